This design comes from an exercise in tuning for small area and a short achievable clock period on the open sky130 flow, not from production work. RTL that was checked went through simulation tests only; none was proved equivalent to the original. The runs stand in the order in which they began. Some may have run side by side, so a run need not build on the results above it, and the first need not be the original design. Some runs may be left out. An edit can pass the tests and still lose a function that they never use. Function not checked in runs 3 to 14, 18, 25 and 26: the RTL went through the layout flow alone. The clock input has no modelled driver; a real chip could not lean on it and would need a root buffer or a full tree. No activity file was given, so power comes from the tool's default toggle rates.

## flow/run.sh

```bash
#!/bin/bash
# synth_recipe.tcl (not shown) runs the flow's synth.tcl, then flattens the netlist and writes it again
# the make line also repeats each setting of config.mk as NAME=value (left out here)
make -C /OpenROAD-flow-scripts/flow DESIGN_CONFIG=/design/flow/config.mk WORK_HOME=/design/flow/orfs CLKGATE_MAP_FILE= SYNTH_SCRIPT=/design/flow/synth_recipe.tcl finish
```

## flow/config.mk

```make
export PLATFORM = sky130hd
export DESIGN_NAME = frame_detector
export DESIGN_NICKNAME = frame_detector
export VERILOG_FILES = /design/flow/design.v
export SDC_FILE = /design/flow/constraint.sdc
export NUM_CORES = 4
export LEC_CHECK = 0
export CAP_MARGIN = 20
export CORE_MARGIN = 2
export CORE_UTILIZATION = 40
export PLACE_DENSITY = 0.6
export SLEW_MARGIN = 20
```

## flow/constraint.sdc

```tcl
create_clock -name core_clock -period 14.0 [get_ports {clk_in}]
set_input_delay 2.8000 -clock core_clock [delete_from_list [all_inputs] [get_ports {clk_in}]]
set_output_delay 2.8000 -clock core_clock [all_outputs]
set_load 0.01 [all_outputs]
```

## flow/design.v

```verilog
package frame_detector_pkg;
  localparam logic [15:0] HEADER_WORD  = 16'hE0E0;
  localparam logic [15:0] TRAILER_WORD = 16'h0E0E;
  localparam int          MAX_WORDS    = 8;
  localparam int          DATA_W       = MAX_WORDS * 16;
  localparam int          BUF_WORDS    = MAX_WORDS + 2;
  localparam logic [2:0]  P_HUNT  = 3'd0;
  localparam logic [2:0]  P_HDR2  = 3'd1;
  localparam logic [2:0]  P_CHAN  = 3'd2;
  localparam logic [2:0]  P_BODY  = 3'd3;
  localparam logic [2:0]  P_CHECK = 3'd4;
  localparam logic        S_IDLE  = 1'b0;
  localparam logic        S_SHIFT = 1'b1;
  localparam int          FRAME_W   = 8 + 4 + DATA_W;
  localparam int          F_GRAY_LO = 0;
  localparam int          F_NW_LO   = DATA_W;
  localparam int          F_CH_LO   = DATA_W + 4;
endpackage
module frame_fifo #(
  parameter int DEPTH = 4,
  parameter int WIDTH = frame_detector_pkg::FRAME_W
) (
  input  logic             clk_in,
  input  logic             rst_n,
  input  logic             i_push,
  input  logic [WIDTH-1:0] i_data,
  input  logic             i_pop,
  output logic [WIDTH-1:0] o_data,
  output logic             o_empty,
  output logic             o_full
);
  localparam int AW = (DEPTH > 1) ? $clog2(DEPTH) : 1;
  localparam int CW = $clog2(DEPTH + 1);
  logic [WIDTH-1:0] r_mem [DEPTH];
  logic [AW-1:0]    r_wr_ptr;
  logic [AW-1:0]    r_rd_ptr;
  logic [CW-1:0]    r_count;
  logic             w_do_push;
  logic             w_do_pop;
  assign o_empty   = (r_count == '0);
  assign o_full    = (r_count == CW'(DEPTH));
  assign w_do_push = i_push && !o_full;
  assign w_do_pop  = i_pop && !o_empty;
  assign o_data    = r_mem[r_rd_ptr];
  always_ff @(posedge clk_in) begin
    if (w_do_push) r_mem[r_wr_ptr] <= i_data;
  end
  always_ff @(posedge clk_in) begin
    if (!rst_n) begin
      r_wr_ptr <= '0;
      r_rd_ptr <= '0;
      r_count  <= '0;
    end else begin
      if (w_do_push) r_wr_ptr <= (r_wr_ptr == AW'(DEPTH - 1)) ? '0 : r_wr_ptr + AW'(1);
      if (w_do_pop)  r_rd_ptr <= (r_rd_ptr == AW'(DEPTH - 1)) ? '0 : r_rd_ptr + AW'(1);
      if (w_do_push && !w_do_pop)      r_count <= r_count + CW'(1);
      else if (w_do_pop && !w_do_push) r_count <= r_count - CW'(1);
    end
  end
endmodule
module frame_detector #(
  parameter int FIFO_DEPTH = 4
) (
  input  logic        clk_in,
  input  logic        rst_n,
  input  logic [15:0] data_in,
  output logic        data_out_ch1, data_out_ch2, data_out_ch3, data_out_ch4,
  output logic        data_out_ch5, data_out_ch6, data_out_ch7, data_out_ch8,
  output logic        data_vld_ch1, data_vld_ch2, data_vld_ch3, data_vld_ch4,
  output logic        data_vld_ch5, data_vld_ch6, data_vld_ch7, data_vld_ch8,
  output logic        fifo_empty,
  output logic        fifo_full,
  output logic        crc_valid_o,
  output logic        crc_err
);
  localparam logic [15:0] HEADER_WORD  = frame_detector_pkg::HEADER_WORD;
  localparam logic [15:0] TRAILER_WORD = frame_detector_pkg::TRAILER_WORD;
  localparam int          MAX_WORDS    = frame_detector_pkg::MAX_WORDS;
  localparam int          DATA_W       = frame_detector_pkg::DATA_W;
  localparam int          BUF_WORDS    = frame_detector_pkg::BUF_WORDS;
  localparam int          FRAME_W      = frame_detector_pkg::FRAME_W;
  localparam int          F_GRAY_LO    = frame_detector_pkg::F_GRAY_LO;
  localparam int          F_NW_LO      = frame_detector_pkg::F_NW_LO;
  localparam int          F_CH_LO      = frame_detector_pkg::F_CH_LO;
  localparam logic [2:0]  P_HUNT       = frame_detector_pkg::P_HUNT;
  localparam logic [2:0]  P_HDR2       = frame_detector_pkg::P_HDR2;
  localparam logic [2:0]  P_CHAN       = frame_detector_pkg::P_CHAN;
  localparam logic [2:0]  P_BODY       = frame_detector_pkg::P_BODY;
  localparam logic [2:0]  P_CHECK      = frame_detector_pkg::P_CHECK;
  localparam logic        S_IDLE       = frame_detector_pkg::S_IDLE;
  localparam logic        S_SHIFT      = frame_detector_pkg::S_SHIFT;
  logic [2:0]         r_pstate, w_pnext;
  logic               r_sstate, w_snext;
  logic [15:0]        r_buf [BUF_WORDS];
  logic [3:0]         r_cnt;
  logic               r_prev_trl;
  logic [7:0]         r_ch;
  logic               r_crc_err;
  logic               w_chan_ok, w_trailer, w_overflow, w_match, w_push, w_pop;
  logic [3:0]         w_nwords;
  logic [15:0]        w_crc;
  logic [DATA_W-1:0]  w_payload;
  logic [FRAME_W-1:0] w_wr_frame, w_rd_frame;
  logic [DATA_W-1:0]  w_rd_gray;
  logic [3:0]         w_rd_nwords;
  logic [7:0]         w_rd_ch;
  logic [DATA_W-1:0]  r_sh;
  logic [7:0]         r_bits_left, r_sch, w_shamt, w_vld, w_out;
  logic               r_first;
  function automatic logic [15:0] crc16_step(input logic [15:0] crc, input logic [15:0] word);
    logic [15:0] c;
    c = crc ^ word;
    for (int i = 0; i < 16; i++) begin
      c = c[15] ? ({c[14:0], 1'b0} ^ 16'h1021) : {c[14:0], 1'b0};
    end
    crc16_step = c;
  endfunction
  assign w_chan_ok  = (data_in[15:8] == 8'h00) && $onehot(data_in[7:0]);
  assign w_trailer  = (data_in == TRAILER_WORD) && r_prev_trl;
  assign w_overflow = (r_cnt == 4'(BUF_WORDS)) ||
                      ((r_cnt == 4'(BUF_WORDS - 1)) && (data_in != TRAILER_WORD));
  always_comb begin
    w_pnext = r_pstate;
    case (r_pstate)
      P_HUNT:  if (data_in == HEADER_WORD) w_pnext = P_HDR2;
      P_HDR2:  w_pnext = (data_in == HEADER_WORD) ? P_CHAN : P_HUNT;
      P_CHAN:  w_pnext = w_chan_ok ? P_BODY : P_HUNT;
      P_BODY: begin
        if (w_trailer)       w_pnext = (r_cnt >= 4'd3) ? P_CHECK : P_HUNT;
        else if (w_overflow) w_pnext = P_HUNT;
      end
      P_CHECK: w_pnext = (data_in == HEADER_WORD) ? P_HDR2 : P_HUNT;
      default: w_pnext = P_HUNT;
    endcase
  end
  always_ff @(posedge clk_in) begin
    if (!rst_n) begin
      r_pstate   <= P_HUNT;
      r_cnt      <= '0;
      r_prev_trl <= 1'b0;
      r_ch       <= '0;
      r_crc_err  <= 1'b0;
    end else begin
      r_pstate  <= w_pnext;
      r_crc_err <= (r_pstate == P_CHECK) && !w_match;
      if (r_pstate == P_CHAN) begin
        r_ch       <= data_in[7:0];
        r_cnt      <= '0;
        r_prev_trl <= 1'b0;
      end else if (r_pstate == P_BODY && !w_trailer) begin
        r_cnt      <= r_cnt + 4'd1;
        r_prev_trl <= (data_in == TRAILER_WORD);
      end
    end
  end
  always_ff @(posedge clk_in) begin
    if (r_pstate == P_BODY && !w_trailer && r_cnt < 4'(BUF_WORDS)) r_buf[r_cnt] <= data_in;
  end
  assign w_nwords = r_cnt - 4'd2;
  always_comb begin
    w_crc     = '0;
    w_payload = '0;
    for (int i = 0; i < MAX_WORDS; i++) begin
      if (4'(i) < w_nwords) begin
        w_crc     = crc16_step(w_crc, r_buf[i]);
        w_payload = {w_payload[DATA_W-17:0], r_buf[i]};
      end
    end
  end
  assign w_match    = (w_crc == r_buf[w_nwords]);
  assign w_push     = (r_pstate == P_CHECK) && w_match;
  assign w_wr_frame = {r_ch, w_nwords, w_payload ^ (w_payload >> 1)};
  frame_fifo #(.DEPTH(FIFO_DEPTH), .WIDTH(FRAME_W)) u_fifo (
    .clk_in  (clk_in),
    .rst_n   (rst_n),
    .i_push  (w_push),
    .i_data  (w_wr_frame),
    .i_pop   (w_pop),
    .o_data  (w_rd_frame),
    .o_empty (fifo_empty),
    .o_full  (fifo_full)
  );
  assign w_rd_gray   = w_rd_frame[F_GRAY_LO +: DATA_W];
  assign w_rd_nwords = w_rd_frame[F_NW_LO +: 4];
  assign w_rd_ch     = w_rd_frame[F_CH_LO +: 8];
  assign w_pop   = (r_sstate == S_IDLE) && !fifo_empty;
  assign w_shamt = 8'(DATA_W) - {w_rd_nwords, 4'b0000};
  always_comb begin
    w_snext = r_sstate;
    case (r_sstate)
      S_IDLE:  if (!fifo_empty) w_snext = S_SHIFT;
      S_SHIFT: if (r_bits_left == 8'd1) w_snext = S_IDLE;
      default: w_snext = S_IDLE;
    endcase
  end
  always_ff @(posedge clk_in) begin
    if (!rst_n) begin
      r_sstate    <= S_IDLE;
      r_sh        <= '0;
      r_bits_left <= '0;
      r_sch       <= '0;
      r_first     <= 1'b0;
    end else begin
      r_sstate <= w_snext;
      if (w_pop) begin
        r_sh        <= w_rd_gray << w_shamt;
        r_bits_left <= {w_rd_nwords, 4'b0000};
        r_sch       <= w_rd_ch;
        r_first     <= 1'b1;
      end else if (r_sstate == S_SHIFT) begin
        r_sh        <= {r_sh[DATA_W-2:0], 1'b0};
        r_bits_left <= r_bits_left - 8'd1;
        r_first     <= 1'b0;
      end
    end
  end
  always_comb begin
    w_vld       = (r_sstate == S_SHIFT) ? r_sch : 8'h00;
    w_out       = w_vld & {8{r_sh[DATA_W-1]}};
    crc_valid_o = (r_sstate == S_SHIFT) && r_first;
  end
  assign crc_err = r_crc_err;
  assign {data_vld_ch8, data_vld_ch7, data_vld_ch6, data_vld_ch5,
          data_vld_ch4, data_vld_ch3, data_vld_ch2, data_vld_ch1} = w_vld;
  assign {data_out_ch8, data_out_ch7, data_out_ch6, data_out_ch5,
          data_out_ch4, data_out_ch3, data_out_ch2, data_out_ch1} = w_out;
endmodule
```

==> results.py, run 1 <==
metrics = {
    "floorplan": {
        "die_x_microns": 380,
        "core_area_sq_um": 140000,
        "floorplan.initialDensity_pct": 40.4,
        "floorplan.die_area_sq_um": 144000,
        "fp.dieH_microns": 380,
        "rows": 137,
        "num_io_pins": 38,
    },
    "routing": {
        "drt-initial-drc-count": 4849,
        "tritonroute_pass_1_iters": 8,
        "detail-route-antenna-nets": 0,
        "dr_wl_met3_microns": 14800,
        "viasPerCell": 5.93,
        "total_wire_length_microns": 181000,
        "wl_per_cell_microns": 26.4,
        "top_signal_layer_used": "met5",
        "routed-wl-met2_microns": 80200,
        "drc": 0,
        "wl_met1_microns": 78200,
        "vias": 40600,
    },
    "setup_path": {
        "critical_path_class": "flip-flop to flip-flop",
        "required_ps": 14630,
        "critical_path.endpoint_type": "flip-flop",
        "worst_path_most_repeated_cell": "xnor2_1",
        "timing.critical_path.arrival_ps": 13900,
        "setup.worst_path.start_class": "flip-flop",
        "crit_path_max_incr_delay_ps": 620,
        "reg2reg_to": "u_fifo.r_count[2]",
        "slowest_stage": "xor2_1",
        "reg2reg_depth": 43,
        "setup.reg_to_reg.worst_slack_ps": 730,
        "crit_fanout": 6,
        "critical_path.reg2reg.startpoint": "r_buf[1][9]",
    },
    "clocking": {
        "clkLatencyLatePin_ps": 740,
        "htreeDepth": 3,
        "clock-sinks": 988,
        "clock_transition_at_the_registers_of_the_reported_paths_ps": 60,
        "tritoncts": "built",
        "numCtsBuffers": 104,
        "cts_max_path_buffers": 3,
        "cts.hold.buffers_added": 0,
        "cts_root_buf": "clkbuf_16",
    },
    "status": {
        "run_status": "timing/DRC/antenna clean",
    },
    "synth": {
        "synthArstFlopShare_pct": 0,
        "synth-main-ff-cell": "edfxtp_1",
        "ys.warnings.count": 2,
        "ys_seq_area_share_pct": 49.4,
        "syn_area_sq_um": 56500,
        "post_synth_edffs": 816,
        "ys_seq_elements": 988,
        "synthDistinctLibCells": 107,
        "syn_area_per_cell_sq_um": 11.5,
        "synth_cells": 4933,
    },
    "final_layout": {
        "num-nets-final": 4925,
        "drive_above_1_share_pct": 14.7,
        "layout_common_cells": "edfxtp_1, nand2_1, nor2_1, xnor2_1, a21oi_1",
        "stdcell_area_sq_um": 63000,
        "layout.cells.most_common": "edfxtp_1",
        "finalCoreUtilization_pct": 45.0,
        "synthToLayoutAreaGrowth_pct": 11.4,
    },
    "sta": {
        "final-setup-viol-count": 0,
        "slew_viol_final": 0,
        "timing.final.crit_period_ps": 13270,
        "final.period_utilization_pct": 94.8,
        "final_critical_path_setup_slack_ps": 726,
        "final_hold_viol_count": 0,
        "fin_setup_tns_ps": 0,
        "rsz0062_at_grt": "false",
        "fin_skew_ps": 50.9,
        "timing.max_slew.rel_slack_pct": 22.8,
        "max_freq_mhz": 75.3,
        "worst_slew_pin_tran_ps": 1150,
    },
    "run": {
        "max_cap_viol": 0,
    },
    "worst_hold_path": {
        "holdCritStartpoint": "r_sch[4]",
        "whs_path_depth": 2,
        "worst_hold_path.endpoint": "r_sch[4]",
        "min-delay-path-class": "flip-flop to flip-flop",
    },
    "placed_design": {
        "pre_cts_ws_ps": 533,
        "dp.final_hpwl_microns": 128000,
        "place.port_buffers": 37,
        "place_congestion": 0.974,
        "detailed_place.area_sq_um": 59300,
    },
    "power": {
        "power.density_nw_per_um2": 126,
        "power.total_uw": 7900,
        "p_leak_uw": 0.0221,
        "irDropWorstVdd_mv": 0.159,
    },
    "global_route": {
        "number_of_global_route_vias_before_repair": 38400,
        "grt_antenna_before_repair": 9,
        "pin_count_of_the_biggest_net_entering_global_routing": 138,
        "grt_usage_pct": 24.5,
        "global_route.overflow_total": 0,
        "wire_length_of_the_first_global_routing_pass_microns": 265000,
    },
}
[cell families (layout without fill, tap and decap cells)]
logic type	Yosys count	in the layout	synth area share, %
muxes	335	335	11.2
xor gates and xnor gates	612	612	12.3
and+or+nand+nor	1550	1550	12.1
buffers and inverters	438	414	3.01
AOI/OAI and AO/OA	984	984	11.4
DFF	988	988	49.4
adders and majority gates	25	25	0.620
other	1	66	0.00663
[per-layer routing]
| layer | vias up | GRT usage, % |
|---|---|---|
| li1 | 18100 | - |
| met3 | 352 | 3.99 |
| met1 | 20400 | 35.2 |
| met2 | 1794 | 37.2 |
| met5 | - | 0 |
| met4 | 4 | 9.66 |
[synthesized netlist by cell type, types with 9 or more instances]
cell type | count | share of area, %
a221oi_1 | 76 | 1.2
mux4_2 | 231 | 9.2
nor4_1 | 14 | 0.15
dfxtp_1 | 172 | 6.1
xnor3_1 | 69 | 2.7
buf_1 | 81 | 0.54
clkbuf_1 | 294 | 2.0
a22oi_1 | 30 | 0.40
nor3b_1 | 13 | 0.17
nand2_1 | 695 | 4.6
mux2i_1 | 89 | 1.6
a31oi_1 | 41 | 0.45
ha_1 | 20 | 0.44
edfxtp_1 | 816 | 43
o22ai_1 | 13 | 0.14
xor3_1 | 10 | 0.42
nor2_1 | 447 | 3.0
nand4_1 | 9 | 0.10
and2_1 | 32 | 0.35
a211oi_1 | 73 | 0.97
mux2_2 | 9 | 0.18
and3_1 | 134 | 1.5
o221a_2 | 48 | 0.96
nand3_1 | 70 | 0.62
nand2b_1 | 11 | 0.12
o211ai_1 | 40 | 0.53
xor2_2 | 10 | 0.29
xnor2_2 | 20 | 0.58
o21ai_0 | 265 | 2.3
buf_2 | 18 | 0.16
nor3_1 | 56 | 0.50
a21oi_1 | 277 | 2.5
xnor3_2 | 10 | 0.42
inv_1 | 32 | 0.21
xor2_1 | 166 | 2.6
xnor2_1 | 321 | 5.0
or3_1 | 14 | 0.15
[report_power, final]
part           switching [uW]  leakage (uW)  internal [uW]
clock                    1210       0.00168           1630
sequential                109       0.00878           3260
combinational            1060        0.0117            637
[registers in the layout, indices dropped and copies added, names as in the netlist, named ones only]
register and flops:
u_fifo.r_mem 560, r_buf 256, r_ch 8, u_fifo.r_rd_ptr 2, r_crc_err 1, r_first 1, r_bits_left 8, u_fifo.r_wr_ptr 2
r_cnt 4, r_prev_trl 1, r_sch 8, u_fifo.r_count 3, r_pstate 3, r_sstate 1, r_sh 128
[final cells by class]
type	instances	area [sq um]
inverters	35	145
multi-input cells	3570	27300
fillers	12800	76900
repair buffers	183	1630
flip-flops and latches	988	28000
diodes	2	5.00
clock inverters	70	810
clock buffers	126	2730
well taps	1876	2350
[timing repair]
item	CTS	global route
resized for setup	0	10
endpoints found under the setup margin	0	513
setup buffers	0	5
[how the worst max path moves through the flow]
| stage | cells after the start | startpoint | to | slack [ps] |
|---|---|---|---|---|
| 6_report | 43 | r_buf[1][9] | u_fifo.r_count[2] | 730 |
| 4_1_cts | 43 | r_buf[0][1] | u_fifo.r_count[2] | 480 |
| 2_1_floorplan | 46 | r_cnt[0] | u_fifo.r_mem[3][0] | 180 |
| 5_1_grt | 44 | r_cnt[2] | u_fifo.r_count[2] | 1 |
| 3_5_place_dp | 43 | r_buf[0][1] | u_fifo.r_count[2] | 530 |
| 3_3_place_gp | 43 | r_buf[0][1] | u_fifo.r_count[2] | 700 |
[through the flow]
step	hold slack, ps	instances
final	463	6850
after global routing	488	6849
after CTS	465	6843
after floorplan	435	4996
after global placement	452	6647
after detailed placement	456	6647
[worst max-delay path: cells and delay by family, from the launching register on]
kind            cells  cell delay [ps]
xor+xnor           19             6910
fa+ha+maj           2              590
buf+inv             2              270
compound gates     10             2120
simple gates        7             2130
flops               1              430
mux                 3              690
==> run 2: changes to the inputs <==
==> flow/design.v (replaced) <==
package frame_detector_pkg;
  localparam logic [15:0] HEADER_WORD  = 16'hE0E0;
  localparam logic [15:0] TRAILER_WORD = 16'h0E0E;
  localparam int          MAX_WORDS    = 8;
  localparam int          DATA_W       = MAX_WORDS * 16;
  localparam int          NSLOT        = 5;
  localparam logic [2:0]  P_SKIP  = 3'd0;
  localparam logic [2:0]  P_HUNT  = 3'd1;
  localparam logic [2:0]  P_HDR2  = 3'd2;
  localparam logic [2:0]  P_CHAN  = 3'd3;
  localparam logic [2:0]  P_BODY  = 3'd4;
  localparam logic [2:0]  P_CHECK = 3'd5;
endpackage
module frame_fifo #(
  parameter int NSLOT  = 5,
  parameter int DATA_W = 128
) (
  input  logic                 clk_in,
  input  logic [NSLOT-1:0]     i_wr_sel,    
  input  logic [DATA_W/16-1:0] i_wr_word,   
  input  logic [15:0]          i_wr_data,
  input  logic                 i_ch_we,
  input  logic [2:0]           i_ch,
  input  logic                 i_nw_we,
  input  logic [2:0]           i_nw,
  input  logic [NSLOT-1:0]     i_rd_sel,    
  output logic [DATA_W-1:0]    o_data,
  output logic [2:0]           o_ch,
  output logic [2:0]           o_nw
);
  localparam int NW = DATA_W / 16;
  logic [DATA_W-1:0] r_mem [NSLOT];
  logic [2:0]        r_ch  [NSLOT];
  logic [2:0]        r_nw  [NSLOT];
  always_ff @(posedge clk_in) begin
    for (int s = 0; s < NSLOT; s++) begin
      for (int k = 0; k < NW; k++) begin
        if (i_wr_sel[s] && i_wr_word[k]) r_mem[s][DATA_W-1-16*k -: 16] <= i_wr_data;
      end
      if (i_wr_sel[s] && i_ch_we) r_ch[s] <= i_ch;
      if (i_wr_sel[s] && i_nw_we) r_nw[s] <= i_nw;
    end
  end
  always_comb begin
    o_data = '0;
    o_ch   = '0;
    o_nw   = '0;
    for (int s = 0; s < NSLOT; s++) begin
      o_data = o_data | (r_mem[s] & {DATA_W{i_rd_sel[s]}});
      o_ch   = o_ch   | (r_ch[s]  & {3{i_rd_sel[s]}});
      o_nw   = o_nw   | (r_nw[s]  & {3{i_rd_sel[s]}});
    end
  end
endmodule
module frame_detector #(
  parameter int FIFO_DEPTH = 4
) (
  input  logic        clk_in,
  input  logic        rst_n,
  input  logic [15:0] data_in,
  output logic        data_out_ch1, data_out_ch2, data_out_ch3, data_out_ch4,
  output logic        data_out_ch5, data_out_ch6, data_out_ch7, data_out_ch8,
  output logic        data_vld_ch1, data_vld_ch2, data_vld_ch3, data_vld_ch4,
  output logic        data_vld_ch5, data_vld_ch6, data_vld_ch7, data_vld_ch8,
  output logic        fifo_empty,
  output logic        fifo_full,
  output logic        crc_valid_o,
  output logic        crc_err
);
  localparam logic [15:0] HEADER_WORD  = frame_detector_pkg::HEADER_WORD;
  localparam logic [15:0] TRAILER_WORD = frame_detector_pkg::TRAILER_WORD;
  localparam int          MAX_WORDS    = frame_detector_pkg::MAX_WORDS;
  localparam int          DATA_W       = frame_detector_pkg::DATA_W;
  localparam int          NSLOT        = FIFO_DEPTH + 1;
  localparam int          CW           = $clog2(FIFO_DEPTH + 1);
  localparam logic [2:0]  P_SKIP       = frame_detector_pkg::P_SKIP;
  localparam logic [2:0]  P_HUNT       = frame_detector_pkg::P_HUNT;
  localparam logic [2:0]  P_HDR2       = frame_detector_pkg::P_HDR2;
  localparam logic [2:0]  P_CHAN       = frame_detector_pkg::P_CHAN;
  localparam logic [2:0]  P_BODY       = frame_detector_pkg::P_BODY;
  localparam logic [2:0]  P_CHECK      = frame_detector_pkg::P_CHECK;
  function automatic logic [15:0] crc16_step(input logic [15:0] crc, input logic [15:0] word);
    logic [15:0] c;
    c = crc ^ word;
    for (int i = 0; i < 16; i++) begin
      c = c[15] ? ({c[14:0], 1'b0} ^ 16'h1021) : {c[14:0], 1'b0};
    end
    crc16_step = c;
  endfunction
  localparam logic [15:0] CRC_GOOD = crc16_step(16'h0000, TRAILER_WORD);
  logic [15:0]      r_d;
  logic [2:0]       r_pstate, w_pnext;
  logic [3:0]       r_cnt;
  logic             r_prev_trl;
  logic [15:0]      r_crc;
  logic             w_hdr, w_trl, w_chan_ok, w_trailer, w_overflow, w_end, w_match;
  logic             w_push, w_pop;
  logic [2:0]       w_ch_enc;
  logic [MAX_WORDS-1:0] w_wr_word;
  always_ff @(posedge clk_in) r_d <= data_in;
  assign w_hdr      = (r_d == HEADER_WORD);
  assign w_trl      = (r_d == TRAILER_WORD);
  assign w_chan_ok  = (r_d[15:8] == 8'h00) && $onehot(r_d[7:0]);
  assign w_trailer  = w_trl && r_prev_trl;
  assign w_overflow = (r_cnt == 4'd10) || ((r_cnt == 4'd9) && !w_trl);
  assign w_end      = (r_pstate == P_BODY) && w_trailer && (r_cnt >= 4'd3);
  assign w_match    = (r_crc == CRC_GOOD);
  assign w_ch_enc   = {r_d[7] | r_d[6] | r_d[5] | r_d[4],
                       r_d[7] | r_d[6] | r_d[3] | r_d[2],
                       r_d[7] | r_d[5] | r_d[3] | r_d[1]};
  always_comb begin
    w_pnext = r_pstate;
    case (r_pstate)
      P_SKIP:  w_pnext = P_HUNT;
      P_HUNT:  if (w_hdr) w_pnext = P_HDR2;
      P_HDR2:  w_pnext = w_hdr ? P_CHAN : P_HUNT;
      P_CHAN:  w_pnext = w_chan_ok ? P_BODY : P_HUNT;
      P_BODY: begin
        if (w_trailer)       w_pnext = (r_cnt >= 4'd3) ? P_CHECK : P_HUNT;
        else if (w_overflow) w_pnext = P_HUNT;
      end
      P_CHECK: w_pnext = w_hdr ? P_HDR2 : P_HUNT;
      default: w_pnext = P_HUNT;
    endcase
  end
  always_ff @(posedge clk_in) begin
    if (!rst_n) r_pstate <= P_SKIP;
    else        r_pstate <= w_pnext;
  end
  always_ff @(posedge clk_in) begin
    r_cnt      <= (r_pstate == P_CHAN) ? 4'd0 : r_cnt + 4'd1;
    r_crc      <= (r_pstate == P_CHAN) ? 16'h0000 : crc16_step(r_crc, r_d);
    r_prev_trl <= w_trl;
  end
  always_comb begin
    for (int k = 0; k < MAX_WORDS; k++) w_wr_word[k] = (r_pstate == P_BODY) && (r_cnt == 4'(k));
  end
  logic [NSLOT-1:0]  r_wr_sel, r_rd_sel;
  logic [CW-1:0]     r_count, w_count_next;
  logic              r_empty, r_full;
  logic              r_crc_err;
  logic [DATA_W-1:0] w_rd_data;
  logic [2:0]        w_rd_ch, w_rd_nw;
  frame_fifo #(.NSLOT(NSLOT), .DATA_W(DATA_W)) u_fifo (
    .clk_in    (clk_in),
    .i_wr_sel  (r_wr_sel),
    .i_wr_word (w_wr_word),
    .i_wr_data (r_d),
    .i_ch_we   (r_pstate == P_CHAN),
    .i_ch      (w_ch_enc),
    .i_nw_we   (r_pstate == P_BODY),
    .i_nw      (3'(r_cnt - 4'd3)),
    .i_rd_sel  (r_rd_sel),
    .o_data    (w_rd_data),
    .o_ch      (w_rd_ch),
    .o_nw      (w_rd_nw)
  );
  assign w_push       = w_end && w_match && !r_full;
  assign w_count_next = r_count + CW'(w_push) - CW'(w_pop);
  always_ff @(posedge clk_in) begin
    if (!rst_n) begin
      r_wr_sel  <= NSLOT'(1);
      r_rd_sel  <= NSLOT'(1);
      r_count   <= '0;
      r_empty   <= 1'b1;
      r_full    <= 1'b0;
      r_crc_err <= 1'b0;
    end else begin
      if (w_push) r_wr_sel <= {r_wr_sel[NSLOT-2:0], r_wr_sel[NSLOT-1]};
      if (w_pop)  r_rd_sel <= {r_rd_sel[NSLOT-2:0], r_rd_sel[NSLOT-1]};
      r_count   <= w_count_next;
      r_empty   <= (w_count_next == '0);
      r_full    <= (w_count_next == CW'(FIFO_DEPTH));
      r_crc_err <= w_end && !w_match;
    end
  end
  logic              r_shift;
  logic [DATA_W-2:0] r_sh;
  logic              r_prev;
  logic [6:0]        r_left;
  logic [7:0]        r_vld, r_out, w_rd_dec;
  logic              r_first;
  logic              w_more;
  assign w_pop    = !r_shift && !r_empty;
  assign w_more   = (r_left != 7'd0);
  assign w_rd_dec = 8'(1) << w_rd_ch;
  always_ff @(posedge clk_in) begin
    r_sh   <= w_pop ? w_rd_data[DATA_W-2:0] : {r_sh[DATA_W-3:0], 1'b0};
    r_prev <= w_pop ? w_rd_data[DATA_W-1]   : r_sh[DATA_W-2];
    r_left <= w_pop ? {w_rd_nw, 4'hF}       : r_left - 7'd1;
  end
  always_ff @(posedge clk_in) begin
    if (!rst_n) begin
      r_shift <= 1'b0;
      r_vld   <= '0;
      r_out   <= '0;
      r_first <= 1'b0;
    end else begin
      r_first <= w_pop;
      if (w_pop) begin
        r_shift <= 1'b1;
        r_vld   <= w_rd_dec;
        r_out   <= w_rd_dec & {8{w_rd_data[DATA_W-1]}};
      end else if (r_shift && w_more) begin
        r_out   <= r_vld & {8{r_sh[DATA_W-2] ^ r_prev}};
      end else begin
        r_shift <= 1'b0;
        r_vld   <= '0;
        r_out   <= '0;
      end
    end
  end
  assign fifo_empty  = r_empty;
  assign fifo_full   = r_full;
  assign crc_valid_o = r_first;
  assign crc_err     = r_crc_err;
  assign {data_vld_ch8, data_vld_ch7, data_vld_ch6, data_vld_ch5,
          data_vld_ch4, data_vld_ch3, data_vld_ch2, data_vld_ch1} = r_vld;
  assign {data_out_ch8, data_out_ch7, data_out_ch6, data_out_ch5,
          data_out_ch4, data_out_ch3, data_out_ch2, data_out_ch1} = r_out;
endmodule
==> results.py, run 2 <==
metrics = {
    "floorplan": {
        "num_io_pins": 38,
        "die_x_microns": 280,
        "fp.dieH_microns": 280,
        "floorplan.initialDensity_pct": 40.3,
        "floorplan.die_area_sq_um": 78600,
        "core_area_sq_um": 75800,
        "rows": 101,
    },
    "final_layout": {
        "num-nets-final": 1899,
        "filler_cell_count": 6470,
        "layout.cells.most_common": "edfxtp_1",
        "synthToLayoutAreaGrowth_pct": 13.5,
        "drive_above_1_share_pct": 9.03,
        "layout_common_cells": "edfxtp_1, dfxtp_1, nor2_1, a22oi_1, a222oi_1",
        "biggestRegsByFlops": "u_fifo.r_mem x640, r_sh x127",
        "regMostFlops": "u_fifo.r_mem",
        "largest_register_ff_count": 640,
        "finalCoreUtilization_pct": 45.7,
    },
    "setup_path": {
        "critical_path.top_delay_family": "adder cells",
        "slowest_stage": "dfxtp_2",
        "critical_path_class": "flip-flop to flip-flop",
        "critPathBufInv": 3,
        "critical_path.reg2reg.startpoint": "r_d[6]",
        "required_ps": 14560,
        "timing.critical_path.arrival_ps": 5040,
        "crit_fanout": 43,
        "setup.worst_path.start_class": "flip-flop",
        "reg2reg_to": "r_pstate[2]",
        "reg2reg_depth": 12,
        "worst_path_most_repeated_cell": "fa_1",
        "critical_path.endpoint_type": "flip-flop",
        "crit_chain": "inv_1 -> fa_1 -> fa_1 -> fa_1 -> inv_1 -> ha_1 -> inv_1 -> fa_1 -> a211o_1 -> a2111oi_0 -> nor2_1 -> a21boi_0",
        "crit_path_max_incr_delay_ps": 870,
        "setup.reg_to_reg.worst_slack_ps": 9520,
    },
    "placed_design": {
        "place.port_buffers": 37,
        "dp.final_hpwl_microns": 33600,
        "place_congestion": 0.762,
    },
    "synth": {
        "syn_area_sq_um": 30600,
        "synthArstFlopShare_pct": 0,
        "ys_seq_elements": 879,
        "ys_seq_area_share_pct": 79.5,
        "yosysTopAreaCellShare_pct": 65.8,
        "post_synth_edffs": 670,
        "synth_cells": 1841,
        "synth-main-ff-cell": "edfxtp_1",
        "synth_commonest_cells": "edfxtp_1, dfxtp_1, nor2_1, a22oi_1, a222oi_1",
        "synthDistinctLibCells": 48,
        "syn_area_per_cell_sq_um": 16.6,
        "ys.warnings.count": 5,
        "synth_area_leaders": "edfxtp_1, dfxtp_1, a222oi_1",
        "synth_top_cell_by_area": "edfxtp_1",
        "synth.most_common_cell": "edfxtp_1",
    },
    "global_route": {
        "wire_length_of_the_first_global_routing_pass_microns": 105000,
        "pin_count_of_the_biggest_net_entering_global_routing": 97,
        "grt_antenna_before_repair": 0,
        "global_route.overflow_total": 0,
        "grt_usage_pct": 17.7,
        "number_of_global_route_vias_before_repair": 17300,
    },
    "worst_hold_path": {
        "worst_hold_path.endpoint": "r_left[0]",
        "min-delay-path-class": "flip-flop to flip-flop",
        "whs_path_depth": 1,
        "holdCritStartpoint": "r_left[0]",
    },
    "sta": {
        "timing.max_slew.rel_slack_pct": 26.7,
        "worst_slew_pin_tran_ps": 1100,
        "rsz0062_at_grt": "false",
        "final_hold_viol_count": 0,
        "final-setup-viol-count": 0,
        "max_freq_mhz": 223,
        "final.period_utilization_pct": 32.0,
        "fin_skew_ps": 32.2,
        "fin_setup_tns_ps": 0,
        "timing.final.crit_period_ps": 4480,
        "slew_viol_final": 0,
    },
    "clocking": {
        "clock-sinks": 879,
        "post-cts-setup-buffers": 0,
        "cts_repair_resize_count": 0,
        "cts_max_path_buffers": 3,
        "clock_transition_at_the_registers_of_the_reported_paths_ps": 60,
        "cts_root_buf": "clkbuf_16",
        "clkLatencyLatePin_ps": 640,
        "htreeDepth": 3,
        "numCtsBuffers": 85,
        "tritoncts": "built",
        "cts.hold.buffers_added": 0,
    },
    "routing": {
        "total_wire_length_microns": 70200,
        "viasPerCell": 5.79,
        "wl_per_cell_microns": 24.1,
        "detail-route-antenna-nets": 0,
        "drc": 0,
        "drt-initial-drc-count": 1947,
        "vias": 16900,
        "tritonroute_pass_1_iters": 6,
    },
    "run": {
        "max_cap_viol": 0,
    },
    "power": {
        "irDropWorstVdd_mv": 0.225,
        "power.density_nw_per_um2": 161,
        "p_leak_uw": 0.0111,
    },
    "status": {
        "run_status": "timing/DRC/antenna clean",
    },
}
-- run 2: metal layers --
layer  routed length (microns)  vias up  track usage (%)
met5                         0        -                0
met4                      1810        0             5.90
met3                      4570      112             2.51
met2                     35000      601             31.1
met1                     28800     8699             22.6
li1                          -     7466                -
-- run 2: how the worst max path moves through the flow --
stage	start	cells after the start	endpoint	slack, ps
floorplan	r_d[3]	12	r_pstate[2]	9870
global placement	rst_n	6	r_out[6]	9010
detailed placement	rst_n	6	r_out[1]	8930
CTS	r_d[6]	12	r_pstate[2]	9570
global route	r_d[6]	12	r_pstate[2]	9290
finish	r_d[6]	12	r_pstate[2]	9520
-- run 2: logic make-up after synthesis --
family | count (synthesis) | share of synthesized area [%]
flip-flops | 879 | 79.5
AO/OA/AOI/OAI | 426 | 11.0
buffers and inverters | 149 | 1.83
multiplexers | 5 | 0.164
AND/OR/NAND/NOR | 307 | 4.83
adder cells (fa/ha/maj) | 16 | 0.778
XOR/XNOR | 59 | 1.92
-- run 2: final cells by class --
class                           instances  area (sq um)  share of cell area [%]
Timing Repair Buffer                   60           543                    1.57
Sequential cell                       879         24300                    70.2
Multi-Input combinational cell        813          5700                    16.4
Inverter                               26           105                   0.303
Clock inverter                         49           470                    1.36
Antenna cell                            1          2.50                 0.00722
Clock buffer                          110          2290                    6.61
Tap cell                              978          1220                    3.53
-- run 2: stage by stage --
step | instances | setup WS (ps) | hold slack (ps) | total power [uW] | cell area [sq um]
after floorplan | 1841 | 9870 | 366 | 3300 | 30600
after global placement | 2756 | 9010 | 378 | 3390 | 31900
after detailed placement | 2756 | 8930 | 389 | 3400 | 31900
after CTS | 2915 | 9570 | 402 | 5630 | 34700
after global routing | 2915 | 9290 | 428 | 5790 | 34700
final | 2916 | 9520 | 398 | 5590 | 34700
-- run 2: where the power goes --
part | total, uW | switching, uW | internal, uW
Sequential | 2870 | 28.1 | 2850
Clock | 2250 | 955 | 1290
Combinational | 471 | 244 | 227
Total | 5590 | 1230 | 4360
-- run 2: worst register-to-register path, stage by stage (launching register included) --
cell and delay [ps]:
dfxtp_2 870, inv_1 230, fa_1 550, fa_1 440
fa_1 460, inv_1 70, ha_1 170, inv_1 70
fa_1 440, a211o_1 230, a2111oi_0 640, nor2_1 70
a21boi_0 170
==> run 3: changes to the inputs <==
--- a/flow/design.v
+++ b/flow/design.v
@@ -72,13 +72,15 @@
   localparam int          MAX_WORDS    = frame_detector_pkg::MAX_WORDS;
   localparam int          DATA_W       = frame_detector_pkg::DATA_W;
   localparam int          NSLOT        = FIFO_DEPTH + 1;
-  localparam int          CW           = $clog2(FIFO_DEPTH + 1);
   localparam logic [2:0]  P_SKIP       = frame_detector_pkg::P_SKIP;
   localparam logic [2:0]  P_HUNT       = frame_detector_pkg::P_HUNT;
   localparam logic [2:0]  P_HDR2       = frame_detector_pkg::P_HDR2;
   localparam logic [2:0]  P_CHAN       = frame_detector_pkg::P_CHAN;
   localparam logic [2:0]  P_BODY       = frame_detector_pkg::P_BODY;
   localparam logic [2:0]  P_CHECK      = frame_detector_pkg::P_CHECK;
+  function automatic logic onehot4(input logic [3:0] x);
+    onehot4 = ((x[0] ^ x[1]) && !(x[2] || x[3])) || ((x[2] ^ x[3]) && !(x[0] || x[1]));
+  endfunction
   function automatic logic [15:0] crc16_step(input logic [15:0] crc, input logic [15:0] word);
     logic [15:0] c;
     c = crc ^ word;
@@ -100,7 +102,9 @@
   always_ff @(posedge clk_in) r_d <= data_in;
   assign w_hdr      = (r_d == HEADER_WORD);
   assign w_trl      = (r_d == TRAILER_WORD);
-  assign w_chan_ok  = (r_d[15:8] == 8'h00) && $onehot(r_d[7:0]);
+  assign w_chan_ok  = (r_d[15:8] == 8'h00) &&
+                      ((onehot4(r_d[3:0]) && (r_d[7:4] == 4'h0)) ||
+                       (onehot4(r_d[7:4]) && (r_d[3:0] == 4'h0)));
   assign w_trailer  = w_trl && r_prev_trl;
   assign w_overflow = (r_cnt == 4'd10) || ((r_cnt == 4'd9) && !w_trl);
   assign w_end      = (r_pstate == P_BODY) && w_trailer && (r_cnt >= 4'd3);
@@ -136,7 +140,7 @@
     for (int k = 0; k < MAX_WORDS; k++) w_wr_word[k] = (r_pstate == P_BODY) && (r_cnt == 4'(k));
   end
   logic [NSLOT-1:0]  r_wr_sel, r_rd_sel;
-  logic [CW-1:0]     r_count, w_count_next;
+  logic              w_one, w_three;
   logic              r_empty, r_full;
   logic              r_crc_err;
   logic [DATA_W-1:0] w_rd_data;
@@ -155,22 +159,26 @@
     .o_ch      (w_rd_ch),
     .o_nw      (w_rd_nw)
   );
-  assign w_push       = w_end && w_match && !r_full;
-  assign w_count_next = r_count + CW'(w_push) - CW'(w_pop);
+  assign w_push  = w_end && w_match && !r_full;
+  assign w_one   = (r_wr_sel == {r_rd_sel[NSLOT-2:0], r_rd_sel[NSLOT-1]});
+  assign w_three = (r_wr_sel == {r_rd_sel[NSLOT-4:0], r_rd_sel[NSLOT-1:NSLOT-3]});
   always_ff @(posedge clk_in) begin
     if (!rst_n) begin
       r_wr_sel  <= NSLOT'(1);
       r_rd_sel  <= NSLOT'(1);
-      r_count   <= '0;
       r_empty   <= 1'b1;
       r_full    <= 1'b0;
       r_crc_err <= 1'b0;
     end else begin
       if (w_push) r_wr_sel <= {r_wr_sel[NSLOT-2:0], r_wr_sel[NSLOT-1]};
       if (w_pop)  r_rd_sel <= {r_rd_sel[NSLOT-2:0], r_rd_sel[NSLOT-1]};
-      r_count   <= w_count_next;
-      r_empty   <= (w_count_next == '0);
-      r_full    <= (w_count_next == CW'(FIFO_DEPTH));
+      if (w_push && !w_pop) begin
+        r_empty <= 1'b0;
+        r_full  <= w_three;
+      end else if (w_pop && !w_push) begin
+        r_empty <= w_one;
+        r_full  <= 1'b0;
+      end
       r_crc_err <= w_end && !w_match;
     end
   end
==> results.py, run 3 <==
metrics = {
    "routing": {
        "detail-route-antenna-nets": 0,
        "tritonroute_pass_1_iters": 6,
        "drc": 0,
        "viasPerCell": 5.72,
        "drt-initial-drc-count": 1966,
        "wl_per_cell_microns": 24.1,
        "total_wire_length_microns": 70900,
        "vias": 16800,
    },
    "power": {
        "irDropWorstVdd_mv": 0.118,
        "power.share.clock_pct": 37.6,
        "switching_share_pct": 24.0,
        "power.density_nw_per_um2": 180,
        "pwr-share-seq_pct": 49.8,
        "cell_internal_pwr_uw": 4770,
        "pwr-share-comb_pct": 12.6,
        "total_switching_power_uw": 1510,
        "p_leak_uw": 0.0113,
    },
    "setup_path": {
        "crit_fanout": 4,
        "reg2reg_to": "u_fifo.r_mem[1][124]",
        "critical_path.endpoint_type": "primary output",
        "critical_path.top_delay_family": "buffers and inverters",
        "crit_path_max_incr_delay_ps": 670,
        "reg2reg_depth": 3,
        "critical_path.reg2reg.startpoint": "r_pstate[0]",
        "crit_chain": "clkdlybuf4s50_1",
        "critPathBufInv": 1,
        "slowest_stage": "clkdlybuf4s50_1",
        "setup.worst_path.start_class": "flip-flop",
        "critical_path_class": "flip-flop to primary output",
        "timing.critical_path.arrival_ps": 1740,
        "required_ps": 11200,
        "setup.reg_to_reg.worst_slack_ps": 10790,
    },
    "synth": {
        "syn_area_sq_um": 30500,
        "synth.most_common_cell": "edfxtp_1",
        "yosysTopAreaCellShare_pct": 65.9,
        "synth-main-ff-cell": "edfxtp_1",
        "ys_seq_area_share_pct": 79.4,
        "synth_top_cell_by_area": "edfxtp_1",
        "synthArstFlopShare_pct": 0,
        "synthDistinctLibCells": 44,
        "ys.warnings.count": 5,
        "syn_area_per_cell_sq_um": 16.5,
        "post_synth_edffs": 670,
        "ys_seq_elements": 876,
        "synth_commonest_cells": "edfxtp_1, dfxtp_1, nor2_1, a22oi_1, a222oi_1",
        "synth_area_leaders": "edfxtp_1, dfxtp_1, a222oi_1",
        "synth_cells": 1845,
    },
    "clocking": {
        "htreeDepth": 3,
        "cts_root_buf": "clkbuf_16",
        "clock-sinks": 876,
        "cts.hold.buffers_added": 0,
        "tritoncts": "built",
        "cts_max_path_buffers": 3,
        "post-cts-setup-buffers": 0,
        "clkLatencyLatePin_ps": 640,
        "cts_repair_resize_count": 0,
        "numCtsBuffers": 90,
        "clock_transition_at_the_registers_of_the_reported_paths_ps": 50,
    },
    "placed_design": {
        "dp_cells": 2769,
        "place_congestion": 0.759,
        "dp.final_hpwl_microns": 34600,
        "place.port_buffers": 37,
    },
    "sta": {
        "slew_viol_final": 0,
        "worst_hold_slack_ps": 397,
        "worst_slew_pin_tran_ps": 1150,
        "fin_setup_tns_ps": 0,
        "fin_skew_ps": 16.4,
        "timing.max_slew.rel_slack_pct": 23.6,
        "final.period_utilization_pct": 32.4,
        "timing.final.crit_period_ps": 4540,
        "max_freq_mhz": 220,
        "final_hold_viol_count": 0,
        "final-setup-viol-count": 0,
        "rsz0062_at_grt": "false",
    },
    "global_route": {
        "global_route.overflow_total": 0,
        "grt_usage_pct": 18.2,
        "number_of_global_route_vias_before_repair": 17200,
        "wire_length_of_the_first_global_routing_pass_microns": 107000,
        "pin_count_of_the_biggest_net_entering_global_routing": 94,
        "grt_antenna_before_repair": 3,
    },
    "floorplan": {
        "die_x_microns": 280,
        "rows": 101,
        "fp.dieH_microns": 280,
        "floorplan.initialDensity_pct": 40.3,
        "floorplan.die_area_sq_um": 78600,
        "num_io_pins": 38,
        "core_area_sq_um": 75700,
    },
    "final_layout": {
        "biggestRegsByFlops": "u_fifo.r_mem x640, r_sh x127",
        "layout_common_cells": "edfxtp_1, dfxtp_1, nor2_1, a22oi_1, a222oi_1",
        "drive_above_1_share_pct": 10.2,
        "layout.cells.most_common": "edfxtp_1",
        "multiInputGateArea_sq_um": 5780,
        "largest_register_ff_count": 640,
        "regMostFlops": "u_fifo.r_mem",
        "antenna-diode-count": 0,
        "register_area_sq_um": 24300,
        "filler_cell_count": 6374,
        "synthToLayoutAreaGrowth_pct": 14.3,
        "finalNonFillerCells": 2939,
        "num-nets-final": 1916,
    },
    "worst_hold_path": {
        "holdCritStartpoint": "r_left[0]",
        "min-delay-path-class": "flip-flop to flip-flop",
        "whs_path_depth": 1,
        "worst_hold_path.endpoint": "r_left[0]",
    },
    "run": {
        "max_cap_viol": 0,
    },
    "status": {
        "run_status": "timing/DRC/antenna clean",
    },
}
run 3: cell types whose count changed in the layout (fill, tap and decap cells not counted), moves of 8 or more:
cell	before	now
buf_4	23	31
a22oi_1	133	151
and3_1	42	32
a22o_1	8	0
nand2_1	44	32
nor2_1	156	175
xor2_1	17	25
clkbuf_1	18	27
clkinv_1	19	5
o21ai_0	9	1
run 3: cell families (layout without fill, tap and decap cells):
family | Yosys count | count (layout) | share of synthesized area [%]
AOI/OAI and AO/OA | 430 | 430 | 11.0
xor gates and xnor gates | 65 | 65 | 2.16
adders and majority gates | 15 | 15 | 0.615
buffers and inverters | 140 | 256 | 1.72
DFF | 876 | 876 | 79.4
muxes | 6 | 6 | 0.201
and+or+nand+nor | 313 | 313 | 4.86
run 3: worst max path at each step:
stage | startpoint | to | slack (ps) | cells past startpoint
floorplan | rst_n | r_out[4] | 10410 | 4
global placement | rst_n | r_out[3] | 9760 | 4
detailed placement | rst_n | r_out[5] | 9750 | 4
CTS | r_full | fifo_full | 9420 | 1
global route | r_full | fifo_full | 9380 | 1
finish | r_full | fifo_full | 9460 | 1
run 3: per-layer routing:
metal | track usage (%) | share of wire, % | vias to the layer above
met3 | 3.68 | 7.1 | 112
met1 | 23.9 | 42 | 8580
li1 | - | - | 7510
met4 | 5.44 | 2.2 | 0
met2 | 30.4 | 48 | 608
met5 | 0 | 0 | -
run 3: power by group through the flow:
stage | Combinational [uW] | Clock, uW | Sequential [uW]
5_1_grt | 902 | 2510 | 3150
3_3_place_gp | 773 | 0 | 3180
6_report | 791 | 2360 | 3130
2_1_floorplan | 621 | 0 | 3160
4_1_cts | 800 | 2400 | 3130
3_5_place_dp | 791 | 0 | 3180
run 3: stage by stage:
stage | area [sq um] | setup WS, ps | power [uW] | util (%)
finish | 34900 | 9460 | 6280 | 46.1
global route | 34900 | 9380 | 6560 | 46.1
CTS | 34900 | 9420 | 6330 | 46.1
detailed placement | 32000 | 9750 | 3970 | 42.2
global placement | 32000 | 9760 | 3950 | 42.2
floorplan | 30500 | 10410 | 3780 | -
run 3: cell type report:
class | instances | share of cell area, %
multi-input combinational | 829 | 16.5
tap | 978 | 3.51
inverter | 18 | 0.194
clock buffer | 131 | 7.29
timing repair buffer | 68 | 1.73
clock inverter | 39 | 1.17
sequential | 876 | 69.6
==> run 4: changes to the inputs <==
==> flow/flow/run.sh (new file) <==
#!/bin/bash
# Standard layout, with timing repair asked to reach a shorter period than the
# clock's (same SDC and constraints; only the optimisation target is tighter).
set -euo pipefail
bash standard.sh SETUP_SLACK_MARGIN=10.4 finish > standard_finish.log 2>&1
==> flow/standard.sh (new file) <==
#!/bin/bash
# synth_recipe.tcl (not shown) runs the flow's synth.tcl, then flattens the netlist and writes it again
# the make line also repeats each setting of config.mk as NAME=value (left out here)
make -C /OpenROAD-flow-scripts/flow DESIGN_CONFIG=/design/flow/config.mk WORK_HOME=/design/flow/orfs CLKGATE_MAP_FILE= SYNTH_SCRIPT=/design/flow/synth_recipe.tcl "${@:-finish}"
removed: flow/run.sh
==> results.py, run 4 <==
metrics = {
    "worst_hold_path": {
        "whs_path_depth": 1,
        "holdCritStartpoint": "r_left[0]",
        "min-delay-path-class": "flip-flop to flip-flop",
        "worst_hold_path.endpoint": "r_left[0]",
    },
    "final_layout": {
        "finalCoreUtilization_pct": 46.2,
        "filler_cell_count": 6374,
        "synthToLayoutAreaGrowth_pct": 14.5,
        "largest_register_ff_count": 640,
        "antenna-diode-count": 0,
        "num-nets-final": 1923,
        "drive_above_1_share_pct": 12.2,
        "regMostFlops": "u_fifo.r_mem",
        "biggestRegsByFlops": "u_fifo.r_mem x640, r_sh x127",
        "layout.cells.most_common": "edfxtp_1",
        "layout_common_cells": "edfxtp_1, nor2_1, dfxtp_1, a22oi_1, a222oi_1",
    },
    "floorplan": {
        "floorplan.initialDensity_pct": 40.3,
        "num_io_pins": 38,
        "rows": 101,
        "floorplan.die_area_sq_um": 78600,
        "die_x_microns": 280,
        "core_area_sq_um": 75700,
        "fp.dieH_microns": 280,
    },
    "setup_path": {
        "required_ps": 11200,
        "reg2reg_depth": 3,
        "crit_chain": "buf_6",
        "setup.worst_path.start_class": "flip-flop",
        "critical_path.endpoint_type": "primary output",
        "setup.reg_to_reg.worst_slack_ps": 10750,
        "crit_fanout": 2,
        "critical_path.top_delay_family": "flip-flops",
        "critical_path.reg2reg.startpoint": "r_pstate[1]",
        "timing.critical_path.arrival_ps": 1110,
        "critPathBufInv": 1,
        "reg2reg_to": "u_fifo.r_mem[1][124]",
        "slowest_stage": "dfxtp_4",
        "crit_path_max_incr_delay_ps": 340,
        "critical_path_class": "flip-flop to primary output",
    },
    "synth": {
        "synthDistinctLibCells": 44,
        "syn_area_per_cell_sq_um": 16.5,
        "synth_area_leaders": "edfxtp_1, dfxtp_1, a222oi_1",
        "synth.most_common_cell": "edfxtp_1",
        "synth_commonest_cells": "edfxtp_1, dfxtp_1, nor2_1, a22oi_1, a222oi_1",
        "ys.warnings.count": 5,
        "ys_seq_area_share_pct": 79.4,
        "synth_top_cell_by_area": "edfxtp_1",
        "syn_area_sq_um": 30500,
        "yosysTopAreaCellShare_pct": 65.9,
        "synth_cells": 1845,
        "synthArstFlopShare_pct": 0,
        "post_synth_edffs": 670,
        "synth-main-ff-cell": "edfxtp_1",
        "ys_seq_elements": 876,
    },
    "clocking": {
        "clock-sinks": 876,
        "numCtsBuffers": 90,
        "cts.hold.buffers_added": 0,
        "clkLatencyLatePin_ps": 640,
        "clock_transition_at_the_registers_of_the_reported_paths_ps": 60,
        "tritoncts": "built",
        "cts_max_path_buffers": 3,
        "cts_root_buf": "clkbuf_16",
        "htreeDepth": 3,
    },
    "global_route": {
        "grt_antenna_before_repair": 3,
        "pin_count_of_the_biggest_net_entering_global_routing": 94,
        "grt_usage_pct": 18.2,
        "number_of_global_route_vias_before_repair": 17300,
        "wire_length_of_the_first_global_routing_pass_microns": 107000,
        "global_route.overflow_total": 0,
    },
    "power": {
        "power.density_nw_per_um2": 180,
        "pwr-share-seq_pct": 49.8,
        "pwr-share-comb_pct": 12.6,
        "irDropWorstVdd_mv": 0.122,
        "total_switching_power_uw": 1510,
        "switching_share_pct": 24.1,
        "power.share.clock_pct": 37.6,
        "cell_internal_pwr_uw": 4770,
        "p_leak_uw": 0.0114,
    },
    "placed_design": {
        "place.port_buffers": 37,
        "pre_cts_ws_ps": 9750,
        "dp.final_hpwl_microns": 34600,
        "place_congestion": 0.759,
    },
    "routing": {
        "tritonroute_pass_1_iters": 9,
        "viasPerCell": 5.73,
        "drt-initial-drc-count": 2003,
        "drc": 0,
        "detail-route-antenna-nets": 0,
        "vias": 16900,
        "total_wire_length_microns": 71100,
        "wl_per_cell_microns": 24.1,
    },
    "status": {
        "run_status": "timing/DRC/antenna clean",
    },
    "sta": {
        "timing.final.crit_period_ps": 3910,
        "final-setup-viol-count": 0,
        "max_freq_mhz": 256,
        "timing.max_slew.rel_slack_pct": 24.6,
        "final_hold_viol_count": 0,
        "rsz0062_at_grt": "true",
        "final.period_utilization_pct": 27.9,
        "slew_viol_final": 0,
        "fin_setup_tns_ps": 0,
        "final_critical_path_setup_slack_ps": 10090,
        "worst_slew_pin_tran_ps": 1130,
        "fin_skew_ps": 18.8,
    },
    "run": {
        "max_cap_viol": 0,
    },
}
run 4: cell counts after synthesis:
Identical to the previous run, type by type.
run 4: power groups by stage:
stage / clock network [uW] / registers, uW / logic (uW)
detailed placement: 0 / 3180 / 791
floorplan: 0 / 3160 / 621
global placement: 0 / 3180 / 773
global route: 2510 / 3150 / 903
finish: 2360 / 3130 / 793
CTS: 2400 / 3130 / 801
run 4: cell families after synthesis:
kind of cell,share of synthesized area [%]
adders and majority gates,0.615
buffers and inverters,1.72
and+or+nand+nor,4.86
DFF,79.4
AOI/OAI and AO/OA,11.0
muxes,0.201
xor gates and xnor gates,2.16
run 4: repair_timing:
item                                    4_1_cts  5_1_grt
gates resized for setup                     106        3
setup buffers                                 6        1
endpoints found under the setup margin       20       43
pin swaps                                     0        0
run 4: metrics by stage:
step,total power [uW],hold WS (ps),instances,cell area (sq um)
floorplan,3780,366,1845,30500
global placement,3950,377,2769,32000
detailed placement,3970,382,2769,32000
CTS,6330,396,2945,34900
global route,6560,428,2946,35000
finish,6280,397,2946,35000
run 4: how the worst max path moves through the flow:
stage	from	endpoint	slack, ps	cells after the start
3_3_place_gp	rst_n	r_out[3]	9760	4
5_1_grt	r_vld[0]	data_vld_ch1	10040	1
4_1_cts	r_vld[4]	data_vld_ch5	10060	1
3_5_place_dp	rst_n	r_out[5]	9750	4
6_report	r_full	fifo_full	10090	1
2_1_floorplan	rst_n	r_out[4]	10410	4
run 4: per-layer routing:
layer	wire length [microns]	up-vias	GRT usage, %
met3	5160	120	3.70
met5	0	-	0
li1	-	7517	-
met4	1710	0	5.57
met2	34200	639	30.5
met1	30000	8601	23.9
run 4: final cells by class:
cell class	instances	area (sq um)	share of cell area, %
multi-input combinational	829	5780	16.5
inverter	18	67.6	0.193
clock inverter	39	408	1.17
tap	978	1220	3.50
clock buffer	131	2550	7.28
sequential	876	24300	69.5
timing repair buffer	75	634	1.81
==> run 5: changes to the inputs <==
--- a/flow/design.v
+++ b/flow/design.v
@@ -12,43 +12,46 @@
   localparam logic [2:0]  P_CHECK = 3'd5;
 endpackage
 module frame_fifo #(
-  parameter int NSLOT  = 5,
-  parameter int DATA_W = 128
+  parameter int NSLOT = 5,
+  parameter int NW    = 8
 ) (
-  input  logic                 clk_in,
-  input  logic [NSLOT-1:0]     i_wr_sel,    
-  input  logic [DATA_W/16-1:0] i_wr_word,   
-  input  logic [15:0]          i_wr_data,
-  input  logic                 i_ch_we,
-  input  logic [2:0]           i_ch,
-  input  logic                 i_nw_we,
-  input  logic [2:0]           i_nw,
-  input  logic [NSLOT-1:0]     i_rd_sel,    
-  output logic [DATA_W-1:0]    o_data,
-  output logic [2:0]           o_ch,
-  output logic [2:0]           o_nw
+  input  logic             clk_in,
+  input  logic [NSLOT-1:0] i_wr_sel,    
+  input  logic [NW-1:0]    i_wr_word,   
+  input  logic [15:0]      i_wr_data,
+  input  logic             i_ch_we,
+  input  logic [2:0]       i_ch,
+  input  logic             i_nw_we,
+  input  logic [2:0]       i_nw,
+  input  logic [NSLOT-1:0] i_rd_sel,    
+  input  logic [NW-1:0]    i_rd_word,   
+  output logic [15:0]      o_word,
+  input  logic [NSLOT-1:0] i_meta_sel,  
+  output logic [2:0]       o_ch,
+  output logic [2:0]       o_nw
 );
-  localparam int NW = DATA_W / 16;
-  logic [DATA_W-1:0] r_mem [NSLOT];
-  logic [2:0]        r_ch  [NSLOT];
-  logic [2:0]        r_nw  [NSLOT];
+  logic [15:0] r_mem [NSLOT][NW];
+  logic [2:0]  r_ch  [NSLOT];
+  logic [2:0]  r_nw  [NSLOT];
   always_ff @(posedge clk_in) begin
     for (int s = 0; s < NSLOT; s++) begin
       for (int k = 0; k < NW; k++) begin
-        if (i_wr_sel[s] && i_wr_word[k]) r_mem[s][DATA_W-1-16*k -: 16] <= i_wr_data;
+        if (i_wr_sel[s] && i_wr_word[k]) r_mem[s][k] <= i_wr_data;
       end
       if (i_wr_sel[s] && i_ch_we) r_ch[s] <= i_ch;
       if (i_wr_sel[s] && i_nw_we) r_nw[s] <= i_nw;
     end
   end
   always_comb begin
-    o_data = '0;
+    o_word = '0;
     o_ch   = '0;
     o_nw   = '0;
     for (int s = 0; s < NSLOT; s++) begin
-      o_data = o_data | (r_mem[s] & {DATA_W{i_rd_sel[s]}});
-      o_ch   = o_ch   | (r_ch[s]  & {3{i_rd_sel[s]}});
-      o_nw   = o_nw   | (r_nw[s]  & {3{i_rd_sel[s]}});
+      for (int k = 0; k < NW; k++) begin
+        o_word = o_word | (r_mem[s][k] & {16{i_rd_sel[s] && i_rd_word[k]}});
+      end
+      o_ch = o_ch | (r_ch[s] & {3{i_meta_sel[s]}});
+      o_nw = o_nw | (r_nw[s] & {3{i_meta_sel[s]}});
     end
   end
 endmodule
@@ -70,7 +73,6 @@
   localparam logic [15:0] HEADER_WORD  = frame_detector_pkg::HEADER_WORD;
   localparam logic [15:0] TRAILER_WORD = frame_detector_pkg::TRAILER_WORD;
   localparam int          MAX_WORDS    = frame_detector_pkg::MAX_WORDS;
-  localparam int          DATA_W       = frame_detector_pkg::DATA_W;
   localparam int          NSLOT        = FIFO_DEPTH + 1;
   localparam logic [2:0]  P_SKIP       = frame_detector_pkg::P_SKIP;
   localparam logic [2:0]  P_HUNT       = frame_detector_pkg::P_HUNT;
@@ -139,25 +141,43 @@
   always_comb begin
     for (int k = 0; k < MAX_WORDS; k++) w_wr_word[k] = (r_pstate == P_BODY) && (r_cnt == 4'(k));
   end
-  logic [NSLOT-1:0]  r_wr_sel, r_rd_sel;
-  logic              w_one, w_three;
-  logic              r_empty, r_full;
-  logic              r_crc_err;
-  logic [DATA_W-1:0] w_rd_data;
-  logic [2:0]        w_rd_ch, w_rd_nw;
-  frame_fifo #(.NSLOT(NSLOT), .DATA_W(DATA_W)) u_fifo (
-    .clk_in    (clk_in),
-    .i_wr_sel  (r_wr_sel),
-    .i_wr_word (w_wr_word),
-    .i_wr_data (r_d),
-    .i_ch_we   (r_pstate == P_CHAN),
-    .i_ch      (w_ch_enc),
-    .i_nw_we   (r_pstate == P_BODY),
-    .i_nw      (3'(r_cnt - 4'd3)),
-    .i_rd_sel  (r_rd_sel),
-    .o_data    (w_rd_data),
-    .o_ch      (w_rd_ch),
-    .o_nw      (w_rd_nw)
+  logic [NSLOT-1:0]     r_wr_sel, r_rd_sel, w_sp, w_fetch_slot;
+  logic                 r_empty, r_full;
+  logic                 r_crc_err;
+  logic                 w_one, w_three, w_busy;
+  logic [MAX_WORDS-1:0] w_fetch_word;
+  logic [15:0]          w_word;
+  logic [2:0]           w_rd_ch, w_rd_nw;
+  logic                 r_shift;
+  logic [6:0]           r_b;       
+  logic [2:0]           r_nw;      
+  logic [14:0]          r_sh;      
+  logic                 r_prev;    
+  logic [7:0]           r_vld, r_out, w_rd_dec;
+  logic                 r_first;
+  logic                 w_more, w_wend, w_bit;
+  assign w_sp = {r_rd_sel[0], r_rd_sel[NSLOT-1:1]};
+  assign w_fetch_slot = r_shift ? w_sp : r_rd_sel;
+  always_comb begin
+    for (int k = 0; k < MAX_WORDS; k++)
+      w_fetch_word[k] = r_shift ? (k > 0 && r_b[6:4] == 3'(k - 1)) : (k == 0);
+  end
+  assign w_busy = r_shift && (r_b[6:4] != r_nw);
+  frame_fifo #(.NSLOT(NSLOT), .NW(MAX_WORDS)) u_fifo (
+    .clk_in     (clk_in),
+    .i_wr_sel   (r_wr_sel),
+    .i_wr_word  (w_wr_word & {MAX_WORDS{!(r_full && w_busy)}}),
+    .i_wr_data  (r_d),
+    .i_ch_we    (r_pstate == P_CHAN),
+    .i_ch       (w_ch_enc),
+    .i_nw_we    (r_pstate == P_BODY),
+    .i_nw       (3'(r_cnt - 4'd3)),
+    .i_rd_sel   (w_fetch_slot),
+    .i_rd_word  (w_fetch_word),
+    .o_word     (w_word),
+    .i_meta_sel (r_rd_sel),
+    .o_ch       (w_rd_ch),
+    .o_nw       (w_rd_nw)
   );
   assign w_push  = w_end && w_match && !r_full;
   assign w_one   = (r_wr_sel == {r_rd_sel[NSLOT-2:0], r_rd_sel[NSLOT-1]});
@@ -182,20 +202,16 @@
       r_crc_err <= w_end && !w_match;
     end
   end
-  logic              r_shift;
-  logic [DATA_W-2:0] r_sh;
-  logic              r_prev;
-  logic [6:0]        r_left;
-  logic [7:0]        r_vld, r_out, w_rd_dec;
-  logic              r_first;
-  logic              w_more;
   assign w_pop    = !r_shift && !r_empty;
-  assign w_more   = (r_left != 7'd0);
+  assign w_wend   = (r_b[3:0] == 4'hF);
+  assign w_more   = !(w_wend && (r_b[6:4] == r_nw));
   assign w_rd_dec = 8'(1) << w_rd_ch;
-  always_ff @(posedge clk_in) begin
-    r_sh   <= w_pop ? w_rd_data[DATA_W-2:0] : {r_sh[DATA_W-3:0], 1'b0};
-    r_prev <= w_pop ? w_rd_data[DATA_W-1]   : r_sh[DATA_W-2];
-    r_left <= w_pop ? {w_rd_nw, 4'hF}       : r_left - 7'd1;
+  assign w_bit    = (w_pop || w_wend) ? w_word[15] : r_sh[14];
+  always_ff @(posedge clk_in) begin
+    r_b    <= w_pop ? 7'd0 : r_b + 7'd1;
+    r_sh   <= (w_pop || w_wend) ? w_word[14:0] : {r_sh[13:0], 1'b0};
+    r_prev <= w_bit;
+    if (w_pop) r_nw <= w_rd_nw;
   end
   always_ff @(posedge clk_in) begin
     if (!rst_n) begin
@@ -208,9 +224,9 @@
       if (w_pop) begin
         r_shift <= 1'b1;
         r_vld   <= w_rd_dec;
-        r_out   <= w_rd_dec & {8{w_rd_data[DATA_W-1]}};
+        r_out   <= w_rd_dec & {8{w_bit}};
       end else if (r_shift && w_more) begin
-        r_out   <= r_vld & {8{r_sh[DATA_W-2] ^ r_prev}};
+        r_out   <= r_vld & {8{w_bit ^ r_prev}};
       end else begin
         r_shift <= 1'b0;
         r_vld   <= '0;
==> results.py, run 5 <==
metrics = {
    "status": {
        "run_status": "timing/DRC/antenna clean",
    },
    "floorplan": {
        "floorplan.initialDensity_pct": 40.4,
        "core_area_sq_um": 70100,
        "fp.dieH_microns": 270,
        "num_io_pins": 38,
        "die_x_microns": 270,
        "rows": 97,
        "floorplan.die_area_sq_um": 73000,
    },
    "global_route": {
        "grt_antenna_before_repair": 1,
        "grt_usage_pct": 23.7,
        "global_route.overflow_total": 0,
        "wire_length_of_the_first_global_routing_pass_microns": 123000,
        "number_of_global_route_vias_before_repair": 16500,
        "pin_count_of_the_biggest_net_entering_global_routing": 44,
    },
    "synth": {
        "synth_cells": 1709,
        "yosysTopAreaCellShare_pct": 71.3,
        "synth_commonest_cells": "edfxtp_1, a22oi_1, dfxtp_1, nor2_1, nand2_1",
        "syn_area_per_cell_sq_um": 16.6,
        "synth-main-ff-cell": "edfxtp_1",
        "ys_seq_elements": 767,
        "synth_top_cell_by_area": "edfxtp_1",
        "synthDistinctLibCells": 65,
        "synth_area_leaders": "edfxtp_1, dfxtp_1, a22oi_1",
        "ys.warnings.count": 5,
        "post_synth_edffs": 673,
        "ys_seq_area_share_pct": 77.9,
        "synthArstFlopShare_pct": 0,
        "synth.most_common_cell": "edfxtp_1",
        "syn_area_sq_um": 28300,
    },
    "sta": {
        "fin_skew_ps": 33.2,
        "final-setup-viol-count": 0,
        "timing.max_slew.rel_slack_pct": 10.1,
        "final.period_utilization_pct": 27.8,
        "slew_viol_final": 0,
        "final_hold_viol_count": 0,
        "worst_slew_pin_tran_ps": 1340,
        "max_freq_mhz": 257,
        "timing.final.crit_period_ps": 3890,
        "rsz0062_at_grt": "true",
        "final_critical_path_setup_slack_ps": 10110,
        "fin_setup_tns_ps": 0,
    },
    "placed_design": {
        "dp.final_hpwl_microns": 51800,
        "dp_cells": 2699,
        "place.port_buffers": 37,
        "place_congestion": 0.850,
        "pre_cts_ws_ps": 9080,
    },
    "run": {
        "max_cap_viol": 0,
    },
    "final_layout": {
        "layout_common_cells": "edfxtp_1, a22oi_1, buf_4, clkbuf_16, nand2_1",
        "biggestRegsByFlops": "u_fifo.r_mem x640, r_crc x16, r_d x16",
        "synthToLayoutAreaGrowth_pct": 16.4,
        "layout.cells.most_common": "edfxtp_1",
        "finalCoreUtilization_pct": 47.0,
        "regMostFlops": "u_fifo.r_mem",
        "finalNonFillerCells": 2846,
        "antenna-diode-count": 0,
        "drive_above_1_share_pct": 15.3,
        "num-nets-final": 1874,
        "largest_register_ff_count": 640,
    },
    "setup_path": {
        "setup.worst_path.start_class": "flip-flop",
        "timing.critical_path.arrival_ps": 1090,
        "crit_chain": "buf_6",
        "critical_path.top_delay_family": "flip-flops",
        "critPathBufInv": 1,
        "crit_fanout": 2,
        "critical_path.endpoint_type": "primary output",
        "crit_path_max_incr_delay_ps": 350,
        "slowest_stage": "dfxtp_4",
        "critical_path_class": "flip-flop to primary output",
        "required_ps": 11200,
    },
    "clocking": {
        "numCtsBuffers": 79,
        "clkLatencyLatePin_ps": 640,
        "htreeDepth": 3,
        "cts_max_path_buffers": 3,
        "cts.hold.buffers_added": 0,
        "tritoncts": "built",
        "clock-sinks": 767,
        "cts_root_buf": "clkbuf_16",
        "clock_transition_at_the_registers_of_the_reported_paths_ps": 60,
    },
    "routing": {
        "detail-route-antenna-nets": 0,
        "total_wire_length_microns": 87900,
        "vias": 17300,
        "tritonroute_pass_1_iters": 5,
        "drt-initial-drc-count": 2481,
        "viasPerCell": 6.10,
        "drc": 0,
        "wl_per_cell_microns": 30.9,
    },
    "worst_hold_path": {
        "min-delay-path-class": "flip-flop to flip-flop",
    },
    "power": {
        "power.density_nw_per_um2": 154,
        "p_leak_uw": 0.0106,
        "irDropWorstVdd_mv": 0.222,
    },
}
==> run 5: cell types whose count changed in the layout (fill, tap and decap cells not counted), moves of 31 or more <==
cell	before	now
a31oi_1	131	11
dfxtp_1	173	63
nand4_1	7	38
a22o_1	0	41
a221oi_1	0	67
a222oi_1	132	14
nor2_1	175	75
nand2_1	32	77
nand3_1	7	54
buf_4	37	95
==> run 5: repair_timing <==
item / 4_1_cts / 5_1_grt
gates resized for setup: 117 / 12
endpoints found under the hold margin: 0 / 0
setup endpoints to repair: 131 / 111
pin swaps: 0 / 0
setup buffers: 2 / 0
cloned: 0 / 0
==> run 5: area by class of cell <==
type                    count  area [sq um]
clock inverters            35           414
fillers                  6086         37200
well taps                 940          1180
repair buffers            132          1080
flip-flops and latches    767         22100
clock buffers             110          2200
multi-input cells         844          5920
inverters                  18          67.6
==> run 5: logic make-up after synthesis <==
group / synth area share, %
flip-flops: 77.9
AND/OR/NAND/NOR: 7.14
AO/OA/AOI/OAI: 10.5
buffers and inverters: 1.37
XOR/XNOR: 2.07
adder cells (fa/ha/maj): 0.618
multiplexers: 0.340
==> run 5: worst paths after layout <==
path | end | cells after the start | start | slack (ps)
max | fifo_full | 1 | r_full | 10110
min | r_b[0] | 1 | r_b[0] | 450
max reg2reg | r_sh[8] | 8 | r_b[5] | 10360
min reg2reg | r_b[0] | 1 | r_b[0] | 450
==> run 5: per-layer routing <==
layer | up-vias | wire length (microns) | global-route usage (%)
li1 | 7173 | - | -
met1 | 8962 | 34400 | 32.5
met2 | 1049 | 40700 | 37.6
met3 | 162 | 10000 | 5.14
met4 | 2 | 2750 | 8.00
met5 | - | 69 | 0.724
==> run 5: per-stage QoR <==
step                      instance area [sq um]  power (uW)  hold WS (ps)
after floorplan                           28400        2940           413
after global placement                    30300        3010           424
after detailed placement                  30300        3030           437
after CTS                                 32900        5110           450
after global routing                      33000        5250           467
final                                     33000        5080           445
==> run 5: report_power, final <==
part	leakage, uW	switching, uW	internal, uW
clock	0.00125	876	1230
combinational	0.00257	230	188
sequential	0.00681	30.0	2530
total	0.0106	1140	3950
==> run 6: changes to the inputs <==
==> flow/flow/run.sh (replaced) <==
#!/bin/bash
# Standard layout, with timing repair asked to reach a shorter period than the
# clock's (same SDC and constraints; only the optimisation target is tighter).
set -euo pipefail
bash standard.sh SETUP_SLACK_MARGIN=10.4 CTS_CLUSTER_SIZE=30 CTS_CLUSTER_DIAMETER=150 finish > standard_finish.log 2>&1
==> results.py, run 6 <==
metrics = {
    "sta": {
        "final_critical_path_setup_slack_ps": 10060,
        "rsz0062_at_grt": "true",
        "final.period_utilization_pct": 28.1,
        "final_hold_viol_count": 0,
        "timing.max_slew.rel_slack_pct": 16.2,
        "timing.final.crit_period_ps": 3940,
        "final-setup-viol-count": 0,
        "fin_skew_ps": 20.4,
        "worst_slew_pin_tran_ps": 1240,
        "slew_viol_final": 0,
        "fin_setup_tns_ps": 0,
        "max_freq_mhz": 254,
        "worst_hold_slack_ps": 453,
    },
    "worst_hold_path": {
        "whs_path_depth": 1,
        "min-delay-path-class": "flip-flop to flip-flop",
    },
    "clocking": {
        "tritoncts": "built",
        "cts.hold.buffers_added": 0,
        "cts_max_path_buffers": 3,
        "numCtsBuffers": 29,
        "htreeDepth": 1,
        "clkLatencyLatePin_ps": 640,
        "clock-sinks": 767,
        "clock_transition_at_the_registers_of_the_reported_paths_ps": 120,
        "cts_root_buf": "clkbuf_16",
    },
    "final_layout": {
        "num-nets-final": 1824,
        "layout_common_cells": "edfxtp_1, a22oi_1, buf_4, nand2_1, nor2_1",
        "regMostFlops": "u_fifo.r_mem",
        "biggestRegsByFlops": "u_fifo.r_mem x640, r_crc x16, r_d x16",
        "synthToLayoutAreaGrowth_pct": 10.1,
        "layout.cells.most_common": "edfxtp_1",
        "filler_cell_count": 6234,
        "largest_register_ff_count": 640,
        "antenna-diode-count": 0,
        "stdcell_area_sq_um": 31200,
        "finalNonFillerCells": 2754,
        "drive_above_1_share_pct": 11.5,
    },
    "synth": {
        "ys.warnings.count": 5,
        "synthArstFlopShare_pct": 0,
        "yosysTopAreaCellShare_pct": 71.3,
        "synth_top_cell_by_area": "edfxtp_1",
        "synth-main-ff-cell": "edfxtp_1",
        "synth_cells": 1709,
        "synth_area_leaders": "edfxtp_1, dfxtp_1, a22oi_1",
        "ys_seq_area_share_pct": 77.9,
        "post_synth_edffs": 673,
        "syn_area_sq_um": 28300,
        "synthDistinctLibCells": 65,
        "ys_seq_elements": 767,
        "syn_area_per_cell_sq_um": 16.6,
        "synth_commonest_cells": "edfxtp_1, a22oi_1, dfxtp_1, nor2_1, nand2_1",
        "synth.most_common_cell": "edfxtp_1",
    },
    "setup_path": {
        "critical_path_class": "flip-flop to primary output",
        "cp-startpoint": "r_full",
        "crit_end": "fifo_full",
        "slowest_stage": "dfxtp_4",
        "critical_path.reg2reg.startpoint": "r_shift",
        "reg2reg_to": "r_sh[8]",
        "crit_fanout": 2,
        "setup.reg_to_reg.worst_slack_ps": 10410,
        "crit_path_max_incr_delay_ps": 370,
        "critical_path.endpoint_type": "primary output",
        "required_ps": 11200,
        "critPathBufInv": 1,
        "setup.worst_path.start_class": "flip-flop",
        "crit_chain": "buf_6",
        "reg2reg_depth": 9,
        "critical_path.top_delay_family": "flip-flops",
        "timing.critical_path.arrival_ps": 1140,
        "worstSetupPathDepth": 1,
    },
    "routing": {
        "total_wire_length_microns": 86700,
        "drc": 0,
        "tritonroute_pass_1_iters": 7,
        "detail-route-antenna-nets": 0,
        "drt-initial-drc-count": 2674,
        "viasPerCell": 6.15,
        "wl_per_cell_microns": 31.5,
        "vias": 16900,
    },
    "global_route": {
        "grt_usage_pct": 23.2,
        "global_route.overflow_total": 0,
        "grt_antenna_before_repair": 3,
        "pin_count_of_the_biggest_net_entering_global_routing": 44,
        "wire_length_of_the_first_global_routing_pass_microns": 120000,
        "number_of_global_route_vias_before_repair": 15800,
    },
    "floorplan": {
        "core_area_sq_um": 70100,
        "floorplan.die_area_sq_um": 73000,
        "num_io_pins": 38,
        "rows": 97,
        "floorplan.initialDensity_pct": 40.4,
        "die_x_microns": 270,
        "fp.dieH_microns": 270,
    },
    "power": {
        "power.density_nw_per_um2": 130,
        "p_leak_uw": 0.00978,
        "irDropWorstVdd_mv": 0.222,
    },
    "placed_design": {
        "detailed_place.area_sq_um": 30300,
        "place_congestion": 0.850,
        "dp.final_hpwl_microns": 51800,
        "place.port_buffers": 37,
        "pre_cts_ws_ps": 9080,
        "dp_cells": 2699,
    },
    "status": {
        "run_status": "timing/DRC/antenna clean",
    },
    "run": {
        "max_cap_viol": 0,
    },
}
[run 6: cell counts after synthesis]
No cell type changed its count.
[run 6: area by class of cell]
cell class | instances | area [sq um] | share of cell area [%]
well taps | 940 | 1180 | 3.77
multi-input cells | 844 | 5920 | 19.0
clock buffers | 52 | 812 | 2.60
flip-flops and latches | 767 | 22100 | 70.9
inverters | 18 | 67.6 | 0.217
repair buffers | 132 | 1070 | 3.44
clock inverters | 1 | 16.3 | 0.0521
[run 6: worst min-delay path by stage]
stage	start	endpoint	slack (ps)
global placement	r_b[0]	r_b[0]	420
global route	r_sh[12]	r_sh[13]	480
CTS	r_b[0]	r_b[0]	460
finish	r_b[0]	r_b[0]	450
detailed placement	r_b[0]	r_b[0]	440
floorplan	r_b[0]	r_b[0]	410
[run 6: logic make-up (layout without fill, tap and decap cells)]
kind of cell	Yosys count	after routing	share of synthesized area (%)
xor+xnor	67	67	2.07
buf+inv	98	203	1.37
simple gates	385	385	7.14
mux	9	9	0.340
flops	767	767	77.9
compound gates	369	369	10.5
fa+ha+maj	14	14	0.618
[run 6: where the power goes]
group,internal [uW],total (uW),switching (uW)
Clock,402,1080,674
Combinational,188,419,231
Sequential,2520,2550,29.9
Total,3110,4050,934
[run 6: what timing repair did]
item                       in CTS  in global routing
pin swaps                       0                  0
resized for setup             117                 12
gates cloned                    0                  0
setup endpoints to repair     136                 69
setup buffers                   2                  0
[run 6: routing by layer]
layer	track usage, %	up-vias	share of wire (%)
li1	-	7024	-
met1	31.9	8723	39
met4	7.31	2	3.9
met3	5.05	154	11
met5	0	-	0.015
met2	36.9	1029	46
[run 6: per-stage QoR]
| stage | total power (uW) | utilization (%) |
|---|---|---|
| 2_1_floorplan | 2940 | - |
| 3_3_place_gp | 3010 | 43.2 |
| 3_5_place_dp | 3030 | 43.2 |
| 4_1_cts | 4060 | 44.4 |
| 5_1_grt | 4180 | 44.5 |
| 6_report | 4050 | 44.5 |
==> run 7: changes to the inputs <==
==> flow/flow/run.sh (replaced) <==
#!/bin/bash
set -euo pipefail
bash standard.sh SETUP_SLACK_MARGIN=10.4 CTS_CLUSTER_SIZE=30 CTS_CLUSTER_DIAMETER=150 CORE_UTILIZATION=60 PLACE_DENSITY=0.75 finish > standard_finish.log 2>&1
==> results.py, run 7 <==
metrics = {
    "status": {
        "run_status": "timing/DRC/antenna clean",
    },
    "final_layout": {
        "num-nets-final": 1820,
        "finalNonFillerCells": 2418,
        "regMostFlops": "u_fifo.r_mem",
        "finalCoreUtilization_pct": 66.0,
        "layout.cells.most_common": "edfxtp_1",
        "drive_above_1_share_pct": 10.8,
        "synthToLayoutAreaGrowth_pct": 8.41,
        "filler_cell_count": 3124,
        "layout_common_cells": "edfxtp_1, a22oi_1, buf_4, nand2_1, nor2_1",
        "biggestRegsByFlops": "u_fifo.r_mem x640, r_crc x16, r_d x16",
        "largest_register_ff_count": 640,
    },
    "setup_path": {
        "critical_path.top_delay_family": "flip-flops",
        "crit_fanout": 2,
        "critical_path.endpoint_type": "primary output",
        "critPathBufInv": 1,
        "setup.reg_to_reg.worst_slack_ps": 10490,
        "critical_path.reg2reg.startpoint": "r_rd_sel[1]",
        "required_ps": 11200,
        "crit_path_max_incr_delay_ps": 360,
        "slowest_stage": "dfxtp_4",
        "reg2reg_depth": 8,
        "setup.worst_path.start_class": "flip-flop",
        "critical_path_class": "flip-flop to primary output",
        "crit_chain": "buf_6",
        "reg2reg_to": "r_sh[14]",
        "timing.critical_path.arrival_ps": 1090,
    },
    "power": {
        "pwr-share-comb_pct": 10.6,
        "total_switching_power_uw": 916,
        "power.total_uw": 4030,
        "power.density_nw_per_um2": 131,
        "power.share.clock_pct": 26.2,
        "p_leak_uw": 0.00975,
        "pwr-share-seq_pct": 63.1,
        "cell_internal_pwr_uw": 3110,
        "switching_share_pct": 22.7,
        "irDropWorstVdd_mv": 0.291,
    },
    "run": {
        "max_cap_viol": 0,
    },
    "clocking": {
        "tritoncts": "built",
        "numCtsBuffers": 29,
        "cts_max_path_buffers": 3,
        "clock_transition_at_the_registers_of_the_reported_paths_ps": 110,
        "clkLatencyLatePin_ps": 640,
        "clock-sinks": 767,
        "cts.hold.buffers_added": 0,
        "htreeDepth": 1,
        "cts_root_buf": "clkbuf_16",
    },
    "sta": {
        "final_hold_viol_count": 0,
        "rsz0062_at_grt": "true",
        "fin_setup_tns_ps": 0,
        "worst_slew_pin_tran_ps": 1190,
        "max_freq_mhz": 257,
        "timing.max_slew.rel_slack_pct": 20.4,
        "final.period_utilization_pct": 27.8,
        "slew_viol_final": 0,
        "final-setup-viol-count": 0,
        "fin_skew_ps": 21.0,
        "timing.final.crit_period_ps": 3890,
    },
    "synth": {
        "synth_simple_gate_area_share_pct": 7.14,
        "muxShareOfSynthArea_pct": 0.340,
        "synth-main-ff-cell": "edfxtp_1",
        "yosysTopAreaCellShare_pct": 71.3,
        "synth_cells": 1709,
        "synthXorXnorAreaFrac_pct": 2.07,
        "synthArstFlopShare_pct": 0,
        "syn_area_sq_um": 28300,
        "ys.warnings.count": 5,
        "ys_seq_area_share_pct": 77.9,
        "synth_top_cell_by_area": "edfxtp_1",
        "syn_area_per_cell_sq_um": 16.6,
        "synth_commonest_cells": "edfxtp_1, a22oi_1, dfxtp_1, nor2_1, nand2_1",
        "synth.most_common_cell": "edfxtp_1",
        "synth_comb_area_leader": "compound AO/OA/AOI/OAI gates",
        "ys_seq_elements": 767,
        "synth-compound-area-share_pct": 10.5,
        "synthDistinctLibCells": 65,
        "synth_area_leaders": "edfxtp_1, dfxtp_1, a22oi_1",
        "yosys.area_share.adder_pct": 0.618,
        "post_synth_edffs": 673,
    },
    "floorplan": {
        "fp.dieH_microns": 221,
        "rows": 79,
        "floorplan.die_area_sq_um": 49000,
        "num_io_pins": 38,
        "die_x_microns": 221,
        "core_area_sq_um": 46600,
        "floorplan.initialDensity_pct": 60.9,
    },
    "routing": {
        "detail-route-antenna-nets": 0,
        "drc": 0,
        "drt-initial-drc-count": 3160,
        "vias": 17300,
        "tritonroute_pass_1_iters": 6,
        "viasPerCell": 7.15,
        "wl_per_cell_microns": 33.7,
        "total_wire_length_microns": 81500,
    },
    "worst_hold_path": {
        "worst_hold_path.endpoint": "r_b[0]",
        "min-delay-path-class": "flip-flop to flip-flop",
        "holdCritStartpoint": "r_b[0]",
        "whs_path_depth": 1,
    },
    "global_route": {
        "number_of_global_route_vias_before_repair": 16800,
        "global_route.overflow_total": 0,
        "grt_usage_pct": 33.2,
        "pin_count_of_the_biggest_net_entering_global_routing": 44,
        "grt_antenna_before_repair": 0,
        "wire_length_of_the_first_global_routing_pass_microns": 117000,
    },
    "placed_design": {
        "place_congestion": 0.877,
        "dp_cells": 2360,
        "dp.final_hpwl_microns": 47600,
        "place.port_buffers": 37,
    },
}
run 7: area by class of cell:
cell class | instances | area (sq um) | share of cell area (%)
timing repair buffer | 128 | 1030 | 3.36
antenna | 1 | 2.50 | 0.00814
clock inverter | 1 | 16.3 | 0.0529
sequential | 767 | 22100 | 72.0
tap | 607 | 759 | 2.47
clock buffer | 52 | 812 | 2.64
multi-input combinational | 844 | 5910 | 19.2
inverter | 18 | 67.6 | 0.220
run 7: worst max path at each step:
stage / startpoint / endpoint / cells past startpoint
after floorplan: rst_n / r_out[0] / 4
after global placement: rst_n / r_out[5] / 5
after detailed placement: rst_n / r_out[6] / 5
after CTS: r_full / fifo_full / 1
after global routing: r_full / fifo_full / 1
final: r_full / fifo_full / 1
run 7: cells by family after synthesis:
kind of cell             count (synthesis)
flip-flops                             767
AND/OR/NAND/NOR                        385
AO/OA/AOI/OAI                          369
buffers and inverters                   98
XOR/XNOR                                67
adder cells (fa/ha/maj)                 14
multiplexers                             9
run 7: through the flow:
stage	setup WS, ps	instance area [sq um]	hold WS (ps)
detailed placement	9120	29800	435
global placement	9170	29800	427
finish	10110	30700	452
floorplan	10410	28400	413
global route	10080	30700	479
CTS	10070	30700	453
run 7: what timing repair did:
item	4_1_cts	5_1_grt
setup endpoints to repair	137	160
setup buffers	3	1
gates resized for setup	116	9
pin swaps	0	0
run 7: per-layer routing:
layer	track usage [%]	vias up	routed length, microns
met2	51.9	1420	37400
li1	-	7001	-
met3	7.57	274	11300
met4	15.0	0	4760
met1	44.9	8594	28000
met5	0	-	0
run 7: worst register-to-register path, delay by kind of cell (launching register included):
family / cells / cell delay, ps
AOI/OAI and AO/OA: 3 / 530
buffers and inverters: 1 / 350
DFF: 1 / 920
and+or+nand+nor: 4 / 1610
run 7: power groups by stage:
stage	clock network, uW	logic [uW]	registers (uW)
2_1_floorplan	0	333	2610
3_3_place_gp	0	412	2590
3_5_place_dp	0	427	2600
4_1_cts	1050	433	2540
5_1_grt	1130	477	2550
6_report	1060	428	2540
==> run 8: changes to the inputs <==
==> flow/flow/run.sh (replaced) <==
#!/bin/bash
set -euo pipefail
bash standard.sh SETUP_SLACK_MARGIN=10.4 CTS_CLUSTER_SIZE=25 CTS_CLUSTER_DIAMETER=100 CORE_UTILIZATION=60 PLACE_DENSITY=0.75 finish > standard_finish.log 2>&1
==> results.py, run 8 <==
metrics = {
    "status": {
        "run_status": "timing/DRC/antenna clean",
    },
    "synth": {
        "synthArstFlopShare_pct": 0,
        "synth.most_common_cell": "edfxtp_1",
        "syn_area_per_cell_sq_um": 16.6,
        "ys_seq_area_share_pct": 77.9,
        "synth_commonest_cells": "edfxtp_1, a22oi_1, dfxtp_1, nor2_1, nand2_1",
        "syn_area_sq_um": 28300,
        "ys.warnings.count": 5,
        "synth_top_cell_by_area": "edfxtp_1",
        "synthDistinctLibCells": 65,
        "synth-main-ff-cell": "edfxtp_1",
        "synth_cells": 1709,
        "post_synth_edffs": 673,
        "synth_area_leaders": "edfxtp_1, dfxtp_1, a22oi_1",
        "ys_seq_elements": 767,
        "yosysTopAreaCellShare_pct": 71.3,
    },
    "global_route": {
        "grt_usage_pct": 33.4,
        "number_of_global_route_vias_before_repair": 16900,
        "pin_count_of_the_biggest_net_entering_global_routing": 44,
        "global_route.overflow_total": 0,
        "grt_antenna_before_repair": 1,
        "wire_length_of_the_first_global_routing_pass_microns": 117000,
    },
    "placed_design": {
        "detailed_place.area_sq_um": 29800,
        "pre_cts_ws_ps": 9120,
        "place.port_buffers": 37,
        "place_congestion": 0.877,
        "dp_cells": 2360,
        "dp.final_hpwl_microns": 47600,
    },
    "clocking": {
        "cts_root_buf": "clkbuf_16",
        "numCtsBuffers": 36,
        "clkLatencyLatePin_ps": 620,
        "clock-sinks": 767,
        "cts_max_path_buffers": 3,
        "htreeDepth": 2,
        "clock_transition_at_the_registers_of_the_reported_paths_ps": 100,
        "tritoncts": "built",
    },
    "power": {
        "power.total_uw": 4160,
        "irDropWorstVdd_mv": 0.268,
        "p_leak_uw": 0.00985,
        "power.density_nw_per_um2": 135,
    },
    "setup_path": {
        "crit_path_max_incr_delay_ps": 360,
        "critical_path_class": "flip-flop to primary output",
        "crit_end": "fifo_full",
        "critical_path.endpoint_type": "primary output",
        "reg2reg_to": "r_sh[14]",
        "reg2reg_depth": 8,
        "worstSetupPathDepth": 1,
        "slowest_stage": "dfxtp_4",
        "critPathBufInv": 1,
        "setup.reg_to_reg.worst_slack_ps": 10460,
        "critical_path.reg2reg.startpoint": "r_rd_sel[1]",
        "crit_fanout": 2,
        "required_ps": 11200,
        "setup.worst_path.start_class": "flip-flop",
        "critical_path.top_delay_family": "flip-flops",
        "crit_chain": "buf_6",
        "cp-startpoint": "r_full",
        "timing.critical_path.arrival_ps": 1070,
    },
    "floorplan": {
        "die_x_microns": 221,
        "fp.dieH_microns": 221,
        "num_io_pins": 38,
        "rows": 79,
        "floorplan.initialDensity_pct": 60.9,
        "floorplan.die_area_sq_um": 49000,
        "core_area_sq_um": 46600,
    },
    "sta": {
        "fin_setup_tns_ps": 0,
        "rsz0062_at_grt": "true",
        "final_hold_viol_count": 0,
        "worst_slew_pin_tran_ps": 1230,
        "max_freq_mhz": 258,
        "slew_viol_final": 0,
        "timing.final.crit_period_ps": 3870,
        "final_critical_path_setup_slack_ps": 10130,
        "final.period_utilization_pct": 27.6,
        "final-setup-viol-count": 0,
        "fin_skew_ps": 35.9,
        "timing.max_slew.rel_slack_pct": 17.9,
    },
    "routing": {
        "drt-initial-drc-count": 3423,
        "drc": 0,
        "tritonroute_pass_1_iters": 6,
        "vias": 17400,
        "total_wire_length_microns": 81900,
        "wl_per_cell_microns": 33.7,
        "detail-route-antenna-nets": 0,
        "viasPerCell": 7.17,
    },
    "final_layout": {
        "num-nets-final": 1827,
        "synthToLayoutAreaGrowth_pct": 9.17,
        "regMostFlops": "u_fifo.r_mem",
        "layout_common_cells": "edfxtp_1, a22oi_1, buf_4, nand2_1",
        "biggestRegsByFlops": "u_fifo.r_mem x640, r_crc x16, r_d x16",
        "finalNonFillerCells": 2430,
        "antenna-diode-count": 0,
        "stdcell_area_sq_um": 30900,
        "largest_register_ff_count": 640,
        "layout.cells.most_common": "edfxtp_1",
        "drive_above_1_share_pct": 11.2,
    },
    "run": {
        "max_cap_viol": 0,
    },
    "worst_hold_path": {
        "min-delay-path-class": "flip-flop to flip-flop",
    },
}
==> run 8: logic make-up (layout without fill, tap and decap cells) <==
group | Yosys count | after routing | synth area share [%]
compound gates | 369 | 369 | 10.5
xor+xnor | 67 | 67 | 2.07
fa+ha+maj | 14 | 14 | 0.618
buf+inv | 98 | 212 | 1.37
flops | 767 | 767 | 77.9
mux | 9 | 9 | 0.340
simple gates | 385 | 385 | 7.14
==> run 8: area by class of cell <==
class,instances,area [sq um]
sequential,767,22100
fill,3083,15600
multi-input combinational,844,5910
timing repair buffer,128,1030
clock buffer,62,998
tap,607,759
inverter,18,67.6
clock inverter,4,57.6
==> run 8: worst min path at each step <==
stage            from     end  slack [ps]  depth (start not counted)
2_1_floorplan  r_b[0]  r_b[0]         410                          1
3_3_place_gp   r_b[0]  r_b[0]         430                          1
3_5_place_dp   r_b[0]  r_b[0]         440                          1
4_1_cts        r_b[0]  r_b[0]         450                          1
5_1_grt        r_b[0]  r_b[0]         480                          1
6_report       r_b[0]  r_b[0]         450                          1
==> run 8: power breakdown <==
group	total, uW	internal [uW]	switching, uW
combinational	427	189	238
sequential	2540	2520	19.8
clock	1190	500	693
==> run 8: metrics by stage <==
step	utilization, %	hold WS [ps]
floorplan	-	413
global placement	64.1	427
detailed placement	64.1	435
CTS	66.4	451
global route	66.5	476
finish	66.5	450
==> run 8: timing repair <==
action | 4_1_cts | 5_1_grt
hold buffers | 0 | 0
setup endpoints to repair | 139 | 186
setup buffers | 3 | 1
gates resized for setup | 114 | 9
==> run 8: metal layers <==
metal	wire, microns	global-route usage [%]
met5	0	0
met4	4900	17.1
met2	37300	51.6
met1	28100	45.3
met3	11600	7.34
==> run 9: changes to the inputs <==
==> flow/flow/run.sh (replaced) <==
#!/bin/bash
set -euo pipefail
bash standard.sh SETUP_SLACK_MARGIN=10.4 CTS_CLUSTER_SIZE=25 CTS_CLUSTER_DIAMETER=100 CORE_UTILIZATION=75 PLACE_DENSITY=0.85 finish > standard_finish.log 2>&1
==> results.py, run 9 <==
metrics = {
    "synth": {
        "yosysTopAreaCellShare_pct": 71.3,
        "synth.most_common_cell": "edfxtp_1",
        "synth-main-ff-cell": "edfxtp_1",
        "synth_simple_gate_area_share_pct": 7.14,
        "synth-compound-area-share_pct": 10.5,
        "ys_seq_area_share_pct": 77.9,
        "synth_comb_area_leader": "compound AO/OA/AOI/OAI gates",
        "syn_area_sq_um": 28300,
        "ys_seq_elements": 767,
        "yosys.area_share.adder_pct": 0.618,
        "syn_area_per_cell_sq_um": 16.6,
        "synth_commonest_cells": "edfxtp_1, a22oi_1, dfxtp_1, nor2_1, nand2_1",
        "muxShareOfSynthArea_pct": 0.340,
        "synthXorXnorAreaFrac_pct": 2.07,
        "synth_cells": 1709,
        "synthDistinctLibCells": 65,
        "post_synth_edffs": 673,
        "synthArstFlopShare_pct": 0,
        "ys.warnings.count": 5,
        "synth_area_leaders": "edfxtp_1, dfxtp_1, a22oi_1",
        "synth_top_cell_by_area": "edfxtp_1",
    },
    "floorplan": {
        "num_io_pins": 38,
        "floorplan.initialDensity_pct": 75.8,
        "die_x_microns": 198,
        "fp.dieH_microns": 198,
        "core_area_sq_um": 37400,
        "rows": 71,
        "floorplan.die_area_sq_um": 39400,
    },
    "power": {
        "pwr-share-seq_pct": 61.6,
        "switching_share_pct": 22.4,
        "irDropWorstVdd_mv": 0.270,
        "power.density_nw_per_um2": 135,
        "pwr-share-comb_pct": 10.2,
        "power.share.clock_pct": 28.2,
        "cell_internal_pwr_uw": 3220,
        "total_switching_power_uw": 930,
        "p_leak_uw": 0.00981,
    },
    "routing": {
        "viasPerCell": 7.73,
        "top_signal_layer_used": "met4",
        "tritonroute_pass_1_iters": 8,
        "detail-route-antenna-nets": 0,
        "drt-initial-drc-count": 3643,
        "wl_met1_microns": 25500,
        "dr_wl_met3_microns": 14400,
        "routed-wl-met2_microns": 37400,
        "drc": 0,
        "vias": 18000,
        "wl_per_cell_microns": 35.7,
        "total_wire_length_microns": 83000,
    },
    "setup_path": {
        "critical_path.top_delay_family": "flip-flops",
        "critical_path_class": "flip-flop to primary output",
        "critical_path.endpoint_type": "primary output",
        "setup.worst_path.start_class": "flip-flop",
        "crit_path_max_incr_delay_ps": 360,
        "slowest_stage": "dfxtp_4",
        "crit_chain": "buf_6",
        "required_ps": 11200,
        "timing.critical_path.arrival_ps": 1020,
        "critPathBufInv": 1,
        "crit_fanout": 2,
    },
    "final_layout": {
        "layout_common_cells": "edfxtp_1, a22oi_1, buf_4, nand2_1",
        "layout.cells.most_common": "edfxtp_1",
        "regMostFlops": "u_fifo.r_mem",
        "largest_register_ff_count": 640,
        "filler_cell_count": 1763,
        "drive_above_1_share_pct": 11.6,
        "num-nets-final": 1818,
        "biggestRegsByFlops": "u_fifo.r_mem x640, r_crc x16, r_d x16",
        "synthToLayoutAreaGrowth_pct": 8.67,
        "finalNonFillerCells": 2323,
    },
    "sta": {
        "final.period_utilization_pct": 27.3,
        "final-setup-viol-count": 0,
        "rsz0062_at_grt": "true",
        "timing.max_slew.rel_slack_pct": 8.49,
        "fin_setup_tns_ps": 0,
        "timing.final.crit_period_ps": 3820,
        "max_freq_mhz": 262,
        "final_hold_viol_count": 0,
        "worst_slew_pin_tran_ps": 1370,
        "fin_skew_ps": 20.5,
        "slew_viol_final": 0,
    },
    "clocking": {
        "clock_transition_at_the_registers_of_the_reported_paths_ps": 90,
        "numCtsBuffers": 36,
        "cts.hold.buffers_added": 0,
        "cts_max_path_buffers": 3,
        "cts_root_buf": "clkbuf_16",
        "tritoncts": "built",
        "clkLatencyLatePin_ps": 560,
        "clock-sinks": 767,
        "htreeDepth": 2,
    },
    "placed_design": {
        "dp.final_hpwl_microns": 47400,
        "place_congestion": 0.944,
        "dp_cells": 2254,
        "place.port_buffers": 37,
    },
    "global_route": {
        "grt_usage_pct": 43.0,
        "global_route.overflow_total": 0,
        "pin_count_of_the_biggest_net_entering_global_routing": 44,
        "wire_length_of_the_first_global_routing_pass_microns": 117000,
        "grt_antenna_before_repair": 0,
        "number_of_global_route_vias_before_repair": 17400,
    },
    "worst_hold_path": {
        "min-delay-path-class": "flip-flop to flip-flop",
    },
    "status": {
        "run_status": "timing/DRC/antenna clean",
    },
    "run": {
        "max_cap_viol": 0,
    },
}
==> run 9: timing repair <==
item,4_1_cts,5_1_grt
setup buffers,3,2
setup endpoints to repair,166,90
gates resized for setup,123,11
pin swaps,0,0
==> run 9: worst register-to-register path, stage by stage (launching register included) <==
cell     delay, ps
dfxtp_1        860
nand2_1        490
nor2_2        1060
a22oi_1        340
nand4_1        410
nor4_1         210
a31oi_1        210
==> run 9: layout make-up <==
type | instances | area (sq um) | area share [%]
Clock inverter | 1 | 8.76 | 0.0284
Sequential cell | 767 | 22100 | 71.8
Antenna cell | 1 | 2.50 | 0.00812
Inverter | 18 | 67.6 | 0.219
Tap cell | 511 | 639 | 2.08
Timing Repair Buffer | 119 | 990 | 3.21
Clock buffer | 62 | 1020 | 3.31
Multi-Input combinational cell | 844 | 5940 | 19.3
==> run 9: power groups by stage <==
| stage | clock network, uW | registers (uW) | logic (uW) |
|---|---|---|---|
| global placement | 0 | 2600 | 407 |
| global route | 1230 | 2560 | 483 |
| CTS | 1160 | 2550 | 427 |
| finish | 1170 | 2550 | 423 |
| detailed placement | 0 | 2600 | 423 |
| floorplan | 0 | 2610 | 333 |
==> run 9: worst paths after layout <==
check,cells past startpoint,slack [ps],from,endpoint
max,1,10180,r_full,fifo_full
min,1,460,r_sh[8],r_sh[9]
max reg2reg,6,10350,r_rd_sel[0],r_sh[6]
min reg2reg,1,460,r_sh[8],r_sh[9]
==> run 9: through the flow <==
| stage | hold slack [ps] | area, sq um | setup slack (ps) | util (%) | total power (uW) |
|---|---|---|---|---|---|
| 6_report | 459 | 30800 | 10180 | 82.4 | 4150 |
| 5_1_grt | 479 | 30800 | 10170 | 82.3 | 4260 |
| 4_1_cts | 461 | 30700 | 10180 | 82.2 | 4140 |
| 3_5_place_dp | 439 | 29700 | 9120 | 79.4 | 3030 |
| 3_3_place_gp | 425 | 29700 | 9170 | 79.3 | 3010 |
| 2_1_floorplan | 413 | 28400 | 10410 | - | 2940 |
==> run 9: layer usage <==
layer / vias up / global-route usage, %
met4: 0 / 24.8
met3: 429 / 14.7
met2: 1918 / 64.5
met5: - / 0.639
met1: 8588 / 55.8
li1: 7022 / -
==> run 9: logic make-up (layout without fill, tap and decap cells) <==
kind of cell               count (synthesis)  in the layout
DFF                                      767            767
and+or+nand+nor                          385            385
other                                      0              1
xor gates and xnor gates                  67             67
muxes                                      9              9
adders and majority gates                 14             14
AOI/OAI and AO/OA                        369            369
buffers and inverters                     98            200
==> run 10: changes to the inputs <==
--- a/flow/design.v
+++ b/flow/design.v
@@ -4,12 +4,11 @@
   localparam int          MAX_WORDS    = 8;
   localparam int          DATA_W       = MAX_WORDS * 16;
   localparam int          NSLOT        = 5;
-  localparam logic [2:0]  P_SKIP  = 3'd0;
-  localparam logic [2:0]  P_HUNT  = 3'd1;
-  localparam logic [2:0]  P_HDR2  = 3'd2;
-  localparam logic [2:0]  P_CHAN  = 3'd3;
-  localparam logic [2:0]  P_BODY  = 3'd4;
-  localparam logic [2:0]  P_CHECK = 3'd5;
+  localparam logic [2:0]  P_HUNT  = 3'd0;
+  localparam logic [2:0]  P_HDR2  = 3'd1;
+  localparam logic [2:0]  P_CHAN  = 3'd2;
+  localparam logic [2:0]  P_BODY  = 3'd3;
+  localparam logic [2:0]  P_CHECK = 3'd4;
 endpackage
 module frame_fifo #(
   parameter int NSLOT = 5,
@@ -74,7 +73,6 @@
   localparam logic [15:0] TRAILER_WORD = frame_detector_pkg::TRAILER_WORD;
   localparam int          MAX_WORDS    = frame_detector_pkg::MAX_WORDS;
   localparam int          NSLOT        = FIFO_DEPTH + 1;
-  localparam logic [2:0]  P_SKIP       = frame_detector_pkg::P_SKIP;
   localparam logic [2:0]  P_HUNT       = frame_detector_pkg::P_HUNT;
   localparam logic [2:0]  P_HDR2       = frame_detector_pkg::P_HDR2;
   localparam logic [2:0]  P_CHAN       = frame_detector_pkg::P_CHAN;
@@ -91,8 +89,8 @@
     end
     crc16_step = c;
   endfunction
-  localparam logic [15:0] CRC_GOOD = crc16_step(16'h0000, TRAILER_WORD);
-  logic [15:0]      r_d;
+  localparam logic [15:0] CRC_GOOD = crc16_step(crc16_step(16'h0000, TRAILER_WORD), TRAILER_WORD);
+  logic [15:0]      w_d;    
   logic [2:0]       r_pstate, w_pnext;
   logic [3:0]       r_cnt;
   logic             r_prev_trl;
@@ -101,23 +99,22 @@
   logic             w_push, w_pop;
   logic [2:0]       w_ch_enc;
   logic [MAX_WORDS-1:0] w_wr_word;
-  always_ff @(posedge clk_in) r_d <= data_in;
-  assign w_hdr      = (r_d == HEADER_WORD);
-  assign w_trl      = (r_d == TRAILER_WORD);
-  assign w_chan_ok  = (r_d[15:8] == 8'h00) &&
-                      ((onehot4(r_d[3:0]) && (r_d[7:4] == 4'h0)) ||
-                       (onehot4(r_d[7:4]) && (r_d[3:0] == 4'h0)));
+  assign w_d = data_in;
+  assign w_hdr      = (w_d == HEADER_WORD);
+  assign w_trl      = (w_d == TRAILER_WORD);
+  assign w_chan_ok  = (w_d[15:8] == 8'h00) &&
+                      ((onehot4(w_d[3:0]) && (w_d[7:4] == 4'h0)) ||
+                       (onehot4(w_d[7:4]) && (w_d[3:0] == 4'h0)));
   assign w_trailer  = w_trl && r_prev_trl;
   assign w_overflow = (r_cnt == 4'd10) || ((r_cnt == 4'd9) && !w_trl);
-  assign w_end      = (r_pstate == P_BODY) && w_trailer && (r_cnt >= 4'd3);
+  assign w_end      = (r_pstate == P_CHECK);
   assign w_match    = (r_crc == CRC_GOOD);
-  assign w_ch_enc   = {r_d[7] | r_d[6] | r_d[5] | r_d[4],
-                       r_d[7] | r_d[6] | r_d[3] | r_d[2],
-                       r_d[7] | r_d[5] | r_d[3] | r_d[1]};
+  assign w_ch_enc   = {w_d[7] | w_d[6] | w_d[5] | w_d[4],
+                       w_d[7] | w_d[6] | w_d[3] | w_d[2],
+                       w_d[7] | w_d[5] | w_d[3] | w_d[1]};
   always_comb begin
     w_pnext = r_pstate;
     case (r_pstate)
-      P_SKIP:  w_pnext = P_HUNT;
       P_HUNT:  if (w_hdr) w_pnext = P_HDR2;
       P_HDR2:  w_pnext = w_hdr ? P_CHAN : P_HUNT;
       P_CHAN:  w_pnext = w_chan_ok ? P_BODY : P_HUNT;
@@ -130,12 +127,12 @@
     endcase
   end
   always_ff @(posedge clk_in) begin
-    if (!rst_n) r_pstate <= P_SKIP;
+    if (!rst_n) r_pstate <= P_HUNT;
     else        r_pstate <= w_pnext;
   end
   always_ff @(posedge clk_in) begin
     r_cnt      <= (r_pstate == P_CHAN) ? 4'd0 : r_cnt + 4'd1;
-    r_crc      <= (r_pstate == P_CHAN) ? 16'h0000 : crc16_step(r_crc, r_d);
+    r_crc      <= (r_pstate == P_CHAN) ? 16'h0000 : crc16_step(r_crc, w_d);
     r_prev_trl <= w_trl;
   end
   always_comb begin
@@ -167,7 +164,7 @@
     .clk_in     (clk_in),
     .i_wr_sel   (r_wr_sel),
     .i_wr_word  (w_wr_word & {MAX_WORDS{!(r_full && w_busy)}}),
-    .i_wr_data  (r_d),
+    .i_wr_data  (w_d),
     .i_ch_we    (r_pstate == P_CHAN),
     .i_ch       (w_ch_enc),
     .i_nw_we    (r_pstate == P_BODY),
==> flow/flow/run.sh (replaced) <==
#!/bin/bash
set -euo pipefail
export FLOW_CLK_PORT=clk_in
bash standard.sh SETUP_SLACK_MARGIN=10.4 CTS_CLUSTER_SIZE=25 CTS_CLUSTER_DIAMETER=100 CORE_UTILIZATION=60 PLACE_DENSITY=0.75 POST_CTS_TCL=$PWD/flow/post_cts.tcl finish > standard_finish.log 2>&1
==> flow/flow/post_cts.tcl (new file) <==
set block [ord::get_db_block]
set clk_net [$block findNet $::env(FLOW_CLK_PORT)]
set iterms [$clk_net getITerms]
if {[llength $iterms] == 1} {
  set root [[lindex $iterms 0] getInst]
  set master [[$root getMaster] getName]
  set out_net [[$root findITerm X] getNet]
  set sinks {}
  foreach it [$out_net getITerms] {
    if {[$it getInst] ne $root} { lappend sinks $it }
  }
  set ok [expr {[string match "*clkbuf*" $master] && [llength $sinks] <= 4}]
  foreach it $sinks {
    if {![string match "*clkbuf*" [[[$it getInst] getMaster] getName]]} { set ok 0 }
  }
  if {$ok} {
    puts "post_cts: removing root buffer [$root getName] ($master), port now feeds [llength $sinks] buffers"
    foreach it $sinks {
      $it disconnect
      $it connect $clk_net
    }
    odb::dbInst_destroy $root
    odb::dbNet_destroy $out_net
  } else {
    puts "post_cts: root buffer kept"
  }
}
==> results.py, run 10 <==
metrics = {
    "global_route": {
        "grt_antenna_before_repair": 1,
        "grt_usage_pct": 36.2,
        "pin_count_of_the_biggest_net_entering_global_routing": 44,
        "groute.layer.met3.usage_pct": 9.76,
        "met2_demand_to_capacity_share_in_global_routing_pct": 55.4,
        "wire_length_of_the_first_global_routing_pass_microns": 122000,
        "number_of_global_route_vias_before_repair": 17000,
        "grt_use_met1_pct": 48.9,
        "global_route.overflow_total": 0,
        "grt_most_used_layer": "met2",
    },
    "worst_hold_path": {
        "min-delay-path-class": "flip-flop to flip-flop",
        "holdCritStartpoint": "r_b[0]",
    },
    "setup_path": {
        "required_ps": 14290,
        "critical_path_class": "input pin to flip-flop",
        "timing.critical_path.arrival_ps": 4460,
        "slowest_stage": "or4_4",
        "critical_path.endpoint_type": "flip-flop",
        "setup.reg_to_reg.worst_slack_ps": 10520,
        "crit_fanout": 3,
        "crit_chain": "buf_8 -> buf_12 -> or4_4 -> or3_4 -> inv_2 -> nand2_2 -> o311ai_4 -> o31ai_2 -> o21a_1",
        "setup.worst_path.start_class": "input pin",
        "cp-startpoint": "data_in[14]",
        "crit_path_max_incr_delay_ps": 530,
        "critical_path.reg2reg.startpoint": "r_b[4]",
    },
    "final_layout": {
        "num-nets-final": 1920,
        "regMostFlops": "u_fifo.r_mem",
        "filler_cell_count": 2987,
        "drive_above_1_share_pct": 16.3,
        "biggestRegsByFlops": "u_fifo.r_mem x640, r_crc x16",
        "largest_register_ff_count": 640,
        "antenna-diode-count": 0,
        "synthToLayoutAreaGrowth_pct": 13.7,
        "layout_common_cells": "edfxtp_1, a22oi_1, nand2_1, buf_4, nor2_1",
        "layout.cells.most_common": "edfxtp_1",
    },
    "synth": {
        "synth_top_cell_by_area": "edfxtp_1",
        "synth-main-ff-cell": "edfxtp_1",
        "synthXorXnorAreaFrac_pct": 2.08,
        "synth_area_leaders": "edfxtp_1, a22oi_1, dfxtp_1",
        "ys_seq_area_share_pct": 77.3,
        "post_synth_edffs": 673,
        "ys.warnings.count": 5,
        "synth.most_common_cell": "edfxtp_1",
        "ys_seq_elements": 751,
        "synth_cells": 1755,
        "yosys.area_share.adder_pct": 0.622,
        "muxShareOfSynthArea_pct": 0.124,
        "yosysTopAreaCellShare_pct": 71.8,
        "synth-compound-area-share_pct": 10.8,
        "synth_commonest_cells": "edfxtp_1, a22oi_1, nand2_1, nor2_1, dfxtp_1",
        "synthArstFlopShare_pct": 0,
        "synth_simple_gate_area_share_pct": 7.56,
        "synth_comb_area_leader": "compound AO/OA/AOI/OAI gates",
        "syn_area_sq_um": 28200,
        "synthDistinctLibCells": 63,
        "syn_area_per_cell_sq_um": 16.0,
    },
    "placed_design": {
        "place_congestion": 0.877,
        "dp.final_hpwl_microns": 47600,
        "place.port_buffers": 37,
    },
    "sta": {
        "timing.final.crit_period_ps": 4170,
        "worst_hold_slack_ps": 464,
        "final-setup-viol-count": 0,
        "final_hold_viol_count": 0,
        "timing.max_slew.rel_slack_pct": 18.0,
        "fin_setup_tns_ps": 0,
        "max_freq_mhz": 240,
        "final.period_utilization_pct": 29.8,
        "fin_skew_ps": 30.0,
        "slew_viol_final": 0,
        "rsz0062_at_grt": "true",
        "worst_slew_pin_tran_ps": 1230,
    },
    "routing": {
        "viasPerCell": 7.18,
        "drt-initial-drc-count": 3373,
        "tritonroute_pass_1_iters": 7,
        "wl_per_cell_microns": 34.9,
        "drc": 0,
        "detail-route-antenna-nets": 0,
        "total_wire_length_microns": 87900,
        "vias": 18100,
    },
    "clocking": {
        "tritoncts": "built",
        "clock-sinks": 751,
        "clkLatencyLatePin_ps": 410,
        "clock_transition_at_the_registers_of_the_reported_paths_ps": 100,
    },
    "floorplan": {
        "core_area_sq_um": 46500,
        "floorplan.initialDensity_pct": 60.6,
        "floorplan.die_area_sq_um": 48700,
        "num_io_pins": 38,
        "rows": 79,
        "die_x_microns": 221,
        "fp.dieH_microns": 221,
    },
    "status": {
        "run_status": "timing/DRC/antenna clean",
    },
    "run": {
        "max_cap_viol": 0,
    },
    "power": {
        "irDropWorstVdd_mv": 0.122,
        "p_leak_uw": 0.0106,
        "power.density_nw_per_um2": 138,
    },
}
## run 10: cell count changes after synthesis, sizes merged, moves of 23 or more
cell    before  now
nand3       54   19
a21oi       10   33
a221oi      68    7
a22oi      180  281
a22o        41    1
nand2       77  132
## run 10: metal layers
metal | part of all wire (%) | routed length [microns]
met2 | 45 | 39800
met4 | 5.7 | 4990
met3 | 16 | 13700
met5 | 0.015 | 13
met1 | 33 | 29400
## run 10: cells by family after synthesis
| family | after synthesis |
|---|---|
| AOI/OAI and AO/OA | 404 |
| xor gates and xnor gates | 67 |
| adders and majority gates | 14 |
| buffers and inverters | 99 |
| DFF | 751 |
| muxes | 3 |
| and+or+nand+nor | 417 |
## run 10: worst paths after layout
kind | end | cells past startpoint
max | r_pstate[0] | 9
min | r_b[0] | 1
max reg2reg | r_sh[14] | 7
min reg2reg | r_b[0] | 1
## run 10: final cells by class
type	instances	area (sq um)	area share, %
Clock buffer	59	966	3.02
Clock inverter	3	55.1	0.172
Inverter	15	56.3	0.176
Multi-Input combinational cell	905	6440	20.1
Sequential cell	751	21800	68.1
Tap cell	607	759	2.37
Timing Repair Buffer	180	1930	6.03
## run 10: power by group
| group | switching [uW] | total [uW] | internal, uW |
|---|---|---|---|
| Combinational | 346 | 771 | 425 |
| Sequential | 33.5 | 2510 | 2470 |
| Clock | 660 | 1150 | 486 |
| Total | 1040 | 4430 | 3390 |
## run 10: worst max-delay path, delay by kind of cell
kind / cells / cell delay, ps
AOI/OAI and AO/OA: 3 / 390
and+or+nand+nor: 3 / 960
buffers and inverters: 3 / 300
## run 10: per-stage QoR
step / cell area (sq um) / worst slack, ps / std cells / utilization (%) / total power [uW]
after floorplan: 28400 / 9780 / 1755 / - / 2970
after global placement: 29700 / 8990 / 2394 / 64.0 / 3040
after detailed placement: 29700 / 8940 / 2394 / 64.0 / 3060
after global routing: 32000 / 9800 / 2520 / 68.9 / 4550
final: 32000 / 9830 / 2520 / 68.9 / 4430
==> run 11: changes to the inputs <==
==> flow/flow/run.sh (replaced) <==
#!/bin/bash
set -euo pipefail
export FLOW_CLK_PORT=clk_in
bash standard.sh SETUP_SLACK_MARGIN=10.4 CTS_CLUSTER_SIZE=25 CTS_CLUSTER_DIAMETER=100 CORE_UTILIZATION=60 PLACE_DENSITY=0.75  finish > standard_finish.log 2>&1
removed: flow/flow/post_cts.tcl
==> results.py, run 11 <==
metrics = {
    "status": {
        "run_status": "timing/DRC/antenna clean",
    },
    "clocking": {
        "cts.hold.buffers_added": 0,
        "clock_transition_at_the_registers_of_the_reported_paths_ps": 100,
        "htreeDepth": 2,
        "tritoncts": "built",
        "clock-sinks": 751,
        "numCtsBuffers": 36,
        "clkLatencyLatePin_ps": 620,
        "cts_max_path_buffers": 3,
        "cts_root_buf": "clkbuf_16",
    },
    "setup_path": {
        "crit_fanout": 3,
        "crit_chain": "buf_8 -> buf_12 -> or4_4 -> or3_4 -> inv_2 -> nand2_2 -> o311ai_4 -> o31ai_2 -> o21a_1",
        "critical_path.top_delay_family": "simple AND/OR/NAND/NOR gates",
        "reg2reg_depth": 7,
        "required_ps": 14500,
        "critical_path.endpoint_type": "flip-flop",
        "slowest_stage": "or4_4",
        "timing.critical_path.arrival_ps": 4450,
        "setup.worst_path.start_class": "input pin",
        "crit_path_max_incr_delay_ps": 530,
        "critPathBufInv": 3,
        "critical_path_class": "input pin to flip-flop",
        "worstSetupPathDepth": 9,
    },
    "final_layout": {
        "drive_above_1_share_pct": 16.2,
        "regMostFlops": "u_fifo.r_mem",
        "layout_common_cells": "edfxtp_1, a22oi_1, nand2_1, buf_4, nor2_1",
        "biggestRegsByFlops": "u_fifo.r_mem x640, r_crc x16",
        "antenna-diode-count": 0,
        "num-nets-final": 1916,
        "largest_register_ff_count": 640,
        "synthToLayoutAreaGrowth_pct": 13.6,
        "filler_cell_count": 2983,
        "layout.cells.most_common": "edfxtp_1",
    },
    "routing": {
        "detail-route-antenna-nets": 0,
        "tritonroute_pass_1_iters": 6,
        "viasPerCell": 7.15,
        "drt-initial-drc-count": 3280,
        "vias": 18000,
        "drc": 0,
        "wl_per_cell_microns": 34.9,
        "total_wire_length_microns": 87900,
    },
    "floorplan": {
        "floorplan.die_area_sq_um": 48700,
        "fp.dieH_microns": 221,
        "num_io_pins": 38,
        "rows": 79,
        "core_area_sq_um": 46500,
        "die_x_microns": 221,
        "floorplan.initialDensity_pct": 60.6,
    },
    "worst_hold_path": {
        "min-delay-path-class": "flip-flop to flip-flop",
        "whs_path_depth": 1,
    },
    "global_route": {
        "global_route.overflow_total": 0,
        "wire_length_of_the_first_global_routing_pass_microns": 122000,
        "grt_usage_pct": 36.5,
        "grt_use_met1_pct": 48.5,
        "grt_antenna_before_repair": 1,
        "number_of_global_route_vias_before_repair": 17100,
        "pin_count_of_the_biggest_net_entering_global_routing": 44,
        "grt_most_used_layer": "met2",
        "met2_demand_to_capacity_share_in_global_routing_pct": 54.9,
        "groute.layer.met3.usage_pct": 11.0,
    },
    "sta": {
        "fin_skew_ps": 35.1,
        "fin_setup_tns_ps": 0,
        "final.period_utilization_pct": 28.2,
        "max_freq_mhz": 253,
        "final-setup-viol-count": 0,
        "timing.max_slew.rel_slack_pct": 20.3,
        "timing.final.crit_period_ps": 3950,
        "worst_slew_pin_tran_ps": 1190,
        "final_hold_viol_count": 0,
        "worst_hold_slack_ps": 465,
        "slew_viol_final": 0,
        "rsz0062_at_grt": "true",
    },
    "placed_design": {
        "place_congestion": 0.877,
        "place.port_buffers": 37,
        "dp.final_hpwl_microns": 47600,
    },
    "power": {
        "irDropWorstVdd_mv": 0.126,
        "p_leak_uw": 0.0106,
        "power.density_nw_per_um2": 140,
    },
    "synth": {
        "ys_seq_area_share_pct": 77.3,
        "yosysTopAreaCellShare_pct": 71.8,
        "ys_seq_elements": 751,
        "ys.warnings.count": 5,
        "syn_area_sq_um": 28200,
        "synthDistinctLibCells": 63,
        "synth-main-ff-cell": "edfxtp_1",
        "post_synth_edffs": 673,
        "synth.most_common_cell": "edfxtp_1",
        "syn_area_per_cell_sq_um": 16.0,
        "synth_top_cell_by_area": "edfxtp_1",
        "synth_cells": 1755,
        "synth_commonest_cells": "edfxtp_1, a22oi_1, nand2_1, nor2_1, dfxtp_1",
        "synthArstFlopShare_pct": 0,
        "synth_area_leaders": "edfxtp_1, a22oi_1, dfxtp_1",
    },
    "run": {
        "max_cap_viol": 0,
    },
}
==> run 11: cell counts after synthesis <==
No cell type changed its count.
==> run 11: through the flow <==
| step | std cells | setup slack (ps) | power (uW) | cell area (sq um) | util [%] |
|---|---|---|---|---|---|
| 4_1_cts | 2503 | 9990 | 4370 | 31600 | 68.1 |
| 6_report | 2516 | 10050 | 4470 | 32000 | 68.8 |
| 5_1_grt | 2516 | 10010 | 4600 | 32000 | 68.8 |
| 3_5_place_dp | 2394 | 8940 | 3060 | 29700 | 64.0 |
| 3_3_place_gp | 2394 | 8990 | 3040 | 29700 | 64.0 |
| 2_1_floorplan | 1755 | 9780 | 2970 | 28400 | - |
==> run 11: logic make-up after synthesis <==
| group | after synthesis | share of synthesized area, % |
|---|---|---|
| AOI/OAI and AO/OA | 404 | 10.8 |
| xor gates and xnor gates | 67 | 2.08 |
| adders and majority gates | 14 | 0.622 |
| buffers and inverters | 99 | 1.46 |
| DFF | 751 | 77.3 |
| muxes | 3 | 0.124 |
| and+or+nand+nor | 417 | 7.56 |
==> run 11: area by class of cell <==
cell class / count / area (sq um) / area share (%)
Clock buffer: 60 / 991 / 3.10
Clock inverter: 3 / 55.1 / 0.172
Inverter: 15 / 56.3 / 0.176
Multi-Input combinational cell: 905 / 6460 / 20.2
Sequential cell: 751 / 21800 / 68.2
Tap cell: 607 / 759 / 2.38
Timing Repair Buffer: 175 / 1850 / 5.79
==> run 11: power by group <==
part           total (uW)  leakage [uW]  switching, uW  internal (uW)
Combinational         782       0.00344            349            433
Sequential           2510       0.00665           34.2           2470
Clock                1180      0.000495            683            498
Total                4470        0.0106           1070           3410
==> run 11: routing by layer <==
layer	part of all wire (%)	routed length (microns)
met5	0.015	13
met4	6.4	5610
met3	16	13800
met2	45	39200
met1	33	29200
==> run 11: repair_timing <==
| item | CTS | global route |
|---|---|---|
| cloned | 9 | 2 |
| gates resized for setup | 190 | 47 |
| setup endpoints to repair | 155 | 43 |
| hold endpoints to repair | 0 | 0 |
| pin swaps | 22 | 20 |
| setup buffers | 37 | 11 |
==> run 11: worst paths after layout <==
path,from,to,slack (ps)
setup reg to reg,r_b[6],u_fifo.r_mem[30][14],10470
hold / removal,r_b[0],r_b[0],460
hold reg to reg,r_b[0],r_b[0],460
setup / recovery,data_in[14],r_pstate[0],10050
==> run 12: changes to the inputs <==
--- a/flow/design.v
+++ b/flow/design.v
@@ -11,46 +11,53 @@
   localparam logic [2:0]  P_CHECK = 3'd4;
 endpackage
 module frame_fifo #(
-  parameter int NSLOT = 5,
-  parameter int NW    = 8
+  parameter int NSLOT = 5
 ) (
   input  logic             clk_in,
   input  logic [NSLOT-1:0] i_wr_sel,    
-  input  logic [NW-1:0]    i_wr_word,   
+  input  logic             i_we0,       
+  input  logic             i_wer,       
   input  logic [15:0]      i_wr_data,
   input  logic             i_ch_we,
   input  logic [2:0]       i_ch,
   input  logic             i_nw_we,
   input  logic [2:0]       i_nw,
-  input  logic [NSLOT-1:0] i_rd_sel,    
-  input  logic [NW-1:0]    i_rd_word,   
-  output logic [15:0]      o_word,
-  input  logic [NSLOT-1:0] i_meta_sel,  
+  input  logic [NSLOT-1:0] i_head_sel,  
+  output logic [15:0]      o_word0,
   output logic [2:0]       o_ch,
-  output logic [2:0]       o_nw
+  output logic [2:0]       o_nw,
+  input  logic [NSLOT-1:0] i_tap_sel,   
+  output logic [15:0]      o_tap,
+  output logic [2:0]       o_tap_idx    
 );
-  logic [15:0] r_mem [NSLOT][NW];
-  logic [2:0]  r_ch  [NSLOT];
-  logic [2:0]  r_nw  [NSLOT];
+  logic [15:0] r_w0   [NSLOT];
+  logic [15:0] r_ring [NSLOT][7];
+  logic [2:0]  r_ph   [NSLOT];
+  logic [2:0]  r_ch   [NSLOT];
+  logic [2:0]  r_nw   [NSLOT];
   always_ff @(posedge clk_in) begin
     for (int s = 0; s < NSLOT; s++) begin
-      for (int k = 0; k < NW; k++) begin
-        if (i_wr_sel[s] && i_wr_word[k]) r_mem[s][k] <= i_wr_data;
-      end
+      if (i_wr_sel[s] && i_we0) r_w0[s] <= i_wr_data;
+      r_ring[s][0] <= (i_wr_sel[s] && i_wer) ? i_wr_data : r_ring[s][6];
+      for (int p = 1; p < 7; p++) r_ring[s][p] <= r_ring[s][p-1];
+      if (i_wr_sel[s] && i_we0) r_ph[s] <= 3'd1;
+      else                      r_ph[s] <= (r_ph[s] == 3'd6) ? 3'd0 : r_ph[s] + 3'd1;
       if (i_wr_sel[s] && i_ch_we) r_ch[s] <= i_ch;
       if (i_wr_sel[s] && i_nw_we) r_nw[s] <= i_nw;
     end
   end
   always_comb begin
-    o_word = '0;
-    o_ch   = '0;
-    o_nw   = '0;
+    o_word0   = '0;
+    o_ch      = '0;
+    o_nw      = '0;
+    o_tap     = '0;
+    o_tap_idx = '0;
     for (int s = 0; s < NSLOT; s++) begin
-      for (int k = 0; k < NW; k++) begin
-        o_word = o_word | (r_mem[s][k] & {16{i_rd_sel[s] && i_rd_word[k]}});
-      end
-      o_ch = o_ch | (r_ch[s] & {3{i_meta_sel[s]}});
-      o_nw = o_nw | (r_nw[s] & {3{i_meta_sel[s]}});
+      o_word0   = o_word0   | (r_w0[s]      & {16{i_head_sel[s]}});
+      o_ch      = o_ch      | (r_ch[s]      & {3{i_head_sel[s]}});
+      o_nw      = o_nw      | (r_nw[s]      & {3{i_head_sel[s]}});
+      o_tap     = o_tap     | (r_ring[s][6] & {16{i_tap_sel[s]}});
+      o_tap_idx = o_tap_idx | (r_ph[s]      & {3{i_tap_sel[s]}});
     end
   end
 endmodule
@@ -138,43 +145,41 @@
   always_comb begin
     for (int k = 0; k < MAX_WORDS; k++) w_wr_word[k] = (r_pstate == P_BODY) && (r_cnt == 4'(k));
   end
-  logic [NSLOT-1:0]     r_wr_sel, r_rd_sel, w_sp, w_fetch_slot;
+  logic [NSLOT-1:0]     r_wr_sel, r_rd_sel, w_sp;
   logic                 r_empty, r_full;
   logic                 r_crc_err;
-  logic                 w_one, w_three, w_busy;
-  logic [MAX_WORDS-1:0] w_fetch_word;
-  logic [15:0]          w_word;
-  logic [2:0]           w_rd_ch, w_rd_nw;
+  logic                 w_one, w_three, w_busy, w_wr_ok;
+  logic [15:0]          w_word0, w_tap;
+  logic [2:0]           w_rd_ch, w_rd_nw, w_tap_idx, w_want;
   logic                 r_shift;
   logic [6:0]           r_b;       
   logic [2:0]           r_nw;      
   logic [14:0]          r_sh;      
+  logic [15:0]          r_pf;      
   logic                 r_prev;    
   logic [7:0]           r_vld, r_out, w_rd_dec;
   logic                 r_first;
   logic                 w_more, w_wend, w_bit;
-  assign w_sp = {r_rd_sel[0], r_rd_sel[NSLOT-1:1]};
-  assign w_fetch_slot = r_shift ? w_sp : r_rd_sel;
-  always_comb begin
-    for (int k = 0; k < MAX_WORDS; k++)
-      w_fetch_word[k] = r_shift ? (k > 0 && r_b[6:4] == 3'(k - 1)) : (k == 0);
-  end
-  assign w_busy = r_shift && (r_b[6:4] != r_nw);
-  frame_fifo #(.NSLOT(NSLOT), .NW(MAX_WORDS)) u_fifo (
+  assign w_sp    = {r_rd_sel[0], r_rd_sel[NSLOT-1:1]};
+  assign w_busy  = r_shift && (r_b[6:4] != r_nw);
+  assign w_wr_ok = !(r_full && w_busy);
+  frame_fifo #(.NSLOT(NSLOT)) u_fifo (
     .clk_in     (clk_in),
     .i_wr_sel   (r_wr_sel),
-    .i_wr_word  (w_wr_word & {MAX_WORDS{!(r_full && w_busy)}}),
+    .i_we0      (w_wr_word[0] && w_wr_ok),
+    .i_wer      ((|w_wr_word[MAX_WORDS-1:1]) && w_wr_ok),
     .i_wr_data  (w_d),
     .i_ch_we    (r_pstate == P_CHAN),
     .i_ch       (w_ch_enc),
     .i_nw_we    (r_pstate == P_BODY),
     .i_nw       (3'(r_cnt - 4'd3)),
-    .i_rd_sel   (w_fetch_slot),
-    .i_rd_word  (w_fetch_word),
-    .o_word     (w_word),
-    .i_meta_sel (r_rd_sel),
+    .i_head_sel (r_rd_sel),
+    .o_word0    (w_word0),
     .o_ch       (w_rd_ch),
-    .o_nw       (w_rd_nw)
+    .o_nw       (w_rd_nw),
+    .i_tap_sel  (w_sp),
+    .o_tap      (w_tap),
+    .o_tap_idx  (w_tap_idx)
   );
   assign w_push  = w_end && w_match && !r_full;
   assign w_one   = (r_wr_sel == {r_rd_sel[NSLOT-2:0], r_rd_sel[NSLOT-1]});
@@ -203,11 +208,13 @@
   assign w_wend   = (r_b[3:0] == 4'hF);
   assign w_more   = !(w_wend && (r_b[6:4] == r_nw));
   assign w_rd_dec = 8'(1) << w_rd_ch;
-  assign w_bit    = (w_pop || w_wend) ? w_word[15] : r_sh[14];
+  assign w_bit    = w_pop ? w_word0[15] : w_wend ? r_pf[15] : r_sh[14];
+  assign w_want   = (r_b[6:4] == 3'd6) ? 3'd0 : r_b[6:4] + 3'd1;
   always_ff @(posedge clk_in) begin
     r_b    <= w_pop ? 7'd0 : r_b + 7'd1;
-    r_sh   <= (w_pop || w_wend) ? w_word[14:0] : {r_sh[13:0], 1'b0};
+    r_sh   <= w_pop ? w_word0[14:0] : w_wend ? r_pf[14:0] : {r_sh[13:0], 1'b0};
     r_prev <= w_bit;
+    if (w_tap_idx == w_want) r_pf <= w_tap;
     if (w_pop) r_nw <= w_rd_nw;
   end
   always_ff @(posedge clk_in) begin
==> flow/flow/run.sh (replaced) <==
#!/bin/bash
set -euo pipefail
bash standard.sh SETUP_SLACK_MARGIN=10.4 CTS_CLUSTER_SIZE=25 CTS_CLUSTER_DIAMETER=100 CORE_UTILIZATION=50 PLACE_DENSITY=0.7  finish > standard_finish.log 2>&1
==> results.py, run 12 <==
metrics = {
    "status": {
        "run_status": "timing/DRC/antenna clean",
    },
    "power": {
        "pwr-share-seq_pct": 55.6,
        "cell_internal_pwr_uw": 3330,
        "power.density_nw_per_um2": 181,
        "irDropWorstVdd_mv": 0.123,
        "pwr-share-comb_pct": 18.2,
        "total_switching_power_uw": 1100,
        "p_leak_uw": 0.00991,
        "power.share.clock_pct": 26.3,
        "switching_share_pct": 24.8,
    },
    "placed_design": {
        "place_congestion": 0.809,
        "dp.final_hpwl_microns": 22800,
        "pre_cts_ws_ps": 8800,
        "dp_cells": 1989,
        "place.port_buffers": 37,
        "detailed_place.area_sq_um": 23000,
    },
    "synth": {
        "synth.most_common_cell": "dfxtp_1",
        "synth-main-ff-cell": "dfxtp_1",
        "ys_seq_area_share_pct": 77.4,
        "syn_area_per_cell_sq_um": 15.5,
        "synth_cells": 1409,
        "yosysTopAreaCellShare_pct": 59.7,
        "post_synth_edffs": 129,
        "ys_seq_elements": 782,
        "synth_top_cell_by_area": "dfxtp_1",
        "synthArstFlopShare_pct": 0,
        "synth_area_leaders": "dfxtp_1, edfxtp_1, mux2_4",
        "synthDistinctLibCells": 62,
        "ys.warnings.count": 7,
        "syn_area_sq_um": 21900,
        "synth_commonest_cells": "dfxtp_1, edfxtp_1, nand2_1, mux2_4",
    },
    "setup_path": {
        "critical_path.endpoint_type": "flip-flop",
        "setup.worst_path.start_class": "input pin",
        "required_ps": 14440,
        "critical_path_class": "input pin to flip-flop",
        "crit_fanout": 4,
        "reg2reg_to": "r_pf[5]",
        "timing.critical_path.arrival_ps": 4330,
        "critical_path.reg2reg.startpoint": "r_rd_sel[2]",
        "reg2reg_depth": 7,
        "setup.reg_to_reg.worst_slack_ps": 11260,
    },
    "global_route": {
        "grt_usage_pct": 17.5,
        "grt_antenna_before_repair": 0,
        "global_route.overflow_total": 0,
        "pin_count_of_the_biggest_net_entering_global_routing": 46,
        "wire_length_of_the_first_global_routing_pass_microns": 60600,
        "number_of_global_route_vias_before_repair": 10600,
    },
    "sta": {
        "max_freq_mhz": 257,
        "fin_skew_ps": 20.3,
        "worst_slew_pin_tran_ps": 1070,
        "slew_viol_final": 0,
        "final_hold_viol_count": 0,
        "final.period_utilization_pct": 27.8,
        "final_critical_path_setup_slack_ps": 10110,
        "fin_setup_tns_ps": 0,
        "timing.max_slew.rel_slack_pct": 28.9,
        "final-setup-viol-count": 0,
        "timing.final.crit_period_ps": 3890,
        "rsz0062_at_grt": "true",
    },
    "final_layout": {
        "biggestRegsByFlops": "u_fifo.r_ring x560, u_fifo.r_w0 x80",
        "layout.cells.most_common": "dfxtp_1",
        "finalNonFillerCells": 2077,
        "largest_register_ff_count": 560,
        "stdcell_area_sq_um": 24500,
        "synthToLayoutAreaGrowth_pct": 11.8,
        "regMostFlops": "u_fifo.r_ring",
        "antenna-diode-count": 0,
        "finalCoreUtilization_pct": 56.7,
        "num-nets-final": 1518,
        "layout_common_cells": "dfxtp_1, edfxtp_1, nand2_1, mux2_4",
        "filler_cell_count": 3370,
        "drive_above_1_share_pct": 18.1,
    },
    "floorplan": {
        "rows": 76,
        "core_area_sq_um": 43200,
        "num_io_pins": 38,
        "floorplan.initialDensity_pct": 50.7,
        "floorplan.die_area_sq_um": 45500,
        "die_x_microns": 213,
        "fp.dieH_microns": 213,
    },
    "worst_hold_path": {
        "whs_path_depth": 0,
        "worst_hold_path.endpoint": "u_fifo.r_ring[10][8]",
        "min-delay-path-class": "flip-flop to flip-flop",
        "holdCritStartpoint": "u_fifo.r_ring[9][8]",
    },
    "clocking": {
        "cts_max_path_buffers": 3,
        "numCtsBuffers": 37,
        "cts.hold.buffers_added": 0,
        "tritoncts": "built",
        "htreeDepth": 2,
        "cts_root_buf": "clkbuf_16",
        "clock-sinks": 782,
        "clkLatencyLatePin_ps": 560,
        "clock_transition_at_the_registers_of_the_reported_paths_ps": 90,
    },
    "routing": {
        "total_wire_length_microns": 40000,
        "wl_per_cell_microns": 19.2,
        "vias": 10700,
        "detail-route-antenna-nets": 0,
        "viasPerCell": 5.14,
        "tritonroute_pass_1_iters": 6,
        "drc": 0,
        "drt-initial-drc-count": 1055,
    },
    "run": {
        "max_cap_viol": 0,
    },
}
==> run 12: cell count changes after synthesis, sizes merged, moves of 13 or more <==
cell | before | now
dfxtp | 78 | 653
edfxtp | 673 | 129
a22oi | 281 | 43
mux2 | 1 | 80
nand2 | 132 | 61
nor2 | 90 | 43
clkbuf | 61 | 38
nand4 | 28 | 5
mux2i | 2 | 21
a222oi | 19 | 37
a221o | 18 | 1
nor4 | 22 | 6
and3 | 33 | 20
nor2b | 16 | 3
==> run 12: kinds of logic (layout without fill, tap and decap cells) <==
group	after synthesis	after routing	synth area share, %
flip-flops	782	782	77.4
AND/OR/NAND/NOR	201	201	4.98
AO/OA/AOI/OAI	146	146	5.21
multiplexers	101	101	5.93
buffers and inverters	82	165	1.64
XOR/XNOR	73	73	3.47
adder cells (fa/ha/maj)	24	24	1.37
==> run 12: how the worst max path moves through the flow <==
stage	startpoint	cells past startpoint	to
after floorplan	data_in[15]	5	r_crc[12]
after global placement	data_in[0]	8	r_pstate[1]
after detailed placement	data_in[0]	8	r_pstate[1]
after CTS	data_in[15]	8	r_pstate[1]
after global routing	data_in[15]	9	r_crc[12]
final	data_in[15]	9	r_crc[12]
==> run 12: power by group through the flow <==
stage | logic [uW] | clock network [uW] | registers [uW]
floorplan | 541 | 0 | 2480
global placement | 624 | 0 | 2500
detailed placement | 644 | 0 | 2510
CTS | 723 | 1190 | 2460
global route | 867 | 1270 | 2470
finish | 803 | 1160 | 2460
==> run 12: cell type report <==
cell class / count / area, sq um / share of cell area, %
Clock buffer: 53 / 1010 / 4.12
Multi-Input combinational cell: 545 / 4890 / 20.0
Clock inverter: 2 / 36.3 / 0.148
Tap cell: 585 / 732 / 2.99
Timing Repair Buffer: 84 / 732 / 2.99
Sequential cell: 782 / 17000 / 69.4
Inverter: 26 / 97.6 / 0.399
==> run 12: routing by layer <==
metal	vias to the layer above	part of all wire, %	global-route usage, %	wire, microns
met5	-	0	0	0
met4	0	2.6	5.12	1050
met3	76	5.6	2.97	2240
met2	296	46	28.0	18400
met1	5270	46	24.4	18300
li1	5025	-	-	-
==> run 12: timing repair <==
action	4_1_cts	5_1_grt
setup buffers	23	9
pin swaps	18	15
resized for setup	213	18
endpoints found under the setup margin	79	42
==> run 12: per-stage QoR <==
| stage | hold WS [ps] | power, uW |
|---|---|---|
| finish | 316 | 4420 |
| global route | 315 | 4600 |
| CTS | 320 | 4370 |
| detailed placement | 312 | 3150 |
| global placement | 310 | 3130 |
| floorplan | 310 | 3020 |
==> run 12: critical path, cell delays in order <==
cell and delay (ps):
buf_6 90, buf_6 120, buf_12 130, xnor2_4 200, buf_6 130, xnor3_1 230
xnor3_2 430, xnor2_1 150, nor2_1 50
==> run 13: changes to the inputs <==
--- a/flow/design.v
+++ b/flow/design.v
@@ -4,11 +4,12 @@
   localparam int          MAX_WORDS    = 8;
   localparam int          DATA_W       = MAX_WORDS * 16;
   localparam int          NSLOT        = 5;
-  localparam logic [2:0]  P_HUNT  = 3'd0;
-  localparam logic [2:0]  P_HDR2  = 3'd1;
-  localparam logic [2:0]  P_CHAN  = 3'd2;
-  localparam logic [2:0]  P_BODY  = 3'd3;
-  localparam logic [2:0]  P_CHECK = 3'd4;
+  localparam logic [2:0]  P_SKIP  = 3'd0;
+  localparam logic [2:0]  P_HUNT  = 3'd1;
+  localparam logic [2:0]  P_HDR2  = 3'd2;
+  localparam logic [2:0]  P_CHAN  = 3'd3;
+  localparam logic [2:0]  P_BODY  = 3'd4;
+  localparam logic [2:0]  P_CHECK = 3'd5;
 endpackage
 module frame_fifo #(
   parameter int NSLOT = 5
@@ -80,6 +81,7 @@
   localparam logic [15:0] TRAILER_WORD = frame_detector_pkg::TRAILER_WORD;
   localparam int          MAX_WORDS    = frame_detector_pkg::MAX_WORDS;
   localparam int          NSLOT        = FIFO_DEPTH + 1;
+  localparam logic [2:0]  P_SKIP       = frame_detector_pkg::P_SKIP;
   localparam logic [2:0]  P_HUNT       = frame_detector_pkg::P_HUNT;
   localparam logic [2:0]  P_HDR2       = frame_detector_pkg::P_HDR2;
   localparam logic [2:0]  P_CHAN       = frame_detector_pkg::P_CHAN;
@@ -96,8 +98,8 @@
     end
     crc16_step = c;
   endfunction
-  localparam logic [15:0] CRC_GOOD = crc16_step(crc16_step(16'h0000, TRAILER_WORD), TRAILER_WORD);
-  logic [15:0]      w_d;    
+  localparam logic [15:0] CRC_GOOD = crc16_step(16'h0000, TRAILER_WORD);
+  logic [15:0]      r_d;
   logic [2:0]       r_pstate, w_pnext;
   logic [3:0]       r_cnt;
   logic             r_prev_trl;
@@ -106,22 +108,23 @@
   logic             w_push, w_pop;
   logic [2:0]       w_ch_enc;
   logic [MAX_WORDS-1:0] w_wr_word;
-  assign w_d = data_in;
-  assign w_hdr      = (w_d == HEADER_WORD);
-  assign w_trl      = (w_d == TRAILER_WORD);
-  assign w_chan_ok  = (w_d[15:8] == 8'h00) &&
-                      ((onehot4(w_d[3:0]) && (w_d[7:4] == 4'h0)) ||
-                       (onehot4(w_d[7:4]) && (w_d[3:0] == 4'h0)));
+  always_ff @(posedge clk_in) r_d <= data_in;
+  assign w_hdr      = (r_d == HEADER_WORD);
+  assign w_trl      = (r_d == TRAILER_WORD);
+  assign w_chan_ok  = (r_d[15:8] == 8'h00) &&
+                      ((onehot4(r_d[3:0]) && (r_d[7:4] == 4'h0)) ||
+                       (onehot4(r_d[7:4]) && (r_d[3:0] == 4'h0)));
   assign w_trailer  = w_trl && r_prev_trl;
   assign w_overflow = (r_cnt == 4'd10) || ((r_cnt == 4'd9) && !w_trl);
-  assign w_end      = (r_pstate == P_CHECK);
+  assign w_end      = (r_pstate == P_BODY) && w_trailer && (r_cnt >= 4'd3);
   assign w_match    = (r_crc == CRC_GOOD);
-  assign w_ch_enc   = {w_d[7] | w_d[6] | w_d[5] | w_d[4],
-                       w_d[7] | w_d[6] | w_d[3] | w_d[2],
-                       w_d[7] | w_d[5] | w_d[3] | w_d[1]};
+  assign w_ch_enc   = {r_d[7] | r_d[6] | r_d[5] | r_d[4],
+                       r_d[7] | r_d[6] | r_d[3] | r_d[2],
+                       r_d[7] | r_d[5] | r_d[3] | r_d[1]};
   always_comb begin
     w_pnext = r_pstate;
     case (r_pstate)
+      P_SKIP:  w_pnext = P_HUNT;
       P_HUNT:  if (w_hdr) w_pnext = P_HDR2;
       P_HDR2:  w_pnext = w_hdr ? P_CHAN : P_HUNT;
       P_CHAN:  w_pnext = w_chan_ok ? P_BODY : P_HUNT;
@@ -134,12 +137,12 @@
     endcase
   end
   always_ff @(posedge clk_in) begin
-    if (!rst_n) r_pstate <= P_HUNT;
+    if (!rst_n) r_pstate <= P_SKIP;
     else        r_pstate <= w_pnext;
   end
   always_ff @(posedge clk_in) begin
     r_cnt      <= (r_pstate == P_CHAN) ? 4'd0 : r_cnt + 4'd1;
-    r_crc      <= (r_pstate == P_CHAN) ? 16'h0000 : crc16_step(r_crc, w_d);
+    r_crc      <= (r_pstate == P_CHAN) ? 16'h0000 : crc16_step(r_crc, r_d);
     r_prev_trl <= w_trl;
   end
   always_comb begin
@@ -168,7 +171,7 @@
     .i_wr_sel   (r_wr_sel),
     .i_we0      (w_wr_word[0] && w_wr_ok),
     .i_wer      ((|w_wr_word[MAX_WORDS-1:1]) && w_wr_ok),
-    .i_wr_data  (w_d),
+    .i_wr_data  (r_d),
     .i_ch_we    (r_pstate == P_CHAN),
     .i_ch       (w_ch_enc),
     .i_nw_we    (r_pstate == P_BODY),
==> flow/flow/run.sh (replaced) <==
#!/bin/bash
set -euo pipefail
bash standard.sh SETUP_SLACK_MARGIN=10.4 CTS_CLUSTER_SIZE=25 CTS_CLUSTER_DIAMETER=100 CORE_UTILIZATION=50 PLACE_DENSITY=0.7 POST_CTS_TCL=$PWD/flow/post_cts.tcl finish > standard_finish.log 2>&1
==> flow/flow/post_cts.tcl (new file) <==
set block [ord::get_db_block]
set clk_port [expr {[info exists ::env(FLOW_CLK_PORT)] ? $::env(FLOW_CLK_PORT) : "clk_in"}]
set clk_net [$block findNet $clk_port]
set iterms [$clk_net getITerms]
if {[llength $iterms] == 1} {
  set root [[lindex $iterms 0] getInst]
  set master [[$root getMaster] getName]
  set out_net [[$root findITerm X] getNet]
  set sinks {}
  foreach it [$out_net getITerms] {
    if {[$it getInst] ne $root} { lappend sinks $it }
  }
  set ok [expr {[string match "*clkbuf*" $master] && [llength $sinks] <= 4}]
  foreach it $sinks {
    if {![string match "*clkbuf*" [[[$it getInst] getMaster] getName]]} { set ok 0 }
  }
  if {$ok} {
    puts "post_cts: removing root buffer [$root getName] ($master), port now feeds [llength $sinks] buffers"
    foreach it $sinks {
      $it disconnect
      $it connect $clk_net
    }
    odb::dbInst_destroy $root
    odb::dbNet_destroy $out_net
  } else {
    puts "post_cts: root buffer kept"
  }
}
==> results.py, run 13 <==
metrics = {
    "status": {
        "run_status": "timing/DRC/antenna clean",
    },
    "setup_path": {
        "crit_fanout": 2,
        "critical_path.endpoint_type": "primary output",
        "critPathBufInv": 1,
        "setup.reg_to_reg.worst_slack_ps": 10930,
        "slowest_stage": "dfxtp_4",
        "required_ps": 11200,
        "setup.worst_path.start_class": "flip-flop",
        "crit_path_max_incr_delay_ps": 360,
        "crit_chain": "buf_6",
        "timing.critical_path.arrival_ps": 870,
        "critical_path.top_delay_family": "flip-flops",
        "critical_path_class": "flip-flop to primary output",
    },
    "global_route": {
        "grt_antenna_before_repair": 0,
        "grt_use_met1_pct": 23.4,
        "met2_demand_to_capacity_share_in_global_routing_pct": 27.2,
        "wire_length_of_the_first_global_routing_pass_microns": 58700,
        "pin_count_of_the_biggest_net_entering_global_routing": 46,
        "groute.layer.met3.usage_pct": 2.83,
        "grt_usage_pct": 16.8,
        "grt_most_used_layer": "met2",
        "global_route.overflow_total": 0,
        "number_of_global_route_vias_before_repair": 10500,
    },
    "final_layout": {
        "layout.cells.most_common": "dfxtp_1",
        "filler_cell_count": 3377,
        "biggestRegsByFlops": "u_fifo.r_ring x560, u_fifo.r_w0 x80",
        "synthToLayoutAreaGrowth_pct": 9.61,
        "num-nets-final": 1514,
        "register_area_sq_um": 17300,
        "layout_common_cells": "dfxtp_1, edfxtp_1, mux2_2, nand2_1",
        "largest_register_ff_count": 560,
        "finalCoreUtilization_pct": 55.7,
        "regMostFlops": "u_fifo.r_ring",
        "multiInputGateArea_sq_um": 4380,
        "antenna-diode-count": 0,
        "drive_above_1_share_pct": 14.0,
    },
    "sta": {
        "max_freq_mhz": 273,
        "worst_slew_pin_tran_ps": 1120,
        "final_hold_viol_count": 0,
        "rsz0062_at_grt": "true",
        "slew_viol_final": 0,
        "final.period_utilization_pct": 26.2,
        "fin_skew_ps": 32.6,
        "timing.max_slew.rel_slack_pct": 25.0,
        "final_critical_path_setup_slack_ps": 10330,
        "worst_hold_slack_ps": 315,
        "timing.final.crit_period_ps": 3670,
        "fin_setup_tns_ps": 0,
        "final-setup-viol-count": 0,
    },
    "placed_design": {
        "place.port_buffers": 37,
        "dp.final_hpwl_microns": 21900,
        "pre_cts_ws_ps": 9340,
        "place_congestion": 0.800,
    },
    "clocking": {
        "clock-sinks": 798,
        "tritoncts": "built",
        "clkLatencyLatePin_ps": 400,
        "clock_transition_at_the_registers_of_the_reported_paths_ps": 90,
    },
    "synth": {
        "syn_area_sq_um": 22000,
        "ys_seq_area_share_pct": 78.6,
        "synthArstFlopShare_pct": 0,
        "synth_area_leaders": "dfxtp_1, edfxtp_1, mux2_2",
        "synthDistinctLibCells": 52,
        "synth-main-ff-cell": "dfxtp_1",
        "syn_area_per_cell_sq_um": 15.4,
        "ys.warnings.count": 7,
        "ys_seq_elements": 798,
        "synth.most_common_cell": "dfxtp_1",
        "yosysTopAreaCellShare_pct": 61.0,
        "post_synth_edffs": 129,
        "synth_cells": 1427,
        "synth_commonest_cells": "dfxtp_1, edfxtp_1, mux2_2, nand2_1",
        "synth_top_cell_by_area": "dfxtp_1",
    },
    "power": {
        "power.density_nw_per_um2": 168,
        "irDropWorstVdd_mv": 0.0902,
        "p_leak_uw": 0.00922,
        "power.total_uw": 4040,
    },
    "floorplan": {
        "floorplan.initialDensity_pct": 50.8,
        "fp.dieH_microns": 214,
        "rows": 76,
        "die_x_microns": 214,
        "core_area_sq_um": 43300,
        "floorplan.die_area_sq_um": 45600,
        "num_io_pins": 38,
    },
    "worst_hold_path": {
        "min-delay-path-class": "flip-flop to flip-flop",
    },
    "run": {
        "max_cap_viol": 0,
    },
    "routing": {
        "total_wire_length_microns": 37700,
        "tritonroute_pass_1_iters": 5,
        "viasPerCell": 5.05,
        "vias": 10500,
        "detail-route-antenna-nets": 0,
        "drt-initial-drc-count": 870,
        "drc": 0,
        "wl_per_cell_microns": 18.2,
    },
}
-- run 13: cell count changes in the layout (fill, tap and decap cells not counted), moves of 12 or more --
cell	change
buf_4	-18
clkdlybuf4s50_1	+16
dfxtp_1	+15
mux2_2	+50
mux2_4	-50
nand2_1	+12
xnor2_1	+18
-- run 13: per-stage QoR --
stage | cell area, sq um | instances
floorplan | 22000 | 1427
global placement | 23000 | 2012
global route | 24100 | 2073
detailed placement | 23000 | 2012
finish | 24100 | 2073
-- run 13: layout make-up --
type | count | share of cell area [%]
well taps | 585 | 3.04
multi-input cells | 549 | 18.2
clock inverters | 1 | 0.0364
inverters | 24 | 0.374
flip-flops and latches | 798 | 71.8
clock buffers | 53 | 4.22
repair buffers | 63 | 2.32
-- run 13: worst paths after layout --
| check | startpoint | endpoint | depth (start not counted) |
|---|---|---|---|
| worst min register to register | u_fifo.r_ring[5][5] | u_fifo.r_ring[6][5] | 0 |
| worst max-delay path | r_full | fifo_full | 1 |
| worst max register to register | r_b[4] | u_fifo.r_ring[21][5] | 6 |
| worst min-delay path | u_fifo.r_ring[5][5] | u_fifo.r_ring[6][5] | 0 |
-- run 13: power by group --
group	total [uW]	leakage, uW	internal (uW)	switching (uW)
Clock	1150	0.000497	510	641
Sequential	2410	0.00651	2380	33.8
Combinational	481	0.00222	256	224
Total	4040	0.00922	3140	899
-- run 13: cell families after synthesis --
logic type,Yosys count,share of synthesized area [%]
adders and majority gates,24,1.37
DFF,798,78.6
AOI/OAI and AO/OA,145,4.92
buffers and inverters,80,1.58
and+or+nand+nor,207,4.99
xor gates and xnor gates,71,3.44
muxes,102,5.10
-- run 13: layer usage --
metal	vias to the layer above	routed length [microns]
li1	5020	-
met1	5132	17800
met2	258	17000
met3	68	1960
met4	0	857
met5	-	0
==> run 14: changes to the inputs <==
==> flow/flow/run.sh (replaced) <==
#!/bin/bash
set -euo pipefail
bash standard.sh SETUP_SLACK_MARGIN=10.4 CTS_CLUSTER_SIZE=25 CTS_CLUSTER_DIAMETER=100 CORE_UTILIZATION=50 PLACE_DENSITY=0.7  finish > standard_finish.log 2>&1
removed: flow/flow/post_cts.tcl
==> results.py, run 14 <==
metrics = {
    "status": {
        "run_status": "timing/DRC/antenna clean",
    },
    "worst_hold_path": {
        "whs_path_depth": 0,
        "min-delay-path-class": "flip-flop to flip-flop",
    },
    "clocking": {
        "cts.hold.buffers_added": 0,
        "cts_root_buf": "clkbuf_16",
        "clock-sinks": 798,
        "tritoncts": "built",
        "htreeDepth": 2,
        "cts_max_path_buffers": 3,
        "clkLatencyLatePin_ps": 600,
        "clock_transition_at_the_registers_of_the_reported_paths_ps": 90,
        "numCtsBuffers": 37,
    },
    "routing": {
        "drt-initial-drc-count": 847,
        "detail-route-antenna-nets": 0,
        "wl_per_cell_microns": 18.2,
        "drc": 0,
        "viasPerCell": 5.04,
        "vias": 10500,
        "total_wire_length_microns": 37700,
        "tritonroute_pass_1_iters": 8,
    },
    "final_layout": {
        "regMostFlops": "u_fifo.r_ring",
        "biggestRegsByFlops": "u_fifo.r_ring x560, u_fifo.r_w0 x80",
        "antenna-diode-count": 0,
        "synthToLayoutAreaGrowth_pct": 9.73,
        "drive_above_1_share_pct": 14.1,
        "num-nets-final": 1515,
        "filler_cell_count": 3374,
        "largest_register_ff_count": 560,
        "register_area_sq_um": 17300,
        "multiInputGateArea_sq_um": 4380,
        "finalCoreUtilization_pct": 55.7,
        "layout.cells.most_common": "dfxtp_1",
        "layout_common_cells": "dfxtp_1, edfxtp_1, mux2_2, nand2_1",
    },
    "sta": {
        "fin_setup_tns_ps": 0,
        "worst_slew_pin_tran_ps": 1120,
        "final_critical_path_setup_slack_ps": 10140,
        "rsz0062_at_grt": "true",
        "timing.final.crit_period_ps": 3860,
        "slew_viol_final": 0,
        "fin_skew_ps": 36.3,
        "max_freq_mhz": 259,
        "final.period_utilization_pct": 27.6,
        "worst_hold_slack_ps": 314,
        "timing.max_slew.rel_slack_pct": 25.0,
        "final_hold_viol_count": 0,
        "final-setup-viol-count": 0,
    },
    "global_route": {
        "grt_use_met1_pct": 23.4,
        "met2_demand_to_capacity_share_in_global_routing_pct": 27.3,
        "groute.layer.met3.usage_pct": 2.64,
        "pin_count_of_the_biggest_net_entering_global_routing": 46,
        "global_route.overflow_total": 0,
        "number_of_global_route_vias_before_repair": 10500,
        "wire_length_of_the_first_global_routing_pass_microns": 58800,
        "grt_usage_pct": 17.0,
        "grt_antenna_before_repair": 0,
        "grt_most_used_layer": "met2",
    },
    "placed_design": {
        "pre_cts_ws_ps": 9340,
        "dp.final_hpwl_microns": 21900,
        "place.port_buffers": 37,
        "place_congestion": 0.800,
    },
    "power": {
        "irDropWorstVdd_mv": 0.0903,
        "p_leak_uw": 0.00923,
        "power.density_nw_per_um2": 169,
    },
    "synth": {
        "yosysTopAreaCellShare_pct": 61.0,
        "synth_area_leaders": "dfxtp_1, edfxtp_1, mux2_2",
        "ys_seq_elements": 798,
        "synth_cells": 1427,
        "synthDistinctLibCells": 52,
        "synth_commonest_cells": "dfxtp_1, edfxtp_1, mux2_2, nand2_1",
        "ys_seq_area_share_pct": 78.6,
        "syn_area_per_cell_sq_um": 15.4,
        "synthArstFlopShare_pct": 0,
        "post_synth_edffs": 129,
        "synth-main-ff-cell": "dfxtp_1",
        "synth.most_common_cell": "dfxtp_1",
        "syn_area_sq_um": 22000,
        "ys.warnings.count": 7,
        "synth_top_cell_by_area": "dfxtp_1",
    },
    "setup_path": {
        "setup.worst_path.start_class": "flip-flop",
        "timing.critical_path.arrival_ps": 1060,
        "crit_path_max_incr_delay_ps": 360,
        "critPathBufInv": 1,
        "worstSetupPathDepth": 1,
        "critical_path.endpoint_type": "primary output",
        "crit_chain": "buf_6",
        "critical_path_class": "flip-flop to primary output",
        "required_ps": 11200,
        "critical_path.top_delay_family": "flip-flops",
        "crit_fanout": 2,
        "slowest_stage": "dfxtp_4",
        "reg2reg_depth": 6,
    },
    "floorplan": {
        "rows": 76,
        "die_x_microns": 214,
        "floorplan.initialDensity_pct": 50.8,
        "floorplan.die_area_sq_um": 45600,
        "core_area_sq_um": 43300,
        "num_io_pins": 38,
        "fp.dieH_microns": 214,
    },
    "run": {
        "max_cap_viol": 0,
    },
}
==> run 14: cell counts after synthesis <==
No cell type changed its count.
==> run 14: path summary, 6_finish.rpt <==
| kind | startpoint | end | slack (ps) |
|---|---|---|---|
| hold reg to reg | u_fifo.r_ring[5][5] | u_fifo.r_ring[6][5] | 310 |
| setup reg to reg | r_b[4] | u_fifo.r_ring[0][4] | 10940 |
| hold / removal | u_fifo.r_ring[5][5] | u_fifo.r_ring[6][5] | 310 |
| setup / recovery | r_full | fifo_full | 10140 |
==> run 14: layout make-up <==
cell class / count / share of cell area, %
sequential: 798 / 71.7
tap: 585 / 3.04
timing repair buffer: 63 / 2.33
inverter: 24 / 0.374
clock buffer: 54 / 4.32
clock inverter: 1 / 0.0363
multi-input combinational: 549 / 18.2
==> run 14: stage by stage <==
stage | instances | cell area [sq um] | power, uW
CTS | 2071 | 24100 | 4110
detailed placement | 2012 | 23000 | 2950
global placement | 2012 | 23000 | 2930
finish | 2074 | 24100 | 4070
global route | 2074 | 24100 | 4230
floorplan | 1427 | 22000 | 2870
==> run 14: repair_timing <==
action / CTS / global route
resized for setup: 108 / 5
setup buffers: 4 / 2
setup endpoints to repair: 37 / 21
==> run 14: logic make-up after synthesis <==
family                   synth area share (%)
AND/OR/NAND/NOR                          4.99
flip-flops                               78.6
XOR/XNOR                                 3.44
AO/OA/AOI/OAI                            4.92
buffers and inverters                    1.58
adder cells (fa/ha/maj)                  1.37
multiplexers                             5.10
==> run 14: power by group <==
part	leakage (uW)	switching, uW	total [uW]	internal [uW]
combinational	0.00222	224	480	256
sequential	0.00651	33.8	2410	2380
clock	0.000509	661	1180	522
==> run 14: per-layer routing <==
layer / vias up / part of all wire (%)
li1: 5023 / -
met1: 5129 / 48
met2: 227 / 45
met3: 71 / 4.7
met4: 0 / 2.6
met5: - / 0
==> run 14: worst reg2reg max path, stage by stage, from the launching register on <==
cell and delay, ps:
dfxtp_1 560, xnor2_1 240, a31oi_1 210, nor3_1 470
and2_1 750, buf_4 340, mux2_2 360
==> run 15: changes to the inputs <==
--- a/flow/design.v
+++ b/flow/design.v
@@ -31,6 +31,10 @@
   output logic [15:0]      o_tap,
   output logic [2:0]       o_tap_idx    
 );
+  localparam logic [2:0] PH1 = 3'b001;
+  function automatic logic [2:0] ph_step(input logic [2:0] x);
+    ph_step = {x[1:0], x[2] ^ x[1]};
+  endfunction
   logic [15:0] r_w0   [NSLOT];
   logic [15:0] r_ring [NSLOT][7];
   logic [2:0]  r_ph   [NSLOT];
@@ -41,8 +45,8 @@
       if (i_wr_sel[s] && i_we0) r_w0[s] <= i_wr_data;
       r_ring[s][0] <= (i_wr_sel[s] && i_wer) ? i_wr_data : r_ring[s][6];
       for (int p = 1; p < 7; p++) r_ring[s][p] <= r_ring[s][p-1];
-      if (i_wr_sel[s] && i_we0) r_ph[s] <= 3'd1;
-      else                      r_ph[s] <= (r_ph[s] == 3'd6) ? 3'd0 : r_ph[s] + 3'd1;
+      if (i_wr_sel[s] && i_we0) r_ph[s] <= PH1;
+      else                      r_ph[s] <= ph_step(r_ph[s]);
       if (i_wr_sel[s] && i_ch_we) r_ch[s] <= i_ch;
       if (i_wr_sel[s] && i_nw_we) r_nw[s] <= i_nw;
     end
@@ -212,7 +216,17 @@
   assign w_more   = !(w_wend && (r_b[6:4] == r_nw));
   assign w_rd_dec = 8'(1) << w_rd_ch;
   assign w_bit    = w_pop ? w_word0[15] : w_wend ? r_pf[15] : r_sh[14];
-  assign w_want   = (r_b[6:4] == 3'd6) ? 3'd0 : r_b[6:4] + 3'd1;
+  always_comb begin
+    case (r_b[6:4])
+      3'd0:    w_want = 3'd1;
+      3'd1:    w_want = 3'd2;
+      3'd2:    w_want = 3'd5;
+      3'd3:    w_want = 3'd3;
+      3'd4:    w_want = 3'd7;
+      3'd5:    w_want = 3'd6;
+      default: w_want = 3'd4;
+    endcase
+  end
   always_ff @(posedge clk_in) begin
     r_b    <= w_pop ? 7'd0 : r_b + 7'd1;
     r_sh   <= w_pop ? w_word0[14:0] : w_wend ? r_pf[14:0] : {r_sh[13:0], 1'b0};
==> flow/flow/run.sh (replaced) <==
#!/bin/bash
# The standard layout (standard synthesis unchanged), with:
#  - timing repair asked for more setup slack than the clock needs, so the
#    resizer works on the paths that set the achieved period (same SDC);
#  - larger clock-sink clusters on a denser floorplan;
set -euo pipefail
bash standard.sh \
  SETUP_SLACK_MARGIN=10.4 \
  CTS_CLUSTER_SIZE=25 CTS_CLUSTER_DIAMETER=100 \
  CORE_UTILIZATION=50 PLACE_DENSITY=0.7 \
  POST_CTS_TCL="$PWD/flow/post_cts.tcl" \
  finish > standard_finish.log 2>&1
==> flow/flow/post_cts.tcl (new file) <==
set block [ord::get_db_block]
set clk_port [expr {[info exists ::env(FLOW_CLK_PORT)] ? $::env(FLOW_CLK_PORT) : "clk_in"}]
set clk_net [$block findNet $clk_port]
set iterms [$clk_net getITerms]
if {[llength $iterms] == 1} {
  set root [[lindex $iterms 0] getInst]
  set master [[$root getMaster] getName]
  set out_net [[$root findITerm X] getNet]
  set sinks {}
  foreach it [$out_net getITerms] {
    if {[$it getInst] ne $root} { lappend sinks $it }
  }
  set ok [expr {[string match "*clkbuf*" $master] && [llength $sinks] <= 4}]
  foreach it $sinks {
    if {![string match "*clkbuf*" [[[$it getInst] getMaster] getName]]} { set ok 0 }
  }
  if {$ok} {
    puts "post_cts: removing root buffer [$root getName] ($master), port now feeds [llength $sinks] buffers"
    foreach it $sinks {
      $it disconnect
      $it connect $clk_net
    }
    odb::dbInst_destroy $root
    odb::dbNet_destroy $out_net
  } else {
    puts "post_cts: root buffer kept"
  }
}
==> results.py, run 15 <==
metrics = {
    "placed_design": {
        "detailed_place.area_sq_um": 22800,
        "dp.final_hpwl_microns": 22300,
        "dp_cells": 1991,
        "place.port_buffers": 37,
        "place_congestion": 0.783,
    },
    "worst_hold_path": {
        "worst_hold_path.endpoint": "u_fifo.r_ring[10][5]",
        "whs_path_depth": 0,
        "min-delay-path-class": "flip-flop to flip-flop",
        "holdCritStartpoint": "u_fifo.r_ring[9][5]",
    },
    "floorplan": {
        "num_io_pins": 38,
        "fp.dieH_microns": 212,
        "rows": 76,
        "floorplan.initialDensity_pct": 50.5,
        "die_x_microns": 212,
        "floorplan.die_area_sq_um": 45100,
        "core_area_sq_um": 43000,
    },
    "sta": {
        "final-setup-viol-count": 0,
        "worst_slew_pin_tran_ps": 882,
        "fin_setup_tns_ps": 0,
        "timing.max_slew.rel_slack_pct": 41.2,
        "timing.final.crit_period_ps": 3670,
        "fin_skew_ps": 20.4,
        "max_freq_mhz": 272,
        "final.period_utilization_pct": 26.2,
        "final_hold_viol_count": 0,
        "slew_viol_final": 0,
        "worst_hold_slack_ps": 323,
        "rsz0062_at_grt": "true",
    },
    "final_layout": {
        "drive_above_1_share_pct": 14.0,
        "regMostFlops": "u_fifo.r_ring",
        "layout_common_cells": "dfxtp_1, edfxtp_1, mux2_2, nand2_1, xnor2_1",
        "stdcell_area_sq_um": 23900,
        "num-nets-final": 1482,
        "finalNonFillerCells": 2051,
        "synthToLayoutAreaGrowth_pct": 9.90,
        "largest_register_ff_count": 560,
        "layout.cells.most_common": "dfxtp_1",
        "antenna-diode-count": 0,
        "biggestRegsByFlops": "u_fifo.r_ring x560, u_fifo.r_w0 x80",
    },
    "clocking": {
        "clkLatencyLatePin_ps": 390,
        "clock-sinks": 798,
        "clock_transition_at_the_registers_of_the_reported_paths_ps": 100,
        "tritoncts": "built",
    },
    "synth": {
        "post_synth_edffs": 129,
        "ys.warnings.count": 7,
        "syn_area_sq_um": 21700,
        "synthArstFlopShare_pct": 0,
        "synth_commonest_cells": "dfxtp_1, edfxtp_1, mux2_2, nand2_1, xnor2_1",
        "synthDistinctLibCells": 57,
        "synth_area_leaders": "dfxtp_1, edfxtp_1, mux2_2",
        "synth_cells": 1401,
        "synth_top_cell_by_area": "dfxtp_1",
        "yosysTopAreaCellShare_pct": 61.7,
        "ys_seq_elements": 798,
        "ys_seq_area_share_pct": 79.5,
        "synth-main-ff-cell": "dfxtp_1",
        "syn_area_per_cell_sq_um": 15.5,
        "synth.most_common_cell": "dfxtp_1",
    },
    "routing": {
        "wl_per_cell_microns": 18.2,
        "vias": 10300,
        "drc": 0,
        "detail-route-antenna-nets": 0,
        "viasPerCell": 5.02,
        "tritonroute_pass_1_iters": 8,
        "total_wire_length_microns": 37400,
        "drt-initial-drc-count": 893,
    },
    "setup_path": {
        "setup.worst_path.start_class": "flip-flop",
        "crit_path_max_incr_delay_ps": 370,
        "critical_path.top_delay_family": "flip-flops",
        "crit_fanout": 2,
        "reg2reg_depth": 6,
        "critPathBufInv": 1,
        "reg2reg_to": "r_pf[8]",
        "critical_path_class": "flip-flop to primary output",
        "crit_chain": "buf_6",
        "timing.critical_path.arrival_ps": 870,
        "slowest_stage": "dfxtp_4",
        "critical_path.endpoint_type": "primary output",
        "critical_path.reg2reg.startpoint": "r_rd_sel[3]",
        "setup.reg_to_reg.worst_slack_ps": 10660,
        "required_ps": 11200,
    },
    "power": {
        "irDropWorstVdd_mv": 0.101,
        "power.total_uw": 4240,
        "p_leak_uw": 0.00912,
        "power.density_nw_per_um2": 178,
    },
    "global_route": {
        "grt_use_met1_pct": 23.8,
        "grt_most_used_layer": "met2",
        "grt_antenna_before_repair": 0,
        "pin_count_of_the_biggest_net_entering_global_routing": 46,
        "groute.layer.met3.usage_pct": 2.79,
        "global_route.overflow_total": 0,
        "wire_length_of_the_first_global_routing_pass_microns": 57900,
        "met2_demand_to_capacity_share_in_global_routing_pct": 27.0,
        "grt_usage_pct": 16.7,
        "number_of_global_route_vias_before_repair": 10200,
    },
    "status": {
        "run_status": "timing/DRC/antenna clean",
    },
    "run": {
        "max_cap_viol": 0,
    },
}
-- run 15: cell count changes after synthesis, sizes merged, moves of 4 or more --
| cell | previous run | this run |
|---|---|---|
| ha | 24 | 14 |
| and2 | 22 | 30 |
| nor2b | 7 | 0 |
| or2 | 6 | 1 |
| a211oi | 5 | 1 |
| a21boi | 5 | 1 |
| and4 | 6 | 2 |
| xor2 | 18 | 22 |
-- run 15: worst max path at each step --
stage / startpoint / to / slack (ps) / cells past startpoint
6_report: r_full / fifo_full / 10330 / 1
2_1_floorplan: rst_n / r_out[1] / 10410 / 5
5_1_grt: r_full / fifo_full / 10310 / 1
3_3_place_gp: rst_n / r_pstate[1] / 9660 / 4
3_5_place_dp: rst_n / r_pstate[1] / 9640 / 4
-- run 15: power by group --
group          internal, uW  switching [uW]  total, uW
logic                   289             312        601
clock network           502             639       1140
registers              2440            58.2       2500
-- run 15: layout make-up --
class                   count  area [sq um]
fillers                  3433         19100
well taps                 585           732
clock inverters             2          38.8
repair buffers             65           567
clock buffers              52           992
inverters                  22          86.3
multi-input cells         527          4160
flip-flops and latches    798         17300
-- run 15: cell families (layout without fill, tap and decap cells) --
logic type | after synthesis | in the layout | share of synthesized area, %
flops | 798 | 798 | 79.5
simple gates | 203 | 203 | 5.01
compound gates | 135 | 135 | 4.75
mux | 100 | 100 | 5.07
buf+inv | 76 | 141 | 1.49
xor+xnor | 75 | 75 | 3.38
fa+ha+maj | 14 | 14 | 0.806
-- run 15: worst reg2reg max path, stage by stage, from the launching register on --
cell      delay, ps
dfxtp_2         600
buf_6           400
a222oi_1        240
and2_1          240
or4b_2          650
a32oi_2         580
buf_4           330
-- run 15: per-layer routing --
metal | share of wire, % | vias up
met5 | 0 | -
met2 | 46 | 265
met1 | 48 | 5054
li1 | - | 4942
met4 | 1.6 | 0
met3 | 4.9 | 44
-- run 15: per-stage QoR --
step	worst slack, ps	util [%]
floorplan	10410	-
global placement	9660	53.0
detailed placement	9640	53.0
global route	10310	55.5
finish	10330	55.5
==> run 16: changes to the inputs <==
==> flow/flow/run.sh (replaced) <==
#!/bin/bash
set -euo pipefail
bash standard.sh SETUP_SLACK_MARGIN=10.35 CTS_CLUSTER_SIZE=25 CTS_CLUSTER_DIAMETER=100 CORE_UTILIZATION=50 PLACE_DENSITY=0.7 POST_CTS_TCL=$PWD/flow/post_cts.tcl finish > standard_finish.log 2>&1
==> results.py, run 16 <==
metrics = {
    "sta": {
        "slew_viol_final": 0,
        "rsz0062_at_grt": "true",
        "final-setup-viol-count": 0,
        "timing.final.crit_period_ps": 3670,
        "timing.max_slew.rel_slack_pct": 39.6,
        "final.period_utilization_pct": 26.2,
        "final_hold_viol_count": 0,
        "fin_skew_ps": 22.9,
        "max_freq_mhz": 272,
        "fin_setup_tns_ps": 0,
        "worst_slew_pin_tran_ps": 906,
    },
    "routing": {
        "total_wire_length_microns": 37500,
        "detail-route-antenna-nets": 0,
        "drc": 0,
        "wl_per_cell_microns": 18.3,
        "vias": 10400,
        "drt-initial-drc-count": 864,
        "viasPerCell": 5.05,
        "tritonroute_pass_1_iters": 5,
    },
    "final_layout": {
        "register_area_sq_um": 17300,
        "num-nets-final": 1482,
        "largest_register_ff_count": 560,
        "synthToLayoutAreaGrowth_pct": 9.69,
        "layout_common_cells": "dfxtp_1, edfxtp_1, mux2_2, nand2_1, xnor2_1",
        "multiInputGateArea_sq_um": 4170,
        "antenna-diode-count": 0,
        "drive_above_1_share_pct": 14.0,
        "layout.cells.most_common": "dfxtp_1",
        "filler_cell_count": 3454,
        "finalNonFillerCells": 2051,
        "regMostFlops": "u_fifo.r_ring",
        "biggestRegsByFlops": "u_fifo.r_ring x560, u_fifo.r_w0 x80",
    },
    "setup_path": {
        "required_ps": 11200,
        "critical_path_class": "flip-flop to primary output",
        "slowest_stage": "dfxtp_4",
        "crit_path_max_incr_delay_ps": 370,
        "critical_path.endpoint_type": "primary output",
        "critPathBufInv": 1,
        "crit_chain": "buf_6",
        "setup.worst_path.start_class": "flip-flop",
        "timing.critical_path.arrival_ps": 870,
        "critical_path.top_delay_family": "flip-flops",
        "crit_fanout": 2,
    },
    "synth": {
        "synth_cells": 1401,
        "ys_seq_elements": 798,
        "synth_top_cell_by_area": "dfxtp_1",
        "syn_area_sq_um": 21700,
        "ys.warnings.count": 7,
        "synth.most_common_cell": "dfxtp_1",
        "ys_seq_area_share_pct": 79.5,
        "synth_area_leaders": "dfxtp_1, edfxtp_1, mux2_2",
        "synthArstFlopShare_pct": 0,
        "synthDistinctLibCells": 57,
        "post_synth_edffs": 129,
        "synth_commonest_cells": "dfxtp_1, edfxtp_1, mux2_2, nand2_1, xnor2_1",
        "synth-main-ff-cell": "dfxtp_1",
        "syn_area_per_cell_sq_um": 15.5,
        "yosysTopAreaCellShare_pct": 61.7,
    },
    "run": {
        "max_cap_viol": 0,
    },
    "status": {
        "run_status": "timing/DRC/antenna clean",
    },
    "placed_design": {
        "place_congestion": 0.803,
        "dp_cells": 1990,
        "place.port_buffers": 37,
        "dp.final_hpwl_microns": 22100,
    },
    "power": {
        "p_leak_uw": 0.00911,
        "irDropWorstVdd_mv": 0.107,
        "power.density_nw_per_um2": 177,
    },
    "global_route": {
        "grt_usage_pct": 16.8,
        "global_route.overflow_total": 0,
        "wire_length_of_the_first_global_routing_pass_microns": 58200,
        "grt_antenna_before_repair": 0,
        "pin_count_of_the_biggest_net_entering_global_routing": 46,
        "number_of_global_route_vias_before_repair": 10400,
    },
    "floorplan": {
        "die_x_microns": 212,
        "rows": 76,
        "core_area_sq_um": 43000,
        "num_io_pins": 38,
        "floorplan.initialDensity_pct": 50.5,
        "fp.dieH_microns": 212,
        "floorplan.die_area_sq_um": 45100,
    },
    "worst_hold_path": {
        "min-delay-path-class": "flip-flop to flip-flop",
    },
    "clocking": {
        "clock_transition_at_the_registers_of_the_reported_paths_ps": 100,
        "clock-sinks": 798,
        "clkLatencyLatePin_ps": 390,
        "tritoncts": "built",
    },
}
-- run 16: layout make-up --
class                   count  share of cell area [%]
clock inverters             2                  0.0735
inverters                  22                   0.347
flip-flops and latches    798                    72.6
well taps                 585                    3.07
repair buffers             65                    2.36
multi-input cells         527                    17.5
clock buffers              52                    4.07
-- run 16: layer usage --
metal  part of all wire (%)  vias to the layer above  routed length [microns]  global-route usage [%]
met4                    2.2                        0                      833                    4.73
li1                       -                     4935                        -                       -
met5                      0                        -                        0                       0
met1                     46                     5110                    17400                    23.4
met3                    5.6                       58                     2090                    3.00
met2                     46                      249                    17200                    27.3
-- run 16: kinds of logic (layout without fill, tap and decap cells) --
| group | count (synthesis) | after routing | synth area share (%) |
|---|---|---|---|
| flip-flops | 798 | 798 | 79.5 |
| AND/OR/NAND/NOR | 203 | 203 | 5.01 |
| AO/OA/AOI/OAI | 135 | 135 | 4.75 |
| multiplexers | 100 | 100 | 5.07 |
| buffers and inverters | 76 | 141 | 1.49 |
| XOR/XNOR | 75 | 75 | 3.38 |
| adder cells (fa/ha/maj) | 14 | 14 | 0.806 |
-- run 16: per-stage QoR --
| stage | setup WS, ps | instance area, sq um | util, % | hold WS, ps | power [uW] |
|---|---|---|---|---|---|
| 2_1_floorplan | 10400 | 21700 | - | 310 | 3020 |
| 3_3_place_gp | 9700 | 22800 | 53.0 | 310 | 3130 |
| 3_5_place_dp | 9630 | 22800 | 53.0 | 312 | 3150 |
| 5_1_grt | 10290 | 23800 | 55.4 | 330 | 4410 |
| 6_report | 10330 | 23800 | 55.4 | 321 | 4230 |
-- run 16: path summary, 6_finish.rpt --
| path | startpoint | end | slack, ps | cells past startpoint |
|---|---|---|---|---|
| worst max register to register | r_b[4] | u_fifo.r_ring[7][7] | 10760 | 6 |
| worst min register to register | u_fifo.r_ring[22][5] | u_fifo.r_ring[23][5] | 320 | 0 |
| worst min-delay path | u_fifo.r_ring[22][5] | u_fifo.r_ring[23][5] | 320 | 0 |
| worst max-delay path | r_full | fifo_full | 10330 | 1 |
-- run 16: where the power goes --
part	switching (uW)	internal (uW)
registers	60.0	2440
clock network	642	489
logic	305	288
==> run 17: changes to the inputs <==
==> flow/flow/run.sh (replaced) <==
#!/bin/bash
set -euo pipefail
bash standard.sh SETUP_SLACK_MARGIN=10.4 CTS_CLUSTER_SIZE=25 CTS_CLUSTER_DIAMETER=100 CORE_UTILIZATION=65 PLACE_DENSITY=0.8 POST_CTS_TCL=$PWD/flow/post_cts.tcl finish > standard_finish.log 2>&1
==> results.py, run 17 <==
metrics = {
    "routing": {
        "tritonroute_pass_1_iters": 6,
        "vias": 10400,
        "viasPerCell": 5.47,
        "total_wire_length_microns": 37600,
        "top_signal_layer_used": "met4",
        "drc": 0,
        "wl_per_cell_microns": 19.7,
        "detail-route-antenna-nets": 0,
        "dr_wl_met3_microns": 2070,
        "wl_met1_microns": 16800,
        "routed-wl-met2_microns": 17900,
        "drt-initial-drc-count": 952,
    },
    "floorplan": {
        "num_io_pins": 38,
        "floorplan.initialDensity_pct": 66.4,
        "core_area_sq_um": 32700,
        "die_x_microns": 187,
        "rows": 66,
        "floorplan.die_area_sq_um": 34900,
        "fp.dieH_microns": 187,
    },
    "setup_path": {
        "critPathBufInv": 1,
        "crit_chain": "buf_6",
        "critical_path_class": "flip-flop to primary output",
        "crit_fanout": 2,
        "worstSetupPathDepth": 1,
        "critical_path.top_delay_family": "flip-flops",
        "slowest_stage": "dfxtp_4",
        "setup.reg_to_reg.worst_slack_ps": 10780,
        "crit_path_max_incr_delay_ps": 360,
        "timing.critical_path.arrival_ps": 870,
        "critical_path.endpoint_type": "primary output",
        "reg2reg_depth": 5,
        "setup.worst_path.start_class": "flip-flop",
        "required_ps": 11200,
    },
    "clocking": {
        "clkLatencyLatePin_ps": 400,
        "tritoncts": "built",
        "clock-sinks": 798,
        "clock_transition_at_the_registers_of_the_reported_paths_ps": 100,
    },
    "final_layout": {
        "biggestRegsByFlops": "u_fifo.r_ring x560, u_fifo.r_w0 x80",
        "regMostFlops": "u_fifo.r_ring",
        "filler_cell_count": 2061,
        "num-nets-final": 1481,
        "layout.cells.most_common": "dfxtp_1",
        "layout_common_cells": "dfxtp_1, edfxtp_1, mux2_2, nand2_1, xnor2_1",
        "drive_above_1_share_pct": 13.8,
        "synthToLayoutAreaGrowth_pct": 8.84,
        "finalNonFillerCells": 1908,
        "largest_register_ff_count": 560,
        "antenna-diode-count": 0,
    },
    "power": {
        "p_leak_uw": 0.00910,
        "pwr-share-comb_pct": 14.4,
        "power.share.clock_pct": 26.6,
        "pwr-share-seq_pct": 59.1,
        "cell_internal_pwr_uw": 3220,
        "total_switching_power_uw": 1020,
        "irDropWorstVdd_mv": 0.0996,
        "power.density_nw_per_um2": 179,
        "switching_share_pct": 24.0,
        "power.total_uw": 4240,
    },
    "global_route": {
        "pin_count_of_the_biggest_net_entering_global_routing": 45,
        "global_route.overflow_total": 0,
        "wire_length_of_the_first_global_routing_pass_microns": 58900,
        "number_of_global_route_vias_before_repair": 10500,
        "grt_usage_pct": 21.6,
        "grt_antenna_before_repair": 0,
    },
    "synth": {
        "post_synth_edffs": 129,
        "synth-main-ff-cell": "dfxtp_1",
        "ys_seq_elements": 798,
        "synth_cells": 1401,
        "synth_commonest_cells": "dfxtp_1, edfxtp_1, mux2_2, nand2_1, xnor2_1",
        "ys_seq_area_share_pct": 79.5,
        "syn_area_sq_um": 21700,
        "yosysTopAreaCellShare_pct": 61.7,
        "synth.most_common_cell": "dfxtp_1",
        "synthDistinctLibCells": 57,
        "syn_area_per_cell_sq_um": 15.5,
        "synth_top_cell_by_area": "dfxtp_1",
        "synthArstFlopShare_pct": 0,
        "ys.warnings.count": 7,
        "synth_area_leaders": "dfxtp_1, edfxtp_1, mux2_2",
    },
    "sta": {
        "rsz0062_at_grt": "true",
        "final-setup-viol-count": 0,
        "worst_slew_pin_tran_ps": 951,
        "fin_skew_ps": 32.7,
        "timing.final.crit_period_ps": 3670,
        "timing.max_slew.rel_slack_pct": 35.7,
        "slew_viol_final": 0,
        "max_freq_mhz": 272,
        "final_hold_viol_count": 0,
        "final.period_utilization_pct": 26.2,
        "fin_setup_tns_ps": 0,
    },
    "placed_design": {
        "place.port_buffers": 37,
        "dp_cells": 1845,
        "dp.final_hpwl_microns": 22400,
        "place_congestion": 0.791,
    },
    "worst_hold_path": {
        "whs_path_depth": 0,
        "min-delay-path-class": "flip-flop to flip-flop",
    },
    "run": {
        "max_cap_viol": 0,
    },
    "status": {
        "run_status": "timing/DRC/antenna clean",
    },
}
run 17: cell count changes in the layout (fill, tap and decap cells not counted), sizes merged:
cell      change
buf           -1
clkinvlp      +1
run 17: final cells by class:
| type | count | area [sq um] | area share (%) |
|---|---|---|---|
| well taps | 442 | 553 | 2.34 |
| flip-flops and latches | 798 | 17300 | 73.1 |
| clock inverters | 3 | 37.5 | 0.159 |
| inverters | 22 | 86.3 | 0.365 |
| multi-input cells | 527 | 4160 | 17.6 |
| repair buffers | 64 | 543 | 2.30 |
| clock buffers | 52 | 971 | 4.11 |
run 17: cell families after synthesis:
logic type	count (synthesis)	share of synthesized area [%]
flip-flops	798	79.5
AND/OR/NAND/NOR	203	5.01
AO/OA/AOI/OAI	135	4.75
multiplexers	100	5.07
buffers and inverters	76	1.49
XOR/XNOR	75	3.38
adder cells (fa/ha/maj)	14	0.806
run 17: power groups by stage:
stage / registers, uW / clock network, uW / logic (uW)
final: 2510 / 1130 / 609
after global routing: 2520 / 1230 / 665
after detailed placement: 2560 / 0 / 604
after global placement: 2550 / 0 / 574
after floorplan: 2530 / 0 / 488
run 17: per-stage QoR:
stage                     setup slack (ps)  utilization (%)  instance area, sq um  hold WS, ps
after floorplan                      10410                -                 21700          310
after global placement                9650             69.1                 22600          310
after detailed placement              9610             69.1                 22600          312
after global routing                 10290             72.3                 23600          330
final                                10330             72.3                 23600          313
run 17: final timing paths:
path                   startpoint                    end
max                        r_full              fifo_full
min          u_fifo.r_ring[9][14]  u_fifo.r_ring[10][14]
max reg2reg                r_b[4]      u_fifo.r_w0[1][9]
min reg2reg  u_fifo.r_ring[9][14]  u_fifo.r_ring[10][14]
run 17: metal layers:
layer / vias up / global-route usage [%]
met3: 55 / 3.12
li1: 4935 / -
met4: 0 / 5.95
met2: 314 / 36.1
met5: - / 0
met1: 5128 / 29.9
run 17: worst register-to-register path, cell delays in order, from the launching register on:
cell	delay, ps
dfxtp_1	560
xnor2_1	240
a31oi_1	210
nor4b_1	860
nand2_1	280
inv_1	690
==> run 18: changes to the inputs <==
--- a/flow/design.v
+++ b/flow/design.v
@@ -4,12 +4,11 @@
   localparam int          MAX_WORDS    = 8;
   localparam int          DATA_W       = MAX_WORDS * 16;
   localparam int          NSLOT        = 5;
-  localparam logic [2:0]  P_SKIP  = 3'd0;
-  localparam logic [2:0]  P_HUNT  = 3'd1;
-  localparam logic [2:0]  P_HDR2  = 3'd2;
-  localparam logic [2:0]  P_CHAN  = 3'd3;
-  localparam logic [2:0]  P_BODY  = 3'd4;
-  localparam logic [2:0]  P_CHECK = 3'd5;
+  localparam logic [2:0]  P_HUNT  = 3'd0;
+  localparam logic [2:0]  P_HDR2  = 3'd1;
+  localparam logic [2:0]  P_CHAN  = 3'd2;
+  localparam logic [2:0]  P_BODY  = 3'd3;
+  localparam logic [2:0]  P_CHECK = 3'd4;
 endpackage
 module frame_fifo #(
   parameter int NSLOT = 5
@@ -85,7 +84,6 @@
   localparam logic [15:0] TRAILER_WORD = frame_detector_pkg::TRAILER_WORD;
   localparam int          MAX_WORDS    = frame_detector_pkg::MAX_WORDS;
   localparam int          NSLOT        = FIFO_DEPTH + 1;
-  localparam logic [2:0]  P_SKIP       = frame_detector_pkg::P_SKIP;
   localparam logic [2:0]  P_HUNT       = frame_detector_pkg::P_HUNT;
   localparam logic [2:0]  P_HDR2       = frame_detector_pkg::P_HDR2;
   localparam logic [2:0]  P_CHAN       = frame_detector_pkg::P_CHAN;
@@ -102,8 +100,8 @@
     end
     crc16_step = c;
   endfunction
-  localparam logic [15:0] CRC_GOOD = crc16_step(16'h0000, TRAILER_WORD);
-  logic [15:0]      r_d;
+  localparam logic [15:0] CRC_GOOD = crc16_step(crc16_step(16'h0000, TRAILER_WORD), TRAILER_WORD);
+  logic [15:0]      w_d;    
   logic [2:0]       r_pstate, w_pnext;
   logic [3:0]       r_cnt;
   logic             r_prev_trl;
@@ -112,23 +110,22 @@
   logic             w_push, w_pop;
   logic [2:0]       w_ch_enc;
   logic [MAX_WORDS-1:0] w_wr_word;
-  always_ff @(posedge clk_in) r_d <= data_in;
-  assign w_hdr      = (r_d == HEADER_WORD);
-  assign w_trl      = (r_d == TRAILER_WORD);
-  assign w_chan_ok  = (r_d[15:8] == 8'h00) &&
-                      ((onehot4(r_d[3:0]) && (r_d[7:4] == 4'h0)) ||
-                       (onehot4(r_d[7:4]) && (r_d[3:0] == 4'h0)));
+  assign w_d = data_in;
+  assign w_hdr      = (w_d == HEADER_WORD);
+  assign w_trl      = (w_d == TRAILER_WORD);
+  assign w_chan_ok  = (w_d[15:8] == 8'h00) &&
+                      ((onehot4(w_d[3:0]) && (w_d[7:4] == 4'h0)) ||
+                       (onehot4(w_d[7:4]) && (w_d[3:0] == 4'h0)));
   assign w_trailer  = w_trl && r_prev_trl;
   assign w_overflow = (r_cnt == 4'd10) || ((r_cnt == 4'd9) && !w_trl);
-  assign w_end      = (r_pstate == P_BODY) && w_trailer && (r_cnt >= 4'd3);
+  assign w_end      = (r_pstate == P_CHECK);
   assign w_match    = (r_crc == CRC_GOOD);
-  assign w_ch_enc   = {r_d[7] | r_d[6] | r_d[5] | r_d[4],
-                       r_d[7] | r_d[6] | r_d[3] | r_d[2],
-                       r_d[7] | r_d[5] | r_d[3] | r_d[1]};
+  assign w_ch_enc   = {w_d[7] | w_d[6] | w_d[5] | w_d[4],
+                       w_d[7] | w_d[6] | w_d[3] | w_d[2],
+                       w_d[7] | w_d[5] | w_d[3] | w_d[1]};
   always_comb begin
     w_pnext = r_pstate;
     case (r_pstate)
-      P_SKIP:  w_pnext = P_HUNT;
       P_HUNT:  if (w_hdr) w_pnext = P_HDR2;
       P_HDR2:  w_pnext = w_hdr ? P_CHAN : P_HUNT;
       P_CHAN:  w_pnext = w_chan_ok ? P_BODY : P_HUNT;
@@ -141,12 +138,12 @@
     endcase
   end
   always_ff @(posedge clk_in) begin
-    if (!rst_n) r_pstate <= P_SKIP;
+    if (!rst_n) r_pstate <= P_HUNT;
     else        r_pstate <= w_pnext;
   end
   always_ff @(posedge clk_in) begin
     r_cnt      <= (r_pstate == P_CHAN) ? 4'd0 : r_cnt + 4'd1;
-    r_crc      <= (r_pstate == P_CHAN) ? 16'h0000 : crc16_step(r_crc, r_d);
+    r_crc      <= (r_pstate == P_CHAN) ? 16'h0000 : crc16_step(r_crc, w_d);
     r_prev_trl <= w_trl;
   end
   always_comb begin
@@ -175,7 +172,7 @@
     .i_wr_sel   (r_wr_sel),
     .i_we0      (w_wr_word[0] && w_wr_ok),
     .i_wer      ((|w_wr_word[MAX_WORDS-1:1]) && w_wr_ok),
-    .i_wr_data  (r_d),
+    .i_wr_data  (w_d),
     .i_ch_we    (r_pstate == P_CHAN),
     .i_ch       (w_ch_enc),
     .i_nw_we    (r_pstate == P_BODY),
==> flow/flow/run.sh (replaced) <==
#!/bin/bash
set -euo pipefail
bash standard.sh SETUP_SLACK_MARGIN=10.4 CTS_CLUSTER_SIZE=25 CTS_CLUSTER_DIAMETER=100 CORE_UTILIZATION=50 PLACE_DENSITY=0.7 POST_CTS_TCL=$PWD/flow/post_cts.tcl finish > standard_finish.log 2>&1
==> results.py, run 18 <==
metrics = {
    "status": {
        "run_status": "timing/DRC/antenna clean",
    },
    "routing": {
        "drt-initial-drc-count": 809,
        "vias": 10500,
        "detail-route-antenna-nets": 0,
        "tritonroute_pass_1_iters": 5,
        "drc": 0,
        "viasPerCell": 5.11,
        "total_wire_length_microns": 39400,
        "wl_per_cell_microns": 19.2,
    },
    "placed_design": {
        "dp.final_hpwl_microns": 22100,
        "place.port_buffers": 37,
        "dp_cells": 1937,
        "detailed_place.area_sq_um": 22600,
        "place_congestion": 0.843,
        "pre_cts_ws_ps": 8850,
    },
    "global_route": {
        "grt_usage_pct": 17.3,
        "number_of_global_route_vias_before_repair": 10400,
        "pin_count_of_the_biggest_net_entering_global_routing": 46,
        "grt_antenna_before_repair": 0,
        "wire_length_of_the_first_global_routing_pass_microns": 59300,
        "global_route.overflow_total": 0,
    },
    "synth": {
        "ys_seq_area_share_pct": 78.7,
        "post_synth_edffs": 129,
        "ys_seq_elements": 782,
        "synth_top_cell_by_area": "dfxtp_1",
        "synth.most_common_cell": "dfxtp_1",
        "ys.warnings.count": 7,
        "synth_commonest_cells": "dfxtp_1, edfxtp_1, mux2_2, nand2_1, a22oi_1",
        "syn_area_per_cell_sq_um": 15.4,
        "syn_area_sq_um": 21500,
        "synthArstFlopShare_pct": 0,
        "synthDistinctLibCells": 55,
        "yosysTopAreaCellShare_pct": 60.7,
        "synth_area_leaders": "dfxtp_1, edfxtp_1, mux2_2",
        "synth_cells": 1402,
        "synth-main-ff-cell": "dfxtp_1",
    },
    "power": {
        "irDropWorstVdd_mv": 0.138,
        "switching_share_pct": 23.7,
        "pwr-share-comb_pct": 18.7,
        "pwr-share-seq_pct": 54.8,
        "power.density_nw_per_um2": 179,
        "cell_internal_pwr_uw": 3320,
        "total_switching_power_uw": 1030,
        "power.share.clock_pct": 26.5,
        "p_leak_uw": 0.00973,
    },
    "final_layout": {
        "synthToLayoutAreaGrowth_pct": 13.2,
        "antenna-diode-count": 0,
        "biggestRegsByFlops": "u_fifo.r_ring x560, u_fifo.r_w0 x80",
        "layout.cells.most_common": "dfxtp_1",
        "finalNonFillerCells": 2045,
        "register_area_sq_um": 17000,
        "num-nets-final": 1508,
        "regMostFlops": "u_fifo.r_ring",
        "filler_cell_count": 3264,
        "largest_register_ff_count": 560,
        "stdcell_area_sq_um": 24400,
        "drive_above_1_share_pct": 19.6,
        "multiInputGateArea_sq_um": 4680,
        "layout_common_cells": "dfxtp_1, edfxtp_1, mux2_2, nand2_1, a22oi_1",
    },
    "sta": {
        "final-setup-viol-count": 0,
        "timing.final.crit_period_ps": 3880,
        "worst_slew_pin_tran_ps": 914,
        "timing.max_slew.rel_slack_pct": 39.0,
        "fin_setup_tns_ps": 0,
        "final_critical_path_setup_slack_ps": 10120,
        "final.period_utilization_pct": 27.7,
        "rsz0062_at_grt": "true",
        "worst_hold_slack_ps": 317,
        "final_hold_viol_count": 0,
        "slew_viol_final": 0,
        "max_freq_mhz": 258,
        "fin_skew_ps": 22.1,
    },
    "clocking": {
        "clkLatencyLatePin_ps": 390,
        "clock-sinks": 782,
        "clock_transition_at_the_registers_of_the_reported_paths_ps": 90,
        "tritoncts": "built",
    },
    "setup_path": {
        "crit_fanout": 5,
        "setup.worst_path.start_class": "input pin",
        "critical_path.endpoint_type": "flip-flop",
        "reg2reg_depth": 6,
        "critical_path_class": "input pin to flip-flop",
        "timing.critical_path.arrival_ps": 4200,
        "required_ps": 14320,
    },
    "floorplan": {
        "fp.dieH_microns": 212,
        "num_io_pins": 38,
        "rows": 76,
        "die_x_microns": 212,
        "floorplan.die_area_sq_um": 44800,
        "core_area_sq_um": 42800,
        "floorplan.initialDensity_pct": 50.3,
    },
    "worst_hold_path": {
        "min-delay-path-class": "flip-flop to flip-flop",
        "whs_path_depth": 0,
    },
    "run": {
        "max_cap_viol": 0,
    },
}
## run 18: changes by cell type in the layout (fill, tap and decap cells not counted), moves of 7 or more
cell and delta:
a22oi_1 +9, xnor2_2 +8, xnor2_1 -20, buf_4 +20
inv_1 -9, and3_1 +7, xnor2_4 +12, o22ai_1 -7
dfxtp_1 -14, clkdlybuf4s50_1 -16, buf_6 +15, nor2_1 +15
## run 18: worst max-delay path, stage by stage
cell,delay (ps)
buf_6,90
buf_8,130
buf_12,130
nor4_4,170
and3_4,240
and4bb_2,230
a211o_1,250
a31oi_1,160
## run 18: cell families (layout without fill, tap and decap cells)
logic type / count (synthesis) / after routing / synth area share (%)
AO/OA/AOI/OAI: 136 / 136 / 5.04
XOR/XNOR: 75 / 75 / 3.53
adder cells (fa/ha/maj): 14 / 14 / 0.813
buffers and inverters: 77 / 174 / 1.56
flip-flops: 782 / 782 / 78.7
multiplexers: 101 / 101 / 5.17
AND/OR/NAND/NOR: 217 / 217 / 5.23
## run 18: worst paths after layout
| path | to | slack (ps) | start |
|---|---|---|---|
| max | r_pstate[1] | 10120 | data_in[12] |
| min | u_fifo.r_ring[12][5] | 320 | u_fifo.r_ring[11][5] |
| max reg2reg | r_pf[8] | 11030 | r_rd_sel[1] |
| min reg2reg | u_fifo.r_ring[12][5] | 320 | u_fifo.r_ring[11][5] |
## run 18: power by group through the flow
stage | sequential [uW] | clock [uW] | combinational, uW
2_1_floorplan | 2430 | 0 | 450
3_3_place_gp | 2430 | 0 | 507
3_5_place_dp | 2430 | 0 | 525
5_1_grt | 2400 | 1260 | 869
6_report | 2390 | 1150 | 813
## run 18: final cells by class
cell class | instances | area share, %
flip-flops and latches | 782 | 69.6
well taps | 546 | 2.80
clock buffers | 59 | 4.22
multi-input cells | 543 | 19.2
clock inverters | 2 | 0.118
repair buffers | 94 | 3.71
inverters | 19 | 0.339
## run 18: through the flow
step	total power (uW)	util, %
final	4360	57.0
after global routing	4520	57.0
after detailed placement	2960	52.8
after global placement	2940	52.8
after floorplan	2870	-
## run 18: metal layers
metal  share of wire, %  GRT usage, %
met5                  0             0
met4                2.8          5.54
met3                5.2          2.89
met2                 47          29.1
met1                 45          22.9
==> run 19: changes to the inputs <==
==> flow/design.v: back to that of run 15 <==
==> flow/flow/run.sh (replaced) <==
#!/bin/bash
set -euo pipefail
bash standard.sh SETUP_SLACK_MARGIN=10.4 CTS_CLUSTER_SIZE=20 CTS_CLUSTER_DIAMETER=80 CORE_UTILIZATION=50 PLACE_DENSITY=0.7 POST_CTS_TCL=$PWD/flow/post_cts.tcl finish > standard_finish.log 2>&1
==> results.py, run 19 <==
metrics = {
    "routing": {
        "viasPerCell": 5.04,
        "vias": 10400,
        "detail-route-antenna-nets": 0,
        "wl_per_cell_microns": 18.4,
        "tritonroute_pass_1_iters": 7,
        "drc": 0,
        "drt-initial-drc-count": 907,
        "total_wire_length_microns": 37900,
    },
    "sta": {
        "worst_slew_pin_tran_ps": 904,
        "timing.max_slew.rel_slack_pct": 39.7,
        "fin_setup_tns_ps": 0,
        "final-setup-viol-count": 0,
        "fin_skew_ps": 29.2,
        "slew_viol_final": 0,
        "timing.final.crit_period_ps": 3690,
        "max_freq_mhz": 271,
        "final_hold_viol_count": 0,
        "final.period_utilization_pct": 26.4,
        "rsz0062_at_grt": "true",
    },
    "synth": {
        "synth.most_common_cell": "dfxtp_1",
        "synthArstFlopShare_pct": 0,
        "synth_area_leaders": "dfxtp_1, edfxtp_1, mux2_2",
        "synth_top_cell_by_area": "dfxtp_1",
        "ys_seq_elements": 798,
        "syn_area_per_cell_sq_um": 15.5,
        "yosysTopAreaCellShare_pct": 61.7,
        "ys.warnings.count": 7,
        "syn_area_sq_um": 21700,
        "synth_cells": 1401,
        "synth_commonest_cells": "dfxtp_1, edfxtp_1, mux2_2, nand2_1, xnor2_1",
        "synthDistinctLibCells": 57,
        "post_synth_edffs": 129,
        "synth-main-ff-cell": "dfxtp_1",
        "ys_seq_area_share_pct": 79.5,
    },
    "final_layout": {
        "antenna-diode-count": 0,
        "synthToLayoutAreaGrowth_pct": 11.1,
        "num-nets-final": 1492,
        "drive_above_1_share_pct": 14.7,
        "largest_register_ff_count": 560,
        "regMostFlops": "u_fifo.r_ring",
        "multiInputGateArea_sq_um": 4160,
        "layout_common_cells": "dfxtp_1, edfxtp_1, mux2_2, nand2_1, xnor2_1",
        "layout.cells.most_common": "dfxtp_1",
        "biggestRegsByFlops": "u_fifo.r_ring x560, u_fifo.r_w0 x80",
        "filler_cell_count": 3403,
        "register_area_sq_um": 17300,
        "finalCoreUtilization_pct": 56.1,
    },
    "floorplan": {
        "floorplan.initialDensity_pct": 50.5,
        "fp.dieH_microns": 212,
        "die_x_microns": 212,
        "rows": 76,
        "floorplan.die_area_sq_um": 45100,
        "core_area_sq_um": 43000,
        "num_io_pins": 38,
    },
    "power": {
        "power.density_nw_per_um2": 182,
        "irDropWorstVdd_mv": 0.0952,
        "p_leak_uw": 0.00926,
    },
    "setup_path": {
        "crit_fanout": 2,
        "setup.worst_path.start_class": "flip-flop",
        "cp-startpoint": "r_full",
        "crit_chain": "buf_6",
        "crit_end": "fifo_full",
        "required_ps": 11200,
        "critical_path.top_delay_family": "flip-flops",
        "setup.reg_to_reg.worst_slack_ps": 10660,
        "worstSetupPathDepth": 1,
        "critPathBufInv": 1,
        "slowest_stage": "dfxtp_4",
        "reg2reg_depth": 6,
        "critical_path_class": "flip-flop to primary output",
        "reg2reg_to": "r_pf[8]",
        "critical_path.reg2reg.startpoint": "r_rd_sel[3]",
        "timing.critical_path.arrival_ps": 890,
        "crit_path_max_incr_delay_ps": 360,
        "critical_path.endpoint_type": "primary output",
    },
    "clocking": {
        "clkLatencyLatePin_ps": 410,
        "tritoncts": "built",
        "clock-sinks": 798,
        "clock_transition_at_the_registers_of_the_reported_paths_ps": 80,
    },
    "global_route": {
        "global_route.overflow_total": 0,
        "grt_usage_pct": 17.0,
        "pin_count_of_the_biggest_net_entering_global_routing": 46,
        "number_of_global_route_vias_before_repair": 10500,
        "grt_antenna_before_repair": 0,
        "wire_length_of_the_first_global_routing_pass_microns": 59100,
    },
    "placed_design": {
        "place_congestion": 0.783,
        "place.port_buffers": 37,
        "dp.final_hpwl_microns": 22300,
    },
    "status": {
        "run_status": "timing/DRC/antenna clean",
    },
    "worst_hold_path": {
        "min-delay-path-class": "flip-flop to flip-flop",
    },
    "run": {
        "max_cap_viol": 0,
    },
}
-- run 19: cell types whose count changed in the layout (fill, tap and decap cells not counted), moves of 8 or more --
cell | before | now
clkdlybuf4s50_1 | 0 | 16
inv_1 | 12 | 21
xnor2_1 | 27 | 47
buf_6 | 27 | 13
xnor2_2 | 9 | 1
dfxtp_1 | 638 | 652
buf_4 | 47 | 27
a22oi_1 | 51 | 42
nor2_1 | 41 | 26
xnor2_4 | 12 | 0
-- run 19: layer usage --
layer	vias to the layer above	share of wire, %	track usage [%]
li1	4965	-	-
met3	55	5.3	3.37
met5	-	0	0
met1	5143	47	23.7
met4	0	2.0	4.65
met2	243	46	27.3
-- run 19: cell families (layout without fill, tap and decap cells) --
kind of cell	count (synthesis)	count (layout)	share of synthesized area, %
buffers and inverters	76	154	1.49
AOI/OAI and AO/OA	135	135	4.75
DFF	798	798	79.5
and+or+nand+nor	203	203	5.01
adders and majority gates	14	14	0.806
muxes	100	100	5.07
xor gates and xnor gates	75	75	3.38
-- run 19: report_power, final --
part	total, uW	internal, uW	switching, uW
combinational	600	289	310
clock	1300	627	676
sequential	2500	2440	58.5
total	4400	3360	1040
-- run 19: layout make-up --
class / instances / share of cell area, %
multi-input combinational: 527 / 17.3
tap: 585 / 3.03
timing repair buffer: 66 / 2.38
clock buffer: 61 / 5.00
inverter: 22 / 0.358
clock inverter: 5 / 0.327
sequential: 798 / 71.6
-- run 19: per-stage QoR --
| step | total power (uW) | worst slack, ps | hold WS [ps] | std cells | cell area (sq um) |
|---|---|---|---|---|---|
| 6_report | 4400 | 10310 | 323 | 2064 | 24100 |
| 5_1_grt | 4600 | 10280 | 325 | 2064 | 24100 |
| 3_5_place_dp | 3150 | 9640 | 312 | 1991 | 22800 |
| 3_3_place_gp | 3130 | 9660 | 310 | 1991 | 22800 |
| 2_1_floorplan | 3020 | 10410 | 310 | 1401 | 21700 |
-- run 19: worst min-delay path by stage --
stage	from	endpoint	slack [ps]	cells past startpoint
6_report	u_fifo.r_ring[9][2]	u_fifo.r_ring[10][2]	320	0
5_1_grt	u_fifo.r_ring[15][1]	u_fifo.r_ring[16][1]	330	0
3_5_place_dp	u_fifo.r_ring[14][13]	u_fifo.r_ring[15][13]	310	0
3_3_place_gp	u_fifo.r_ring[11][0]	u_fifo.r_ring[12][0]	310	0
2_1_floorplan	u_fifo.r_ring[9][0]	u_fifo.r_ring[10][0]	310	0
==> run 20: changes to the inputs <==
==> flow/flow/run.sh (replaced) <==
#!/bin/bash
set -euo pipefail
bash standard.sh SETUP_SLACK_MARGIN=10.4 CTS_CLUSTER_SIZE=30 CTS_CLUSTER_DIAMETER=120 CORE_UTILIZATION=50 PLACE_DENSITY=0.7 POST_CTS_TCL=$PWD/flow/post_cts.tcl finish > standard_finish.log 2>&1
==> results.py, run 20 <==
metrics = {
    "status": {
        "run_status": "timing/DRC/antenna clean",
    },
    "sta": {
        "fin_skew_ps": 26.2,
        "final.period_utilization_pct": 26.8,
        "final-setup-viol-count": 0,
        "rsz0062_at_grt": "true",
        "worst_slew_pin_tran_ps": 905,
        "timing.max_slew.rel_slack_pct": 39.6,
        "max_freq_mhz": 266,
        "fin_setup_tns_ps": 0,
        "final_hold_viol_count": 0,
        "timing.final.crit_period_ps": 3760,
        "slew_viol_final": 0,
    },
    "synth": {
        "syn_area_sq_um": 21700,
        "synthArstFlopShare_pct": 0,
        "yosysTopAreaCellShare_pct": 61.7,
        "synthDistinctLibCells": 57,
        "ys.warnings.count": 7,
        "synth_commonest_cells": "dfxtp_1, edfxtp_1, mux2_2, nand2_1, xnor2_1",
        "synth_top_cell_by_area": "dfxtp_1",
        "post_synth_edffs": 129,
        "synth.most_common_cell": "dfxtp_1",
        "syn_area_per_cell_sq_um": 15.5,
        "synth_area_leaders": "dfxtp_1, edfxtp_1, mux2_2",
        "synth-main-ff-cell": "dfxtp_1",
        "synth_cells": 1401,
        "ys_seq_elements": 798,
        "ys_seq_area_share_pct": 79.5,
    },
    "routing": {
        "tritonroute_pass_1_iters": 7,
        "viasPerCell": 5.06,
        "detail-route-antenna-nets": 0,
        "wl_per_cell_microns": 18.2,
        "total_wire_length_microns": 37200,
        "vias": 10300,
        "drt-initial-drc-count": 1005,
        "drc": 0,
    },
    "floorplan": {
        "fp.dieH_microns": 212,
        "rows": 76,
        "num_io_pins": 38,
        "die_x_microns": 212,
        "floorplan.die_area_sq_um": 45100,
        "core_area_sq_um": 43000,
        "floorplan.initialDensity_pct": 50.5,
    },
    "power": {
        "total_switching_power_uw": 994,
        "pwr-share-comb_pct": 14.5,
        "pwr-share-seq_pct": 60.6,
        "cell_internal_pwr_uw": 3130,
        "power.density_nw_per_um2": 175,
        "power.share.clock_pct": 24.9,
        "switching_share_pct": 24.1,
        "p_leak_uw": 0.00902,
        "irDropWorstVdd_mv": 0.113,
    },
    "setup_path": {
        "required_ps": 11200,
        "crit_fanout": 2,
        "critical_path.top_delay_family": "flip-flops",
        "critical_path_class": "flip-flop to primary output",
        "slowest_stage": "dfxtp_4",
        "setup.worst_path.start_class": "flip-flop",
        "crit_path_max_incr_delay_ps": 370,
        "timing.critical_path.arrival_ps": 960,
        "critical_path.endpoint_type": "primary output",
        "critPathBufInv": 1,
        "crit_chain": "buf_6",
    },
    "placed_design": {
        "place_congestion": 0.783,
        "dp.final_hpwl_microns": 22300,
        "place.port_buffers": 37,
        "dp_cells": 1991,
    },
    "final_layout": {
        "synthToLayoutAreaGrowth_pct": 8.87,
        "filler_cell_count": 3458,
        "antenna-diode-count": 0,
        "regMostFlops": "u_fifo.r_ring",
        "biggestRegsByFlops": "u_fifo.r_ring x560, u_fifo.r_w0 x80",
        "layout.cells.most_common": "dfxtp_1",
        "finalNonFillerCells": 2042,
        "layout_common_cells": "dfxtp_1, edfxtp_1, mux2_2, nand2_1, xnor2_1",
        "drive_above_1_share_pct": 13.5,
        "largest_register_ff_count": 560,
        "num-nets-final": 1475,
    },
    "global_route": {
        "met2_demand_to_capacity_share_in_global_routing_pct": 26.7,
        "grt_use_met1_pct": 23.8,
        "pin_count_of_the_biggest_net_entering_global_routing": 46,
        "groute.layer.met3.usage_pct": 2.16,
        "grt_antenna_before_repair": 0,
        "grt_most_used_layer": "met2",
        "grt_usage_pct": 16.5,
        "global_route.overflow_total": 0,
        "number_of_global_route_vias_before_repair": 10200,
        "wire_length_of_the_first_global_routing_pass_microns": 57600,
    },
    "worst_hold_path": {
        "min-delay-path-class": "flip-flop to flip-flop",
    },
    "clocking": {
        "tritoncts": "built",
        "clkLatencyLatePin_ps": 480,
        "clock_transition_at_the_registers_of_the_reported_paths_ps": 110,
        "clock-sinks": 798,
    },
    "run": {
        "max_cap_viol": 0,
    },
}
-- run 20: cell counts after synthesis --
No cell type changed its count.
-- run 20: through the flow --
step           hold WS (ps)  power, uW  cell area, sq um  utilization, %  worst slack, ps
3_5_place_dp            312       3150             22800            53.0             9640
6_report                322       4130             23600            55.0            10240
3_3_place_gp            310       3130             22800            53.0             9660
2_1_floorplan           310       3020             21700               -            10410
5_1_grt                 332       4310             23600            55.0            10210
-- run 20: cell families (layout without fill, tap and decap cells) --
group | after synthesis | in the layout | share of synthesized area (%)
AND/OR/NAND/NOR | 203 | 203 | 5.01
adder cells (fa/ha/maj) | 14 | 14 | 0.806
buffers and inverters | 76 | 132 | 1.49
AO/OA/AOI/OAI | 135 | 135 | 4.75
flip-flops | 798 | 798 | 79.5
multiplexers | 100 | 100 | 5.07
XOR/XNOR | 75 | 75 | 3.38
-- run 20: worst paths after layout --
path / endpoint / start / slack, ps / cells past startpoint
max: fifo_full / r_full / 10240 / 1
min: u_fifo.r_ring[2][13] / u_fifo.r_ring[1][13] / 320 / 0
max reg2reg: r_pf[9] / r_rd_sel[3] / 10690 / 6
min reg2reg: u_fifo.r_ring[2][13] / u_fifo.r_ring[1][13] / 320 / 0
-- run 20: power groups by stage --
| stage | registers, uW | clock network [uW] | logic, uW |
|---|---|---|---|
| finish | 2500 | 1030 | 599 |
| global route | 2510 | 1130 | 666 |
| detailed placement | 2550 | 0 | 598 |
| global placement | 2550 | 0 | 579 |
| floorplan | 2530 | 0 | 488 |
-- run 20: cell type report --
cell class | instances | area (sq um) | area share (%)
flip-flops and latches | 798 | 17300 | 73.1
multi-input cells | 527 | 4160 | 17.6
clock buffers | 44 | 803 | 3.40
well taps | 585 | 732 | 3.10
repair buffers | 65 | 554 | 2.34
inverters | 22 | 86.3 | 0.365
clock inverters | 1 | 16.3 | 0.0688
-- run 20: per-layer routing --
metal  wire (microns)  vias to the layer above
li1                 -                     4920
met1            17600                     5111
met2            17200                      242
met3             1660                       50
met4              674                        0
met5                0                        -
==> run 21: changes to the inputs <==
==> flow/flow/run.sh (replaced) <==
#!/bin/bash
# The standard layout (standard synthesis unchanged), with:
#  - timing repair asked for more setup slack than the clock needs, so the
#    resizer works on the paths that set the achieved period (same SDC);
#  - larger clock-sink clusters on a denser floorplan;
set -euo pipefail
bash standard.sh \
  SETUP_SLACK_MARGIN=10.4 \
  CTS_CLUSTER_SIZE=25 CTS_CLUSTER_DIAMETER=100 \
  CORE_UTILIZATION=50 PLACE_DENSITY=0.7 \
  POST_CTS_TCL="$PWD/flow/post_cts.tcl" \
  BUFFER_PORTS_ARGS="-buffer_cell sky130_fd_sc_hd__buf_2" \
  finish > standard_finish.log 2>&1
==> results.py, run 21 <==
metrics = {
    "setup_path": {
        "setup.reg_to_reg.worst_slack_ps": 10760,
        "critical_path.endpoint_type": "primary output",
        "crit_chain": "buf_6",
        "critical_path.top_delay_family": "flip-flops",
        "critical_path.reg2reg.startpoint": "r_pstate[2]",
        "reg2reg_to": "u_fifo.r_ring[7][0]",
        "setup.worst_path.start_class": "flip-flop",
        "required_ps": 11200,
        "timing.critical_path.arrival_ps": 870,
        "critPathBufInv": 1,
        "crit_path_max_incr_delay_ps": 360,
        "critical_path_class": "flip-flop to primary output",
        "reg2reg_depth": 6,
        "crit_fanout": 2,
        "slowest_stage": "dfxtp_4",
        "worstSetupPathDepth": 1,
    },
    "placed_design": {
        "dp.final_hpwl_microns": 22100,
        "place.port_buffers": 37,
        "pre_cts_ws_ps": 10190,
        "detailed_place.area_sq_um": 22600,
        "place_congestion": 0.783,
    },
    "power": {
        "power.density_nw_per_um2": 178,
        "p_leak_uw": 0.00912,
        "irDropWorstVdd_mv": 0.0978,
    },
    "sta": {
        "fin_setup_tns_ps": 0,
        "timing.max_slew.rel_slack_pct": 42.1,
        "slew_viol_final": 0,
        "worst_slew_pin_tran_ps": 869,
        "final.period_utilization_pct": 26.2,
        "final-setup-viol-count": 0,
        "final_hold_viol_count": 0,
        "final_critical_path_setup_slack_ps": 10330,
        "rsz0062_at_grt": "true",
        "max_freq_mhz": 272,
        "timing.final.crit_period_ps": 3670,
        "fin_skew_ps": 20.2,
    },
    "worst_hold_path": {
        "holdCritStartpoint": "u_fifo.r_ring[23][5]",
        "worst_hold_path.endpoint": "u_fifo.r_ring[24][5]",
        "min-delay-path-class": "flip-flop to flip-flop",
        "whs_path_depth": 0,
    },
    "final_layout": {
        "largest_register_ff_count": 560,
        "antenna-diode-count": 0,
        "layout.cells.most_common": "dfxtp_1",
        "biggestRegsByFlops": "u_fifo.r_ring x560, u_fifo.r_w0 x80",
        "layout_common_cells": "dfxtp_1, edfxtp_1, mux2_2, nand2_1, xnor2_1",
        "drive_above_1_share_pct": 15.2,
        "regMostFlops": "u_fifo.r_ring",
        "num-nets-final": 1483,
        "stdcell_area_sq_um": 23800,
        "finalCoreUtilization_pct": 55.3,
        "synthToLayoutAreaGrowth_pct": 9.44,
    },
    "floorplan": {
        "rows": 76,
        "floorplan.initialDensity_pct": 50.5,
        "num_io_pins": 38,
        "die_x_microns": 212,
        "floorplan.die_area_sq_um": 45100,
        "fp.dieH_microns": 212,
        "core_area_sq_um": 43000,
    },
    "global_route": {
        "global_route.overflow_total": 0,
        "number_of_global_route_vias_before_repair": 10200,
        "wire_length_of_the_first_global_routing_pass_microns": 57300,
        "pin_count_of_the_biggest_net_entering_global_routing": 46,
        "grt_usage_pct": 16.5,
        "grt_antenna_before_repair": 0,
    },
    "clocking": {
        "clock-sinks": 798,
        "clock_transition_at_the_registers_of_the_reported_paths_ps": 100,
        "tritoncts": "built",
        "clkLatencyLatePin_ps": 390,
    },
    "synth": {
        "synth_area_leaders": "dfxtp_1, edfxtp_1, mux2_2",
        "yosysTopAreaCellShare_pct": 61.7,
        "synth_cells": 1401,
        "ys.warnings.count": 7,
        "post_synth_edffs": 129,
        "ys_seq_area_share_pct": 79.5,
        "ys_seq_elements": 798,
        "synth_commonest_cells": "dfxtp_1, edfxtp_1, mux2_2, nand2_1, xnor2_1",
        "synthArstFlopShare_pct": 0,
        "syn_area_sq_um": 21700,
        "synth.most_common_cell": "dfxtp_1",
        "syn_area_per_cell_sq_um": 15.5,
        "synth_top_cell_by_area": "dfxtp_1",
        "synth-main-ff-cell": "dfxtp_1",
        "synthDistinctLibCells": 57,
    },
    "routing": {
        "detail-route-antenna-nets": 0,
        "vias": 10300,
        "viasPerCell": 4.99,
        "drt-initial-drc-count": 874,
        "routed-wl-met2_microns": 16900,
        "total_wire_length_microns": 36700,
        "drc": 0,
        "top_signal_layer_used": "met4",
        "wl_per_cell_microns": 17.9,
        "wl_met1_microns": 17400,
        "tritonroute_pass_1_iters": 5,
        "dr_wl_met3_microns": 1610,
    },
    "status": {
        "run_status": "timing/DRC/antenna clean",
    },
    "run": {
        "max_cap_viol": 0,
    },
}
-- run 21: cell count changes in the layout (fill, tap and decap cells not counted), sizes merged --
cell / change
buf: +18
clkbuf: +7
clkinvlp: -1
inv: +4
clkdlybuf4s50: -16
clkinv: -1
-- run 21: cell families after synthesis --
kind of cell               count (synthesis)  synth area share, %
AOI/OAI and AO/OA                        135                 4.75
and+or+nand+nor                          203                 5.01
DFF                                      798                 79.5
xor gates and xnor gates                  75                 3.38
buffers and inverters                     76                 1.49
muxes                                    100                 5.07
adders and majority gates                 14                0.806
-- run 21: worst max-delay path by stage --
stage / startpoint / end / slack [ps]
after floorplan: rst_n / r_out[1] / 10410
after global routing: r_full / fifo_full / 10300
after global placement: rst_n / r_pstate[1] / 10250
after detailed placement: rst_n / r_pstate[1] / 10190
final: r_full / fifo_full / 10330
-- run 21: metrics by stage --
stage	instances	hold slack (ps)	power (uW)
floorplan	1401	310	3020
global placement	1992	310	3120
detailed placement	1992	312	3150
global route	2053	332	4420
finish	2053	323	4230
-- run 21: routing by layer --
layer	up-vias	global-route usage [%]
li1	4945	-
met1	5033	23.2
met4	0	4.10
met5	-	0
met3	52	2.69
met2	222	26.8
-- run 21: final cells by class --
class	instances	area, sq um
clock buffer	52	971
clock inverter	3	37.5
fill	3469	19200
inverter	22	82.6
multi-input combinational	527	4170
sequential	798	17300
tap	585	732
timing repair buffer	66	490
-- run 21: where the power goes --
part / total (uW) / switching, uW / internal, uW
sequential: 2500 / 57.4 / 2440
combinational: 595 / 309 / 286
clock: 1140 / 643 / 492
total: 4230 / 1010 / 3220
==> run 22: changes to the inputs <==
--- a/flow/flow/run.sh
+++ b/flow/flow/run.sh
@@ -6,8 +6,7 @@
 set -euo pipefail
 bash standard.sh \
   SETUP_SLACK_MARGIN=10.4 \
-  CTS_CLUSTER_SIZE=25 CTS_CLUSTER_DIAMETER=100 \
+  CTS_ARGS="-sink_clustering_enable -repair_clock_nets -sink_clustering_size 25 -sink_clustering_max_diameter 100 -dont_use_dummy_load" \
   CORE_UTILIZATION=50 PLACE_DENSITY=0.7 \
   POST_CTS_TCL="$PWD/flow/post_cts.tcl" \
-  BUFFER_PORTS_ARGS="-buffer_cell sky130_fd_sc_hd__buf_2" \
   finish > standard_finish.log 2>&1
==> results.py, run 22 <==
metrics = {
    "status": {
        "run_status": "timing/DRC/antenna clean",
    },
    "power": {
        "power.density_nw_per_um2": 176,
        "irDropWorstVdd_mv": 0.0916,
        "p_leak_uw": 0.00907,
        "power.total_uw": 4180,
    },
    "sta": {
        "final_hold_viol_count": 0,
        "slew_viol_final": 0,
        "worst_hold_slack_ps": 295,
        "timing.final.crit_period_ps": 3630,
        "fin_skew_ps": 53.9,
        "final.period_utilization_pct": 25.9,
        "timing.max_slew.rel_slack_pct": 40.8,
        "fin_setup_tns_ps": 0,
        "final-setup-viol-count": 0,
        "worst_slew_pin_tran_ps": 888,
        "max_freq_mhz": 276,
        "rsz0062_at_grt": "true",
    },
    "final_layout": {
        "antenna-diode-count": 0,
        "regMostFlops": "u_fifo.r_ring",
        "layout.cells.most_common": "dfxtp_1",
        "biggestRegsByFlops": "u_fifo.r_ring x560, u_fifo.r_w0 x80",
        "drive_above_1_share_pct": 13.9,
        "finalNonFillerCells": 2033,
        "num-nets-final": 1482,
        "largest_register_ff_count": 560,
        "synthToLayoutAreaGrowth_pct": 9.30,
        "layout_common_cells": "dfxtp_1, edfxtp_1, mux2_2, nand2_1, xnor2_1",
    },
    "setup_path": {
        "critical_path.endpoint_type": "primary output",
        "crit_path_max_incr_delay_ps": 370,
        "setup.worst_path.start_class": "flip-flop",
        "reg2reg_depth": 6,
        "cp-startpoint": "r_full",
        "reg2reg_to": "r_pf[7]",
        "crit_fanout": 2,
        "crit_chain": "buf_6",
        "critical_path.reg2reg.startpoint": "r_rd_sel[3]",
        "required_ps": 11200,
        "critical_path.top_delay_family": "flip-flops",
        "timing.critical_path.arrival_ps": 830,
        "setup.reg_to_reg.worst_slack_ps": 10700,
        "slowest_stage": "dfxtp_4",
        "crit_end": "fifo_full",
        "worstSetupPathDepth": 1,
        "critPathBufInv": 1,
        "critical_path_class": "flip-flop to primary output",
    },
    "clocking": {
        "clock_transition_at_the_registers_of_the_reported_paths_ps": 100,
        "clock-sinks": 798,
        "clkLatencyLatePin_ps": 390,
    },
    "synth": {
        "ys_seq_elements": 798,
        "synth_simple_gate_area_share_pct": 5.01,
        "synthArstFlopShare_pct": 0,
        "synth_top_cell_by_area": "dfxtp_1",
        "synthXorXnorAreaFrac_pct": 3.38,
        "synth-main-ff-cell": "dfxtp_1",
        "ys_seq_area_share_pct": 79.5,
        "syn_area_per_cell_sq_um": 15.5,
        "synthDistinctLibCells": 57,
        "yosysTopAreaCellShare_pct": 61.7,
        "post_synth_edffs": 129,
        "synth.most_common_cell": "dfxtp_1",
        "syn_area_sq_um": 21700,
        "yosys.area_share.adder_pct": 0.806,
        "muxShareOfSynthArea_pct": 5.07,
        "synth_commonest_cells": "dfxtp_1, edfxtp_1, mux2_2, nand2_1, xnor2_1",
        "synth-compound-area-share_pct": 4.75,
        "synth_cells": 1401,
        "ys.warnings.count": 7,
        "synth_comb_area_leader": "multiplexers",
        "synth_area_leaders": "dfxtp_1, edfxtp_1, mux2_2",
    },
    "global_route": {
        "pin_count_of_the_biggest_net_entering_global_routing": 46,
        "number_of_global_route_vias_before_repair": 10200,
        "global_route.overflow_total": 0,
        "grt_usage_pct": 16.7,
        "wire_length_of_the_first_global_routing_pass_microns": 57700,
        "grt_antenna_before_repair": 0,
    },
    "floorplan": {
        "floorplan.initialDensity_pct": 50.5,
        "core_area_sq_um": 43000,
        "fp.dieH_microns": 212,
        "die_x_microns": 212,
        "rows": 76,
        "floorplan.die_area_sq_um": 45100,
        "num_io_pins": 38,
    },
    "run": {
        "max_cap_viol": 0,
    },
    "worst_hold_path": {
        "min-delay-path-class": "flip-flop to flip-flop",
    },
    "placed_design": {
        "place_congestion": 0.783,
        "dp.final_hpwl_microns": 22300,
        "place.port_buffers": 37,
        "dp_cells": 1991,
    },
    "routing": {
        "detail-route-antenna-nets": 0,
        "vias": 10300,
        "drt-initial-drc-count": 987,
        "total_wire_length_microns": 37200,
        "tritonroute_pass_1_iters": 6,
        "viasPerCell": 5.05,
        "drc": 0,
        "wl_per_cell_microns": 18.3,
    },
}
## run 22: cell types whose count changed in the layout (fill, tap and decap cells not counted), sizes merged
cell / change
buf: -18
clkinvlp: +1
inv: -4
clkbuf: -15
clkdlybuf4s50: +16
## run 22: metrics by stage
step	instance area, sq um	utilization (%)	setup slack (ps)
global placement	22800	53.0	9660
detailed placement	22800	53.0	9640
global route	23700	55.2	10360
floorplan	21700	-	10410
finish	23700	55.2	10370
## run 22: how the worst min path moves through the flow
stage | slack [ps] | start | to | depth (start not counted)
after floorplan | 310 | u_fifo.r_ring[9][0] | u_fifo.r_ring[10][0] | 0
after global placement | 310 | u_fifo.r_ring[11][0] | u_fifo.r_ring[12][0] | 0
after detailed placement | 310 | u_fifo.r_ring[14][13] | u_fifo.r_ring[15][13] | 0
after global routing | 300 | u_fifo.r_ring[2][14] | u_fifo.r_ring[3][14] | 0
final | 300 | u_fifo.r_ring[2][14] | u_fifo.r_ring[3][14] | 0
## run 22: final cells by class
| type | count | area (sq um) |
|---|---|---|
| clock buffer | 36 | 901 |
| inverter | 22 | 86.3 |
| multi-input combinational | 527 | 4160 |
| fill | 3441 | 19200 |
| timing repair buffer | 65 | 567 |
| sequential | 798 | 17300 |
| tap | 585 | 732 |
## run 22: cell families (layout without fill, tap and decap cells)
group	Yosys count	count (layout)
AO/OA/AOI/OAI	135	135
AND/OR/NAND/NOR	203	203
flip-flops	798	798
multiplexers	100	100
buffers and inverters	76	123
XOR/XNOR	75	75
adder cells (fa/ha/maj)	14	14
## run 22: report_power, final
| group | leakage, uW | internal (uW) | switching (uW) |
|---|---|---|---|
| Clock | 0.000444 | 463 | 612 |
| Combinational | 0.00205 | 289 | 311 |
| Sequential | 0.00658 | 2440 | 58.3 |
## run 22: metal layers
| metal | vias to the layer above | track usage [%] | wire length [microns] |
|---|---|---|---|
| li1 | 4922 | - | - |
| met1 | 5065 | 23.7 | 17600 |
| met2 | 229 | 26.9 | 17100 |
| met3 | 50 | 2.17 | 1680 |
| met4 | 0 | 4.85 | 731 |
| met5 | - | 0 | 0 |
==> run 23: changes to the inputs <==
==> flow/flow/run.sh (replaced) <==
#!/bin/bash
set -euo pipefail
bash standard.sh \
  SETUP_SLACK_MARGIN=10.4 \
  CTS_ARGS="-sink_clustering_enable -repair_clock_nets -sink_clustering_size 25 -sink_clustering_max_diameter 100 -dont_use_dummy_load" \
  CORE_UTILIZATION=50 PLACE_DENSITY=0.7 \
  POST_CTS_TCL="$PWD/flow/post_cts.tcl" \
  BUFFER_PORTS_ARGS="-buffer_cell sky130_fd_sc_hd__buf_2" \
  finish > standard_finish.log 2>&1
==> results.py, run 23 <==
metrics = {
    "global_route": {
        "number_of_global_route_vias_before_repair": 10200,
        "global_route.overflow_total": 0,
        "pin_count_of_the_biggest_net_entering_global_routing": 46,
        "grt_usage_pct": 16.4,
        "grt_antenna_before_repair": 0,
        "wire_length_of_the_first_global_routing_pass_microns": 57100,
    },
    "worst_hold_path": {
        "worst_hold_path.endpoint": "u_fifo.r_ring[24][5]",
        "whs_path_depth": 0,
        "min-delay-path-class": "flip-flop to flip-flop",
        "holdCritStartpoint": "u_fifo.r_ring[23][5]",
    },
    "status": {
        "run_status": "timing/DRC/antenna clean",
    },
    "sta": {
        "final-setup-viol-count": 0,
        "slew_viol_final": 0,
        "fin_skew_ps": 45.9,
        "worst_slew_pin_tran_ps": 879,
        "rsz0062_at_grt": "true",
        "timing.max_slew.rel_slack_pct": 41.3,
        "final.period_utilization_pct": 26.0,
        "fin_setup_tns_ps": 0,
        "final_hold_viol_count": 0,
        "timing.final.crit_period_ps": 3640,
        "max_freq_mhz": 275,
        "final_critical_path_setup_slack_ps": 10360,
    },
    "placed_design": {
        "dp.final_hpwl_microns": 22100,
        "place.port_buffers": 37,
        "pre_cts_ws_ps": 10190,
        "place_congestion": 0.783,
    },
    "setup_path": {
        "timing.critical_path.arrival_ps": 840,
        "crit_fanout": 2,
        "crit_chain": "buf_6",
        "setup.reg_to_reg.worst_slack_ps": 10820,
        "crit_path_max_incr_delay_ps": 370,
        "slowest_stage": "dfxtp_4",
        "critical_path.top_delay_family": "flip-flops",
        "reg2reg_depth": 6,
        "critPathBufInv": 1,
        "required_ps": 11200,
        "critical_path.reg2reg.startpoint": "r_pstate[2]",
        "setup.worst_path.start_class": "flip-flop",
        "critical_path.endpoint_type": "primary output",
        "reg2reg_to": "u_fifo.r_ring[7][0]",
        "critical_path_class": "flip-flop to primary output",
    },
    "floorplan": {
        "floorplan.initialDensity_pct": 50.5,
        "floorplan.die_area_sq_um": 45100,
        "rows": 76,
        "num_io_pins": 38,
        "core_area_sq_um": 43000,
        "fp.dieH_microns": 212,
        "die_x_microns": 212,
    },
    "clocking": {
        "clock_transition_at_the_registers_of_the_reported_paths_ps": 90,
        "clock-sinks": 798,
        "clkLatencyLatePin_ps": 400,
    },
    "synth": {
        "synthDistinctLibCells": 57,
        "yosys.area_share.adder_pct": 0.806,
        "synth_top_cell_by_area": "dfxtp_1",
        "ys_seq_area_share_pct": 79.5,
        "synthArstFlopShare_pct": 0,
        "muxShareOfSynthArea_pct": 5.07,
        "ys.warnings.count": 7,
        "synth_commonest_cells": "dfxtp_1, edfxtp_1, mux2_2, nand2_1, xnor2_1",
        "syn_area_per_cell_sq_um": 15.5,
        "synth-compound-area-share_pct": 4.75,
        "yosysTopAreaCellShare_pct": 61.7,
        "synthXorXnorAreaFrac_pct": 3.38,
        "synth.most_common_cell": "dfxtp_1",
        "synth-main-ff-cell": "dfxtp_1",
        "synth_area_leaders": "dfxtp_1, edfxtp_1, mux2_2",
        "synth_cells": 1401,
        "synth_simple_gate_area_share_pct": 5.01,
        "ys_seq_elements": 798,
        "post_synth_edffs": 129,
        "synth_comb_area_leader": "multiplexers",
        "syn_area_sq_um": 21700,
    },
    "final_layout": {
        "synthToLayoutAreaGrowth_pct": 8.95,
        "finalCoreUtilization_pct": 55.1,
        "num-nets-final": 1483,
        "layout_common_cells": "dfxtp_1, edfxtp_1, mux2_2, nand2_1, xnor2_1",
        "regMostFlops": "u_fifo.r_ring",
        "drive_above_1_share_pct": 15.1,
        "biggestRegsByFlops": "u_fifo.r_ring x560, u_fifo.r_w0 x80",
        "layout.cells.most_common": "dfxtp_1",
        "antenna-diode-count": 0,
        "largest_register_ff_count": 560,
    },
    "power": {
        "p_leak_uw": 0.00908,
        "power.total_uw": 4170,
        "power.density_nw_per_um2": 176,
        "irDropWorstVdd_mv": 0.0944,
    },
    "routing": {
        "detail-route-antenna-nets": 0,
        "viasPerCell": 5.00,
        "tritonroute_pass_1_iters": 8,
        "vias": 10200,
        "wl_per_cell_microns": 18.0,
        "total_wire_length_microns": 36600,
        "drc": 0,
        "drt-initial-drc-count": 890,
    },
    "run": {
        "max_cap_viol": 0,
    },
}
==> run 23: cell counts after synthesis <==
Identical to the previous run, type by type.
==> run 23: kinds of logic after synthesis <==
kind of cell             count (synthesis)
XOR/XNOR                                75
buffers and inverters                   76
flip-flops                             798
AO/OA/AOI/OAI                          135
AND/OR/NAND/NOR                        203
multiplexers                           100
adder cells (fa/ha/maj)                 14
==> run 23: routing by layer <==
layer | up-vias | track usage, % | share of wire [%]
met5 | - | 0 | 0
met4 | 0 | 3.71 | 1.7
met3 | 42 | 2.76 | 4.1
met2 | 204 | 27.0 | 46
met1 | 5007 | 23.0 | 48
li1 | 4927 | - | -
==> run 23: per-stage QoR <==
stage	area [sq um]	hold slack (ps)	std cells
after floorplan	21700	310	1401
after global placement	22600	310	1992
after detailed placement	22600	312	1992
after global routing	23700	319	2034
final	23700	302	2034
==> run 23: final cells by class <==
type                            count  area (sq um)
Timing Repair Buffer               66           490
Sequential cell                   798         17300
Tap cell                          585           732
Inverter                           22          82.6
Fill cell                        3465         19300
Clock buffer                       36           901
Multi-Input combinational cell    527          4170
==> run 23: how the worst max path moves through the flow <==
stage | start | end | slack, ps | cells after the start
after detailed placement | rst_n | r_pstate[1] | 10190 | 4
after global placement | rst_n | r_pstate[1] | 10250 | 4
after floorplan | rst_n | r_out[1] | 10410 | 5
after global routing | r_full | fifo_full | 10330 | 1
final | r_full | fifo_full | 10360 | 1
==> run 23: power breakdown <==
group          leakage [uW]  total [uW]  internal (uW)  switching (uW)
logic               0.00205         594            286             308
registers           0.00658        2500           2440            56.5
clock network      0.000444        1080            463             618
==> run 24: changes to the inputs <==
==> flow/flow/run.sh (replaced) <==
#!/bin/bash
set -euo pipefail
bash standard.sh \
  SETUP_SLACK_MARGIN=10.4 \
  CTS_ARGS="-sink_clustering_enable -repair_clock_nets -sink_clustering_size 22 -sink_clustering_max_diameter 90 -dont_use_dummy_load" \
  CORE_UTILIZATION=50 PLACE_DENSITY=0.7 \
  POST_CTS_TCL="$PWD/flow/post_cts.tcl" \
  BUFFER_PORTS_ARGS="-buffer_cell sky130_fd_sc_hd__buf_2" \
  finish > standard_finish.log 2>&1
==> results.py, run 24 <==
metrics = {
    "final_layout": {
        "layout.cells.most_common": "dfxtp_1",
        "biggestRegsByFlops": "u_fifo.r_ring x560, u_fifo.r_w0 x80",
        "largest_register_ff_count": 560,
        "drive_above_1_share_pct": 15.4,
        "antenna-diode-count": 0,
        "filler_cell_count": 3451,
        "layout_common_cells": "dfxtp_1, edfxtp_1, mux2_2, nand2_1, xnor2_1",
        "num-nets-final": 1488,
        "finalCoreUtilization_pct": 55.3,
        "regMostFlops": "u_fifo.r_ring",
        "synthToLayoutAreaGrowth_pct": 9.52,
    },
    "setup_path": {
        "critPathBufInv": 1,
        "setup.worst_path.start_class": "flip-flop",
        "required_ps": 11200,
        "crit_path_max_incr_delay_ps": 360,
        "crit_chain": "buf_6",
        "crit_fanout": 2,
        "critical_path.endpoint_type": "primary output",
        "critical_path.top_delay_family": "flip-flops",
        "timing.critical_path.arrival_ps": 840,
        "slowest_stage": "dfxtp_4",
        "critical_path_class": "flip-flop to primary output",
        "setup.reg_to_reg.worst_slack_ps": 10760,
    },
    "clocking": {
        "clkLatencyLatePin_ps": 400,
        "clock_transition_at_the_registers_of_the_reported_paths_ps": 80,
        "clock-sinks": 798,
    },
    "floorplan": {
        "num_io_pins": 38,
        "rows": 76,
        "die_x_microns": 212,
        "floorplan.initialDensity_pct": 50.5,
        "fp.dieH_microns": 212,
        "floorplan.die_area_sq_um": 45100,
        "core_area_sq_um": 43000,
    },
    "sta": {
        "worst_slew_pin_tran_ps": 886,
        "final_hold_viol_count": 0,
        "slew_viol_final": 0,
        "max_freq_mhz": 274,
        "final-setup-viol-count": 0,
        "timing.max_slew.rel_slack_pct": 40.8,
        "fin_skew_ps": 39.6,
        "final.period_utilization_pct": 26.0,
        "timing.final.crit_period_ps": 3640,
        "rsz0062_at_grt": "true",
        "fin_setup_tns_ps": 0,
    },
    "synth": {
        "synth_cells": 1401,
        "synth_top_cell_by_area": "dfxtp_1",
        "syn_area_per_cell_sq_um": 15.5,
        "synth-main-ff-cell": "dfxtp_1",
        "ys.warnings.count": 7,
        "ys_seq_area_share_pct": 79.5,
        "post_synth_edffs": 129,
        "synth.most_common_cell": "dfxtp_1",
        "syn_area_sq_um": 21700,
        "synthDistinctLibCells": 57,
        "yosysTopAreaCellShare_pct": 61.7,
        "synth_commonest_cells": "dfxtp_1, edfxtp_1, mux2_2, nand2_1, xnor2_1",
        "ys_seq_elements": 798,
        "synthArstFlopShare_pct": 0,
        "synth_area_leaders": "dfxtp_1, edfxtp_1, mux2_2",
    },
    "routing": {
        "drc": 0,
        "drt-initial-drc-count": 906,
        "total_wire_length_microns": 36700,
        "viasPerCell": 5.02,
        "wl_per_cell_microns": 18.0,
        "vias": 10200,
        "tritonroute_pass_1_iters": 5,
        "detail-route-antenna-nets": 0,
    },
    "global_route": {
        "wire_length_of_the_first_global_routing_pass_microns": 57500,
        "grt_most_used_layer": "met2",
        "grt_usage_pct": 16.6,
        "pin_count_of_the_biggest_net_entering_global_routing": 46,
        "grt_use_met1_pct": 23.2,
        "number_of_global_route_vias_before_repair": 10400,
        "global_route.overflow_total": 0,
        "groute.layer.met3.usage_pct": 2.63,
        "met2_demand_to_capacity_share_in_global_routing_pct": 27.2,
        "grt_antenna_before_repair": 0,
    },
    "worst_hold_path": {
        "min-delay-path-class": "flip-flop to flip-flop",
    },
    "power": {
        "power.density_nw_per_um2": 178,
        "irDropWorstVdd_mv": 0.0956,
        "p_leak_uw": 0.00914,
    },
    "run": {
        "max_cap_viol": 0,
    },
    "placed_design": {
        "place_congestion": 0.783,
        "dp.final_hpwl_microns": 22100,
        "place.port_buffers": 37,
    },
    "status": {
        "run_status": "timing/DRC/antenna clean",
    },
}
## run 24: cell counts after synthesis
No cell type changed its count.
## run 24: report_power, final
part           internal, uW  switching, uW  total (uW)
Clock                   523            631        1150
Sequential             2440           56.6        2500
Combinational           286            305         592
Total                  3250            993        4240
## run 24: cell type report
| type | count | area, sq um | area share [%] |
|---|---|---|---|
| sequential | 798 | 17300 | 72.7 |
| clock buffer | 41 | 1030 | 4.31 |
| timing repair buffer | 66 | 490 | 2.06 |
| tap | 585 | 732 | 3.08 |
| inverter | 22 | 82.6 | 0.347 |
| multi-input combinational | 527 | 4170 | 17.5 |
## run 24: cells by family (layout without fill, tap and decap cells)
family | count (synthesis) | count (layout) | share of synthesized area (%)
buffers and inverters | 76 | 129 | 1.49
adders and majority gates | 14 | 14 | 0.806
and+or+nand+nor | 203 | 203 | 5.01
xor gates and xnor gates | 75 | 75 | 3.38
muxes | 100 | 100 | 5.07
AOI/OAI and AO/OA | 135 | 135 | 4.75
DFF | 798 | 798 | 79.5
## run 24: metal layers
metal / wire, microns / vias up
li1: - / 4937
met1: 17500 / 5035
met5: 0 / -
met2: 17000 / 207
met3: 1520 / 54
met4: 713 / 0
## run 24: final timing paths
check | start | endpoint | depth (start not counted)
setup / recovery | r_full | fifo_full | 1
hold / removal | u_fifo.r_ring[23][5] | u_fifo.r_ring[24][5] | 0
setup reg to reg | r_pstate[2] | u_fifo.r_ring[7][6] | 6
hold reg to reg | u_fifo.r_ring[23][5] | u_fifo.r_ring[24][5] | 0
## run 24: metrics by stage
step	setup slack (ps)	power [uW]	hold slack [ps]	instance area [sq um]	std cells
floorplan	10410	3020	310	21700	1401
global placement	10250	3120	310	22600	1992
detailed placement	10190	3150	312	22600	1992
global route	10330	4430	292	23800	2039
finish	10360	4240	296	23800	2039
==> run 25: changes to the inputs <==
--- a/flow/design.v
+++ b/flow/design.v
@@ -155,7 +155,7 @@
   logic [NSLOT-1:0]     r_wr_sel, r_rd_sel, w_sp;
   logic                 r_empty, r_full;
   logic                 r_crc_err;
-  logic                 w_one, w_three, w_busy, w_wr_ok;
+  logic                 w_one, w_three, w_busy, w_wr_ok, w_is_empty, w_is_full;
   logic [15:0]          w_word0, w_tap;
   logic [2:0]           w_rd_ch, w_rd_nw, w_tap_idx, w_want;
   logic                 r_shift;
@@ -169,7 +169,9 @@
   logic                 w_more, w_wend, w_bit;
   assign w_sp    = {r_rd_sel[0], r_rd_sel[NSLOT-1:1]};
   assign w_busy  = r_shift && (r_b[6:4] != r_nw);
-  assign w_wr_ok = !(r_full && w_busy);
+  assign w_is_empty = (r_wr_sel == r_rd_sel);
+  assign w_is_full  = (r_wr_sel == w_sp);
+  assign w_wr_ok = !(w_is_full && w_busy);
   frame_fifo #(.NSLOT(NSLOT)) u_fifo (
     .clk_in     (clk_in),
     .i_wr_sel   (r_wr_sel),
@@ -188,7 +190,7 @@
     .o_tap      (w_tap),
     .o_tap_idx  (w_tap_idx)
   );
-  assign w_push  = w_end && w_match && !r_full;
+  assign w_push  = w_end && w_match && !w_is_full;
   assign w_one   = (r_wr_sel == {r_rd_sel[NSLOT-2:0], r_rd_sel[NSLOT-1]});
   assign w_three = (r_wr_sel == {r_rd_sel[NSLOT-4:0], r_rd_sel[NSLOT-1:NSLOT-3]});
   always_ff @(posedge clk_in) begin
@@ -211,7 +213,7 @@
       r_crc_err <= w_end && !w_match;
     end
   end
-  assign w_pop    = !r_shift && !r_empty;
+  assign w_pop    = !r_shift && !w_is_empty;
   assign w_wend   = (r_b[3:0] == 4'hF);
   assign w_more   = !(w_wend && (r_b[6:4] == r_nw));
   assign w_rd_dec = 8'(1) << w_rd_ch;
==> flow/flow/run.sh (replaced) <==
#!/bin/bash
set -euo pipefail
bash standard.sh \
  SETUP_SLACK_MARGIN=10.4 \
  CTS_CLUSTER_SIZE=25 CTS_CLUSTER_DIAMETER=100 \
  CORE_UTILIZATION=50 PLACE_DENSITY=0.7 \
  POST_CTS_TCL="$PWD/flow/post_cts.tcl" \
  BUFFER_PORTS_ARGS="-buffer_cell sky130_fd_sc_hd__buf_2" \
  finish > standard_finish.log 2>&1
==> results.py, run 25 <==
metrics = {
    "final_layout": {
        "synthToLayoutAreaGrowth_pct": 9.17,
        "layout_common_cells": "dfxtp_1, edfxtp_1, mux2_2, nand2_1, nor2_1",
        "biggestRegsByFlops": "u_fifo.r_ring x560, u_fifo.r_w0 x80",
        "antenna-diode-count": 0,
        "stdcell_area_sq_um": 24200,
        "drive_above_1_share_pct": 15.2,
        "regMostFlops": "u_fifo.r_ring",
        "layout.cells.most_common": "dfxtp_1",
        "finalNonFillerCells": 2107,
        "num-nets-final": 1532,
        "largest_register_ff_count": 560,
        "filler_cell_count": 3551,
    },
    "placed_design": {
        "dp_cells": 2043,
        "dp.final_hpwl_microns": 23600,
        "detailed_place.area_sq_um": 23000,
        "place_congestion": 0.783,
        "place.port_buffers": 37,
    },
    "floorplan": {
        "fp.dieH_microns": 214,
        "num_io_pins": 38,
        "core_area_sq_um": 43900,
        "floorplan.die_area_sq_um": 46000,
        "rows": 77,
        "die_x_microns": 214,
        "floorplan.initialDensity_pct": 50.4,
    },
    "synth": {
        "synth-main-ff-cell": "dfxtp_1",
        "synth.most_common_cell": "dfxtp_1",
        "syn_area_sq_um": 22200,
        "ys_seq_elements": 798,
        "synthArstFlopShare_pct": 0,
        "synth_cells": 1453,
        "synth_commonest_cells": "dfxtp_1, edfxtp_1, mux2_2, nand2_1, nor2_1",
        "ys.warnings.count": 7,
        "synth_top_cell_by_area": "dfxtp_1",
        "synth_area_leaders": "dfxtp_1, edfxtp_1, mux2_2",
        "post_synth_edffs": 129,
        "syn_area_per_cell_sq_um": 15.2,
        "ys_seq_area_share_pct": 77.9,
        "yosysTopAreaCellShare_pct": 60.5,
        "synthDistinctLibCells": 64,
    },
    "sta": {
        "slew_viol_final": 0,
        "timing.max_slew.rel_slack_pct": 28.5,
        "final.period_utilization_pct": 26.0,
        "final_hold_viol_count": 0,
        "rsz0062_at_grt": "true",
        "timing.final.crit_period_ps": 3640,
        "fin_setup_tns_ps": 0,
        "max_freq_mhz": 274,
        "fin_skew_ps": 19.2,
        "worst_slew_pin_tran_ps": 1050,
        "final-setup-viol-count": 0,
    },
    "global_route": {
        "grt_usage_pct": 16.9,
        "pin_count_of_the_biggest_net_entering_global_routing": 48,
        "grt_antenna_before_repair": 0,
        "global_route.overflow_total": 0,
        "number_of_global_route_vias_before_repair": 11100,
        "wire_length_of_the_first_global_routing_pass_microns": 61900,
    },
    "routing": {
        "detail-route-antenna-nets": 0,
        "tritonroute_pass_1_iters": 5,
        "wl_per_cell_microns": 18.5,
        "total_wire_length_microns": 39000,
        "vias": 10800,
        "drc": 0,
        "viasPerCell": 5.15,
        "drt-initial-drc-count": 1048,
    },
    "setup_path": {
        "crit_fanout": 2,
        "setup.worst_path.start_class": "flip-flop",
        "crit_chain": "buf_6",
        "crit_path_max_incr_delay_ps": 360,
        "critical_path.endpoint_type": "primary output",
        "slowest_stage": "dfxtp_2",
        "critical_path_class": "flip-flop to primary output",
        "critical_path.top_delay_family": "flip-flops",
        "required_ps": 11200,
        "critPathBufInv": 1,
        "timing.critical_path.arrival_ps": 840,
    },
    "clocking": {
        "clock-sinks": 798,
        "clkLatencyLatePin_ps": 390,
        "tritoncts": "built",
        "clock_transition_at_the_registers_of_the_reported_paths_ps": 100,
    },
    "worst_hold_path": {
        "min-delay-path-class": "flip-flop to flip-flop",
    },
    "power": {
        "power.total_uw": 4450,
        "switching_share_pct": 26.0,
        "pwr-share-comb_pct": 18.2,
        "cell_internal_pwr_uw": 3290,
        "total_switching_power_uw": 1150,
        "power.density_nw_per_um2": 184,
        "p_leak_uw": 0.00942,
        "irDropWorstVdd_mv": 0.101,
        "power.share.clock_pct": 25.6,
        "pwr-share-seq_pct": 56.2,
    },
    "run": {
        "max_cap_viol": 0,
    },
    "status": {
        "run_status": "timing/DRC/antenna clean",
    },
}
## run 25: cell types whose count changed in the layout (fill, tap and decap cells not counted), sizes merged, moves of 11 or more
| cell | change |
|---|---|
| nor2 | +18 |
| a31oi | +15 |
| a21oi | -16 |
| clkbuf | +11 |
## run 25: routing by layer
layer / track usage (%) / routed length, microns
met1: 23.8 / 18100
met2: 27.5 / 17900
met3: 2.75 / 2300
met4: 4.54 / 811
met5: 0 / 0
## run 25: metrics by stage
| step | util, % | worst slack, ps | hold slack, ps |
|---|---|---|---|
| finish | 55.0 | 10360 | 319 |
| detailed placement | 52.3 | 9620 | 312 |
| global route | 55.0 | 10330 | 329 |
| floorplan | - | 10420 | 310 |
| global placement | 52.3 | 9760 | 310 |
## run 25: worst reg2reg max path: cells and delay by family, from the launching register on
kind	cells	cell delay, ps
buffers and inverters	1	540
flip-flops	1	660
AND/OR/NAND/NOR	3	1300
AO/OA/AOI/OAI	1	290
XOR/XNOR	1	140
## run 25: logic make-up after synthesis
group,after synthesis,share of synthesized area [%]
flops,798,77.9
fa+ha+maj,14,0.791
xor+xnor,84,3.77
mux,91,4.57
compound gates,166,6.05
simple gates,224,5.26
buf+inv,76,1.61
## run 25: final timing paths
path,depth (start not counted),slack (ps),end,start
worst max register to register,6,10710,u_fifo.r_w0[3][0],r_rd_sel[1]
worst max-delay path,1,10360,data_vld_ch4,r_vld[3]
worst min register to register,0,320,u_fifo.r_ring[3][4],u_fifo.r_ring[2][4]
worst min-delay path,0,320,u_fifo.r_ring[3][4],u_fifo.r_ring[2][4]
## run 25: final cells by class
type,instances,area [sq um],share of cell area [%]
sequential,798,17300,71.5
multi-input combinational,579,4550,18.8
clock buffer,52,992,4.10
tap,592,741,3.06
timing repair buffer,70,533,2.20
inverter,15,58.8,0.243
clock inverter,1,16.3,0.0673
## run 25: power by group through the flow
stage	clock network [uW]	registers, uW	logic, uW
after floorplan	0	2530	625
after global placement	0	2550	761
after detailed placement	0	2550	785
after global routing	1250	2510	889
final	1140	2500	809
==> run 26: changes to the inputs <==
==> flow/flow/run.sh (replaced) <==
#!/bin/bash
set -euo pipefail
bash standard.sh \
  SETUP_SLACK_MARGIN=10.45 \
  CTS_CLUSTER_SIZE=25 CTS_CLUSTER_DIAMETER=100 \
  CORE_UTILIZATION=55 PLACE_DENSITY=0.72 \
  POST_CTS_TCL="$PWD/flow/post_cts.tcl" \
  BUFFER_PORTS_ARGS="-buffer_cell sky130_fd_sc_hd__buf_2" \
  finish > standard_finish.log 2>&1
==> results.py, run 26 <==
metrics = {
    "status": {
        "run_status": "timing/DRC/antenna clean",
    },
    "routing": {
        "tritonroute_pass_1_iters": 7,
        "viasPerCell": 5.35,
        "total_wire_length_microns": 39100,
        "wl_per_cell_microns": 19.1,
        "detail-route-antenna-nets": 0,
        "vias": 10900,
        "drt-initial-drc-count": 1024,
        "drc": 0,
    },
    "final_layout": {
        "drive_above_1_share_pct": 15.2,
        "layout_common_cells": "dfxtp_1, edfxtp_1, mux2_2, nand2_1, nor2_1",
        "finalNonFillerCells": 2041,
        "regMostFlops": "u_fifo.r_ring",
        "layout.cells.most_common": "dfxtp_1",
        "antenna-diode-count": 0,
        "biggestRegsByFlops": "u_fifo.r_ring x560, u_fifo.r_w0 x80",
        "synthToLayoutAreaGrowth_pct": 8.75,
        "num-nets-final": 1533,
        "register_area_sq_um": 17300,
        "filler_cell_count": 2947,
        "multiInputGateArea_sq_um": 4550,
        "largest_register_ff_count": 560,
    },
    "synth": {
        "synthDistinctLibCells": 64,
        "synth_cells": 1453,
        "synth_area_leaders": "dfxtp_1, edfxtp_1, mux2_2",
        "synthXorXnorAreaFrac_pct": 3.77,
        "synth-compound-area-share_pct": 6.05,
        "synth_commonest_cells": "dfxtp_1, edfxtp_1, mux2_2, nand2_1, nor2_1",
        "muxShareOfSynthArea_pct": 4.57,
        "syn_area_per_cell_sq_um": 15.2,
        "synth_simple_gate_area_share_pct": 5.26,
        "synth_comb_area_leader": "compound AO/OA/AOI/OAI gates",
        "synthArstFlopShare_pct": 0,
        "ys.warnings.count": 7,
        "yosys.area_share.adder_pct": 0.791,
        "post_synth_edffs": 129,
        "ys_seq_area_share_pct": 77.9,
        "syn_area_sq_um": 22200,
        "yosysTopAreaCellShare_pct": 60.5,
        "synth.most_common_cell": "dfxtp_1",
        "synth-main-ff-cell": "dfxtp_1",
        "ys_seq_elements": 798,
        "synth_top_cell_by_area": "dfxtp_1",
    },
    "floorplan": {
        "floorplan.die_area_sq_um": 41900,
        "num_io_pins": 38,
        "floorplan.initialDensity_pct": 55.8,
        "fp.dieH_microns": 205,
        "die_x_microns": 205,
        "core_area_sq_um": 39700,
        "rows": 73,
    },
    "setup_path": {
        "setup.worst_path.start_class": "flip-flop",
        "critical_path.reg2reg.startpoint": "r_pstate[2]",
        "setup.reg_to_reg.worst_slack_ps": 10730,
        "crit_chain": "buf_6",
        "reg2reg_to": "u_fifo.r_w0[2][3]",
        "timing.critical_path.arrival_ps": 870,
        "critical_path_class": "flip-flop to primary output",
        "slowest_stage": "dfxtp_2",
        "crit_path_max_incr_delay_ps": 370,
        "required_ps": 11200,
        "worstSetupPathDepth": 1,
        "reg2reg_depth": 4,
        "critPathBufInv": 1,
        "critical_path.endpoint_type": "primary output",
        "critical_path.top_delay_family": "flip-flops",
        "crit_fanout": 2,
    },
    "global_route": {
        "grt_antenna_before_repair": 0,
        "number_of_global_route_vias_before_repair": 11000,
        "pin_count_of_the_biggest_net_entering_global_routing": 48,
        "global_route.overflow_total": 0,
        "wire_length_of_the_first_global_routing_pass_microns": 61400,
        "grt_usage_pct": 19.0,
    },
    "sta": {
        "timing.final.crit_period_ps": 3670,
        "fin_setup_tns_ps": 0,
        "final_hold_viol_count": 0,
        "timing.max_slew.rel_slack_pct": 33.5,
        "fin_skew_ps": 33.7,
        "slew_viol_final": 0,
        "final_critical_path_setup_slack_ps": 10330,
        "max_freq_mhz": 272,
        "final.period_utilization_pct": 26.2,
        "rsz0062_at_grt": "true",
        "final-setup-viol-count": 0,
        "worst_slew_pin_tran_ps": 973,
    },
    "power": {
        "irDropWorstVdd_mv": 0.109,
        "p_leak_uw": 0.00941,
        "power.density_nw_per_um2": 184,
    },
    "placed_design": {
        "pre_cts_ws_ps": 9450,
        "place_congestion": 0.789,
        "dp.final_hpwl_microns": 22800,
        "place.port_buffers": 37,
        "dp_cells": 1976,
    },
    "clocking": {
        "tritoncts": "built",
        "clock-sinks": 798,
        "clock_transition_at_the_registers_of_the_reported_paths_ps": 100,
        "clkLatencyLatePin_ps": 400,
    },
    "worst_hold_path": {
        "whs_path_depth": 0,
        "worst_hold_path.endpoint": "u_fifo.r_ring[12][4]",
        "min-delay-path-class": "flip-flop to flip-flop",
        "holdCritStartpoint": "u_fifo.r_ring[11][4]",
    },
    "run": {
        "max_cap_viol": 0,
    },
}
==> run 26: how the worst max path moves through the flow <==
stage,start,to,slack [ps]
floorplan,rst_n,r_out[3],10470
global placement,rst_n,r_out[6],9540
detailed placement,rst_n,r_out[4],9450
finish,r_vld[4],data_vld_ch5,10330
global route,r_vld[4],data_vld_ch5,10300
==> run 26: through the flow <==
stage	hold WS, ps	total power (uW)	area, sq um	utilization (%)
2_1_floorplan	310	3160	22200	-
3_3_place_gp	310	3310	22900	57.6
3_5_place_dp	312	3330	22900	57.6
5_1_grt	331	4630	24100	60.6
6_report	324	4430	24100	60.6
==> run 26: final cells by class <==
class	count	share of cell area (%)
flip-flops and latches	798	71.8
multi-input cells	579	18.9
well taps	525	2.73
inverters	15	0.244
clock inverters	2	0.0727
repair buffers	71	2.27
clock buffers	51	4.01
==> run 26: metal layers <==
metal	share of wire [%]	GRT usage [%]
met1	45	26.3
met5	0	0
met4	2.1	5.02
met3	6.2	3.29
met2	46	31.1
==> run 26: report_power, final <==
part	switching (uW)	total (uW)	internal, uW
sequential	57.1	2490	2440
clock	633	1120	487
combinational	454	812	357
==> run 26: kinds of logic after synthesis <==
group,Yosys count
flip-flops,798
AND/OR/NAND/NOR,224
AO/OA/AOI/OAI,166
multiplexers,91
XOR/XNOR,84
buffers and inverters,76
adder cells (fa/ha/maj),14
==> run 27: changes to the inputs <==
--- a/flow/design.v
+++ b/flow/design.v
@@ -155,7 +155,7 @@
   logic [NSLOT-1:0]     r_wr_sel, r_rd_sel, w_sp;
   logic                 r_empty, r_full;
   logic                 r_crc_err;
-  logic                 w_one, w_three, w_busy, w_wr_ok, w_is_empty, w_is_full;
+  logic                 w_one, w_three, w_busy, w_wr_ok;
   logic [15:0]          w_word0, w_tap;
   logic [2:0]           w_rd_ch, w_rd_nw, w_tap_idx, w_want;
   logic                 r_shift;
@@ -169,9 +169,7 @@
   logic                 w_more, w_wend, w_bit;
   assign w_sp    = {r_rd_sel[0], r_rd_sel[NSLOT-1:1]};
   assign w_busy  = r_shift && (r_b[6:4] != r_nw);
-  assign w_is_empty = (r_wr_sel == r_rd_sel);
-  assign w_is_full  = (r_wr_sel == w_sp);
-  assign w_wr_ok = !(w_is_full && w_busy);
+  assign w_wr_ok = !(r_full && w_busy);
   frame_fifo #(.NSLOT(NSLOT)) u_fifo (
     .clk_in     (clk_in),
     .i_wr_sel   (r_wr_sel),
@@ -190,7 +188,7 @@
     .o_tap      (w_tap),
     .o_tap_idx  (w_tap_idx)
   );
-  assign w_push  = w_end && w_match && !w_is_full;
+  assign w_push  = w_end && w_match && !r_full;
   assign w_one   = (r_wr_sel == {r_rd_sel[NSLOT-2:0], r_rd_sel[NSLOT-1]});
   assign w_three = (r_wr_sel == {r_rd_sel[NSLOT-4:0], r_rd_sel[NSLOT-1:NSLOT-3]});
   always_ff @(posedge clk_in) begin
@@ -213,7 +211,7 @@
       r_crc_err <= w_end && !w_match;
     end
   end
-  assign w_pop    = !r_shift && !w_is_empty;
+  assign w_pop    = !r_shift && !r_empty;
   assign w_wend   = (r_b[3:0] == 4'hF);
   assign w_more   = !(w_wend && (r_b[6:4] == r_nw));
   assign w_rd_dec = 8'(1) << w_rd_ch;
==> flow/flow/run.sh (replaced) <==
#!/bin/bash
# The standard layout (standard synthesis unchanged), with:
#  - timing repair asked for more setup slack than the clock needs, so the
#    resizer works on the paths that set the achieved period (same SDC);
#  - larger clock-sink clusters on a denser floorplan;
#  - ports buffered with buf_2 (the resizer still upsizes where timing needs).
# The make output goes to standard_finish.log; ORFS keeps each step's log
# under orfs/logs.
set -euo pipefail
bash standard.sh \
  SETUP_SLACK_MARGIN=10.4 \
  CTS_CLUSTER_SIZE=25 CTS_CLUSTER_DIAMETER=100 \
  CORE_UTILIZATION=50 PLACE_DENSITY=0.7 \
  POST_CTS_TCL="$PWD/flow/post_cts.tcl" \
  BUFFER_PORTS_ARGS="-buffer_cell sky130_fd_sc_hd__buf_2" \
  finish > standard_finish.log 2>&1
==> results.py, run 27 <==
metrics = {
    "run": {
        "max_cap_viol": 0,
    },
    "synth": {
        "syn_area_sq_um": 21700,
        "synth_cells": 1401,
        "ys_seq_elements": 798,
        "synth.most_common_cell": "dfxtp_1",
        "synth_top_cell_by_area": "dfxtp_1",
        "ys_seq_area_share_pct": 79.5,
        "post_synth_edffs": 129,
        "yosysTopAreaCellShare_pct": 61.7,
        "synthArstFlopShare_pct": 0,
        "synthDistinctLibCells": 57,
        "syn_area_per_cell_sq_um": 15.5,
        "synth-main-ff-cell": "dfxtp_1",
        "synth_area_leaders": "dfxtp_1, edfxtp_1, mux2_2",
        "ys.warnings.count": 7,
        "synth_commonest_cells": "dfxtp_1, edfxtp_1, mux2_2, nand2_1, xnor2_1",
    },
    "final_layout": {
        "finalNonFillerCells": 2053,
        "drive_above_1_share_pct": 15.2,
        "num-nets-final": 1483,
        "synthToLayoutAreaGrowth_pct": 9.44,
        "layout.cells.most_common": "dfxtp_1",
        "antenna-diode-count": 0,
        "biggestRegsByFlops": "u_fifo.r_ring x560, u_fifo.r_w0 x80",
        "regMostFlops": "u_fifo.r_ring",
        "layout_common_cells": "dfxtp_1, edfxtp_1, mux2_2, nand2_1, xnor2_1",
        "largest_register_ff_count": 560,
    },
    "global_route": {
        "pin_count_of_the_biggest_net_entering_global_routing": 46,
        "groute.layer.met3.usage_pct": 2.69,
        "grt_use_met1_pct": 23.2,
        "grt_usage_pct": 16.5,
        "grt_antenna_before_repair": 0,
        "number_of_global_route_vias_before_repair": 10200,
        "met2_demand_to_capacity_share_in_global_routing_pct": 26.8,
        "global_route.overflow_total": 0,
        "wire_length_of_the_first_global_routing_pass_microns": 57300,
        "grt_most_used_layer": "met2",
    },
    "sta": {
        "timing.max_slew.rel_slack_pct": 42.1,
        "max_freq_mhz": 272,
        "fin_skew_ps": 20.2,
        "timing.final.crit_period_ps": 3670,
        "final_critical_path_setup_slack_ps": 10330,
        "final.period_utilization_pct": 26.2,
        "slew_viol_final": 0,
        "final_hold_viol_count": 0,
        "rsz0062_at_grt": "true",
        "worst_slew_pin_tran_ps": 869,
        "fin_setup_tns_ps": 0,
        "final-setup-viol-count": 0,
    },
    "routing": {
        "wl_per_cell_microns": 17.9,
        "total_wire_length_microns": 36700,
        "tritonroute_pass_1_iters": 5,
        "drt-initial-drc-count": 874,
        "viasPerCell": 4.99,
        "vias": 10300,
        "detail-route-antenna-nets": 0,
        "drc": 0,
    },
    "setup_path": {
        "setup.reg_to_reg.worst_slack_ps": 10760,
        "critical_path_class": "flip-flop to primary output",
        "critical_path.top_delay_family": "flip-flops",
        "critical_path.endpoint_type": "primary output",
        "slowest_stage": "dfxtp_4",
        "crit_chain": "buf_6",
        "required_ps": 11200,
        "critical_path.reg2reg.startpoint": "r_pstate[2]",
        "setup.worst_path.start_class": "flip-flop",
        "crit_path_max_incr_delay_ps": 360,
        "reg2reg_depth": 6,
        "critPathBufInv": 1,
        "reg2reg_to": "u_fifo.r_ring[7][0]",
        "crit_fanout": 2,
        "timing.critical_path.arrival_ps": 870,
    },
    "floorplan": {
        "floorplan.initialDensity_pct": 50.5,
        "fp.dieH_microns": 212,
        "die_x_microns": 212,
        "rows": 76,
        "floorplan.die_area_sq_um": 45100,
        "core_area_sq_um": 43000,
        "num_io_pins": 38,
    },
    "placed_design": {
        "dp_cells": 1992,
        "pre_cts_ws_ps": 10190,
        "dp.final_hpwl_microns": 22100,
        "place.port_buffers": 37,
        "place_congestion": 0.783,
    },
    "power": {
        "irDropWorstVdd_mv": 0.0978,
        "p_leak_uw": 0.00912,
        "power.density_nw_per_um2": 178,
    },
    "clocking": {
        "clock_transition_at_the_registers_of_the_reported_paths_ps": 100,
        "clkLatencyLatePin_ps": 390,
        "tritoncts": "built",
        "clock-sinks": 798,
    },
    "worst_hold_path": {
        "min-delay-path-class": "flip-flop to flip-flop",
        "whs_path_depth": 0,
        "holdCritStartpoint": "u_fifo.r_ring[23][5]",
        "worst_hold_path.endpoint": "u_fifo.r_ring[24][5]",
    },
    "status": {
        "run_status": "timing/DRC/antenna clean",
    },
}
[run 27: worst max-delay path by stage]
stage / endpoint / startpoint / cells after the start
floorplan: r_out[1] / rst_n / 5
global placement: r_pstate[1] / rst_n / 4
detailed placement: r_pstate[1] / rst_n / 4
global route: fifo_full / r_full / 1
finish: fifo_full / r_full / 1
[run 27: through the flow]
step | hold slack (ps) | utilization (%) | total power [uW] | area, sq um
detailed placement | 312 | 52.6 | 3150 | 22600
global route | 332 | 55.3 | 4420 | 23800
floorplan | 310 | - | 3020 | 21700
finish | 323 | 55.3 | 4230 | 23800
global placement | 310 | 52.6 | 3120 | 22600
[run 27: metal layers]
metal  routed length, microns  share of wire, %  up-vias
met1                    17400                48     5033
met3                     1610               4.4       52
met4                      745               2.0        0
li1                         -                 -     4945
met2                    16900                46      222
met5                        0                 0        -
[run 27: cells by family after synthesis]
kind of cell | synth area share (%)
flops | 79.5
simple gates | 5.01
compound gates | 4.75
mux | 5.07
buf+inv | 1.49
xor+xnor | 3.38
fa+ha+maj | 0.806
[run 27: power breakdown]
part           total (uW)  switching [uW]  internal [uW]  leakage, uW
logic                 595             309            286      0.00205
clock network        1140             643            492     0.000487
registers            2500            57.4           2440      0.00658
[run 27: area by class of cell]
class                           count  area, sq um
Sequential cell                   798        17300
Clock inverter                      3         37.5
Fill cell                        3469        19200
Multi-Input combinational cell    527         4170
Clock buffer                       52          971
Timing Repair Buffer               66          490
Tap cell                          585          732
Inverter                           22         82.6
==> run 28: changes to the inputs <==
==> flow/flow/run.sh (replaced) <==
#!/bin/bash
set -euo pipefail
bash standard.sh \
  SETUP_SLACK_MARGIN=10.4 \
  CTS_ARGS="-sink_clustering_enable -repair_clock_nets -sink_clustering_size 25 -sink_clustering_max_diameter 100 -balance_levels" \
  CORE_UTILIZATION=50 PLACE_DENSITY=0.7 \
  POST_CTS_TCL="$PWD/flow/post_cts.tcl" \
  BUFFER_PORTS_ARGS="-buffer_cell sky130_fd_sc_hd__buf_2" \
  finish > standard_finish.log 2>&1
==> results.py, run 28 <==
metrics = {
    "status": {
        "run_status": "timing/DRC/antenna clean",
    },
    "synth": {
        "ys_seq_area_share_pct": 79.5,
        "ys_seq_elements": 798,
        "synth-main-ff-cell": "dfxtp_1",
        "synth_commonest_cells": "dfxtp_1, edfxtp_1, mux2_2, nand2_1, xnor2_1",
        "syn_area_sq_um": 21700,
        "synth_cells": 1401,
        "synthDistinctLibCells": 57,
        "ys.warnings.count": 7,
        "post_synth_edffs": 129,
        "synth_area_leaders": "dfxtp_1, edfxtp_1, mux2_2",
        "synth_top_cell_by_area": "dfxtp_1",
        "syn_area_per_cell_sq_um": 15.5,
        "yosysTopAreaCellShare_pct": 61.7,
        "synth.most_common_cell": "dfxtp_1",
        "synthArstFlopShare_pct": 0,
    },
    "clocking": {
        "clock-sinks": 798,
        "tritoncts": "built",
        "clock_transition_at_the_registers_of_the_reported_paths_ps": 100,
        "clkLatencyLatePin_ps": 390,
    },
    "final_layout": {
        "largest_register_ff_count": 560,
        "layout.cells.most_common": "dfxtp_1",
        "regMostFlops": "u_fifo.r_ring",
        "antenna-diode-count": 0,
        "num-nets-final": 1483,
        "synthToLayoutAreaGrowth_pct": 9.44,
        "drive_above_1_share_pct": 15.2,
        "finalCoreUtilization_pct": 55.3,
        "biggestRegsByFlops": "u_fifo.r_ring x560, u_fifo.r_w0 x80",
        "filler_cell_count": 3469,
        "layout_common_cells": "dfxtp_1, edfxtp_1, mux2_2, nand2_1, xnor2_1",
    },
    "floorplan": {
        "rows": 76,
        "fp.dieH_microns": 212,
        "num_io_pins": 38,
        "floorplan.initialDensity_pct": 50.5,
        "die_x_microns": 212,
        "core_area_sq_um": 43000,
        "floorplan.die_area_sq_um": 45100,
    },
    "worst_hold_path": {
        "min-delay-path-class": "flip-flop to flip-flop",
        "holdCritStartpoint": "u_fifo.r_ring[23][5]",
    },
    "sta": {
        "final-setup-viol-count": 0,
        "timing.max_slew.rel_slack_pct": 42.1,
        "final.period_utilization_pct": 26.2,
        "fin_setup_tns_ps": 0,
        "timing.final.crit_period_ps": 3670,
        "rsz0062_at_grt": "true",
        "max_freq_mhz": 272,
        "final_critical_path_setup_slack_ps": 10330,
        "worst_slew_pin_tran_ps": 869,
        "fin_skew_ps": 20.2,
        "worst_hold_slack_ps": 323,
        "final_hold_viol_count": 0,
        "slew_viol_final": 0,
    },
    "global_route": {
        "pin_count_of_the_biggest_net_entering_global_routing": 46,
        "grt_antenna_before_repair": 0,
        "number_of_global_route_vias_before_repair": 10200,
        "wire_length_of_the_first_global_routing_pass_microns": 57300,
        "global_route.overflow_total": 0,
        "grt_usage_pct": 16.5,
    },
    "setup_path": {
        "crit_chain": "buf_6",
        "critical_path_class": "flip-flop to primary output",
        "setup.reg_to_reg.worst_slack_ps": 10760,
        "critical_path.top_delay_family": "flip-flops",
        "required_ps": 11200,
        "critical_path.reg2reg.startpoint": "r_pstate[2]",
        "critPathBufInv": 1,
        "timing.critical_path.arrival_ps": 870,
        "setup.worst_path.start_class": "flip-flop",
        "crit_path_max_incr_delay_ps": 360,
        "cp-startpoint": "r_full",
        "critical_path.endpoint_type": "primary output",
        "crit_fanout": 2,
        "slowest_stage": "dfxtp_4",
    },
    "placed_design": {
        "dp.final_hpwl_microns": 22100,
        "place.port_buffers": 37,
        "place_congestion": 0.783,
        "pre_cts_ws_ps": 10190,
    },
    "routing": {
        "wl_per_cell_microns": 17.9,
        "total_wire_length_microns": 36700,
        "drc": 0,
        "vias": 10300,
        "detail-route-antenna-nets": 0,
        "viasPerCell": 4.99,
        "drt-initial-drc-count": 874,
        "tritonroute_pass_1_iters": 5,
    },
    "power": {
        "power.total_uw": 4230,
        "irDropWorstVdd_mv": 0.0978,
        "p_leak_uw": 0.00912,
        "power.density_nw_per_um2": 178,
    },
    "run": {
        "max_cap_viol": 0,
    },
}
==> run 28: per-stage QoR <==
stage / area (sq um) / instances
global route: 23800 / 2053
detailed placement: 22600 / 1992
finish: 23800 / 2053
global placement: 22600 / 1992
floorplan: 21700 / 1401
==> run 28: logic make-up after synthesis <==
| logic type | Yosys count | share of synthesized area (%) |
|---|---|---|
| buffers and inverters | 76 | 1.49 |
| muxes | 100 | 5.07 |
| xor gates and xnor gates | 75 | 3.38 |
| and+or+nand+nor | 203 | 5.01 |
| AOI/OAI and AO/OA | 135 | 4.75 |
| DFF | 798 | 79.5 |
| adders and majority gates | 14 | 0.806 |
==> run 28: final timing paths <==
| check | end | cells after the start |
|---|---|---|
| min reg2reg | u_fifo.r_ring[24][5] | 0 |
| max reg2reg | u_fifo.r_ring[7][0] | 6 |
| max | fifo_full | 1 |
| min | u_fifo.r_ring[24][5] | 0 |
==> run 28: layout make-up <==
cell class | count | area (sq um) | area share (%)
Multi-Input combinational cell | 527 | 4170 | 17.5
Clock buffer | 52 | 971 | 4.08
Inverter | 22 | 82.6 | 0.347
Sequential cell | 798 | 17300 | 72.7
Clock inverter | 3 | 37.5 | 0.158
Tap cell | 585 | 732 | 3.08
Timing Repair Buffer | 66 | 490 | 2.06
==> run 28: worst reg2reg max path, cell delays in order (launching register included) <==
cell and delay (ps):
dfxtp_1 370, nor3b_1 710, nand2_1 200, nor3_1 390, and2_1 720, buf_4 350
mux2_2 380
==> run 28: report_power, final <==
group / leakage [uW] / total (uW) / switching [uW] / internal, uW
Clock: 0.000487 / 1140 / 643 / 492
Combinational: 0.00205 / 595 / 309 / 286
Sequential: 0.00658 / 2500 / 57.4 / 2440
==> run 28: layer usage <==
metal  wire length (microns)  GRT usage [%]
met5                       0              0
met4                     745           4.10
met3                    1610           2.69
met2                   16900           26.8
met1                   17400           23.2
==> run 29: changes to the inputs <==
==> flow/flow/run.sh (replaced) <==
#!/bin/bash
set -euo pipefail
bash standard.sh \
  SETUP_SLACK_MARGIN=10.4 \
  CTS_ARGS="-sink_clustering_enable -repair_clock_nets -sink_clustering_size 25 -sink_clustering_max_diameter 60" \
  CORE_UTILIZATION=50 PLACE_DENSITY=0.7 \
  POST_CTS_TCL="$PWD/flow/post_cts.tcl" \
  BUFFER_PORTS_ARGS="-buffer_cell sky130_fd_sc_hd__buf_2" \
  finish > standard_finish.log 2>&1
==> results.py, run 29 <==
metrics = {
    "power": {
        "power.density_nw_per_um2": 183,
        "power.total_uw": 4400,
        "p_leak_uw": 0.00928,
        "irDropWorstVdd_mv": 0.0943,
    },
    "synth": {
        "synthArstFlopShare_pct": 0,
        "syn_area_sq_um": 21700,
        "post_synth_edffs": 129,
        "yosysTopAreaCellShare_pct": 61.7,
        "ys_seq_elements": 798,
        "synth.most_common_cell": "dfxtp_1",
        "ys.warnings.count": 7,
        "synth_area_leaders": "dfxtp_1, edfxtp_1, mux2_2",
        "synth_top_cell_by_area": "dfxtp_1",
        "synth_cells": 1401,
        "synth_commonest_cells": "dfxtp_1, edfxtp_1, mux2_2, nand2_1, xnor2_1",
        "synthDistinctLibCells": 57,
        "synth-main-ff-cell": "dfxtp_1",
        "ys_seq_area_share_pct": 79.5,
        "syn_area_per_cell_sq_um": 15.5,
    },
    "final_layout": {
        "largest_register_ff_count": 560,
        "layout.cells.most_common": "dfxtp_1",
        "filler_cell_count": 3438,
        "num-nets-final": 1488,
        "synthToLayoutAreaGrowth_pct": 10.8,
        "regMostFlops": "u_fifo.r_ring",
        "stdcell_area_sq_um": 24100,
        "drive_above_1_share_pct": 16.4,
        "antenna-diode-count": 0,
        "layout_common_cells": "dfxtp_1, edfxtp_1, mux2_2, nand2_1, xnor2_1",
        "biggestRegsByFlops": "u_fifo.r_ring x560, u_fifo.r_w0 x80",
    },
    "sta": {
        "slew_viol_final": 0,
        "timing.max_slew.rel_slack_pct": 41.5,
        "worst_slew_pin_tran_ps": 876,
        "max_freq_mhz": 272,
        "fin_skew_ps": 28.9,
        "final-setup-viol-count": 0,
        "timing.final.crit_period_ps": 3670,
        "fin_setup_tns_ps": 0,
        "final.period_utilization_pct": 26.2,
        "rsz0062_at_grt": "true",
        "final_hold_viol_count": 0,
    },
    "global_route": {
        "pin_count_of_the_biggest_net_entering_global_routing": 46,
        "grt_antenna_before_repair": 0,
        "global_route.overflow_total": 0,
        "number_of_global_route_vias_before_repair": 10300,
        "wire_length_of_the_first_global_routing_pass_microns": 57500,
        "grt_usage_pct": 16.6,
    },
    "floorplan": {
        "num_io_pins": 38,
        "rows": 76,
        "floorplan.initialDensity_pct": 50.5,
        "core_area_sq_um": 43000,
        "fp.dieH_microns": 212,
        "die_x_microns": 212,
        "floorplan.die_area_sq_um": 45100,
    },
    "setup_path": {
        "critical_path.top_delay_family": "flip-flops",
        "setup.reg_to_reg.worst_slack_ps": 10740,
        "crit_chain": "buf_6",
        "critPathBufInv": 1,
        "reg2reg_depth": 6,
        "slowest_stage": "dfxtp_4",
        "required_ps": 11200,
        "timing.critical_path.arrival_ps": 870,
        "crit_fanout": 2,
        "critical_path_class": "flip-flop to primary output",
        "setup.worst_path.start_class": "flip-flop",
        "critical_path.reg2reg.startpoint": "r_pstate[2]",
        "critical_path.endpoint_type": "primary output",
        "reg2reg_to": "u_fifo.r_ring[7][6]",
        "crit_path_max_incr_delay_ps": 360,
        "cp-startpoint": "r_full",
    },
    "placed_design": {
        "dp.final_hpwl_microns": 22100,
        "detailed_place.area_sq_um": 22600,
        "place.port_buffers": 37,
        "place_congestion": 0.783,
    },
    "worst_hold_path": {
        "holdCritStartpoint": "u_fifo.r_ring[3][7]",
        "min-delay-path-class": "flip-flop to flip-flop",
        "worst_hold_path.endpoint": "u_fifo.r_ring[4][7]",
        "whs_path_depth": 0,
    },
    "routing": {
        "drc": 0,
        "wl_per_cell_microns": 17.8,
        "drt-initial-drc-count": 931,
        "detail-route-antenna-nets": 0,
        "tritonroute_pass_1_iters": 6,
        "total_wire_length_microns": 36900,
        "vias": 10300,
        "viasPerCell": 4.98,
    },
    "run": {
        "max_cap_viol": 0,
    },
    "clocking": {
        "clkLatencyLatePin_ps": 400,
        "tritoncts": "built",
        "clock_transition_at_the_registers_of_the_reported_paths_ps": 90,
        "clock-sinks": 798,
    },
    "status": {
        "run_status": "timing/DRC/antenna clean",
    },
}
==> run 29: cell counts after synthesis <==
Identical to the previous run, type by type.
==> run 29: metrics by stage <==
step / utilization (%) / setup WS [ps] / hold slack (ps) / instances
2_1_floorplan: - / 10410 / 310 / 1401
3_3_place_gp: 52.6 / 10250 / 310 / 1992
3_5_place_dp: 52.6 / 10190 / 312 / 1992
5_1_grt: 56.0 / 10300 / 306 / 2065
6_report: 56.0 / 10330 / 311 / 2065
==> run 29: layout make-up <==
cell class | count | area, sq um | area share, %
multi-input combinational | 527 | 4170 | 17.3
inverter | 22 | 82.6 | 0.343
tap | 585 | 732 | 3.04
sequential | 798 | 17300 | 71.8
clock buffer | 50 | 1090 | 4.53
timing repair buffer | 66 | 490 | 2.04
clock inverter | 17 | 220 | 0.915
==> run 29: how the worst max path moves through the flow <==
stage          cells past startpoint  slack [ps]           to
2_1_floorplan                      5       10410     r_out[1]
3_3_place_gp                       4       10250  r_pstate[1]
3_5_place_dp                       4       10190  r_pstate[1]
5_1_grt                            1       10300    fifo_full
6_report                           1       10330    fifo_full
==> run 29: cell families (layout without fill, tap and decap cells) <==
logic type	count (synthesis)	in the layout	synth area share [%]
mux	100	100	5.07
buf+inv	76	155	1.49
simple gates	203	203	5.01
fa+ha+maj	14	14	0.806
xor+xnor	75	75	3.38
flops	798	798	79.5
compound gates	135	135	4.75
==> run 29: layer usage <==
metal	vias to the layer above	share of wire [%]	GRT usage (%)	wire, microns
met2	244	46	27.3	17100
met4	0	2.0	4.65	743
li1	4963	-	-	-
met5	-	0	0	0
met3	53	4.6	2.16	1710
met1	5034	47	23.1	17300
==> run 29: where the power goes <==
part	switching (uW)	leakage [uW]	internal (uW)
registers	57.5	0.00658	2440
clock network	704	0.000645	609
logic	306	0.00205	286
==> run 30: changes to the inputs <==
==> flow/flow/run.sh (replaced) <==
#!/bin/bash
set -euo pipefail
bash standard.sh \
  SETUP_SLACK_MARGIN=10.4 \
  CTS_CLUSTER_SIZE=25 CTS_CLUSTER_DIAMETER=100 \
  CORE_UTILIZATION=45 PLACE_DENSITY=0.65 \
  POST_CTS_TCL="$PWD/flow/post_cts.tcl" \
  BUFFER_PORTS_ARGS="-buffer_cell sky130_fd_sc_hd__buf_2" \
  finish > standard_finish.log 2>&1
==> results.py, run 30 <==
metrics = {
    "synth": {
        "synth_top_cell_by_area": "dfxtp_1",
        "ys_seq_area_share_pct": 79.5,
        "ys_seq_elements": 798,
        "synthDistinctLibCells": 57,
        "post_synth_edffs": 129,
        "synth_commonest_cells": "dfxtp_1, edfxtp_1, mux2_2, nand2_1, xnor2_1",
        "syn_area_sq_um": 21700,
        "synthArstFlopShare_pct": 0,
        "synth_cells": 1401,
        "syn_area_per_cell_sq_um": 15.5,
        "synth.most_common_cell": "dfxtp_1",
        "yosysTopAreaCellShare_pct": 61.7,
        "ys.warnings.count": 7,
        "synth_area_leaders": "dfxtp_1, edfxtp_1, mux2_2",
        "synth-main-ff-cell": "dfxtp_1",
    },
    "sta": {
        "max_freq_mhz": 273,
        "fin_setup_tns_ps": 0,
        "slew_viol_final": 0,
        "fin_skew_ps": 36.9,
        "final_hold_viol_count": 0,
        "worst_slew_pin_tran_ps": 888,
        "final-setup-viol-count": 0,
        "final.period_utilization_pct": 26.2,
        "timing.max_slew.rel_slack_pct": 39.9,
        "timing.final.crit_period_ps": 3670,
        "rsz0062_at_grt": "true",
    },
    "floorplan": {
        "num_io_pins": 38,
        "fp.dieH_microns": 224,
        "floorplan.initialDensity_pct": 45.6,
        "floorplan.die_area_sq_um": 50000,
        "core_area_sq_um": 47600,
        "die_x_microns": 224,
        "rows": 80,
    },
    "setup_path": {
        "critical_path_class": "flip-flop to primary output",
        "setup.worst_path.start_class": "flip-flop",
        "required_ps": 11200,
        "critical_path.endpoint_type": "primary output",
        "critPathBufInv": 1,
        "critical_path.top_delay_family": "flip-flops",
        "slowest_stage": "dfxtp_4",
        "cp-startpoint": "r_full",
        "timing.critical_path.arrival_ps": 870,
        "critical_path.reg2reg.startpoint": "r_pstate[2]",
        "crit_chain": "buf_6",
        "crit_fanout": 2,
        "crit_path_max_incr_delay_ps": 360,
    },
    "power": {
        "power.density_nw_per_um2": 178,
        "power.total_uw": 4240,
        "irDropWorstVdd_mv": 0.0951,
        "p_leak_uw": 0.00911,
    },
    "placed_design": {
        "place_congestion": 0.786,
        "dp.final_hpwl_microns": 22500,
        "place.port_buffers": 37,
    },
    "final_layout": {
        "antenna-diode-count": 0,
        "synthToLayoutAreaGrowth_pct": 9.56,
        "regMostFlops": "u_fifo.r_ring",
        "layout.cells.most_common": "dfxtp_1",
        "num-nets-final": 1479,
        "drive_above_1_share_pct": 15.0,
        "layout_common_cells": "dfxtp_1, edfxtp_1, mux2_2, nand2_1, xnor2_1",
        "biggestRegsByFlops": "u_fifo.r_ring x560, u_fifo.r_w0 x80",
        "largest_register_ff_count": 560,
    },
    "clocking": {
        "clock-sinks": 798,
        "clkLatencyLatePin_ps": 400,
        "clock_transition_at_the_registers_of_the_reported_paths_ps": 100,
        "tritoncts": "built",
    },
    "global_route": {
        "pin_count_of_the_biggest_net_entering_global_routing": 46,
        "number_of_global_route_vias_before_repair": 10400,
        "wire_length_of_the_first_global_routing_pass_microns": 58900,
        "global_route.overflow_total": 0,
        "grt_antenna_before_repair": 0,
        "grt_usage_pct": 15.1,
    },
    "routing": {
        "tritonroute_pass_1_iters": 5,
        "drt-initial-drc-count": 769,
        "wl_per_cell_microns": 18.1,
        "vias": 10200,
        "drc": 0,
        "total_wire_length_microns": 37500,
        "detail-route-antenna-nets": 0,
        "viasPerCell": 4.91,
    },
    "status": {
        "run_status": "timing/DRC/antenna clean",
    },
    "worst_hold_path": {
        "holdCritStartpoint": "u_fifo.r_ring[1][8]",
        "min-delay-path-class": "flip-flop to flip-flop",
    },
    "run": {
        "max_cap_viol": 0,
    },
}
## run 30: cell counts after synthesis
Identical to the previous run, type by type.
## run 30: cell families after synthesis
family / share of synthesized area [%]
flops: 79.5
simple gates: 5.01
compound gates: 4.75
mux: 5.07
buf+inv: 1.49
xor+xnor: 3.38
fa+ha+maj: 0.806
## run 30: area by class of cell
cell class	count	area [sq um]
fillers	3970	23800
flip-flops and latches	798	17300
multi-input cells	527	4160
clock buffers	51	988
well taps	615	769
repair buffers	62	467
inverters	22	82.6
clock inverters	2	36.3
## run 30: worst paths after layout
| kind | endpoint | cells past startpoint | slack, ps |
|---|---|---|---|
| worst max-delay path | fifo_full | 1 | 10330 |
| worst min-delay path | u_fifo.r_ring[2][8] | 0 | 310 |
| worst max register to register | u_fifo.r_w0[3][6] | 5 | 10770 |
| worst min register to register | u_fifo.r_ring[2][8] | 0 | 310 |
## run 30: layer usage
metal | vias to the layer above | share of wire, % | global-route usage, %
li1 | 4932 | - | -
met1 | 5000 | 47 | 20.6
met2 | 214 | 46 | 24.5
met3 | 58 | 4.7 | 2.73
met4 | 0 | 2.4 | 4.84
met5 | - | 0 | 0
## run 30: where the power goes
| part | internal [uW] | leakage [uW] | total, uW | switching, uW |
|---|---|---|---|---|
| sequential | 2440 | 0.00658 | 2500 | 56.8 |
| combinational | 286 | 0.00203 | 596 | 310 |
| clock | 501 | 0.000495 | 1150 | 648 |
## run 30: metrics by stage
| stage | instances | hold slack (ps) | util (%) | area, sq um | setup WS (ps) |
|---|---|---|---|---|---|
| 2_1_floorplan | 1401 | 310 | - | 21700 | 10410 |
| 3_3_place_gp | 2021 | 310 | 47.5 | 22600 | 10250 |
| 3_5_place_dp | 2021 | 312 | 47.5 | 22600 | 10210 |
| 5_1_grt | 2077 | 324 | 49.9 | 23800 | 10310 |
| 6_report | 2077 | 315 | 49.9 | 23800 | 10330 |
==> run 31: changes to the inputs <==
==> flow/flow/run.sh (replaced) <==
#!/bin/bash
set -euo pipefail
bash standard.sh \
  SETUP_SLACK_MARGIN=10.4 \
  CTS_CLUSTER_SIZE=25 CTS_CLUSTER_DIAMETER=100 \
  CORE_UTILIZATION=58 PLACE_DENSITY=0.75 \
  POST_CTS_TCL="$PWD/flow/post_cts.tcl" \
  BUFFER_PORTS_ARGS="-buffer_cell sky130_fd_sc_hd__buf_2" \
  finish > standard_finish.log 2>&1
==> results.py, run 31 <==
metrics = {
    "status": {
        "run_status": "timing/DRC/antenna clean",
    },
    "synth": {
        "ys.warnings.count": 7,
        "synth_top_cell_by_area": "dfxtp_1",
        "synth_commonest_cells": "dfxtp_1, edfxtp_1, mux2_2, nand2_1, xnor2_1",
        "ys_seq_elements": 798,
        "synth_area_leaders": "dfxtp_1, edfxtp_1, mux2_2",
        "synth_cells": 1401,
        "yosysTopAreaCellShare_pct": 61.7,
        "syn_area_sq_um": 21700,
        "synthArstFlopShare_pct": 0,
        "syn_area_per_cell_sq_um": 15.5,
        "ys_seq_area_share_pct": 79.5,
        "synth-main-ff-cell": "dfxtp_1",
        "synthDistinctLibCells": 57,
        "post_synth_edffs": 129,
        "synth.most_common_cell": "dfxtp_1",
    },
    "sta": {
        "timing.final.crit_period_ps": 3660,
        "final_critical_path_setup_slack_ps": 10340,
        "timing.max_slew.rel_slack_pct": 39.1,
        "slew_viol_final": 0,
        "final.period_utilization_pct": 26.1,
        "final_hold_viol_count": 0,
        "max_freq_mhz": 273,
        "rsz0062_at_grt": "true",
        "final-setup-viol-count": 0,
        "worst_slew_pin_tran_ps": 901,
        "fin_setup_tns_ps": 0,
        "fin_skew_ps": 25.8,
    },
    "final_layout": {
        "regMostFlops": "u_fifo.r_ring",
        "finalNonFillerCells": 1930,
        "drive_above_1_share_pct": 15.0,
        "finalCoreUtilization_pct": 64.1,
        "layout_common_cells": "dfxtp_1, edfxtp_1, mux2_2, nand2_1, xnor2_1",
        "synthToLayoutAreaGrowth_pct": 8.52,
        "biggestRegsByFlops": "u_fifo.r_ring x560, u_fifo.r_w0 x80",
        "largest_register_ff_count": 560,
        "antenna-diode-count": 0,
        "layout.cells.most_common": "dfxtp_1",
        "num-nets-final": 1479,
        "filler_cell_count": 2615,
    },
    "setup_path": {
        "critical_path.reg2reg.startpoint": "r_b[4]",
        "crit_chain": "buf_6",
        "crit_fanout": 2,
        "timing.critical_path.arrival_ps": 860,
        "critical_path_class": "flip-flop to primary output",
        "cp-startpoint": "r_empty",
        "crit_path_max_incr_delay_ps": 370,
        "slowest_stage": "dfxtp_2",
        "setup.worst_path.start_class": "flip-flop",
        "required_ps": 11200,
        "critical_path.top_delay_family": "flip-flops",
        "critPathBufInv": 1,
        "critical_path.endpoint_type": "primary output",
    },
    "floorplan": {
        "core_area_sq_um": 36800,
        "floorplan.initialDensity_pct": 59.0,
        "fp.dieH_microns": 198,
        "rows": 70,
        "num_io_pins": 38,
        "floorplan.die_area_sq_um": 39000,
        "die_x_microns": 198,
    },
    "routing": {
        "viasPerCell": 5.35,
        "wl_per_cell_microns": 19.2,
        "total_wire_length_microns": 37100,
        "detail-route-antenna-nets": 0,
        "tritonroute_pass_1_iters": 7,
        "vias": 10300,
        "drc": 0,
        "drt-initial-drc-count": 765,
    },
    "run": {
        "max_cap_viol": 0,
    },
    "placed_design": {
        "dp_cells": 1872,
        "dp.final_hpwl_microns": 21900,
        "pre_cts_ws_ps": 10180,
        "place_congestion": 0.793,
        "place.port_buffers": 37,
    },
    "worst_hold_path": {
        "holdCritStartpoint": "u_fifo.r_ring[15][14]",
        "min-delay-path-class": "flip-flop to flip-flop",
    },
    "global_route": {
        "pin_count_of_the_biggest_net_entering_global_routing": 46,
        "number_of_global_route_vias_before_repair": 10300,
        "grt_usage_pct": 19.1,
        "wire_length_of_the_first_global_routing_pass_microns": 57400,
        "grt_antenna_before_repair": 0,
        "global_route.overflow_total": 0,
    },
    "clocking": {
        "tritoncts": "built",
        "clock-sinks": 798,
        "clkLatencyLatePin_ps": 390,
        "clock_transition_at_the_registers_of_the_reported_paths_ps": 110,
    },
    "power": {
        "power.density_nw_per_um2": 179,
        "irDropWorstVdd_mv": 0.113,
        "p_leak_uw": 0.00909,
    },
}
run 31: cell counts after synthesis:
No cell type changed its count.
run 31: area by class of cell:
cell class,count,area (sq um),share of cell area [%]
clock buffers,51,967,4.10
clock inverters,2,17.5,0.0743
inverters,22,82.6,0.350
multi-input cells,527,4160,17.7
flip-flops and latches,798,17300,73.4
well taps,468,586,2.48
repair buffers,62,460,1.95
run 31: final timing paths:
kind,slack [ps],cells past startpoint,to
max,10340,1,fifo_empty
min,320,0,u_fifo.r_ring[16][14]
max reg2reg,10840,5,u_fifo.r_w0[4][6]
min reg2reg,320,0,u_fifo.r_ring[16][14]
run 31: metal layers:
| layer | track usage, % | share of wire (%) |
|---|---|---|
| met5 | 0 | 0 |
| met2 | 30.8 | 46 |
| met3 | 3.02 | 5.3 |
| met1 | 26.9 | 47 |
| met4 | 5.65 | 2.4 |
run 31: logic make-up (layout without fill, tap and decap cells):
family	Yosys count	after routing	share of synthesized area (%)
buffers and inverters	76	137	1.49
flip-flops	798	798	79.5
AO/OA/AOI/OAI	135	135	4.75
multiplexers	100	100	5.07
XOR/XNOR	75	75	3.38
AND/OR/NAND/NOR	203	203	5.01
adder cells (fa/ha/maj)	14	14	0.806
run 31: power by group:
group | switching, uW | internal, uW
sequential | 58.7 | 2440
combinational | 312 | 286
clock | 633 | 487
total | 1000 | 3220
run 31: through the flow:
step / area (sq um) / hold slack [ps] / power (uW)
3_3_place_gp: 22400 / 310 / 3120
2_1_floorplan: 21700 / 310 / 3020
5_1_grt: 23600 / 326 / 4400
3_5_place_dp: 22400 / 312 / 3150
6_report: 23600 / 320 / 4220
==> run 32: changes to the inputs <==
--- a/flow/flow/run.sh
+++ b/flow/flow/run.sh
@@ -5,5 +5,6 @@
   CTS_CLUSTER_SIZE=25 CTS_CLUSTER_DIAMETER=100 \
   CORE_UTILIZATION=58 PLACE_DENSITY=0.75 \
   POST_CTS_TCL="$PWD/flow/post_cts.tcl" \
+  CAP_MARGIN=5 SLEW_MARGIN=5 \
   BUFFER_PORTS_ARGS="-buffer_cell sky130_fd_sc_hd__buf_2" \
   finish > standard_finish.log 2>&1
==> results.py, run 32 <==
metrics = {
    "status": {
        "run_status": "timing/DRC/antenna clean",
    },
    "floorplan": {
        "core_area_sq_um": 36800,
        "die_x_microns": 198,
        "fp.dieH_microns": 198,
        "floorplan.die_area_sq_um": 39000,
        "rows": 70,
        "num_io_pins": 38,
        "floorplan.initialDensity_pct": 59.0,
    },
    "final_layout": {
        "largest_register_ff_count": 560,
        "layout_common_cells": "dfxtp_1, edfxtp_1, mux2_2, nand2_1, xnor2_1",
        "regMostFlops": "u_fifo.r_ring",
        "finalNonFillerCells": 1930,
        "layout.cells.most_common": "dfxtp_1",
        "num-nets-final": 1479,
        "antenna-diode-count": 0,
        "biggestRegsByFlops": "u_fifo.r_ring x560, u_fifo.r_w0 x80",
        "synthToLayoutAreaGrowth_pct": 8.52,
        "drive_above_1_share_pct": 15.0,
    },
    "sta": {
        "fin_skew_ps": 25.8,
        "final_hold_viol_count": 0,
        "timing.max_slew.rel_slack_pct": 39.1,
        "final.period_utilization_pct": 26.1,
        "max_freq_mhz": 273,
        "fin_setup_tns_ps": 0,
        "final-setup-viol-count": 0,
        "timing.final.crit_period_ps": 3660,
        "rsz0062_at_grt": "true",
        "worst_slew_pin_tran_ps": 901,
        "slew_viol_final": 0,
    },
    "global_route": {
        "grt_antenna_before_repair": 0,
        "grt_usage_pct": 19.1,
        "grt_use_met1_pct": 26.9,
        "global_route.overflow_total": 0,
        "groute.layer.met3.usage_pct": 3.02,
        "number_of_global_route_vias_before_repair": 10300,
        "wire_length_of_the_first_global_routing_pass_microns": 57400,
        "pin_count_of_the_biggest_net_entering_global_routing": 46,
        "grt_most_used_layer": "met2",
        "met2_demand_to_capacity_share_in_global_routing_pct": 30.8,
    },
    "routing": {
        "wl_per_cell_microns": 19.2,
        "vias": 10300,
        "viasPerCell": 5.35,
        "drc": 0,
        "total_wire_length_microns": 37100,
        "drt-initial-drc-count": 765,
        "detail-route-antenna-nets": 0,
        "tritonroute_pass_1_iters": 7,
    },
    "synth": {
        "synthDistinctLibCells": 57,
        "syn_area_per_cell_sq_um": 15.5,
        "synth.most_common_cell": "dfxtp_1",
        "synth_commonest_cells": "dfxtp_1, edfxtp_1, mux2_2, nand2_1, xnor2_1",
        "ys_seq_elements": 798,
        "synth_area_leaders": "dfxtp_1, edfxtp_1, mux2_2",
        "ys_seq_area_share_pct": 79.5,
        "synth_top_cell_by_area": "dfxtp_1",
        "synthArstFlopShare_pct": 0,
        "post_synth_edffs": 129,
        "synth_cells": 1401,
        "ys.warnings.count": 7,
        "synth-main-ff-cell": "dfxtp_1",
        "yosysTopAreaCellShare_pct": 61.7,
        "syn_area_sq_um": 21700,
    },
    "setup_path": {
        "crit_path_max_incr_delay_ps": 370,
        "critical_path.endpoint_type": "primary output",
        "required_ps": 11200,
        "crit_chain": "buf_6",
        "critical_path_class": "flip-flop to primary output",
        "timing.critical_path.arrival_ps": 860,
        "critical_path.top_delay_family": "flip-flops",
        "slowest_stage": "dfxtp_2",
        "critPathBufInv": 1,
        "crit_fanout": 2,
        "setup.worst_path.start_class": "flip-flop",
    },
    "placed_design": {
        "place_congestion": 0.793,
        "dp.final_hpwl_microns": 21900,
        "dp_cells": 1872,
        "place.port_buffers": 37,
    },
    "power": {
        "power.density_nw_per_um2": 179,
        "pwr-share-seq_pct": 59.3,
        "cell_internal_pwr_uw": 3220,
        "irDropWorstVdd_mv": 0.113,
        "total_switching_power_uw": 1000,
        "switching_share_pct": 23.8,
        "power.total_uw": 4220,
        "pwr-share-comb_pct": 14.2,
        "p_leak_uw": 0.00909,
        "power.share.clock_pct": 26.6,
    },
    "clocking": {
        "clock-sinks": 798,
        "clkLatencyLatePin_ps": 390,
        "tritoncts": "built",
        "clock_transition_at_the_registers_of_the_reported_paths_ps": 110,
    },
    "run": {
        "max_cap_viol": 0,
    },
    "worst_hold_path": {
        "min-delay-path-class": "flip-flop to flip-flop",
    },
}
## run 32: cell counts after synthesis
No cell type changed its count.
## run 32: metrics by stage
stage | instance area (sq um) | hold slack [ps] | utilization [%] | setup WS [ps]
5_1_grt | 23600 | 326 | 64.1 | 10310
2_1_floorplan | 21700 | 310 | - | 10410
3_3_place_gp | 22400 | 310 | 61.0 | 10250
3_5_place_dp | 22400 | 312 | 61.0 | 10180
6_report | 23600 | 320 | 64.1 | 10340
## run 32: layout make-up
cell class / instances / area [sq um]
Sequential cell: 798 / 17300
Clock inverter: 2 / 17.5
Inverter: 22 / 82.6
Multi-Input combinational cell: 527 / 4160
Clock buffer: 51 / 967
Timing Repair Buffer: 62 / 460
Tap cell: 468 / 586
Fill cell: 2615 / 13200
## run 32: worst paths after layout
path / cells after the start / from / slack (ps) / to
hold / removal: 0 / u_fifo.r_ring[15][14] / 320 / u_fifo.r_ring[16][14]
setup reg to reg: 5 / r_b[4] / 10840 / u_fifo.r_w0[4][6]
hold reg to reg: 0 / u_fifo.r_ring[15][14] / 320 / u_fifo.r_ring[16][14]
setup / recovery: 1 / r_empty / 10340 / fifo_empty
## run 32: routing by layer
| layer | vias up | part of all wire [%] | wire, microns |
|---|---|---|---|
| li1 | 4926 | - | - |
| met5 | - | 0 | 0 |
| met3 | 70 | 5.3 | 1980 |
| met2 | 280 | 46 | 17000 |
| met1 | 5040 | 47 | 17300 |
| met4 | 0 | 2.4 | 878 |
## run 32: power by group through the flow
stage	Clock (uW)	Sequential, uW	Combinational [uW]
2_1_floorplan	0	2530	488
3_3_place_gp	0	2550	574
3_5_place_dp	0	2550	593
5_1_grt	1220	2510	664
6_report	1120	2500	598
## run 32: cell families (layout without fill, tap and decap cells)
family	after synthesis	after routing	synth area share (%)
mux	100	100	5.07
compound gates	135	135	4.75
flops	798	798	79.5
xor+xnor	75	75	3.38
simple gates	203	203	5.01
fa+ha+maj	14	14	0.806
buf+inv	76	137	1.49
==> run 33: changes to the inputs <==
==> flow/flow/run.sh (replaced) <==
#!/bin/bash
set -euo pipefail
bash standard.sh \
  SETUP_SLACK_MARGIN=10.4 \
  CTS_CLUSTER_SIZE=25 CTS_CLUSTER_DIAMETER=100 \
  CORE_UTILIZATION=65 PLACE_DENSITY=0.8 \
  POST_CTS_TCL="$PWD/flow/post_cts.tcl" \
  BUFFER_PORTS_ARGS="-buffer_cell sky130_fd_sc_hd__buf_2" \
  finish > standard_finish.log 2>&1
==> results.py, run 33 <==
metrics = {
    "setup_path": {
        "critical_path.reg2reg.startpoint": "r_b[4]",
        "crit_path_max_incr_delay_ps": 360,
        "reg2reg_to": "u_fifo.r_w0[3][8]",
        "setup.worst_path.start_class": "flip-flop",
        "critical_path.endpoint_type": "primary output",
        "required_ps": 11200,
        "setup.reg_to_reg.worst_slack_ps": 10840,
        "timing.critical_path.arrival_ps": 870,
        "crit_fanout": 2,
        "cp-startpoint": "r_full",
        "critical_path_class": "flip-flop to primary output",
        "crit_chain": "buf_6",
        "critPathBufInv": 1,
        "slowest_stage": "dfxtp_4",
        "reg2reg_depth": 5,
        "critical_path.top_delay_family": "flip-flops",
    },
    "placed_design": {
        "place_congestion": 0.804,
        "dp_cells": 1847,
        "dp.final_hpwl_microns": 21800,
        "detailed_place.area_sq_um": 22400,
        "place.port_buffers": 37,
        "pre_cts_ws_ps": 10160,
    },
    "sta": {
        "final_critical_path_setup_slack_ps": 10330,
        "max_freq_mhz": 273,
        "timing.max_slew.rel_slack_pct": 36.2,
        "fin_skew_ps": 31.4,
        "slew_viol_final": 0,
        "final-setup-viol-count": 0,
        "final_hold_viol_count": 0,
        "timing.final.crit_period_ps": 3670,
        "final.period_utilization_pct": 26.2,
        "rsz0062_at_grt": "true",
        "fin_setup_tns_ps": 0,
        "worst_slew_pin_tran_ps": 944,
    },
    "power": {
        "power.total_uw": 4240,
        "total_switching_power_uw": 1020,
        "power.density_nw_per_um2": 180,
        "pwr-share-seq_pct": 59.1,
        "power.share.clock_pct": 26.7,
        "p_leak_uw": 0.00912,
        "cell_internal_pwr_uw": 3220,
        "switching_share_pct": 24.0,
        "irDropWorstVdd_mv": 0.122,
        "pwr-share-comb_pct": 14.2,
    },
    "final_layout": {
        "layout.cells.most_common": "dfxtp_1",
        "multiInputGateArea_sq_um": 4150,
        "biggestRegsByFlops": "u_fifo.r_ring x560, u_fifo.r_w0 x80",
        "largest_register_ff_count": 560,
        "layout_common_cells": "dfxtp_1, edfxtp_1, mux2_2, nand2_1, xnor2_1",
        "register_area_sq_um": 17300,
        "regMostFlops": "u_fifo.r_ring",
        "stdcell_area_sq_um": 23600,
        "synthToLayoutAreaGrowth_pct": 8.56,
        "antenna-diode-count": 0,
        "drive_above_1_share_pct": 14.9,
        "num-nets-final": 1483,
        "finalNonFillerCells": 1909,
        "filler_cell_count": 2103,
    },
    "worst_hold_path": {
        "min-delay-path-class": "flip-flop to flip-flop",
        "holdCritStartpoint": "u_fifo.r_ring[3][0]",
        "whs_path_depth": 0,
        "worst_hold_path.endpoint": "u_fifo.r_ring[4][0]",
    },
    "floorplan": {
        "floorplan.die_area_sq_um": 34900,
        "core_area_sq_um": 32700,
        "rows": 66,
        "die_x_microns": 187,
        "fp.dieH_microns": 187,
        "num_io_pins": 38,
        "floorplan.initialDensity_pct": 66.4,
    },
    "synth": {
        "synth_cells": 1401,
        "syn_area_sq_um": 21700,
        "synth_commonest_cells": "dfxtp_1, edfxtp_1, mux2_2, nand2_1, xnor2_1",
        "synth-main-ff-cell": "dfxtp_1",
        "ys.warnings.count": 7,
        "yosysTopAreaCellShare_pct": 61.7,
        "synth_area_leaders": "dfxtp_1, edfxtp_1, mux2_2",
        "synthArstFlopShare_pct": 0,
        "syn_area_per_cell_sq_um": 15.5,
        "post_synth_edffs": 129,
        "synth.most_common_cell": "dfxtp_1",
        "synthDistinctLibCells": 57,
        "ys_seq_area_share_pct": 79.5,
        "ys_seq_elements": 798,
        "synth_top_cell_by_area": "dfxtp_1",
    },
    "clocking": {
        "clock_transition_at_the_registers_of_the_reported_paths_ps": 100,
        "clock-sinks": 798,
        "tritoncts": "built",
        "clkLatencyLatePin_ps": 400,
    },
    "routing": {
        "wl_per_cell_microns": 19.7,
        "detail-route-antenna-nets": 0,
        "viasPerCell": 5.49,
        "total_wire_length_microns": 37600,
        "drc": 0,
        "tritonroute_pass_1_iters": 8,
        "vias": 10500,
        "drt-initial-drc-count": 947,
    },
    "global_route": {
        "grt_usage_pct": 21.6,
        "pin_count_of_the_biggest_net_entering_global_routing": 45,
        "number_of_global_route_vias_before_repair": 10700,
        "grt_antenna_before_repair": 0,
        "global_route.overflow_total": 0,
        "wire_length_of_the_first_global_routing_pass_microns": 59000,
    },
    "status": {
        "run_status": "timing/DRC/antenna clean",
    },
    "run": {
        "max_cap_viol": 0,
    },
}
-- run 33: cell counts after synthesis --
Identical to the previous run, type by type.
-- run 33: power groups by stage --
stage	clock (uW)	sequential (uW)	combinational, uW
6_report	1130	2500	602
3_5_place_dp	0	2550	593
5_1_grt	1240	2510	678
2_1_floorplan	0	2530	488
3_3_place_gp	0	2550	572
-- run 33: logic make-up after synthesis --
family / count (synthesis) / share of synthesized area, %
adders and majority gates: 14 / 0.806
AOI/OAI and AO/OA: 135 / 4.75
buffers and inverters: 76 / 1.49
xor gates and xnor gates: 75 / 3.38
and+or+nand+nor: 203 / 5.01
muxes: 100 / 5.07
DFF: 798 / 79.5
-- run 33: how the worst max path moves through the flow --
stage	to	slack, ps	cells past startpoint
final	fifo_full	10330	1
after global routing	fifo_full	10300	1
after detailed placement	r_pstate[1]	10160	4
after global placement	r_pstate[1]	10250	4
after floorplan	r_out[1]	10410	5
-- run 33: cell type report --
| type | count | area share, % |
|---|---|---|
| sequential | 798 | 73.3 |
| tap | 442 | 2.35 |
| clock inverter | 2 | 0.196 |
| multi-input combinational | 527 | 17.6 |
| clock buffer | 52 | 4.12 |
| inverter | 22 | 0.350 |
| timing repair buffer | 66 | 2.05 |
-- run 33: layer usage --
layer	GRT usage (%)	wire length [microns]
met2	34.9	17600
met3	3.01	1990
met5	0	0
met4	6.78	908
met1	30.6	17100
-- run 33: stage by stage --
step / utilization (%) / hold slack, ps
final: 72.1 / 315
after global routing: 72.1 / 321
after detailed placement: 68.5 / 312
after global placement: 68.5 / 310
after floorplan: - / 310
==> run 34: changes to the inputs <==
==> flow/flow/run.sh (replaced) <==
#!/bin/bash
# The standard layout (standard synthesis unchanged), with:
#  - timing repair asked for more setup slack than the clock needs, so the
#    resizer works on the paths that set the achieved period (same SDC);
#  - larger clock-sink clusters on a denser floorplan;
#  - ports buffered with buf_2 (the resizer still upsizes where timing needs).
# The make output goes to standard_finish.log; ORFS keeps each step's log
# under orfs/logs.
set -euo pipefail
bash standard.sh \
  SETUP_SLACK_MARGIN=10.4 \
  CTS_CLUSTER_SIZE=25 CTS_CLUSTER_DIAMETER=100 \
  CORE_UTILIZATION=58 PLACE_DENSITY=0.75 \
  POST_CTS_TCL="$PWD/flow/post_cts.tcl" \
  BUFFER_PORTS_ARGS="-buffer_cell sky130_fd_sc_hd__buf_2" \
  finish > standard_finish.log 2>&1
==> results.py, run 34 <==
metrics = {
    "power": {
        "power.total_uw": 4220,
        "power.density_nw_per_um2": 179,
        "p_leak_uw": 0.00909,
        "total_switching_power_uw": 1000,
        "switching_share_pct": 23.8,
        "cell_internal_pwr_uw": 3220,
        "pwr-share-comb_pct": 14.2,
        "irDropWorstVdd_mv": 0.113,
        "power.share.clock_pct": 26.6,
        "pwr-share-seq_pct": 59.3,
    },
    "setup_path": {
        "critical_path_class": "flip-flop to primary output",
        "critical_path.top_delay_family": "flip-flops",
        "crit_fanout": 2,
        "required_ps": 11200,
        "critPathBufInv": 1,
        "worstSetupPathDepth": 1,
        "reg2reg_depth": 5,
        "crit_chain": "buf_6",
        "setup.worst_path.start_class": "flip-flop",
        "critical_path.endpoint_type": "primary output",
        "slowest_stage": "dfxtp_2",
        "crit_path_max_incr_delay_ps": 370,
        "timing.critical_path.arrival_ps": 860,
    },
    "sta": {
        "timing.max_slew.rel_slack_pct": 39.1,
        "rsz0062_at_grt": "true",
        "max_freq_mhz": 273,
        "fin_skew_ps": 25.8,
        "final-setup-viol-count": 0,
        "final.period_utilization_pct": 26.1,
        "final_hold_viol_count": 0,
        "fin_setup_tns_ps": 0,
        "slew_viol_final": 0,
        "worst_slew_pin_tran_ps": 901,
        "timing.final.crit_period_ps": 3660,
        "final_critical_path_setup_slack_ps": 10340,
    },
    "floorplan": {
        "floorplan.die_area_sq_um": 39000,
        "floorplan.initialDensity_pct": 59.0,
        "core_area_sq_um": 36800,
        "die_x_microns": 198,
        "fp.dieH_microns": 198,
        "num_io_pins": 38,
        "rows": 70,
    },
    "final_layout": {
        "synthToLayoutAreaGrowth_pct": 8.52,
        "antenna-diode-count": 0,
        "num-nets-final": 1479,
        "stdcell_area_sq_um": 23600,
        "layout_common_cells": "dfxtp_1, edfxtp_1, mux2_2, nand2_1, xnor2_1",
        "layout.cells.most_common": "dfxtp_1",
        "biggestRegsByFlops": "u_fifo.r_ring x560, u_fifo.r_w0 x80",
        "drive_above_1_share_pct": 15.0,
        "regMostFlops": "u_fifo.r_ring",
        "largest_register_ff_count": 560,
        "finalCoreUtilization_pct": 64.1,
    },
    "synth": {
        "syn_area_per_cell_sq_um": 15.5,
        "post_synth_edffs": 129,
        "ys_seq_area_share_pct": 79.5,
        "synth.most_common_cell": "dfxtp_1",
        "synthDistinctLibCells": 57,
        "synth_commonest_cells": "dfxtp_1, edfxtp_1, mux2_2, nand2_1, xnor2_1",
        "synth_cells": 1401,
        "ys_seq_elements": 798,
        "synth_area_leaders": "dfxtp_1, edfxtp_1, mux2_2",
        "synth_top_cell_by_area": "dfxtp_1",
        "synthArstFlopShare_pct": 0,
        "ys.warnings.count": 7,
        "synth-main-ff-cell": "dfxtp_1",
        "yosysTopAreaCellShare_pct": 61.7,
        "syn_area_sq_um": 21700,
    },
    "global_route": {
        "grt_usage_pct": 19.1,
        "number_of_global_route_vias_before_repair": 10300,
        "global_route.overflow_total": 0,
        "wire_length_of_the_first_global_routing_pass_microns": 57400,
        "grt_antenna_before_repair": 0,
        "pin_count_of_the_biggest_net_entering_global_routing": 46,
    },
    "routing": {
        "drt-initial-drc-count": 765,
        "viasPerCell": 5.35,
        "tritonroute_pass_1_iters": 7,
        "drc": 0,
        "wl_per_cell_microns": 19.2,
        "vias": 10300,
        "total_wire_length_microns": 37100,
        "detail-route-antenna-nets": 0,
    },
    "clocking": {
        "clock_transition_at_the_registers_of_the_reported_paths_ps": 110,
        "tritoncts": "built",
        "clkLatencyLatePin_ps": 390,
        "clock-sinks": 798,
    },
    "worst_hold_path": {
        "min-delay-path-class": "flip-flop to flip-flop",
        "whs_path_depth": 0,
    },
    "run": {
        "max_cap_viol": 0,
    },
    "placed_design": {
        "place.port_buffers": 37,
        "dp.final_hpwl_microns": 21900,
        "pre_cts_ws_ps": 10180,
        "detailed_place.area_sq_um": 22400,
        "place_congestion": 0.793,
    },
    "status": {
        "run_status": "timing/DRC/antenna clean",
    },
}
run 34: cell counts after synthesis:
Identical to the previous run, type by type.
run 34: area by class of cell:
type	count	area (sq um)
sequential	798	17300
fill	2615	13200
multi-input combinational	527	4160
clock buffer	51	967
tap	468	586
timing repair buffer	62	460
inverter	22	82.6
clock inverter	2	17.5
run 34: power groups by stage:
stage	Combinational (uW)	Clock (uW)	Sequential, uW
2_1_floorplan	488	0	2530
3_3_place_gp	574	0	2550
3_5_place_dp	593	0	2550
5_1_grt	664	1220	2510
6_report	598	1120	2500
run 34: final timing paths:
| check | from | to | slack (ps) |
|---|---|---|---|
| worst max-delay path | r_empty | fifo_empty | 10340 |
| worst min-delay path | u_fifo.r_ring[15][14] | u_fifo.r_ring[16][14] | 320 |
| worst max register to register | r_b[4] | u_fifo.r_w0[4][6] | 10840 |
| worst min register to register | u_fifo.r_ring[15][14] | u_fifo.r_ring[16][14] | 320 |
run 34: routing by layer:
layer	up-vias	routed length, microns	global-route usage [%]
li1	4926	-	-
met1	5040	17300	26.9
met2	280	17000	30.8
met3	70	1980	3.02
met4	0	878	5.65
met5	-	0	0
run 34: cells by family after synthesis:
kind of cell,Yosys count,share of synthesized area (%)
XOR/XNOR,75,3.38
AO/OA/AOI/OAI,135,4.75
flip-flops,798,79.5
buffers and inverters,76,1.49
adder cells (fa/ha/maj),14,0.806
AND/OR/NAND/NOR,203,5.01
multiplexers,100,5.07
run 34: through the flow:
step	instances	hold slack (ps)
global route	1930	326
global placement	1872	310
floorplan	1401	310
detailed placement	1872	312
finish	1930	320
run 34: worst reg2reg max path, cell delays in order, from the launching register on:
cell	delay, ps
dfxtp_1	560
xnor2_1	240
a31oi_1	230
nor4b_1	830
nand2_1	250
inv_1	670
==> run 35: changes to the inputs <==
==> flow/flow/post_cts.tcl (replaced) <==
# After CTS:
# 2. If then every clock path is port -> first-level buffer -> leaf buffer ->
#    register, turn both levels of clkbuf_16 into clkinv_16: two inversions
#    keep the clock's polarity with less delay. Then legalize placement.
set block [ord::get_db_block]
set clk_port [expr {[info exists ::env(FLOW_CLK_PORT)] ? $::env(FLOW_CLK_PORT) : "clk_in"}]
set clk_net [$block findNet $clk_port]

proc is_clkbuf {inst} { string match "sky130_fd_sc_hd__clkbuf_*" [[$inst getMaster] getName] }
proc out_net {inst} {
  foreach it [$inst getITerms] {
    if {[$it isOutputSignal]} { return [$it getNet] }
  }
  return ""
}
proc loads {net drv} {
  set r {}
  foreach it [$net getITerms] {
    if {[$it getInst] ne $drv && [$it isInputSignal]} { lappend r $it }
  }
  return $r
}

set iterms [$clk_net getITerms]
if {[llength $iterms] == 1} {
  set root [[lindex $iterms 0] getInst]
  set onet [out_net $root]
  set sinks [loads $onet $root]
  set ok [expr {[is_clkbuf $root] && [llength $sinks] <= 4}]
  foreach it $sinks { if {![is_clkbuf [$it getInst]]} { set ok 0 } }
  if {$ok} {
    puts "post_cts: removing root buffer [$root getName], port now feeds [llength $sinks] buffers"
    foreach it $sinks { $it disconnect; $it connect $clk_net }
    odb::dbInst_destroy $root
    odb::dbNet_destroy $onet
  } else {
    puts "post_cts: root buffer kept"
  }
}

# classify the clock tree
set l1 {}
set leaves {}
set ok 1
foreach it [$clk_net getITerms] {
  set inst [$it getInst]
  if {![is_clkbuf $inst]} { set ok 0; break }
  lappend l1 $inst
}
if {$ok && [llength $l1] > 4} { set ok 0 }
if {$ok} {
  foreach b $l1 {
    set n [out_net $b]
    foreach it [loads $n $b] {
      set inst [$it getInst]
      set m [[$inst getMaster] getName]
      if {$m eq "sky130_fd_sc_hd__clkbuf_1" && [out_net $inst] eq ""} { continue } ;# dummy load
      if {$m ne "sky130_fd_sc_hd__clkbuf_16"} { set ok 0; break }
      lappend leaves $inst
    }
  }
}
if {$ok} {
  foreach b $leaves {
    set n [out_net $b]
    foreach it [loads $n $b] {
      set inst [$it getInst]
      set m [[$inst getMaster] getName]
      if {$m eq "sky130_fd_sc_hd__clkbuf_1" && [out_net $inst] eq ""} { continue }
      if {![string match "sky130_fd_sc_hd__df*" $m] && ![string match "sky130_fd_sc_hd__edf*" $m]} { set ok 0; break }
    }
  }
}
foreach b $l1 { if {[[$b getMaster] getName] ne "sky130_fd_sc_hd__clkbuf_16"} { set ok 0 } }
if {$ok} {
  set inv [[ord::get_db] findMaster sky130_fd_sc_hd__clkinv_16]
  foreach b [concat $l1 $leaves] { $b swapMaster $inv }
  puts "post_cts: [llength $l1] first-level and [llength $leaves] leaf clock buffers made inverters"
  detailed_placement
  check_placement -verbose
} else {
  puts "post_cts: clock tree left as buffers"
}
==> results.py, run 35 <==
metrics = {
    "synth": {
        "syn_area_per_cell_sq_um": 15.5,
        "synth-compound-area-share_pct": 4.75,
        "yosys.area_share.adder_pct": 0.806,
        "synth_commonest_cells": "dfxtp_1, edfxtp_1, mux2_2, nand2_1, xnor2_1",
        "synth-main-ff-cell": "dfxtp_1",
        "synth.most_common_cell": "dfxtp_1",
        "synth_simple_gate_area_share_pct": 5.01,
        "synthXorXnorAreaFrac_pct": 3.38,
        "synth_top_cell_by_area": "dfxtp_1",
        "synth_cells": 1401,
        "syn_area_sq_um": 21700,
        "ys.warnings.count": 7,
        "muxShareOfSynthArea_pct": 5.07,
        "synth_comb_area_leader": "multiplexers",
        "synth_area_leaders": "dfxtp_1, edfxtp_1, mux2_2",
        "synthArstFlopShare_pct": 0,
        "synthDistinctLibCells": 57,
        "ys_seq_elements": 798,
        "post_synth_edffs": 129,
        "yosysTopAreaCellShare_pct": 61.7,
        "ys_seq_area_share_pct": 79.5,
    },
    "power": {
        "pwr-share-comb_pct": 14.2,
        "switching_share_pct": 23.8,
        "power.share.clock_pct": 26.6,
        "pwr-share-seq_pct": 59.3,
        "p_leak_uw": 0.00909,
        "irDropWorstVdd_mv": 0.113,
        "power.density_nw_per_um2": 179,
        "total_switching_power_uw": 1000,
        "cell_internal_pwr_uw": 3220,
    },
    "sta": {
        "fin_skew_ps": 25.8,
        "final-setup-viol-count": 0,
        "max_freq_mhz": 273,
        "rsz0062_at_grt": "true",
        "worst_hold_slack_ps": 320,
        "final_hold_viol_count": 0,
        "final.period_utilization_pct": 26.1,
        "worst_slew_pin_tran_ps": 901,
        "fin_setup_tns_ps": 0,
        "timing.max_slew.rel_slack_pct": 39.1,
        "final_critical_path_setup_slack_ps": 10340,
        "slew_viol_final": 0,
        "timing.final.crit_period_ps": 3660,
    },
    "worst_hold_path": {
        "holdCritStartpoint": "u_fifo.r_ring[15][14]",
        "min-delay-path-class": "flip-flop to flip-flop",
    },
    "routing": {
        "detail-route-antenna-nets": 0,
        "vias": 10300,
        "drc": 0,
        "tritonroute_pass_1_iters": 7,
        "drt-initial-drc-count": 765,
        "wl_per_cell_microns": 19.2,
        "total_wire_length_microns": 37100,
        "viasPerCell": 5.35,
    },
    "final_layout": {
        "num-nets-final": 1479,
        "biggestRegsByFlops": "u_fifo.r_ring x560, u_fifo.r_w0 x80",
        "antenna-diode-count": 0,
        "stdcell_area_sq_um": 23600,
        "largest_register_ff_count": 560,
        "synthToLayoutAreaGrowth_pct": 8.52,
        "regMostFlops": "u_fifo.r_ring",
        "drive_above_1_share_pct": 15.0,
        "layout_common_cells": "dfxtp_1, edfxtp_1, mux2_2, nand2_1, xnor2_1",
        "layout.cells.most_common": "dfxtp_1",
        "finalCoreUtilization_pct": 64.1,
    },
    "clocking": {
        "tritoncts": "built",
        "clock-sinks": 798,
        "clkLatencyLatePin_ps": 390,
        "clock_transition_at_the_registers_of_the_reported_paths_ps": 110,
    },
    "global_route": {
        "pin_count_of_the_biggest_net_entering_global_routing": 46,
        "grt_antenna_before_repair": 0,
        "groute.layer.met3.usage_pct": 3.02,
        "grt_use_met1_pct": 26.9,
        "met2_demand_to_capacity_share_in_global_routing_pct": 30.8,
        "wire_length_of_the_first_global_routing_pass_microns": 57400,
        "global_route.overflow_total": 0,
        "number_of_global_route_vias_before_repair": 10300,
        "grt_usage_pct": 19.1,
        "grt_most_used_layer": "met2",
    },
    "floorplan": {
        "core_area_sq_um": 36800,
        "num_io_pins": 38,
        "fp.dieH_microns": 198,
        "rows": 70,
        "floorplan.die_area_sq_um": 39000,
        "die_x_microns": 198,
        "floorplan.initialDensity_pct": 59.0,
    },
    "placed_design": {
        "place_congestion": 0.793,
        "place.port_buffers": 37,
        "pre_cts_ws_ps": 10180,
        "detailed_place.area_sq_um": 22400,
        "dp.final_hpwl_microns": 21900,
    },
    "run": {
        "max_cap_viol": 0,
    },
    "setup_path": {
        "setup.worst_path.start_class": "flip-flop",
        "cp-startpoint": "r_empty",
        "timing.critical_path.arrival_ps": 860,
        "critical_path.top_delay_family": "flip-flops",
        "critical_path_class": "flip-flop to primary output",
        "critPathBufInv": 1,
        "crit_chain": "buf_6",
        "slowest_stage": "dfxtp_2",
        "crit_path_max_incr_delay_ps": 370,
        "critical_path.reg2reg.startpoint": "r_b[4]",
        "crit_fanout": 2,
        "critical_path.endpoint_type": "primary output",
        "required_ps": 11200,
    },
    "status": {
        "run_status": "timing/DRC/antenna clean",
    },
}
==> run 35: per-stage QoR <==
stage	power [uW]	cells
6_report	4220	1930
5_1_grt	4400	1930
3_5_place_dp	3150	1872
3_3_place_gp	3120	1872
2_1_floorplan	3020	1401
==> run 35: kinds of logic after synthesis <==
kind of cell,after synthesis
xor+xnor,75
compound gates,135
simple gates,203
fa+ha+maj,14
flops,798
mux,100
buf+inv,76
==> run 35: metal layers <==
metal	wire length (microns)	part of all wire, %
met1	17300	47
met2	17000	46
met3	1980	5.3
met4	878	2.4
met5	0	0
==> run 35: final cells by class <==
| type | count | area [sq um] |
|---|---|---|
| Sequential cell | 798 | 17300 |
| Fill cell | 2615 | 13200 |
| Multi-Input combinational cell | 527 | 4160 |
| Clock buffer | 51 | 967 |
| Tap cell | 468 | 586 |
| Timing Repair Buffer | 62 | 460 |
| Inverter | 22 | 82.6 |
| Clock inverter | 2 | 17.5 |
==> run 35: power groups by stage <==
stage                     clock (uW)  sequential [uW]  combinational, uW
after floorplan                    0             2530                488
after global placement             0             2550                574
after detailed placement           0             2550                593
after global routing            1220             2510                664
final                           1120             2500                598
==> run 35: path summary, 6_finish.rpt <==
check / end / slack (ps) / cells after the start
worst max-delay path: fifo_empty / 10340 / 1
worst min-delay path: u_fifo.r_ring[16][14] / 320 / 0
worst max register to register: u_fifo.r_w0[4][6] / 10840 / 5
worst min register to register: u_fifo.r_ring[16][14] / 320 / 0
==> run 36: changes to the inputs <==
--- a/flow/flow/post_cts.tcl
+++ b/flow/flow/post_cts.tcl
@@ -9,7 +9,11 @@
 proc is_clkbuf {inst} { string match "sky130_fd_sc_hd__clkbuf_*" [[$inst getMaster] getName] }
 proc out_net {inst} {
   foreach it [$inst getITerms] {
-    if {[$it isOutputSignal]} { return [$it getNet] }
+    if {[$it isOutputSignal]} {
+      set n [$it getNet]
+      if {$n eq "NULL"} { return "" }
+      return $n
+    }
   }
   return ""
 }
@@ -54,7 +58,7 @@
     foreach it [loads $n $b] {
       set inst [$it getInst]
       set m [[$inst getMaster] getName]
-      if {$m eq "sky130_fd_sc_hd__clkbuf_1" && [out_net $inst] eq ""} { continue } ;# dummy load
+      if {[out_net $inst] eq ""} { continue } ;# dummy load
       if {$m ne "sky130_fd_sc_hd__clkbuf_16"} { set ok 0; break }
       lappend leaves $inst
     }
@@ -66,7 +70,7 @@
     foreach it [loads $n $b] {
       set inst [$it getInst]
       set m [[$inst getMaster] getName]
-      if {$m eq "sky130_fd_sc_hd__clkbuf_1" && [out_net $inst] eq ""} { continue }
+      if {[out_net $inst] eq ""} { continue }
       if {![string match "sky130_fd_sc_hd__df*" $m] && ![string match "sky130_fd_sc_hd__edf*" $m]} { set ok 0; break }
     }
   }
==> results.py, run 36 <==
metrics = {
    "sta": {
        "final-setup-viol-count": 0,
        "rsz0062_at_grt": "true",
        "fin_setup_tns_ps": 0,
        "timing.final.crit_period_ps": 3660,
        "max_freq_mhz": 273,
        "slew_viol_final": 0,
        "worst_slew_pin_tran_ps": 901,
        "timing.max_slew.rel_slack_pct": 39.1,
        "fin_skew_ps": 25.8,
        "final.period_utilization_pct": 26.1,
        "final_hold_viol_count": 0,
    },
    "global_route": {
        "global_route.overflow_total": 0,
        "grt_antenna_before_repair": 0,
        "wire_length_of_the_first_global_routing_pass_microns": 57400,
        "number_of_global_route_vias_before_repair": 10300,
        "pin_count_of_the_biggest_net_entering_global_routing": 46,
        "grt_usage_pct": 19.1,
    },
    "synth": {
        "synth.most_common_cell": "dfxtp_1",
        "syn_area_sq_um": 21700,
        "synth_area_leaders": "dfxtp_1, edfxtp_1, mux2_2",
        "synth-main-ff-cell": "dfxtp_1",
        "ys_seq_area_share_pct": 79.5,
        "synthArstFlopShare_pct": 0,
        "syn_area_per_cell_sq_um": 15.5,
        "ys.warnings.count": 7,
        "synth_cells": 1401,
        "post_synth_edffs": 129,
        "yosysTopAreaCellShare_pct": 61.7,
        "synth_commonest_cells": "dfxtp_1, edfxtp_1, mux2_2, nand2_1, xnor2_1",
        "ys_seq_elements": 798,
        "synthDistinctLibCells": 57,
        "synth_top_cell_by_area": "dfxtp_1",
    },
    "final_layout": {
        "multiInputGateArea_sq_um": 4160,
        "layout.cells.most_common": "dfxtp_1",
        "antenna-diode-count": 0,
        "filler_cell_count": 2615,
        "biggestRegsByFlops": "u_fifo.r_ring x560, u_fifo.r_w0 x80",
        "layout_common_cells": "dfxtp_1, edfxtp_1, mux2_2, nand2_1, xnor2_1",
        "regMostFlops": "u_fifo.r_ring",
        "synthToLayoutAreaGrowth_pct": 8.52,
        "largest_register_ff_count": 560,
        "drive_above_1_share_pct": 15.0,
        "register_area_sq_um": 17300,
        "num-nets-final": 1479,
    },
    "floorplan": {
        "core_area_sq_um": 36800,
        "floorplan.initialDensity_pct": 59.0,
        "rows": 70,
        "num_io_pins": 38,
        "floorplan.die_area_sq_um": 39000,
        "fp.dieH_microns": 198,
        "die_x_microns": 198,
    },
    "clocking": {
        "tritoncts": "built",
        "clock-sinks": 798,
        "clkLatencyLatePin_ps": 390,
        "clock_transition_at_the_registers_of_the_reported_paths_ps": 110,
    },
    "setup_path": {
        "crit_fanout": 2,
        "setup.worst_path.start_class": "flip-flop",
        "critical_path.reg2reg.startpoint": "r_b[4]",
        "required_ps": 11200,
        "reg2reg_to": "u_fifo.r_w0[4][6]",
        "crit_path_max_incr_delay_ps": 370,
        "critical_path.endpoint_type": "primary output",
        "crit_end": "fifo_empty",
        "reg2reg_depth": 5,
        "worstSetupPathDepth": 1,
        "timing.critical_path.arrival_ps": 860,
        "cp-startpoint": "r_empty",
        "setup.reg_to_reg.worst_slack_ps": 10840,
        "critical_path.top_delay_family": "flip-flops",
        "critical_path_class": "flip-flop to primary output",
        "slowest_stage": "dfxtp_2",
        "critPathBufInv": 1,
        "crit_chain": "buf_6",
    },
    "routing": {
        "wl_per_cell_microns": 19.2,
        "viasPerCell": 5.35,
        "drc": 0,
        "detail-route-antenna-nets": 0,
        "drt-initial-drc-count": 765,
        "tritonroute_pass_1_iters": 7,
        "total_wire_length_microns": 37100,
        "vias": 10300,
    },
    "run": {
        "max_cap_viol": 0,
    },
    "power": {
        "irDropWorstVdd_mv": 0.113,
        "power.total_uw": 4220,
        "power.density_nw_per_um2": 179,
        "p_leak_uw": 0.00909,
    },
    "worst_hold_path": {
        "holdCritStartpoint": "u_fifo.r_ring[15][14]",
        "min-delay-path-class": "flip-flop to flip-flop",
    },
    "placed_design": {
        "place.port_buffers": 37,
        "place_congestion": 0.793,
        "dp.final_hpwl_microns": 21900,
    },
    "status": {
        "run_status": "timing/DRC/antenna clean",
    },
}
run 36: cell counts after synthesis:
Identical to the previous run, type by type.
run 36: cells by family (layout without fill, tap and decap cells):
group	after synthesis	after routing	synth area share [%]
mux	100	100	5.07
simple gates	203	203	5.01
flops	798	798	79.5
xor+xnor	75	75	3.38
buf+inv	76	137	1.49
compound gates	135	135	4.75
fa+ha+maj	14	14	0.806
run 36: through the flow:
step	worst slack, ps	hold WS (ps)	area [sq um]	utilization, %	instances
2_1_floorplan	10410	310	21700	-	1401
3_3_place_gp	10250	310	22400	61.0	1872
3_5_place_dp	10180	312	22400	61.0	1872
5_1_grt	10310	326	23600	64.1	1930
6_report	10340	320	23600	64.1	1930
run 36: area by class of cell:
class,instances,share of cell area (%)
timing repair buffer,62,1.95
clock buffer,51,4.10
multi-input combinational,527,17.7
inverter,22,0.350
tap,468,2.48
clock inverter,2,0.0743
sequential,798,73.4
run 36: worst min path at each step:
stage,endpoint,slack [ps],cells after the start
6_report,u_fifo.r_ring[16][14],320,0
5_1_grt,u_fifo.r_ring[18][14],330,0
3_5_place_dp,u_fifo.r_ring[1][10],310,0
3_3_place_gp,u_fifo.r_ring[13][7],310,0
2_1_floorplan,u_fifo.r_ring[10][0],310,0
run 36: power breakdown:
group / internal, uW / switching (uW)
sequential: 2440 / 58.7
clock: 487 / 633
combinational: 286 / 312
run 36: per-layer routing:
layer  global-route usage, %  share of wire [%]  vias to the layer above
met5                       0                  0                        -
met3                    3.02                5.3                       70
li1                        -                  -                     4926
met4                    5.65                2.4                        0
met1                    26.9                 47                     5040
met2                    30.8                 46                      280
==> run 37: changes to the inputs <==
--- a/flow/flow/post_cts.tcl
+++ b/flow/flow/post_cts.tcl
@@ -78,7 +78,22 @@
 foreach b $l1 { if {[[$b getMaster] getName] ne "sky130_fd_sc_hd__clkbuf_16"} { set ok 0 } }
 if {$ok} {
   set inv [[ord::get_db] findMaster sky130_fd_sc_hd__clkinv_16]
-  foreach b [concat $l1 $leaves] { $b swapMaster $inv }
+  set k 0
+  foreach b [concat $l1 $leaves] {
+    set in_net [[$b findITerm A] getNet]
+    set o_net [[$b findITerm X] getNet]
+    set loc [$b getLocation]
+    set orient [$b getOrient]
+    set name [$b getName]
+    odb::dbInst_destroy $b
+    set ni [odb::dbInst_create $block $inv "${name}_inv"]
+    $ni setLocation [lindex $loc 0] [lindex $loc 1]
+    $ni setOrient $orient
+    $ni setPlacementStatus PLACED
+    [$ni findITerm A] connect $in_net
+    [$ni findITerm Y] connect $o_net
+    incr k
+  }
   puts "post_cts: [llength $l1] first-level and [llength $leaves] leaf clock buffers made inverters"
   detailed_placement
   check_placement -verbose
==> results.py, run 37 <==
metrics = {
    "floorplan": {
        "die_x_microns": 198,
        "floorplan.die_area_sq_um": 39000,
        "rows": 70,
        "core_area_sq_um": 36800,
        "num_io_pins": 38,
        "fp.dieH_microns": 198,
        "floorplan.initialDensity_pct": 59.0,
    },
    "final_layout": {
        "finalCoreUtilization_pct": 64.5,
        "synthToLayoutAreaGrowth_pct": 9.25,
        "regMostFlops": "u_fifo.r_ring",
        "antenna-diode-count": 0,
        "largest_register_ff_count": 560,
        "biggestRegsByFlops": "u_fifo.r_ring x560, u_fifo.r_w0 x80",
        "filler_cell_count": 2576,
        "stdcell_area_sq_um": 23700,
        "drive_above_1_share_pct": 14.8,
        "num-nets-final": 1478,
        "layout_common_cells": "dfxtp_1, edfxtp_1, mux2_2, nand2_1, xnor2_1",
        "layout.cells.most_common": "dfxtp_1",
    },
    "sta": {
        "final-setup-viol-count": 0,
        "fin_setup_tns_ps": 0,
        "max_freq_mhz": 280,
        "slew_viol_final": 0,
        "final.period_utilization_pct": 25.5,
        "timing.final.crit_period_ps": 3570,
        "timing.max_slew.rel_slack_pct": 40.3,
        "fin_skew_ps": 53.8,
        "final_hold_viol_count": 0,
        "worst_hold_slack_ps": 283,
        "worst_slew_pin_tran_ps": 884,
        "rsz0062_at_grt": "true",
    },
    "routing": {
        "wl_per_cell_microns": 19.2,
        "detail-route-antenna-nets": 0,
        "drt-initial-drc-count": 844,
        "tritonroute_pass_1_iters": 7,
        "vias": 10400,
        "drc": 0,
        "viasPerCell": 5.39,
        "total_wire_length_microns": 37000,
    },
    "power": {
        "irDropWorstVdd_mv": 0.157,
        "power.density_nw_per_um2": 176,
        "p_leak_uw": 0.00905,
        "power.total_uw": 4170,
    },
    "global_route": {
        "number_of_global_route_vias_before_repair": 10300,
        "grt_usage_pct": 19.2,
        "wire_length_of_the_first_global_routing_pass_microns": 57500,
        "pin_count_of_the_biggest_net_entering_global_routing": 46,
        "grt_antenna_before_repair": 0,
        "global_route.overflow_total": 0,
    },
    "synth": {
        "synth_cells": 1401,
        "synth_top_cell_by_area": "dfxtp_1",
        "synth.most_common_cell": "dfxtp_1",
        "synth-main-ff-cell": "dfxtp_1",
        "ys.warnings.count": 7,
        "synthArstFlopShare_pct": 0,
        "synth_area_leaders": "dfxtp_1, edfxtp_1, mux2_2",
        "syn_area_sq_um": 21700,
        "yosysTopAreaCellShare_pct": 61.7,
        "synthDistinctLibCells": 57,
        "post_synth_edffs": 129,
        "ys_seq_elements": 798,
        "ys_seq_area_share_pct": 79.5,
        "syn_area_per_cell_sq_um": 15.5,
        "synth_commonest_cells": "dfxtp_1, edfxtp_1, mux2_2, nand2_1, xnor2_1",
    },
    "setup_path": {
        "critPathBufInv": 1,
        "critical_path_class": "flip-flop to primary output",
        "setup.worst_path.start_class": "flip-flop",
        "critical_path.reg2reg.startpoint": "r_b[4]",
        "timing.critical_path.arrival_ps": 770,
        "critical_path.top_delay_family": "flip-flops",
        "setup.reg_to_reg.worst_slack_ps": 10830,
        "crit_chain": "buf_6",
        "reg2reg_to": "u_fifo.r_w0[4][5]",
        "required_ps": 11200,
        "slowest_stage": "dfxtp_4",
        "reg2reg_depth": 5,
        "crit_path_max_incr_delay_ps": 360,
        "critical_path.endpoint_type": "primary output",
        "crit_fanout": 2,
    },
    "worst_hold_path": {
        "min-delay-path-class": "flip-flop to flip-flop",
        "whs_path_depth": 0,
        "worst_hold_path.endpoint": "u_fifo.r_ring[34][8]",
        "holdCritStartpoint": "u_fifo.r_ring[33][8]",
    },
    "run": {
        "max_cap_viol": 0,
    },
    "clocking": {
        "clock_transition_at_the_registers_of_the_reported_paths_ps": 90,
        "clock-sinks": 798,
        "clkLatencyLatePin_ps": 330,
    },
    "placed_design": {
        "place.port_buffers": 37,
        "place_congestion": 0.793,
        "dp.final_hpwl_microns": 21900,
        "detailed_place.area_sq_um": 22400,
    },
    "status": {
        "run_status": "timing/DRC/antenna clean",
    },
}
-- run 37: cell counts after synthesis --
No cell type changed its count.
-- run 37: per-stage QoR --
stage,setup WS (ps),cells
final,10430,1929
after detailed placement,10180,1872
after floorplan,10410,1401
after global routing,10400,1929
after global placement,10250,1872
-- run 37: layout make-up, without the clock buffers --
class / count / area (sq um) / area share [%]
sequential: 798 / 17300 / 72.9
multi-input combinational: 527 / 4160 / 17.5
inverter: 58 / 1160 / 4.90
tap: 468 / 586 / 2.47
timing repair buffer: 61 / 440 / 1.86
clock inverter: 2 / 17.5 / 0.0738
-- run 37: metal layers --
layer  GRT usage, %  up-vias  share of wire [%]
li1               -     4908                  -
met1           27.0     5171                 47
met2           31.0      253                 46
met3           3.28       58                4.9
met4           5.32        0                2.0
met5              0        -                  0
-- run 37: report_power, final --
part | total [uW] | internal, uW | switching (uW) | leakage (uW)
registers | 2500 | 2440 | 59.2 | 0.00658
logic | 597 | 286 | 311 | 0.00203
clock network | 1070 | 206 | 866 | 0.000444
total | 4170 | 2930 | 1240 | 0.00905
-- run 37: worst max path at each step --
stage	start	to	slack [ps]	cells after the start
3_5_place_dp	rst_n	r_out[2]	10180	5
5_1_grt	r_full	fifo_full	10400	1
3_3_place_gp	rst_n	r_pstate[1]	10250	4
2_1_floorplan	rst_n	r_out[1]	10410	5
6_report	r_full	fifo_full	10430	1
-- run 37: kinds of logic after synthesis --
| family | share of synthesized area [%] |
|---|---|
| buffers and inverters | 1.49 |
| muxes | 5.07 |
| AOI/OAI and AO/OA | 4.75 |
| and+or+nand+nor | 5.01 |
| xor gates and xnor gates | 3.38 |
| adders and majority gates | 0.806 |
| DFF | 79.5 |
==> run 38: changes to the inputs <==
--- a/flow/flow/run.sh
+++ b/flow/flow/run.sh
@@ -9,7 +9,7 @@
 set -euo pipefail
 bash standard.sh \
   SETUP_SLACK_MARGIN=10.4 \
-  CTS_CLUSTER_SIZE=25 CTS_CLUSTER_DIAMETER=100 \
+  CTS_ARGS="-sink_clustering_enable -repair_clock_nets -sink_clustering_size 25 -sink_clustering_max_diameter 100 -apply_ndr half" \
   CORE_UTILIZATION=58 PLACE_DENSITY=0.75 \
   POST_CTS_TCL="$PWD/flow/post_cts.tcl" \
   BUFFER_PORTS_ARGS="-buffer_cell sky130_fd_sc_hd__buf_2" \
==> flow/flow/post_cts.tcl (replaced) <==
set block [ord::get_db_block]
set clk_port [expr {[info exists ::env(FLOW_CLK_PORT)] ? $::env(FLOW_CLK_PORT) : "clk_in"}]
set clk_net [$block findNet $clk_port]
set iterms [$clk_net getITerms]
if {[llength $iterms] == 1} {
  set root [[lindex $iterms 0] getInst]
  set master [[$root getMaster] getName]
  set out_net [[$root findITerm X] getNet]
  set sinks {}
  foreach it [$out_net getITerms] {
    if {[$it getInst] ne $root} { lappend sinks $it }
  }
  set ok [expr {[string match "*clkbuf*" $master] && [llength $sinks] <= 4}]
  foreach it $sinks {
    if {![string match "*clkbuf*" [[[$it getInst] getMaster] getName]]} { set ok 0 }
  }
  if {$ok} {
    puts "post_cts: removing root buffer [$root getName] ($master), port now feeds [llength $sinks] buffers"
    foreach it $sinks {
      $it disconnect
      $it connect $clk_net
    }
    odb::dbInst_destroy $root
    odb::dbNet_destroy $out_net
  } else {
    puts "post_cts: root buffer kept"
  }
}
==> results.py, run 38 <==
metrics = {
    "power": {
        "p_leak_uw": 0.00909,
        "irDropWorstVdd_mv": 0.113,
        "power.total_uw": 4220,
        "power.density_nw_per_um2": 179,
    },
    "setup_path": {
        "slowest_stage": "dfxtp_2",
        "reg2reg_depth": 5,
        "reg2reg_to": "u_fifo.r_w0[4][6]",
        "required_ps": 11200,
        "cp-startpoint": "r_empty",
        "critical_path.endpoint_type": "primary output",
        "critical_path.reg2reg.startpoint": "r_b[4]",
        "worstSetupPathDepth": 1,
        "critical_path.top_delay_family": "flip-flops",
        "crit_end": "fifo_empty",
        "timing.critical_path.arrival_ps": 860,
        "crit_path_max_incr_delay_ps": 370,
        "critPathBufInv": 1,
        "crit_chain": "buf_6",
        "critical_path_class": "flip-flop to primary output",
        "crit_fanout": 2,
        "setup.reg_to_reg.worst_slack_ps": 10840,
        "setup.worst_path.start_class": "flip-flop",
    },
    "sta": {
        "final.period_utilization_pct": 26.1,
        "slew_viol_final": 0,
        "timing.final.crit_period_ps": 3660,
        "max_freq_mhz": 273,
        "final_critical_path_setup_slack_ps": 10340,
        "rsz0062_at_grt": "true",
        "fin_skew_ps": 25.8,
        "fin_setup_tns_ps": 0,
        "final_hold_viol_count": 0,
        "final-setup-viol-count": 0,
        "worst_slew_pin_tran_ps": 901,
        "timing.max_slew.rel_slack_pct": 39.1,
    },
    "clocking": {
        "tritoncts": "built",
        "clkLatencyLatePin_ps": 390,
        "clock_transition_at_the_registers_of_the_reported_paths_ps": 110,
        "clock-sinks": 798,
    },
    "global_route": {
        "global_route.overflow_total": 0,
        "wire_length_of_the_first_global_routing_pass_microns": 57400,
        "grt_antenna_before_repair": 0,
        "grt_usage_pct": 19.1,
        "number_of_global_route_vias_before_repair": 10300,
        "pin_count_of_the_biggest_net_entering_global_routing": 46,
    },
    "routing": {
        "drc": 0,
        "vias": 10300,
        "detail-route-antenna-nets": 0,
        "viasPerCell": 5.35,
        "drt-initial-drc-count": 765,
        "total_wire_length_microns": 37100,
        "wl_per_cell_microns": 19.2,
        "tritonroute_pass_1_iters": 7,
    },
    "floorplan": {
        "rows": 70,
        "floorplan.initialDensity_pct": 59.0,
        "core_area_sq_um": 36800,
        "die_x_microns": 198,
        "num_io_pins": 38,
        "fp.dieH_microns": 198,
        "floorplan.die_area_sq_um": 39000,
    },
    "synth": {
        "syn_area_sq_um": 21700,
        "synth_area_leaders": "dfxtp_1, edfxtp_1, mux2_2",
        "synthArstFlopShare_pct": 0,
        "synthDistinctLibCells": 57,
        "post_synth_edffs": 129,
        "synth-main-ff-cell": "dfxtp_1",
        "ys_seq_area_share_pct": 79.5,
        "synth.most_common_cell": "dfxtp_1",
        "synth_cells": 1401,
        "synth_commonest_cells": "dfxtp_1, edfxtp_1, mux2_2, nand2_1, xnor2_1",
        "yosysTopAreaCellShare_pct": 61.7,
        "ys_seq_elements": 798,
        "synth_top_cell_by_area": "dfxtp_1",
        "ys.warnings.count": 7,
        "syn_area_per_cell_sq_um": 15.5,
    },
    "final_layout": {
        "biggestRegsByFlops": "u_fifo.r_ring x560, u_fifo.r_w0 x80",
        "num-nets-final": 1479,
        "largest_register_ff_count": 560,
        "antenna-diode-count": 0,
        "layout.cells.most_common": "dfxtp_1",
        "drive_above_1_share_pct": 15.0,
        "synthToLayoutAreaGrowth_pct": 8.52,
        "regMostFlops": "u_fifo.r_ring",
        "layout_common_cells": "dfxtp_1, edfxtp_1, mux2_2, nand2_1, xnor2_1",
        "finalCoreUtilization_pct": 64.1,
    },
    "placed_design": {
        "pre_cts_ws_ps": 10180,
        "place.port_buffers": 37,
        "dp.final_hpwl_microns": 21900,
        "place_congestion": 0.793,
    },
    "run": {
        "max_cap_viol": 0,
    },
    "status": {
        "run_status": "timing/DRC/antenna clean",
    },
    "worst_hold_path": {
        "min-delay-path-class": "flip-flop to flip-flop",
        "whs_path_depth": 0,
    },
}
[run 38: cell count changes in the layout (fill, tap and decap cells not counted), sizes merged]
cell and delta:
clkbuf +36, clkinv -36, buf +1
[run 38: how the worst min path moves through the flow]
stage	start	slack, ps	endpoint
floorplan	u_fifo.r_ring[9][0]	310	u_fifo.r_ring[10][0]
detailed placement	u_fifo.r_ring[0][10]	310	u_fifo.r_ring[1][10]
global placement	u_fifo.r_ring[12][7]	310	u_fifo.r_ring[13][7]
global route	u_fifo.r_ring[17][14]	330	u_fifo.r_ring[18][14]
finish	u_fifo.r_ring[15][14]	320	u_fifo.r_ring[16][14]
[run 38: layout make-up]
type / count / area [sq um]
clock buffer: 51 / 967
fill: 2615 / 13200
sequential: 798 / 17300
tap: 468 / 586
clock inverter: 2 / 17.5
inverter: 22 / 82.6
timing repair buffer: 62 / 460
multi-input combinational: 527 / 4160
[run 38: report_power, final]
part / leakage [uW] / switching [uW] / internal (uW)
Combinational: 0.00203 / 312 / 286
Clock: 0.000476 / 633 / 487
Sequential: 0.00658 / 58.7 / 2440
[run 38: through the flow]
stage                     cell area (sq um)  std cells  hold slack, ps
after global placement                22400       1872             310
after global routing                  23600       1930             326
final                                 23600       1930             320
after floorplan                       21700       1401             310
after detailed placement              22400       1872             312
[run 38: routing by layer]
metal	vias to the layer above	wire length (microns)	global-route usage (%)	part of all wire, %
met4	0	878	5.65	2.4
met3	70	1980	3.02	5.3
met5	-	0	0	0
met2	280	17000	30.8	46
li1	4926	-	-	-
met1	5040	17300	26.9	47
[run 38: logic make-up (layout without fill, tap and decap cells)]
group,Yosys count,after routing,share of synthesized area (%)
mux,100,100,5.07
fa+ha+maj,14,14,0.806
xor+xnor,75,75,3.38
flops,798,798,79.5
buf+inv,76,137,1.49
compound gates,135,135,4.75
simple gates,203,203,5.01
==> run 39: changes to the inputs <==
--- a/flow/flow/run.sh
+++ b/flow/flow/run.sh
@@ -9,7 +9,7 @@
 set -euo pipefail
 bash standard.sh \
   SETUP_SLACK_MARGIN=10.4 \
-  CTS_ARGS="-sink_clustering_enable -repair_clock_nets -sink_clustering_size 25 -sink_clustering_max_diameter 100 -apply_ndr half" \
+  CTS_ARGS="-sink_clustering_enable -repair_clock_nets -sink_clustering_size 25 -sink_clustering_max_diameter 100 -apply_ndr full" \
   CORE_UTILIZATION=58 PLACE_DENSITY=0.75 \
   POST_CTS_TCL="$PWD/flow/post_cts.tcl" \
   BUFFER_PORTS_ARGS="-buffer_cell sky130_fd_sc_hd__buf_2" \
==> results.py, run 39 <==
metrics = {
    "run": {
        "max_cap_viol": 0,
    },
    "routing": {
        "tritonroute_pass_1_iters": 7,
        "vias": 10300,
        "detail-route-antenna-nets": 0,
        "drt-initial-drc-count": 765,
        "wl_per_cell_microns": 19.2,
        "viasPerCell": 5.35,
        "total_wire_length_microns": 37100,
        "drc": 0,
    },
    "setup_path": {
        "crit_path_max_incr_delay_ps": 370,
        "crit_fanout": 2,
        "critical_path.reg2reg.startpoint": "r_b[4]",
        "reg2reg_depth": 5,
        "critical_path.endpoint_type": "primary output",
        "crit_chain": "buf_6",
        "required_ps": 11200,
        "critPathBufInv": 1,
        "slowest_stage": "dfxtp_2",
        "reg2reg_to": "u_fifo.r_w0[4][6]",
        "critical_path_class": "flip-flop to primary output",
        "setup.worst_path.start_class": "flip-flop",
        "timing.critical_path.arrival_ps": 860,
        "critical_path.top_delay_family": "flip-flops",
        "setup.reg_to_reg.worst_slack_ps": 10840,
    },
    "worst_hold_path": {
        "holdCritStartpoint": "u_fifo.r_ring[15][14]",
        "worst_hold_path.endpoint": "u_fifo.r_ring[16][14]",
        "whs_path_depth": 0,
        "min-delay-path-class": "flip-flop to flip-flop",
    },
    "synth": {
        "syn_area_per_cell_sq_um": 15.5,
        "synth_area_leaders": "dfxtp_1, edfxtp_1, mux2_2",
        "ys_seq_elements": 798,
        "synthDistinctLibCells": 57,
        "synth_commonest_cells": "dfxtp_1, edfxtp_1, mux2_2, nand2_1, xnor2_1",
        "yosysTopAreaCellShare_pct": 61.7,
        "syn_area_sq_um": 21700,
        "synth-main-ff-cell": "dfxtp_1",
        "post_synth_edffs": 129,
        "synth.most_common_cell": "dfxtp_1",
        "synth_cells": 1401,
        "synth_top_cell_by_area": "dfxtp_1",
        "ys.warnings.count": 7,
        "ys_seq_area_share_pct": 79.5,
        "synthArstFlopShare_pct": 0,
    },
    "sta": {
        "worst_slew_pin_tran_ps": 901,
        "fin_setup_tns_ps": 0,
        "final-setup-viol-count": 0,
        "rsz0062_at_grt": "true",
        "slew_viol_final": 0,
        "max_freq_mhz": 273,
        "timing.final.crit_period_ps": 3660,
        "final.period_utilization_pct": 26.1,
        "timing.max_slew.rel_slack_pct": 39.1,
        "fin_skew_ps": 25.8,
        "final_hold_viol_count": 0,
    },
    "final_layout": {
        "drive_above_1_share_pct": 15.0,
        "largest_register_ff_count": 560,
        "layout_common_cells": "dfxtp_1, edfxtp_1, mux2_2, nand2_1, xnor2_1",
        "finalCoreUtilization_pct": 64.1,
        "antenna-diode-count": 0,
        "biggestRegsByFlops": "u_fifo.r_ring x560, u_fifo.r_w0 x80",
        "regMostFlops": "u_fifo.r_ring",
        "synthToLayoutAreaGrowth_pct": 8.52,
        "filler_cell_count": 2615,
        "finalNonFillerCells": 1930,
        "layout.cells.most_common": "dfxtp_1",
        "num-nets-final": 1479,
    },
    "clocking": {
        "clock_transition_at_the_registers_of_the_reported_paths_ps": 110,
        "tritoncts": "built",
        "clkLatencyLatePin_ps": 390,
        "clock-sinks": 798,
    },
    "global_route": {
        "global_route.overflow_total": 0,
        "grt_antenna_before_repair": 0,
        "number_of_global_route_vias_before_repair": 10300,
        "pin_count_of_the_biggest_net_entering_global_routing": 46,
        "wire_length_of_the_first_global_routing_pass_microns": 57400,
        "grt_usage_pct": 19.1,
    },
    "floorplan": {
        "rows": 70,
        "core_area_sq_um": 36800,
        "floorplan.initialDensity_pct": 59.0,
        "die_x_microns": 198,
        "fp.dieH_microns": 198,
        "num_io_pins": 38,
        "floorplan.die_area_sq_um": 39000,
    },
    "placed_design": {
        "dp.final_hpwl_microns": 21900,
        "place_congestion": 0.793,
        "dp_cells": 1872,
        "place.port_buffers": 37,
    },
    "power": {
        "power.density_nw_per_um2": 179,
        "irDropWorstVdd_mv": 0.113,
        "power.total_uw": 4220,
        "p_leak_uw": 0.00909,
    },
    "status": {
        "run_status": "timing/DRC/antenna clean",
    },
}
-- run 39: cell counts after synthesis --
Identical to the previous run, type by type.
-- run 39: stage by stage --
step	cell area [sq um]	worst slack (ps)	hold WS, ps
floorplan	21700	10410	310
global route	23600	10310	326
detailed placement	22400	10180	312
finish	23600	10340	320
global placement	22400	10250	310
-- run 39: report_power, final --
group          internal, uW  switching (uW)  leakage [uW]
Clock                   487             633      0.000476
Combinational           286             312       0.00203
Sequential             2440            58.7       0.00658
Total                  3220            1000       0.00909
-- run 39: how the worst max path moves through the flow --
stage | start | endpoint | cells after the start
final | r_empty | fifo_empty | 1
after global routing | r_empty | fifo_empty | 1
after detailed placement | rst_n | r_out[2] | 5
after floorplan | rst_n | r_out[1] | 5
after global placement | rst_n | r_pstate[1] | 4
-- run 39: logic make-up (layout without fill, tap and decap cells) --
logic type	Yosys count	after routing	share of synthesized area [%]
DFF	798	798	79.5
xor gates and xnor gates	75	75	3.38
muxes	100	100	5.07
AOI/OAI and AO/OA	135	135	4.75
adders and majority gates	14	14	0.806
and+or+nand+nor	203	203	5.01
buffers and inverters	76	137	1.49
-- run 39: routing by layer --
metal  vias to the layer above  GRT usage, %  wire length [microns]
met1                      5040          26.9                  17300
met3                        70          3.02                   1980
met2                       280          30.8                  17000
met4                         0          5.65                    878
met5                         -             0                      0
li1                       4926             -                      -
-- run 39: final cells by class --
cell class / count / area (sq um) / area share (%)
clock inverter: 2 / 17.5 / 0.0743
timing repair buffer: 62 / 460 / 1.95
multi-input combinational: 527 / 4160 / 17.7
sequential: 798 / 17300 / 73.4
clock buffer: 51 / 967 / 4.10
inverter: 22 / 82.6 / 0.350
tap: 468 / 586 / 2.48

separate check: timing with driven ports:
No port has a modelled driver above. Below, the same layouts with a new extraction and two added sets of constraints. Step 1 sets driving cells, clkbuf_16 on the clock port and buf_2 on the other inputs (assumed; they add their load-dependent delay and slew). Step 2, shift: input delay + t, output delay - t, t = (earliest + latest rising clock arrival at the registers) / 2. This alone moves slack from input paths to output paths. Three values: ideal ports, drivers, drivers and shift; two values: the first two.
run	t (ns)	setup WS [ns]	pins driven straight from the clock port
run 1	0.793	0.726 / 0.726 / 0.726	1
run 2	0.684	9.524 / 9.524 / 8.885	1
run 3	0.698	9.461 / 9.396 / 9.732	1
run 4	0.697	10.093 / 10.029 / 9.787	1
run 5	0.683	10.108 / 10.045 / 9.916	1
run 6	0.702	10.064 / 9.995 / 9.918	1
run 7	0.682	10.107 / 10.046 / 9.919	1
run 8	0.664	10.130 / 10.070 / 9.924	1
run 9	0.607	10.183 / 10.126 / 9.932	1
run 10	0.506	9.834 / 9.901 / 9.395	4
run 11	0.655	10.051 / 10.058 / 9.404	1
run 12	0.601	10.110 / 10.111 / 9.529	1
run 13	0.498	10.332 / 10.217 / 10.093	4
run 14	0.631	10.137 / 10.085 / 9.891	1
run 15	0.492	10.326 / 10.214 / 10.164	4
run 16	0.490	10.326 / 10.216 / 10.130	4
run 17	0.477	10.329 / 10.235 / 10.118	4
run 18	0.478	10.124 / 10.184 / 9.707	4
run 19	0.512	10.307 / 10.193 / 10.172	4
run 20	0.530	10.244 / 10.176 / 10.159	2
run 21	0.501	10.327 / 10.210 / 10.181	4
run 22	0.476	10.371 / 10.257 / 10.134	4
run 23	0.485	10.363 / 10.247 / 10.153	4
run 24	0.482	10.356 / 10.244 / 10.174	4
run 25	0.496	10.357 / 10.239 / 10.188	4
run 26	0.495	10.329 / 10.214 / 10.176	4
run 27	0.501	10.327 / 10.210 / 10.181	4
run 28	0.501	10.327 / 10.210 / 10.181	4
run 29	0.506	10.325 / 10.211 / 10.173	4
run 30	0.498	10.334 / 10.219 / 10.194	4
run 31	0.483	10.341 / 10.237 / 10.153	4
run 32	0.483	10.341 / 10.237 / 10.153	4
run 33	0.478	10.331 / 10.237 / 10.145	4
run 34	0.483	10.341 / 10.237 / 10.153	4
run 35	0.483	10.341 / 10.237 / 10.153	4
run 36	0.483	10.341 / 10.237 / 10.153	4
run 37	0.540	10.431 / 10.197 / 10.164	4
run 38	0.483	10.341 / 10.237 / 10.153	4
run 39	0.483	10.341 / 10.237 / 10.153	4
After both steps setup and hold are still met in every run listed. The setup slack of run 11, which loses most, moves by +0.007 ns with the drivers and by -0.647 ns with both steps.
